This design comes from an exercise in tuning for small area and a short achievable clock period on the open sky130 flow, not from production work. At most, simulation tests tie the RTL to the original design; equivalence was not proved. The runs stand in the order in which they began. Some may have run side by side, so a run need not build on the results above it, and the first need not be the original design. Not every run is shown, and edits may drop behaviour that the tests do not exercise. No functional check of the RTL was part of runs 2, 3, 5, 7 and 9. Power and IR drop assume default switching activity.

[design/flow/design.v]
module rpn_cpu_core #(
    parameter int DATA_W      = 8,
    parameter int NREG        = 32,
    parameter int ADDR_W      = 8,
    parameter int STACK_DEPTH = 4
) (
    input  logic                            clk,
    input  logic                            reset,
    input  logic                            step,
    input  logic [3:0]                      evt,
    input  logic [DATA_W-1:0]               din,
    input  logic [11+2*DATA_W+ADDR_W-1:0]   instr,
    output logic [ADDR_W-1:0]               ip,
    output logic [DATA_W-1:0]               dout,
    output logic [DATA_W-1:0]               gpo,
    output logic [DATA_W-1:0]               flags
);
    localparam int RA_W = $clog2(NREG);
    localparam int SP_W = $clog2(STACK_DEPTH + 1);
    localparam int ST_W = (STACK_DEPTH > 1) ? $clog2(STACK_DEPTH) : 1;
    localparam int FLAG_A = NREG - 1;
    localparam int DOUT_A = NREG - 2;
    localparam int GPO_A = NREG - 3;
    localparam int DIN_A = NREG - 4;
    localparam int OFLW_B = 4;
    localparam int SHFT_B = 5;
    localparam int STKERR_B = 6;
    logic [DATA_W-1:0] regs_q  [NREG];
    logic [DATA_W-1:0] regs_d  [NREG];
    logic [ADDR_W-1:0] stack_q [STACK_DEPTH];
    logic [ADDR_W-1:0] stack_d [STACK_DEPTH];
    logic [ADDR_W-1:0] ip_q, ip_d;
    logic [SP_W-1:0]   sp_q, sp_d;
    logic [3:0]        grp;
    logic [2:0]        cmd;
    logic [1:0]        t1, t2;
    logic [DATA_W-1:0] a1, a2;
    logic [ADDR_W-1:0] addr;
    assign {grp, cmd, t1, a1, t2, a2, addr} = instr;
    logic [DATA_W-1:0] r1_dir, r1_ind, r2_dir, r2_ind, num1, num2, acc;
    logic [RA_W-1:0]   loc1, loc2;
    assign r1_dir = regs_q[a1[RA_W-1:0]];
    assign r1_ind = regs_q[r1_dir[RA_W-1:0]];
    assign r2_dir = regs_q[a2[RA_W-1:0]];
    assign r2_ind = regs_q[r2_dir[RA_W-1:0]];
    assign num1 = (t1 == 2'd1) ? r1_dir : (t1 == 2'd2) ? r1_ind : a1;
    assign num2 = (t2 == 2'd1) ? r2_dir : (t2 == 2'd2) ? r2_ind : a2;
    assign loc1 = (t1 == 2'd1) ? a1[RA_W-1:0] : (t1 == 2'd2) ? r1_dir[RA_W-1:0] : '0;
    assign loc2 = (t2 == 2'd1) ? a2[RA_W-1:0] : (t2 == 2'd2) ? r2_dir[RA_W-1:0] : '0;
    assign acc  = regs_q[loc1];
    logic [DATA_W:0]          usum;
    logic signed [DATA_W:0]   ssum;
    logic [2*DATA_W-1:0]      uprod;
    logic signed [2*DATA_W-1:0] sprod;
    logic sad_ovf, smt_ovf;
    assign usum  = {1'b0, acc} + {1'b0, num2};
    assign ssum  = $signed({acc[DATA_W-1], acc}) + $signed({num2[DATA_W-1], num2});
    assign uprod = {{DATA_W{1'b0}}, acc} * {{DATA_W{1'b0}}, num2};
    assign sprod = $signed({{DATA_W{acc[DATA_W-1]}}, acc}) * $signed({{DATA_W{num2[DATA_W-1]}}, num2});
    assign sad_ovf = ssum[DATA_W] ^ ssum[DATA_W-1];
    assign smt_ovf = ~((&sprod[2*DATA_W-1:DATA_W-1]) | ~(|sprod[2*DATA_W-1:DATA_W-1]));
    logic [DATA_W-1:0] cmd_mask;
    logic [ADDR_W-1:0] ip_inc;
    logic              take;
    assign cmd_mask = DATA_W'(1) << cmd;
    assign ip_inc   = ip_q + ADDR_W'(1);
    always_comb begin
        unique case (cmd)
            3'd0:    take = 1'b1;
            3'd1:    take = (num1 == num2);
            3'd2:    take = (num1 < num2);
            3'd3:    take = ($signed(num1) < $signed(num2));
            3'd4:    take = (num1 <= num2);
            3'd5:    take = ($signed(num1) <= $signed(num2));
            default: take = 1'b0;
        endcase
    end
    always_comb begin
        for (int i = 0; i < NREG; i++) regs_d[i] = regs_q[i];
        for (int i = 0; i < STACK_DEPTH; i++) stack_d[i] = stack_q[i];
        ip_d    = ip_q;
        sp_d    = sp_q;
        if (step) begin
            ip_d = ip_inc;
            case (grp)
                4'd1: begin
                    case (cmd)
                        3'd1: begin
                            regs_d[loc2] = num1 << 1;
                            regs_d[FLAG_A][SHFT_B] = num1[DATA_W-1];
                        end
                        3'd2: begin
                            regs_d[loc2] = num1 >> 1;
                            regs_d[FLAG_A][SHFT_B] = num1[0];
                        end
                        default: regs_d[loc2] = num1;
                    endcase
                end
                4'd2: if (take) ip_d = addr;
                4'd3: begin
                    case (cmd)
                        3'd0: begin
                            regs_d[loc1] = usum[DATA_W-1:0];
                            regs_d[FLAG_A][OFLW_B] = usum[DATA_W];
                        end
                        3'd1: begin
                            regs_d[loc1] = ssum[DATA_W-1:0];
                            regs_d[FLAG_A][OFLW_B] = sad_ovf;
                        end
                        3'd2: begin
                            regs_d[loc1] = uprod[DATA_W-1:0];
                            regs_d[FLAG_A][OFLW_B] = |uprod[2*DATA_W-1:DATA_W];
                        end
                        3'd3: begin
                            regs_d[loc1] = sprod[DATA_W-1:0];
                            regs_d[FLAG_A][OFLW_B] = smt_ovf;
                        end
                        3'd4: regs_d[loc1] = acc & num2;
                        3'd5: regs_d[loc1] = acc | num2;
                        3'd6: regs_d[loc1] = acc ^ num2;
                        default: ;
                    endcase
                end
                4'd4: begin
                    if (|(regs_q[FLAG_A] & cmd_mask)) ip_d = addr;
                    regs_d[FLAG_A] = regs_q[FLAG_A] & ~cmd_mask;
                end
                4'd5: begin
                    if (cmd == 3'd0) begin
                        if (sp_q < SP_W'(STACK_DEPTH)) begin
                            stack_d[ST_W'(sp_q)] = ip_inc;
                            sp_d = sp_q + SP_W'(1);
                            ip_d = addr;
                        end else begin
                            regs_d[FLAG_A][STKERR_B] = 1'b1;
                        end
                    end else if (cmd == 3'd1) begin
                        if (sp_q != '0) begin
                            ip_d = stack_q[ST_W'(sp_q - SP_W'(1))];
                            sp_d = sp_q - SP_W'(1);
                        end else begin
                            regs_d[FLAG_A][STKERR_B] = 1'b1;
                        end
                    end
                end
                default: ;
            endcase
        end
        for (int j = 0; j < 4; j++) begin
            if (evt[j]) regs_d[FLAG_A][j] = 1'b1;
        end
        if (evt[3]) regs_d[DIN_A] = din;
    end
    always_ff @(posedge clk) begin
        if (reset) begin
            ip_q <= '0;
            sp_q <= '0;
            for (int i = 0; i < NREG; i++) regs_q[i] <= '0;
            for (int i = 0; i < STACK_DEPTH; i++) stack_q[i] <= '0;
        end else begin
            ip_q <= ip_d;
            sp_q <= sp_d;
            for (int i = 0; i < NREG; i++) regs_q[i] <= regs_d[i];
            for (int i = 0; i < STACK_DEPTH; i++) stack_q[i] <= stack_d[i];
        end
    end
    assign ip    = ip_q;
    assign dout  = regs_q[DOUT_A];
    assign gpo   = regs_q[GPO_A];
    assign flags = regs_q[FLAG_A];
endmodule
[design/flow/run.sh]
#!/bin/bash
# synth_recipe.tcl (not shown) runs the flow's synth.tcl, then flattens the netlist and writes it again
# the make line also repeats each setting of config.mk as NAME=value (left out here)
make -C /OpenROAD-flow-scripts/flow DESIGN_CONFIG=/design/flow/config.mk WORK_HOME=/design/flow/orfs CLKGATE_MAP_FILE= SYNTH_SCRIPT=/design/flow/synth_recipe.tcl finish
[design/flow/config.mk]
export PLATFORM = sky130hd
export DESIGN_NAME = rpn_cpu_core
export DESIGN_NICKNAME = rpn_cpu_core
export VERILOG_FILES = /design/flow/design.v
export SDC_FILE = /design/flow/constraint.sdc
export NUM_CORES = 4
export LEC_CHECK = 0
export CAP_MARGIN = 20
export CORE_MARGIN = 2
export CORE_UTILIZATION = 20
export SLEW_MARGIN = 20
[design/flow/constraint.sdc]
create_clock -name core_clock -period 13.0 [get_ports {clk}]
set_input_delay 2.6000 -clock core_clock [delete_from_list [all_inputs] [get_ports {clk}]]
set_output_delay 2.6000 -clock core_clock [all_outputs]
set_load 0.01 [all_outputs]
==> results.toml, run 1 <==
[power]
irDropWorstVdd_mv = 0.134
leakagePower_nw = 15.7
power_density_nw_per_um2 = 104
p_total_mw = 4.15

[timing]
max_freq_ghz = 0.0811
grt_setup_unrepaired = "no"
worst_pin_slew_ns = 1.36
slew_viol_final = 0
post-route-period-util_pct = 94.8
final_hold_viol_count = 0
whs_ns = 0.453
skew_ns = 0.0935
setup_viol = 0
finalCriticalPeriod_ns = 12.33
slew-limit-headroom_pct = 9.16

[die]
io_pins = 82
die-area_sq_um = 153000
floorplan.initialDensity_pct = 20.2
die_h_um = 391
coreArea_sq_um = 148000
placementRows = 141
fp.dieW_um = 391

[logic_synthesis]
synthFlopType = "dfxtp_1"
yosys-top-cells-area = "dfxtp_1 (20%), fa_1 (5.8%), nand2_1 (5.2%)"
synth_fp_nets = 4239
synth_seq_cells = 299
async_flop_share_pct = 0
synth.distinct_cells = 121
synth_area_per_cell_sq_um = 7.45
post_synth_instance_area_sq_um = 29900
yosysSeqAreaShare_pct = 20.0
yosysMostFrequentCell = "nand2_1"
syn_inst = 4012
yosysWarnings = 5
yosys.area.top_type = "dfxtp_1"
yosysTopAreaCellShare_pct = 20.0
yosys-top-cells-count = "nand2_1 (415), nor2_1 (397), dfxtp_1 (299)"
synth-edff-count = 0

[global_route]
grt_overflow = 0
gr-usage-all-layers_pct = 46.8
antenna_found_initial = 118
grt_pass1_vias = 38912
grt_pass1_wl_um = 458000
grt_max_degree = 96

[cells_and_area]
syn2layout_area_growth_pct = 34.0
finalInstanceArea_sq_um = 40000
fillers = 16399
drive_gt1_share_pct = 21.8
finish.utilization_pct = 27.1
nets = 4844
fin_cells = 6698

[routing]
vias = 43420
wl_per_cell_um = 54.8
first_pass_iters = 9
drc = 0
drt_wl_total_um = 367000
ant_nets = 0
first_iter_violations = 6740
vias_per_cell = 6.48

[placed_design]
dpl_cell_area_sq_um = 38200
numPlacedInstances = 6501
place.port_buffers = 81
dp_hpwl_um = 273000
place_congestion = 1.15

[setup_path]
cp.required_ns = 13.57
cpMostUsedCell = "buf_4"
crit_path_end_kind = "flip-flop"
crit_type = "in -> reg"
slowest_stage = "a2111oi_0"
crit_fanout = 23
cpPeakStageDelay_ns = 0.77
startpoint_type = "primary input"
cp.arrival_ns = 12.89

[clocking]
tritoncts = "done"
h-tree-depth = 2
clockRootBuffer = "clkbuf_16"
cts.path.max_buffers = 3
clk_pin_slew_ns = 0.08
post_cts_buffers = 0
cts_buffers = 43
clkSinkCount = 299
ctsResizeCount = 0
insertion_delay_ns = 0.73
ctsHoldBuffers = 0

[min_path]
hold_class = "reg -> reg"

[run_status]
status = "timing/DRC/antenna clean"

[job]
cap_violations = 0
==> flip-flops by register name, summed over array words and instances (netlist names) <==
signal and flops:
sp_q 3, ip_q 8, stack_q 32, regs_q 256
==> cell usage in the layout (no fill, tap or decap), drive strengths merged, types with 91 or more instances in the layout <==
| cell type | Yosys | final |
|---|---|---|
| a22oi | 151 | 151 |
| a21oi | 256 | 256 |
| buf | 141 | 792 |
| mux2i | 106 | 106 |
| nor2 | 405 | 405 |
| o21ai | 149 | 149 |
| dfxtp | 299 | 299 |
| diode | 0 | 119 |
| nand3 | 193 | 193 |
| nand2 | 416 | 416 |
| ha | 91 | 91 |
| inv | 199 | 205 |
| nor3 | 109 | 109 |
==> power by group <==
| group | internal [mW] | switching [mW] |
|---|---|---|
| clock network | 0.761 | 0.596 |
| registers | 0.937 | 0.0453 |
| logic | 0.641 | 1.17 |
| total | 2.34 | 1.81 |
==> layout make-up <==
type | instances | area (sq um) | share of cell area, %
multi-input cells | 3209 | 22000 | 54.8
well taps | 1930 | 2410 | 6.03
diodes | 119 | 298 | 0.744
flip-flops and latches | 299 | 6000 | 15.0
inverters | 200 | 751 | 1.87
clock inverters | 22 | 339 | 0.847
clock buffers | 55 | 1160 | 2.90
repair buffers | 864 | 7130 | 17.8
==> through the flow <==
stage	TNS, ns	worst slack (ns)
2_1_floorplan	0	2.25
3_3_place_gp	-0.0761	-0.0761
3_5_place_dp	0	0.104
4_1_cts	0	0.798
5_1_grt	0	0.0981
6_report	0	0.675
==> metal layers <==
layer | track usage (%) | wire, um | part of all wire (%)
met1 | 54.7 | 141000 | 38
met2 | 65.5 | 148000 | 40
met3 | 19.9 | 42600 | 12
met4 | 39.9 | 35300 | 9.6
met5 | 0 | 380 | 0.10
==> kinds of logic (layout without fill, tap and decap cells) <==
logic type / after synthesis / in the layout / synth area share [%]
buffers and inverters: 504 / 1141 / 7.36
AO/OA/AOI/OAI: 1209 / 1209 / 29.4
multiplexers: 134 / 134 / 4.64
XOR/XNOR: 42 / 42 / 1.23
other: 0 / 119 / 0
flip-flops: 299 / 299 / 20.0
adder cells (fa/ha/maj): 178 / 178 / 9.60
AND/OR/NAND/NOR: 1646 / 1646 / 27.7
==> final timing paths <==
path	start	slack (ns)	cells after the start	end
max reg2reg	regs_q[17][1]	2.68	39	regs_q[31][4]
max	instr[18]	0.67	45	regs_q[31][4]
min reg2reg	regs_q[2][4]	0.45	2	regs_q[2][4]
min	regs_q[2][4]	0.45	2	regs_q[2][4]
==> worst max-delay path, delay by kind of cell <==
| kind | cells | cell delay (ns) |
|---|---|---|
| AOI/OAI and AO/OA | 14 | 3.72 |
| adders and majority gates | 5 | 2.06 |
| xor gates and xnor gates | 1 | 0.06 |
| and+or+nand+nor | 12 | 1.77 |
| buffers and inverters | 13 | 2.65 |
==> inputs of run 2 (changes only) <==
==> design/flow/design.v (replaced) <==
module rpn_cpu_core #(
    parameter int DATA_W      = 8,
    parameter int NREG        = 32,
    parameter int ADDR_W      = 8,
    parameter int STACK_DEPTH = 4
) (
    input  logic                            clk,
    input  logic                            reset,
    input  logic                            step,
    input  logic [3:0]                      evt,
    input  logic [DATA_W-1:0]               din,
    input  logic [11+2*DATA_W+ADDR_W-1:0]   instr,
    output logic [ADDR_W-1:0]               ip,
    output logic [DATA_W-1:0]               dout,
    output logic [DATA_W-1:0]               gpo,
    output logic [DATA_W-1:0]               flags
);
    logic [7:0] regs_q [32];
    logic [255:0] rf_q;
    for (genvar i = 0; i < 32; i++) begin : g_unpack
        assign regs_q[i] = rf_q[8*i +: 8];
    end
    logic [7:0] stack_q [4];
    logic [7:0] ip_q;
    logic [2:0] sp_q;
    logic [3:0] grp;
    logic [2:0] cmd;
    logic [1:0] t1, t2;
    logic [7:0] a1, a2, addr;
    assign {grp, cmd, t1, a1, t2, a2, addr} = instr;
    logic [7:0] r1_dir, r1_ind, r2_dir, r2_ind, num1, num2, acc;
    logic [4:0] loc1, loc2;
    assign r1_dir = regs_q[a1[4:0]];
    assign r1_ind = regs_q[r1_dir[4:0]];
    assign r2_dir = regs_q[a2[4:0]];
    assign r2_ind = regs_q[r2_dir[4:0]];
    assign acc  = t1[0] ? (t1[1] ? regs_q[0] : r1_dir) : (t1[1] ? r1_ind : regs_q[0]);
    assign num1 = (t1 == 2'd1) ? r1_dir : (t1 == 2'd2) ? r1_ind : a1;
    assign num2 = (t2 == 2'd1) ? r2_dir : (t2 == 2'd2) ? r2_ind : a2;
    assign loc1 = (t1 == 2'd1) ? a1[4:0] : (t1 == 2'd2) ? r1_dir[4:0] : 5'd0;
    assign loc2 = (t2 == 2'd1) ? a2[4:0] : (t2 == 2'd2) ? r2_dir[4:0] : 5'd0;
    logic [8:0]  usum;
    logic        sad_ovf, umul_ovf, smul_ovf, ovf;
    logic signed [8:0]  ma, mb;
    logic signed [17:0] prod;
    assign usum     = {1'b0, acc} + {1'b0, num2};
    assign sad_ovf  = (acc[7] == num2[7]) & (usum[7] != acc[7]);
    assign ma       = {cmd[0] & acc[7], acc};
    assign mb       = {cmd[0] & num2[7], num2};
    assign prod     = ma * mb;
    assign umul_ovf = |prod[15:8];
    assign smul_ovf = ~((&prod[15:7]) | ~(|prod[15:7]));
    assign ovf      = cmd[1] ? (cmd[0] ? smul_ovf : umul_ovf) : (cmd[0] ? sad_ovf : usum[8]);
    logic [7:0] alu, shf, wd;
    always_comb begin
        case (cmd)
            3'd0, 3'd1: alu = usum[7:0];
            3'd2, 3'd3: alu = prod[7:0];
            3'd4:       alu = acc & num2;
            3'd5:       alu = acc | num2;
            default:    alu = acc ^ num2;
        endcase
        case (cmd)
            3'd1:    shf = {num1[6:0], 1'b0};
            3'd2:    shf = {1'b0, num1[7:1]};
            default: shf = num1;
        endcase
    end
    logic [8:0] diff;
    logic       eq, ult, slt, take;
    assign diff = {1'b0, num1} - {1'b0, num2};
    assign eq   = (num1 == num2);
    assign ult  = diff[8];
    assign slt  = ult ^ num1[7] ^ num2[7];
    always_comb begin
        case (cmd)
            3'd0:    take = 1'b1;
            3'd1:    take = eq;
            3'd2:    take = ult;
            3'd3:    take = slt;
            3'd4:    take = ult | eq;
            3'd5:    take = slt | eq;
            default: take = 1'b0;
        endcase
    end
    logic g1, g2, g3, g4, g5;
    assign g1 = step & (grp == 4'd1);
    assign g2 = step & (grp == 4'd2);
    assign g3 = step & (grp == 4'd3);
    assign g4 = step & (grp == 4'd4);
    assign g5 = step & (grp == 4'd5);
    logic       we;
    logic [4:0] wa;
    logic [7:0] wdr;
    assign we  = g1 | (g3 & (cmd != 3'd7));
    assign wa  = grp[1] ? loc1 : loc2;
    assign wd  = grp[1] ? alu : shf;
    assign wdr = reset ? 8'd0 : wd;
    logic [31:0] wen;
    assign wen = {32{reset}} | ({31'd0, we} << wa);
    logic       push_ok, pop_ok, stkerr;
    logic [7:0] fl_d;
    logic [7:0] cmd_mask;
    assign push_ok  = (sp_q != 3'd4);
    assign pop_ok   = (sp_q != 3'd0);
    assign stkerr   = g5 & ((cmd == 3'd0 & ~push_ok) | (cmd == 3'd1 & ~pop_ok));
    assign cmd_mask = 8'd1 << cmd;
    always_comb begin
        fl_d = (we & (wa == 5'd31)) ? wd : regs_q[31];
        if (g4) fl_d = regs_q[31] & ~cmd_mask;
        if (g3 & ~cmd[2]) fl_d[4] = ovf;
        if (g1 & (cmd == 3'd1)) fl_d[5] = num1[7];
        if (g1 & (cmd == 3'd2)) fl_d[5] = num1[0];
        if (stkerr) fl_d[6] = 1'b1;
        fl_d[3:0] = fl_d[3:0] | evt;
        if (reset) fl_d = 8'd0;
    end
    for (genvar i = 0; i < 31; i++) begin : g_reg
        if (i == 28) begin : g_din
            always_ff @(posedge clk) begin
                if (reset | evt[3]) rf_q[8*i +: 8] <= reset ? 8'd0 : din;
                else if (wen[i]) rf_q[8*i +: 8] <= wdr;
            end
        end else begin : g_gen
            always_ff @(posedge clk) if (wen[i]) rf_q[8*i +: 8] <= wdr;
        end
    end
    always_ff @(posedge clk) rf_q[255:248] <= fl_d;
    logic [7:0] ip_inc, ip_d;
    logic       jump;
    assign ip_inc = ip_q + 8'd1;
    always_comb begin
        ip_d = ip_inc;
        if (g2 & take) ip_d = addr;
        if (g4 & regs_q[31][cmd]) ip_d = addr;
        if (g5 & (cmd == 3'd0) & push_ok) ip_d = addr;
        if (g5 & (cmd == 3'd1) & pop_ok) ip_d = stack_q[2'(sp_q - 3'd1)];
    end
    always_ff @(posedge clk) begin
        if (reset) begin
            ip_q <= 8'd0;
            sp_q <= 3'd0;
        end else if (step) begin
            ip_q <= ip_d;
            if (g5 & (cmd == 3'd0) & push_ok) sp_q <= sp_q + 3'd1;
            if (g5 & (cmd == 3'd1) & pop_ok) sp_q <= sp_q - 3'd1;
        end
    end
    always_ff @(posedge clk) begin
        if (g5 & (cmd == 3'd0) & push_ok & ~reset) stack_q[sp_q[1:0]] <= ip_inc;
    end
    assign ip    = ip_q;
    assign dout  = rf_q[247:240];
    assign gpo   = rf_q[239:232];
    assign flags = rf_q[255:248];
endmodule
==> run 2 against run 1 <==
Net effect:
- still clean
- combinational power is about 90% higher
- utilization is 2.3 points lower
- hold slack better by 0.050 ns
- fmax is 1.8% lower
- die area is 15% lower
- via count is 36% lower
- critical path type unchanged
- critical endpoint is now rf_q[252]
==> results.toml, run 2 <==
[cells_and_area]
regMostFlops = "rf_q"
layout_common_cells = "buf_4 (323), edfxtp_1 (280), nor2_1 (179)"
nets = 3036
drive_gt1_share_pct = 19.3
largest_reg_flops = 256
fillers = 13408
syn2layout_area_growth_pct = 23.1
final_common_cell = "buf_4"
fin_cells = 4548
finalInstanceArea_sq_um = 31100

[setup_path]
r2r_start = "rf_q[107]"
setup.worst_path.start = "instr[8]"
crit_type = "in -> reg"
cp.arrival_ns = 13.00
crit_path_end_kind = "flip-flop"
cpPeakStageDelay_ns = 0.71
startpoint_type = "primary input"
crit_fanout = 23
r2r-end = "rf_q[252]"
ff2ff_path_depth = 39
slowest_stage = "o31ai_2"
r2r_slack_ns = 2.49
cp.required_ns = 13.45

[clocking]
clockRootBuffer = "clkbuf_16"
cts.path.max_buffers = 3
post_cts_buffers = 0
ctsHoldBuffers = 0
clk_pin_slew_ns = 0.07
clkSinkCount = 299
h-tree-depth = 2
insertion_delay_ns = 0.63
cts_buffers = 38
ctsResizeCount = 0
tritoncts = "done"

[timing]
grt_setup_unrepaired = "no"
skew_ns = 0.0566
post-route-period-util_pct = 96.5
slew-limit-headroom_pct = 13.5
slew_viol_final = 0
setup_tns_ns = 0
finalCriticalPeriod_ns = 12.55
fin_ws_ns = 0.449
worst_pin_slew_ns = 1.30
whs_ns = 0.503
max_freq_ghz = 0.0797
setup_viol = 0
final_hold_viol_count = 0

[power]
power_density_nw_per_um2 = 203
irDropWorstVdd_mv = 0.276
leakagePower_nw = 11.3

[placed_design]
numPlacedInstances = 4468
dp_worst_setup_slack_ns = 0.277
dp_hpwl_um = 134000
place_congestion = 1.20
place.port_buffers = 81
dpl_cell_area_sq_um = 29800

[routing]
ant_nets = 0
first_iter_violations = 5336
vias_per_cell = 6.16
drt_wl_total_um = 176000
vias = 28000
wl_per_cell_um = 38.6
first_pass_iters = 9
drc = 0

[min_path]
hold_depth = 2
hold_end = "sp_q[1]"
hold_class = "reg -> reg"
hp-start = "sp_q[1]"

[logic_synthesis]
synth_seq_cells = 299
yosys-top-cells-area = "edfxtp_1 (33%), fa_1 (5.1%), mux2i_1 (4.3%)"
syn_inst = 2600
synth.distinct_cells = 123
synth_area_per_cell_sq_um = 9.71
synthFlopType = "edfxtp_1"
synth_fp_nets = 2778
yosysTopAreaCellShare_pct = 33.3
post_synth_instance_area_sq_um = 25300
yosysMostFrequentCell = "edfxtp_1"
yosys.area.top_type = "edfxtp_1"
yosys-top-cells-count = "edfxtp_1 (280), nor2_1 (183), nand2_1 (170)"
async_flop_share_pct = 0
yosysSeqAreaShare_pct = 34.8
synth-edff-count = 280
yosysWarnings = 2

[global_route]
grt_overflow = 0
grt_pass1_wl_um = 233000
grt_pass1_vias = 26462
antenna_found_initial = 19
grt_max_degree = 56
gr-usage-all-layers_pct = 26.1

[die]
io_pins = 82
die_h_um = 359
floorplan.initialDensity_pct = 20.1
placementRows = 130
die-area_sq_um = 129000
fp.dieW_um = 359
coreArea_sq_um = 125000

[run_status]
status = "timing/DRC/antenna clean"

[job]
cap_violations = 0
run 2: cell types whose count changed after synthesis, moves of 50 or more:
cell	delta
a22oi_1	-58
dfxtp_1	-280
edfxtp_1	+280
a21oi_1	-161
clkbuf_1	-85
inv_1	-75
nand3b_1	-50
nand2_1	-245
nand3_1	-68
o21ai_0	-53
nor2_1	-214
run 2: report_power, final:
part / internal [mW] / switching [mW]
clock network: 0.598 / 0.493
registers: 1.26 / 0.522
logic: 1.47 / 1.96
run 2: cells by family (layout without fill, tap and decap cells):
kind of cell,count (synthesis),count (layout),synth area share [%]
compound gates,748,748,22.8
buf+inv,325,612,6.04
flops,299,299,34.8
simple gates,898,898,19.0
fa+ha+maj,129,129,8.28
mux,166,166,7.70
other cells,0,11,0
xor+xnor,35,35,1.32
run 2: how the worst max path moves through the flow:
| stage | endpoint | slack, ns | cells past startpoint |
|---|---|---|---|
| global placement | rf_q[252] | 0.16 | 43 |
| finish | rf_q[252] | 0.45 | 43 |
| global route | rf_q[252] | 0.12 | 43 |
| detailed placement | rf_q[252] | 0.28 | 43 |
| CTS | rf_q[252] | 0.84 | 43 |
| floorplan | rf_q[252] | 1.77 | 41 |
run 2: stage by stage:
| step | util (%) | total power [mW] |
|---|---|---|
| after floorplan | - | 3.40 |
| after global placement | 23.8 | 5.03 |
| after detailed placement | 23.8 | 5.01 |
| after CTS | 24.8 | 6.12 |
| after global routing | 24.8 | 6.53 |
| final | 24.8 | 6.30 |
run 2: cell type report:
cell class	instances	area, sq um	share of cell area (%)
timing repair buffer	415	3400	10.9
clock buffer	43	990	3.18
sequential	299	8790	28.3
tap	1650	2060	6.64
antenna	11	27.5	0.0885
multi-input combinational	1976	15100	48.5
clock inverter	26	251	0.809
inverter	128	480	1.55
run 2: critical path: cells and delay by family:
family	cells	cell delay [ns]
adders and majority gates	8	2.54
and+or+nand+nor	10	2.56
xor gates and xnor gates	1	0.13
AOI/OAI and AO/OA	14	3.55
buffers and inverters	10	1.59
run 2: layer usage:
layer / global-route usage (%) / up-vias / routed length [um]
met3: 10.9 / 720 / 26900
met5: 0.148 / - / 31
li1: - / 10694 / -
met2: 36.8 / 2733 / 69400
met4: 16.2 / 4 / 14000
met1: 32.6 / 13849 / 65300
==> inputs of run 3 (changes only) <==
--- a/design/flow/design.v
+++ b/design/flow/design.v
@@ -40,22 +40,28 @@
     assign loc1 = (t1 == 2'd1) ? a1[4:0] : (t1 == 2'd2) ? r1_dir[4:0] : 5'd0;
     assign loc2 = (t2 == 2'd1) ? a2[4:0] : (t2 == 2'd2) ? r2_dir[4:0] : 5'd0;
     logic [8:0]  usum;
-    logic        sad_ovf, umul_ovf, smul_ovf, ovf;
-    logic signed [8:0]  ma, mb;
-    logic signed [17:0] prod;
-    assign usum     = {1'b0, acc} + {1'b0, num2};
-    assign sad_ovf  = (acc[7] == num2[7]) & (usum[7] != acc[7]);
-    assign ma       = {cmd[0] & acc[7], acc};
-    assign mb       = {cmd[0] & num2[7], num2};
-    assign prod     = ma * mb;
-    assign umul_ovf = |prod[15:8];
-    assign smul_ovf = ~((&prod[15:7]) | ~(|prod[15:7]));
-    assign ovf      = cmd[1] ? (cmd[0] ? smul_ovf : umul_ovf) : (cmd[0] ? sad_ovf : usum[8]);
+    logic        sad_ovf, umul_ovf, smul_ok, ovf, mc8;
+    logic [15:0] mx, my;
+    logic [7:0]  mz, prod, mhx, mhy, zeq;
+    assign usum    = {1'b0, acc} + {1'b0, num2};
+    assign sad_ovf = (acc[7] == num2[7]) & (usum[7] != acc[7]);
+    rpn_mul8 u_mul (.a(acc), .b(num2), .s(cmd[0]), .x(mx), .y(my));
+    assign {mc8, mz} = {1'b0, mx[7:0]} + {1'b0, my[7:0]};
+    assign prod      = mz ^ {cmd[0], 7'd0};
+    assign mhx       = mx[15:8];
+    assign mhy       = my[15:8];
+    assign umul_ovf  = (|mhx) | (|mhy) | mc8;
+    assign zeq[0]    = (mhx[0] ^ mhy[0]) == mc8;
+    for (genvar i = 1; i < 8; i++) begin : g_zeq
+        assign zeq[i] = (mhx[i] ^ mhy[i]) == (mhx[i-1] | mhy[i-1]);
+    end
+    assign smul_ok   = &zeq;
+    assign ovf       = cmd[1] ? (cmd[0] ? ~smul_ok : umul_ovf) : (cmd[0] ? sad_ovf : usum[8]);
     logic [7:0] alu, shf, wd;
     always_comb begin
         case (cmd)
             3'd0, 3'd1: alu = usum[7:0];
-            3'd2, 3'd3: alu = prod[7:0];
+            3'd2, 3'd3: alu = prod;
             3'd4:       alu = acc & num2;
             3'd5:       alu = acc | num2;
             default:    alu = acc ^ num2;
@@ -154,3 +160,161 @@
     assign gpo   = rf_q[239:232];
     assign flags = rf_q[255:248];
 endmodule
+module rpn_mul8 (
+    input  logic [7:0]  a,
+    input  logic [7:0]  b,
+    input  logic        s,
+    output logic [15:0] x,
+    output logic [15:0] y
+);
+    wire p0_0 = a[0] & b[0];
+    wire p0_1 = a[0] & b[1];
+    wire p0_2 = a[0] & b[2];
+    wire p0_3 = a[0] & b[3];
+    wire p0_4 = a[0] & b[4];
+    wire p0_5 = a[0] & b[5];
+    wire p0_6 = a[0] & b[6];
+    wire p0_7 = (a[0] & b[7]) ^ s;
+    wire p1_0 = a[1] & b[0];
+    wire p1_1 = a[1] & b[1];
+    wire p1_2 = a[1] & b[2];
+    wire p1_3 = a[1] & b[3];
+    wire p1_4 = a[1] & b[4];
+    wire p1_5 = a[1] & b[5];
+    wire p1_6 = a[1] & b[6];
+    wire p1_7 = (a[1] & b[7]) ^ s;
+    wire p2_0 = a[2] & b[0];
+    wire p2_1 = a[2] & b[1];
+    wire p2_2 = a[2] & b[2];
+    wire p2_3 = a[2] & b[3];
+    wire p2_4 = a[2] & b[4];
+    wire p2_5 = a[2] & b[5];
+    wire p2_6 = a[2] & b[6];
+    wire p2_7 = (a[2] & b[7]) ^ s;
+    wire p3_0 = a[3] & b[0];
+    wire p3_1 = a[3] & b[1];
+    wire p3_2 = a[3] & b[2];
+    wire p3_3 = a[3] & b[3];
+    wire p3_4 = a[3] & b[4];
+    wire p3_5 = a[3] & b[5];
+    wire p3_6 = a[3] & b[6];
+    wire p3_7 = (a[3] & b[7]) ^ s;
+    wire p4_0 = a[4] & b[0];
+    wire p4_1 = a[4] & b[1];
+    wire p4_2 = a[4] & b[2];
+    wire p4_3 = a[4] & b[3];
+    wire p4_4 = a[4] & b[4];
+    wire p4_5 = a[4] & b[5];
+    wire p4_6 = a[4] & b[6];
+    wire p4_7 = (a[4] & b[7]) ^ s;
+    wire p5_0 = a[5] & b[0];
+    wire p5_1 = a[5] & b[1];
+    wire p5_2 = a[5] & b[2];
+    wire p5_3 = a[5] & b[3];
+    wire p5_4 = a[5] & b[4];
+    wire p5_5 = a[5] & b[5];
+    wire p5_6 = a[5] & b[6];
+    wire p5_7 = (a[5] & b[7]) ^ s;
+    wire p6_0 = a[6] & b[0];
+    wire p6_1 = a[6] & b[1];
+    wire p6_2 = a[6] & b[2];
+    wire p6_3 = a[6] & b[3];
+    wire p6_4 = a[6] & b[4];
+    wire p6_5 = a[6] & b[5];
+    wire p6_6 = a[6] & b[6];
+    wire p6_7 = (a[6] & b[7]) ^ s;
+    wire p7_0 = (a[7] & b[0]) ^ s;
+    wire p7_1 = (a[7] & b[1]) ^ s;
+    wire p7_2 = (a[7] & b[2]) ^ s;
+    wire p7_3 = (a[7] & b[3]) ^ s;
+    wire p7_4 = (a[7] & b[4]) ^ s;
+    wire p7_5 = (a[7] & b[5]) ^ s;
+    wire p7_6 = (a[7] & b[6]) ^ s;
+    wire p7_7 = a[7] & b[7];
+    wire hs0 = p0_6 ^ p1_5;
+    wire hc0 = p0_6 & p1_5;
+    wire fs0 = p0_7 ^ p1_6 ^ p2_5;
+    wire fc0 = (p0_7 & p1_6) | (p0_7 & p2_5) | (p1_6 & p2_5);
+    wire fs1 = p3_4 ^ p4_3 ^ p5_2;
+    wire fc1 = (p3_4 & p4_3) | (p3_4 & p5_2) | (p4_3 & p5_2);
+    wire fs2 = p1_7 ^ p2_6 ^ p3_5;
+    wire fc2 = (p1_7 & p2_6) | (p1_7 & p3_5) | (p2_6 & p3_5);
+    wire fs3 = p4_4 ^ p5_3 ^ p6_2;
+    wire fc3 = (p4_4 & p5_3) | (p4_4 & p6_2) | (p5_3 & p6_2);
+    wire fs4 = p2_7 ^ p3_6 ^ p4_5;
+    wire fc4 = (p2_7 & p3_6) | (p2_7 & p4_5) | (p3_6 & p4_5);
+    wire hs1 = p0_4 ^ p1_3;
+    wire hc1 = p0_4 & p1_3;
+    wire fs5 = p0_5 ^ p1_4 ^ p2_3;
+    wire fc5 = (p0_5 & p1_4) | (p0_5 & p2_3) | (p1_4 & p2_3);
+    wire hs2 = p3_2 ^ p4_1;
+    wire hc2 = p3_2 & p4_1;
+    wire fs6 = p2_4 ^ p3_3 ^ p4_2;
+    wire fc6 = (p2_4 & p3_3) | (p2_4 & p4_2) | (p3_3 & p4_2);
+    wire fs7 = p5_1 ^ p6_0 ^ hs0;
+    wire fc7 = (p5_1 & p6_0) | (p5_1 & hs0) | (p6_0 & hs0);
+    wire fs8 = p6_1 ^ p7_0 ^ s;
+    wire fc8 = (p6_1 & p7_0) | (p6_1 & s) | (p7_0 & s);
+    wire fs9 = fs0 ^ fs1 ^ hc0;
+    wire fc9 = (fs0 & fs1) | (fs0 & hc0) | (fs1 & hc0);
+    wire fs10 = p7_1 ^ s ^ fs2;
+    wire fc10 = (p7_1 & s) | (p7_1 & fs2) | (s & fs2);
+    wire fs11 = fs3 ^ fc0 ^ fc1;
+    wire fc11 = (fs3 & fc0) | (fs3 & fc1) | (fc0 & fc1);
+    wire fs12 = p5_4 ^ p6_3 ^ p7_2;
+    wire fc12 = (p5_4 & p6_3) | (p5_4 & p7_2) | (p6_3 & p7_2);
+    wire fs13 = fs4 ^ fc2 ^ fc3;
+    wire fc13 = (fs4 & fc2) | (fs4 & fc3) | (fc2 & fc3);
+    wire fs14 = p3_7 ^ p4_6 ^ p5_5;
+    wire fc14 = (p3_7 & p4_6) | (p3_7 & p5_5) | (p4_6 & p5_5);
+    wire fs15 = p6_4 ^ p7_3 ^ fc4;
+    wire fc15 = (p6_4 & p7_3) | (p6_4 & fc4) | (p7_3 & fc4);
+    wire fs16 = p4_7 ^ p5_6 ^ p6_5;
+    wire fc16 = (p4_7 & p5_6) | (p4_7 & p6_5) | (p5_6 & p6_5);
+    wire hs3 = p0_3 ^ p1_2;
+    wire hc3 = p0_3 & p1_2;
+    wire fs17 = p2_2 ^ p3_1 ^ p4_0;
+    wire fc17 = (p2_2 & p3_1) | (p2_2 & p4_0) | (p3_1 & p4_0);
+    wire fs18 = p5_0 ^ fs5 ^ hs2;
+    wire fc18 = (p5_0 & fs5) | (p5_0 & hs2) | (fs5 & hs2);
+    wire fs19 = fs6 ^ fs7 ^ fc5;
+    wire fc19 = (fs6 & fs7) | (fs6 & fc5) | (fs7 & fc5);
+    wire fs20 = fs8 ^ fs9 ^ fc6;
+    wire fc20 = (fs8 & fs9) | (fs8 & fc6) | (fs9 & fc6);
+    wire fs21 = fs10 ^ fs11 ^ fc8;
+    wire fc21 = (fs10 & fs11) | (fs10 & fc8) | (fs11 & fc8);
+    wire fs22 = fs12 ^ fs13 ^ fc10;
+    wire fc22 = (fs12 & fs13) | (fs12 & fc10) | (fs13 & fc10);
+    wire fs23 = fs14 ^ fs15 ^ fc12;
+    wire fc23 = (fs14 & fs15) | (fs14 & fc12) | (fs15 & fc12);
+    wire fs24 = p7_4 ^ fs16 ^ fc14;
+    wire fc24 = (p7_4 & fs16) | (p7_4 & fc14) | (fs16 & fc14);
+    wire fs25 = p5_7 ^ p6_6 ^ p7_5;
+    wire fc25 = (p5_7 & p6_6) | (p5_7 & p7_5) | (p6_6 & p7_5);
+    wire hs4 = p0_2 ^ p1_1;
+    wire hc4 = p0_2 & p1_1;
+    wire fs26 = p2_1 ^ p3_0 ^ hs3;
+    wire fc26 = (p2_1 & p3_0) | (p2_1 & hs3) | (p3_0 & hs3);
+    wire fs27 = hs1 ^ fs17 ^ hc3;
+    wire fc27 = (hs1 & fs17) | (hs1 & hc3) | (fs17 & hc3);
+    wire fs28 = hc1 ^ fs18 ^ fc17;
+    wire fc28 = (hc1 & fs18) | (hc1 & fc17) | (fs18 & fc17);
+    wire fs29 = hc2 ^ fs19 ^ fc18;
+    wire fc29 = (hc2 & fs19) | (hc2 & fc18) | (fs19 & fc18);
+    wire fs30 = fc7 ^ fs20 ^ fc19;
+    wire fc30 = (fc7 & fs20) | (fc7 & fc19) | (fs20 & fc19);
+    wire fs31 = fc9 ^ fs21 ^ fc20;
+    wire fc31 = (fc9 & fs21) | (fc9 & fc20) | (fs21 & fc20);
+    wire fs32 = fc11 ^ fs22 ^ fc21;
+    wire fc32 = (fc11 & fs22) | (fc11 & fc21) | (fs22 & fc21);
+    wire fs33 = fc13 ^ fs23 ^ fc22;
+    wire fc33 = (fc13 & fs23) | (fc13 & fc22) | (fs23 & fc22);
+    wire fs34 = fc15 ^ fs24 ^ fc23;
+    wire fc34 = (fc15 & fs24) | (fc15 & fc23) | (fs24 & fc23);
+    wire fs35 = fc16 ^ fs25 ^ fc24;
+    wire fc35 = (fc16 & fs25) | (fc16 & fc24) | (fs25 & fc24);
+    wire fs36 = p6_7 ^ p7_6 ^ fc25;
+    wire fc36 = (p6_7 & p7_6) | (p6_7 & fc25) | (p7_6 & fc25);
+    assign x = {s, p7_7, fs36, fs35, fs34, fs33, fs32, fs31, fs30, fs29, fs28, fs27, fs26, p2_0, p0_1, p0_0};
+    assign y = {1'b0, fc36, fc35, fc34, fc33, fc32, fc31, fc30, fc29, fc28, fc27, fc26, hc4, hs4, p1_0, 1'b0};
+endmodule
--- a/design/flow/config.mk
+++ b/design/flow/config.mk
@@ -7,5 +7,6 @@
 export LEC_CHECK = 0
 export CAP_MARGIN = 20
 export CORE_MARGIN = 2
-export CORE_UTILIZATION = 20
+export CORE_UTILIZATION = 45
+export SETUP_SLACK_MARGIN = 3.5
 export SLEW_MARGIN = 20
==> run 3 against run 2 <==
Net effect:
- the flow now stops in global routing
- area after synthesis down 3.7%
- synthesized cell count down 0.77%
==> results.toml, run 3 <==
[global_route]
grt_overflow = 11
grt_pass1_vias = 31350
grt_max_degree = 68
gr-usage-all-layers_pct = 68.9
grt_pass1_wl_um = 265000

[logic_synthesis]
synth_area_per_cell_sq_um = 9.43
yosys-top-cells-count = "edfxtp_1 (280), nand2_1 (190), nor2_1 (170)"
yosysTopAreaCellShare_pct = 34.6
yosysWarnings = 2
syn_inst = 2580
synth_seq_cells = 299
post_synth_instance_area_sq_um = 24300
synth_fp_nets = 2717
yosysSeqAreaShare_pct = 36.1
async_flop_share_pct = 0
synth.distinct_cells = 106
yosysMostFrequentCell = "edfxtp_1"
yosys.area.top_type = "edfxtp_1"
yosys-top-cells-area = "edfxtp_1 (35%), a22oi_1 (3.8%), fa_1 (3.0%)"
synthFlopType = "edfxtp_1"
synth-edff-count = 280

[placed_design]
dp_hpwl_um = 130000
dpl_cell_area_sq_um = 26900
place_congestion = 1.52
place.port_buffers = 81

[die]
fp.dieW_um = 236
io_pins = 82
floorplan.initialDensity_pct = 45.4
die_h_um = 236
placementRows = 85

[clocking]
cts.path.max_buffers = 3
clockRootBuffer = "clkbuf_16"
clkSinkCount = 299
h-tree-depth = 2
cts_buffers = 36

[run_status]
status = "aborted with a tool error"
stop_stage = "global routing"
toolErrorMsg = "[ERROR GRT-0116] Global routing finished with congestion. Check the congestion regions in the DRC Viewer."
## run 3: cell types whose count changed after synthesis, moves of 14 or more
cell / change
mux2i_1: -48
clkbuf_1: +33
nand2_1: +20
o21ai_0: +15
fa_1: -27
inv_1: -24
nand4_1: +41
a22oi_1: +32
ha_1: -14
## run 3: cell families after synthesis
logic type,after synthesis,synth area share [%]
muxes,112,5.73
buffers and inverters,319,5.80
and+or+nand+nor,940,20.6
AOI/OAI and AO/OA,776,24.3
DFF,299,36.1
xor gates and xnor gates,46,1.76
adders and majority gates,88,5.66
## run 3: stage by stage
step | instances | util, % | worst slack, ns
after floorplan | 2580 | - | 3.45
after global placement | 3351 | 50.2 | -0.298
after detailed placement | 3351 | 50.2 | 0.0897
after CTS | 3675 | 61.8 | 3.44
## run 3: how the worst max path moves through the flow
stage / cells after the start / to / slack, ns / startpoint
after CTS: 36 / rf_q[191] / 3.44 / instr[11]
after global placement: 28 / rf_q[190] / -0.30 / instr[22]
after detailed placement: 28 / rf_q[14] / 0.09 / instr[22]
after floorplan: 34 / rf_q[103] / 3.45 / instr[9]
## run 3: timing repair
item | CTS
hold buffers | 0
pin swaps | 133
setup buffers | 239
gates resized for setup | 548
cloned | 21
setup endpoints to repair | 232
## run 3: power by group through the flow
stage | registers, mW | logic, mW | clock network, mW
floorplan | 1.36 | 1.34 | 0
global placement | 1.64 | 2.10 | 0
detailed placement | 1.62 | 2.15 | 0
CTS | 1.61 | 2.67 | 1.11
## run 3: layer usage
layer / GRT overflow / track usage, %
met1: 0 / 76.4
met3: 0 / 54.1
met5: 0 / 28.9
met4: 8 / 55.5
met2: 3 / 81.6
==> inputs of run 4 (changes only) <==
--- a/design/flow/design.v
+++ b/design/flow/design.v
@@ -56,12 +56,11 @@
         assign zeq[i] = (mhx[i] ^ mhy[i]) == (mhx[i-1] | mhy[i-1]);
     end
     assign smul_ok   = &zeq;
-    assign ovf       = cmd[1] ? (cmd[0] ? ~smul_ok : umul_ovf) : (cmd[0] ? sad_ovf : usum[8]);
+    assign ovf       = cmd[0] ? sad_ovf : usum[8];
     logic [7:0] alu, shf, wd;
     always_comb begin
         case (cmd)
             3'd0, 3'd1: alu = usum[7:0];
-            3'd2, 3'd3: alu = prod;
             3'd4:       alu = acc & num2;
             3'd5:       alu = acc | num2;
             default:    alu = acc ^ num2;
@@ -100,8 +99,12 @@
     logic [7:0] wdr;
     assign we  = g1 | (g3 & (cmd != 3'd7));
     assign wa  = grp[1] ? loc1 : loc2;
-    assign wd  = grp[1] ? alu : shf;
-    assign wdr = reset ? 8'd0 : wd;
+    logic       mulsel;
+    logic [7:0] wdo;
+    assign mulsel = grp[1] & (cmd[2:1] == 2'b01);
+    assign wd     = mulsel ? prod : grp[1] ? alu : shf;
+    assign wdo    = reset ? 8'd0 : grp[1] ? alu : shf;
+    assign wdr    = (mulsel & ~reset) ? prod : wdo;
     logic [31:0] wen;
     assign wen = {32{reset}} | ({31'd0, we} << wa);
     logic       push_ok, pop_ok, stkerr;
@@ -114,12 +117,13 @@
     always_comb begin
         fl_d = (we & (wa == 5'd31)) ? wd : regs_q[31];
         if (g4) fl_d = regs_q[31] & ~cmd_mask;
-        if (g3 & ~cmd[2]) fl_d[4] = ovf;
+        if (g3 & ~cmd[2] & ~cmd[1]) fl_d[4] = ovf;
         if (g1 & (cmd == 3'd1)) fl_d[5] = num1[7];
         if (g1 & (cmd == 3'd2)) fl_d[5] = num1[0];
         if (stkerr) fl_d[6] = 1'b1;
         fl_d[3:0] = fl_d[3:0] | evt;
         if (reset) fl_d = 8'd0;
+        if (g3 & ~cmd[2] & cmd[1] & ~reset) fl_d[4] = cmd[0] ? ~smul_ok : umul_ovf;
     end
     for (genvar i = 0; i < 31; i++) begin : g_reg
         if (i == 28) begin : g_din
--- a/design/flow/config.mk
+++ b/design/flow/config.mk
@@ -8,5 +8,5 @@
 export CAP_MARGIN = 20
 export CORE_MARGIN = 2
 export CORE_UTILIZATION = 45
-export SETUP_SLACK_MARGIN = 3.5
+export SETUP_SLACK_MARGIN = 2.5
 export SLEW_MARGIN = 20
==> run 4 against run 3 <==
Net effect:
- now clean on timing, DRC and antenna
- area after synthesis is 0.63% lower
- synthesized cell count is 1.4% lower
==> results.toml, run 4 <==
[routing]
vias_per_cell = 8.47
first_iter_violations = 6644
wl_per_cell_um = 48.5
vias = 28781
drc = 0
drt_wl_total_um = 165000
first_pass_iters = 33
ant_nets = 0

[run_status]
status = "timing/DRC/antenna clean"

[setup_path]
ff2ff_path_depth = 28
cpPeakStageDelay_ns = 0.60
cp.arrival_ns = 11.06
cpMostUsedCell = "buf_4"
cp.required_ns = 13.32
crit_fanout = 29
startpoint_type = "primary input"
crit_type = "in -> reg"
slowest_stage = "and2_1"
crit_path_end_kind = "flip-flop"

[cells_and_area]
nets = 2796
final_common_cell = "edfxtp_1"
finish.utilization_pct = 53.1
regMostFlops = "rf_q"
layout_common_cells = "edfxtp_1 (281), buf_4 (201), nand2_1 (177)"
seqCellArea_sq_um = 8800
largest_reg_flops = 256
drive_gt1_share_pct = 17.7
multi_input_area_sq_um = 14600
fillers = 4731
finalInstanceArea_sq_um = 28100
syn2layout_area_growth_pct = 16.1

[global_route]
busiest_layer = "met2"
use_met1_pct = 66.9
grt_pass1_wl_um = 216000
gr-usage-all-layers_pct = 56.7
globalRouteMet3Util_pct = 36.5
use_met2_pct = 74.5
antenna_found_initial = 19
grt_pass1_vias = 25419
grt_max_degree = 55
grt_overflow = 0

[power]
leakagePower_nw = 10.4
irDropWorstVdd_mv = 0.237
power_density_nw_per_um2 = 173

[timing]
skew_ns = 0.0460
slew_viol_final = 0
slew-limit-headroom_pct = 11.8
setup_viol = 0
post-route-period-util_pct = 82.6
grt_setup_unrepaired = "no"
final_hold_viol_count = 0
max_freq_ghz = 0.0931
setup_tns_ns = 0
finalCriticalPeriod_ns = 10.74
fin_ws_ns = 2.26
whs_ns = 0.563
worst_pin_slew_ns = 1.31

[clocking]
clkSinkCount = 299
h-tree-depth = 1
cts_buffers = 29
ctsHoldBuffers = 0
clockRootBuffer = "clkbuf_16"
cts.path.max_buffers = 3
insertion_delay_ns = 0.61
clk_pin_slew_ns = 0.08
tritoncts = "done"

[logic_synthesis]
synth_fa_ha_area_share_pct = 5.78
yosysWarnings = 2
synth-xor-area-share_pct = 1.64
synth_seq_cells = 299
post_synth_instance_area_sq_um = 24200
async_flop_share_pct = 0
synthMuxAreaShare_pct = 7.33
synth_area_per_cell_sq_um = 9.50
synth-edff-count = 281
yosysMostFrequentCell = "edfxtp_1"
synth_compound_area_share_pct = 21.8
synthSimpleGateAreaFrac_pct = 21.4
synthFlopType = "edfxtp_1"
synth_fp_nets = 2680
yosys-top-cells-count = "edfxtp_1 (281), nand2_1 (180), nor2_1 (180)"
synth.distinct_cells = 114
yosysSeqAreaShare_pct = 36.4
synth_comb_area_leader = "compound AO/OA/AOI/OAI gates"
yosys-top-cells-area = "edfxtp_1 (35%), mux2i_1 (4.1%), a22oi_1 (3.1%)"
syn_inst = 2543
yosysTopAreaCellShare_pct = 34.9
yosys.area.top_type = "edfxtp_1"

[placed_design]
place_congestion = 1.24
dpl_cell_area_sq_um = 26300
dp_hpwl_um = 123000
place.port_buffers = 81
dp_worst_setup_slack_ns = 1.13

[die]
placementRows = 84
die-area_sq_um = 55600
io_pins = 82
die_h_um = 236
fp.dieW_um = 236
coreArea_sq_um = 52900
floorplan.initialDensity_pct = 45.7

[min_path]
hold_depth = 2
hold_class = "reg -> reg"

[job]
cap_violations = 0
==> run 4: changes by cell type after synthesis, moves of 17 or more <==
cell	delta
a21o_1	-22
a22oi_1	-24
and3_1	+22
mux2i_1	+40
nand4_1	-26
nor3_1	+22
o21bai_1	-17
==> run 4: cell families (layout without fill, tap and decap cells) <==
| family | count (synthesis) | count (layout) |
|---|---|---|
| compound gates | 692 | 692 |
| simple gates | 966 | 967 |
| buf+inv | 299 | 437 |
| fa+ha+maj | 90 | 90 |
| other cells | 0 | 26 |
| mux | 154 | 154 |
| flops | 299 | 299 |
| xor+xnor | 43 | 43 |
==> run 4: cell type report <==
| cell class | count | share of cell area, % |
|---|---|---|
| repair buffers | 287 | 8.57 |
| multi-input cells | 1946 | 52.1 |
| well taps | 688 | 3.07 |
| inverters | 96 | 1.32 |
| clock inverters | 24 | 0.780 |
| diodes | 26 | 0.232 |
| clock buffers | 30 | 2.60 |
| flip-flops and latches | 299 | 31.4 |
==> run 4: path summary, 6_finish.rpt <==
path | to | slack, ns | startpoint
setup / recovery | rf_q[252] | 2.26 | instr[21]
hold / removal | sp_q[1] | 0.56 | sp_q[1]
setup reg to reg | rf_q[252] | 4.12 | rf_q[228]
hold reg to reg | sp_q[1] | 0.56 | sp_q[1]
==> run 4: power by group <==
part / internal, mW / total (mW) / switching, mW
registers: 1.23 / 1.70 / 0.467
clock network: 0.457 / 0.871 / 0.413
logic: 0.864 / 2.28 / 1.41
total: 2.56 / 4.85 / 2.29
==> run 4: worst max-delay path: cells and delay by family <==
kind	cells	cell delay, ns
XOR/XNOR	2	0.29
AND/OR/NAND/NOR	8	2.17
buffers and inverters	7	1.37
AO/OA/AOI/OAI	9	2.27
adder cells (fa/ha/maj)	5	2.31
==> run 4: per-layer routing <==
layer  vias to the layer above  share of wire, %
met4                        24               9.7
met5                         -              0.28
li1                      10222                 -
met1                     13688                33
met2                      3692                37
met3                      1155                20
==> run 4: metrics by stage <==
step                      instances  power [mW]
after floorplan                2543        2.67
after global placement         3293        3.64
after detailed placement       3293        3.66
after CTS                      3356        4.55
after global routing           3370        4.88
final                          3396        4.85
==> run 4: repair_timing <==
action,in CTS,in global routing
setup buffers,9,13
setup endpoints to repair,63,93
resized for setup,50,91
pin swaps,3,12
gates cloned,0,1
==> inputs of run 5 (changes only) <==
--- a/design/flow/design.v
+++ b/design/flow/design.v
@@ -30,10 +30,10 @@
     assign {grp, cmd, t1, a1, t2, a2, addr} = instr;
     logic [7:0] r1_dir, r1_ind, r2_dir, r2_ind, num1, num2, acc;
     logic [4:0] loc1, loc2;
-    assign r1_dir = regs_q[a1[4:0]];
-    assign r1_ind = regs_q[r1_dir[4:0]];
-    assign r2_dir = regs_q[a2[4:0]];
-    assign r2_ind = regs_q[r2_dir[4:0]];
+    rpn_rdport u_r1d (.d(rf_q), .s(a1[4:0]),     .q(r1_dir));
+    rpn_rdport u_r1i (.d(rf_q), .s(r1_dir[4:0]), .q(r1_ind));
+    rpn_rdport u_r2d (.d(rf_q), .s(a2[4:0]),     .q(r2_dir));
+    rpn_rdport u_r2i (.d(rf_q), .s(r2_dir[4:0]), .q(r2_ind));
     assign acc  = t1[0] ? (t1[1] ? regs_q[0] : r1_dir) : (t1[1] ? r1_ind : regs_q[0]);
     assign num1 = (t1 == 2'd1) ? r1_dir : (t1 == 2'd2) ? r1_ind : a1;
     assign num2 = (t2 == 2'd1) ? r2_dir : (t2 == 2'd2) ? r2_ind : a2;
@@ -164,6 +164,13 @@
     assign gpo   = rf_q[239:232];
     assign flags = rf_q[255:248];
 endmodule
+module rpn_rdport (
+    input  logic [255:0] d,
+    input  logic [4:0]   s,
+    output logic [7:0]   q
+);
+    assign q = d[8*s +: 8];
+endmodule
 module rpn_mul8 (
     input  logic [7:0]  a,
     input  logic [7:0]  b,
==> design/flow/flow/run.sh (new file) <==
#!/bin/bash
# Standard ORFS layout, except that each register-file read port (module rpn_rdport) is
# synthesised from a hand-mapped cell netlist (flow/rdport_map.v, a one-hot AND-OR of a222oi
# cells) instead of Yosys/ABC's mapping. All registers and the rest of the design go through
# the standard synthesis unchanged.
set -euo pipefail
python3 flow/subst.py design.v flow/rdport_map.v design_mapped.v > subst.log 2>&1
bash standard.sh VERILOG_FILES="$PWD/design_mapped.v" finish > standard.log 2>&1
==> design/flow/flow/rdport_map.v (new file) <==
module rpn_rdport (
    input  logic [255:0] d,
    input  logic [4:0]   s,
    output logic [7:0]   q
);
    wire sn0, sn1, sn2, sn3, sn4;
    sky130_fd_sc_hd__inv_1 u1 (.A(s[0]), .Y(sn0));
    sky130_fd_sc_hd__inv_1 u2 (.A(s[1]), .Y(sn1));
    sky130_fd_sc_hd__inv_1 u3 (.A(s[2]), .Y(sn2));
    sky130_fd_sc_hd__inv_1 u4 (.A(s[3]), .Y(sn3));
    sky130_fd_sc_hd__inv_1 u5 (.A(s[4]), .Y(sn4));
    wire nl0, nl1, nl2, nl3, nh0, nh1, nh2, nh3, nh4, nh5, nh6, nh7;
    sky130_fd_sc_hd__nand2_1 u6 (.A(sn0), .B(sn1), .Y(nl0));
    sky130_fd_sc_hd__nand2_1 u7 (.A(s[0]), .B(sn1), .Y(nl1));
    sky130_fd_sc_hd__nand2_1 u8 (.A(sn0), .B(s[1]), .Y(nl2));
    sky130_fd_sc_hd__nand2_1 u9 (.A(s[0]), .B(s[1]), .Y(nl3));
    sky130_fd_sc_hd__nand3_1 u10 (.A(sn2), .B(sn3), .C(sn4), .Y(nh0));
    sky130_fd_sc_hd__nand3_1 u11 (.A(s[2]), .B(sn3), .C(sn4), .Y(nh1));
    sky130_fd_sc_hd__nand3_1 u12 (.A(sn2), .B(s[3]), .C(sn4), .Y(nh2));
    sky130_fd_sc_hd__nand3_1 u13 (.A(s[2]), .B(s[3]), .C(sn4), .Y(nh3));
    sky130_fd_sc_hd__nand3_1 u14 (.A(sn2), .B(sn3), .C(s[4]), .Y(nh4));
    sky130_fd_sc_hd__nand3_1 u15 (.A(s[2]), .B(sn3), .C(s[4]), .Y(nh5));
    sky130_fd_sc_hd__nand3_1 u16 (.A(sn2), .B(s[3]), .C(s[4]), .Y(nh6));
    sky130_fd_sc_hd__nand3_1 u17 (.A(s[2]), .B(s[3]), .C(s[4]), .Y(nh7));
    wire e0, e1, e2, e3, e4, e5, e6, e7, e8, e9, e10, e11, e12, e13, e14, e15, e16, e17, e18, e19, e20, e21, e22, e23, e24, e25, e26, e27, e28, e29, e30, e31;
    sky130_fd_sc_hd__nor2_1 u18 (.A(nl0), .B(nh0), .Y(e0));
    sky130_fd_sc_hd__nor2_1 u19 (.A(nl1), .B(nh0), .Y(e1));
    sky130_fd_sc_hd__nor2_1 u20 (.A(nl2), .B(nh0), .Y(e2));
    sky130_fd_sc_hd__nor2_1 u21 (.A(nl3), .B(nh0), .Y(e3));
    sky130_fd_sc_hd__nor2_1 u22 (.A(nl0), .B(nh1), .Y(e4));
    sky130_fd_sc_hd__nor2_1 u23 (.A(nl1), .B(nh1), .Y(e5));
    sky130_fd_sc_hd__nor2_1 u24 (.A(nl2), .B(nh1), .Y(e6));
    sky130_fd_sc_hd__nor2_1 u25 (.A(nl3), .B(nh1), .Y(e7));
    sky130_fd_sc_hd__nor2_1 u26 (.A(nl0), .B(nh2), .Y(e8));
    sky130_fd_sc_hd__nor2_1 u27 (.A(nl1), .B(nh2), .Y(e9));
    sky130_fd_sc_hd__nor2_1 u28 (.A(nl2), .B(nh2), .Y(e10));
    sky130_fd_sc_hd__nor2_1 u29 (.A(nl3), .B(nh2), .Y(e11));
    sky130_fd_sc_hd__nor2_1 u30 (.A(nl0), .B(nh3), .Y(e12));
    sky130_fd_sc_hd__nor2_1 u31 (.A(nl1), .B(nh3), .Y(e13));
    sky130_fd_sc_hd__nor2_1 u32 (.A(nl2), .B(nh3), .Y(e14));
    sky130_fd_sc_hd__nor2_1 u33 (.A(nl3), .B(nh3), .Y(e15));
    sky130_fd_sc_hd__nor2_1 u34 (.A(nl0), .B(nh4), .Y(e16));
    sky130_fd_sc_hd__nor2_1 u35 (.A(nl1), .B(nh4), .Y(e17));
    sky130_fd_sc_hd__nor2_1 u36 (.A(nl2), .B(nh4), .Y(e18));
    sky130_fd_sc_hd__nor2_1 u37 (.A(nl3), .B(nh4), .Y(e19));
    sky130_fd_sc_hd__nor2_1 u38 (.A(nl0), .B(nh5), .Y(e20));
    sky130_fd_sc_hd__nor2_1 u39 (.A(nl1), .B(nh5), .Y(e21));
    sky130_fd_sc_hd__nor2_1 u40 (.A(nl2), .B(nh5), .Y(e22));
    sky130_fd_sc_hd__nor2_1 u41 (.A(nl3), .B(nh5), .Y(e23));
    sky130_fd_sc_hd__nor2_1 u42 (.A(nl0), .B(nh6), .Y(e24));
    sky130_fd_sc_hd__nor2_1 u43 (.A(nl1), .B(nh6), .Y(e25));
    sky130_fd_sc_hd__nor2_1 u44 (.A(nl2), .B(nh6), .Y(e26));
    sky130_fd_sc_hd__nor2_1 u45 (.A(nl3), .B(nh6), .Y(e27));
    sky130_fd_sc_hd__nor2_1 u46 (.A(nl0), .B(nh7), .Y(e28));
    sky130_fd_sc_hd__nor2_1 u47 (.A(nl1), .B(nh7), .Y(e29));
    sky130_fd_sc_hd__nor2_1 u48 (.A(nl2), .B(nh7), .Y(e30));
    sky130_fd_sc_hd__nor2_1 u49 (.A(nl3), .B(nh7), .Y(e31));
    wire y0_0;
    sky130_fd_sc_hd__a222oi_1 u50 (.A1(e0), .A2(d[0]), .B1(e1), .B2(d[8]), .C1(e2), .C2(d[16]), .Y(y0_0));
    wire y0_1;
    sky130_fd_sc_hd__a222oi_1 u51 (.A1(e3), .A2(d[24]), .B1(e4), .B2(d[32]), .C1(e5), .C2(d[40]), .Y(y0_1));
    wire y0_2;
    sky130_fd_sc_hd__a222oi_1 u52 (.A1(e6), .A2(d[48]), .B1(e7), .B2(d[56]), .C1(e8), .C2(d[64]), .Y(y0_2));
    wire y0_3;
    sky130_fd_sc_hd__a222oi_1 u53 (.A1(e9), .A2(d[72]), .B1(e10), .B2(d[80]), .C1(e11), .C2(d[88]), .Y(y0_3));
    wire y0_4;
    sky130_fd_sc_hd__a222oi_1 u54 (.A1(e12), .A2(d[96]), .B1(e13), .B2(d[104]), .C1(e14), .C2(d[112]), .Y(y0_4));
    wire y0_5;
    sky130_fd_sc_hd__a222oi_1 u55 (.A1(e15), .A2(d[120]), .B1(e16), .B2(d[128]), .C1(e17), .C2(d[136]), .Y(y0_5));
    wire y0_6;
    sky130_fd_sc_hd__a222oi_1 u56 (.A1(e18), .A2(d[144]), .B1(e19), .B2(d[152]), .C1(e20), .C2(d[160]), .Y(y0_6));
    wire y0_7;
    sky130_fd_sc_hd__a222oi_1 u57 (.A1(e21), .A2(d[168]), .B1(e22), .B2(d[176]), .C1(e23), .C2(d[184]), .Y(y0_7));
    wire y0_8;
    sky130_fd_sc_hd__a222oi_1 u58 (.A1(e24), .A2(d[192]), .B1(e25), .B2(d[200]), .C1(e26), .C2(d[208]), .Y(y0_8));
    wire y0_9;
    sky130_fd_sc_hd__a222oi_1 u59 (.A1(e27), .A2(d[216]), .B1(e28), .B2(d[224]), .C1(e29), .C2(d[232]), .Y(y0_9));
    wire y0_10;
    sky130_fd_sc_hd__a22oi_1 u60 (.A1(e30), .A2(d[240]), .B1(e31), .B2(d[248]), .Y(y0_10));
    wire z0_0, z0_1, z0_2;
    sky130_fd_sc_hd__nand4_1 u61 (.A(y0_0), .B(y0_1), .C(y0_2), .D(y0_3), .Y(z0_0));
    sky130_fd_sc_hd__nand4_1 u62 (.A(y0_4), .B(y0_5), .C(y0_6), .D(y0_7), .Y(z0_1));
    sky130_fd_sc_hd__nand3_1 u63 (.A(y0_8), .B(y0_9), .C(y0_10), .Y(z0_2));
    sky130_fd_sc_hd__or3_1 u64 (.A(z0_0), .B(z0_1), .C(z0_2), .X(q[0]));
    wire y1_0;
    sky130_fd_sc_hd__a222oi_1 u65 (.A1(e0), .A2(d[1]), .B1(e1), .B2(d[9]), .C1(e2), .C2(d[17]), .Y(y1_0));
    wire y1_1;
    sky130_fd_sc_hd__a222oi_1 u66 (.A1(e3), .A2(d[25]), .B1(e4), .B2(d[33]), .C1(e5), .C2(d[41]), .Y(y1_1));
    wire y1_2;
    sky130_fd_sc_hd__a222oi_1 u67 (.A1(e6), .A2(d[49]), .B1(e7), .B2(d[57]), .C1(e8), .C2(d[65]), .Y(y1_2));
    wire y1_3;
    sky130_fd_sc_hd__a222oi_1 u68 (.A1(e9), .A2(d[73]), .B1(e10), .B2(d[81]), .C1(e11), .C2(d[89]), .Y(y1_3));
    wire y1_4;
    sky130_fd_sc_hd__a222oi_1 u69 (.A1(e12), .A2(d[97]), .B1(e13), .B2(d[105]), .C1(e14), .C2(d[113]), .Y(y1_4));
    wire y1_5;
    sky130_fd_sc_hd__a222oi_1 u70 (.A1(e15), .A2(d[121]), .B1(e16), .B2(d[129]), .C1(e17), .C2(d[137]), .Y(y1_5));
    wire y1_6;
    sky130_fd_sc_hd__a222oi_1 u71 (.A1(e18), .A2(d[145]), .B1(e19), .B2(d[153]), .C1(e20), .C2(d[161]), .Y(y1_6));
    wire y1_7;
    sky130_fd_sc_hd__a222oi_1 u72 (.A1(e21), .A2(d[169]), .B1(e22), .B2(d[177]), .C1(e23), .C2(d[185]), .Y(y1_7));
    wire y1_8;
    sky130_fd_sc_hd__a222oi_1 u73 (.A1(e24), .A2(d[193]), .B1(e25), .B2(d[201]), .C1(e26), .C2(d[209]), .Y(y1_8));
    wire y1_9;
    sky130_fd_sc_hd__a222oi_1 u74 (.A1(e27), .A2(d[217]), .B1(e28), .B2(d[225]), .C1(e29), .C2(d[233]), .Y(y1_9));
    wire y1_10;
    sky130_fd_sc_hd__a22oi_1 u75 (.A1(e30), .A2(d[241]), .B1(e31), .B2(d[249]), .Y(y1_10));
    wire z1_0, z1_1, z1_2;
    sky130_fd_sc_hd__nand4_1 u76 (.A(y1_0), .B(y1_1), .C(y1_2), .D(y1_3), .Y(z1_0));
    sky130_fd_sc_hd__nand4_1 u77 (.A(y1_4), .B(y1_5), .C(y1_6), .D(y1_7), .Y(z1_1));
    sky130_fd_sc_hd__nand3_1 u78 (.A(y1_8), .B(y1_9), .C(y1_10), .Y(z1_2));
    sky130_fd_sc_hd__or3_1 u79 (.A(z1_0), .B(z1_1), .C(z1_2), .X(q[1]));
    wire y2_0;
    sky130_fd_sc_hd__a222oi_1 u80 (.A1(e0), .A2(d[2]), .B1(e1), .B2(d[10]), .C1(e2), .C2(d[18]), .Y(y2_0));
    wire y2_1;
    sky130_fd_sc_hd__a222oi_1 u81 (.A1(e3), .A2(d[26]), .B1(e4), .B2(d[34]), .C1(e5), .C2(d[42]), .Y(y2_1));
    wire y2_2;
    sky130_fd_sc_hd__a222oi_1 u82 (.A1(e6), .A2(d[50]), .B1(e7), .B2(d[58]), .C1(e8), .C2(d[66]), .Y(y2_2));
    wire y2_3;
    sky130_fd_sc_hd__a222oi_1 u83 (.A1(e9), .A2(d[74]), .B1(e10), .B2(d[82]), .C1(e11), .C2(d[90]), .Y(y2_3));
    wire y2_4;
    sky130_fd_sc_hd__a222oi_1 u84 (.A1(e12), .A2(d[98]), .B1(e13), .B2(d[106]), .C1(e14), .C2(d[114]), .Y(y2_4));
    wire y2_5;
    sky130_fd_sc_hd__a222oi_1 u85 (.A1(e15), .A2(d[122]), .B1(e16), .B2(d[130]), .C1(e17), .C2(d[138]), .Y(y2_5));
    wire y2_6;
    sky130_fd_sc_hd__a222oi_1 u86 (.A1(e18), .A2(d[146]), .B1(e19), .B2(d[154]), .C1(e20), .C2(d[162]), .Y(y2_6));
    wire y2_7;
    sky130_fd_sc_hd__a222oi_1 u87 (.A1(e21), .A2(d[170]), .B1(e22), .B2(d[178]), .C1(e23), .C2(d[186]), .Y(y2_7));
    wire y2_8;
    sky130_fd_sc_hd__a222oi_1 u88 (.A1(e24), .A2(d[194]), .B1(e25), .B2(d[202]), .C1(e26), .C2(d[210]), .Y(y2_8));
    wire y2_9;
    sky130_fd_sc_hd__a222oi_1 u89 (.A1(e27), .A2(d[218]), .B1(e28), .B2(d[226]), .C1(e29), .C2(d[234]), .Y(y2_9));
    wire y2_10;
    sky130_fd_sc_hd__a22oi_1 u90 (.A1(e30), .A2(d[242]), .B1(e31), .B2(d[250]), .Y(y2_10));
    wire z2_0, z2_1, z2_2;
    sky130_fd_sc_hd__nand4_1 u91 (.A(y2_0), .B(y2_1), .C(y2_2), .D(y2_3), .Y(z2_0));
    sky130_fd_sc_hd__nand4_1 u92 (.A(y2_4), .B(y2_5), .C(y2_6), .D(y2_7), .Y(z2_1));
    sky130_fd_sc_hd__nand3_1 u93 (.A(y2_8), .B(y2_9), .C(y2_10), .Y(z2_2));
    sky130_fd_sc_hd__or3_1 u94 (.A(z2_0), .B(z2_1), .C(z2_2), .X(q[2]));
    wire y3_0;
    sky130_fd_sc_hd__a222oi_1 u95 (.A1(e0), .A2(d[3]), .B1(e1), .B2(d[11]), .C1(e2), .C2(d[19]), .Y(y3_0));
    wire y3_1;
    sky130_fd_sc_hd__a222oi_1 u96 (.A1(e3), .A2(d[27]), .B1(e4), .B2(d[35]), .C1(e5), .C2(d[43]), .Y(y3_1));
    wire y3_2;
    sky130_fd_sc_hd__a222oi_1 u97 (.A1(e6), .A2(d[51]), .B1(e7), .B2(d[59]), .C1(e8), .C2(d[67]), .Y(y3_2));
    wire y3_3;
    sky130_fd_sc_hd__a222oi_1 u98 (.A1(e9), .A2(d[75]), .B1(e10), .B2(d[83]), .C1(e11), .C2(d[91]), .Y(y3_3));
    wire y3_4;
    sky130_fd_sc_hd__a222oi_1 u99 (.A1(e12), .A2(d[99]), .B1(e13), .B2(d[107]), .C1(e14), .C2(d[115]), .Y(y3_4));
    wire y3_5;
    sky130_fd_sc_hd__a222oi_1 u100 (.A1(e15), .A2(d[123]), .B1(e16), .B2(d[131]), .C1(e17), .C2(d[139]), .Y(y3_5));
    wire y3_6;
    sky130_fd_sc_hd__a222oi_1 u101 (.A1(e18), .A2(d[147]), .B1(e19), .B2(d[155]), .C1(e20), .C2(d[163]), .Y(y3_6));
    wire y3_7;
    sky130_fd_sc_hd__a222oi_1 u102 (.A1(e21), .A2(d[171]), .B1(e22), .B2(d[179]), .C1(e23), .C2(d[187]), .Y(y3_7));
    wire y3_8;
    sky130_fd_sc_hd__a222oi_1 u103 (.A1(e24), .A2(d[195]), .B1(e25), .B2(d[203]), .C1(e26), .C2(d[211]), .Y(y3_8));
    wire y3_9;
    sky130_fd_sc_hd__a222oi_1 u104 (.A1(e27), .A2(d[219]), .B1(e28), .B2(d[227]), .C1(e29), .C2(d[235]), .Y(y3_9));
    wire y3_10;
    sky130_fd_sc_hd__a22oi_1 u105 (.A1(e30), .A2(d[243]), .B1(e31), .B2(d[251]), .Y(y3_10));
    wire z3_0, z3_1, z3_2;
    sky130_fd_sc_hd__nand4_1 u106 (.A(y3_0), .B(y3_1), .C(y3_2), .D(y3_3), .Y(z3_0));
    sky130_fd_sc_hd__nand4_1 u107 (.A(y3_4), .B(y3_5), .C(y3_6), .D(y3_7), .Y(z3_1));
    sky130_fd_sc_hd__nand3_1 u108 (.A(y3_8), .B(y3_9), .C(y3_10), .Y(z3_2));
    sky130_fd_sc_hd__or3_1 u109 (.A(z3_0), .B(z3_1), .C(z3_2), .X(q[3]));
    wire y4_0;
    sky130_fd_sc_hd__a222oi_1 u110 (.A1(e0), .A2(d[4]), .B1(e1), .B2(d[12]), .C1(e2), .C2(d[20]), .Y(y4_0));
    wire y4_1;
    sky130_fd_sc_hd__a222oi_1 u111 (.A1(e3), .A2(d[28]), .B1(e4), .B2(d[36]), .C1(e5), .C2(d[44]), .Y(y4_1));
    wire y4_2;
    sky130_fd_sc_hd__a222oi_1 u112 (.A1(e6), .A2(d[52]), .B1(e7), .B2(d[60]), .C1(e8), .C2(d[68]), .Y(y4_2));
    wire y4_3;
    sky130_fd_sc_hd__a222oi_1 u113 (.A1(e9), .A2(d[76]), .B1(e10), .B2(d[84]), .C1(e11), .C2(d[92]), .Y(y4_3));
    wire y4_4;
    sky130_fd_sc_hd__a222oi_1 u114 (.A1(e12), .A2(d[100]), .B1(e13), .B2(d[108]), .C1(e14), .C2(d[116]), .Y(y4_4));
    wire y4_5;
    sky130_fd_sc_hd__a222oi_1 u115 (.A1(e15), .A2(d[124]), .B1(e16), .B2(d[132]), .C1(e17), .C2(d[140]), .Y(y4_5));
    wire y4_6;
    sky130_fd_sc_hd__a222oi_1 u116 (.A1(e18), .A2(d[148]), .B1(e19), .B2(d[156]), .C1(e20), .C2(d[164]), .Y(y4_6));
    wire y4_7;
    sky130_fd_sc_hd__a222oi_1 u117 (.A1(e21), .A2(d[172]), .B1(e22), .B2(d[180]), .C1(e23), .C2(d[188]), .Y(y4_7));
    wire y4_8;
    sky130_fd_sc_hd__a222oi_1 u118 (.A1(e24), .A2(d[196]), .B1(e25), .B2(d[204]), .C1(e26), .C2(d[212]), .Y(y4_8));
    wire y4_9;
    sky130_fd_sc_hd__a222oi_1 u119 (.A1(e27), .A2(d[220]), .B1(e28), .B2(d[228]), .C1(e29), .C2(d[236]), .Y(y4_9));
    wire y4_10;
    sky130_fd_sc_hd__a22oi_1 u120 (.A1(e30), .A2(d[244]), .B1(e31), .B2(d[252]), .Y(y4_10));
    wire z4_0, z4_1, z4_2;
    sky130_fd_sc_hd__nand4_1 u121 (.A(y4_0), .B(y4_1), .C(y4_2), .D(y4_3), .Y(z4_0));
    sky130_fd_sc_hd__nand4_1 u122 (.A(y4_4), .B(y4_5), .C(y4_6), .D(y4_7), .Y(z4_1));
    sky130_fd_sc_hd__nand3_1 u123 (.A(y4_8), .B(y4_9), .C(y4_10), .Y(z4_2));
    sky130_fd_sc_hd__or3_1 u124 (.A(z4_0), .B(z4_1), .C(z4_2), .X(q[4]));
    wire y5_0;
    sky130_fd_sc_hd__a222oi_1 u125 (.A1(e0), .A2(d[5]), .B1(e1), .B2(d[13]), .C1(e2), .C2(d[21]), .Y(y5_0));
    wire y5_1;
    sky130_fd_sc_hd__a222oi_1 u126 (.A1(e3), .A2(d[29]), .B1(e4), .B2(d[37]), .C1(e5), .C2(d[45]), .Y(y5_1));
    wire y5_2;
    sky130_fd_sc_hd__a222oi_1 u127 (.A1(e6), .A2(d[53]), .B1(e7), .B2(d[61]), .C1(e8), .C2(d[69]), .Y(y5_2));
    wire y5_3;
    sky130_fd_sc_hd__a222oi_1 u128 (.A1(e9), .A2(d[77]), .B1(e10), .B2(d[85]), .C1(e11), .C2(d[93]), .Y(y5_3));
    wire y5_4;
    sky130_fd_sc_hd__a222oi_1 u129 (.A1(e12), .A2(d[101]), .B1(e13), .B2(d[109]), .C1(e14), .C2(d[117]), .Y(y5_4));
    wire y5_5;
    sky130_fd_sc_hd__a222oi_1 u130 (.A1(e15), .A2(d[125]), .B1(e16), .B2(d[133]), .C1(e17), .C2(d[141]), .Y(y5_5));
    wire y5_6;
    sky130_fd_sc_hd__a222oi_1 u131 (.A1(e18), .A2(d[149]), .B1(e19), .B2(d[157]), .C1(e20), .C2(d[165]), .Y(y5_6));
    wire y5_7;
    sky130_fd_sc_hd__a222oi_1 u132 (.A1(e21), .A2(d[173]), .B1(e22), .B2(d[181]), .C1(e23), .C2(d[189]), .Y(y5_7));
    wire y5_8;
    sky130_fd_sc_hd__a222oi_1 u133 (.A1(e24), .A2(d[197]), .B1(e25), .B2(d[205]), .C1(e26), .C2(d[213]), .Y(y5_8));
    wire y5_9;
    sky130_fd_sc_hd__a222oi_1 u134 (.A1(e27), .A2(d[221]), .B1(e28), .B2(d[229]), .C1(e29), .C2(d[237]), .Y(y5_9));
    wire y5_10;
    sky130_fd_sc_hd__a22oi_1 u135 (.A1(e30), .A2(d[245]), .B1(e31), .B2(d[253]), .Y(y5_10));
    wire z5_0, z5_1, z5_2;
    sky130_fd_sc_hd__nand4_1 u136 (.A(y5_0), .B(y5_1), .C(y5_2), .D(y5_3), .Y(z5_0));
    sky130_fd_sc_hd__nand4_1 u137 (.A(y5_4), .B(y5_5), .C(y5_6), .D(y5_7), .Y(z5_1));
    sky130_fd_sc_hd__nand3_1 u138 (.A(y5_8), .B(y5_9), .C(y5_10), .Y(z5_2));
    sky130_fd_sc_hd__or3_1 u139 (.A(z5_0), .B(z5_1), .C(z5_2), .X(q[5]));
    wire y6_0;
    sky130_fd_sc_hd__a222oi_1 u140 (.A1(e0), .A2(d[6]), .B1(e1), .B2(d[14]), .C1(e2), .C2(d[22]), .Y(y6_0));
    wire y6_1;
    sky130_fd_sc_hd__a222oi_1 u141 (.A1(e3), .A2(d[30]), .B1(e4), .B2(d[38]), .C1(e5), .C2(d[46]), .Y(y6_1));
    wire y6_2;
    sky130_fd_sc_hd__a222oi_1 u142 (.A1(e6), .A2(d[54]), .B1(e7), .B2(d[62]), .C1(e8), .C2(d[70]), .Y(y6_2));
    wire y6_3;
    sky130_fd_sc_hd__a222oi_1 u143 (.A1(e9), .A2(d[78]), .B1(e10), .B2(d[86]), .C1(e11), .C2(d[94]), .Y(y6_3));
    wire y6_4;
    sky130_fd_sc_hd__a222oi_1 u144 (.A1(e12), .A2(d[102]), .B1(e13), .B2(d[110]), .C1(e14), .C2(d[118]), .Y(y6_4));
    wire y6_5;
    sky130_fd_sc_hd__a222oi_1 u145 (.A1(e15), .A2(d[126]), .B1(e16), .B2(d[134]), .C1(e17), .C2(d[142]), .Y(y6_5));
    wire y6_6;
    sky130_fd_sc_hd__a222oi_1 u146 (.A1(e18), .A2(d[150]), .B1(e19), .B2(d[158]), .C1(e20), .C2(d[166]), .Y(y6_6));
    wire y6_7;
    sky130_fd_sc_hd__a222oi_1 u147 (.A1(e21), .A2(d[174]), .B1(e22), .B2(d[182]), .C1(e23), .C2(d[190]), .Y(y6_7));
    wire y6_8;
    sky130_fd_sc_hd__a222oi_1 u148 (.A1(e24), .A2(d[198]), .B1(e25), .B2(d[206]), .C1(e26), .C2(d[214]), .Y(y6_8));
    wire y6_9;
    sky130_fd_sc_hd__a222oi_1 u149 (.A1(e27), .A2(d[222]), .B1(e28), .B2(d[230]), .C1(e29), .C2(d[238]), .Y(y6_9));
    wire y6_10;
    sky130_fd_sc_hd__a22oi_1 u150 (.A1(e30), .A2(d[246]), .B1(e31), .B2(d[254]), .Y(y6_10));
    wire z6_0, z6_1, z6_2;
    sky130_fd_sc_hd__nand4_1 u151 (.A(y6_0), .B(y6_1), .C(y6_2), .D(y6_3), .Y(z6_0));
    sky130_fd_sc_hd__nand4_1 u152 (.A(y6_4), .B(y6_5), .C(y6_6), .D(y6_7), .Y(z6_1));
    sky130_fd_sc_hd__nand3_1 u153 (.A(y6_8), .B(y6_9), .C(y6_10), .Y(z6_2));
    sky130_fd_sc_hd__or3_1 u154 (.A(z6_0), .B(z6_1), .C(z6_2), .X(q[6]));
    wire y7_0;
    sky130_fd_sc_hd__a222oi_1 u155 (.A1(e0), .A2(d[7]), .B1(e1), .B2(d[15]), .C1(e2), .C2(d[23]), .Y(y7_0));
    wire y7_1;
    sky130_fd_sc_hd__a222oi_1 u156 (.A1(e3), .A2(d[31]), .B1(e4), .B2(d[39]), .C1(e5), .C2(d[47]), .Y(y7_1));
    wire y7_2;
    sky130_fd_sc_hd__a222oi_1 u157 (.A1(e6), .A2(d[55]), .B1(e7), .B2(d[63]), .C1(e8), .C2(d[71]), .Y(y7_2));
    wire y7_3;
    sky130_fd_sc_hd__a222oi_1 u158 (.A1(e9), .A2(d[79]), .B1(e10), .B2(d[87]), .C1(e11), .C2(d[95]), .Y(y7_3));
    wire y7_4;
    sky130_fd_sc_hd__a222oi_1 u159 (.A1(e12), .A2(d[103]), .B1(e13), .B2(d[111]), .C1(e14), .C2(d[119]), .Y(y7_4));
    wire y7_5;
    sky130_fd_sc_hd__a222oi_1 u160 (.A1(e15), .A2(d[127]), .B1(e16), .B2(d[135]), .C1(e17), .C2(d[143]), .Y(y7_5));
    wire y7_6;
    sky130_fd_sc_hd__a222oi_1 u161 (.A1(e18), .A2(d[151]), .B1(e19), .B2(d[159]), .C1(e20), .C2(d[167]), .Y(y7_6));
    wire y7_7;
    sky130_fd_sc_hd__a222oi_1 u162 (.A1(e21), .A2(d[175]), .B1(e22), .B2(d[183]), .C1(e23), .C2(d[191]), .Y(y7_7));
    wire y7_8;
    sky130_fd_sc_hd__a222oi_1 u163 (.A1(e24), .A2(d[199]), .B1(e25), .B2(d[207]), .C1(e26), .C2(d[215]), .Y(y7_8));
    wire y7_9;
    sky130_fd_sc_hd__a222oi_1 u164 (.A1(e27), .A2(d[223]), .B1(e28), .B2(d[231]), .C1(e29), .C2(d[239]), .Y(y7_9));
    wire y7_10;
    sky130_fd_sc_hd__a22oi_1 u165 (.A1(e30), .A2(d[247]), .B1(e31), .B2(d[255]), .Y(y7_10));
    wire z7_0, z7_1, z7_2;
    sky130_fd_sc_hd__nand4_1 u166 (.A(y7_0), .B(y7_1), .C(y7_2), .D(y7_3), .Y(z7_0));
    sky130_fd_sc_hd__nand4_1 u167 (.A(y7_4), .B(y7_5), .C(y7_6), .D(y7_7), .Y(z7_1));
    sky130_fd_sc_hd__nand3_1 u168 (.A(y7_8), .B(y7_9), .C(y7_10), .Y(z7_2));
    sky130_fd_sc_hd__or3_1 u169 (.A(z7_0), .B(z7_1), .C(z7_2), .X(q[7]));
endmodule
==> design/flow/flow/subst.py (new file) <==
#!/usr/bin/env python3
"""Write the design with module rpn_rdport replaced by its hand-mapped cell netlist.
usage: subst.py design.v rdport_map.v out.v"""
import re
import sys

src = open(sys.argv[1]).read()
mapped = open(sys.argv[2]).read().strip()
out, n = re.subn(r"module\s+rpn_rdport\b.*?\bendmodule\b", lambda _: mapped, src, count=1, flags=re.S)
if n != 1:
    sys.exit("module rpn_rdport not found in " + sys.argv[1])
open(sys.argv[3], "w").write(out)
print(f"replaced rpn_rdport ({len(mapped.splitlines())} lines)")
==> design/flow/standard.sh (new file) <==
#!/bin/bash
# synth_recipe.tcl (not shown) runs the flow's synth.tcl, then flattens the netlist and writes it again
# the make line also repeats each setting of config.mk as NAME=value (left out here)
make -C /OpenROAD-flow-scripts/flow DESIGN_CONFIG=/design/flow/config.mk WORK_HOME=/design/flow/orfs CLKGATE_MAP_FILE= SYNTH_SCRIPT=/design/flow/synth_recipe.tcl "${@:-finish}"
removed: design/flow/run.sh
==> run 5 against run 4 <==
Net effect:
- routed wire length shrank 43%
- cell count shrank 24%
- die area decreased by 19%
- clock power rose by 5.4%
- critical endpoint unchanged
- hold slack gained 0.029 ns
- power fell by 13%
==> results.toml, run 5 <==
[logic_synthesis]
yosysMostFrequentCell = "a222oi_1"
async_flop_share_pct = 0
syn_inst = 1777
synth_seq_cells = 299
post_synth_instance_area_sq_um = 19500
yosysSeqAreaShare_pct = 45.2
yosys.area.top_type = "edfxtp_1"
synth_fp_nets = 1913
yosysWarnings = 2
yosysTopAreaCellShare_pct = 43.4
synthFlopType = "edfxtp_1"
yosys-top-cells-area = "edfxtp_1 (43%), a222oi_1 (16%), nor2_1 (4.4%)"
synth_area_per_cell_sq_um = 11.0
yosys-top-cells-count = "a222oi_1 (320), edfxtp_1 (281), nor2_1 (229)"
synth.distinct_cells = 68
synth-edff-count = 281

[job]
cap_violations = 0

[cells_and_area]
final_common_cell = "a222oi_1"
layout_common_cells = "a222oi_1 (320), edfxtp_1 (281), nor2_1 (118)"
drive_gt1_share_pct = 21.0
syn2layout_area_growth_pct = 22.8
regMostFlops = "rf_q"
fin_cells = 2588
finalInstanceArea_sq_um = 23900
nets = 2111
largest_reg_flops = 256
fillers = 3715

[routing]
first_iter_violations = 5158
first_pass_iters = 23
ant_nets = 0
drt_wl_total_um = 93200
drc = 0
vias = 19971
vias_per_cell = 7.72
wl_per_cell_um = 36.0

[global_route]
grt_overflow = 0
grt_pass1_vias = 18211
grt_max_degree = 47
grt_pass1_wl_um = 131000
antenna_found_initial = 8
gr-usage-all-layers_pct = 40.6

[timing]
slew_viol_final = 0
post-route-period-util_pct = 81.9
setup_viol = 0
setup_tns_ns = 0
grt_setup_unrepaired = "no"
skew_ns = 0.0287
max_freq_ghz = 0.0939
slew-limit-headroom_pct = 26.3
finalCriticalPeriod_ns = 10.65
final_hold_viol_count = 0
worst_pin_slew_ns = 1.10

[setup_path]
crit_cells = 31
critPathBufInv = 6
setup.worst_path.start = "instr[12]"
cp.arrival_ns = 10.95
cpPeakStageDelay_ns = 0.73
crit_type = "in -> reg"
ff2ff_path_depth = 31
path_delay_family = "simple AND/OR/NAND/NOR gates"
cpMostUsedCell = "fa_1"
cp.required_ns = 13.30
slowest_stage = "a222oi_1"
crit_path_end_kind = "flip-flop"
crit_fanout = 8
r2r_start = "rf_q[72]"
startpoint_type = "primary input"

[placed_design]
numPlacedInstances = 2453
place_congestion = 1.09
place.port_buffers = 81
dp_hpwl_um = 67700
dpl_cell_area_sq_um = 21300

[die]
floorplan.initialDensity_pct = 45.4
die_h_um = 212
placementRows = 76
die-area_sq_um = 44900
fp.dieW_um = 212
io_pins = 82
coreArea_sq_um = 42900

[min_path]
hold_class = "reg -> reg"
hp-start = "ip_q[0]"
hold_depth = 2

[clocking]
insertion_delay_ns = 0.57
ctsHoldBuffers = 0
tritoncts = "done"
clk_pin_slew_ns = 0.06
clkSinkCount = 299
clockRootBuffer = "clkbuf_16"
cts_buffers = 35
cts.path.max_buffers = 3
h-tree-depth = 2

[power]
irDropWorstVdd_mv = 0.181
leakagePower_nw = 8.45
power_density_nw_per_um2 = 177

[run_status]
status = "timing/DRC/antenna clean"
-- run 5: changes by cell type in the layout (fill, tap and decap cells not counted), moves of 41 or more --
| cell | change |
|---|---|
| a21oi_1 | -41 |
| a222oi_1 | +313 |
| a22o_1 | -49 |
| a22oi_1 | -61 |
| and3_1 | -67 |
| buf_4 | -91 |
| mux2i_1 | -66 |
| nand2_1 | -88 |
| nand3_1 | -47 |
| nor2_2 | +68 |
| nor3_1 | -66 |
-- run 5: through the flow --
| stage | utilization [%] | hold slack (ns) | power, mW | setup WS, ns |
|---|---|---|---|---|
| 2_1_floorplan | - | 0.555 | 2.37 | 3.15 |
| 3_5_place_dp | 49.6 | 0.563 | 3.00 | 0.511 |
| 6_report | 55.7 | 0.592 | 4.22 | 2.35 |
| 3_3_place_gp | 49.6 | 0.552 | 3.00 | 0.460 |
| 5_1_grt | 55.7 | 0.631 | 4.38 | 2.48 |
| 4_1_cts | 53.6 | 0.592 | 3.99 | 2.52 |
-- run 5: final timing paths --
check                                  to  slack [ns]
worst max-delay path            rf_q[252]        2.35
worst min-delay path              ip_q[0]        0.59
worst max register to register  rf_q[252]        4.46
worst min register to register    ip_q[0]        0.59
-- run 5: cell type report --
class / count / area [sq um] / area share, %
multi-input combinational: 1339 / 11100 / 46.4
sequential: 299 / 8800 / 36.8
timing repair buffer: 206 / 1850 / 7.76
clock buffer: 46 / 938 / 3.93
tap: 585 / 732 / 3.06
inverter: 94 / 364 / 1.52
clock inverter: 16 / 109 / 0.455
antenna: 3 / 7.51 / 0.0314
-- run 5: worst min-delay path, delay by kind of cell, from the launching register on --
family	cells	cell delay, ns
compound gates	1	0.05
flops	1	0.37
simple gates	1	0.12
-- run 5: repair_timing --
| action | in CTS | in global routing |
|---|---|---|
| setup endpoints to repair | 128 | 128 |
| setup buffers | 17 | 50 |
| pin swaps | 63 | 73 |
| resized for setup | 185 | 147 |
| endpoints found under the hold margin | 0 | 0 |
-- run 5: cells by family after synthesis --
family / synth area share [%]
AND/OR/NAND/NOR: 14.9
AO/OA/AOI/OAI: 24.3
flip-flops: 45.2
buffers and inverters: 2.87
adder cells (fa/ha/maj): 6.96
multiplexers: 3.91
XOR/XNOR: 1.85
-- run 5: power by group --
part           internal (mW)  switching [mW]  leakage [nW]
registers               1.24           0.193          3.01
clock network          0.514           0.403         0.506
logic                  0.717            1.16          4.94
-- run 5: layer usage --
| layer | track usage, % | wire length, um |
|---|---|---|
| met4 | 18.2 | 5570 |
| met5 | 0 | 46 |
| met2 | 57.2 | 37700 |
| met3 | 14.5 | 14500 |
| met1 | 56.0 | 35400 |
==> inputs of run 6 (changes only) <==
--- a/design/flow/design.v
+++ b/design/flow/design.v
@@ -28,15 +28,15 @@
     logic [1:0] t1, t2;
     logic [7:0] a1, a2, addr;
     assign {grp, cmd, t1, a1, t2, a2, addr} = instr;
-    logic [7:0] r1_dir, r1_ind, r2_dir, r2_ind, num1, num2, acc;
+    logic [7:0] r1_dir, r2_dir, num1, num2, acc;
     logic [4:0] loc1, loc2;
-    rpn_rdport u_r1d (.d(rf_q), .s(a1[4:0]),     .q(r1_dir));
-    rpn_rdport u_r1i (.d(rf_q), .s(r1_dir[4:0]), .q(r1_ind));
-    rpn_rdport u_r2d (.d(rf_q), .s(a2[4:0]),     .q(r2_dir));
-    rpn_rdport u_r2i (.d(rf_q), .s(r2_dir[4:0]), .q(r2_ind));
-    assign acc  = t1[0] ? (t1[1] ? regs_q[0] : r1_dir) : (t1[1] ? r1_ind : regs_q[0]);
-    assign num1 = (t1 == 2'd1) ? r1_dir : (t1 == 2'd2) ? r1_ind : a1;
-    assign num2 = (t2 == 2'd1) ? r2_dir : (t2 == 2'd2) ? r2_ind : a2;
+    rpn_rdport u_r1d (.d(rf_q), .s(a1[4:0]), .q(r1_dir));
+    rpn_rdport u_r2d (.d(rf_q), .s(a2[4:0]), .q(r2_dir));
+    rpn_rdsel2 u_r1i (.d(rf_q), .s(r1_dir[4:0]), .en(t1 == 2'd2),
+                      .alt_a((t1 == 2'd1) ? r1_dir : regs_q[0]),
+                      .alt_b((t1 == 2'd1) ? r1_dir : a1), .qa(acc), .qb(num1));
+    rpn_rdsel u_r2i (.d(rf_q), .s(r2_dir[4:0]), .en(t2 == 2'd2),
+                     .alt((t2 == 2'd1) ? r2_dir : a2), .q(num2));
     assign loc1 = (t1 == 2'd1) ? a1[4:0] : (t1 == 2'd2) ? r1_dir[4:0] : 5'd0;
     assign loc2 = (t2 == 2'd1) ? a2[4:0] : (t2 == 2'd2) ? r2_dir[4:0] : 5'd0;
     logic [8:0]  usum;
@@ -171,6 +171,27 @@
 );
     assign q = d[8*s +: 8];
 endmodule
+module rpn_rdsel (
+    input  logic [255:0] d,
+    input  logic [4:0]   s,
+    input  logic         en,
+    input  logic [7:0]   alt,
+    output logic [7:0]   q
+);
+    assign q = en ? d[8*s +: 8] : alt;
+endmodule
+module rpn_rdsel2 (
+    input  logic [255:0] d,
+    input  logic [4:0]   s,
+    input  logic         en,
+    input  logic [7:0]   alt_a,
+    input  logic [7:0]   alt_b,
+    output logic [7:0]   qa,
+    output logic [7:0]   qb
+);
+    assign qa = en ? d[8*s +: 8] : alt_a;
+    assign qb = en ? d[8*s +: 8] : alt_b;
+endmodule
 module rpn_mul8 (
     input  logic [7:0]  a,
     input  logic [7:0]  b,
@@ -244,16 +265,16 @@
     wire p7_7 = a[7] & b[7];
     wire hs0 = p0_6 ^ p1_5;
     wire hc0 = p0_6 & p1_5;
-    wire fs0 = p0_7 ^ p1_6 ^ p2_5;
-    wire fc0 = (p0_7 & p1_6) | (p0_7 & p2_5) | (p1_6 & p2_5);
+    wire fs0 = s ^ p1_6 ^ p2_5;
+    wire fc0 = (s & p1_6) | (s & p2_5) | (p1_6 & p2_5);
     wire fs1 = p3_4 ^ p4_3 ^ p5_2;
     wire fc1 = (p3_4 & p4_3) | (p3_4 & p5_2) | (p4_3 & p5_2);
-    wire fs2 = p1_7 ^ p2_6 ^ p3_5;
-    wire fc2 = (p1_7 & p2_6) | (p1_7 & p3_5) | (p2_6 & p3_5);
+    wire fs2 = s ^ p2_6 ^ p3_5;
+    wire fc2 = (s & p2_6) | (s & p3_5) | (p2_6 & p3_5);
     wire fs3 = p4_4 ^ p5_3 ^ p6_2;
     wire fc3 = (p4_4 & p5_3) | (p4_4 & p6_2) | (p5_3 & p6_2);
-    wire fs4 = p2_7 ^ p3_6 ^ p4_5;
-    wire fc4 = (p2_7 & p3_6) | (p2_7 & p4_5) | (p3_6 & p4_5);
+    wire fs4 = p3_6 ^ p4_5 ^ p5_4;
+    wire fc4 = (p3_6 & p4_5) | (p3_6 & p5_4) | (p4_5 & p5_4);
     wire hs1 = p0_4 ^ p1_3;
     wire hc1 = p0_4 & p1_3;
     wire fs5 = p0_5 ^ p1_4 ^ p2_3;
@@ -264,24 +285,24 @@
     wire fc6 = (p2_4 & p3_3) | (p2_4 & p4_2) | (p3_3 & p4_2);
     wire fs7 = p5_1 ^ p6_0 ^ hs0;
     wire fc7 = (p5_1 & p6_0) | (p5_1 & hs0) | (p6_0 & hs0);
-    wire fs8 = p6_1 ^ p7_0 ^ s;
-    wire fc8 = (p6_1 & p7_0) | (p6_1 & s) | (p7_0 & s);
+    wire fs8 = p6_1 ^ p0_7 ^ p7_0;
+    wire fc8 = (p6_1 & p0_7) | (p6_1 & p7_0) | (p0_7 & p7_0);
     wire fs9 = fs0 ^ fs1 ^ hc0;
     wire fc9 = (fs0 & fs1) | (fs0 & hc0) | (fs1 & hc0);
-    wire fs10 = p7_1 ^ s ^ fs2;
-    wire fc10 = (p7_1 & s) | (p7_1 & fs2) | (s & fs2);
+    wire fs10 = p1_7 ^ p7_1 ^ fs2;
+    wire fc10 = (p1_7 & p7_1) | (p1_7 & fs2) | (p7_1 & fs2);
     wire fs11 = fs3 ^ fc0 ^ fc1;
     wire fc11 = (fs3 & fc0) | (fs3 & fc1) | (fc0 & fc1);
-    wire fs12 = p5_4 ^ p6_3 ^ p7_2;
-    wire fc12 = (p5_4 & p6_3) | (p5_4 & p7_2) | (p6_3 & p7_2);
+    wire fs12 = p6_3 ^ p2_7 ^ p7_2;
+    wire fc12 = (p6_3 & p2_7) | (p6_3 & p7_2) | (p2_7 & p7_2);
     wire fs13 = fs4 ^ fc2 ^ fc3;
     wire fc13 = (fs4 & fc2) | (fs4 & fc3) | (fc2 & fc3);
-    wire fs14 = p3_7 ^ p4_6 ^ p5_5;
-    wire fc14 = (p3_7 & p4_6) | (p3_7 & p5_5) | (p4_6 & p5_5);
-    wire fs15 = p6_4 ^ p7_3 ^ fc4;
-    wire fc15 = (p6_4 & p7_3) | (p6_4 & fc4) | (p7_3 & fc4);
-    wire fs16 = p4_7 ^ p5_6 ^ p6_5;
-    wire fc16 = (p4_7 & p5_6) | (p4_7 & p6_5) | (p5_6 & p6_5);
+    wire fs14 = p4_6 ^ p5_5 ^ p6_4;
+    wire fc14 = (p4_6 & p5_5) | (p4_6 & p6_4) | (p5_5 & p6_4);
+    wire fs15 = p3_7 ^ p7_3 ^ fc4;
+    wire fc15 = (p3_7 & p7_3) | (p3_7 & fc4) | (p7_3 & fc4);
+    wire fs16 = p5_6 ^ p6_5 ^ p4_7;
+    wire fc16 = (p5_6 & p6_5) | (p5_6 & p4_7) | (p6_5 & p4_7);
     wire hs3 = p0_3 ^ p1_2;
     wire hc3 = p0_3 & p1_2;
     wire fs17 = p2_2 ^ p3_1 ^ p4_0;
@@ -300,8 +321,8 @@
     wire fc23 = (fs14 & fs15) | (fs14 & fc12) | (fs15 & fc12);
     wire fs24 = p7_4 ^ fs16 ^ fc14;
     wire fc24 = (p7_4 & fs16) | (p7_4 & fc14) | (fs16 & fc14);
-    wire fs25 = p5_7 ^ p6_6 ^ p7_5;
-    wire fc25 = (p5_7 & p6_6) | (p5_7 & p7_5) | (p6_6 & p7_5);
+    wire fs25 = p6_6 ^ p5_7 ^ p7_5;
+    wire fc25 = (p6_6 & p5_7) | (p6_6 & p7_5) | (p5_7 & p7_5);
     wire hs4 = p0_2 ^ p1_1;
     wire hc4 = p0_2 & p1_1;
     wire fs26 = p2_1 ^ p3_0 ^ hs3;
--- a/design/flow/flow/rdport_map.v
+++ b/design/flow/flow/rdport_map.v
@@ -272,3 +272,652 @@
     sky130_fd_sc_hd__nand3_1 u168 (.A(y7_8), .B(y7_9), .C(y7_10), .Y(z7_2));
     sky130_fd_sc_hd__or3_1 u169 (.A(z7_0), .B(z7_1), .C(z7_2), .X(q[7]));
 endmodule
+
+module rpn_rdsel (
+    input  logic [255:0] d,
+    input  logic [4:0]   s,
+    input  logic         en,
+    input  logic [7:0]   alt,
+    output logic [7:0]   q
+);
+    wire sn0, sn1, sn2, sn3, sn4;
+    sky130_fd_sc_hd__inv_1 u1 (.A(s[0]), .Y(sn0));
+    sky130_fd_sc_hd__inv_1 u2 (.A(s[1]), .Y(sn1));
+    sky130_fd_sc_hd__inv_1 u3 (.A(s[2]), .Y(sn2));
+    sky130_fd_sc_hd__inv_1 u4 (.A(s[3]), .Y(sn3));
+    sky130_fd_sc_hd__inv_1 u5 (.A(s[4]), .Y(sn4));
+    wire nl0, nl1, nl2, nl3, nh0, nh1, nh2, nh3, nh4, nh5, nh6, nh7;
+    sky130_fd_sc_hd__nand2_1 u6 (.A(sn0), .B(sn1), .Y(nl0));
+    sky130_fd_sc_hd__nand2_1 u7 (.A(s[0]), .B(sn1), .Y(nl1));
+    sky130_fd_sc_hd__nand2_1 u8 (.A(sn0), .B(s[1]), .Y(nl2));
+    sky130_fd_sc_hd__nand2_1 u9 (.A(s[0]), .B(s[1]), .Y(nl3));
+    sky130_fd_sc_hd__nand3_1 u10 (.A(sn2), .B(sn3), .C(sn4), .Y(nh0));
+    sky130_fd_sc_hd__nand3_1 u11 (.A(s[2]), .B(sn3), .C(sn4), .Y(nh1));
+    sky130_fd_sc_hd__nand3_1 u12 (.A(sn2), .B(s[3]), .C(sn4), .Y(nh2));
+    sky130_fd_sc_hd__nand3_1 u13 (.A(s[2]), .B(s[3]), .C(sn4), .Y(nh3));
+    sky130_fd_sc_hd__nand3_1 u14 (.A(sn2), .B(sn3), .C(s[4]), .Y(nh4));
+    sky130_fd_sc_hd__nand3_1 u15 (.A(s[2]), .B(sn3), .C(s[4]), .Y(nh5));
+    sky130_fd_sc_hd__nand3_1 u16 (.A(sn2), .B(s[3]), .C(s[4]), .Y(nh6));
+    sky130_fd_sc_hd__nand3_1 u17 (.A(s[2]), .B(s[3]), .C(s[4]), .Y(nh7));
+    wire e0, e1, e2, e3, e4, e5, e6, e7, e8, e9, e10, e11, e12, e13, e14, e15, e16, e17, e18, e19, e20, e21, e22, e23, e24, e25, e26, e27, e28, e29, e30, e31;
+    sky130_fd_sc_hd__nor2_1 u18 (.A(nl0), .B(nh0), .Y(e0));
+    sky130_fd_sc_hd__nor2_1 u19 (.A(nl1), .B(nh0), .Y(e1));
+    sky130_fd_sc_hd__nor2_1 u20 (.A(nl2), .B(nh0), .Y(e2));
+    sky130_fd_sc_hd__nor2_1 u21 (.A(nl3), .B(nh0), .Y(e3));
+    sky130_fd_sc_hd__nor2_1 u22 (.A(nl0), .B(nh1), .Y(e4));
+    sky130_fd_sc_hd__nor2_1 u23 (.A(nl1), .B(nh1), .Y(e5));
+    sky130_fd_sc_hd__nor2_1 u24 (.A(nl2), .B(nh1), .Y(e6));
+    sky130_fd_sc_hd__nor2_1 u25 (.A(nl3), .B(nh1), .Y(e7));
+    sky130_fd_sc_hd__nor2_1 u26 (.A(nl0), .B(nh2), .Y(e8));
+    sky130_fd_sc_hd__nor2_1 u27 (.A(nl1), .B(nh2), .Y(e9));
+    sky130_fd_sc_hd__nor2_1 u28 (.A(nl2), .B(nh2), .Y(e10));
+    sky130_fd_sc_hd__nor2_1 u29 (.A(nl3), .B(nh2), .Y(e11));
+    sky130_fd_sc_hd__nor2_1 u30 (.A(nl0), .B(nh3), .Y(e12));
+    sky130_fd_sc_hd__nor2_1 u31 (.A(nl1), .B(nh3), .Y(e13));
+    sky130_fd_sc_hd__nor2_1 u32 (.A(nl2), .B(nh3), .Y(e14));
+    sky130_fd_sc_hd__nor2_1 u33 (.A(nl3), .B(nh3), .Y(e15));
+    sky130_fd_sc_hd__nor2_1 u34 (.A(nl0), .B(nh4), .Y(e16));
+    sky130_fd_sc_hd__nor2_1 u35 (.A(nl1), .B(nh4), .Y(e17));
+    sky130_fd_sc_hd__nor2_1 u36 (.A(nl2), .B(nh4), .Y(e18));
+    sky130_fd_sc_hd__nor2_1 u37 (.A(nl3), .B(nh4), .Y(e19));
+    sky130_fd_sc_hd__nor2_1 u38 (.A(nl0), .B(nh5), .Y(e20));
+    sky130_fd_sc_hd__nor2_1 u39 (.A(nl1), .B(nh5), .Y(e21));
+    sky130_fd_sc_hd__nor2_1 u40 (.A(nl2), .B(nh5), .Y(e22));
+    sky130_fd_sc_hd__nor2_1 u41 (.A(nl3), .B(nh5), .Y(e23));
+    sky130_fd_sc_hd__nor2_1 u42 (.A(nl0), .B(nh6), .Y(e24));
+    sky130_fd_sc_hd__nor2_1 u43 (.A(nl1), .B(nh6), .Y(e25));
+    sky130_fd_sc_hd__nor2_1 u44 (.A(nl2), .B(nh6), .Y(e26));
+    sky130_fd_sc_hd__nor2_1 u45 (.A(nl3), .B(nh6), .Y(e27));
+    sky130_fd_sc_hd__nor2_1 u46 (.A(nl0), .B(nh7), .Y(e28));
+    sky130_fd_sc_hd__nor2_1 u47 (.A(nl1), .B(nh7), .Y(e29));
+    sky130_fd_sc_hd__nor2_1 u48 (.A(nl2), .B(nh7), .Y(e30));
+    sky130_fd_sc_hd__nor2_1 u49 (.A(nl3), .B(nh7), .Y(e31));
+    wire enn;
+    sky130_fd_sc_hd__inv_1 u50 (.A(en), .Y(enn));
+    wire y0_0;
+    sky130_fd_sc_hd__a222oi_1 u51 (.A1(e0), .A2(d[0]), .B1(e1), .B2(d[8]), .C1(e2), .C2(d[16]), .Y(y0_0));
+    wire y0_1;
+    sky130_fd_sc_hd__a222oi_1 u52 (.A1(e3), .A2(d[24]), .B1(e4), .B2(d[32]), .C1(e5), .C2(d[40]), .Y(y0_1));
+    wire y0_2;
+    sky130_fd_sc_hd__a222oi_1 u53 (.A1(e6), .A2(d[48]), .B1(e7), .B2(d[56]), .C1(e8), .C2(d[64]), .Y(y0_2));
+    wire y0_3;
+    sky130_fd_sc_hd__a222oi_1 u54 (.A1(e9), .A2(d[72]), .B1(e10), .B2(d[80]), .C1(e11), .C2(d[88]), .Y(y0_3));
+    wire y0_4;
+    sky130_fd_sc_hd__a222oi_1 u55 (.A1(e12), .A2(d[96]), .B1(e13), .B2(d[104]), .C1(e14), .C2(d[112]), .Y(y0_4));
+    wire y0_5;
+    sky130_fd_sc_hd__a222oi_1 u56 (.A1(e15), .A2(d[120]), .B1(e16), .B2(d[128]), .C1(e17), .C2(d[136]), .Y(y0_5));
+    wire y0_6;
+    sky130_fd_sc_hd__a222oi_1 u57 (.A1(e18), .A2(d[144]), .B1(e19), .B2(d[152]), .C1(e20), .C2(d[160]), .Y(y0_6));
+    wire y0_7;
+    sky130_fd_sc_hd__a222oi_1 u58 (.A1(e21), .A2(d[168]), .B1(e22), .B2(d[176]), .C1(e23), .C2(d[184]), .Y(y0_7));
+    wire y0_8;
+    sky130_fd_sc_hd__a222oi_1 u59 (.A1(e24), .A2(d[192]), .B1(e25), .B2(d[200]), .C1(e26), .C2(d[208]), .Y(y0_8));
+    wire y0_9;
+    sky130_fd_sc_hd__a222oi_1 u60 (.A1(e27), .A2(d[216]), .B1(e28), .B2(d[224]), .C1(e29), .C2(d[232]), .Y(y0_9));
+    wire y0_10;
+    sky130_fd_sc_hd__a22oi_1 u61 (.A1(e30), .A2(d[240]), .B1(e31), .B2(d[248]), .Y(y0_10));
+    wire z0_0, z0_1, z0_2;
+    sky130_fd_sc_hd__nand4_1 u62 (.A(y0_0), .B(y0_1), .C(y0_2), .D(y0_3), .Y(z0_0));
+    sky130_fd_sc_hd__nand4_1 u63 (.A(y0_4), .B(y0_5), .C(y0_6), .D(y0_7), .Y(z0_1));
+    sky130_fd_sc_hd__nand3_1 u64 (.A(y0_8), .B(y0_9), .C(y0_10), .Y(z0_2));
+    wire w0;
+    sky130_fd_sc_hd__a222oi_1 u65 (.A1(en), .A2(z0_0), .B1(en), .B2(z0_1), .C1(en), .C2(z0_2), .Y(w0));
+    wire alt_n0;
+    sky130_fd_sc_hd__nand2_1 u66 (.A(enn), .B(alt[0]), .Y(alt_n0));
+    sky130_fd_sc_hd__nand2_1 u67 (.A(w0), .B(alt_n0), .Y(q[0]));
+    wire y1_0;
+    sky130_fd_sc_hd__a222oi_1 u68 (.A1(e0), .A2(d[1]), .B1(e1), .B2(d[9]), .C1(e2), .C2(d[17]), .Y(y1_0));
+    wire y1_1;
+    sky130_fd_sc_hd__a222oi_1 u69 (.A1(e3), .A2(d[25]), .B1(e4), .B2(d[33]), .C1(e5), .C2(d[41]), .Y(y1_1));
+    wire y1_2;
+    sky130_fd_sc_hd__a222oi_1 u70 (.A1(e6), .A2(d[49]), .B1(e7), .B2(d[57]), .C1(e8), .C2(d[65]), .Y(y1_2));
+    wire y1_3;
+    sky130_fd_sc_hd__a222oi_1 u71 (.A1(e9), .A2(d[73]), .B1(e10), .B2(d[81]), .C1(e11), .C2(d[89]), .Y(y1_3));
+    wire y1_4;
+    sky130_fd_sc_hd__a222oi_1 u72 (.A1(e12), .A2(d[97]), .B1(e13), .B2(d[105]), .C1(e14), .C2(d[113]), .Y(y1_4));
+    wire y1_5;
+    sky130_fd_sc_hd__a222oi_1 u73 (.A1(e15), .A2(d[121]), .B1(e16), .B2(d[129]), .C1(e17), .C2(d[137]), .Y(y1_5));
+    wire y1_6;
+    sky130_fd_sc_hd__a222oi_1 u74 (.A1(e18), .A2(d[145]), .B1(e19), .B2(d[153]), .C1(e20), .C2(d[161]), .Y(y1_6));
+    wire y1_7;
+    sky130_fd_sc_hd__a222oi_1 u75 (.A1(e21), .A2(d[169]), .B1(e22), .B2(d[177]), .C1(e23), .C2(d[185]), .Y(y1_7));
+    wire y1_8;
+    sky130_fd_sc_hd__a222oi_1 u76 (.A1(e24), .A2(d[193]), .B1(e25), .B2(d[201]), .C1(e26), .C2(d[209]), .Y(y1_8));
+    wire y1_9;
+    sky130_fd_sc_hd__a222oi_1 u77 (.A1(e27), .A2(d[217]), .B1(e28), .B2(d[225]), .C1(e29), .C2(d[233]), .Y(y1_9));
+    wire y1_10;
+    sky130_fd_sc_hd__a22oi_1 u78 (.A1(e30), .A2(d[241]), .B1(e31), .B2(d[249]), .Y(y1_10));
+    wire z1_0, z1_1, z1_2;
+    sky130_fd_sc_hd__nand4_1 u79 (.A(y1_0), .B(y1_1), .C(y1_2), .D(y1_3), .Y(z1_0));
+    sky130_fd_sc_hd__nand4_1 u80 (.A(y1_4), .B(y1_5), .C(y1_6), .D(y1_7), .Y(z1_1));
+    sky130_fd_sc_hd__nand3_1 u81 (.A(y1_8), .B(y1_9), .C(y1_10), .Y(z1_2));
+    wire w1;
+    sky130_fd_sc_hd__a222oi_1 u82 (.A1(en), .A2(z1_0), .B1(en), .B2(z1_1), .C1(en), .C2(z1_2), .Y(w1));
+    wire alt_n1;
+    sky130_fd_sc_hd__nand2_1 u83 (.A(enn), .B(alt[1]), .Y(alt_n1));
+    sky130_fd_sc_hd__nand2_1 u84 (.A(w1), .B(alt_n1), .Y(q[1]));
+    wire y2_0;
+    sky130_fd_sc_hd__a222oi_1 u85 (.A1(e0), .A2(d[2]), .B1(e1), .B2(d[10]), .C1(e2), .C2(d[18]), .Y(y2_0));
+    wire y2_1;
+    sky130_fd_sc_hd__a222oi_1 u86 (.A1(e3), .A2(d[26]), .B1(e4), .B2(d[34]), .C1(e5), .C2(d[42]), .Y(y2_1));
+    wire y2_2;
+    sky130_fd_sc_hd__a222oi_1 u87 (.A1(e6), .A2(d[50]), .B1(e7), .B2(d[58]), .C1(e8), .C2(d[66]), .Y(y2_2));
+    wire y2_3;
+    sky130_fd_sc_hd__a222oi_1 u88 (.A1(e9), .A2(d[74]), .B1(e10), .B2(d[82]), .C1(e11), .C2(d[90]), .Y(y2_3));
+    wire y2_4;
+    sky130_fd_sc_hd__a222oi_1 u89 (.A1(e12), .A2(d[98]), .B1(e13), .B2(d[106]), .C1(e14), .C2(d[114]), .Y(y2_4));
+    wire y2_5;
+    sky130_fd_sc_hd__a222oi_1 u90 (.A1(e15), .A2(d[122]), .B1(e16), .B2(d[130]), .C1(e17), .C2(d[138]), .Y(y2_5));
+    wire y2_6;
+    sky130_fd_sc_hd__a222oi_1 u91 (.A1(e18), .A2(d[146]), .B1(e19), .B2(d[154]), .C1(e20), .C2(d[162]), .Y(y2_6));
+    wire y2_7;
+    sky130_fd_sc_hd__a222oi_1 u92 (.A1(e21), .A2(d[170]), .B1(e22), .B2(d[178]), .C1(e23), .C2(d[186]), .Y(y2_7));
+    wire y2_8;
+    sky130_fd_sc_hd__a222oi_1 u93 (.A1(e24), .A2(d[194]), .B1(e25), .B2(d[202]), .C1(e26), .C2(d[210]), .Y(y2_8));
+    wire y2_9;
+    sky130_fd_sc_hd__a222oi_1 u94 (.A1(e27), .A2(d[218]), .B1(e28), .B2(d[226]), .C1(e29), .C2(d[234]), .Y(y2_9));
+    wire y2_10;
+    sky130_fd_sc_hd__a22oi_1 u95 (.A1(e30), .A2(d[242]), .B1(e31), .B2(d[250]), .Y(y2_10));
+    wire z2_0, z2_1, z2_2;
+    sky130_fd_sc_hd__nand4_1 u96 (.A(y2_0), .B(y2_1), .C(y2_2), .D(y2_3), .Y(z2_0));
+    sky130_fd_sc_hd__nand4_1 u97 (.A(y2_4), .B(y2_5), .C(y2_6), .D(y2_7), .Y(z2_1));
+    sky130_fd_sc_hd__nand3_1 u98 (.A(y2_8), .B(y2_9), .C(y2_10), .Y(z2_2));
+    wire w2;
+    sky130_fd_sc_hd__a222oi_1 u99 (.A1(en), .A2(z2_0), .B1(en), .B2(z2_1), .C1(en), .C2(z2_2), .Y(w2));
+    wire alt_n2;
+    sky130_fd_sc_hd__nand2_1 u100 (.A(enn), .B(alt[2]), .Y(alt_n2));
+    sky130_fd_sc_hd__nand2_1 u101 (.A(w2), .B(alt_n2), .Y(q[2]));
+    wire y3_0;
+    sky130_fd_sc_hd__a222oi_1 u102 (.A1(e0), .A2(d[3]), .B1(e1), .B2(d[11]), .C1(e2), .C2(d[19]), .Y(y3_0));
+    wire y3_1;
+    sky130_fd_sc_hd__a222oi_1 u103 (.A1(e3), .A2(d[27]), .B1(e4), .B2(d[35]), .C1(e5), .C2(d[43]), .Y(y3_1));
+    wire y3_2;
+    sky130_fd_sc_hd__a222oi_1 u104 (.A1(e6), .A2(d[51]), .B1(e7), .B2(d[59]), .C1(e8), .C2(d[67]), .Y(y3_2));
+    wire y3_3;
+    sky130_fd_sc_hd__a222oi_1 u105 (.A1(e9), .A2(d[75]), .B1(e10), .B2(d[83]), .C1(e11), .C2(d[91]), .Y(y3_3));
+    wire y3_4;
+    sky130_fd_sc_hd__a222oi_1 u106 (.A1(e12), .A2(d[99]), .B1(e13), .B2(d[107]), .C1(e14), .C2(d[115]), .Y(y3_4));
+    wire y3_5;
+    sky130_fd_sc_hd__a222oi_1 u107 (.A1(e15), .A2(d[123]), .B1(e16), .B2(d[131]), .C1(e17), .C2(d[139]), .Y(y3_5));
+    wire y3_6;
+    sky130_fd_sc_hd__a222oi_1 u108 (.A1(e18), .A2(d[147]), .B1(e19), .B2(d[155]), .C1(e20), .C2(d[163]), .Y(y3_6));
+    wire y3_7;
+    sky130_fd_sc_hd__a222oi_1 u109 (.A1(e21), .A2(d[171]), .B1(e22), .B2(d[179]), .C1(e23), .C2(d[187]), .Y(y3_7));
+    wire y3_8;
+    sky130_fd_sc_hd__a222oi_1 u110 (.A1(e24), .A2(d[195]), .B1(e25), .B2(d[203]), .C1(e26), .C2(d[211]), .Y(y3_8));
+    wire y3_9;
+    sky130_fd_sc_hd__a222oi_1 u111 (.A1(e27), .A2(d[219]), .B1(e28), .B2(d[227]), .C1(e29), .C2(d[235]), .Y(y3_9));
+    wire y3_10;
+    sky130_fd_sc_hd__a22oi_1 u112 (.A1(e30), .A2(d[243]), .B1(e31), .B2(d[251]), .Y(y3_10));
+    wire z3_0, z3_1, z3_2;
+    sky130_fd_sc_hd__nand4_1 u113 (.A(y3_0), .B(y3_1), .C(y3_2), .D(y3_3), .Y(z3_0));
+    sky130_fd_sc_hd__nand4_1 u114 (.A(y3_4), .B(y3_5), .C(y3_6), .D(y3_7), .Y(z3_1));
+    sky130_fd_sc_hd__nand3_1 u115 (.A(y3_8), .B(y3_9), .C(y3_10), .Y(z3_2));
+    wire w3;
+    sky130_fd_sc_hd__a222oi_1 u116 (.A1(en), .A2(z3_0), .B1(en), .B2(z3_1), .C1(en), .C2(z3_2), .Y(w3));
+    wire alt_n3;
+    sky130_fd_sc_hd__nand2_1 u117 (.A(enn), .B(alt[3]), .Y(alt_n3));
+    sky130_fd_sc_hd__nand2_1 u118 (.A(w3), .B(alt_n3), .Y(q[3]));
+    wire y4_0;
+    sky130_fd_sc_hd__a222oi_1 u119 (.A1(e0), .A2(d[4]), .B1(e1), .B2(d[12]), .C1(e2), .C2(d[20]), .Y(y4_0));
+    wire y4_1;
+    sky130_fd_sc_hd__a222oi_1 u120 (.A1(e3), .A2(d[28]), .B1(e4), .B2(d[36]), .C1(e5), .C2(d[44]), .Y(y4_1));
+    wire y4_2;
+    sky130_fd_sc_hd__a222oi_1 u121 (.A1(e6), .A2(d[52]), .B1(e7), .B2(d[60]), .C1(e8), .C2(d[68]), .Y(y4_2));
+    wire y4_3;
+    sky130_fd_sc_hd__a222oi_1 u122 (.A1(e9), .A2(d[76]), .B1(e10), .B2(d[84]), .C1(e11), .C2(d[92]), .Y(y4_3));
+    wire y4_4;
+    sky130_fd_sc_hd__a222oi_1 u123 (.A1(e12), .A2(d[100]), .B1(e13), .B2(d[108]), .C1(e14), .C2(d[116]), .Y(y4_4));
+    wire y4_5;
+    sky130_fd_sc_hd__a222oi_1 u124 (.A1(e15), .A2(d[124]), .B1(e16), .B2(d[132]), .C1(e17), .C2(d[140]), .Y(y4_5));
+    wire y4_6;
+    sky130_fd_sc_hd__a222oi_1 u125 (.A1(e18), .A2(d[148]), .B1(e19), .B2(d[156]), .C1(e20), .C2(d[164]), .Y(y4_6));
+    wire y4_7;
+    sky130_fd_sc_hd__a222oi_1 u126 (.A1(e21), .A2(d[172]), .B1(e22), .B2(d[180]), .C1(e23), .C2(d[188]), .Y(y4_7));
+    wire y4_8;
+    sky130_fd_sc_hd__a222oi_1 u127 (.A1(e24), .A2(d[196]), .B1(e25), .B2(d[204]), .C1(e26), .C2(d[212]), .Y(y4_8));
+    wire y4_9;
+    sky130_fd_sc_hd__a222oi_1 u128 (.A1(e27), .A2(d[220]), .B1(e28), .B2(d[228]), .C1(e29), .C2(d[236]), .Y(y4_9));
+    wire y4_10;
+    sky130_fd_sc_hd__a22oi_1 u129 (.A1(e30), .A2(d[244]), .B1(e31), .B2(d[252]), .Y(y4_10));
+    wire z4_0, z4_1, z4_2;
+    sky130_fd_sc_hd__nand4_1 u130 (.A(y4_0), .B(y4_1), .C(y4_2), .D(y4_3), .Y(z4_0));
+    sky130_fd_sc_hd__nand4_1 u131 (.A(y4_4), .B(y4_5), .C(y4_6), .D(y4_7), .Y(z4_1));
+    sky130_fd_sc_hd__nand3_1 u132 (.A(y4_8), .B(y4_9), .C(y4_10), .Y(z4_2));
+    wire w4;
+    sky130_fd_sc_hd__a222oi_1 u133 (.A1(en), .A2(z4_0), .B1(en), .B2(z4_1), .C1(en), .C2(z4_2), .Y(w4));
+    wire alt_n4;
+    sky130_fd_sc_hd__nand2_1 u134 (.A(enn), .B(alt[4]), .Y(alt_n4));
+    sky130_fd_sc_hd__nand2_1 u135 (.A(w4), .B(alt_n4), .Y(q[4]));
+    wire y5_0;
+    sky130_fd_sc_hd__a222oi_1 u136 (.A1(e0), .A2(d[5]), .B1(e1), .B2(d[13]), .C1(e2), .C2(d[21]), .Y(y5_0));
+    wire y5_1;
+    sky130_fd_sc_hd__a222oi_1 u137 (.A1(e3), .A2(d[29]), .B1(e4), .B2(d[37]), .C1(e5), .C2(d[45]), .Y(y5_1));
+    wire y5_2;
+    sky130_fd_sc_hd__a222oi_1 u138 (.A1(e6), .A2(d[53]), .B1(e7), .B2(d[61]), .C1(e8), .C2(d[69]), .Y(y5_2));
+    wire y5_3;
+    sky130_fd_sc_hd__a222oi_1 u139 (.A1(e9), .A2(d[77]), .B1(e10), .B2(d[85]), .C1(e11), .C2(d[93]), .Y(y5_3));
+    wire y5_4;
+    sky130_fd_sc_hd__a222oi_1 u140 (.A1(e12), .A2(d[101]), .B1(e13), .B2(d[109]), .C1(e14), .C2(d[117]), .Y(y5_4));
+    wire y5_5;
+    sky130_fd_sc_hd__a222oi_1 u141 (.A1(e15), .A2(d[125]), .B1(e16), .B2(d[133]), .C1(e17), .C2(d[141]), .Y(y5_5));
+    wire y5_6;
+    sky130_fd_sc_hd__a222oi_1 u142 (.A1(e18), .A2(d[149]), .B1(e19), .B2(d[157]), .C1(e20), .C2(d[165]), .Y(y5_6));
+    wire y5_7;
+    sky130_fd_sc_hd__a222oi_1 u143 (.A1(e21), .A2(d[173]), .B1(e22), .B2(d[181]), .C1(e23), .C2(d[189]), .Y(y5_7));
+    wire y5_8;
+    sky130_fd_sc_hd__a222oi_1 u144 (.A1(e24), .A2(d[197]), .B1(e25), .B2(d[205]), .C1(e26), .C2(d[213]), .Y(y5_8));
+    wire y5_9;
+    sky130_fd_sc_hd__a222oi_1 u145 (.A1(e27), .A2(d[221]), .B1(e28), .B2(d[229]), .C1(e29), .C2(d[237]), .Y(y5_9));
+    wire y5_10;
+    sky130_fd_sc_hd__a22oi_1 u146 (.A1(e30), .A2(d[245]), .B1(e31), .B2(d[253]), .Y(y5_10));
+    wire z5_0, z5_1, z5_2;
+    sky130_fd_sc_hd__nand4_1 u147 (.A(y5_0), .B(y5_1), .C(y5_2), .D(y5_3), .Y(z5_0));
+    sky130_fd_sc_hd__nand4_1 u148 (.A(y5_4), .B(y5_5), .C(y5_6), .D(y5_7), .Y(z5_1));
+    sky130_fd_sc_hd__nand3_1 u149 (.A(y5_8), .B(y5_9), .C(y5_10), .Y(z5_2));
+    wire w5;
+    sky130_fd_sc_hd__a222oi_1 u150 (.A1(en), .A2(z5_0), .B1(en), .B2(z5_1), .C1(en), .C2(z5_2), .Y(w5));
+    wire alt_n5;
+    sky130_fd_sc_hd__nand2_1 u151 (.A(enn), .B(alt[5]), .Y(alt_n5));
+    sky130_fd_sc_hd__nand2_1 u152 (.A(w5), .B(alt_n5), .Y(q[5]));
+    wire y6_0;
+    sky130_fd_sc_hd__a222oi_1 u153 (.A1(e0), .A2(d[6]), .B1(e1), .B2(d[14]), .C1(e2), .C2(d[22]), .Y(y6_0));
+    wire y6_1;
+    sky130_fd_sc_hd__a222oi_1 u154 (.A1(e3), .A2(d[30]), .B1(e4), .B2(d[38]), .C1(e5), .C2(d[46]), .Y(y6_1));
+    wire y6_2;
+    sky130_fd_sc_hd__a222oi_1 u155 (.A1(e6), .A2(d[54]), .B1(e7), .B2(d[62]), .C1(e8), .C2(d[70]), .Y(y6_2));
+    wire y6_3;
+    sky130_fd_sc_hd__a222oi_1 u156 (.A1(e9), .A2(d[78]), .B1(e10), .B2(d[86]), .C1(e11), .C2(d[94]), .Y(y6_3));
+    wire y6_4;
+    sky130_fd_sc_hd__a222oi_1 u157 (.A1(e12), .A2(d[102]), .B1(e13), .B2(d[110]), .C1(e14), .C2(d[118]), .Y(y6_4));
+    wire y6_5;
+    sky130_fd_sc_hd__a222oi_1 u158 (.A1(e15), .A2(d[126]), .B1(e16), .B2(d[134]), .C1(e17), .C2(d[142]), .Y(y6_5));
+    wire y6_6;
+    sky130_fd_sc_hd__a222oi_1 u159 (.A1(e18), .A2(d[150]), .B1(e19), .B2(d[158]), .C1(e20), .C2(d[166]), .Y(y6_6));
+    wire y6_7;
+    sky130_fd_sc_hd__a222oi_1 u160 (.A1(e21), .A2(d[174]), .B1(e22), .B2(d[182]), .C1(e23), .C2(d[190]), .Y(y6_7));
+    wire y6_8;
+    sky130_fd_sc_hd__a222oi_1 u161 (.A1(e24), .A2(d[198]), .B1(e25), .B2(d[206]), .C1(e26), .C2(d[214]), .Y(y6_8));
+    wire y6_9;
+    sky130_fd_sc_hd__a222oi_1 u162 (.A1(e27), .A2(d[222]), .B1(e28), .B2(d[230]), .C1(e29), .C2(d[238]), .Y(y6_9));
+    wire y6_10;
+    sky130_fd_sc_hd__a22oi_1 u163 (.A1(e30), .A2(d[246]), .B1(e31), .B2(d[254]), .Y(y6_10));
+    wire z6_0, z6_1, z6_2;
+    sky130_fd_sc_hd__nand4_1 u164 (.A(y6_0), .B(y6_1), .C(y6_2), .D(y6_3), .Y(z6_0));
+    sky130_fd_sc_hd__nand4_1 u165 (.A(y6_4), .B(y6_5), .C(y6_6), .D(y6_7), .Y(z6_1));
+    sky130_fd_sc_hd__nand3_1 u166 (.A(y6_8), .B(y6_9), .C(y6_10), .Y(z6_2));
+    wire w6;
+    sky130_fd_sc_hd__a222oi_1 u167 (.A1(en), .A2(z6_0), .B1(en), .B2(z6_1), .C1(en), .C2(z6_2), .Y(w6));
+    wire alt_n6;
+    sky130_fd_sc_hd__nand2_1 u168 (.A(enn), .B(alt[6]), .Y(alt_n6));
+    sky130_fd_sc_hd__nand2_1 u169 (.A(w6), .B(alt_n6), .Y(q[6]));
+    wire y7_0;
+    sky130_fd_sc_hd__a222oi_1 u170 (.A1(e0), .A2(d[7]), .B1(e1), .B2(d[15]), .C1(e2), .C2(d[23]), .Y(y7_0));
+    wire y7_1;
+    sky130_fd_sc_hd__a222oi_1 u171 (.A1(e3), .A2(d[31]), .B1(e4), .B2(d[39]), .C1(e5), .C2(d[47]), .Y(y7_1));
+    wire y7_2;
+    sky130_fd_sc_hd__a222oi_1 u172 (.A1(e6), .A2(d[55]), .B1(e7), .B2(d[63]), .C1(e8), .C2(d[71]), .Y(y7_2));
+    wire y7_3;
+    sky130_fd_sc_hd__a222oi_1 u173 (.A1(e9), .A2(d[79]), .B1(e10), .B2(d[87]), .C1(e11), .C2(d[95]), .Y(y7_3));
+    wire y7_4;
+    sky130_fd_sc_hd__a222oi_1 u174 (.A1(e12), .A2(d[103]), .B1(e13), .B2(d[111]), .C1(e14), .C2(d[119]), .Y(y7_4));
+    wire y7_5;
+    sky130_fd_sc_hd__a222oi_1 u175 (.A1(e15), .A2(d[127]), .B1(e16), .B2(d[135]), .C1(e17), .C2(d[143]), .Y(y7_5));
+    wire y7_6;
+    sky130_fd_sc_hd__a222oi_1 u176 (.A1(e18), .A2(d[151]), .B1(e19), .B2(d[159]), .C1(e20), .C2(d[167]), .Y(y7_6));
+    wire y7_7;
+    sky130_fd_sc_hd__a222oi_1 u177 (.A1(e21), .A2(d[175]), .B1(e22), .B2(d[183]), .C1(e23), .C2(d[191]), .Y(y7_7));
+    wire y7_8;
+    sky130_fd_sc_hd__a222oi_1 u178 (.A1(e24), .A2(d[199]), .B1(e25), .B2(d[207]), .C1(e26), .C2(d[215]), .Y(y7_8));
+    wire y7_9;
+    sky130_fd_sc_hd__a222oi_1 u179 (.A1(e27), .A2(d[223]), .B1(e28), .B2(d[231]), .C1(e29), .C2(d[239]), .Y(y7_9));
+    wire y7_10;
+    sky130_fd_sc_hd__a22oi_1 u180 (.A1(e30), .A2(d[247]), .B1(e31), .B2(d[255]), .Y(y7_10));
+    wire z7_0, z7_1, z7_2;
+    sky130_fd_sc_hd__nand4_1 u181 (.A(y7_0), .B(y7_1), .C(y7_2), .D(y7_3), .Y(z7_0));
+    sky130_fd_sc_hd__nand4_1 u182 (.A(y7_4), .B(y7_5), .C(y7_6), .D(y7_7), .Y(z7_1));
+    sky130_fd_sc_hd__nand3_1 u183 (.A(y7_8), .B(y7_9), .C(y7_10), .Y(z7_2));
+    wire w7;
+    sky130_fd_sc_hd__a222oi_1 u184 (.A1(en), .A2(z7_0), .B1(en), .B2(z7_1), .C1(en), .C2(z7_2), .Y(w7));
+    wire alt_n7;
+    sky130_fd_sc_hd__nand2_1 u185 (.A(enn), .B(alt[7]), .Y(alt_n7));
+    sky130_fd_sc_hd__nand2_1 u186 (.A(w7), .B(alt_n7), .Y(q[7]));
+endmodule
+
+module rpn_rdsel2 (
+    input  logic [255:0] d,
+    input  logic [4:0]   s,
+    input  logic         en,
+    input  logic [7:0]   alt_a,
+    input  logic [7:0]   alt_b,
+    output logic [7:0]   qa,
+    output logic [7:0]   qb
+);
+    wire sn0, sn1, sn2, sn3, sn4;
+    sky130_fd_sc_hd__inv_1 u1 (.A(s[0]), .Y(sn0));
+    sky130_fd_sc_hd__inv_1 u2 (.A(s[1]), .Y(sn1));
+    sky130_fd_sc_hd__inv_1 u3 (.A(s[2]), .Y(sn2));
+    sky130_fd_sc_hd__inv_1 u4 (.A(s[3]), .Y(sn3));
+    sky130_fd_sc_hd__inv_1 u5 (.A(s[4]), .Y(sn4));
+    wire nl0, nl1, nl2, nl3, nh0, nh1, nh2, nh3, nh4, nh5, nh6, nh7;
+    sky130_fd_sc_hd__nand2_1 u6 (.A(sn0), .B(sn1), .Y(nl0));
+    sky130_fd_sc_hd__nand2_1 u7 (.A(s[0]), .B(sn1), .Y(nl1));
+    sky130_fd_sc_hd__nand2_1 u8 (.A(sn0), .B(s[1]), .Y(nl2));
+    sky130_fd_sc_hd__nand2_1 u9 (.A(s[0]), .B(s[1]), .Y(nl3));
+    sky130_fd_sc_hd__nand3_1 u10 (.A(sn2), .B(sn3), .C(sn4), .Y(nh0));
+    sky130_fd_sc_hd__nand3_1 u11 (.A(s[2]), .B(sn3), .C(sn4), .Y(nh1));
+    sky130_fd_sc_hd__nand3_1 u12 (.A(sn2), .B(s[3]), .C(sn4), .Y(nh2));
+    sky130_fd_sc_hd__nand3_1 u13 (.A(s[2]), .B(s[3]), .C(sn4), .Y(nh3));
+    sky130_fd_sc_hd__nand3_1 u14 (.A(sn2), .B(sn3), .C(s[4]), .Y(nh4));
+    sky130_fd_sc_hd__nand3_1 u15 (.A(s[2]), .B(sn3), .C(s[4]), .Y(nh5));
+    sky130_fd_sc_hd__nand3_1 u16 (.A(sn2), .B(s[3]), .C(s[4]), .Y(nh6));
+    sky130_fd_sc_hd__nand3_1 u17 (.A(s[2]), .B(s[3]), .C(s[4]), .Y(nh7));
+    wire e0, e1, e2, e3, e4, e5, e6, e7, e8, e9, e10, e11, e12, e13, e14, e15, e16, e17, e18, e19, e20, e21, e22, e23, e24, e25, e26, e27, e28, e29, e30, e31;
+    sky130_fd_sc_hd__nor2_1 u18 (.A(nl0), .B(nh0), .Y(e0));
+    sky130_fd_sc_hd__nor2_1 u19 (.A(nl1), .B(nh0), .Y(e1));
+    sky130_fd_sc_hd__nor2_1 u20 (.A(nl2), .B(nh0), .Y(e2));
+    sky130_fd_sc_hd__nor2_1 u21 (.A(nl3), .B(nh0), .Y(e3));
+    sky130_fd_sc_hd__nor2_1 u22 (.A(nl0), .B(nh1), .Y(e4));
+    sky130_fd_sc_hd__nor2_1 u23 (.A(nl1), .B(nh1), .Y(e5));
+    sky130_fd_sc_hd__nor2_1 u24 (.A(nl2), .B(nh1), .Y(e6));
+    sky130_fd_sc_hd__nor2_1 u25 (.A(nl3), .B(nh1), .Y(e7));
+    sky130_fd_sc_hd__nor2_1 u26 (.A(nl0), .B(nh2), .Y(e8));
+    sky130_fd_sc_hd__nor2_1 u27 (.A(nl1), .B(nh2), .Y(e9));
+    sky130_fd_sc_hd__nor2_1 u28 (.A(nl2), .B(nh2), .Y(e10));
+    sky130_fd_sc_hd__nor2_1 u29 (.A(nl3), .B(nh2), .Y(e11));
+    sky130_fd_sc_hd__nor2_1 u30 (.A(nl0), .B(nh3), .Y(e12));
+    sky130_fd_sc_hd__nor2_1 u31 (.A(nl1), .B(nh3), .Y(e13));
+    sky130_fd_sc_hd__nor2_1 u32 (.A(nl2), .B(nh3), .Y(e14));
+    sky130_fd_sc_hd__nor2_1 u33 (.A(nl3), .B(nh3), .Y(e15));
+    sky130_fd_sc_hd__nor2_1 u34 (.A(nl0), .B(nh4), .Y(e16));
+    sky130_fd_sc_hd__nor2_1 u35 (.A(nl1), .B(nh4), .Y(e17));
+    sky130_fd_sc_hd__nor2_1 u36 (.A(nl2), .B(nh4), .Y(e18));
+    sky130_fd_sc_hd__nor2_1 u37 (.A(nl3), .B(nh4), .Y(e19));
+    sky130_fd_sc_hd__nor2_1 u38 (.A(nl0), .B(nh5), .Y(e20));
+    sky130_fd_sc_hd__nor2_1 u39 (.A(nl1), .B(nh5), .Y(e21));
+    sky130_fd_sc_hd__nor2_1 u40 (.A(nl2), .B(nh5), .Y(e22));
+    sky130_fd_sc_hd__nor2_1 u41 (.A(nl3), .B(nh5), .Y(e23));
+    sky130_fd_sc_hd__nor2_1 u42 (.A(nl0), .B(nh6), .Y(e24));
+    sky130_fd_sc_hd__nor2_1 u43 (.A(nl1), .B(nh6), .Y(e25));
+    sky130_fd_sc_hd__nor2_1 u44 (.A(nl2), .B(nh6), .Y(e26));
+    sky130_fd_sc_hd__nor2_1 u45 (.A(nl3), .B(nh6), .Y(e27));
+    sky130_fd_sc_hd__nor2_1 u46 (.A(nl0), .B(nh7), .Y(e28));
+    sky130_fd_sc_hd__nor2_1 u47 (.A(nl1), .B(nh7), .Y(e29));
+    sky130_fd_sc_hd__nor2_1 u48 (.A(nl2), .B(nh7), .Y(e30));
+    sky130_fd_sc_hd__nor2_1 u49 (.A(nl3), .B(nh7), .Y(e31));
+    wire enn;
+    sky130_fd_sc_hd__inv_1 u50 (.A(en), .Y(enn));
+    wire y0_0;
+    sky130_fd_sc_hd__a222oi_1 u51 (.A1(e0), .A2(d[0]), .B1(e1), .B2(d[8]), .C1(e2), .C2(d[16]), .Y(y0_0));
+    wire y0_1;
+    sky130_fd_sc_hd__a222oi_1 u52 (.A1(e3), .A2(d[24]), .B1(e4), .B2(d[32]), .C1(e5), .C2(d[40]), .Y(y0_1));
+    wire y0_2;
+    sky130_fd_sc_hd__a222oi_1 u53 (.A1(e6), .A2(d[48]), .B1(e7), .B2(d[56]), .C1(e8), .C2(d[64]), .Y(y0_2));
+    wire y0_3;
+    sky130_fd_sc_hd__a222oi_1 u54 (.A1(e9), .A2(d[72]), .B1(e10), .B2(d[80]), .C1(e11), .C2(d[88]), .Y(y0_3));
+    wire y0_4;
+    sky130_fd_sc_hd__a222oi_1 u55 (.A1(e12), .A2(d[96]), .B1(e13), .B2(d[104]), .C1(e14), .C2(d[112]), .Y(y0_4));
+    wire y0_5;
+    sky130_fd_sc_hd__a222oi_1 u56 (.A1(e15), .A2(d[120]), .B1(e16), .B2(d[128]), .C1(e17), .C2(d[136]), .Y(y0_5));
+    wire y0_6;
+    sky130_fd_sc_hd__a222oi_1 u57 (.A1(e18), .A2(d[144]), .B1(e19), .B2(d[152]), .C1(e20), .C2(d[160]), .Y(y0_6));
+    wire y0_7;
+    sky130_fd_sc_hd__a222oi_1 u58 (.A1(e21), .A2(d[168]), .B1(e22), .B2(d[176]), .C1(e23), .C2(d[184]), .Y(y0_7));
+    wire y0_8;
+    sky130_fd_sc_hd__a222oi_1 u59 (.A1(e24), .A2(d[192]), .B1(e25), .B2(d[200]), .C1(e26), .C2(d[208]), .Y(y0_8));
+    wire y0_9;
+    sky130_fd_sc_hd__a222oi_1 u60 (.A1(e27), .A2(d[216]), .B1(e28), .B2(d[224]), .C1(e29), .C2(d[232]), .Y(y0_9));
+    wire y0_10;
+    sky130_fd_sc_hd__a22oi_1 u61 (.A1(e30), .A2(d[240]), .B1(e31), .B2(d[248]), .Y(y0_10));
+    wire z0_0, z0_1, z0_2;
+    sky130_fd_sc_hd__nand4_1 u62 (.A(y0_0), .B(y0_1), .C(y0_2), .D(y0_3), .Y(z0_0));
+    sky130_fd_sc_hd__nand4_1 u63 (.A(y0_4), .B(y0_5), .C(y0_6), .D(y0_7), .Y(z0_1));
+    sky130_fd_sc_hd__nand3_1 u64 (.A(y0_8), .B(y0_9), .C(y0_10), .Y(z0_2));
+    wire w0;
+    sky130_fd_sc_hd__a222oi_1 u65 (.A1(en), .A2(z0_0), .B1(en), .B2(z0_1), .C1(en), .C2(z0_2), .Y(w0));
+    wire alt_a_n0;
+    sky130_fd_sc_hd__nand2_1 u66 (.A(enn), .B(alt_a[0]), .Y(alt_a_n0));
+    sky130_fd_sc_hd__nand2_1 u67 (.A(w0), .B(alt_a_n0), .Y(qa[0]));
+    wire alt_b_n0;
+    sky130_fd_sc_hd__nand2_1 u68 (.A(enn), .B(alt_b[0]), .Y(alt_b_n0));
+    sky130_fd_sc_hd__nand2_1 u69 (.A(w0), .B(alt_b_n0), .Y(qb[0]));
+    wire y1_0;
+    sky130_fd_sc_hd__a222oi_1 u70 (.A1(e0), .A2(d[1]), .B1(e1), .B2(d[9]), .C1(e2), .C2(d[17]), .Y(y1_0));
+    wire y1_1;
+    sky130_fd_sc_hd__a222oi_1 u71 (.A1(e3), .A2(d[25]), .B1(e4), .B2(d[33]), .C1(e5), .C2(d[41]), .Y(y1_1));
+    wire y1_2;
+    sky130_fd_sc_hd__a222oi_1 u72 (.A1(e6), .A2(d[49]), .B1(e7), .B2(d[57]), .C1(e8), .C2(d[65]), .Y(y1_2));
+    wire y1_3;
+    sky130_fd_sc_hd__a222oi_1 u73 (.A1(e9), .A2(d[73]), .B1(e10), .B2(d[81]), .C1(e11), .C2(d[89]), .Y(y1_3));
+    wire y1_4;
+    sky130_fd_sc_hd__a222oi_1 u74 (.A1(e12), .A2(d[97]), .B1(e13), .B2(d[105]), .C1(e14), .C2(d[113]), .Y(y1_4));
+    wire y1_5;
+    sky130_fd_sc_hd__a222oi_1 u75 (.A1(e15), .A2(d[121]), .B1(e16), .B2(d[129]), .C1(e17), .C2(d[137]), .Y(y1_5));
+    wire y1_6;
+    sky130_fd_sc_hd__a222oi_1 u76 (.A1(e18), .A2(d[145]), .B1(e19), .B2(d[153]), .C1(e20), .C2(d[161]), .Y(y1_6));
+    wire y1_7;
+    sky130_fd_sc_hd__a222oi_1 u77 (.A1(e21), .A2(d[169]), .B1(e22), .B2(d[177]), .C1(e23), .C2(d[185]), .Y(y1_7));
+    wire y1_8;
+    sky130_fd_sc_hd__a222oi_1 u78 (.A1(e24), .A2(d[193]), .B1(e25), .B2(d[201]), .C1(e26), .C2(d[209]), .Y(y1_8));
+    wire y1_9;
+    sky130_fd_sc_hd__a222oi_1 u79 (.A1(e27), .A2(d[217]), .B1(e28), .B2(d[225]), .C1(e29), .C2(d[233]), .Y(y1_9));
+    wire y1_10;
+    sky130_fd_sc_hd__a22oi_1 u80 (.A1(e30), .A2(d[241]), .B1(e31), .B2(d[249]), .Y(y1_10));
+    wire z1_0, z1_1, z1_2;
+    sky130_fd_sc_hd__nand4_1 u81 (.A(y1_0), .B(y1_1), .C(y1_2), .D(y1_3), .Y(z1_0));
+    sky130_fd_sc_hd__nand4_1 u82 (.A(y1_4), .B(y1_5), .C(y1_6), .D(y1_7), .Y(z1_1));
+    sky130_fd_sc_hd__nand3_1 u83 (.A(y1_8), .B(y1_9), .C(y1_10), .Y(z1_2));
+    wire w1;
+    sky130_fd_sc_hd__a222oi_1 u84 (.A1(en), .A2(z1_0), .B1(en), .B2(z1_1), .C1(en), .C2(z1_2), .Y(w1));
+    wire alt_a_n1;
+    sky130_fd_sc_hd__nand2_1 u85 (.A(enn), .B(alt_a[1]), .Y(alt_a_n1));
+    sky130_fd_sc_hd__nand2_1 u86 (.A(w1), .B(alt_a_n1), .Y(qa[1]));
+    wire alt_b_n1;
+    sky130_fd_sc_hd__nand2_1 u87 (.A(enn), .B(alt_b[1]), .Y(alt_b_n1));
+    sky130_fd_sc_hd__nand2_1 u88 (.A(w1), .B(alt_b_n1), .Y(qb[1]));
+    wire y2_0;
+    sky130_fd_sc_hd__a222oi_1 u89 (.A1(e0), .A2(d[2]), .B1(e1), .B2(d[10]), .C1(e2), .C2(d[18]), .Y(y2_0));
+    wire y2_1;
+    sky130_fd_sc_hd__a222oi_1 u90 (.A1(e3), .A2(d[26]), .B1(e4), .B2(d[34]), .C1(e5), .C2(d[42]), .Y(y2_1));
+    wire y2_2;
+    sky130_fd_sc_hd__a222oi_1 u91 (.A1(e6), .A2(d[50]), .B1(e7), .B2(d[58]), .C1(e8), .C2(d[66]), .Y(y2_2));
+    wire y2_3;
+    sky130_fd_sc_hd__a222oi_1 u92 (.A1(e9), .A2(d[74]), .B1(e10), .B2(d[82]), .C1(e11), .C2(d[90]), .Y(y2_3));
+    wire y2_4;
+    sky130_fd_sc_hd__a222oi_1 u93 (.A1(e12), .A2(d[98]), .B1(e13), .B2(d[106]), .C1(e14), .C2(d[114]), .Y(y2_4));
+    wire y2_5;
+    sky130_fd_sc_hd__a222oi_1 u94 (.A1(e15), .A2(d[122]), .B1(e16), .B2(d[130]), .C1(e17), .C2(d[138]), .Y(y2_5));
+    wire y2_6;
+    sky130_fd_sc_hd__a222oi_1 u95 (.A1(e18), .A2(d[146]), .B1(e19), .B2(d[154]), .C1(e20), .C2(d[162]), .Y(y2_6));
+    wire y2_7;
+    sky130_fd_sc_hd__a222oi_1 u96 (.A1(e21), .A2(d[170]), .B1(e22), .B2(d[178]), .C1(e23), .C2(d[186]), .Y(y2_7));
+    wire y2_8;
+    sky130_fd_sc_hd__a222oi_1 u97 (.A1(e24), .A2(d[194]), .B1(e25), .B2(d[202]), .C1(e26), .C2(d[210]), .Y(y2_8));
+    wire y2_9;
+    sky130_fd_sc_hd__a222oi_1 u98 (.A1(e27), .A2(d[218]), .B1(e28), .B2(d[226]), .C1(e29), .C2(d[234]), .Y(y2_9));
+    wire y2_10;
+    sky130_fd_sc_hd__a22oi_1 u99 (.A1(e30), .A2(d[242]), .B1(e31), .B2(d[250]), .Y(y2_10));
+    wire z2_0, z2_1, z2_2;
+    sky130_fd_sc_hd__nand4_1 u100 (.A(y2_0), .B(y2_1), .C(y2_2), .D(y2_3), .Y(z2_0));
+    sky130_fd_sc_hd__nand4_1 u101 (.A(y2_4), .B(y2_5), .C(y2_6), .D(y2_7), .Y(z2_1));
+    sky130_fd_sc_hd__nand3_1 u102 (.A(y2_8), .B(y2_9), .C(y2_10), .Y(z2_2));
+    wire w2;
+    sky130_fd_sc_hd__a222oi_1 u103 (.A1(en), .A2(z2_0), .B1(en), .B2(z2_1), .C1(en), .C2(z2_2), .Y(w2));
+    wire alt_a_n2;
+    sky130_fd_sc_hd__nand2_1 u104 (.A(enn), .B(alt_a[2]), .Y(alt_a_n2));
+    sky130_fd_sc_hd__nand2_1 u105 (.A(w2), .B(alt_a_n2), .Y(qa[2]));
+    wire alt_b_n2;
+    sky130_fd_sc_hd__nand2_1 u106 (.A(enn), .B(alt_b[2]), .Y(alt_b_n2));
+    sky130_fd_sc_hd__nand2_1 u107 (.A(w2), .B(alt_b_n2), .Y(qb[2]));
+    wire y3_0;
+    sky130_fd_sc_hd__a222oi_1 u108 (.A1(e0), .A2(d[3]), .B1(e1), .B2(d[11]), .C1(e2), .C2(d[19]), .Y(y3_0));
+    wire y3_1;
+    sky130_fd_sc_hd__a222oi_1 u109 (.A1(e3), .A2(d[27]), .B1(e4), .B2(d[35]), .C1(e5), .C2(d[43]), .Y(y3_1));
+    wire y3_2;
+    sky130_fd_sc_hd__a222oi_1 u110 (.A1(e6), .A2(d[51]), .B1(e7), .B2(d[59]), .C1(e8), .C2(d[67]), .Y(y3_2));
+    wire y3_3;
+    sky130_fd_sc_hd__a222oi_1 u111 (.A1(e9), .A2(d[75]), .B1(e10), .B2(d[83]), .C1(e11), .C2(d[91]), .Y(y3_3));
+    wire y3_4;
+    sky130_fd_sc_hd__a222oi_1 u112 (.A1(e12), .A2(d[99]), .B1(e13), .B2(d[107]), .C1(e14), .C2(d[115]), .Y(y3_4));
+    wire y3_5;
+    sky130_fd_sc_hd__a222oi_1 u113 (.A1(e15), .A2(d[123]), .B1(e16), .B2(d[131]), .C1(e17), .C2(d[139]), .Y(y3_5));
+    wire y3_6;
+    sky130_fd_sc_hd__a222oi_1 u114 (.A1(e18), .A2(d[147]), .B1(e19), .B2(d[155]), .C1(e20), .C2(d[163]), .Y(y3_6));
+    wire y3_7;
+    sky130_fd_sc_hd__a222oi_1 u115 (.A1(e21), .A2(d[171]), .B1(e22), .B2(d[179]), .C1(e23), .C2(d[187]), .Y(y3_7));
+    wire y3_8;
+    sky130_fd_sc_hd__a222oi_1 u116 (.A1(e24), .A2(d[195]), .B1(e25), .B2(d[203]), .C1(e26), .C2(d[211]), .Y(y3_8));
+    wire y3_9;
+    sky130_fd_sc_hd__a222oi_1 u117 (.A1(e27), .A2(d[219]), .B1(e28), .B2(d[227]), .C1(e29), .C2(d[235]), .Y(y3_9));
+    wire y3_10;
+    sky130_fd_sc_hd__a22oi_1 u118 (.A1(e30), .A2(d[243]), .B1(e31), .B2(d[251]), .Y(y3_10));
+    wire z3_0, z3_1, z3_2;
+    sky130_fd_sc_hd__nand4_1 u119 (.A(y3_0), .B(y3_1), .C(y3_2), .D(y3_3), .Y(z3_0));
+    sky130_fd_sc_hd__nand4_1 u120 (.A(y3_4), .B(y3_5), .C(y3_6), .D(y3_7), .Y(z3_1));
+    sky130_fd_sc_hd__nand3_1 u121 (.A(y3_8), .B(y3_9), .C(y3_10), .Y(z3_2));
+    wire w3;
+    sky130_fd_sc_hd__a222oi_1 u122 (.A1(en), .A2(z3_0), .B1(en), .B2(z3_1), .C1(en), .C2(z3_2), .Y(w3));
+    wire alt_a_n3;
+    sky130_fd_sc_hd__nand2_1 u123 (.A(enn), .B(alt_a[3]), .Y(alt_a_n3));
+    sky130_fd_sc_hd__nand2_1 u124 (.A(w3), .B(alt_a_n3), .Y(qa[3]));
+    wire alt_b_n3;
+    sky130_fd_sc_hd__nand2_1 u125 (.A(enn), .B(alt_b[3]), .Y(alt_b_n3));
+    sky130_fd_sc_hd__nand2_1 u126 (.A(w3), .B(alt_b_n3), .Y(qb[3]));
+    wire y4_0;
+    sky130_fd_sc_hd__a222oi_1 u127 (.A1(e0), .A2(d[4]), .B1(e1), .B2(d[12]), .C1(e2), .C2(d[20]), .Y(y4_0));
+    wire y4_1;
+    sky130_fd_sc_hd__a222oi_1 u128 (.A1(e3), .A2(d[28]), .B1(e4), .B2(d[36]), .C1(e5), .C2(d[44]), .Y(y4_1));
+    wire y4_2;
+    sky130_fd_sc_hd__a222oi_1 u129 (.A1(e6), .A2(d[52]), .B1(e7), .B2(d[60]), .C1(e8), .C2(d[68]), .Y(y4_2));
+    wire y4_3;
+    sky130_fd_sc_hd__a222oi_1 u130 (.A1(e9), .A2(d[76]), .B1(e10), .B2(d[84]), .C1(e11), .C2(d[92]), .Y(y4_3));
+    wire y4_4;
+    sky130_fd_sc_hd__a222oi_1 u131 (.A1(e12), .A2(d[100]), .B1(e13), .B2(d[108]), .C1(e14), .C2(d[116]), .Y(y4_4));
+    wire y4_5;
+    sky130_fd_sc_hd__a222oi_1 u132 (.A1(e15), .A2(d[124]), .B1(e16), .B2(d[132]), .C1(e17), .C2(d[140]), .Y(y4_5));
+    wire y4_6;
+    sky130_fd_sc_hd__a222oi_1 u133 (.A1(e18), .A2(d[148]), .B1(e19), .B2(d[156]), .C1(e20), .C2(d[164]), .Y(y4_6));
+    wire y4_7;
+    sky130_fd_sc_hd__a222oi_1 u134 (.A1(e21), .A2(d[172]), .B1(e22), .B2(d[180]), .C1(e23), .C2(d[188]), .Y(y4_7));
+    wire y4_8;
+    sky130_fd_sc_hd__a222oi_1 u135 (.A1(e24), .A2(d[196]), .B1(e25), .B2(d[204]), .C1(e26), .C2(d[212]), .Y(y4_8));
+    wire y4_9;
+    sky130_fd_sc_hd__a222oi_1 u136 (.A1(e27), .A2(d[220]), .B1(e28), .B2(d[228]), .C1(e29), .C2(d[236]), .Y(y4_9));
+    wire y4_10;
+    sky130_fd_sc_hd__a22oi_1 u137 (.A1(e30), .A2(d[244]), .B1(e31), .B2(d[252]), .Y(y4_10));
+    wire z4_0, z4_1, z4_2;
+    sky130_fd_sc_hd__nand4_1 u138 (.A(y4_0), .B(y4_1), .C(y4_2), .D(y4_3), .Y(z4_0));
+    sky130_fd_sc_hd__nand4_1 u139 (.A(y4_4), .B(y4_5), .C(y4_6), .D(y4_7), .Y(z4_1));
+    sky130_fd_sc_hd__nand3_1 u140 (.A(y4_8), .B(y4_9), .C(y4_10), .Y(z4_2));
+    wire w4;
+    sky130_fd_sc_hd__a222oi_1 u141 (.A1(en), .A2(z4_0), .B1(en), .B2(z4_1), .C1(en), .C2(z4_2), .Y(w4));
+    wire alt_a_n4;
+    sky130_fd_sc_hd__nand2_1 u142 (.A(enn), .B(alt_a[4]), .Y(alt_a_n4));
+    sky130_fd_sc_hd__nand2_1 u143 (.A(w4), .B(alt_a_n4), .Y(qa[4]));
+    wire alt_b_n4;
+    sky130_fd_sc_hd__nand2_1 u144 (.A(enn), .B(alt_b[4]), .Y(alt_b_n4));
+    sky130_fd_sc_hd__nand2_1 u145 (.A(w4), .B(alt_b_n4), .Y(qb[4]));
+    wire y5_0;
+    sky130_fd_sc_hd__a222oi_1 u146 (.A1(e0), .A2(d[5]), .B1(e1), .B2(d[13]), .C1(e2), .C2(d[21]), .Y(y5_0));
+    wire y5_1;
+    sky130_fd_sc_hd__a222oi_1 u147 (.A1(e3), .A2(d[29]), .B1(e4), .B2(d[37]), .C1(e5), .C2(d[45]), .Y(y5_1));
+    wire y5_2;
+    sky130_fd_sc_hd__a222oi_1 u148 (.A1(e6), .A2(d[53]), .B1(e7), .B2(d[61]), .C1(e8), .C2(d[69]), .Y(y5_2));
+    wire y5_3;
+    sky130_fd_sc_hd__a222oi_1 u149 (.A1(e9), .A2(d[77]), .B1(e10), .B2(d[85]), .C1(e11), .C2(d[93]), .Y(y5_3));
+    wire y5_4;
+    sky130_fd_sc_hd__a222oi_1 u150 (.A1(e12), .A2(d[101]), .B1(e13), .B2(d[109]), .C1(e14), .C2(d[117]), .Y(y5_4));
+    wire y5_5;
+    sky130_fd_sc_hd__a222oi_1 u151 (.A1(e15), .A2(d[125]), .B1(e16), .B2(d[133]), .C1(e17), .C2(d[141]), .Y(y5_5));
+    wire y5_6;
+    sky130_fd_sc_hd__a222oi_1 u152 (.A1(e18), .A2(d[149]), .B1(e19), .B2(d[157]), .C1(e20), .C2(d[165]), .Y(y5_6));
+    wire y5_7;
+    sky130_fd_sc_hd__a222oi_1 u153 (.A1(e21), .A2(d[173]), .B1(e22), .B2(d[181]), .C1(e23), .C2(d[189]), .Y(y5_7));
+    wire y5_8;
+    sky130_fd_sc_hd__a222oi_1 u154 (.A1(e24), .A2(d[197]), .B1(e25), .B2(d[205]), .C1(e26), .C2(d[213]), .Y(y5_8));
+    wire y5_9;
+    sky130_fd_sc_hd__a222oi_1 u155 (.A1(e27), .A2(d[221]), .B1(e28), .B2(d[229]), .C1(e29), .C2(d[237]), .Y(y5_9));
+    wire y5_10;
+    sky130_fd_sc_hd__a22oi_1 u156 (.A1(e30), .A2(d[245]), .B1(e31), .B2(d[253]), .Y(y5_10));
+    wire z5_0, z5_1, z5_2;
+    sky130_fd_sc_hd__nand4_1 u157 (.A(y5_0), .B(y5_1), .C(y5_2), .D(y5_3), .Y(z5_0));
+    sky130_fd_sc_hd__nand4_1 u158 (.A(y5_4), .B(y5_5), .C(y5_6), .D(y5_7), .Y(z5_1));
+    sky130_fd_sc_hd__nand3_1 u159 (.A(y5_8), .B(y5_9), .C(y5_10), .Y(z5_2));
+    wire w5;
+    sky130_fd_sc_hd__a222oi_1 u160 (.A1(en), .A2(z5_0), .B1(en), .B2(z5_1), .C1(en), .C2(z5_2), .Y(w5));
+    wire alt_a_n5;
+    sky130_fd_sc_hd__nand2_1 u161 (.A(enn), .B(alt_a[5]), .Y(alt_a_n5));
+    sky130_fd_sc_hd__nand2_1 u162 (.A(w5), .B(alt_a_n5), .Y(qa[5]));
+    wire alt_b_n5;
+    sky130_fd_sc_hd__nand2_1 u163 (.A(enn), .B(alt_b[5]), .Y(alt_b_n5));
+    sky130_fd_sc_hd__nand2_1 u164 (.A(w5), .B(alt_b_n5), .Y(qb[5]));
+    wire y6_0;
+    sky130_fd_sc_hd__a222oi_1 u165 (.A1(e0), .A2(d[6]), .B1(e1), .B2(d[14]), .C1(e2), .C2(d[22]), .Y(y6_0));
+    wire y6_1;
+    sky130_fd_sc_hd__a222oi_1 u166 (.A1(e3), .A2(d[30]), .B1(e4), .B2(d[38]), .C1(e5), .C2(d[46]), .Y(y6_1));
+    wire y6_2;
+    sky130_fd_sc_hd__a222oi_1 u167 (.A1(e6), .A2(d[54]), .B1(e7), .B2(d[62]), .C1(e8), .C2(d[70]), .Y(y6_2));
+    wire y6_3;
+    sky130_fd_sc_hd__a222oi_1 u168 (.A1(e9), .A2(d[78]), .B1(e10), .B2(d[86]), .C1(e11), .C2(d[94]), .Y(y6_3));
+    wire y6_4;
+    sky130_fd_sc_hd__a222oi_1 u169 (.A1(e12), .A2(d[102]), .B1(e13), .B2(d[110]), .C1(e14), .C2(d[118]), .Y(y6_4));
+    wire y6_5;
+    sky130_fd_sc_hd__a222oi_1 u170 (.A1(e15), .A2(d[126]), .B1(e16), .B2(d[134]), .C1(e17), .C2(d[142]), .Y(y6_5));
+    wire y6_6;
+    sky130_fd_sc_hd__a222oi_1 u171 (.A1(e18), .A2(d[150]), .B1(e19), .B2(d[158]), .C1(e20), .C2(d[166]), .Y(y6_6));
+    wire y6_7;
+    sky130_fd_sc_hd__a222oi_1 u172 (.A1(e21), .A2(d[174]), .B1(e22), .B2(d[182]), .C1(e23), .C2(d[190]), .Y(y6_7));
+    wire y6_8;
+    sky130_fd_sc_hd__a222oi_1 u173 (.A1(e24), .A2(d[198]), .B1(e25), .B2(d[206]), .C1(e26), .C2(d[214]), .Y(y6_8));
+    wire y6_9;
+    sky130_fd_sc_hd__a222oi_1 u174 (.A1(e27), .A2(d[222]), .B1(e28), .B2(d[230]), .C1(e29), .C2(d[238]), .Y(y6_9));
+    wire y6_10;
+    sky130_fd_sc_hd__a22oi_1 u175 (.A1(e30), .A2(d[246]), .B1(e31), .B2(d[254]), .Y(y6_10));
+    wire z6_0, z6_1, z6_2;
+    sky130_fd_sc_hd__nand4_1 u176 (.A(y6_0), .B(y6_1), .C(y6_2), .D(y6_3), .Y(z6_0));
+    sky130_fd_sc_hd__nand4_1 u177 (.A(y6_4), .B(y6_5), .C(y6_6), .D(y6_7), .Y(z6_1));
+    sky130_fd_sc_hd__nand3_1 u178 (.A(y6_8), .B(y6_9), .C(y6_10), .Y(z6_2));
+    wire w6;
+    sky130_fd_sc_hd__a222oi_1 u179 (.A1(en), .A2(z6_0), .B1(en), .B2(z6_1), .C1(en), .C2(z6_2), .Y(w6));
+    wire alt_a_n6;
+    sky130_fd_sc_hd__nand2_1 u180 (.A(enn), .B(alt_a[6]), .Y(alt_a_n6));
+    sky130_fd_sc_hd__nand2_1 u181 (.A(w6), .B(alt_a_n6), .Y(qa[6]));
+    wire alt_b_n6;
+    sky130_fd_sc_hd__nand2_1 u182 (.A(enn), .B(alt_b[6]), .Y(alt_b_n6));
+    sky130_fd_sc_hd__nand2_1 u183 (.A(w6), .B(alt_b_n6), .Y(qb[6]));
+    wire y7_0;
+    sky130_fd_sc_hd__a222oi_1 u184 (.A1(e0), .A2(d[7]), .B1(e1), .B2(d[15]), .C1(e2), .C2(d[23]), .Y(y7_0));
+    wire y7_1;
+    sky130_fd_sc_hd__a222oi_1 u185 (.A1(e3), .A2(d[31]), .B1(e4), .B2(d[39]), .C1(e5), .C2(d[47]), .Y(y7_1));
+    wire y7_2;
+    sky130_fd_sc_hd__a222oi_1 u186 (.A1(e6), .A2(d[55]), .B1(e7), .B2(d[63]), .C1(e8), .C2(d[71]), .Y(y7_2));
+    wire y7_3;
+    sky130_fd_sc_hd__a222oi_1 u187 (.A1(e9), .A2(d[79]), .B1(e10), .B2(d[87]), .C1(e11), .C2(d[95]), .Y(y7_3));
+    wire y7_4;
+    sky130_fd_sc_hd__a222oi_1 u188 (.A1(e12), .A2(d[103]), .B1(e13), .B2(d[111]), .C1(e14), .C2(d[119]), .Y(y7_4));
+    wire y7_5;
+    sky130_fd_sc_hd__a222oi_1 u189 (.A1(e15), .A2(d[127]), .B1(e16), .B2(d[135]), .C1(e17), .C2(d[143]), .Y(y7_5));
+    wire y7_6;
+    sky130_fd_sc_hd__a222oi_1 u190 (.A1(e18), .A2(d[151]), .B1(e19), .B2(d[159]), .C1(e20), .C2(d[167]), .Y(y7_6));
+    wire y7_7;
+    sky130_fd_sc_hd__a222oi_1 u191 (.A1(e21), .A2(d[175]), .B1(e22), .B2(d[183]), .C1(e23), .C2(d[191]), .Y(y7_7));
+    wire y7_8;
+    sky130_fd_sc_hd__a222oi_1 u192 (.A1(e24), .A2(d[199]), .B1(e25), .B2(d[207]), .C1(e26), .C2(d[215]), .Y(y7_8));
+    wire y7_9;
+    sky130_fd_sc_hd__a222oi_1 u193 (.A1(e27), .A2(d[223]), .B1(e28), .B2(d[231]), .C1(e29), .C2(d[239]), .Y(y7_9));
+    wire y7_10;
+    sky130_fd_sc_hd__a22oi_1 u194 (.A1(e30), .A2(d[247]), .B1(e31), .B2(d[255]), .Y(y7_10));
+    wire z7_0, z7_1, z7_2;
+    sky130_fd_sc_hd__nand4_1 u195 (.A(y7_0), .B(y7_1), .C(y7_2), .D(y7_3), .Y(z7_0));
+    sky130_fd_sc_hd__nand4_1 u196 (.A(y7_4), .B(y7_5), .C(y7_6), .D(y7_7), .Y(z7_1));
+    sky130_fd_sc_hd__nand3_1 u197 (.A(y7_8), .B(y7_9), .C(y7_10), .Y(z7_2));
+    wire w7;
+    sky130_fd_sc_hd__a222oi_1 u198 (.A1(en), .A2(z7_0), .B1(en), .B2(z7_1), .C1(en), .C2(z7_2), .Y(w7));
+    wire alt_a_n7;
+    sky130_fd_sc_hd__nand2_1 u199 (.A(enn), .B(alt_a[7]), .Y(alt_a_n7));
+    sky130_fd_sc_hd__nand2_1 u200 (.A(w7), .B(alt_a_n7), .Y(qa[7]));
+    wire alt_b_n7;
+    sky130_fd_sc_hd__nand2_1 u201 (.A(enn), .B(alt_b[7]), .Y(alt_b_n7));
+    sky130_fd_sc_hd__nand2_1 u202 (.A(w7), .B(alt_b_n7), .Y(qb[7]));
+endmodule
+
==> design/flow/flow/subst.py (replaced) <==
#!/usr/bin/env python3
"""Write the design with each read-port module (rpn_rdport, rpn_rdsel, rpn_rdsel2) replaced by
its hand-mapped cell netlist from the map file.
usage: subst.py design.v rdport_map.v out.v"""
import re
import sys

src = open(sys.argv[1]).read()
bodies = {m.group(1): m.group(0) for m in re.finditer(r"^module\s+(\w+)\b.*?^endmodule\b",
                                                      open(sys.argv[2]).read(), flags=re.S | re.M)}
for name, body in bodies.items():
    src, n = re.subn(r"module\s+" + name + r"\b.*?\bendmodule\b", lambda _: body, src, count=1,
                     flags=re.S)
    if n != 1:
        sys.exit(f"module {name} not found in {sys.argv[1]}")
    print(f"replaced {name} ({len(body.splitlines())} lines)")
open(sys.argv[3], "w").write(src)
==> run 6 against run 5 <==
Net effect:
- still clean
- worst setup slack improved by 0.047 ns
- sequential share of layout area increased by 2.0 points
- via count is 1.5% lower
==> results.toml, run 6 <==
[power]
p_sw_mw = 1.54
p_sw_share_pct = 39.7
p_int_mw = 2.34
p_clk_share_pct = 25.5
comb_power_share_pct = 38.4
irDropWorstVdd_mv = 0.320
power_density_nw_per_um2 = 171
seqPwrFrac_pct = 36.1
leakagePower_nw = 7.91

[global_route]
antenna_found_initial = 4
grt_overflow = 0
grt_pass1_vias = 18145
grt_pass1_wl_um = 130000
grt_max_degree = 38
gr-usage-all-layers_pct = 40.9

[die]
io_pins = 82
floorplan.initialDensity_pct = 45.6
die-area_sq_um = 44300
placementRows = 75
coreArea_sq_um = 42000
fp.dieW_um = 210
die_h_um = 210

[cells_and_area]
multi_input_area_sq_um = 10400
largest_reg_flops = 256
syn2layout_area_growth_pct = 18.1
fin_cells = 2472
fillers = 3726
final_common_cell = "a222oi_1"
seqCellArea_sq_um = 8800
diodes = 0
drive_gt1_share_pct = 15.8
nets = 2049
regMostFlops = "rf_q"
finish.utilization_pct = 53.9
layout_common_cells = "a222oi_1 (336), edfxtp_1 (281), nand2_1 (153)"

[logic_synthesis]
yosys.area.top_type = "edfxtp_1"
synthFlopType = "edfxtp_1"
syn_inst = 1760
yosys-top-cells-area = "edfxtp_1 (44%), a222oi_1 (18%), nor2_1 (4.2%)"
post_synth_instance_area_sq_um = 19200
yosysSeqAreaShare_pct = 45.9
yosysWarnings = 2
synth_area_per_cell_sq_um = 10.9
yosys-top-cells-count = "a222oi_1 (336), edfxtp_1 (281), nor2_1 (216)"
synth.distinct_cells = 77
synth-edff-count = 281
synth_fp_nets = 1899
yosysTopAreaCellShare_pct = 44.0
yosysMostFrequentCell = "a222oi_1"
async_flop_share_pct = 0
synth_seq_cells = 299

[routing]
ant_nets = 0
vias = 19675
drc = 0
vias_per_cell = 7.96
wl_per_cell_um = 37.5
drt_wl_total_um = 92800
first_pass_iters = 21
first_iter_violations = 5398

[clocking]
tritoncts = "done"
h-tree-depth = 2
clockRootBuffer = "clkbuf_16"
insertion_delay_ns = 0.56
clk_pin_slew_ns = 0.05
cts.path.max_buffers = 3
clkSinkCount = 299
cts_buffers = 35

[timing]
slew-limit-headroom_pct = 27.5
max_freq_ghz = 0.0943
setup_viol = 0
finalCriticalPeriod_ns = 10.60
setup_tns_ns = 0
final_hold_viol_count = 0
fin_ws_ns = 2.40
skew_ns = 0.0266
slew_viol_final = 0
grt_setup_unrepaired = "yes"
worst_pin_slew_ns = 1.09
post-route-period-util_pct = 81.5

[placed_design]
dp_worst_setup_slack_ns = 0.899
place_congestion = 1.15
place.port_buffers = 81
dp_hpwl_um = 67900
numPlacedInstances = 2384

[setup_path]
cp.required_ns = 13.27
cp.arrival_ns = 10.87
crit_type = "in -> reg"
startpoint_type = "primary input"
crit_path_end_kind = "flip-flop"
crit_fanout = 30

[min_path]
hold_class = "reg -> reg"

[job]
cap_violations = 0

[run_status]
status = "timing/DRC/antenna clean"
-- run 6: layer usage --
layer / wire length (um) / share of wire, % / global-route usage, % / vias to the layer above
li1: - / - / - / 7866
met1: 33000 / 36 / 52.5 / 9560
met2: 40100 / 43 / 62.1 / 1838
met3: 12600 / 14 / 11.4 / 407
met4: 7010 / 7.6 / 24.3 / 4
met5: 28 / 0.030 / 0 / -
-- run 6: kinds of logic after synthesis --
family / share of synthesized area, %
multiplexers: 2.08
adder cells (fa/ha/maj): 7.33
XOR/XNOR: 1.96
buffers and inverters: 2.64
AND/OR/NAND/NOR: 15.1
flip-flops: 45.9
AO/OA/AOI/OAI: 25.0
-- run 6: critical path, stage by stage --
cell	delay, ns
clkbuf_2	0.20
inv_1	0.13
nand3_2	0.15
nor2_1	0.06
buf_4	0.17
a222oi_1	0.90
nand4_1	0.34
or3_4	0.50
nand3_4	0.12
nor2_2	0.10
a222oi_1	0.85
nand4_1	0.43
a222oi_1	0.47
nand2_2	0.18
inv_2	0.15
nor2_1	0.08
fa_1	0.47
fa_1	0.56
inv_1	0.06
fa_1	0.50
inv_1	0.06
fa_1	0.47
ha_1	0.32
xor2_1	0.16
xnor2_1	0.26
o221a_2	0.29
nor2_2	0.06
buf_8	0.19
-- run 6: area by class of cell --
cell class | count | area share [%]
clock inverter | 20 | 1.04
multi-input combinational | 1330 | 45.9
clock buffer | 40 | 3.95
timing repair buffer | 149 | 5.66
sequential | 299 | 38.8
inverter | 95 | 1.60
tap | 539 | 2.98
-- run 6: worst paths after layout --
path                  start        to  slack [ns]  cells after the start
setup / recovery  instr[11]  rf_q[39]        2.40                     28
hold / removal      sp_q[2]   sp_q[2]        0.62                      3
hold reg to reg     sp_q[2]   sp_q[2]        0.62                      3
setup reg to reg   rf_q[50]  rf_q[39]        4.65                     23
-- run 6: timing repair --
action	CTS	global route
pin swaps	40	46
hold buffers	0	0
gates resized for setup	106	92
setup endpoints to repair	128	128
setup buffers	7	21
-- run 6: per-stage QoR --
| stage | cell area [sq um] | hold slack (ns) | power (mW) |
|---|---|---|---|
| finish | 22700 | 0.620 | 3.87 |
| CTS | 22300 | 0.620 | 3.78 |
| floorplan | 19200 | 0.554 | 2.21 |
| global route | 22700 | 0.655 | 4.02 |
| detailed placement | 20800 | 0.607 | 2.77 |
| global placement | 20800 | 0.581 | 2.75 |
-- run 6: power groups by stage --
stage | Combinational (mW) | Clock (mW) | Sequential [mW]
floorplan | 0.883 | 0 | 1.32
global placement | 1.35 | 0 | 1.41
detailed placement | 1.37 | 0 | 1.40
CTS | 1.41 | 0.996 | 1.38
global route | 1.59 | 1.03 | 1.40
finish | 1.49 | 0.987 | 1.40
==> inputs of run 7 (changes only) <==
--- a/design/flow/design.v
+++ b/design/flow/design.v
@@ -40,9 +40,10 @@
     assign loc1 = (t1 == 2'd1) ? a1[4:0] : (t1 == 2'd2) ? r1_dir[4:0] : 5'd0;
     assign loc2 = (t2 == 2'd1) ? a2[4:0] : (t2 == 2'd2) ? r2_dir[4:0] : 5'd0;
     logic [8:0]  usum;
-    logic        sad_ovf, umul_ovf, smul_ok, ovf, mc8;
+    logic        sad_ovf, ovf, mc8, mhor, mxs8, zeqh, movf_c0, movf_c1;
     logic [15:0] mx, my;
-    logic [7:0]  mz, prod, mhx, mhy, zeq;
+    logic [7:0]  mz, prod, mhx, mhy;
+    logic [7:1]  zeq;
     assign usum    = {1'b0, acc} + {1'b0, num2};
     assign sad_ovf = (acc[7] == num2[7]) & (usum[7] != acc[7]);
     rpn_mul8 u_mul (.a(acc), .b(num2), .s(cmd[0]), .x(mx), .y(my));
@@ -50,12 +51,14 @@
     assign prod      = mz ^ {cmd[0], 7'd0};
     assign mhx       = mx[15:8];
     assign mhy       = my[15:8];
-    assign umul_ovf  = (|mhx) | (|mhy) | mc8;
-    assign zeq[0]    = (mhx[0] ^ mhy[0]) == mc8;
+    assign mhor      = (|mhx) | (|mhy);
+    assign mxs8      = mhx[0] ^ mhy[0];
     for (genvar i = 1; i < 8; i++) begin : g_zeq
         assign zeq[i] = (mhx[i] ^ mhy[i]) == (mhx[i-1] | mhy[i-1]);
     end
-    assign smul_ok   = &zeq;
+    assign zeqh      = &zeq;
+    assign movf_c0   = cmd[0] ? ~(zeqh & ~mxs8) : mhor;
+    assign movf_c1   = cmd[0] ? ~(zeqh & mxs8) : 1'b1;
     assign ovf       = cmd[0] ? sad_ovf : usum[8];
     logic [7:0] alu, shf, wd;
     always_comb begin
@@ -123,8 +126,11 @@
         if (stkerr) fl_d[6] = 1'b1;
         fl_d[3:0] = fl_d[3:0] | evt;
         if (reset) fl_d = 8'd0;
-        if (g3 & ~cmd[2] & cmd[1] & ~reset) fl_d[4] = cmd[0] ? ~smul_ok : umul_ovf;
     end
+    logic       mulf, fl4_c0, fl4_c1;
+    assign mulf   = g3 & ~cmd[2] & cmd[1] & ~reset;
+    assign fl4_c0 = mulf ? movf_c0 : fl_d[4];
+    assign fl4_c1 = mulf ? movf_c1 : fl_d[4];
     for (genvar i = 0; i < 31; i++) begin : g_reg
         if (i == 28) begin : g_din
             always_ff @(posedge clk) begin
@@ -135,7 +141,7 @@
             always_ff @(posedge clk) if (wen[i]) rf_q[8*i +: 8] <= wdr;
         end
     end
-    always_ff @(posedge clk) rf_q[255:248] <= fl_d;
+    always_ff @(posedge clk) rf_q[255:248] <= {fl_d[7:5], mc8 ? fl4_c1 : fl4_c0, fl_d[3:0]};
     logic [7:0] ip_inc, ip_d;
     logic       jump;
     assign ip_inc = ip_q + 8'd1;
==> design/flow/flow/run.sh (replaced) <==
#!/bin/bash
# Standard ORFS layout, except that:
# - each register-file read port (modules rpn_rdport, rpn_rdsel, rpn_rdsel2) is synthesised
#   from a hand-mapped cell netlist (flow/rdport_map.v: a one-hot AND-OR of a222oi cells)
#   instead of Yosys/ABC's mapping; all registers and the rest of the design go through the
#   standard synthesis unchanged;
# - the port buffers are buf_1 cells (resized later where timing needs it).
set -euo pipefail
python3 flow/subst.py design.v flow/rdport_map.v design_mapped.v > subst.log 2>&1
bash standard.sh VERILOG_FILES="$PWD/design_mapped.v" \
    "BUFFER_PORTS_ARGS=-buffer_cell sky130_fd_sc_hd__buf_1" finish > standard.log 2>&1
--- a/design/flow/config.mk
+++ b/design/flow/config.mk
@@ -6,7 +6,10 @@
 export NUM_CORES = 4
 export LEC_CHECK = 0
 export CAP_MARGIN = 20
+export CELL_PAD_IN_SITES_DETAIL_PLACEMENT = 1
 export CORE_MARGIN = 2
-export CORE_UTILIZATION = 45
+export CORE_UTILIZATION = 30
+export CTS_BUF_LIST = sky130_fd_sc_hd__clkbuf_8
+export PLACE_DENSITY = 0.45
 export SETUP_SLACK_MARGIN = 2.5
 export SLEW_MARGIN = 20
==> run 7 against run 6 <==
Net effect:
- combinational power up 13%
- worst setup slack better by 0.025 ns
- largest power group unchanged
- hold slack worse by 0.11 ns
- synthesized cell count up 2.0%
- flip-flop and latch count unchanged
- area after synthesis up 0.67%
==> results.toml, run 7 <==
[timing]
final_hold_viol_count = 0
slew-limit-headroom_pct = 23.7
post-route-period-util_pct = 81.4
finalCriticalPeriod_ns = 10.58
fin_ws_ns = 2.42
skew_ns = 0.0221
worst_pin_slew_ns = 1.14
setup_viol = 0
setup_tns_ns = 0
max_freq_ghz = 0.0946
slew_viol_final = 0
grt_setup_unrepaired = "yes"

[clocking]
clockRootBuffer = "clkbuf_8"
h-tree-depth = 2
clkSinkCount = 299
clk_pin_slew_ns = 0.07
cts_buffers = 57
tritoncts = "done"
cts.path.max_buffers = 3
insertion_delay_ns = 0.66

[global_route]
globalRouteMet3Util_pct = 5.70
gr-usage-all-layers_pct = 29.7
use_met1_pct = 42.2
grt_pass1_vias = 18981
grt_max_degree = 43
grt_pass1_wl_um = 143000
grt_overflow = 0
busiest_layer = "met2"
use_met2_pct = 44.4
antenna_found_initial = 9

[die]
placementRows = 93
die-area_sq_um = 66400
coreArea_sq_um = 64000
fp.dieW_um = 258
die_h_um = 258
floorplan.initialDensity_pct = 30.2
io_pins = 82

[setup_path]
crit_path_end_kind = "flip-flop"
critPathBufInv = 6
crit_fanout = 8
cpPeakStageDelay_ns = 0.75
startpoint_type = "primary input"
crit_type = "in -> reg"
cp.arrival_ns = 11.11
cp.required_ns = 13.53
slowest_stage = "a222oi_1"
path_delay_family = "simple AND/OR/NAND/NOR gates"

[routing]
ant_nets = 0
first_iter_violations = 4614
wl_per_cell_um = 35.6
vias = 19772
drc = 0
first_pass_iters = 17
drt_wl_total_um = 103000
vias_per_cell = 6.84

[logic_synthesis]
post_synth_instance_area_sq_um = 19300
synth_fp_nets = 1934
yosysMostFrequentCell = "a222oi_1"
synth-edff-count = 280
synthFlopType = "edfxtp_1"
synth_area_per_cell_sq_um = 10.8
yosys-top-cells-area = "edfxtp_1 (44%), a222oi_1 (17%), nand2_1 (4.1%)"
syn_inst = 1795
yosys.area.top_type = "edfxtp_1"
synth.distinct_cells = 69
synth_seq_cells = 299
yosysWarnings = 2
async_flop_share_pct = 0
yosysTopAreaCellShare_pct = 43.5
yosys-top-cells-count = "a222oi_1 (336), edfxtp_1 (280), nand2_1 (213)"
yosysSeqAreaShare_pct = 45.5

[power]
power_density_nw_per_um2 = 173
leakagePower_nw = 8.08
irDropWorstVdd_mv = 0.0911

[job]
cap_violations = 0

[cells_and_area]
regMostFlops = "rf_q"
drive_gt1_share_pct = 21.7
fillers = 7019
layout_common_cells = "a222oi_1 (336), edfxtp_1 (280), nand2_1 (187)"
seqCellArea_sq_um = 8790
final_common_cell = "a222oi_1"
multi_input_area_sq_um = 11200
nets = 2129
largest_reg_flops = 256
syn2layout_area_growth_pct = 23.0

[min_path]
hold_class = "reg -> reg"

[placed_design]
dp_worst_setup_slack_ns = 0.748
place.port_buffers = 81
dp_hpwl_um = 77000
place_congestion = 1.04

[run_status]
status = "timing/DRC/antenna clean"
## run 7: cell count changes after synthesis, moves of 8 or more
cell and delta:
nand2_1 +37, a21oi_1 +10, clkbuf_1 -10, o21ai_0 -9, o221ai_1 -9, buf_2 +8
## run 7: final cells by class
class | count | area share, %
diodes | 4 | 0.0422
clock buffers | 62 | 3.59
clock inverters | 40 | 1.50
inverters | 97 | 1.69
multi-input cells | 1360 | 47.0
flip-flops and latches | 299 | 37.0
well taps | 855 | 4.51
repair buffers | 175 | 4.64
## run 7: kinds of logic (layout without fill, tap and decap cells)
logic type / after synthesis / in the layout / share of synthesized area, %
buf+inv: 136 / 374 / 2.80
other cells: 0 / 4 / 0
xor+xnor: 42 / 42 / 1.91
fa+ha+maj: 89 / 89 / 7.25
flops: 299 / 299 / 45.5
compound gates: 535 / 535 / 24.5
mux: 28 / 28 / 2.24
simple gates: 666 / 666 / 15.8
## run 7: worst reg2reg max path, delay by kind of cell, from the launching register on
kind	cells	cell delay [ns]
AOI/OAI and AO/OA	5	1.60
xor gates and xnor gates	1	0.19
adders and majority gates	5	2.37
buffers and inverters	5	0.65
DFF	1	0.58
muxes	1	0.30
and+or+nand+nor	11	2.83
## run 7: repair_timing
| item | in CTS | in global routing |
|---|---|---|
| setup endpoints to repair | 95 | 63 |
| resized for setup | 211 | 126 |
| setup buffers | 22 | 25 |
| pin swaps | 65 | 65 |
| hold buffers | 0 | 0 |
## run 7: power by group
group / switching, mW / internal (mW)
Sequential: 0.179 / 1.22
Combinational: 1.10 / 0.597
Clock: 0.440 / 0.562
## run 7: per-layer routing
layer,vias to the layer above,wire length [um],part of all wire (%)
met2,1374,44200,43
li1,8078,-,-
met1,10065,43600,42
met5,-,26,0.025
met4,4,4780,4.6
met3,251,10200,9.9
## run 7: metrics by stage
| stage | hold slack, ns | util (%) | cells | cell area [sq um] | power [mW] |
|---|---|---|---|---|---|
| global route | 0.546 | 37.1 | 2888 | 23700 | 4.29 |
| finish | 0.509 | 37.1 | 2892 | 23700 | 4.10 |
| global placement | 0.479 | 32.7 | 2739 | 20900 | 2.85 |
| detailed placement | 0.492 | 32.7 | 2739 | 20900 | 2.89 |
| floorplan | 0.465 | - | 1795 | 19300 | 2.25 |
| CTS | 0.509 | 35.9 | 2863 | 23000 | 3.99 |
## run 7: worst paths after layout
kind	slack [ns]	startpoint	end	cells past startpoint
setup / recovery	2.42	instr[12]	rf_q[252]	31
hold / removal	0.51	sp_q[1]	sp_q[1]	2
setup reg to reg	4.36	rf_q[4]	rf_q[252]	28
hold reg to reg	0.51	sp_q[1]	sp_q[1]	2
==> inputs of run 8 (changes only) <==
--- a/design/flow/design.v
+++ b/design/flow/design.v
@@ -40,10 +40,9 @@
     assign loc1 = (t1 == 2'd1) ? a1[4:0] : (t1 == 2'd2) ? r1_dir[4:0] : 5'd0;
     assign loc2 = (t2 == 2'd1) ? a2[4:0] : (t2 == 2'd2) ? r2_dir[4:0] : 5'd0;
     logic [8:0]  usum;
-    logic        sad_ovf, ovf, mc8, mhor, mxs8, zeqh, movf_c0, movf_c1;
+    logic        sad_ovf, umul_ovf, smul_ok, ovf, mc8;
     logic [15:0] mx, my;
-    logic [7:0]  mz, prod, mhx, mhy;
-    logic [7:1]  zeq;
+    logic [7:0]  mz, prod, mhx, mhy, zeq;
     assign usum    = {1'b0, acc} + {1'b0, num2};
     assign sad_ovf = (acc[7] == num2[7]) & (usum[7] != acc[7]);
     rpn_mul8 u_mul (.a(acc), .b(num2), .s(cmd[0]), .x(mx), .y(my));
@@ -51,14 +50,12 @@
     assign prod      = mz ^ {cmd[0], 7'd0};
     assign mhx       = mx[15:8];
     assign mhy       = my[15:8];
-    assign mhor      = (|mhx) | (|mhy);
-    assign mxs8      = mhx[0] ^ mhy[0];
+    assign umul_ovf  = (|mhx) | (|mhy) | mc8;
+    assign zeq[0]    = (mhx[0] ^ mhy[0]) == mc8;
     for (genvar i = 1; i < 8; i++) begin : g_zeq
         assign zeq[i] = (mhx[i] ^ mhy[i]) == (mhx[i-1] | mhy[i-1]);
     end
-    assign zeqh      = &zeq;
-    assign movf_c0   = cmd[0] ? ~(zeqh & ~mxs8) : mhor;
-    assign movf_c1   = cmd[0] ? ~(zeqh & mxs8) : 1'b1;
+    assign smul_ok   = &zeq;
     assign ovf       = cmd[0] ? sad_ovf : usum[8];
     logic [7:0] alu, shf, wd;
     always_comb begin
@@ -126,11 +123,8 @@
         if (stkerr) fl_d[6] = 1'b1;
         fl_d[3:0] = fl_d[3:0] | evt;
         if (reset) fl_d = 8'd0;
+        if (g3 & ~cmd[2] & cmd[1] & ~reset) fl_d[4] = cmd[0] ? ~smul_ok : umul_ovf;
     end
-    logic       mulf, fl4_c0, fl4_c1;
-    assign mulf   = g3 & ~cmd[2] & cmd[1] & ~reset;
-    assign fl4_c0 = mulf ? movf_c0 : fl_d[4];
-    assign fl4_c1 = mulf ? movf_c1 : fl_d[4];
     for (genvar i = 0; i < 31; i++) begin : g_reg
         if (i == 28) begin : g_din
             always_ff @(posedge clk) begin
@@ -141,7 +135,7 @@
             always_ff @(posedge clk) if (wen[i]) rf_q[8*i +: 8] <= wdr;
         end
     end
-    always_ff @(posedge clk) rf_q[255:248] <= {fl_d[7:5], mc8 ? fl4_c1 : fl4_c0, fl_d[3:0]};
+    always_ff @(posedge clk) rf_q[255:248] <= fl_d;
     logic [7:0] ip_inc, ip_d;
     logic       jump;
     assign ip_inc = ip_q + 8'd1;
--- a/design/flow/config.mk
+++ b/design/flow/config.mk
@@ -8,8 +8,8 @@
 export CAP_MARGIN = 20
 export CELL_PAD_IN_SITES_DETAIL_PLACEMENT = 1
 export CORE_MARGIN = 2
-export CORE_UTILIZATION = 30
+export CORE_UTILIZATION = 35
 export CTS_BUF_LIST = sky130_fd_sc_hd__clkbuf_8
-export PLACE_DENSITY = 0.45
+export PLACE_DENSITY = 0.5
 export SETUP_SLACK_MARGIN = 2.5
 export SLEW_MARGIN = 20
==> run 8 against run 7 <==
Net effect:
- clock-buffer cell count shrank 5
- power is 6.6% lower
- non-clock buffer count shrank 31
- still clean on timing, DRC and antenna
- flip-flop and latch count is the same
- highest routed layer unchanged
- fmax hardly changed
- utilization increased by 4.1 points
- critical path depth decreased by 3
- routed wire length is 4.4% lower
- largest cell class unchanged
==> results.toml, run 8 <==
[timing]
max_freq_ghz = 0.0945
fin_ws_ns = 2.41
worst_pin_slew_ns = 1.15
grt_setup_unrepaired = "yes"
slew_viol_final = 0
finalCriticalPeriod_ns = 10.59
whs_ns = 0.634
setup_viol = 0
skew_ns = 0.0404
slew-limit-headroom_pct = 23.4
final_hold_viol_count = 0
setup_tns_ns = 0
post-route-period-util_pct = 81.4

[logic_synthesis]
yosys.area.top_type = "edfxtp_1"
post_synth_instance_area_sq_um = 19200
yosysSeqAreaShare_pct = 45.9
synth.distinct_cells = 77
yosysTopAreaCellShare_pct = 44.0
yosysMostFrequentCell = "a222oi_1"
synth_seq_cells = 299
syn_inst = 1760
async_flop_share_pct = 0
synth_area_per_cell_sq_um = 10.9
yosysWarnings = 2
yosys-top-cells-count = "a222oi_1 (336), edfxtp_1 (281), nor2_1 (216)"
yosys-top-cells-area = "edfxtp_1 (44%), a222oi_1 (18%), nor2_1 (4.2%)"
synthFlopType = "edfxtp_1"
synth-edff-count = 281
synth_fp_nets = 1899

[run_status]
status = "timing/DRC/antenna clean"

[cells_and_area]
largest_reg_flops = 256
layout_common_cells = "a222oi_1 (336), edfxtp_1 (281), nand2_1 (160)"
syn2layout_area_growth_pct = 16.0
nets = 2064
final_common_cell = "a222oi_1"
drive_gt1_share_pct = 15.0
regMostFlops = "rf_q"

[die]
floorplan.initialDensity_pct = 35.5
fp.dieW_um = 238
placementRows = 85
die_h_um = 238
coreArea_sq_um = 54000
die-area_sq_um = 56700
io_pins = 82

[job]
cap_violations = 0

[power]
leakagePower_nw = 7.80
irDropWorstVdd_mv = 0.0895
power_density_nw_per_um2 = 172

[placed_design]
place_congestion = 1.08
place.port_buffers = 81
dp_hpwl_um = 73300
dp_worst_setup_slack_ns = 0.682

[clocking]
clkSinkCount = 299
clk_pin_slew_ns = 0.06
cts.path.max_buffers = 3
clockRootBuffer = "clkbuf_8"
cts_buffers = 55
tritoncts = "done"
h-tree-depth = 2
insertion_delay_ns = 0.67

[min_path]
hold_class = "reg -> reg"

[routing]
first_pass_iters = 20
vias_per_cell = 7.41
drt_wl_total_um = 98400
vias = 19792
wl_per_cell_um = 36.8
first_iter_violations = 5015
ant_nets = 0
drc = 0

[setup_path]
cp.required_ns = 13.36
crit_fanout = 30
crit_type = "in -> reg"
cp.arrival_ns = 10.95
crit_path_end_kind = "flip-flop"
startpoint_type = "primary input"

[global_route]
gr-usage-all-layers_pct = 33.7
grt_pass1_vias = 18852
antenna_found_initial = 7
grt_pass1_wl_um = 138000
grt_max_degree = 42
grt_overflow = 0
[run 8: cell count changes after synthesis, sizes merged, moves of 7 or more]
cell	previous run	this run
a221oi	10	3
nand3	75	83
o221ai	1	10
a21oi	51	41
a22oi	41	34
clkbuf	18	29
nor3b	8	1
nand2	213	177
o21ai	33	45
buf	21	7
[run 8: metal layers]
metal  global-route usage [%]  wire [um]  up-vias
met5                        0          8        -
met4                     14.4       5220        2
met3                     8.55      12900      318
met2                     48.7      40800     1636
met1                     47.9      39400     9924
li1                         -          -     7912
[run 8: power breakdown]
group / switching [mW] / leakage [nW] / internal (mW) / total [mW]
Sequential: 0.180 / 2.96 / 1.22 / 1.40
Clock: 0.434 / 0.639 / 0.514 / 0.948
Combinational: 0.961 / 4.20 / 0.522 / 1.48
Total: 1.58 / 7.80 / 2.25 / 3.83
[run 8: stage by stage]
| stage | area [sq um] | power (mW) | utilization (%) | cells |
|---|---|---|---|---|
| 2_1_floorplan | 19200 | 2.21 | - | 1760 |
| 3_3_place_gp | 20600 | 2.77 | 38.1 | 2546 |
| 3_5_place_dp | 20600 | 2.79 | 38.1 | 2546 |
| 4_1_cts | 21900 | 3.77 | 40.5 | 2653 |
| 5_1_grt | 22200 | 4.00 | 41.2 | 2669 |
| 6_report | 22200 | 3.83 | 41.2 | 2672 |
[run 8: path summary, 6_finish.rpt]
check,from,endpoint,slack [ns],cells past startpoint
worst max-delay path,instr[22],rf_q[23],2.41,28
worst max register to register,rf_q[96],rf_q[23],4.63,24
worst min-delay path,sp_q[1],sp_q[1],0.63,2
worst min register to register,sp_q[1],sp_q[1],0.63,2
[run 8: worst max-delay path, cell delays in order]
cell and delay [ns]:
buf_2 0.22, inv_1 0.18, nand3_2 0.17, nor2_1 0.15
a222oi_1 0.70, nand4_1 0.44, or3_4 0.56, nand2_4 0.24
nor2_1 0.22, a222oi_1 0.61, nand4_1 0.41, a222oi_1 0.43
buf_4 0.18, nand2_1 0.17, inv_2 0.16, nor2_1 0.07
fa_1 0.46, fa_1 0.52, inv_1 0.05, fa_1 0.51
inv_1 0.07, fa_1 0.49, ha_1 0.33, xor2_1 0.22
xnor2_2 0.17, o221a_2 0.30, nor2_2 0.06, buf_8 0.21
[run 8: logic make-up (layout without fill, tap and decap cells)]
group                      count (synthesis)  after routing  synth area share, %
muxes                                     24             24                 2.08
adders and majority gates                 89             89                 7.33
AOI/OAI and AO/OA                        543            543                 25.0
other                                      0              5                    0
xor gates and xnor gates                  43             43                 1.96
and+or+nand+nor                          631            631                 15.1
DFF                                      299            299                 45.9
buffers and inverters                    131            342                 2.64
[run 8: what timing repair did]
| action | in CTS | in global routing |
|---|---|---|
| setup buffers | 4 | 14 |
| hold buffers | 0 | 0 |
| setup endpoints to repair | 128 | 95 |
| pin swaps | 18 | 50 |
| gates resized for setup | 33 | 83 |
[run 8: area by class of cell]
cell class	instances	area, sq um
Fill cell	6010	31800
Multi-Input combinational cell	1330	10300
Sequential cell	299	8800
Tap cell	696	871
Timing Repair Buffer	144	806
Clock buffer	57	785
Inverter	95	360
Clock inverter	46	357
Antenna cell	5	12.5
==> inputs of run 9 (changes only) <==
--- a/design/flow/design.v
+++ b/design/flow/design.v
@@ -40,9 +40,10 @@
     assign loc1 = (t1 == 2'd1) ? a1[4:0] : (t1 == 2'd2) ? r1_dir[4:0] : 5'd0;
     assign loc2 = (t2 == 2'd1) ? a2[4:0] : (t2 == 2'd2) ? r2_dir[4:0] : 5'd0;
     logic [8:0]  usum;
-    logic        sad_ovf, umul_ovf, smul_ok, ovf, mc8;
+    logic        sad_ovf, ovf, mc8, mhor, mxs8, zeqh, movf_c0, movf_c1;
     logic [15:0] mx, my;
-    logic [7:0]  mz, prod, mhx, mhy, zeq;
+    logic [7:0]  mz, prod, mhx, mhy;
+    logic [7:1]  zeq;
     assign usum    = {1'b0, acc} + {1'b0, num2};
     assign sad_ovf = (acc[7] == num2[7]) & (usum[7] != acc[7]);
     rpn_mul8 u_mul (.a(acc), .b(num2), .s(cmd[0]), .x(mx), .y(my));
@@ -50,12 +51,14 @@
     assign prod      = mz ^ {cmd[0], 7'd0};
     assign mhx       = mx[15:8];
     assign mhy       = my[15:8];
-    assign umul_ovf  = (|mhx) | (|mhy) | mc8;
-    assign zeq[0]    = (mhx[0] ^ mhy[0]) == mc8;
+    assign mhor      = (|mhx) | (|mhy);
+    assign mxs8      = mhx[0] ^ mhy[0];
     for (genvar i = 1; i < 8; i++) begin : g_zeq
         assign zeq[i] = (mhx[i] ^ mhy[i]) == (mhx[i-1] | mhy[i-1]);
     end
-    assign smul_ok   = &zeq;
+    assign zeqh      = &zeq;
+    assign movf_c0   = cmd[0] ? ~(zeqh & ~mxs8) : mhor;
+    assign movf_c1   = cmd[0] ? ~(zeqh & mxs8) : 1'b1;
     assign ovf       = cmd[0] ? sad_ovf : usum[8];
     logic [7:0] alu, shf, wd;
     always_comb begin
@@ -123,8 +126,11 @@
         if (stkerr) fl_d[6] = 1'b1;
         fl_d[3:0] = fl_d[3:0] | evt;
         if (reset) fl_d = 8'd0;
-        if (g3 & ~cmd[2] & cmd[1] & ~reset) fl_d[4] = cmd[0] ? ~smul_ok : umul_ovf;
     end
+    logic       mulf, fl4_c0, fl4_c1;
+    assign mulf   = g3 & ~cmd[2] & cmd[1] & ~reset;
+    assign fl4_c0 = mulf ? movf_c0 : fl_d[4];
+    assign fl4_c1 = mulf ? movf_c1 : fl_d[4];
     for (genvar i = 0; i < 31; i++) begin : g_reg
         if (i == 28) begin : g_din
             always_ff @(posedge clk) begin
@@ -135,7 +141,7 @@
             always_ff @(posedge clk) if (wen[i]) rf_q[8*i +: 8] <= wdr;
         end
     end
-    always_ff @(posedge clk) rf_q[255:248] <= fl_d;
+    always_ff @(posedge clk) rf_q[255:248] <= {fl_d[7:5], mc8 ? fl4_c1 : fl4_c0, fl_d[3:0]};
     logic [7:0] ip_inc, ip_d;
     logic       jump;
     assign ip_inc = ip_q + 8'd1;
==> run 9 against run 8 <==
Net effect:
- still clean on timing, DRC and antenna
- critical path depth rose by 2
- combinational power rose by 12%
- clock-buffer cell count fell by 2
- non-clock buffer count rose by 26
- register-to-register slack got worse by 0.23 ns
- via count fell by 0.32%
- cell area rose by 4.8%
- clock power fell by 5.2%
- area after synthesis rose by 0.67%
- clock skew rose by 0.0045 ns
- largest cell class unchanged
- largest power group unchanged
- highest routed layer unchanged
==> results.toml, run 9 <==
[logic_synthesis]
syn_inst = 1795
yosysWarnings = 2
yosysMostFrequentCell = "a222oi_1"
synth_area_per_cell_sq_um = 10.8
yosys-top-cells-count = "a222oi_1 (336), edfxtp_1 (280), nand2_1 (213)"
synth-edff-count = 280
yosysTopAreaCellShare_pct = 43.5
async_flop_share_pct = 0
yosys.area.top_type = "edfxtp_1"
yosys-top-cells-area = "edfxtp_1 (44%), a222oi_1 (17%), nand2_1 (4.1%)"
synthFlopType = "edfxtp_1"
synth_fp_nets = 1934
post_synth_instance_area_sq_um = 19300
synth.distinct_cells = 69
synth_seq_cells = 299
yosysSeqAreaShare_pct = 45.5

[global_route]
grt_pass1_wl_um = 136000
grt_max_degree = 43
antenna_found_initial = 8
gr-usage-all-layers_pct = 32.9
grt_overflow = 0
grt_pass1_vias = 18909

[cells_and_area]
regMostFlops = "rf_q"
drive_gt1_share_pct = 20.8
syn2layout_area_growth_pct = 20.7
fillers = 5948
diodes = 0
largest_reg_flops = 256
layout_common_cells = "a222oi_1 (336), edfxtp_1 (280), nand2_1 (188)"
fin_cells = 2730
final_common_cell = "a222oi_1"
nets = 2121

[placed_design]
dp_hpwl_um = 72200
numPlacedInstances = 2571
place_congestion = 1.06
place.port_buffers = 81
dp_worst_setup_slack_ns = 0.865

[power]
p_int_mw = 2.30
p_sw_mw = 1.67
irDropWorstVdd_mv = 0.119
p_sw_share_pct = 42.1
seqPwrFrac_pct = 35.5
leakagePower_nw = 8.00
power_density_nw_per_um2 = 170
comb_power_share_pct = 41.9
p_clk_share_pct = 22.7

[routing]
vias_per_cell = 7.23
drc = 0
first_pass_iters = 17
first_iter_violations = 4621
ant_nets = 0
wl_per_cell_um = 35.4
vias = 19728
drt_wl_total_um = 96600

[timing]
finalCriticalPeriod_ns = 10.53
post-route-period-util_pct = 81.0
slew_viol_final = 0
worst_pin_slew_ns = 1.23
slew-limit-headroom_pct = 17.2
setup_viol = 0
skew_ns = 0.0449
fin_ws_ns = 2.47
final_hold_viol_count = 0
max_freq_ghz = 0.0949
grt_setup_unrepaired = "no"
setup_tns_ns = 0

[setup_path]
setup.worst_path.start = "instr[20]"
startpoint_type = "primary input"
cpPeakStageDelay_ns = 0.83
r2r_start = "rf_q[4]"
cp.arrival_ns = 11.06
cpMostUsedCell = "nand2_1"
crit_fanout = 8
crit_path_end_kind = "flip-flop"
cp.required_ns = 13.53
slowest_stage = "a222oi_1"
crit_type = "in -> reg"

[die]
placementRows = 86
fp.dieW_um = 239
die_h_um = 239
die-area_sq_um = 57100
coreArea_sq_um = 54800
floorplan.initialDensity_pct = 35.3
io_pins = 82

[clocking]
clockRootBuffer = "clkbuf_8"
cts_buffers = 54
clk_pin_slew_ns = 0.07
cts.path.max_buffers = 3
clkSinkCount = 299
insertion_delay_ns = 0.67
tritoncts = "done"
h-tree-depth = 2

[min_path]
hp-start = "ip_q[7]"
hold_class = "reg -> reg"

[job]
cap_violations = 0

[run_status]
status = "timing/DRC/antenna clean"
run 9: cell types whose count changed after synthesis, moves of 8 or more:
cell | previous run | this run
o221ai_1 | 10 | 1
nand2_1 | 176 | 213
a21oi_1 | 41 | 51
o21ai_0 | 41 | 32
clkbuf_1 | 28 | 18
buf_2 | 4 | 12
run 9: timing repair:
action / 4_1_cts / 5_1_grt
setup buffers: 12 / 47
endpoints found under the setup margin: 95 / 93
gates cloned: 0 / 0
resized for setup: 124 / 204
pin swaps: 42 / 91
hold endpoints to repair: 0 / 0
hold buffers: 0 / 0
run 9: stage by stage:
stage	total power, mW	cell area, sq um	utilization [%]	hold WS [ns]
floorplan	2.25	19300	-	0.465
global route	4.15	23300	42.6	0.526
global placement	2.82	20600	37.6	0.479
finish	3.96	23300	42.6	0.504
CTS	3.80	22200	40.5	0.495
detailed placement	2.84	20600	37.6	0.485
run 9: kinds of logic (layout without fill, tap and decap cells):
family | after synthesis | in the layout | synth area share, %
AND/OR/NAND/NOR | 666 | 666 | 15.8
XOR/XNOR | 42 | 42 | 1.91
multiplexers | 28 | 28 | 2.24
flip-flops | 299 | 299 | 45.5
adder cells (fa/ha/maj) | 89 | 89 | 7.25
AO/OA/AOI/OAI | 535 | 535 | 24.5
buffers and inverters | 136 | 367 | 2.80
run 9: layout make-up:
| type | instances | area (sq um) | share of cell area [%] |
|---|---|---|---|
| flip-flops and latches | 299 | 8790 | 37.7 |
| clock inverters | 45 | 317 | 1.36 |
| inverters | 97 | 388 | 1.66 |
| well taps | 704 | 881 | 3.78 |
| clock buffers | 55 | 757 | 3.25 |
| multi-input cells | 1360 | 11100 | 47.5 |
| repair buffers | 170 | 1110 | 4.75 |
run 9: path summary, 6_finish.rpt:
check	endpoint	slack, ns	depth (start not counted)
max	rf_q[252]	2.47	30
min	ip_q[7]	0.50	2
max reg2reg	rf_q[252]	4.40	26
min reg2reg	ip_q[7]	0.50	2
run 9: power by group through the flow:
stage	sequential, mW	clock [mW]	combinational [mW]
3_5_place_dp	1.41	0	1.43
3_3_place_gp	1.42	0	1.40
2_1_floorplan	1.33	0	0.921
6_report	1.40	0.899	1.66
4_1_cts	1.39	0.918	1.49
5_1_grt	1.41	0.957	1.78
run 9: critical path, delay by kind of cell:
kind | cells | cell delay (ns)
AOI/OAI and AO/OA | 4 | 2.14
xor gates and xnor gates | 3 | 0.42
adders and majority gates | 4 | 1.77
buffers and inverters | 4 | 0.50
muxes | 1 | 0.32
and+or+nand+nor | 14 | 3.28
run 9: layer usage:
layer,GRT usage (%),share of wire (%),vias up
li1,-,-,8055
met1,46.1,40,9814
met2,47.0,41,1533
met3,8.78,13,312
met4,15.3,5.5,14
met5,0,0.098,-
==> inputs of run 10 (changes only) <==
--- a/design/flow/design.v
+++ b/design/flow/design.v
@@ -40,10 +40,9 @@
     assign loc1 = (t1 == 2'd1) ? a1[4:0] : (t1 == 2'd2) ? r1_dir[4:0] : 5'd0;
     assign loc2 = (t2 == 2'd1) ? a2[4:0] : (t2 == 2'd2) ? r2_dir[4:0] : 5'd0;
     logic [8:0]  usum;
-    logic        sad_ovf, ovf, mc8, mhor, mxs8, zeqh, movf_c0, movf_c1;
+    logic        sad_ovf, umul_ovf, smul_ok, ovf, mc8;
     logic [15:0] mx, my;
-    logic [7:0]  mz, prod, mhx, mhy;
-    logic [7:1]  zeq;
+    logic [7:0]  mz, prod, mhx, mhy, zeq;
     assign usum    = {1'b0, acc} + {1'b0, num2};
     assign sad_ovf = (acc[7] == num2[7]) & (usum[7] != acc[7]);
     rpn_mul8 u_mul (.a(acc), .b(num2), .s(cmd[0]), .x(mx), .y(my));
@@ -51,14 +50,12 @@
     assign prod      = mz ^ {cmd[0], 7'd0};
     assign mhx       = mx[15:8];
     assign mhy       = my[15:8];
-    assign mhor      = (|mhx) | (|mhy);
-    assign mxs8      = mhx[0] ^ mhy[0];
+    assign umul_ovf  = (|mhx) | (|mhy) | mc8;
+    assign zeq[0]    = (mhx[0] ^ mhy[0]) == mc8;
     for (genvar i = 1; i < 8; i++) begin : g_zeq
         assign zeq[i] = (mhx[i] ^ mhy[i]) == (mhx[i-1] | mhy[i-1]);
     end
-    assign zeqh      = &zeq;
-    assign movf_c0   = cmd[0] ? ~(zeqh & ~mxs8) : mhor;
-    assign movf_c1   = cmd[0] ? ~(zeqh & mxs8) : 1'b1;
+    assign smul_ok   = &zeq;
     assign ovf       = cmd[0] ? sad_ovf : usum[8];
     logic [7:0] alu, shf, wd;
     always_comb begin
@@ -126,11 +123,8 @@
         if (stkerr) fl_d[6] = 1'b1;
         fl_d[3:0] = fl_d[3:0] | evt;
         if (reset) fl_d = 8'd0;
+        if (g3 & ~cmd[2] & cmd[1] & ~reset) fl_d[4] = cmd[0] ? ~smul_ok : umul_ovf;
     end
-    logic       mulf, fl4_c0, fl4_c1;
-    assign mulf   = g3 & ~cmd[2] & cmd[1] & ~reset;
-    assign fl4_c0 = mulf ? movf_c0 : fl_d[4];
-    assign fl4_c1 = mulf ? movf_c1 : fl_d[4];
     for (genvar i = 0; i < 31; i++) begin : g_reg
         if (i == 28) begin : g_din
             always_ff @(posedge clk) begin
@@ -141,7 +135,7 @@
             always_ff @(posedge clk) if (wen[i]) rf_q[8*i +: 8] <= wdr;
         end
     end
-    always_ff @(posedge clk) rf_q[255:248] <= {fl_d[7:5], mc8 ? fl4_c1 : fl4_c0, fl_d[3:0]};
+    always_ff @(posedge clk) rf_q[255:248] <= fl_d;
     logic [7:0] ip_inc, ip_d;
     logic       jump;
     assign ip_inc = ip_q + 8'd1;
==> design/flow/flow/run.sh (replaced) <==
#!/bin/bash
# Standard ORFS layout, except that:
# - each register-file read port (modules rpn_rdport, rpn_rdsel, rpn_rdsel2) is synthesised
#   from a hand-mapped cell netlist (printed by flow/rdgen.py: a one-hot AND-OR of a22oi
#   cells) instead of Yosys/ABC's mapping; all registers and the rest of the design go
#   through the standard synthesis unchanged;
# - the port buffers are buf_1 cells (resized later where timing needs it).
set -euo pipefail
python3 flow/rdgen.py > rdport_map.v 2> rdgen.log
python3 flow/subst.py design.v rdport_map.v design_mapped.v > subst.log 2>&1
bash standard.sh VERILOG_FILES="$PWD/design_mapped.v" \
    "BUFFER_PORTS_ARGS=-buffer_cell sky130_fd_sc_hd__buf_1" finish > standard.log 2>&1
==> design/flow/flow/rdgen.py (new file) <==
#!/usr/bin/env python3
"""Emit the register-file read ports hand-mapped onto sky130_fd_sc_hd cells, for the layout
flow to substitute for their behavioural modules:
  rpn_rdport  q = d[8*s +: 8]
  rpn_rdsel   q = en ? d[8*s +: 8] : alt
  rpn_rdsel2  qa = en ? d[8*s +: 8] : alt_a;  qb = en ? d[8*s +: 8] : alt_b
Each is a one-hot decoder of s, then per bit an AND-OR of 32 terms: 16 a22oi cells, four
nand4 and a nor2/nand2 pair (the rdsel ports do their en/alt selection in the last gates)."""
P = "sky130_fd_sc_hd__"


def port(name, outs):
    L = []
    n = [0]

    def inst(cell, **pins):
        n[0] += 1
        conn = ", ".join(f".{k}({v})" for k, v in pins.items())
        L.append(f"    {P}{cell} u{n[0]} ({conn});")

    def wire(*names):
        L.append("    wire " + ", ".join(names) + ";")

    wire(*[f"sn{i}" for i in range(5)])
    for i in range(5):
        inst("inv_1", A=f"s[{i}]", Y=f"sn{i}")
    wire(*[f"nl{k}" for k in range(4)], *[f"nh{m}" for m in range(8)])
    for k in range(4):
        inst("nand2_1", A="s[0]" if k & 1 else "sn0", B="s[1]" if k & 2 else "sn1", Y=f"nl{k}")
    for m in range(8):
        inst("nand3_1", A="s[2]" if m & 1 else "sn2", B="s[3]" if m & 2 else "sn3",
             C="s[4]" if m & 4 else "sn4", Y=f"nh{m}")
    wire(*[f"e{i}" for i in range(32)])
    for i in range(32):
        inst("nor2_1", A=f"nl{i & 3}", B=f"nh{i >> 2}", Y=f"e{i}")
    if outs:
        wire("enn")
        inst("inv_1", A="en", Y="enn")
    for b in range(8):
        ys = []
        for g in range(16):
            y = f"y{b}_{g}"
            wire(y)
            ys.append(y)
            inst("a22oi_1", A1=f"e{2*g}", A2=f"d[{8*(2*g)+b}]", B1=f"e{2*g+1}",
                 B2=f"d[{8*(2*g+1)+b}]", Y=y)
        z = [f"z{b}_{j}" for j in range(4)]
        wire(*z)
        for j in range(4):
            inst("nand4_1", A=ys[4*j], B=ys[4*j+1], C=ys[4*j+2], D=ys[4*j+3], Y=z[j])
        m = [f"m{b}_{j}" for j in range(2)]
        wire(*m)
        inst("nor2_1", A=z[0], B=z[1], Y=m[0])
        inst("nor2_1", A=z[2], B=z[3], Y=m[1])
        if not outs:
            inst("nand2_1", A=m[0], B=m[1], Y=f"q[{b}]")
        else:
            # r = ~(m0 & m1); w = en & r; q = w | (~en & alt) = en ? r : alt
            w = f"w{b}"
            wire(w)
            inst("a21oi_1", A1=m[0], A2=m[1], B1="enn", Y=w)
            for q, alt in outs:
                inst("a21o_1", A1="enn", A2=f"{alt}[{b}]", B1=w, X=f"{q}[{b}]")
    hdr = [f"module {name} (", "    input  logic [255:0] d,", "    input  logic [4:0]   s,"]
    if outs:
        hdr.append("    input  logic         en,")
        for q, alt in outs:
            hdr.append(f"    input  logic [7:0]   {alt},")
    outl = [f"    output logic [7:0]   {q}" for q, _ in outs] if outs else ["    output logic [7:0]   q"]
    hdr += [o + ("," if i < len(outl) - 1 else "") for i, o in enumerate(outl)]
    hdr.append(");")
    return "\n".join(hdr + L + ["endmodule", ""])


print(port("rpn_rdport", []))
print(port("rpn_rdsel", [("q", "alt")]))
print(port("rpn_rdsel2", [("qa", "alt_a"), ("qb", "alt_b")]))
removed: design/flow/flow/rdport_map.v
==> run 10 against run 9 <==
Net effect:
- synthesized cell count increased by 11%
- via count increased by 2.1%
- fmax about the same
- non-clock buffer count decreased by 33
- global-route usage increased by 0.59 points
- register-to-register slack improved by 0.54 ns
- critical path depth decreased by 2
- clock skew increased by 0.012 ns
- still clean on timing, DRC and antenna
- critical path type unchanged
- hold slack improved by 0.13 ns
- combinational power decreased by 18%
==> results.toml, run 10 <==
[cells_and_area]
drive_gt1_share_pct = 12.7
layout_common_cells = "a22oi_1 (512), edfxtp_1 (281), nor2_1 (189)"
finish.utilization_pct = 40.9
fin_cells = 2947
syn2layout_area_growth_pct = 15.5
largest_reg_flops = 256
multi_input_area_sq_um = 11100
seqCellArea_sq_um = 8800
finalInstanceArea_sq_um = 23000
fillers = 6457
nets = 2286
regMostFlops = "rf_q"
final_common_cell = "a22oi_1"

[power]
p_sw_share_pct = 41.3
p_sw_mw = 1.50
power_density_nw_per_um2 = 158
p_total_mw = 3.64
p_clk_share_pct = 24.5
p_int_mw = 2.14
leakagePower_nw = 7.80
irDropWorstVdd_mv = 0.200
seqPwrFrac_pct = 38.2
comb_power_share_pct = 37.3

[placed_design]
place.port_buffers = 81
dp_hpwl_um = 74700
numPlacedInstances = 2831
dpl_cell_area_sq_um = 21400
place_congestion = 1.05
dp_worst_setup_slack_ns = 1.70

[global_route]
grt_pass1_wl_um = 144000
gr-usage-all-layers_pct = 33.5
grt_overflow = 0
antenna_found_initial = 3
grt_max_degree = 41
use_met2_pct = 53.2
use_met1_pct = 45.2
grt_pass1_vias = 19826
busiest_layer = "met2"
globalRouteMet3Util_pct = 5.61

[setup_path]
slowest_stage = "nor2_1"
cp.arrival_ns = 10.86
crit_type = "in -> reg"
cpMostUsedCell = "nor2_1"
r2r-end = "rf_q[207]"
startpoint_type = "primary input"
path_delay_family = "simple AND/OR/NAND/NOR gates"
setup.worst_path.start = "instr[8]"
cp.required_ns = 13.32
critPathBufInv = 5
cpPeakStageDelay_ns = 0.83
r2r_start = "rf_q[178]"
crit_cells = 28
crit_fanout = 30
cp-endpoint = "rf_q[207]"
ff2ff_path_depth = 26
r2r_slack_ns = 4.94
crit_path_end_kind = "flip-flop"

[logic_synthesis]
syn_inst = 1992
synthFlopType = "edfxtp_1"
synth.distinct_cells = 76
synthMuxAreaShare_pct = 2.00
synth-xor-area-share_pct = 1.89
synth_compound_area_share_pct = 26.5
yosysSeqAreaShare_pct = 44.1
synth_fa_ha_area_share_pct = 7.05
yosysMostFrequentCell = "a22oi_1"
synth_area_per_cell_sq_um = 10.0
async_flop_share_pct = 0
yosysTopAreaCellShare_pct = 42.3
post_synth_instance_area_sq_um = 19900
yosys-top-cells-count = "a22oi_1 (514), edfxtp_1 (281), nor2_1 (280)"
yosys.area.top_type = "edfxtp_1"
synth_seq_cells = 299
synth_comb_area_leader = "compound AO/OA/AOI/OAI gates"
synthSimpleGateAreaFrac_pct = 15.9
yosysWarnings = 2
synth_fp_nets = 2131
yosys-top-cells-area = "edfxtp_1 (42%), a22oi_1 (19%), nor2_1 (5.3%)"
synth-edff-count = 281

[timing]
setup_viol = 0
worst_pin_slew_ns = 1.14
slew_viol_final = 0
whs_ns = 0.635
post-route-period-util_pct = 81.0
final_hold_viol_count = 0
skew_ns = 0.0573
setup_tns_ns = 0
finalCriticalPeriod_ns = 10.53
grt_setup_unrepaired = "no"
slew-limit-headroom_pct = 23.6
max_freq_ghz = 0.0949
fin_ws_ns = 2.47

[clocking]
tritoncts = "done"
cts.path.max_buffers = 3
clk_pin_slew_ns = 0.07
insertion_delay_ns = 0.67
h-tree-depth = 2
clkSinkCount = 299
clockRootBuffer = "clkbuf_8"
cts_buffers = 52

[job]
cap_violations = 0

[die]
die-area_sq_um = 58900
die_h_um = 243
fp.dieW_um = 243
coreArea_sq_um = 56400
floorplan.initialDensity_pct = 35.4
io_pins = 82
placementRows = 87

[routing]
drt_wl_total_um = 101000
drc = 0
ant_nets = 0
vias_per_cell = 6.84
vias = 20148
first_pass_iters = 7
wl_per_cell_um = 34.2
first_iter_violations = 2895

[run_status]
status = "timing/DRC/antenna clean"

[min_path]
hold_class = "reg -> reg"
==> run 10: cell count changes after synthesis, sizes merged, moves of 9 or more <==
cell / delta
nand3: -24
a21o: +20
a22oi: +473
o221ai: +9
nand2: -68
o21ai: +12
buf: -14
nand4: +64
clkbuf: +11
nor2: +68
a222oi: -336
or3: -17
==> run 10: power groups by stage <==
stage               clock (mW)  combinational, mW  sequential [mW]
finish                   0.892               1.36             1.39
global route             0.952               1.47             1.40
CTS                      0.918               1.30             1.38
detailed placement           0               1.29             1.39
global placement             0               1.26             1.41
floorplan                    0              0.825             1.31
==> run 10: worst min path at each step <==
| stage | startpoint | end | slack (ns) | cells past startpoint |
|---|---|---|---|---|
| after floorplan | sp_q[1] | sp_q[1] | 0.55 | 2 |
| after global placement | sp_q[1] | sp_q[1] | 0.59 | 2 |
| after detailed placement | sp_q[2] | sp_q[2] | 0.62 | 3 |
| after CTS | sp_q[1] | sp_q[1] | 0.64 | 2 |
| after global routing | sp_q[2] | sp_q[2] | 0.67 | 3 |
| final | sp_q[1] | sp_q[1] | 0.64 | 2 |
==> run 10: cell type report <==
class,instances,share of cell area [%]
flip-flops and latches,299,38.2
repair buffers,137,3.28
diodes,2,0.0217
inverters,95,1.55
clock buffers,54,3.23
well taps,756,4.11
clock inverters,42,1.37
multi-input cells,1562,48.3
==> run 10: metal layers <==
metal  wire, um  vias to the layer above
li1           -                     8321
met1      41300                    10219
met2      45400                     1326
met3       8980                      278
met4       5190                        4
met5         26                        -
==> run 10: cells by family (layout without fill, tap and decap cells) <==
| logic type | after synthesis | count (layout) |
|---|---|---|
| simple gates | 679 | 679 |
| other cells | 0 | 2 |
| compound gates | 727 | 727 |
| buf+inv | 131 | 328 |
| fa+ha+maj | 89 | 89 |
| xor+xnor | 43 | 43 |
| mux | 24 | 24 |
| flops | 299 | 299 |
==> run 10: repair_timing <==
| item | CTS | global route |
|---|---|---|
| setup endpoints to repair | 31 | 95 |
| pin swaps | 0 | 9 |
| setup buffers | 0 | 18 |
| hold buffers | 0 | 0 |
| gates resized for setup | 9 | 126 |
==> run 10: worst reg2reg max path: stages (launching register included) <==
cell,delay [ns]
edfxtp_1,0.46
a22oi_1,0.39
nand4_1,0.31
nor2_1,0.37
nand2_1,0.30
inv_1,0.24
nand3_2,0.27
nor2_4,0.36
a22oi_1,0.18
nand4_1,0.20
nor2_1,0.10
a21oi_1,0.28
a21o_1,0.32
inv_1,0.22
nor2_1,0.21
fa_1,0.47
fa_1,0.56
inv_1,0.05
fa_1,0.50
inv_1,0.06
fa_1,0.45
ha_1,0.31
xor2_1,0.16
xnor2_1,0.34
o221a_2,0.30
nor2_2,0.04
buf_4,0.25
==> inputs of run 11 (changes only) <==
==> design/flow/flow/run.sh (replaced) <==
#!/bin/bash
# Standard ORFS layout, except that:
# - each register-file read port (modules rpn_rdport, rpn_rdsel, rpn_rdsel2) is synthesised
#   from a hand-mapped cell netlist (flow/rdport_map.v: a one-hot AND-OR of a222oi cells)
#   instead of Yosys/ABC's mapping; all registers and the rest of the design go through the
#   standard synthesis unchanged;
# - the port buffers are buf_1 cells (resized later where timing needs it).
set -euo pipefail
python3 flow/subst.py design.v flow/rdport_map.v design_mapped.v > subst.log 2>&1
bash standard.sh VERILOG_FILES="$PWD/design_mapped.v" \
    "BUFFER_PORTS_ARGS=-buffer_cell sky130_fd_sc_hd__buf_1" finish > standard.log 2>&1
==> design/flow/flow/rdport_map.v: back to that of run 6 <==
--- a/design/flow/config.mk
+++ b/design/flow/config.mk
@@ -11,5 +11,5 @@
 export CORE_UTILIZATION = 35
 export CTS_BUF_LIST = sky130_fd_sc_hd__clkbuf_8
 export PLACE_DENSITY = 0.5
-export SETUP_SLACK_MARGIN = 2.5
+export SETUP_SLACK_MARGIN = 3.0
 export SLEW_MARGIN = 20
removed: design/flow/flow/rdgen.py
==> run 11 against run 10 <==
Net effect:
- flip-flop and latch count is the same
- register-to-register slack lost 0.11 ns
- critical endpoint is now rf_q[127]
- sequential share of layout area decreased by 0.22 points
- still clean
- cell count decreased by 8.2%
==> results.toml, run 11 <==
[placed_design]
dpl_cell_area_sq_um = 20600
place_congestion = 1.08
dp_hpwl_um = 73300
numPlacedInstances = 2546
place.port_buffers = 81
dp_worst_setup_slack_ns = 0.682

[timing]
slew-limit-headroom_pct = 26.0
setup_viol = 0
finalCriticalPeriod_ns = 10.21
slew_viol_final = 0
whs_ns = 0.634
max_freq_ghz = 0.0979
skew_ns = 0.0374
worst_pin_slew_ns = 1.11
fin_ws_ns = 2.79
grt_setup_unrepaired = "no"
setup_tns_ns = 0
final_hold_viol_count = 0
post-route-period-util_pct = 78.6

[routing]
ant_nets = 0
drc = 0
wl_per_cell_um = 36.7
drt_wl_total_um = 99300
first_pass_iters = 21
vias = 19972
first_iter_violations = 5209
vias_per_cell = 7.38

[run_status]
status = "timing/DRC/antenna clean"

[setup_path]
cpMostUsedCell = "fa_1"
cpPeakStageDelay_ns = 0.68
slowest_stage = "a222oi_1"
crit_type = "in -> reg"
r2r_slack_ns = 4.83
crit_fanout = 8
startpoint_type = "primary input"
cp.arrival_ns = 10.72
cp.required_ns = 13.50
crit_path_end_kind = "flip-flop"

[logic_synthesis]
synthFlopType = "edfxtp_1"
synth_fp_nets = 1899
yosysMostFrequentCell = "a222oi_1"
synth-xor-area-share_pct = 1.96
synth-edff-count = 281
syn_inst = 1760
synth_area_per_cell_sq_um = 10.9
yosysSeqAreaShare_pct = 45.9
synth_seq_cells = 299
post_synth_instance_area_sq_um = 19200
yosysTopAreaCellShare_pct = 44.0
yosys-top-cells-area = "edfxtp_1 (44%), a222oi_1 (18%), nor2_1 (4.2%)"
yosys.area.top_type = "edfxtp_1"
synth_compound_area_share_pct = 25.0
async_flop_share_pct = 0
yosysWarnings = 2
yosys-top-cells-count = "a222oi_1 (336), edfxtp_1 (281), nor2_1 (216)"
synth_fa_ha_area_share_pct = 7.33
synth_comb_area_leader = "compound AO/OA/AOI/OAI gates"
synthMuxAreaShare_pct = 2.08
synthSimpleGateAreaFrac_pct = 15.1
synth.distinct_cells = 77

[die]
coreArea_sq_um = 54000
floorplan.initialDensity_pct = 35.5
io_pins = 82
fp.dieW_um = 238
die_h_um = 238
placementRows = 85
die-area_sq_um = 56700

[global_route]
grt_pass1_vias = 18910
grt_pass1_wl_um = 138000
gr-usage-all-layers_pct = 33.8
grt_overflow = 0
grt_max_degree = 42
antenna_found_initial = 6

[cells_and_area]
nets = 2101
regMostFlops = "rf_q"
layout_common_cells = "a222oi_1 (336), edfxtp_1 (281), nand2_1 (154)"
drive_gt1_share_pct = 21.0
multi_input_area_sq_um = 10800
syn2layout_area_growth_pct = 20.8
fillers = 5928
fin_cells = 2706
seqCellArea_sq_um = 8800
final_common_cell = "a222oi_1"
finalInstanceArea_sq_um = 23200
largest_reg_flops = 256

[clocking]
clkSinkCount = 299
cts_buffers = 55
h-tree-depth = 2
clockRootBuffer = "clkbuf_8"
tritoncts = "done"
clk_pin_slew_ns = 0.06
cts.path.max_buffers = 3
insertion_delay_ns = 0.67

[power]
leakagePower_nw = 8.04
p_sw_mw = 1.63
p_clk_share_pct = 24.0
seqPwrFrac_pct = 35.4
irDropWorstVdd_mv = 0.0900
p_int_mw = 2.32
p_sw_share_pct = 41.3
power_density_nw_per_um2 = 170
comb_power_share_pct = 40.6

[min_path]
hold_class = "reg -> reg"

[job]
cap_violations = 0
run 11: cell type report:
cell class / instances / area share, %
timing repair buffer: 181 / 5.08
clock buffer: 57 / 3.39
sequential: 299 / 38.0
tap: 696 / 3.76
inverter: 95 / 1.64
antenna: 2 / 0.0216
multi-input combinational: 1330 / 46.6
clock inverter: 46 / 1.54
run 11: logic make-up after synthesis:
logic type | count (synthesis)
AND/OR/NAND/NOR | 631
XOR/XNOR | 43
adder cells (fa/ha/maj) | 89
buffers and inverters | 131
multiplexers | 24
AO/OA/AOI/OAI | 543
flip-flops | 299
run 11: worst paths after layout:
path	from	endpoint	cells past startpoint
setup reg to reg	rf_q[96]	rf_q[127]	24
hold / removal	sp_q[1]	sp_q[1]	2
setup / recovery	instr[22]	rf_q[127]	28
hold reg to reg	sp_q[1]	sp_q[1]	2
run 11: repair_timing:
action                     in CTS  in global routing
cloned                          0                  3
hold buffers                    0                  0
pin swaps                      57                 95
setup buffers                  17                 35
setup endpoints to repair     178                102
resized for setup              95                175
run 11: metrics by stage:
| stage | total power [mW] | util [%] |
|---|---|---|
| floorplan | 2.21 | - |
| global placement | 2.77 | 38.1 |
| detailed placement | 2.79 | 38.1 |
| CTS | 3.80 | 41.0 |
| global route | 4.13 | 42.9 |
| finish | 3.95 | 42.9 |
run 11: worst max-delay path, delay by kind of cell:
family	cells	cell delay, ns
compound gates	4	2.02
xor+xnor	2	0.34
simple gates	10	2.50
buf+inv	7	0.98
fa+ha+maj	5	2.23
run 11: power by group through the flow:
stage               combinational (mW)  sequential, mW  clock (mW)
floorplan                        0.883            1.32           0
global placement                  1.36            1.41           0
detailed placement                1.39            1.40           0
CTS                               1.45            1.38       0.967
global route                      1.72            1.40        1.01
finish                            1.60            1.40       0.948
run 11: layer usage:
| layer | up-vias | GRT usage [%] | wire length (um) |
|---|---|---|---|
| li1 | 7998 | - | - |
| met1 | 10018 | 48.0 | 40000 |
| met2 | 1610 | 49.2 | 41500 |
| met3 | 344 | 8.28 | 12300 |
| met4 | 2 | 13.9 | 5520 |
| met5 | - | 0 | 8 |
==> inputs of run 12 (changes only) <==
==> design/flow/flow/run.sh (replaced) <==
#!/bin/bash
# Standard ORFS layout, except that:
# - each register-file read port (modules rpn_rdport, rpn_rdsel, rpn_rdsel2) is synthesised
#   from a hand-mapped cell netlist (printed by flow/rdgen.py: a one-hot AND-OR of a22oi
#   cells) instead of Yosys/ABC's mapping; all registers and the rest of the design go
#   through the standard synthesis unchanged;
# - the port buffers are buf_1 cells (resized later where timing needs it).
set -euo pipefail
python3 flow/rdgen.py > rdport_map.v 2> rdgen.log
python3 flow/subst.py design.v rdport_map.v design_mapped.v > subst.log 2>&1
bash standard.sh VERILOG_FILES="$PWD/design_mapped.v" \
    "BUFFER_PORTS_ARGS=-buffer_cell sky130_fd_sc_hd__buf_1" finish > standard.log 2>&1
==> design/flow/flow/rdgen.py: back to that of run 10 <==
--- a/design/flow/config.mk
+++ b/design/flow/config.mk
@@ -11,5 +11,5 @@
 export CORE_UTILIZATION = 35
 export CTS_BUF_LIST = sky130_fd_sc_hd__clkbuf_8
 export PLACE_DENSITY = 0.5
-export SETUP_SLACK_MARGIN = 3.0
+export SETUP_SLACK_MARGIN = 3.5
 export SLEW_MARGIN = 20
removed: design/flow/flow/rdport_map.v
==> run 12 against run 11 <==
Net effect:
- largest power group unchanged
- clock power down 5.7%
- utilization up 1.7 points
- hold slack better by 0.0053 ns
- via count up 4.4%
- fmax up 7.6%
- cell count up 12%
- clock-buffer cell count down 3
- synthesized cell count up 13%
- critical path type unchanged
- cell area up 8.6%
==> results.toml, run 12 <==
[routing]
first_pass_iters = 7
vias_per_cell = 6.85
drc = 0
drt_wl_total_um = 104000
first_iter_violations = 2960
vias = 20846
ant_nets = 0
wl_per_cell_um = 34.2

[timing]
fin_ws_ns = 3.51
finalCriticalPeriod_ns = 9.49
final_hold_viol_count = 0
slew_viol_final = 0
setup_viol = 0
max_freq_ghz = 0.105
slew-limit-headroom_pct = 18.6
setup_tns_ns = 0
whs_ns = 0.640
skew_ns = 0.0652
post-route-period-util_pct = 73.0
worst_pin_slew_ns = 1.21
grt_setup_unrepaired = "yes"

[die]
fp.dieW_um = 243
die-area_sq_um = 58900
floorplan.initialDensity_pct = 35.4
io_pins = 82
coreArea_sq_um = 56400
placementRows = 87
die_h_um = 243

[logic_synthesis]
synthFlopType = "edfxtp_1"
synth_fp_nets = 2131
synth_seq_cells = 299
synth-edff-count = 281
yosys.area.top_type = "edfxtp_1"
synth.distinct_cells = 76
yosys-top-cells-count = "a22oi_1 (514), edfxtp_1 (281), nor2_1 (280)"
synthMuxAreaShare_pct = 2.00
post_synth_instance_area_sq_um = 19900
synthSimpleGateAreaFrac_pct = 15.9
synth_compound_area_share_pct = 26.5
synth_fa_ha_area_share_pct = 7.05
synth_comb_area_leader = "compound AO/OA/AOI/OAI gates"
yosysWarnings = 2
yosysSeqAreaShare_pct = 44.1
yosysMostFrequentCell = "a22oi_1"
yosysTopAreaCellShare_pct = 42.3
syn_inst = 1992
yosys-top-cells-area = "edfxtp_1 (42%), a22oi_1 (19%), nor2_1 (5.3%)"
synth-xor-area-share_pct = 1.89
synth_area_per_cell_sq_um = 10.0
async_flop_share_pct = 0

[clocking]
cts.path.max_buffers = 3
clockRootBuffer = "clkbuf_8"
clk_pin_slew_ns = 0.07
insertion_delay_ns = 0.68
tritoncts = "done"
cts_buffers = 52
ctsHoldBuffers = 0
clkSinkCount = 299
h-tree-depth = 2

[cells_and_area]
finish.utilization_pct = 44.6
finalInstanceArea_sq_um = 25200
fillers = 6315
largest_reg_flops = 256
drive_gt1_share_pct = 23.3
layout_common_cells = "a22oi_1 (509), edfxtp_1 (281), nand4_1 (139)"
regMostFlops = "rf_q"
syn2layout_area_growth_pct = 26.2
nets = 2381
final_common_cell = "a22oi_1"

[setup_path]
cpMostUsedCell = "fa_1"
crit_fanout = 8
cpPeakStageDelay_ns = 0.56
startpoint_type = "primary input"
cp.arrival_ns = 9.86
crit_path_end_kind = "flip-flop"
cp.required_ns = 13.37
r2r_slack_ns = 5.76
slowest_stage = "fa_1"
crit_type = "in -> reg"

[global_route]
grt_overflow = 0
gr-usage-all-layers_pct = 34.1
grt_pass1_vias = 20474
grt_pass1_wl_um = 147000
antenna_found_initial = 5
grt_max_degree = 41

[placed_design]
place.port_buffers = 81
dp_hpwl_um = 74700
dp_worst_setup_slack_ns = 1.70
dpl_cell_area_sq_um = 21400
place_congestion = 1.05

[min_path]
hold_class = "reg -> reg"

[job]
cap_violations = 0

[run_status]
status = "timing/DRC/antenna clean"

[power]
leakagePower_nw = 8.45
power_density_nw_per_um2 = 151
irDropWorstVdd_mv = 0.200
[run 12: area by class of cell]
| class | count | area (sq um) | area share [%] |
|---|---|---|---|
| clock inverters | 42 | 315 | 1.25 |
| clock buffers | 54 | 743 | 2.95 |
| flip-flops and latches | 299 | 8800 | 35.0 |
| diodes | 3 | 7.51 | 0.0298 |
| well taps | 756 | 946 | 3.76 |
| inverters | 95 | 393 | 1.56 |
| multi-input cells | 1562 | 12300 | 48.9 |
| repair buffers | 232 | 1640 | 6.52 |
[run 12: where the power goes]
| group | switching [mW] | internal (mW) | total, mW |
|---|---|---|---|
| Sequential | 0.186 | 1.21 | 1.39 |
| Combinational | 0.984 | 0.524 | 1.51 |
| Clock | 0.424 | 0.471 | 0.894 |
| Total | 1.59 | 2.20 | 3.80 |
[run 12: worst max-delay path: cells and delay by family]
kind                       cells  cell delay (ns)
and+or+nand+nor               11             2.26
buffers and inverters          5             0.78
AOI/OAI and AO/OA              6             1.46
xor gates and xnor gates       2             0.40
adders and majority gates      5             2.31
[run 12: routing by layer]
| layer | vias to the layer above | GRT usage [%] | wire length (um) |
|---|---|---|---|
| met3 | 324 | 6.15 | 9340 |
| met5 | - | 0 | 38 |
| met2 | 1404 | 54.6 | 46800 |
| met1 | 10572 | 44.9 | 41900 |
| li1 | 8540 | - | - |
| met4 | 6 | 16.0 | 5880 |
[run 12: logic make-up (layout without fill, tap and decap cells)]
family / after synthesis / in the layout
compound gates: 727 / 727
xor+xnor: 43 / 43
fa+ha+maj: 89 / 89
buf+inv: 131 / 423
flops: 299 / 299
mux: 24 / 24
other cells: 0 / 3
simple gates: 679 / 679
[run 12: metrics by stage]
stage                     instances  power, mW
after floorplan                1992       2.14
after global placement         2829       2.67
after detailed placement       2831       2.68
after CTS                      2988       3.70
after global routing           3041       3.97
final                          3043       3.80
[run 12: worst paths after layout]
| path | from | to | depth (start not counted) |
|---|---|---|---|
| setup / recovery | instr[21] | rf_q[231] | 29 |
| setup reg to reg | rf_q[180] | rf_q[231] | 25 |
| hold reg to reg | sp_q[2] | sp_q[2] | 3 |
| hold / removal | sp_q[2] | sp_q[2] | 3 |
[run 12: repair_timing]
action,4_1_cts,5_1_grt
endpoints found under the setup margin,128,126
resized for setup,318,133
setup buffers,61,51
pin swaps,36,45
==> inputs of run 13 (changes only) <==
--- a/design/flow/config.mk
+++ b/design/flow/config.mk
@@ -11,5 +11,5 @@
 export CORE_UTILIZATION = 35
 export CTS_BUF_LIST = sky130_fd_sc_hd__clkbuf_8
 export PLACE_DENSITY = 0.5
-export SETUP_SLACK_MARGIN = 3.5
+export SETUP_SLACK_MARGIN = 4.0
 export SLEW_MARGIN = 20
==> run 13 against run 12 <==
Net effect:
- sequential power is essentially flat
- critical endpoint is now rf_q[252]
- synthesized cell count is the same
- global-route usage grew 0.88 points
- critical path depth grew 2
- via count grew 2.5%
- still clean
- highest routed layer is now met4
- clock power is essentially flat
- critical path type unchanged
- combinational power grew 11%
==> results.toml, run 13 <==
[setup_path]
cp.arrival_ns = 9.59
r2r_start = "rf_q[241]"
ff2ff_path_depth = 26
crit_fanout = 8
cpPeakStageDelay_ns = 0.57
crit_type = "in -> reg"
r2r-end = "rf_q[252]"
slowest_stage = "fa_1"
startpoint_type = "primary input"
r2r_slack_ns = 5.95
crit_path_end_kind = "flip-flop"
cpMostUsedCell = "fa_1"
cp.required_ns = 13.37

[routing]
first_pass_iters = 7
first_iter_violations = 3396
wl_per_cell_um = 34.5
ant_nets = 0
vias_per_cell = 6.84
vias = 21361
drt_wl_total_um = 108000
drc = 0

[timing]
slew-limit-headroom_pct = 22.6
setup_viol = 0
worst_pin_slew_ns = 1.15
skew_ns = 0.0696
setup_tns_ns = 0
final_hold_viol_count = 0
max_freq_ghz = 0.108
finalCriticalPeriod_ns = 9.22
slew_viol_final = 0
post-route-period-util_pct = 70.9
grt_setup_unrepaired = "yes"

[cells_and_area]
nets = 2461
regMostFlops = "rf_q"
largest_reg_flops = 256
drive_gt1_share_pct = 28.2
layout_common_cells = "a22oi_1 (497), edfxtp_1 (281), buf_4 (209)"
final_common_cell = "a22oi_1"
finalInstanceArea_sq_um = 26300
fillers = 6274
syn2layout_area_growth_pct = 32.1
fin_cells = 3121

[power]
power_density_nw_per_um2 = 151
irDropWorstVdd_mv = 0.244
leakagePower_nw = 8.92

[job]
cap_violations = 0

[global_route]
grt_pass1_wl_um = 150000
grt_pass1_vias = 21007
grt_overflow = 0
gr-usage-all-layers_pct = 35.0
antenna_found_initial = 2
grt_max_degree = 41

[clocking]
tritoncts = "done"
h-tree-depth = 2
cts.path.max_buffers = 3
clkSinkCount = 299
cts_buffers = 52
clk_pin_slew_ns = 0.07
insertion_delay_ns = 0.68
clockRootBuffer = "clkbuf_8"

[logic_synthesis]
yosys.area.top_type = "edfxtp_1"
synth_area_per_cell_sq_um = 10.0
synth-edff-count = 281
yosysSeqAreaShare_pct = 44.1
yosys-top-cells-count = "a22oi_1 (514), edfxtp_1 (281), nor2_1 (280)"
yosys-top-cells-area = "edfxtp_1 (42%), a22oi_1 (19%), nor2_1 (5.3%)"
yosysWarnings = 2
synth_seq_cells = 299
async_flop_share_pct = 0
post_synth_instance_area_sq_um = 19900
yosysMostFrequentCell = "a22oi_1"
synth.distinct_cells = 76
yosysTopAreaCellShare_pct = 42.3
syn_inst = 1992
synth_fp_nets = 2131
synthFlopType = "edfxtp_1"

[die]
fp.dieW_um = 243
die_h_um = 243
coreArea_sq_um = 56400
floorplan.initialDensity_pct = 35.4
io_pins = 82
placementRows = 87
die-area_sq_um = 58900

[min_path]
hp-start = "sp_q[1]"
hold_depth = 2
hold_end = "sp_q[1]"
hold_class = "reg -> reg"

[placed_design]
dp_hpwl_um = 74700
numPlacedInstances = 2831
dpl_cell_area_sq_um = 21400
place.port_buffers = 81
place_congestion = 1.05

[run_status]
status = "timing/DRC/antenna clean"
==> run 13: how the worst max path moves through the flow <==
stage	from	to	slack, ns
after floorplan	instr[19]	rf_q[103]	4.15
after global placement	instr[22]	rf_q[79]	1.63
after detailed placement	instr[19]	rf_q[71]	1.70
after CTS	instr[21]	rf_q[231]	4.00
after global routing	instr[9]	rf_q[252]	3.65
final	instr[8]	rf_q[252]	3.78
==> run 13: layout make-up <==
cell class / count / area [sq um] / share of cell area, %
well taps: 756 / 946 / 3.59
repair buffers: 312 / 2390 / 9.08
inverters: 95 / 458 / 1.74
clock inverters: 42 / 315 / 1.20
flip-flops and latches: 299 / 8800 / 33.4
clock buffers: 54 / 743 / 2.82
diodes: 1 / 2.50 / 0.00950
multi-input cells: 1562 / 12700 / 48.2
==> run 13: through the flow <==
stage          power, mW  utilization [%]  setup WS, ns  hold slack (ns)
4_1_cts             3.80             44.8          4.00            0.637
5_1_grt             4.14             46.7          3.65            0.670
3_3_place_gp        2.67             37.9          1.63            0.588
2_1_floorplan       2.14                -          4.15            0.554
6_report            3.97             46.7          3.78            0.636
3_5_place_dp        2.68             37.9          1.70            0.623
==> run 13: report_power, final <==
group	switching, mW	leakage [nW]	internal (mW)
logic	1.07	5.36	0.615
registers	0.188	2.96	1.21
clock network	0.424	0.593	0.471
==> run 13: cells by family (layout without fill, tap and decap cells) <==
group	count (synthesis)	in the layout	synth area share (%)
flops	299	299	44.1
buf+inv	131	503	2.53
xor+xnor	43	43	1.89
simple gates	679	679	15.9
compound gates	727	727	26.5
mux	24	24	2.00
fa+ha+maj	89	89	7.05
other cells	0	1	0
==> run 13: routing by layer <==
layer	global-route usage [%]	vias to the layer above	routed length, um
li1	-	8693	-
met3	6.07	419	10500
met4	17.5	0	6910
met2	55.7	1523	48400
met5	0	-	0
met1	46.0	10726	41700
==> run 13: what timing repair did <==
item | in CTS | in global routing
pin swaps | 98 | 112
hold buffers | 0 | 0
setup buffers | 118 | 75
setup endpoints to repair | 164 | 128
resized for setup | 477 | 104
==> run 13: worst max-delay path: cells and delay by family <==
kind,cells,cell delay (ns)
adder cells (fa/ha/maj),6,2.67
XOR/XNOR,1,0.15
AND/OR/NAND/NOR,12,2.25
AO/OA/AOI/OAI,5,0.84
buffers and inverters,7,1.03
==> inputs of run 14 (changes only) <==
==> design/flow/flow/run.sh (replaced) <==
#!/bin/bash
# Standard ORFS layout, except that:
# - each register-file read port (modules rpn_rdport, rpn_rdsel, rpn_rdsel2) is synthesised
#   from a hand-mapped cell netlist (flow/rdport_map.v: a one-hot AND-OR of a222oi cells)
#   instead of Yosys/ABC's mapping; all registers and the rest of the design go through the
#   standard synthesis unchanged;
# - the port buffers are buf_1 cells (resized later where timing needs it).
set -euo pipefail
python3 flow/subst.py design.v flow/rdport_map.v design_mapped.v > subst.log 2>&1
bash standard.sh VERILOG_FILES="$PWD/design_mapped.v" \
    "BUFFER_PORTS_ARGS=-buffer_cell sky130_fd_sc_hd__buf_1" finish > standard.log 2>&1
==> design/flow/flow/rdport_map.v: back to that of run 6 <==
--- a/design/flow/config.mk
+++ b/design/flow/config.mk
@@ -9,7 +9,9 @@
 export CELL_PAD_IN_SITES_DETAIL_PLACEMENT = 1
 export CORE_MARGIN = 2
 export CORE_UTILIZATION = 35
-export CTS_BUF_LIST = sky130_fd_sc_hd__clkbuf_8
+export CTS_BUF_LIST = sky130_fd_sc_hd__clkbuf_16
+export CTS_CLUSTER_DIAMETER = 100
+export CTS_CLUSTER_SIZE = 24
 export PLACE_DENSITY = 0.5
-export SETUP_SLACK_MARGIN = 4.0
+export SETUP_SLACK_MARGIN = 2.5
 export SLEW_MARGIN = 20
removed: design/flow/flow/rdgen.py
==> run 14 against run 13 <==
Net effect:
- largest cell class unchanged
- via count decreased by 8.9%
- die area shrank 3.8%
- worst setup slack lost 1.3 ns
- non-clock buffer count fell by 169
- routed wire length fell by 9.5%
- flip-flop and latch count is the same
- combinational power fell by about 10%
==> results.toml, run 14 <==
[logic_synthesis]
yosys.area.top_type = "edfxtp_1"
yosysWarnings = 2
synth_fp_nets = 1899
synth.distinct_cells = 77
yosysSeqAreaShare_pct = 45.9
yosysMostFrequentCell = "a222oi_1"
yosysTopAreaCellShare_pct = 44.0
yosys-top-cells-area = "edfxtp_1 (44%), a222oi_1 (18%), nor2_1 (4.2%)"
post_synth_instance_area_sq_um = 19200
syn_inst = 1760
synthFlopType = "edfxtp_1"
synth-edff-count = 281
synth_seq_cells = 299
yosys-top-cells-count = "a222oi_1 (336), edfxtp_1 (281), nor2_1 (216)"
async_flop_share_pct = 0
synth_area_per_cell_sq_um = 10.9

[setup_path]
r2r-end = "rf_q[87]"
r2r_start = "rf_q[96]"
slowest_stage = "a222oi_1"
crit_fanout = 30
cp.arrival_ns = 10.84
crit_type = "in -> reg"
cp.required_ns = 13.29
crit_path_end_kind = "flip-flop"
cpMostUsedCell = "fa_1"
ff2ff_path_depth = 24
startpoint_type = "primary input"
cpPeakStageDelay_ns = 0.70
r2r_slack_ns = 4.71

[placed_design]
dp_hpwl_um = 73300
numPlacedInstances = 2546
place.port_buffers = 81
place_congestion = 1.08
dp_worst_setup_slack_ns = 0.682

[power]
leakagePower_nw = 7.50
p_sw_share_pct = 42.9
power_density_nw_per_um2 = 165
p_clk_share_pct = 19.9
seqPwrFrac_pct = 38.5
comb_power_share_pct = 41.7
p_total_mw = 3.63
irDropWorstVdd_mv = 0.0935
p_sw_mw = 1.56
p_int_mw = 2.07

[clocking]
cts.path.max_buffers = 3
clockRootBuffer = "clkbuf_16"
clk_pin_slew_ns = 0.10
tritoncts = "done"
cts_buffers = 21
ctsHoldBuffers = 0
insertion_delay_ns = 0.57
h-tree-depth = 1
clkSinkCount = 299

[die]
placementRows = 85
die-area_sq_um = 56700
coreArea_sq_um = 54000
die_h_um = 238
io_pins = 82
floorplan.initialDensity_pct = 35.5
fp.dieW_um = 238

[timing]
worst_pin_slew_ns = 1.15
skew_ns = 0.0371
setup_viol = 0
final_hold_viol_count = 0
finalCriticalPeriod_ns = 10.55
grt_setup_unrepaired = "no"
fin_ws_ns = 2.45
slew-limit-headroom_pct = 23.1
post-route-period-util_pct = 81.1
setup_tns_ns = 0
slew_viol_final = 0
max_freq_ghz = 0.0948

[cells_and_area]
fin_cells = 2600
multi_input_area_sq_um = 10400
seqCellArea_sq_um = 8800
drive_gt1_share_pct = 14.3
largest_reg_flops = 256
nets = 2029
layout_common_cells = "a222oi_1 (336), edfxtp_1 (281), nand2_1 (158)"
regMostFlops = "rf_q"
fillers = 5975
final_common_cell = "a222oi_1"
syn2layout_area_growth_pct = 14.4
finish.utilization_pct = 40.6

[min_path]
hold_end = "sp_q[1]"
hp-start = "sp_q[1]"
hold_class = "reg -> reg"
hold_depth = 2

[routing]
drt_wl_total_um = 97500
ant_nets = 0
wl_per_cell_um = 37.5
first_iter_violations = 4775
drc = 0
vias_per_cell = 7.49
vias = 19465
highest_layer = "met5"
first_pass_iters = 17
met1_length_um = 39800
wl_met2_um = 40600
wl_met3_um = 12100

[global_route]
gr-usage-all-layers_pct = 33.4
grt_overflow = 0
grt_max_degree = 42
grt_pass1_wl_um = 137000
antenna_found_initial = 11
grt_pass1_vias = 18492

[run_status]
status = "timing/DRC/antenna clean"

[job]
cap_violations = 0
[run 14: final cells by class]
| class | count | share of cell area (%) |
|---|---|---|
| tap | 696 | 3.97 |
| antenna | 3 | 0.0342 |
| timing repair buffer | 143 | 3.68 |
| sequential | 299 | 40.1 |
| inverter | 95 | 1.64 |
| clock buffer | 21 | 2.39 |
| multi-input combinational | 1330 | 47.4 |
| clock inverter | 13 | 0.832 |
[run 14: worst max path at each step]
stage | to | from | slack [ns] | cells past startpoint
after global routing | rf_q[87] | instr[8] | 2.46 | 28
after detailed placement | rf_q[111] | instr[20] | 0.68 | 27
after CTS | rf_q[142] | instr[20] | 2.50 | 28
final | rf_q[87] | instr[22] | 2.45 | 28
after floorplan | rf_q[103] | instr[19] | 3.69 | 25
after global placement | rf_q[103] | instr[19] | 0.70 | 26
[run 14: kinds of logic after synthesis]
logic type / after synthesis / synth area share [%]
simple gates: 631 / 15.1
buf+inv: 131 / 2.64
flops: 299 / 45.9
compound gates: 543 / 25.0
xor+xnor: 43 / 1.96
mux: 24 / 2.08
fa+ha+maj: 89 / 7.33
[run 14: per-layer routing]
layer | track usage, % | vias to the layer above
met5 | 0 | -
met4 | 12.7 | 4
met3 | 8.20 | 283
met2 | 48.9 | 1562
met1 | 47.4 | 9804
li1 | - | 7812
[run 14: through the flow]
| step | instance area [sq um] | hold slack, ns |
|---|---|---|
| 5_1_grt | 21900 | 0.667 |
| 3_5_place_dp | 20600 | 0.626 |
| 2_1_floorplan | 19200 | 0.554 |
| 3_3_place_gp | 20600 | 0.587 |
| 6_report | 21900 | 0.642 |
| 4_1_cts | 21500 | 0.640 |
[run 14: what timing repair did]
item / CTS / global route
endpoints found under the setup margin: 128 / 95
resized for setup: 47 / 106
pin swaps: 21 / 70
setup buffers: 4 / 13
[run 14: power groups by stage]
stage                     Clock, mW  Combinational, mW  Sequential [mW]
after floorplan                   0              0.883             1.32
after global placement            0               1.36             1.41
after detailed placement          0               1.39             1.40
after CTS                     0.733               1.42             1.38
after global routing          0.764               1.62             1.40
final                         0.720               1.51             1.40
[run 14: critical path: cells and delay by family]
kind,cells,cell delay (ns)
AND/OR/NAND/NOR,10,2.23
AO/OA/AOI/OAI,4,2.10
buffers and inverters,7,1.06
adder cells (fa/ha/maj),5,2.36
XOR/XNOR,2,0.43
==> inputs of run 15 (changes only) <==
--- a/design/flow/config.mk
+++ b/design/flow/config.mk
@@ -9,9 +9,9 @@
 export CELL_PAD_IN_SITES_DETAIL_PLACEMENT = 1
 export CORE_MARGIN = 2
 export CORE_UTILIZATION = 35
-export CTS_BUF_LIST = sky130_fd_sc_hd__clkbuf_16
-export CTS_CLUSTER_DIAMETER = 100
-export CTS_CLUSTER_SIZE = 24
+export CTS_BUF_LIST = sky130_fd_sc_hd__clkbuf_8
+export CTS_CLUSTER_DIAMETER = 80
+export CTS_CLUSTER_SIZE = 16
 export PLACE_DENSITY = 0.5
 export SETUP_SLACK_MARGIN = 2.5
 export SLEW_MARGIN = 20
==> run 15 against run 14 <==
Net effect:
- largest power group unchanged
- global-route usage is essentially flat
- highest routed layer unchanged
- critical path type unchanged
- first-iteration DRC count up 4.0%
- worst setup slack got worse by 0.11 ns
- register-to-register slack got worse by 0.19 ns
- routed wire length down 0.15%
==> results.toml, run 15 <==
[global_route]
grt_pass1_wl_um = 137000
grt_overflow = 0
antenna_found_initial = 9
grt_pass1_vias = 18447
grt_max_degree = 42
gr-usage-all-layers_pct = 33.3

[min_path]
hp-start = "sp_q[1]"
hold_class = "reg -> reg"
hold_end = "sp_q[1]"
hold_depth = 2

[setup_path]
startpoint_type = "primary input"
setup.worst_path.start = "instr[22]"
cp.arrival_ns = 11.04
crit_type = "in -> reg"
r2r_slack_ns = 4.52
cpPeakStageDelay_ns = 0.78
r2r-end = "rf_q[23]"
cpMostUsedCell = "fa_1"
slowest_stage = "a222oi_1"
cp.required_ns = 13.38
r2r_start = "rf_q[96]"
ff2ff_path_depth = 24
crit_path_end_kind = "flip-flop"
crit_fanout = 30

[routing]
vias_per_cell = 7.44
drc = 0
vias = 19397
first_iter_violations = 4965
wl_per_cell_um = 37.3
first_pass_iters = 20
drt_wl_total_um = 97300
ant_nets = 0

[power]
leakagePower_nw = 7.45
p_total_mw = 3.50
power_density_nw_per_um2 = 162
irDropWorstVdd_mv = 0.0829

[clocking]
cts_buffers = 29
cts.path.max_buffers = 3
tritoncts = "done"
ctsHoldBuffers = 0
insertion_delay_ns = 0.67
clockRootBuffer = "clkbuf_8"
clkSinkCount = 299
clk_pin_slew_ns = 0.10
h-tree-depth = 1

[logic_synthesis]
synth_fp_nets = 1899
yosys.area.top_type = "edfxtp_1"
yosysMostFrequentCell = "a222oi_1"
synth_seq_cells = 299
yosys-top-cells-area = "edfxtp_1 (44%), a222oi_1 (18%), nor2_1 (4.2%)"
yosysWarnings = 2
synth.distinct_cells = 77
post_synth_instance_area_sq_um = 19200
synth_area_per_cell_sq_um = 10.9
synth-edff-count = 281
synthFlopType = "edfxtp_1"
yosysSeqAreaShare_pct = 45.9
syn_inst = 1760
yosys-top-cells-count = "a222oi_1 (336), edfxtp_1 (281), nor2_1 (216)"
async_flop_share_pct = 0
yosysTopAreaCellShare_pct = 44.0

[placed_design]
place_congestion = 1.08
dpl_cell_area_sq_um = 20600
dp_hpwl_um = 73300
place.port_buffers = 81
dp_worst_setup_slack_ns = 0.682

[cells_and_area]
final_common_cell = "a222oi_1"
drive_gt1_share_pct = 12.5
syn2layout_area_growth_pct = 12.6
layout_common_cells = "a222oi_1 (336), edfxtp_1 (281), nor2_1 (166)"
largest_reg_flops = 256
finalInstanceArea_sq_um = 21600
regMostFlops = "rf_q"
nets = 2030

[die]
coreArea_sq_um = 54000
io_pins = 82
floorplan.initialDensity_pct = 35.5
fp.dieW_um = 238
placementRows = 85
die_h_um = 238
die-area_sq_um = 56700

[timing]
finalCriticalPeriod_ns = 10.65
whs_ns = 0.643
max_freq_ghz = 0.0939
slew-limit-headroom_pct = 22.9
post-route-period-util_pct = 82.0
setup_viol = 0
worst_pin_slew_ns = 1.15
grt_setup_unrepaired = "no"
setup_tns_ns = 0
slew_viol_final = 0
fin_ws_ns = 2.35
final_hold_viol_count = 0
skew_ns = 0.0265

[run_status]
status = "timing/DRC/antenna clean"

[job]
cap_violations = 0
## run 15: cell counts after synthesis
No cell type changed its count.
## run 15: layout make-up
| type | instances | area [sq um] |
|---|---|---|
| Antenna cell | 2 | 5.00 |
| Clock buffer | 29 | 399 |
| Clock inverter | 20 | 203 |
| Fill cell | 6017 | 32400 |
| Inverter | 95 | 357 |
| Multi-Input combinational cell | 1330 | 10200 |
| Sequential cell | 299 | 8800 |
| Tap cell | 696 | 871 |
| Timing Repair Buffer | 136 | 743 |
## run 15: kinds of logic after synthesis
family,share of synthesized area [%]
AO/OA/AOI/OAI,25.0
flip-flops,45.9
adder cells (fa/ha/maj),7.33
XOR/XNOR,1.96
multiplexers,2.08
buffers and inverters,2.64
AND/OR/NAND/NOR,15.1
## run 15: power breakdown
part | switching (mW) | internal, mW | leakage [nW]
Sequential | 0.179 | 1.22 | 2.96
Clock | 0.386 | 0.248 | 0.317
Combinational | 0.955 | 0.517 | 4.17
## run 15: worst max-delay path by stage
stage / end / slack [ns] / cells after the start
after floorplan: rf_q[103] / 3.69 / 25
after global placement: rf_q[103] / 0.70 / 26
after detailed placement: rf_q[111] / 0.68 / 27
after CTS: rf_q[175] / 2.50 / 28
after global routing: rf_q[23] / 2.51 / 28
final: rf_q[23] / 2.35 / 28
## run 15: worst max-delay path: cells and delay by family
kind	cells	cell delay, ns
AOI/OAI and AO/OA	4	2.26
xor gates and xnor gates	2	0.39
adders and majority gates	5	2.33
buffers and inverters	7	1.03
and+or+nand+nor	10	2.39
## run 15: routing by layer
metal | global-route usage (%) | part of all wire, % | vias up
li1 | - | - | 7821
met1 | 47.9 | 41 | 9747
met2 | 48.8 | 42 | 1531
met3 | 7.42 | 12 | 292
met4 | 12.9 | 5.2 | 6
met5 | 0 | 0.034 | -
## run 15: through the flow
stage / std cells / util (%)
after floorplan: 1760 / -
after global placement: 2546 / 38.1
after detailed placement: 2546 / 38.1
after CTS: 2599 / 39.5
after global routing: 2607 / 40.0
final: 2607 / 40.0
## run 15: timing repair
| action | CTS | global route |
|---|---|---|
| resized for setup | 31 | 70 |
| setup endpoints to repair | 128 | 95 |
| setup buffers | 4 | 6 |
| pin swaps | 18 | 45 |
==> inputs of run 16 (changes only) <==
--- a/design/flow/config.mk
+++ b/design/flow/config.mk
@@ -8,10 +8,10 @@
 export CAP_MARGIN = 20
 export CELL_PAD_IN_SITES_DETAIL_PLACEMENT = 1
 export CORE_MARGIN = 2
-export CORE_UTILIZATION = 35
+export CORE_UTILIZATION = 38
 export CTS_BUF_LIST = sky130_fd_sc_hd__clkbuf_8
 export CTS_CLUSTER_DIAMETER = 80
 export CTS_CLUSTER_SIZE = 16
-export PLACE_DENSITY = 0.5
+export PLACE_DENSITY = 0.56
 export SETUP_SLACK_MARGIN = 2.5
 export SLEW_MARGIN = 20
==> run 16 against run 15 <==
Net effect:
- area after synthesis is the same
- cell area about the same
- highest routed layer unchanged
- power is 0.90% lower
- clock skew rose by 0.011 ns
- first-iteration DRC count decreased by 4.6%
- flip-flop and latch count unchanged
- sequential power hardly changed
- worst setup slack improved by 0.052 ns
- utilization rose by 3.2 points
==> results.toml, run 16 <==
[run_status]
status = "timing/DRC/antenna clean"

[placed_design]
place.port_buffers = 81
dp_hpwl_um = 72800
place_congestion = 1.10

[clocking]
h-tree-depth = 1
clk_pin_slew_ns = 0.11
clockRootBuffer = "clkbuf_8"
insertion_delay_ns = 0.68
cts_buffers = 27
cts.path.max_buffers = 3
ctsHoldBuffers = 0
tritoncts = "done"
clkSinkCount = 299

[timing]
slew_viol_final = 0
final_hold_viol_count = 0
worst_pin_slew_ns = 1.11
max_freq_ghz = 0.0943
setup_tns_ns = 0
finalCriticalPeriod_ns = 10.60
grt_setup_unrepaired = "no"
slew-limit-headroom_pct = 25.3
setup_viol = 0
post-route-period-util_pct = 81.6
skew_ns = 0.0371

[logic_synthesis]
post_synth_instance_area_sq_um = 19200
async_flop_share_pct = 0
yosysMostFrequentCell = "a222oi_1"
yosysTopAreaCellShare_pct = 44.0
yosys-top-cells-count = "a222oi_1 (336), edfxtp_1 (281), nor2_1 (216)"
synth_seq_cells = 299
synth-edff-count = 281
syn_inst = 1760
synth.distinct_cells = 77
synth_fp_nets = 1899
yosys-top-cells-area = "edfxtp_1 (44%), a222oi_1 (18%), nor2_1 (4.2%)"
synth_area_per_cell_sq_um = 10.9
yosys.area.top_type = "edfxtp_1"
yosysWarnings = 2
yosysSeqAreaShare_pct = 45.9
synthFlopType = "edfxtp_1"

[power]
p_total_mw = 3.47
leakagePower_nw = 7.44
power_density_nw_per_um2 = 161
irDropWorstVdd_mv = 0.0952

[routing]
vias_per_cell = 7.55
vias = 19527
drt_wl_total_um = 95800
ant_nets = 0
first_pass_iters = 19
wl_per_cell_um = 37.1
drc = 0
first_iter_violations = 4739

[cells_and_area]
nets = 2034
drive_gt1_share_pct = 13.2
largest_reg_flops = 256
fillers = 5516
syn2layout_area_growth_pct = 12.6
regMostFlops = "rf_q"
layout_common_cells = "a222oi_1 (336), edfxtp_1 (281), nand2_1 (161)"
final_common_cell = "a222oi_1"

[die]
io_pins = 82
placementRows = 82
fp.dieW_um = 229
die_h_um = 229
die-area_sq_um = 52300
coreArea_sq_um = 50000
floorplan.initialDensity_pct = 38.4

[setup_path]
crit_path_end_kind = "flip-flop"
crit_type = "in -> reg"
crit_fanout = 30
cp.arrival_ns = 10.99
cpMostUsedCell = "inv_1"
slowest_stage = "a222oi_1"
cp.required_ns = 13.38
startpoint_type = "primary input"
cpPeakStageDelay_ns = 0.58

[job]
cap_violations = 0

[global_route]
grt_max_degree = 42
gr-usage-all-layers_pct = 35.4
antenna_found_initial = 8
grt_overflow = 0
grt_pass1_wl_um = 135000
grt_pass1_vias = 18652

[min_path]
hold_class = "reg -> reg"
[run 16: through the flow]
stage                     hold WS, ns  std cells  instance area [sq um]  worst slack, ns  util, %
final                           0.634       2586                  21600             2.40     43.2
after global routing            0.679       2586                  21600             2.48     43.2
after CTS                       0.644       2569                  21200             2.53     42.5
after detailed placement        0.626       2521                  20600             1.08     41.1
after global placement          0.596       2521                  20500            0.971     41.1
after floorplan                 0.554       1760                  19200             3.69        -
[run 16: critical path: cells and delay by family]
kind / cells / cell delay [ns]
simple gates: 10 / 2.86
fa+ha+maj: 5 / 2.37
compound gates: 4 / 1.60
xor+xnor: 2 / 0.45
buf+inv: 8 / 1.06
[run 16: kinds of logic after synthesis]
family / count (synthesis) / share of synthesized area [%]
xor gates and xnor gates: 43 / 1.96
AOI/OAI and AO/OA: 543 / 25.0
and+or+nand+nor: 631 / 15.1
buffers and inverters: 131 / 2.64
muxes: 24 / 2.08
adders and majority gates: 89 / 7.33
DFF: 299 / 45.9
[run 16: what timing repair did]
item                                    in CTS  in global routing
pin swaps                                   17                 50
resized for setup                           40                 78
gates cloned                                 0                  0
endpoints found under the setup margin     121                118
setup buffers                                3                 14
[run 16: worst paths after layout]
path         depth (start not counted)  slack (ns)        to       from
max                                 29        2.40  rf_q[71]  instr[11]
min                                  3        0.63   sp_q[2]    sp_q[2]
max reg2reg                         24        4.50  rf_q[71]    rf_q[0]
min reg2reg                          3        0.63   sp_q[2]    sp_q[2]
[run 16: routing by layer]
metal	routed length, um	GRT usage (%)	up-vias
li1	-	-	7809
met1	38900	50.6	9921
met2	41000	52.6	1525
met3	11200	6.45	264
met4	4610	14.8	8
met5	52	0	-
[run 16: area by class of cell]
type	count	area, sq um	area share, %
timing repair buffer	142	787	3.64
sequential	299	8800	40.7
clock buffer	27	372	1.72
multi-input combinational	1330	10300	47.5
inverter	95	357	1.65
tap	672	841	3.89
clock inverter	18	165	0.765
antenna	3	7.51	0.0348
[run 16: power breakdown]
part	leakage (nW)	internal (mW)	switching (mW)
Combinational	4.18	0.516	0.965
Clock	0.296	0.228	0.365
Sequential	2.96	1.22	0.178
==> inputs of run 17 (changes only) <==
==> design/flow/config.mk (replaced) <==
export PLATFORM = sky130hd
export DESIGN_NAME = rpn_cpu_core
export DESIGN_NICKNAME = rpn_cpu_core
export VERILOG_FILES = /design/flow/design.v
export SDC_FILE = /design/flow/constraint.sdc
export NUM_CORES = 4
export LEC_CHECK = 0
export CAP_MARGIN = 20
export CELL_PAD_IN_SITES_DETAIL_PLACEMENT = 1
export CORE_MARGIN = 2
export CORE_UTILIZATION = 35
export CTS_BUF_LIST = sky130_fd_sc_hd__clkbuf_8 sky130_fd_sc_hd__clkbuf_16
export CTS_CLUSTER_DIAMETER = 90
export CTS_CLUSTER_SIZE = 20
export PLACE_DENSITY = 0.5
export SETUP_SLACK_MARGIN = 2.5
export SLEW_MARGIN = 20
==> run 17 against run 16 <==
Net effect:
- via count shrank 0.38%
- cell count is 0.81% higher
- power grew 4.6%
- combinational power about the same
- critical endpoint is now rf_q[119]
- register-to-register slack improved by 0.18 ns
- cell area grew 1.8%
- clock power up 22%
- hold slack improved by 0.0036 ns
- still clean
- routed wire length is 1.9% higher
- sequential power about the same
- fmax increased by 0.37%
- synthesized cell count is the same
==> results.toml, run 17 <==
[global_route]
grt_max_degree = 42
gr-usage-all-layers_pct = 33.4
antenna_found_initial = 8
grt_overflow = 0
grt_pass1_wl_um = 137000
grt_pass1_vias = 18438

[cells_and_area]
syn2layout_area_growth_pct = 14.6
regMostFlops = "rf_q"
finish.utilization_pct = 40.7
drive_gt1_share_pct = 14.5
layout_common_cells = "a222oi_1 (336), edfxtp_1 (281), nand2_1 (158)"
largest_reg_flops = 256
final_common_cell = "a222oi_1"
nets = 2035
finalInstanceArea_sq_um = 22000

[die]
die-area_sq_um = 56700
fp.dieW_um = 238
io_pins = 82
coreArea_sq_um = 54000
die_h_um = 238
floorplan.initialDensity_pct = 35.5
placementRows = 85

[min_path]
hp-start = "sp_q[1]"
hold_class = "reg -> reg"

[timing]
slew-limit-headroom_pct = 24.6
finalCriticalPeriod_ns = 10.56
post-route-period-util_pct = 81.3
setup_tns_ns = 0
whs_ns = 0.637
grt_setup_unrepaired = "no"
slew_viol_final = 0
worst_pin_slew_ns = 1.13
skew_ns = 0.0255
max_freq_ghz = 0.0947
final_hold_viol_count = 0
setup_viol = 0

[setup_path]
crit_type = "in -> reg"
setup.worst_path.start = "instr[22]"
cpPeakStageDelay_ns = 0.73
cp.arrival_ns = 10.84
cp.required_ns = 13.28
cpMostUsedCell = "fa_1"
r2r_start = "rf_q[104]"
startpoint_type = "primary input"
slowest_stage = "a222oi_1"
crit_fanout = 30
crit_path_end_kind = "flip-flop"

[routing]
ant_nets = 0
drc = 0
vias = 19453
first_pass_iters = 17
wl_per_cell_um = 37.5
drt_wl_total_um = 97700
vias_per_cell = 7.46
first_iter_violations = 5159

[clocking]
h-tree-depth = 1
clockRootBuffer = "clkbuf_16"
cts_buffers = 23
clk_pin_slew_ns = 0.08
clkSinkCount = 299
tritoncts = "done"
ctsHoldBuffers = 0
cts.path.max_buffers = 3
insertion_delay_ns = 0.57

[placed_design]
dpl_cell_area_sq_um = 20600
place_congestion = 1.08
dp_hpwl_um = 73300
place.port_buffers = 81

[logic_synthesis]
async_flop_share_pct = 0
synthFlopType = "edfxtp_1"
yosys.area.top_type = "edfxtp_1"
post_synth_instance_area_sq_um = 19200
yosys-top-cells-count = "a222oi_1 (336), edfxtp_1 (281), nor2_1 (216)"
synth_seq_cells = 299
yosysTopAreaCellShare_pct = 44.0
synth.distinct_cells = 77
yosysWarnings = 2
yosys-top-cells-area = "edfxtp_1 (44%), a222oi_1 (18%), nor2_1 (4.2%)"
synth_area_per_cell_sq_um = 10.9
yosysMostFrequentCell = "a222oi_1"
synth_fp_nets = 1899
syn_inst = 1760
synth-edff-count = 281
yosysSeqAreaShare_pct = 45.9

[power]
irDropWorstVdd_mv = 0.100
power_density_nw_per_um2 = 165
leakagePower_nw = 7.55

[job]
cap_violations = 0

[run_status]
status = "timing/DRC/antenna clean"
## run 17: cell count changes in the layout (fill, tap and decap cells not counted), moves of 7 or more
cell and delta:
clkbuf_16 +23, inv_1 -10, clkbuf_8 -27, inv_2 +7
## run 17: report_power, final
group / total [mW] / switching [mW] / internal, mW
clock network: 0.724 / 0.385 / 0.339
registers: 1.40 / 0.180 / 1.22
logic: 1.51 / 0.975 / 0.535
total: 3.63 / 1.54 / 2.09
## run 17: path summary, 6_finish.rpt
| check | to | slack (ns) | cells after the start |
|---|---|---|---|
| setup / recovery | rf_q[119] | 2.44 | 28 |
| hold reg to reg | sp_q[1] | 0.64 | 2 |
| setup reg to reg | rf_q[119] | 4.68 | 24 |
| hold / removal | sp_q[1] | 0.64 | 2 |
## run 17: area by class of cell
type	instances	area (sq um)
inverters	95	360
diodes	2	5.00
fillers	5996	32000
clock buffers	23	576
repair buffers	147	847
clock inverters	15	143
well taps	696	871
flip-flops and latches	299	8800
multi-input cells	1330	10400
## run 17: timing repair
item | CTS | global route
resized for setup | 41 | 111
pin swaps | 24 | 64
endpoints found under the setup margin | 148 | 95
setup buffers | 5 | 16
## run 17: layer usage
layer / vias up / global-route usage, % / wire [um]
met5: - / 0 / 18
met4: 4 / 12.1 / 4840
met3: 275 / 7.66 / 12100
met2: 1542 / 49.3 / 40800
met1: 9807 / 47.8 / 40000
li1: 7825 / - / -
## run 17: critical path: cells and delay by family
| family | cells | cell delay [ns] |
|---|---|---|
| XOR/XNOR | 2 | 0.43 |
| AND/OR/NAND/NOR | 10 | 2.25 |
| adder cells (fa/ha/maj) | 5 | 2.36 |
| AO/OA/AOI/OAI | 4 | 2.10 |
| buffers and inverters | 7 | 1.06 |
## run 17: stage by stage
step | setup slack, ns | total power [mW] | instances
after floorplan | 3.69 | 2.21 | 1760
after global placement | 0.695 | 2.77 | 2546
after detailed placement | 0.682 | 2.79 | 2546
after CTS | 2.51 | 3.54 | 2589
after global routing | 2.42 | 3.79 | 2607
final | 2.44 | 3.63 | 2607
## run 17: kinds of logic after synthesis
group | synth area share (%)
and+or+nand+nor | 15.1
AOI/OAI and AO/OA | 25.0
DFF | 45.9
buffers and inverters | 2.64
adders and majority gates | 7.33
xor gates and xnor gates | 1.96
muxes | 2.08
==> inputs of run 18 (changes only) <==
--- a/design/flow/config.mk
+++ b/design/flow/config.mk
@@ -9,9 +9,9 @@
 export CELL_PAD_IN_SITES_DETAIL_PLACEMENT = 1
 export CORE_MARGIN = 2
 export CORE_UTILIZATION = 35
-export CTS_BUF_LIST = sky130_fd_sc_hd__clkbuf_8 sky130_fd_sc_hd__clkbuf_16
-export CTS_CLUSTER_DIAMETER = 90
-export CTS_CLUSTER_SIZE = 20
+export CTS_BUF_LIST = sky130_fd_sc_hd__clkbuf_8
+export CTS_CLUSTER_DIAMETER = 80
+export CTS_CLUSTER_SIZE = 16
 export PLACE_DENSITY = 0.5
-export SETUP_SLACK_MARGIN = 2.5
+export SETUP_SLACK_MARGIN = 2.0
 export SLEW_MARGIN = 20
==> run 18 against run 17 <==
Net effect:
- utilization decreased by 1.1 points
- cell count decreased by 0.23%
- flip-flop and latch count unchanged
- critical path depth unchanged
- highest routed layer unchanged
==> results.toml, run 18 <==
[setup_path]
ff2ff_path_depth = 24
r2r_start = "rf_q[96]"
slowest_stage = "a222oi_1"
cp.required_ns = 13.38
cpPeakStageDelay_ns = 0.79
r2r-end = "rf_q[23]"
crit_type = "in -> reg"
cp.arrival_ns = 11.53
crit_fanout = 30
r2r_slack_ns = 4.23
startpoint_type = "primary input"
crit_path_end_kind = "flip-flop"

[clocking]
cts_buffers = 29
ctsHoldBuffers = 0
insertion_delay_ns = 0.67
clkSinkCount = 299
cts.path.max_buffers = 3
h-tree-depth = 1
tritoncts = "done"
clockRootBuffer = "clkbuf_8"
clk_pin_slew_ns = 0.10

[cells_and_area]
multi_input_area_sq_um = 10100
fillers = 6032
syn2layout_area_growth_pct = 11.4
largest_reg_flops = 256
final_common_cell = "a222oi_1"
drive_gt1_share_pct = 9.35
seqCellArea_sq_um = 8800
fin_cells = 2601
finish.utilization_pct = 39.6
regMostFlops = "rf_q"
nets = 2024
layout_common_cells = "a222oi_1 (336), edfxtp_1 (281), nor2_1 (190)"

[global_route]
gr-usage-all-layers_pct = 33.3
grt_pass1_vias = 18483
grt_max_degree = 42
grt_pass1_wl_um = 137000
grt_overflow = 0
antenna_found_initial = 8

[timing]
whs_ns = 0.643
setup_tns_ns = 0
max_freq_ghz = 0.0897
skew_ns = 0.0225
slew_viol_final = 0
grt_setup_unrepaired = "no"
finalCriticalPeriod_ns = 11.14
fin_ws_ns = 1.86
setup_viol = 0
final_hold_viol_count = 0
post-route-period-util_pct = 85.7
slew-limit-headroom_pct = 27.8
worst_pin_slew_ns = 1.08

[min_path]
hold_end = "sp_q[1]"
hp-start = "sp_q[1]"
hold_depth = 2
hold_class = "reg -> reg"

[placed_design]
numPlacedInstances = 2546
dp_hpwl_um = 73300
dp_worst_setup_slack_ns = 0.682
place_congestion = 1.08
place.port_buffers = 81

[logic_synthesis]
synthFlopType = "edfxtp_1"
synth-edff-count = 281
yosysSeqAreaShare_pct = 45.9
synth.distinct_cells = 77
synth_fp_nets = 1899
yosysMostFrequentCell = "a222oi_1"
yosysWarnings = 2
yosys-top-cells-area = "edfxtp_1 (44%), a222oi_1 (18%), nor2_1 (4.2%)"
synth_area_per_cell_sq_um = 10.9
yosysTopAreaCellShare_pct = 44.0
yosys-top-cells-count = "a222oi_1 (336), edfxtp_1 (281), nor2_1 (216)"
yosys.area.top_type = "edfxtp_1"
post_synth_instance_area_sq_um = 19200
synth_seq_cells = 299
async_flop_share_pct = 0
syn_inst = 1760

[die]
placementRows = 85
io_pins = 82
coreArea_sq_um = 54000
floorplan.initialDensity_pct = 35.5
fp.dieW_um = 238
die_h_um = 238
die-area_sq_um = 56700

[routing]
drc = 0
first_iter_violations = 5021
vias = 19309
wl_per_cell_um = 37.3
first_pass_iters = 22
vias_per_cell = 7.42
drt_wl_total_um = 97000
ant_nets = 0

[run_status]
status = "timing/DRC/antenna clean"

[job]
cap_violations = 0

[power]
leakagePower_nw = 7.41
power_density_nw_per_um2 = 162
irDropWorstVdd_mv = 0.0827
==> run 18: cell types whose count changed in the layout (fill, tap and decap cells not counted), sizes merged <==
cell	previous run	this run
clkbuf	30	35
clkinv	3	6
buf	140	124
inv	105	106
bufinv	0	1
==> run 18: final cells by class <==
class                      instances  share of cell area [%]
antenna                            2                  0.0234
clock buffer                      29                    1.87
clock inverter                    20                   0.948
inverter                          95                    1.67
multi-input combinational       1330                    47.0
sequential                       299                    41.2
tap                              696                    4.07
timing repair buffer             130                    3.21
==> run 18: repair_timing <==
item	in CTS	in global routing
endpoints found under the setup margin	64	64
endpoints found under the hold margin	0	0
setup buffers	3	1
gates resized for setup	9	33
pin swaps	6	14
==> run 18: worst max-delay path, delay by kind of cell <==
family,cells,cell delay [ns]
fa+ha+maj,5,2.34
buf+inv,7,1.18
xor+xnor,2,0.47
simple gates,10,2.60
compound gates,4,2.30
==> run 18: kinds of logic after synthesis <==
family | share of synthesized area (%)
XOR/XNOR | 1.96
adder cells (fa/ha/maj) | 7.33
multiplexers | 2.08
AO/OA/AOI/OAI | 25.0
flip-flops | 45.9
AND/OR/NAND/NOR | 15.1
buffers and inverters | 2.64
==> run 18: worst max-delay path by stage <==
stage | to | slack [ns] | cells past startpoint | start
4_1_cts | rf_q[175] | 2.05 | 28 | instr[22]
2_1_floorplan | rf_q[103] | 3.69 | 25 | instr[19]
3_3_place_gp | rf_q[103] | 0.70 | 26 | instr[19]
3_5_place_dp | rf_q[111] | 0.68 | 27 | instr[20]
6_report | rf_q[23] | 1.86 | 28 | instr[19]
5_1_grt | rf_q[23] | 2.00 | 28 | instr[19]
==> run 18: layer usage <==
| metal | track usage, % | wire, um |
|---|---|---|
| met5 | 0 | 26 |
| met4 | 12.9 | 4700 |
| met3 | 7.45 | 11100 |
| met2 | 48.9 | 40800 |
| met1 | 47.6 | 40300 |
==> run 18: power breakdown <==
part / leakage, nW / total [mW] / switching (mW) / internal [mW]
Combinational: 4.13 / 1.44 / 0.941 / 0.498
Clock: 0.317 / 0.635 / 0.387 / 0.248
Sequential: 2.96 / 1.39 / 0.178 / 1.22
Total: 7.41 / 3.47 / 1.51 / 1.96
==> run 18: per-stage QoR <==
step | cell area, sq um | power, mW
final | 21400 | 3.47
after global routing | 21400 | 3.63
after CTS | 21300 | 3.43
after detailed placement | 20600 | 2.79
after global placement | 20600 | 2.77
after floorplan | 19200 | 2.21
==> inputs of run 19 (changes only) <==
--- a/design/flow/config.mk
+++ b/design/flow/config.mk
@@ -13,5 +13,5 @@
 export CTS_CLUSTER_DIAMETER = 80
 export CTS_CLUSTER_SIZE = 16
 export PLACE_DENSITY = 0.5
-export SETUP_SLACK_MARGIN = 2.0
+export SETUP_SLACK_MARGIN = 3.0
 export SLEW_MARGIN = 20
==> run 19 against run 18 <==
Net effect:
- still clean
- hold slack worse by 0.0021 ns
- synthesized cell count is the same
- register-to-register slack better by 0.53 ns
- flip-flop and latch count stayed put
- via count grew 2.7%
- clock skew is 0.0037 ns higher
- sequential power barely moved
- critical path type unchanged
- highest routed layer unchanged
==> results.toml, run 19 <==
[die]
coreArea_sq_um = 54000
placementRows = 85
die-area_sq_um = 56700
io_pins = 82
floorplan.initialDensity_pct = 35.5
fp.dieW_um = 238
die_h_um = 238

[timing]
finalCriticalPeriod_ns = 10.21
post-route-period-util_pct = 78.5
worst_pin_slew_ns = 1.13
setup_viol = 0
grt_setup_unrepaired = "no"
slew-limit-headroom_pct = 24.4
setup_tns_ns = 0
final_hold_viol_count = 0
slew_viol_final = 0
max_freq_ghz = 0.0980
skew_ns = 0.0262

[routing]
drt_wl_total_um = 99000
first_pass_iters = 17
vias = 19825
wl_per_cell_um = 37.3
vias_per_cell = 7.47
drc = 0
ant_nets = 0
first_iter_violations = 5044

[cells_and_area]
fillers = 5922
largest_reg_flops = 256
regMostFlops = "rf_q"
nets = 2079
seqCellArea_sq_um = 8800
fin_cells = 2655
final_common_cell = "a222oi_1"
drive_gt1_share_pct = 20.5
multi_input_area_sq_um = 11000
syn2layout_area_growth_pct = 19.2
layout_common_cells = "a222oi_1 (336), edfxtp_1 (281), nand2_1 (154)"

[logic_synthesis]
post_synth_instance_area_sq_um = 19200
yosys-top-cells-count = "a222oi_1 (336), edfxtp_1 (281), nor2_1 (216)"
yosysTopAreaCellShare_pct = 44.0
synth-edff-count = 281
yosys.area.top_type = "edfxtp_1"
synth_area_per_cell_sq_um = 10.9
yosysMostFrequentCell = "a222oi_1"
synth.distinct_cells = 77
synth_fp_nets = 1899
yosys-top-cells-area = "edfxtp_1 (44%), a222oi_1 (18%), nor2_1 (4.2%)"
synth_seq_cells = 299
synthFlopType = "edfxtp_1"
yosysWarnings = 2
yosysSeqAreaShare_pct = 45.9
syn_inst = 1760
async_flop_share_pct = 0

[setup_path]
crit_type = "in -> reg"
crit_path_end_kind = "flip-flop"
startpoint_type = "primary input"
cpPeakStageDelay_ns = 0.65
cp.arrival_ns = 10.63
crit_fanout = 8
slowest_stage = "a222oi_1"
cp.required_ns = 13.42

[global_route]
grt_max_degree = 42
grt_overflow = 0
grt_pass1_wl_um = 137000
grt_pass1_vias = 18609
antenna_found_initial = 8
gr-usage-all-layers_pct = 33.5

[job]
cap_violations = 0

[power]
power_density_nw_per_um2 = 160
p_sw_share_pct = 43.7
p_int_mw = 2.06
p_clk_share_pct = 17.4
leakagePower_nw = 7.75
seqPwrFrac_pct = 38.1
comb_power_share_pct = 44.5
irDropWorstVdd_mv = 0.0838
p_sw_mw = 1.60

[placed_design]
place_congestion = 1.08
place.port_buffers = 81
dp_hpwl_um = 73300
numPlacedInstances = 2546

[clocking]
tritoncts = "done"
clkSinkCount = 299
cts.path.max_buffers = 3
clockRootBuffer = "clkbuf_8"
clk_pin_slew_ns = 0.10
ctsHoldBuffers = 0
h-tree-depth = 1
insertion_delay_ns = 0.67
cts_buffers = 29

[run_status]
status = "timing/DRC/antenna clean"

[min_path]
hold_class = "reg -> reg"
-- run 19: final timing paths --
check	from	end	slack, ns	cells after the start
worst max-delay path	instr[18]	rf_q[87]	2.79	30
worst min-delay path	sp_q[1]	sp_q[1]	0.64	2
worst max register to register	rf_q[104]	rf_q[87]	4.76	26
worst min register to register	sp_q[1]	sp_q[1]	0.64	2
-- run 19: power groups by stage --
stage / registers [mW] / logic, mW / clock network [mW]
2_1_floorplan: 1.32 / 0.883 / 0
3_3_place_gp: 1.41 / 1.36 / 0
3_5_place_dp: 1.40 / 1.39 / 0
4_1_cts: 1.38 / 1.45 / 0.652
5_1_grt: 1.40 / 1.74 / 0.685
6_report: 1.40 / 1.63 / 0.635
-- run 19: cells by family (layout without fill, tap and decap cells) --
| logic type | after synthesis | in the layout | synth area share, % |
|---|---|---|---|
| AND/OR/NAND/NOR | 631 | 631 | 15.1 |
| other | 0 | 1 | 0 |
| flip-flops | 299 | 299 | 45.9 |
| adder cells (fa/ha/maj) | 89 | 89 | 7.33 |
| XOR/XNOR | 43 | 43 | 1.96 |
| AO/OA/AOI/OAI | 543 | 543 | 25.0 |
| buffers and inverters | 131 | 329 | 2.64 |
| multiplexers | 24 | 24 | 2.08 |
-- run 19: worst max-delay path: cells and delay by family --
family / cells / cell delay [ns]
AO/OA/AOI/OAI: 6 / 2.27
AND/OR/NAND/NOR: 10 / 2.33
adder cells (fa/ha/maj): 5 / 2.06
XOR/XNOR: 1 / 0.26
buffers and inverters: 8 / 1.10
-- run 19: area by class of cell --
type	instances	area share, %
clock inverter	20	0.887
timing repair buffer	185	5.35
multi-input combinational	1330	48.1
antenna	1	0.0109
tap	696	3.81
clock buffer	29	1.75
sequential	299	38.5
inverter	95	1.63
-- run 19: per-layer routing --
layer	vias to the layer above	part of all wire (%)	track usage (%)
met5	-	0.036	0
met4	6	5.1	13.1
met3	293	12	7.53
met2	1610	42	49.3
met1	9984	40	47.8
li1	7932	-	-
-- run 19: per-stage QoR --
stage | hold WS [ns] | util, % | cell area [sq um] | setup slack (ns) | total power, mW
after detailed placement | 0.626 | 38.1 | 20600 | 0.682 | 2.79
after CTS | 0.640 | 40.0 | 21600 | 2.99 | 3.48
after global placement | 0.587 | 38.1 | 20600 | 0.695 | 2.77
final | 0.641 | 42.3 | 22900 | 2.79 | 3.66
after floorplan | 0.554 | - | 19200 | 3.69 | 2.21
after global routing | 0.666 | 42.3 | 22900 | 2.94 | 3.82
-- run 19: timing repair --
item / CTS / global route
pin swaps: 52 / 105
gates cloned: 0 / 3
endpoints found under the setup margin: 173 / 95
setup buffers: 16 / 40
resized for setup: 95 / 214
==> inputs of run 20 (changes only) <==
--- a/design/flow/config.mk
+++ b/design/flow/config.mk
@@ -12,6 +12,7 @@
 export CTS_BUF_LIST = sky130_fd_sc_hd__clkbuf_8
 export CTS_CLUSTER_DIAMETER = 80
 export CTS_CLUSTER_SIZE = 16
+export GPL_TIMING_DRIVEN = 0
 export PLACE_DENSITY = 0.5
-export SETUP_SLACK_MARGIN = 3.0
+export SETUP_SLACK_MARGIN = 2.5
 export SLEW_MARGIN = 20
==> run 20 against run 19 <==
Net effect:
- non-clock buffer count fell by 12
- clock-buffer cell count did not move
- die area did not move
- sequential share of layout area rose by 0.75 points
- still clean
- routed wire length fell by 1.9%
- cell count fell by 0.30%
- sequential power fell by 4%
- worst setup slack got worse by 0.42 ns
==> results.toml, run 20 <==
[run_status]
status = "timing/DRC/antenna clean"

[placed_design]
place_congestion = 0.971
dp_worst_setup_slack_ns = 0.241
place.port_buffers = 80
dp_hpwl_um = 74000
dpl_cell_area_sq_um = 20800

[power]
power_density_nw_per_um2 = 160
irDropWorstVdd_mv = 0.0947
leakagePower_nw = 7.60
p_total_mw = 3.58

[timing]
worst_pin_slew_ns = 1.11
fin_ws_ns = 2.37
slew_viol_final = 0
max_freq_ghz = 0.0941
skew_ns = 0.0470
setup_tns_ns = 0
setup_viol = 0
slew-limit-headroom_pct = 25.1
grt_setup_unrepaired = "no"
post-route-period-util_pct = 81.8
final_hold_viol_count = 0
finalCriticalPeriod_ns = 10.63
whs_ns = 0.643

[cells_and_area]
syn2layout_area_growth_pct = 16.9
regMostFlops = "rf_q"
largest_reg_flops = 256
nets = 2066
drive_gt1_share_pct = 17.2
final_common_cell = "a222oi_1"
finalInstanceArea_sq_um = 22400
layout_common_cells = "a222oi_1 (336), edfxtp_1 (281), nand2_1 (150)"

[global_route]
gr-usage-all-layers_pct = 33.2
grt_overflow = 0
antenna_found_initial = 7
grt_max_degree = 23
grt_pass1_wl_um = 136000
grt_pass1_vias = 18269

[die]
fp.dieW_um = 238
die_h_um = 238
die-area_sq_um = 56700
floorplan.initialDensity_pct = 35.5
coreArea_sq_um = 54000
placementRows = 85
io_pins = 82

[setup_path]
crit_path_end_kind = "flip-flop"
slowest_stage = "a222oi_1"
startpoint_type = "primary input"
critPathBufInv = 7
cp.required_ns = 13.36
crit_fanout = 18
path_delay_family = "compound AO/OA/AOI/OAI gates"
cp.arrival_ns = 10.99
cpPeakStageDelay_ns = 0.79
crit_type = "in -> reg"

[clocking]
ctsHoldBuffers = 0
insertion_delay_ns = 0.66
tritoncts = "done"
cts.path.max_buffers = 3
clkSinkCount = 299
h-tree-depth = 1
clk_pin_slew_ns = 0.11
clockRootBuffer = "clkbuf_8"
cts_buffers = 28

[logic_synthesis]
synth.distinct_cells = 77
synthFlopType = "edfxtp_1"
yosys-top-cells-area = "edfxtp_1 (44%), a222oi_1 (18%), nor2_1 (4.2%)"
synth-edff-count = 281
async_flop_share_pct = 0
synth_fp_nets = 1899
post_synth_instance_area_sq_um = 19200
yosys-top-cells-count = "a222oi_1 (336), edfxtp_1 (281), nor2_1 (216)"
synth_seq_cells = 299
synth_area_per_cell_sq_um = 10.9
syn_inst = 1760
yosysSeqAreaShare_pct = 45.9
yosysWarnings = 2
yosysTopAreaCellShare_pct = 44.0
yosysMostFrequentCell = "a222oi_1"
yosys.area.top_type = "edfxtp_1"

[routing]
vias = 19208
first_iter_violations = 3588
ant_nets = 0
first_pass_iters = 15
drc = 0
vias_per_cell = 7.26
wl_per_cell_um = 36.7
drt_wl_total_um = 97100

[job]
cap_violations = 0

[min_path]
hold_class = "reg -> reg"
-- run 20: cell count changes in the layout (fill, tap and decap cells not counted), sizes merged --
cell,delta
buf,-38
clkbuf,+26
diode,+4
clkinvlp,-1
inv,+1
-- run 20: layout make-up --
type	instances	area (sq um)
fill	5932	31600
sequential	299	8800
clock inverter	20	180
clock buffer	29	399
tap	696	871
antenna	5	12.5
buffer	36	149
inverter	95	373
multi-input combinational	1330	10700
timing repair buffer	137	987
-- run 20: worst paths after layout --
| kind | slack, ns | end | startpoint | depth (start not counted) |
|---|---|---|---|---|
| setup reg to reg | 4.52 | rf_q[23] | rf_q[1] | 25 |
| setup / recovery | 2.37 | rf_q[23] | instr[21] | 29 |
| hold / removal | 0.64 | sp_q[2] | sp_q[2] | 3 |
| hold reg to reg | 0.64 | sp_q[2] | sp_q[2] | 3 |
-- run 20: repair_timing --
action                                  CTS  global route
setup buffers                             7            29
endpoints found under the setup margin  175           126
pin swaps                                47            64
resized for setup                       117            94
endpoints found under the hold margin     0             0
-- run 20: logic make-up (layout without fill, tap and decap cells) --
logic type,count (synthesis),after routing,share of synthesized area [%]
simple gates,631,631,15.1
fa+ha+maj,89,89,7.33
mux,24,24,2.08
other cells,0,5,0
flops,299,299,45.9
xor+xnor,43,43,1.96
buf+inv,131,317,2.64
compound gates,543,543,25.0
-- run 20: layer usage --
metal / routed length [um] / track usage [%]
met1: 41700 / 48.7
met2: 40400 / 47.8
met3: 11200 / 7.90
met4: 3720 / 11.0
met5: 13 / 0
-- run 20: worst reg2reg max path: stages (launching register included) --
cell        delay (ns)
edfxtp_1          0.55
a222oi_1          0.68
nand4_1           0.44
or3_4             0.59
nand2_8           0.20
nor2_2            0.15
a222oi_1          0.79
nand4_1           0.37
a222oi_1          0.48
buf_4             0.19
nand2_2           0.14
clkinvlp_4        0.19
nor2_1            0.08
ha_1              0.29
inv_1             0.07
fa_1              0.44
fa_1              0.52
inv_1             0.05
fa_1              0.51
ha_1              0.34
a21oi_1           0.14
o21ai_0           0.16
xnor2_2           0.26
o221a_4           0.28
nor2_4            0.08
buf_16            0.20
-- run 20: where the power goes --
part / switching [mW] / internal [mW]
registers: 0.136 / 1.21
logic: 1.03 / 0.584
clock network: 0.372 / 0.242
total: 1.54 / 2.04
-- run 20: metrics by stage --
step	std cells	utilization, %
4_1_cts	2613	40.3
3_5_place_dp	2557	38.5
3_3_place_gp	2536	37.7
2_1_floorplan	1760	-
5_1_grt	2642	41.5
6_report	2647	41.5
==> inputs of run 21 (changes only) <==
==> design/flow/config.mk (replaced) <==
export PLATFORM = sky130hd
export DESIGN_NAME = rpn_cpu_core
export DESIGN_NICKNAME = rpn_cpu_core
export VERILOG_FILES = /design/flow/design.v
export SDC_FILE = /design/flow/constraint.sdc
export NUM_CORES = 4
export LEC_CHECK = 0
export CAP_MARGIN = 10
export CELL_PAD_IN_SITES_DETAIL_PLACEMENT = 1
export CORE_MARGIN = 2
export CORE_UTILIZATION = 35
export CTS_BUF_LIST = sky130_fd_sc_hd__clkbuf_8
export CTS_CLUSTER_DIAMETER = 80
export CTS_CLUSTER_SIZE = 16
export PLACE_DENSITY = 0.5
export SETUP_SLACK_MARGIN = 2.5
export SLEW_MARGIN = 10
==> run 21 against run 20 <==
Net effect:
- routed wire length increased by 0.46%
- first-iteration DRC count grew 40%
- sequential power up 3%
- via count grew 1.2%
- largest cell class unchanged
- critical path depth is 1 lower
- still clean on timing, DRC and antenna
- clock-buffer cell count fell by 1
- utilization is 1.7 points lower
==> results.toml, run 21 <==
[die]
coreArea_sq_um = 54000
die-area_sq_um = 56700
placementRows = 85
floorplan.initialDensity_pct = 35.5
fp.dieW_um = 238
die_h_um = 238
io_pins = 82

[logic_synthesis]
yosys.area.top_type = "edfxtp_1"
synth-edff-count = 281
synth_area_per_cell_sq_um = 10.9
yosysWarnings = 2
synthFlopType = "edfxtp_1"
synth_seq_cells = 299
yosysMostFrequentCell = "a222oi_1"
yosys-top-cells-count = "a222oi_1 (336), edfxtp_1 (281), nor2_1 (216)"
post_synth_instance_area_sq_um = 19200
yosysSeqAreaShare_pct = 45.9
synth_fp_nets = 1899
synth.distinct_cells = 77
syn_inst = 1760
async_flop_share_pct = 0
yosysTopAreaCellShare_pct = 44.0
yosys-top-cells-area = "edfxtp_1 (44%), a222oi_1 (18%), nor2_1 (4.2%)"

[power]
leakagePower_nw = 7.40
power_density_nw_per_um2 = 162
irDropWorstVdd_mv = 0.0846

[routing]
drt_wl_total_um = 97600
wl_per_cell_um = 37.5
ant_nets = 0
first_iter_violations = 5020
vias = 19430
drc = 0
first_pass_iters = 15
vias_per_cell = 7.47

[timing]
slew_viol_final = 0
slew-limit-headroom_pct = 15.6
setup_viol = 0
finalCriticalPeriod_ns = 10.56
max_freq_ghz = 0.0947
worst_pin_slew_ns = 1.27
skew_ns = 0.0342
setup_tns_ns = 0
grt_setup_unrepaired = "yes"
post-route-period-util_pct = 81.2
final_hold_viol_count = 0

[clocking]
tritoncts = "done"
cts.path.max_buffers = 3
insertion_delay_ns = 0.67
h-tree-depth = 1
clkSinkCount = 299
cts_buffers = 28
clk_pin_slew_ns = 0.11
clockRootBuffer = "clkbuf_8"
ctsHoldBuffers = 0

[global_route]
gr-usage-all-layers_pct = 33.4
grt_pass1_vias = 18446
grt_overflow = 0
grt_max_degree = 42
grt_pass1_wl_um = 137000
antenna_found_initial = 10

[cells_and_area]
syn2layout_area_growth_pct = 12.2
nets = 2027
layout_common_cells = "a222oi_1 (336), edfxtp_1 (281), nor2_1 (165)"
fillers = 6023
largest_reg_flops = 256
drive_gt1_share_pct = 12.5
regMostFlops = "rf_q"
finish.utilization_pct = 39.8
final_common_cell = "a222oi_1"

[setup_path]
crit_type = "in -> reg"
crit_path_end_kind = "flip-flop"
setup.worst_path.start = "instr[21]"
crit_fanout = 30
cp.arrival_ns = 10.94
cp.required_ns = 13.38
startpoint_type = "primary input"
r2r_slack_ns = 4.62
r2r_start = "rf_q[75]"

[placed_design]
dp_hpwl_um = 73700
place.port_buffers = 81
place_congestion = 1.08

[job]
cap_violations = 0

[run_status]
status = "timing/DRC/antenna clean"

[min_path]
hp-start = "sp_q[1]"
hold_class = "reg -> reg"
[run 21: cell counts after synthesis]
No cell type changed its count.
[run 21: layer usage]
metal  vias up  GRT usage (%)  wire length [um]
met1      9784           47.6             39900
met5         -              0                46
met2      1585           49.1             41100
li1       7802              -                 -
met3       251           7.81             12100
met4         8           12.5              4470
[run 21: cells by family (layout without fill, tap and decap cells)]
kind of cell	count (synthesis)	after routing	share of synthesized area, %
buf+inv	131	273	2.64
mux	24	24	2.08
xor+xnor	43	43	1.96
flops	299	299	45.9
compound gates	543	543	25.0
other cells	0	2	0
simple gates	631	631	15.1
fa+ha+maj	89	89	7.33
[run 21: final cells by class]
type                            count  area, sq um  share of cell area, %
Clock inverter                     16          175                  0.814
Tap cell                          696          871                   4.05
Clock buffer                       28          385                   1.79
Inverter                           95          359                   1.67
Timing Repair Buffer              134          728                   3.38
Multi-Input combinational cell   1330        10200                   47.4
Antenna cell                        2         5.00                 0.0233
Sequential cell                   299         8800                   40.9
[run 21: critical path, stage by stage]
cell and delay, ns:
buf_2 0.25, inv_1 0.18, nand3_2 0.21, nor2_2 0.14, a222oi_1 0.72, nand4_1 0.41
or3_4 0.51, nand2_4 0.22, nor2_2 0.15, a222oi_1 0.70, nand4_1 0.37, a222oi_1 0.44
buf_4 0.20, nand2_2 0.13, inv_2 0.13, nor2_1 0.07, fa_1 0.50, fa_1 0.52
inv_1 0.06, fa_1 0.51, inv_1 0.07, fa_1 0.49, ha_1 0.32, xor2_1 0.24
xnor2_2 0.17, o221a_2 0.29, nor2_2 0.06, buf_8 0.21
[run 21: report_power, final]
| group | internal, mW | leakage [nW] | switching, mW | total, mW |
|---|---|---|---|---|
| sequential | 1.22 | 2.96 | 0.179 | 1.39 |
| combinational | 0.517 | 4.15 | 0.959 | 1.48 |
| clock | 0.236 | 0.287 | 0.375 | 0.611 |
| total | 1.97 | 7.40 | 1.51 | 3.48 |
[run 21: path summary, 6_finish.rpt]
| kind | end | cells past startpoint |
|---|---|---|
| setup / recovery | rf_q[79] | 28 |
| setup reg to reg | rf_q[79] | 24 |
| hold reg to reg | sp_q[1] | 2 |
| hold / removal | sp_q[1] | 2 |
[run 21: repair_timing]
| action | CTS | global route |
|---|---|---|
| endpoints found under the setup margin | 128 | 95 |
| gates resized for setup | 36 | 69 |
| setup buffers | 4 | 4 |
| pin swaps | 17 | 46 |
[run 21: metrics by stage]
step / worst slack, ns / power (mW) / hold WS [ns] / std cells / instance area, sq um
after global routing: 2.50 / 3.64 / 0.671 / 2599 / 21500
after floorplan: 3.69 / 2.21 / 0.554 / 1760 / 19200
after detailed placement: 0.686 / 2.79 / 0.615 / 2546 / 20600
after global placement: 0.695 / 2.77 / 0.587 / 2546 / 20600
after CTS: 2.53 / 3.44 / 0.643 / 2594 / 21300
final: 2.44 / 3.48 / 0.641 / 2600 / 21500

[afterwards: timing with drivers on the ports]
The flow's constraints put no driver on any port. The routed layouts listed below were extracted and timed again, unchanged, in two steps.
Step 1 sets driving cells, clkbuf_16 on the clock port and buf_2 on the other inputs (assumed; they add their load-dependent delay and slew).
Step 2, shift: input delay + t, output delay - t, t = (earliest + latest rising clock arrival at the registers) / 2. This alone moves slack from input paths to output paths.
Three values: ideal, step 1, step 2; two values: the first two.
run | t (ns) | slack for setup (ns) | hold slack, ns | clock arrival spread, ns
run 1 | 0.765 | 0.675 / 0.717 / -0.048 | 0.453 / 0.453 / 0.453 | 0.093 / 0.094
run 2 | 0.670 | 0.449 / 0.487 / -0.183 | 0.503 / 0.503 / 0.503 | 0.056 / 0.057
run 4 | 0.648 | 2.262 / 2.296 / 1.648 | 0.563 / 0.563 / 0.563 | 0.046 / 0.046
run 5 | 0.613 | 2.353 / 2.377 / 1.764 | 0.592 / 0.592 / 0.592 | 0.029 / 0.029
run 6 | 0.611 | 2.400 / 2.435 / 1.824 | 0.620 / 0.620 / 0.620 | 0.026 / 0.027
run 7 | 0.705 | 2.424 / 2.364 / 1.659 | 0.509 / 0.509 / 0.509 | 0.022 / 0.022
run 8 | 0.706 | 2.415 / 2.384 / 1.678 | 0.634 / 0.634 / 0.634 | 0.040 / 0.040
run 9 | 0.710 | 2.468 / 2.403 / 1.693 | 0.504 / 0.504 / 0.504 | 0.045 / 0.045
run 10 | 0.700 | 2.465 / 2.495 / 1.796 | 0.635 / 0.635 / 0.635 | 0.057 / 0.057
run 11 | 0.706 | 2.788 / 2.735 / 2.029 | 0.634 / 0.634 / 0.634 | 0.037 / 0.037
run 12 | 0.705 | 3.512 / 3.463 / 2.759 | 0.640 / 0.640 / 0.640 | 0.065 / 0.065
run 13 | 0.710 | 3.780 / 3.781 / 3.071 | 0.636 / 0.636 / 0.636 | 0.070 / 0.070
run 14 | 0.615 | 2.452 / 2.425 / 1.811 | 0.642 / 0.642 / 0.642 | 0.037 / 0.037
run 15 | 0.714 | 2.346 / 2.315 / 1.601 | 0.643 / 0.643 / 0.643 | 0.027 / 0.027
run 16 | 0.711 | 2.398 / 2.413 / 1.702 | 0.634 / 0.634 / 0.634 | 0.038 / 0.038
run 17 | 0.615 | 2.437 / 2.398 / 1.783 | 0.637 / 0.637 / 0.637 | 0.025 / 0.026
run 18 | 0.714 | 1.858 / 1.792 / 1.077 | 0.643 / 0.643 / 0.643 | 0.022 / 0.023
run 19 | 0.714 | 2.792 / 2.723 / 2.009 | 0.641 / 0.641 / 0.641 | 0.026 / 0.026
run 20 | 0.692 | 2.371 / 2.407 / 1.715 | 0.643 / 0.643 / 0.643 | 0.047 / 0.047
run 21 | 0.710 | 2.439 / 2.393 / 1.683 | 0.641 / 0.641 / 0.641 | 0.034 / 0.035
Met with ideal ports but missed after step 2: setup timing in run 1 and run 2. For run 19, which loses most, drivers alone change the setup slack by -0.069 ns; drivers and shift together by -0.783 ns.
